This design comes from an exercise in tuning for small area, a short achievable clock period and few clock cycles per item on the open sky130 flow, not from production work. RTL that was checked went through simulation tests only; none was proved equivalent to the original. Order is by start time. A run may have started before the one above it ended, and the first run may already hold edits. Not every run is shown, and edits may drop behaviour that the tests do not exercise. No functional check of the RTL was part of runs 5 to 23, 41, 46, 49, 54, 55, 57 and 58. No activity file was given, so power comes from the tool's default toggle rates.

$ cat flow/config.mk
export PLATFORM = sky130hd
export DESIGN_NAME = audio_rd_dma
export DESIGN_NICKNAME = audio_rd_dma
export VERILOG_FILES = /design/flow/design.v
export SDC_FILE = /design/flow/constraint.sdc
export NUM_CORES = 4
export LEC_CHECK = 0
export CAP_MARGIN = 20
export CORE_MARGIN = 2
export CORE_UTILIZATION = 40
export SLEW_MARGIN = 20
$ cat flow/constraint.sdc
create_clock -name core_clock -period 5.5 [get_ports {gclk}]
set_input_delay 1.1000 -clock core_clock [delete_from_list [all_inputs] [get_ports {gclk}]]
set_output_delay 1.1000 -clock core_clock [all_outputs]
set_load 0.01 [all_outputs]
$ cat flow/design.v
package aud_dma_pkg;
    typedef enum logic [1:0] {
        ST_IDLE = 2'd0,
        ST_REQ  = 2'd1,
        ST_DATA = 2'd2
    } dma_state_t;
    localparam logic [2:0]  AXI_SIZE_64    = 3'd3;
    localparam logic [1:0]  AXI_BURST_INCR = 2'b01;
    localparam int unsigned BYTES_PER_BEAT = 8;
    function automatic logic [31:0] burst_bytes(input logic [4:0] beats);
        burst_bytes = {27'd0, beats} * BYTES_PER_BEAT;
    endfunction
endpackage
module aud_rd_fifo #(
    parameter int DW    = 64,
    parameter int DEPTH = 32
) (
    input  logic                     clk,
    input  logic                     rst_n,
    input  logic                     push,
    input  logic [DW-1:0]            push_data,
    input  logic                     pop,
    output logic [DW-1:0]            pop_data,
    output logic                     not_empty,
    output logic [$clog2(DEPTH):0]   free
);
    localparam int            AW      = $clog2(DEPTH);
    localparam logic [AW:0]   DEPTH_C = DEPTH[AW:0];
    localparam logic [AW:0]   CNT_ONE = {{AW{1'b0}}, 1'b1};
    localparam logic [AW-1:0] PTR_ONE = {{(AW-1){1'b0}}, 1'b1};
    logic [DW-1:0] mem_r [DEPTH];
    logic [AW-1:0] wr_ptr_r;
    logic [AW-1:0] rd_ptr_r;
    logic [AW:0]   count_r;
    logic          not_empty_r;
    logic [AW:0]   count_s;
    logic          push_ok_s;
    logic          pop_ok_s;
    always_comb begin
        pop_ok_s  = pop && (count_r != '0);
        push_ok_s = push && ((count_r != DEPTH_C) || pop_ok_s);
        case ({push_ok_s, pop_ok_s})
            2'b10:   count_s = count_r + CNT_ONE;
            2'b01:   count_s = count_r - CNT_ONE;
            default: count_s = count_r;
        endcase
    end
    always_ff @(posedge clk) begin
        if (push_ok_s) begin
            mem_r[wr_ptr_r] <= push_data;
        end
    end
    always_ff @(posedge clk or negedge rst_n) begin
        if (!rst_n) begin
            wr_ptr_r    <= '0;
            rd_ptr_r    <= '0;
            count_r     <= '0;
            not_empty_r <= 1'b0;
        end else begin
            if (push_ok_s) begin
                wr_ptr_r <= wr_ptr_r + PTR_ONE;
            end
            if (pop_ok_s) begin
                rd_ptr_r <= rd_ptr_r + PTR_ONE;
            end
            count_r     <= count_s;
            not_empty_r <= (count_s != '0);
        end
    end
    assign pop_data  = mem_r[rd_ptr_r];
    assign not_empty = not_empty_r;
    assign free      = DEPTH_C - count_r;
endmodule
module audio_rd_dma #(
    parameter int              ID_W        = 4,
    parameter logic [ID_W-1:0] AXI_ID      = 1,
    parameter int              BURST_BEATS = 8,
    parameter int              FIFO_DEPTH  = 32
) (
    input  logic            gclk,
    input  logic            gresetn,
    input  logic            cfg_start,
    input  logic            cfg_stop,
    input  logic [31:0]     cfg_base,
    input  logic [15:0]     cfg_words,
    input  logic            cfg_loop,
    output logic            busy,
    output logic            done,
    output logic            err,
    output logic [ID_W-1:0] aid,
    output logic [31:0]     aaddr,
    output logic            avalid,
    output logic            awrite,
    output logic [3:0]      alen,
    output logic [2:0]      asize,
    output logic [1:0]      aburst,
    input  logic            aready,
    input  logic [ID_W-1:0] rid,
    input  logic [63:0]     rdata,
    input  logic            rlast,
    input  logic            rvalid,
    output logic            rready,
    output logic [63:0]     smp_data,
    output logic            smp_valid,
    input  logic            smp_ready
);
    localparam int          FW         = $clog2(FIFO_DEPTH) + 1;
    localparam logic [4:0]  BB_LEN     = BURST_BEATS[4:0];
    localparam logic [15:0] BB_WORDS   = BURST_BEATS[15:0];
    localparam logic [FW-1:0] BB_FREE  = BURST_BEATS[FW-1:0];
    localparam logic [31:0] ALIGN_MASK = (BURST_BEATS == 16) ? 32'hFFFF_FF80
                                                             : 32'hFFFF_FFC0;
    function automatic logic [4:0] burst_len(input logic [15:0] rem);
        if (rem >= BB_WORDS) begin
            burst_len = BB_LEN;
        end else begin
            burst_len = rem[4:0];
        end
    endfunction
    function automatic logic [3:0] to_alen(input logic [4:0] beats);
        logic [4:0] tmp;
        tmp = beats - 5'd1;
        to_alen = tmp[3:0];
    endfunction
    aud_dma_pkg::dma_state_t    state_r, nxt_state_s;
    logic [31:0]   base_r, nxt_base_s;
    logic [15:0]   words_r, nxt_words_s;
    logic          loop_r, nxt_loop_s;
    logic [15:0]   remaining_r, nxt_remaining_s;
    logic [4:0]    beats_left_r, nxt_beats_left_s;
    logic          stop_pend_r, nxt_stop_s;
    logic          err_r, nxt_err_s;
    logic          busy_r, nxt_busy_s;
    logic          done_r, nxt_done_s;
    logic          avalid_r, nxt_avalid_s;
    logic [31:0]   aaddr_r, nxt_aaddr_s;
    logic [3:0]    alen_r, nxt_alen_s;
    logic          rready_r, nxt_rready_s;
    logic          stop_now_s;
    logic          beat_s;
    logic          last_exp_s;
    logic [4:0]    cur_len_s;
    logic          fifo_push_s;
    logic [FW-1:0] fifo_free_s;
    logic          fifo_not_empty_s;
    logic [63:0]   fifo_data_s;
    always_ff @(posedge gclk or negedge gresetn) begin
        if (!gresetn) begin
            state_r <= aud_dma_pkg::ST_IDLE;
        end else begin
            state_r <= nxt_state_s;
        end
    end
    always_comb begin
        nxt_state_s      = state_r;
        nxt_base_s       = base_r;
        nxt_words_s      = words_r;
        nxt_loop_s       = loop_r;
        nxt_remaining_s  = remaining_r;
        nxt_beats_left_s = beats_left_r;
        nxt_stop_s       = stop_pend_r | cfg_stop;
        nxt_err_s        = err_r;
        nxt_busy_s       = busy_r;
        nxt_done_s       = 1'b0;
        nxt_avalid_s     = avalid_r;
        nxt_aaddr_s      = aaddr_r;
        nxt_alen_s       = alen_r;
        nxt_rready_s     = rready_r;
        fifo_push_s      = 1'b0;
        stop_now_s       = stop_pend_r | cfg_stop;
        beat_s           = rvalid & rready_r;
        last_exp_s       = (beats_left_r == 5'd1);
        cur_len_s        = {1'b0, alen_r} + 5'd1;
        case (state_r)
            aud_dma_pkg::ST_IDLE: begin
                nxt_stop_s = 1'b0;
                if (cfg_start) begin
                    nxt_err_s = 1'b0;
                    if (cfg_words != 16'd0) begin
                        nxt_state_s     = aud_dma_pkg::ST_REQ;
                        nxt_busy_s      = 1'b1;
                        nxt_base_s      = cfg_base & ALIGN_MASK;
                        nxt_words_s     = cfg_words;
                        nxt_loop_s      = cfg_loop;
                        nxt_remaining_s = cfg_words;
                        nxt_aaddr_s     = cfg_base & ALIGN_MASK;
                        nxt_alen_s      = to_alen(burst_len(cfg_words));
                    end else begin
                        nxt_done_s = 1'b1;
                    end
                end else begin
                    nxt_state_s = aud_dma_pkg::ST_IDLE;
                end
            end
            aud_dma_pkg::ST_REQ: begin
                if (avalid_r) begin
                    if (aready) begin
                        nxt_avalid_s     = 1'b0;
                        nxt_rready_s     = 1'b1;
                        nxt_state_s      = aud_dma_pkg::ST_DATA;
                        nxt_beats_left_s = cur_len_s;
                        nxt_remaining_s  = remaining_r - {11'd0, cur_len_s};
                    end else begin
                        nxt_avalid_s = 1'b1;
                    end
                end else if (stop_now_s) begin
                    nxt_state_s = aud_dma_pkg::ST_IDLE;
                    nxt_busy_s  = 1'b0;
                    nxt_stop_s  = 1'b0;
                end else if (fifo_free_s >= BB_FREE) begin
                    nxt_avalid_s = 1'b1;
                end else begin
                    nxt_avalid_s = 1'b0;
                end
            end
            aud_dma_pkg::ST_DATA: begin
                if (beat_s) begin
                    if (rid == AXI_ID) begin
                        fifo_push_s = 1'b1;
                    end else begin
                        nxt_err_s = 1'b1;
                    end
                    if (rlast != last_exp_s) begin
                        nxt_err_s = 1'b1;
                    end else begin
                        nxt_err_s = nxt_err_s;
                    end
                    nxt_beats_left_s = beats_left_r - 5'd1;
                    if (last_exp_s) begin
                        nxt_rready_s = 1'b0;
                        if ((remaining_r != 16'd0) && !stop_now_s) begin
                            nxt_state_s = aud_dma_pkg::ST_REQ;
                            nxt_aaddr_s = aaddr_r + aud_dma_pkg::burst_bytes(cur_len_s);
                            nxt_alen_s  = to_alen(burst_len(remaining_r));
                        end else if ((remaining_r == 16'd0) && loop_r && !stop_now_s) begin
                            nxt_state_s     = aud_dma_pkg::ST_REQ;
                            nxt_aaddr_s     = base_r;
                            nxt_remaining_s = words_r;
                            nxt_alen_s      = to_alen(burst_len(words_r));
                        end else begin
                            nxt_state_s = aud_dma_pkg::ST_IDLE;
                            nxt_busy_s  = 1'b0;
                            nxt_stop_s  = 1'b0;
                            nxt_done_s  = !stop_now_s;
                        end
                    end else begin
                        nxt_rready_s = 1'b1;
                    end
                end else begin
                    nxt_state_s = aud_dma_pkg::ST_DATA;
                end
            end
            default: begin
                nxt_state_s  = aud_dma_pkg::ST_IDLE;
                nxt_busy_s   = 1'b0;
                nxt_avalid_s = 1'b0;
                nxt_rready_s = 1'b0;
                nxt_stop_s   = 1'b0;
            end
        endcase
    end
    always_ff @(posedge gclk or negedge gresetn) begin
        if (!gresetn) begin
            base_r       <= 32'd0;
            words_r      <= 16'd0;
            loop_r       <= 1'b0;
            remaining_r  <= 16'd0;
            beats_left_r <= 5'd0;
            stop_pend_r  <= 1'b0;
            err_r        <= 1'b0;
            busy_r       <= 1'b0;
            done_r       <= 1'b0;
            avalid_r     <= 1'b0;
            aaddr_r      <= 32'd0;
            alen_r       <= 4'd0;
            rready_r     <= 1'b0;
        end else begin
            base_r       <= nxt_base_s;
            words_r      <= nxt_words_s;
            loop_r       <= nxt_loop_s;
            remaining_r  <= nxt_remaining_s;
            beats_left_r <= nxt_beats_left_s;
            stop_pend_r  <= nxt_stop_s;
            err_r        <= nxt_err_s;
            busy_r       <= nxt_busy_s;
            done_r       <= nxt_done_s;
            avalid_r     <= nxt_avalid_s;
            aaddr_r      <= nxt_aaddr_s;
            alen_r       <= nxt_alen_s;
            rready_r     <= nxt_rready_s;
        end
    end
    aud_rd_fifo #(
        .DW    (64),
        .DEPTH (FIFO_DEPTH)
    ) u_fifo (
        .clk       (gclk),
        .rst_n     (gresetn),
        .push      (fifo_push_s),
        .push_data (rdata),
        .pop       (smp_ready),
        .pop_data  (fifo_data_s),
        .not_empty (fifo_not_empty_s),
        .free      (fifo_free_s)
    );
    assign busy      = busy_r;
    assign done      = done_r;
    assign err       = err_r;
    assign aid       = AXI_ID;
    assign aaddr     = aaddr_r;
    assign avalid    = avalid_r;
    assign awrite    = 1'b0;
    assign alen      = alen_r;
    assign asize     = aud_dma_pkg::AXI_SIZE_64;
    assign aburst    = aud_dma_pkg::AXI_BURST_INCR;
    assign rready    = rready_r;
    assign smp_data  = fifo_data_s;
    assign smp_valid = fifo_not_empty_s;
endmodule
$ cat flow/run.sh
#!/bin/bash
# synth_recipe.tcl (not shown) runs the flow's synth.tcl, then flattens the netlist and writes it again
# the make line also repeats each setting of config.mk as NAME=value (left out here)
make -C /OpenROAD-flow-scripts/flow DESIGN_CONFIG=/design/flow/config.mk WORK_HOME=/design/flow/orfs CLKGATE_MAP_FILE= SYNTH_SCRIPT=/design/flow/synth_recipe.tcl finish
==> results of run 1 <==
## worst paths after layout
kind | slack (ps) | cells after the start | startpoint | end
setup / recovery | 240 | 6 | u_fifo.rd_ptr_r[0]$_DFFE_PN0N_ | smp_data[50]
hold / removal | 340 | 1 | gresetn | rready_r$_DFFE_PN0P_
setup reg to reg | 1610 | 10 | alen_r[0]$_DFFE_PN0P_ | aaddr_r[25]$_DFFE_PN0P_
hold reg to reg | 480 | 1 | base_r[14]$_DFFE_PN0P_ | base_r[14]$_DFFE_PN0P_
max in group asynchronous | 4060 | 2 | gresetn | base_r[16]$_DFFE_PN0P_
min in group core_clock | 480 | 1 | base_r[14]$_DFFE_PN0P_ | base_r[14]$_DFFE_PN0P_
## layout make-up
cell class / instances / area, um2 / area share
flip-flops and latches: 2170 / 64600 / 0.648
multi-input cells: 1420 / 20100 / 0.202
clock buffers: 264 / 5670 / 0.0569
repair buffers: 365 / 4150 / 0.0417
well taps: 2821 / 3530 / 0.0354
clock inverters: 141 / 1390 / 0.0140
inverters: 35 / 131 / 0.00132
diodes: 4 / 10.0 / 0.000101
## metal layers
| layer | track usage | up-vias | wire, um |
|---|---|---|---|
| met5 | 0 | - | 69 |
| li1 | - | 17000 | - |
| met2 | 0.320 | 1400 | 105000 |
| met4 | 0.0448 | 10 | 4110 |
| met1 | 0.267 | 22400 | 88700 |
| met3 | 0.0331 | 290 | 12500 |
## placed cells by master, fill, tap and decap left out, types with 9 or more instances in the layout
cell,count
a211oi_1,13
a21oi_1,44
a31oi_1,20
and3_1,12
buf_12,69
buf_4,75
bufinv_16,18
clkbuf_1,43
clkbuf_16,219
clkdlybuf4s50_1,216
clkinv_1,66
clkinv_16,9
clkinv_2,34
conb_1,13
dfrtp_1,117
edfxtp_1,2048
ha_1,23
inv_1,34
mux2_1,46
mux2_2,67
mux4_2,640
nand2_1,78
nand3_1,32
nand4_1,11
nor2_1,60
nor2_4,33
nor2b_1,19
nor3_1,22
nor4_1,11
o211ai_1,9
o21a_1,9
o21ai_0,55
xnor2_1,19
## per-stage QoR
stage	worst slack (ps)	setup TNS (ps)	hold WS (ps)	instances
CTS	121	0	321	7216
finish	245	0	343	7220
floorplan	-76.3	-65780	449	3845
detailed placement	1020	0	470	6811
global placement	1030	0	461	6810
global route	42.9	0	364	7217
## sequential cells by signal, indices dropped and copies added (netlist names), 4 cells and up
name and cells:
u_fifo.rd_ptr_r 5, remaining_r 16, alen_r 4, words_r 16
aaddr_r 29, u_fifo.wr_ptr_r 5, base_r 26, u_fifo.count_r 6
u_fifo.mem_r 2048, beats_left_r 5
## power breakdown
| group | switching, uW | internal [uW] | leakage (uW) | total [uW] |
|---|---|---|---|---|
| Combinational | 7170 | 7910 | 0.00784 | 15100 |
| Clock | 6350 | 8210 | 0.00342 | 14600 |
| Sequential | 748 | 18500 | 0.0199 | 19300 |
## cells by family after synthesis
family | count (synthesis)
DFF | 2170
AOI/OAI and AO/OA | 266
adders and majority gates | 29
buffers and inverters | 255
and+or+nand+nor | 330
xor gates and xnor gates | 24
muxes | 758
other | 2
==> summary.txt, run 1 <==
status timing/DRC/antenna clean; Clock Skew 88.1 ps; Compound-Gate Fraction of Synth Area 0.0216; Adder-Cell Fraction of Synth Area 0.00448; clock buffer count from CTS 218; initial antenna violation count 13; Hold Vio Cnt, Final 0; Final period util 0.955; xor and xnor fraction of the mapped netlist area 0.00246; delay-heaviest family, CP multiplexers; DR WL/cell 29.1 um; total track usage 0.193; grt total ovfl 0; Critical-path top delay cell dfrtp_4; CTS tree built; H-tree depth 4; Die Wd 466 um; max_cap viols 0; Syn Inst Count 3834; mux contribution to synthesized area 0.184; # IOs 241; core area 212000 um2; Yosys top cell area share 0.719; Slew @ Worst Pin 1090 ps; IO Port Bufs 221; post_cts resized 0; Tot Pwr 48900 uW; Synth Cell Area 85500 um2; crit start category flop; CP Capture Type output pin; GPL Wtd Cong 0.816; P_leak 0.0311 uW; DRC errors left 0; Yosys Warn Count 2; DR vias 41100; vias per cell 5.70; final core occ 0.469; Crit Path Max Fanout 23; average size of a mapped cell 22.3 um2; register bit total from synthesis 2170; simple-gate share of the synthesized area 0.0193; f_max 190 MHz; Initial Utilization 0.403; Nets 4362; critical path arrival 4160 ps; Yosys top cell by area edfxtp_1; dpl hpwl 110 mm; minimum clock period 5260 ps; clock transition at the registers of the reported paths 60 ps; Commonest cells post-synth edfxtp_1 (2048), mux4_2 (640), dfrtp_1 (122); Final setup viols 0; Clock Sink Count 2170; num rows 169; Synth area leaders edfxtp_1 (72%), mux4_2 (17%), dfrtp_1 (3.6%); number of flops mapped to enable cells by yosys 2048; Routed WL 210 mm; global-route wire length before repair 303 mm; Pre-Repair DR Iteration Count 7; post-route ant nets 0; Max-slew headroom 0.273; root buf cell clkbuf_16; hold buffers post-CTS 0; Die Ht 466 um; Initial DRC Count 4267; pwr dens 491 nW/um2; number of global-route vias before repair 41900; final-report max-slew violation count 0; count of different cell masters after synthesis 90; Layout area overhead 16.5%; Fillers 17400; largest family of logic cells by synthesized area multiplexers; kind of critical path flop to output pin; ys async rst share 0.0562; worst stage delay on the critical path 640 ps; count leader, synth edfxtp_1; Crit path required time 4400 ps; placed inst area 92500 um2; largest net degree at the start of global routing 90; clock buffer depth 3; crit path cell chain buf_12 -> buf_4 -> mux4_2 -> mux4_2 -> mux2_2 -> clkdlybuf4s50_1; Post-synth top flop edfxtp_1; sequential-to-total area share from yosys stat 0.755; Peak VDD IR 0.359 mV; RSZ-0062 raised after global routing no; worst skew pair latency 880 ps; die area 217000 um2; CP dominant cell by count mux4_2; fraction of layout cells with a size suffix above 1 0.278; postcts setup bufs 0; worst path bufs/invs 3; final instance area 99600 um2; Hold WC Path Type input pin to asynchronous set/reset pin
Testbench counts, summed over its fixed seeds: cycles 23,761, items 9,450.
==> run 2: changes to the inputs <==
==> flow/design.v (replaced) <==
package aud_dma_pkg;
    typedef enum logic [1:0] {
        ST_IDLE = 2'd0,
        ST_REQ  = 2'd1,
        ST_DATA = 2'd2
    } dma_state_t;
    localparam logic [2:0]  AXI_SIZE_64    = 3'd3;
    localparam logic [1:0]  AXI_BURST_INCR = 2'b01;
    localparam int unsigned BYTES_PER_BEAT = 8;
    function automatic logic [31:0] burst_bytes(input logic [4:0] beats);
        burst_bytes = {27'd0, beats} * BYTES_PER_BEAT;
    endfunction
endpackage
module audio_rd_dma #(
    parameter int              ID_W        = 4,
    parameter logic [ID_W-1:0] AXI_ID      = 1,
    parameter int              BURST_BEATS = 8,
    parameter int              FIFO_DEPTH  = 32
) (
    input  logic            gclk,
    input  logic            gresetn,
    input  logic            cfg_start,
    input  logic            cfg_stop,
    input  logic [31:0]     cfg_base,
    input  logic [15:0]     cfg_words,
    input  logic            cfg_loop,
    output logic            busy,
    output logic            done,
    output logic            err,
    output logic [ID_W-1:0] aid,
    output logic [31:0]     aaddr,
    output logic            avalid,
    output logic            awrite,
    output logic [3:0]      alen,
    output logic [2:0]      asize,
    output logic [1:0]      aburst,
    input  logic            aready,
    input  logic [ID_W-1:0] rid,
    input  logic [63:0]     rdata,
    input  logic            rlast,
    input  logic            rvalid,
    output logic            rready,
    output logic [63:0]     smp_data,
    output logic            smp_valid,
    input  logic            smp_ready
);
    localparam logic [1:0] MAX_OUT = 2'd3;
    logic [25:0] base_r;       
    logic [25:0] aaddr_r;      
    logic [12:0] whi_r;        
    logic [2:0]  llen_r;       
    logic [12:0] rk_r;         
    logic        loop_r;
    logic        busy_r, done_r, err_r, stop_r, avalid_r;
    logic        prd_r;        
    logic [1:0]  oc_r;         
    logic [2:0]  db_r;         
    logic        start_s, stop_now_s, acc_s, act_s, beat_s, id_ok_s;
    logic        last_req_s, last_burst_s, last_exp_s, cmp_s;
    logic        nat_end_s, stop_end_s, restart_s;
    logic [1:0]  oc_nxt_s;
    logic        prd_nxt_s, busy_nxt_s;
    assign start_s    = cfg_start & ~busy_r;
    assign stop_now_s = busy_r & (cfg_stop | stop_r);
    assign acc_s      = avalid_r & aready;
    assign act_s      = (oc_r != 2'd0);
    assign id_ok_s    = (rid == AXI_ID);
    assign beat_s     = rvalid & smp_ready & act_s;
    assign last_req_s   = (rk_r == whi_r);
    assign last_burst_s = prd_r & (oc_r == 2'd1);
    assign last_exp_s   = (db_r == 3'd7) | (last_burst_s & (db_r == llen_r));
    assign cmp_s        = beat_s & last_exp_s;
    always_comb begin
        case ({acc_s, cmp_s})
            2'b10:   oc_nxt_s = oc_r + 2'd1;
            2'b01:   oc_nxt_s = oc_r - 2'd1;
            default: oc_nxt_s = oc_r;
        endcase
    end
    assign nat_end_s  = cmp_s & last_burst_s & ~loop_r;
    assign stop_end_s = stop_now_s & ~avalid_r & (oc_nxt_s == 2'd0);
    assign restart_s  = prd_r & loop_r & ~stop_now_s & (oc_nxt_s == 2'd0);
    assign prd_nxt_s  = (prd_r | (acc_s & last_req_s)) & ~restart_s;
    assign busy_nxt_s = busy_r & ~nat_end_s & ~stop_end_s;
    always_ff @(posedge gclk or negedge gresetn) begin
        if (!gresetn) begin
            busy_r   <= 1'b0;
            done_r   <= 1'b0;
            err_r    <= 1'b0;
            stop_r   <= 1'b0;
            avalid_r <= 1'b0;
            prd_r    <= 1'b0;
            oc_r     <= 2'd0;
            db_r     <= 3'd0;
        end else begin
            oc_r   <= oc_nxt_s;
            stop_r <= ~start_s & (stop_r | cfg_stop);
            if (start_s) begin
                busy_r   <= (cfg_words != 16'd0);
                done_r   <= (cfg_words == 16'd0);
                err_r    <= 1'b0;
                avalid_r <= (cfg_words != 16'd0);
                prd_r    <= 1'b0;
            end else begin
                busy_r   <= busy_nxt_s;
                done_r   <= nat_end_s & ~stop_now_s;
                if (beat_s & (~id_ok_s | (rlast != last_exp_s))) begin
                    err_r <= 1'b1;
                end
                if (avalid_r & ~aready) begin
                    avalid_r <= 1'b1;
                end else begin
                    avalid_r <= busy_nxt_s & ~stop_now_s & ~prd_nxt_s &
                                (oc_nxt_s != MAX_OUT);
                end
                prd_r <= prd_nxt_s;
            end
            if (beat_s) begin
                db_r <= last_exp_s ? 3'd0 : db_r + 3'd1;
            end
        end
    end
    always_ff @(posedge gclk) begin
        if (start_s) begin
            base_r  <= cfg_base[31:6];
            aaddr_r <= cfg_base[31:6];
            whi_r   <= cfg_words[15:3];
            llen_r  <= cfg_words[2:0] - 3'd1;
            rk_r    <= {12'd0, (cfg_words[2:0] == 3'd0)};
            loop_r  <= cfg_loop;
        end else if (restart_s) begin
            aaddr_r <= base_r;
            rk_r    <= {12'd0, (llen_r == 3'd7)};
        end else if (acc_s) begin
            aaddr_r <= aaddr_r + 26'd1;
            rk_r    <= rk_r + 13'd1;
        end
    end
    assign busy      = busy_r;
    assign done      = done_r;
    assign err       = err_r;
    assign aid       = AXI_ID;
    assign aaddr     = {aaddr_r, 6'd0};
    assign avalid    = avalid_r;
    assign awrite    = 1'b0;
    assign alen      = last_req_s ? {1'b0, llen_r} : 4'd7;
    assign asize     = aud_dma_pkg::AXI_SIZE_64;
    assign aburst    = aud_dma_pkg::AXI_BURST_INCR;
    assign rready    = smp_ready & act_s;
    assign smp_data  = rdata;
    assign smp_valid = rvalid & id_ok_s & act_s;
endmodule
==> run 2 against run 1 <==
  * Clock skew fell by 80 ps
  * Final area decreased by 94%
  * Power decreased by 94%
  * Via count fell by 91%
  * Sequential share of layout area decreased by 22 points
  * Die area fell by 94%
  * Combinational power decreased by 94%
  * Register-to-register slack got worse by 270 ps
  * Critical path type is now input pin to flop
  * Critical endpoint is now aaddr_r[24]$_DFFE_PP_
  * Largest cell class unchanged
==> summary.txt, run 2 <==
max_cap viols 0; Slew @ Worst Pin 883 ps; ant diodes 0; DR WL/cell 16.2 um; kind of critical path input pin to flop; status timing/DRC/antenna clean; Multi-input gate area 1970 um2; worst skew pair latency 350 ps; clock transition at the registers of the reported paths 70 ps; Setup Total Neg Slack 0 ps; number of flops mapped to enable cells by yosys 70; Die Ht 119 um; dpl hpwl 8.08 mm; final core occ 0.478; pwr dens 449 nW/um2; crit path to aaddr_r[24]$_DFFE_PP_; crit path cell chain clkdlybuf4s50_1 -> nor2b_1 -> nand2_1 -> nor2_1 -> inv_1 -> ha_1 -> mux2i_1 -> a311oi_2 -> nor2_2 -> nor2_1 -> nand2_1 -> buf_4; Synth Cell Area 5270 um2; Layout area overhead 15.4%; post-route ant nets 0; Hold Vio Cnt, Final 0; IO Port Bufs 89; hold buffers post-CTS 0; top flop regs aaddr_r (26), base_r (26); Final WS setup 1020 ps; Max-slew headroom 0.406; average size of a mapped cell 10.3 um2; final cell count without fillers 713; crit start category input pin; CTS tree built; Hold Path Depth 2; global-route wire length before repair 18.4 mm; Placement Setup Slack 594 ps; total track usage 0.165; critical path arrival 4510 ps; grt total ovfl 0; Peak VDD IR 0.258 mV; largest family of logic cells by synthesized area simple AND/OR/NAND/NOR gates; count of different cell masters after synthesis 55; Hold WC Path Type flop to flop; Yosys top cell by area edfxtp_1; mux contribution to synthesized area 0.0133; Compound-Gate Fraction of Synth Area 0.0966; Clock Skew 7.61 ps; worst stage delay on the critical path 690 ps; Crit Path Max Fanout 20; # IOs 241; Critical-path top delay cell nor2_2; DR vias 3627; Clock Sink Count 93; DRC errors left 0; Nets 671; Tot Pwr 2730 uW; Yosys Warn Count 1; Crit path required time 5530 ps; simple-gate share of the synthesized area 0.159; Fillers 1213; root buf cell clkbuf_16; Post-synth top flop edfxtp_1; post_cts resized 0; Critical path origin smp_ready; final-report max-slew violation count 0; most common cell after layout, fill and taps aside clkdlybuf4s50_1; Pre-Repair DR Iteration Count 4; reg2reg end aaddr_r[24]$_DFFE_PP_; Routed WL 11.5 mm; minimum clock period 4480 ps; Initial Utilization 0.415; placed cell count 697; Synth area leaders edfxtp_1 (40%), buf_4 (12%), dfrtp_1 (5.2%); Seq. cell area 2620 um2; count leader, synth buf_4; FF-to-FF setup slack 1340 ps; H-tree depth 3; Die Wd 119 um; fraction of layout cells with a size suffix above 1 0.0591; Final setup viols 0; clock buffer depth 2; postcts setup bufs 0; hold_ws 544 ps; CP Capture Type flop; final instance area 6080 um2; Yosys top cell area share 0.399; number of global-route vias before repair 3543; largest net degree at the start of global routing 76; num rows 41; register bit total from synthesis 93; die area 14100 um2; Initial DRC Count 151; Final period util 0.815; ys async rst share 0.118; commonest cells after routing, fill and taps aside clkdlybuf4s50_1 (89), edfxtp_1 (70), nand2_1 (50), o21ai_0 (36), nor2_1 (34); Commonest cells post-synth buf_4 (81), edfxtp_1 (70), nand2_1 (50); initial antenna violation count 0; clock buffer count from CTS 9; core area 12700 um2; P_leak 0.00216 uW; RSZ-0062 raised after global routing no; GPL Wtd Cong 0.860; worst reg2reg path depth 11; Reg2Reg Launch Point oc_r[0]$_DFF_PN0_; Adder-Cell Fraction of Synth Area 0.0237; placed inst area 5780 um2; vias per cell 5.09; sequential-to-total area share from yosys stat 0.496; Syn Inst Count 514; f_max 223 MHz; xor and xnor fraction of the mapped netlist area 0.0698
[run 2: cells by family (layout without fill, tap and decap cells)]
group | Yosys count | after routing
fa+ha+maj | 10 | 10
compound gates | 79 | 79
buf+inv | 113 | 125
flops | 93 | 93
mux | 7 | 7
simple gates | 168 | 168
xor+xnor | 42 | 42
other cells | 2 | 17
[run 2: layout make-up]
type / instances / share of cell area
Clock buffer: 11 / 0.0399
Clock inverter: 5 / 0.00946
Inverter: 17 / 0.0105
Multi-Input combinational cell: 323 / 0.324
Sequential cell: 93 / 0.430
Tap cell: 172 / 0.0354
Timing Repair Buffer: 92 / 0.150
[run 2: worst max-delay path: cells and delay by family]
| family | cells | cell delay [ps] |
|---|---|---|
| multiplexers | 1 | 290 |
| adder cells (fa/ha/maj) | 1 | 220 |
| AO/OA/AOI/OAI | 1 | 200 |
| AND/OR/NAND/NOR | 6 | 1800 |
| buffers and inverters | 3 | 880 |
[run 2: how the worst min path moves through the flow]
stage	from	endpoint	slack (ps)
floorplan	stop_r$_DFF_PN0_	stop_r$_DFF_PN0_	480
global placement	db_r[2]$_DFFE_PN0P_	db_r[2]$_DFFE_PN0P_	520
detailed placement	db_r[2]$_DFFE_PN0P_	db_r[2]$_DFFE_PN0P_	530
CTS	db_r[2]$_DFFE_PN0P_	db_r[2]$_DFFE_PN0P_	550
global route	db_r[1]$_DFFE_PN0P_	db_r[1]$_DFFE_PN0P_	570
finish	db_r[2]$_DFFE_PN0P_	db_r[2]$_DFFE_PN0P_	540
[run 2: layer usage]
metal | wire, um | GRT usage | vias to the layer above
met5 | 0 | 0 | -
met4 | 269 | 0.0804 | 0
met3 | 831 | 0.0450 | 35
met2 | 5400 | 0.265 | 126
met1 | 5050 | 0.206 | 1695
li1 | - | - | 1771
[run 2: report_power, final]
| group | internal (uW) | switching, uW |
|---|---|---|
| sequential | 1020 | 198 |
| combinational | 432 | 446 |
| clock | 366 | 271 |
Testbench counts for the RTL of run 2, summed over its fixed seeds: cycles 12,291, items 9,450.
==> run 3: changes to the inputs <==
--- a/flow/config.mk
+++ b/flow/config.mk
@@ -7,5 +7,6 @@
 export LEC_CHECK = 0
 export CAP_MARGIN = 20
 export CORE_MARGIN = 2
-export CORE_UTILIZATION = 40
+export CORE_UTILIZATION = 60
+export SETUP_SLACK_MARGIN = 3.2
 export SLEW_MARGIN = 20
==> run 3 against run 2 <==
  * Synthesized area did not move
  * Final area rose by 15%
  * Synthesized cell count did not move
  * Critical endpoint is now smp_valid
  * Power rose by 8.6%
  * Maximum frequency rose by 43%
  * Die area fell by 32%
  * Sequential power fell by 4%
  * Sequential share of layout area fell by 5.4 points
  * Still clean on timing, DRC and antenna
  * Clock skew rose by 4.9 ps
==> summary.txt, run 3 <==
Yosys Warn Count 1; simple-gate share of the synthesized area 0.159; kind of critical path input pin to output pin; fraction of layout cells with a size suffix above 1 0.297; Initial Utilization 0.611; num rows 34; Crit path required time 4400 ps; top flop regs aaddr_r (26), base_r (26); P_leak 0.00260 uW; Net Switching 1140 uW; Syn Inst Count 514; sequential-to-total area share from yosys stat 0.496; switching portion of total power 0.384; # IOs 241; Logic power comb 1400 uW; crit path cell chain buf_6 -> or4b_4 -> nor3b_2 -> buf_2; seq pwr 1160 uW; Peak VDD IR 0.265 mV; Yosys top cell by area edfxtp_1; critical path arrival 2040 ps; Synth Cell Area 5270 um2; Final WS setup 2360 ps; ys async rst share 0.118; final-report max-slew violation count 0; Top power group combinational cells; crit path to smp_valid; worst reg2reg path depth 12; FF-to-FF setup slack 2640 ps; dpl hpwl 7.88 mm; Max-slew headroom 0.446; RSZ-0062 raised after global routing yes; worst path bufs/invs 2; mux contribution to synthesized area 0.0133; Hold Path Depth 2; most common cell after layout, fill and taps aside edfxtp_1; xor and xnor fraction of the mapped netlist area 0.0698; Crit Path Max Fanout 2; Post-synth top flop edfxtp_1; Clock Sink Count 93; Die Ht 97.8 um; count of different cell masters after synthesis 55; grt total ovfl 0; number of flops mapped to enable cells by yosys 70; Clk pwr share 0.136; Synth area leaders edfxtp_1 (40%), buf_4 (12%), dfrtp_1 (5.2%); f_max 318 MHz; Initial DRC Count 241; Critical path origin rid[2]; ant diodes 0; largest family of logic cells by synthesized area simple AND/OR/NAND/NOR gates; Critical-path top delay cell or4b_4; Placement Setup Slack 1490 ps; hold_ws 547 ps; Hold Path Sink rk_r[1]$_SDFFE_PP0P_; Adder-Cell Fraction of Synth Area 0.0237; Pre-Repair DR Iteration Count 5; final core occ 0.808; max_cap viols 0; die area 9560 um2; post-route ant nets 0; HP Start rk_r[1]$_SDFFE_PP0P_; Hold WC Path Type flop to flop; Slew @ Worst Pin 823 ps; total track usage 0.286; worst skew pair latency 370 ps; crit start category input pin; Compound-Gate Fraction of Synth Area 0.0966; Setup Total Neg Slack 0 ps; Yosys top cell area share 0.399; Reg2Reg Launch Point db_r[0]$_DFFE_PN0P_; root buf cell clkbuf_8; clock buffer count from CTS 9; Die Wd 97.8 um; clock transition at the registers of the reported paths 80 ps; initial antenna violation count 0; delay-heaviest family, CP simple AND/OR/NAND/NOR gates; Fillers 510; clk pwr 404 uW; CTS tree built; register bit total from synthesis 93; Layout area overhead 32.3%; commonest cells after routing, fill and taps aside edfxtp_1 (70), clkdlybuf4s50_1 (47), nand2_1 (44), buf_4 (36), dlygate4sd2_1 (30); Final setup viols 0; count leader, synth buf_4; Clock Skew 12.5 ps; Final period util 0.571; Reg power frac 0.391; Gate power share 0.473; Commonest cells post-synth buf_4 (81), edfxtp_1 (70), nand2_1 (50); DRC errors left 0; clock buffer depth 2; reg2reg end aaddr_r[6]$_DFFE_PP_; Tot Pwr 2970 uW; IO Port Bufs 89; Pint 1830 uW; worst stage delay on the critical path 530 ps; status timing/DRC/antenna clean; minimum clock period 3140 ps; pwr dens 425 nW/um2; number of global-route vias before repair 4333; core area 8640 um2; H-tree depth 3; average size of a mapped cell 10.3 um2; global-route wire length before repair 21.6 mm; CP Depth 4; CP Capture Type output pin; Hold Vio Cnt, Final 0; largest net degree at the start of global routing 32; GPL Wtd Cong 0.854; Routed WL 14.5 mm; vias per cell 6.08; DR vias 4317; Nets 732; DR WL/cell 20.5 um
run 3: cell count changes in the layout (fill, tap and decap cells not counted), moves of 7 or more:
cell             change
clkbuf_16            -8
nor2_4              +11
nor2_1              -16
o21ai_0             -28
buf_2                +7
o21ai_1             +16
o21ai_2             +11
buf_6               +17
buf_4               +33
dlygate4sd2_1       +30
clkdlybuf4s50_1     -42
clkbuf_8             +8
run 3: worst register-to-register path, cell delays in order (launching register included):
cell	delay [ps]
dfrtp_1	400
ha_1	220
ha_2	190
a41oi_4	230
nor2_4	90
ha_4	310
nor3_4	50
a311oi_4	300
buf_6	170
buf_6	90
or2_4	220
mux2i_2	250
o21ai_1	90
run 3: final cells by class:
| cell class | instances | area (um2) | area share |
|---|---|---|---|
| timing repair buffer | 146 | 1380 | 0.198 |
| sequential | 93 | 2620 | 0.376 |
| multi-input combinational | 329 | 2580 | 0.370 |
| timing repair inverter | 1 | 8.76 | 0.00126 |
| clock buffer | 12 | 135 | 0.0194 |
| tap | 108 | 135 | 0.0194 |
| clock inverter | 4 | 26.3 | 0.00377 |
| inverter | 17 | 80.1 | 0.0115 |
run 3: timing repair:
action,in CTS,in global routing
hold buffers,0,0
setup buffers,46,6
gates cloned,8,1
gates resized for setup,179,48
pin swaps,39,28
endpoints found under the setup margin,150,77
run 3: metrics by stage:
stage	cells	area, um2
3_5_place_dp	633	5770
5_1_grt	710	6980
2_1_floorplan	529	5680
4_1_cts	703	6710
3_3_place_gp	633	5770
6_report	710	6980
run 3: metal layers:
metal	up-vias	wire length (um)	track usage
li1	1912	-	-
met1	2086	5610	0.350
met2	250	7250	0.477
met3	69	1120	0.0923
met4	0	538	0.107
met5	-	0	0
run 3: kinds of logic (layout without fill, tap and decap cells):
logic type	Yosys count	after routing
adders and majority gates	10	10
and+or+nand+nor	168	174
AOI/OAI and AO/OA	79	79
other	2	17
buffers and inverters	113	180
DFF	93	93
muxes	7	7
xor gates and xnor gates	42	42
==> run 4: changes to the inputs <==
--- a/flow/config.mk
+++ b/flow/config.mk
@@ -8,5 +8,5 @@
 export CAP_MARGIN = 20
 export CORE_MARGIN = 2
 export CORE_UTILIZATION = 60
-export SETUP_SLACK_MARGIN = 3.2
+export SETUP_SLACK_MARGIN = 2.5
 export SLEW_MARGIN = 20
==> run 4 against run 3 <==
  * Die area did not move
  * Flip-flop and latch count did not move
  * Highest routed layer unchanged
  * Largest cell class unchanged
  * Sequential share of layout area is 3.9 points higher
  * Critical path depth is the same
  * Clock power increased by 11%
  * Count of clock-buffer cells in the layout decreased by 3
  * Cell count decreased by 5.4%
  * Via count is 10% lower
  * Still clean
  * Non-clock buffer count decreased by 33
  * Utilization decreased by 7.6 points
==> summary.txt, run 4 <==
global-route wire length before repair 19.3 mm; total track usage 0.254; CTS tree built; Net Switching 994 uW; Hold Vio Cnt, Final 0; Post-synth top flop edfxtp_1; Gate power share 0.379; count leader, synth buf_4; worst stage delay on the critical path 530 ps; Reg power frac 0.454; Routed WL 12.1 mm; DRC errors left 0; crit start category input pin; clock buffer depth 2; Pre-Repair DR Iteration Count 5; Syn Inst Count 514; FF-to-FF setup slack 2610 ps; Yosys Warn Count 1; Yosys top cell area share 0.399; dpl hpwl 7.80 mm; met1 wire length 5.01 mm; Clk pwr share 0.166; fraction of layout cells with a size suffix above 1 0.165; Synth Cell Area 5270 um2; ant diodes 0; length of routed met3 wiring 1.06 mm; Commonest cells post-synth buf_4 (81), edfxtp_1 (70), nand2_1 (50); final core occ 0.732; max_cap viols 0; most common cell after layout, fill and taps aside clkdlybuf4s50_1; Pint 1700 uW; final-report max-slew violation count 0; average size of a mapped cell 10.3 um2; worst path bufs/invs 2; Adder-Cell Fraction of Synth Area 0.0237; mux contribution to synthesized area 0.0133; ys async rst share 0.118; Initial Utilization 0.611; Crit Path Max Fanout 2; count of different cell masters after synthesis 55; largest net degree at the start of global routing 46; Max-slew headroom 0.539; Clock Sink Count 93; num rows 34; Hold WC Path Type flop to flop; DR WL/cell 18.0 um; clock transition at the registers of the reported paths 100 ps; core area 8640 um2; Initial DRC Count 200; number of flops mapped to enable cells by yosys 70; met2 wire len 5.79 mm; Clock Skew 17.4 ps; DR vias 3868; root buf cell clkbuf_8; # IOs 241; final cell count without fillers 672; P_leak 0.00232 uW; post-route ant nets 0; Final setup viols 0; xor and xnor fraction of the mapped netlist area 0.0698; Final WS setup 2370 ps; Critical-path top delay cell or4b_4; RSZ-0062 raised after global routing yes; Fillers 629; CP dominant cell by count buf_2; status timing/DRC/antenna clean; Die Wd 97.8 um; IO Port Bufs 89; CP Capture Type output pin; pwr dens 426 nW/um2; Compound-Gate Fraction of Synth Area 0.0966; grt total ovfl 0; sequential-to-total area share from yosys stat 0.496; largest family of logic cells by synthesized area simple AND/OR/NAND/NOR gates; Final period util 0.569; worst skew pair latency 380 ps; GPL Wtd Cong 0.815; DR top layer met4; simple-gate share of the synthesized area 0.159; Slew @ Worst Pin 685 ps; kind of critical path input pin to output pin; Placement Setup Slack 1540 ps; vias per cell 5.76; H-tree depth 3; switching portion of total power 0.369; number of global-route vias before repair 3883; Die Ht 97.8 um; Nets 694; crit path cell chain buf_2 -> or4b_4 -> nor3b_2 -> buf_2; Crit path required time 4400 ps; commonest cells after routing, fill and taps aside clkdlybuf4s50_1 (77), edfxtp_1 (70), nand2_1 (46), nor2_1 (32), o21ai_0 (29); Peak VDD IR 0.230 mV; Synth area leaders edfxtp_1 (40%), buf_4 (12%), dfrtp_1 (5.2%); Yosys top cell by area edfxtp_1; register bit total from synthesis 93; placed cell count 632; f_max 320 MHz; top flop regs aaddr_r (26), base_r (26); minimum clock period 3130 ps; clock buffer count from CTS 9; hold buffers post-CTS 0; delay-heaviest family, CP simple AND/OR/NAND/NOR gates; die area 9560 um2; Setup Total Neg Slack 0 ps; Layout area overhead 19.8%; critical path arrival 2030 ps; initial antenna violation count 0
-- run 4: timing repair --
item	in CTS	in global routing
setup buffers	15	6
resized for setup	52	17
pin swaps	16	8
cloned	3	0
endpoints found under the setup margin	88	69
-- run 4: per-stage QoR --
stage / instance area [um2] / hold WS, ps / power, uW
floorplan: 5450 / 484 / 1790
global placement: 5780 / 511 / 2110
detailed placement: 5780 / 523 / 2140
CTS: 6240 / 509 / 2670
global route: 6320 / 568 / 2850
finish: 6320 / 533 / 2690
-- run 4: cell type report --
type | instances | area (um2) | area share
clock inverter | 7 | 65.1 | 0.0103
clock buffer | 9 | 124 | 0.0196
multi-input combinational | 325 | 2200 | 0.348
inverter | 17 | 66.3 | 0.0105
tap | 108 | 135 | 0.0214
timing repair buffer | 113 | 1100 | 0.175
sequential | 93 | 2630 | 0.415
-- run 4: path summary, 6_finish.rpt --
path	start	to	cells past startpoint
max	rid[3]	smp_valid	4
min	rk_r[1]$_SDFFE_PP0P_	rk_r[1]$_SDFFE_PP0P_	2
max reg2reg	oc_r[1]$_DFF_PN0_	aaddr_r[21]$_DFFE_PP_	13
min reg2reg	rk_r[1]$_SDFFE_PP0P_	rk_r[1]$_SDFFE_PP0P_	2
max in group asynchronous	gresetn	oc_r[0]$_DFF_PN0_	1
min in group asynchronous	gresetn	err_r$_DFFE_PN0P_	1
-- run 4: tightest hold or removal path: stages (launching register included) --
cell	delay, ps
dfxtp_2	370
nand2_1	70
a21oi_1	60
-- run 4: power groups by stage --
stage | Sequential [uW] | Clock (uW) | Combinational (uW)
after floorplan | 1210 | 0 | 577
final | 1220 | 448 | 1020
after global routing | 1250 | 480 | 1120
after detailed placement | 1230 | 0 | 909
after CTS | 1220 | 457 | 988
after global placement | 1220 | 0 | 885
-- run 4: metal layers --
metal	global-route usage	vias up
li1	-	1824
met1	0.328	1824
met2	0.404	188
met3	0.0859	32
met4	0.0897	0
met5	0	-
==> run 5: changes to the inputs <==
--- a/flow/design.v
+++ b/flow/design.v
@@ -45,7 +45,6 @@
     input  logic            smp_ready
 );
     localparam logic [1:0] MAX_OUT = 2'd3;
-    logic [25:0] base_r;       
     logic [25:0] aaddr_r;      
     logic [12:0] whi_r;        
     logic [2:0]  llen_r;       
@@ -58,8 +57,7 @@
     logic        start_s, stop_now_s, acc_s, act_s, beat_s, id_ok_s;
     logic        last_req_s, last_burst_s, last_exp_s, cmp_s;
     logic        nat_end_s, stop_end_s, restart_s;
-    logic [1:0]  oc_nxt_s;
-    logic        prd_nxt_s, busy_nxt_s;
+    logic [25:0] pass_base_s;
     assign start_s    = cfg_start & ~busy_r;
     assign stop_now_s = busy_r & (cfg_stop | stop_r);
     assign acc_s      = avalid_r & aready;
@@ -70,18 +68,10 @@
     assign last_burst_s = prd_r & (oc_r == 2'd1);
     assign last_exp_s   = (db_r == 3'd7) | (last_burst_s & (db_r == llen_r));
     assign cmp_s        = beat_s & last_exp_s;
-    always_comb begin
-        case ({acc_s, cmp_s})
-            2'b10:   oc_nxt_s = oc_r + 2'd1;
-            2'b01:   oc_nxt_s = oc_r - 2'd1;
-            default: oc_nxt_s = oc_r;
-        endcase
-    end
     assign nat_end_s  = cmp_s & last_burst_s & ~loop_r;
-    assign stop_end_s = stop_now_s & ~avalid_r & (oc_nxt_s == 2'd0);
-    assign restart_s  = prd_r & loop_r & ~stop_now_s & (oc_nxt_s == 2'd0);
-    assign prd_nxt_s  = (prd_r | (acc_s & last_req_s)) & ~restart_s;
-    assign busy_nxt_s = busy_r & ~nat_end_s & ~stop_end_s;
+    assign stop_end_s = stop_now_s & ~avalid_r & (oc_r == 2'd0);
+    assign restart_s  = prd_r & ~stop_now_s & (oc_r == 2'd0);
+    assign pass_base_s = aaddr_r + {13'h1fff, ~whi_r} + {25'd0, (llen_r == 3'd7)};
     always_ff @(posedge gclk or negedge gresetn) begin
         if (!gresetn) begin
             busy_r   <= 1'b0;
@@ -93,7 +83,11 @@
             oc_r     <= 2'd0;
             db_r     <= 3'd0;
         end else begin
-            oc_r   <= oc_nxt_s;
+            case ({acc_s, cmp_s})
+                2'b10:   oc_r <= oc_r + 2'd1;
+                2'b01:   oc_r <= oc_r - 2'd1;
+                default: oc_r <= oc_r;
+            endcase
             stop_r <= ~start_s & (stop_r | cfg_stop);
             if (start_s) begin
                 busy_r   <= (cfg_words != 16'd0);
@@ -102,18 +96,21 @@
                 avalid_r <= (cfg_words != 16'd0);
                 prd_r    <= 1'b0;
             end else begin
-                busy_r   <= busy_nxt_s;
-                done_r   <= nat_end_s & ~stop_now_s;
+                busy_r <= busy_r & ~nat_end_s & ~stop_end_s;
+                done_r <= nat_end_s & ~stop_now_s;
                 if (beat_s & (~id_ok_s | (rlast != last_exp_s))) begin
                     err_r <= 1'b1;
                 end
-                if (avalid_r & ~aready) begin
-                    avalid_r <= 1'b1;
+                if (avalid_r) begin
+                    avalid_r <= ~aready;
                 end else begin
-                    avalid_r <= busy_nxt_s & ~stop_now_s & ~prd_nxt_s &
-                                (oc_nxt_s != MAX_OUT);
+                    avalid_r <= busy_r & ~stop_now_s & ~prd_r & (oc_r != MAX_OUT);
                 end
-                prd_r <= prd_nxt_s;
+                if (acc_s & last_req_s) begin
+                    prd_r <= 1'b1;
+                end else if (restart_s) begin
+                    prd_r <= 1'b0;
+                end
             end
             if (beat_s) begin
                 db_r <= last_exp_s ? 3'd0 : db_r + 3'd1;
@@ -122,18 +119,17 @@
     end
     always_ff @(posedge gclk) begin
         if (start_s) begin
-            base_r  <= cfg_base[31:6];
             aaddr_r <= cfg_base[31:6];
             whi_r   <= cfg_words[15:3];
             llen_r  <= cfg_words[2:0] - 3'd1;
             rk_r    <= {12'd0, (cfg_words[2:0] == 3'd0)};
             loop_r  <= cfg_loop;
-        end else if (restart_s) begin
-            aaddr_r <= base_r;
-            rk_r    <= {12'd0, (llen_r == 3'd7)};
         end else if (acc_s) begin
             aaddr_r <= aaddr_r + 26'd1;
             rk_r    <= rk_r + 13'd1;
+        end else if (restart_s & loop_r) begin
+            aaddr_r <= pass_base_s;
+            rk_r    <= {12'd0, (llen_r == 3'd7)};
         end
     end
     assign busy      = busy_r;
--- a/flow/config.mk
+++ b/flow/config.mk
@@ -8,5 +8,5 @@
 export CAP_MARGIN = 20
 export CORE_MARGIN = 2
 export CORE_UTILIZATION = 60
-export SETUP_SLACK_MARGIN = 2.5
+export SETUP_SLACK_MARGIN = 3.0
 export SLEW_MARGIN = 20
==> run 5 against run 4 <==
  * Count of clock-buffer cells in the layout stayed put
  * Cell count is 22% higher
  * Via count is 33% higher
  * Power is 38% higher
  * Critical endpoint is now alen[2]
  * Largest cell class is now multi-input combinational cells
  * Sequential share of layout area is 15 points lower
  * First-iteration DRC count is 58% higher
  * Critical path type is now flop to output pin
==> summary.txt, run 5 <==
average size of a mapped cell 8.54 um2; grt total ovfl 0; Compound-Gate Fraction of Synth Area 0.161; Synth area leaders edfxtp_1 (25%), buf_4 (11%), dfrtp_1 (5.1%); Reg2Reg Launch Point llen_r[2]$_DFFE_PP_; register bit total from synthesis 67; initial antenna violation count 0; xor and xnor fraction of the mapped netlist area 0.0765; Pre-Repair DR Iteration Count 5; status timing/DRC/antenna clean; clock buffer count from CTS 9; Final setup viols 0; pwr dens 543 nW/um2; CP Capture Type output pin; Crit Path Max Fanout 3; switching portion of total power 0.445; worst reg2reg path depth 9; Synth Cell Area 5380 um2; DR vias 5154; worst skew pair latency 350 ps; Clock Skew 13.0 ps; Die Wd 98.7 um; Critical-path top delay cell edfxtp_1; Critical path origin whi_r[10]$_DFFE_PP_; Hold Vio Cnt, Final 0; Reg power frac 0.257; Syn Inst Count 630; Max-slew headroom 0.591; DR WL/cell 20.0 um; final instance area 6850 um2; vias per cell 6.28; core area 8720 um2; total track usage 0.308; H-tree depth 3; Yosys Warn Count 1; sequential-to-total area share from yosys stat 0.341; Adder-Cell Fraction of Synth Area 0.0586; Pint 2070 uW; Top power group combinational cells; critical path arrival 2150 ps; Die Ht 98.7 um; dpl hpwl 10.3 mm; post-route ant nets 0; number of flops mapped to enable cells by yosys 44; number of global-route vias before repair 4832; top flop regs aaddr_r (26), rk_r (13), whi_r (13); f_max 308 MHz; Net Switching 1650 uW; # IOs 241; clock transition at the registers of the reported paths 80 ps; worst stage delay on the critical path 450 ps; DRC errors left 0; Clock Sink Count 67; largest family of logic cells by synthesized area simple AND/OR/NAND/NOR gates; count of different cell masters after synthesis 66; num rows 34; final-report max-slew violation count 0; P_leak 0.00269 uW; Peak VDD IR 0.223 mV; Commonest cells post-synth buf_4 (81), nand2_1 (57), nor2_1 (48); ys async rst share 0.164; Final period util 0.590; Setup Total Neg Slack 0 ps; Gate power share 0.627; largest reg by FF count aaddr_r; global-route wire length before repair 23.9 mm; Initial DRC Count 316; IO Port Bufs 89; largest net degree at the start of global routing 40; max_cap viols 0; Crit path required time 4400 ps; Hold Path Depth 1; Logic power comb 2330 uW; clk pwr 434 uW; clock buffer depth 2; minimum clock period 3250 ps; CTS tree built; count leader, synth buf_4; Routed WL 16.4 mm; commonest cells after routing, fill and taps aside clkdlybuf4s50_1 (74), buf_4 (64), nand2_1 (57), nor2_1 (47), edfxtp_1 (44); Nets 857; die area 9740 um2; Clk pwr share 0.117; most common cell after layout, fill and taps aside clkdlybuf4s50_1; Slew @ Worst Pin 605 ps; Initial Utilization 0.617; Yosys top cell area share 0.246; simple-gate share of the synthesized area 0.201; fraction of layout cells with a size suffix above 1 0.222; Layout area overhead 27.3%; hold buffers post-CTS 0; Hold WC Path Type flop to flop; mux contribution to synthesized area 0.00977; crit start category flop; RSZ-0062 raised after global routing yes; Post-synth top flop edfxtp_1; ant diodes 0; kind of critical path flop to output pin; GPL Wtd Cong 0.953; number of flip-flops in the largest register 26; Yosys top cell by area edfxtp_1; final core occ 0.785; HP Start rk_r[8]$_SDFFE_PP0P_; placed inst area 5840 um2; root buf cell clkbuf_8; seq pwr 954 uW; crit path cell chain xor2_1 -> nor4_2 -> nand4_1 -> nor4_4 -> buf_4 -> nand2b_4 -> buf_6
## run 5: changes by cell type in the layout (fill, tap and decap cells not counted), sizes merged, moves of 11 or more
cell	delta
nor2	+13
a31oi	+11
buf	+44
a21oi	+28
ha	+12
edfxtp	-26
nand3	+11
## run 5: metrics by stage
step / power, uW / worst slack, ps / instances / hold WS [ps]
2_1_floorplan: 2190 / 2530 / 645 / 460
3_3_place_gp: 2660 / 1610 / 737 / 478
3_5_place_dp: 2710 / 1590 / 737 / 496
4_1_cts: 3420 / 2170 / 805 / 513
5_1_grt: 3910 / 2120 / 821 / 562
6_report: 3720 / 2250 / 821 / 512
## run 5: area by class of cell
type                            instances  area (um2)
Clock buffer                            9         124
Fill cell                             593        1870
Multi-Input combinational cell        448        3150
Timing Repair Buffer                  156        1420
Clock inverter                          7        75.1
Inverter                               25         103
Sequential cell                        67        1840
Tap cell                              108         135
Timing Repair inverter                  1        7.51
## run 5: layer usage
metal,GRT usage,share of wire
met5,0,0
met4,0.136,0.031
met3,0.0652,0.10
met2,0.519,0.49
met1,0.383,0.38
## run 5: worst paths after layout
kind,end,slack (ps)
hold reg to reg,rk_r[8]$_SDFFE_PP0P_,510
max in group asynchronous,avalid_r$_DFF_PN0_,4040
hold / removal,rk_r[8]$_SDFFE_PP0P_,510
setup / recovery,alen[2],2250
min in group asynchronous,oc_r[0]$_DFFE_PN0P_,1080
setup reg to reg,aaddr_r[12]$_DFFE_PP_,2640
## run 5: cell families after synthesis
family,count (synthesis)
AOI/OAI and AO/OA,139
adders and majority gates,24
other,2
muxes,5
and+or+nand+nor,214
buffers and inverters,132
DFF,67
xor gates and xnor gates,47
## run 5: repair_timing
item	CTS	global route
setup endpoints to repair	116	50
gates cloned	3	0
pin swaps	11	33
resized for setup	58	59
setup buffers	49	16
## run 5: critical path, delay by kind of cell, from the launching register on
family,cells,cell delay (ps)
AND/OR/NAND/NOR,4,860
flip-flops,1,450
buffers and inverters,2,310
XOR/XNOR,1,180
==> run 6: changes to the inputs <==
--- a/flow/config.mk
+++ b/flow/config.mk
@@ -5,8 +5,9 @@
 export SDC_FILE = /design/flow/constraint.sdc
 export NUM_CORES = 4
 export LEC_CHECK = 0
+export ABC_AREA = 1
 export CAP_MARGIN = 20
 export CORE_MARGIN = 2
 export CORE_UTILIZATION = 60
-export SETUP_SLACK_MARGIN = 3.0
+export SETUP_SLACK_MARGIN = 2.5
 export SLEW_MARGIN = 20
==> run 6 against run 5 <==
  * Still clean
  * Routed wire length barely moved
  * Critical path depth rose by 1
  * Register-to-register slack improved by 30 ps
==> summary.txt, run 6 <==
final cell count without fillers 960; pwr dens 501 nW/um2; Yosys top cell by area edfxtp_1; Peak VDD IR 0.222 mV; Net Switching 1500 uW; initial antenna violation count 0; Tot Pwr 3290 uW; worst stage delay on the critical path 420 ps; Crit Path Max Fanout 3; average size of a mapped cell 7.07 um2; Clock Skew 17.3 ps; Top power group combinational cells; max_cap viols 0; Placement Setup Slack 1790 ps; Clock Sink Count 67; final-report max-slew violation count 0; count of different cell masters after synthesis 51; crit path cell chain inv_1 -> nand2_1 -> nand4_1 -> nor4_2 -> nor3b_4 -> buf_4 -> nand2_4 -> buf_6; count leader, synth nand2_1; Gate power share 0.538; clock buffer count from CTS 9; hold_ws 503 ps; Synth Cell Area 5660 um2; final instance area 6570 um2; minimum clock period 3200 ps; status timing/DRC/antenna clean; DRC errors left 0; Hold Vio Cnt, Final 0; number of flops mapped to enable cells by yosys 44; placed inst area 6100 um2; GPL Wtd Cong 0.985; dpl hpwl 12.5 mm; H-tree depth 3; Logic power comb 1770 uW; Clk pwr share 0.156; core area 9200 um2; root buf cell clkbuf_8; num rows 35; final core occ 0.714; Pre-Repair DR Iteration Count 5; total track usage 0.327; DR vias 5289; Syn Inst Count 801; Nets 993; kind of critical path flop to output pin; Max-slew headroom 0.649; GR Layer Usage met3 0.102; # IOs 241; Final WS setup 2300 ps; seq pwr 1010 uW; vias per cell 5.51; most common cell after layout, fill and taps aside nand2_1; Initial DRC Count 307; global-route wire length before repair 25.7 mm; Reg power frac 0.306; Die Ht 101 um; Initial Utilization 0.616; Hold WC Path Type flop to flop; ant diodes 0; clk pwr 515 uW; Final period util 0.582; RSZ-0062 raised after global routing yes; Pint 1790 uW; crit start category flop; Post-synth top flop edfxtp_1; Yosys Warn Count 1; Crit path required time 4400 ps; critical path arrival 2100 ps; die area 10200 um2; GR peak layer met2; Final setup viols 0; Critical-path top delay cell nor4_2; clock buffer depth 2; post-route ant nets 0; Yosys top cell area share 0.233; clock transition at the registers of the reported paths 80 ps; fraction of layout cells with a size suffix above 1 0.102; f_max 312 MHz; IO Port Bufs 89; hold buffers post-CTS 0; Setup Total Neg Slack 0 ps; Commonest cells post-synth nand2_1 (210), inv_1 (105), buf_4 (84); number of flip-flops in the largest register 26; CP Capture Type output pin; DR WL/cell 17.1 um; grt met1 use 0.390; ys async rst share 0.164; Layout area overhead 16.0%; P_leak 0.00312 uW; Routed WL 16.4 mm; switching portion of total power 0.456; placed cell count 927; CTS tree built; Slew @ Worst Pin 525 ps; grt total ovfl 0; commonest cells after routing, fill and taps aside nand2_1 (207), inv_1 (101), clkdlybuf4s50_1 (80), nor2_1 (67), nand3_1 (64); met2 Use GR 0.551; worst skew pair latency 360 ps; number of global-route vias before repair 5109; register bit total from synthesis 67; largest net degree at the start of global routing 37; Synth area leaders edfxtp_1 (23%), nand2_1 (14%), buf_4 (11%); Die Wd 101 um; largest reg by FF count aaddr_r; top flop regs aaddr_r (26), rk_r (13), whi_r (13); sequential-to-total area share from yosys stat 0.324
==> run 6: cell count changes after synthesis, sizes merged, moves of 16 or more <==
cell   before  now
nand2      57  220
inv        25  108
nand3      26   66
nor2       48   77
xnor2      24    7
o21ai      43   27
xor2       23    7
==> run 6: logic make-up (layout without fill, tap and decap cells) <==
family | Yosys count | in the layout | synth area share
and+or+nand+nor | 408 | 408 | 0.322
buffers and inverters | 201 | 234 | 0.191
AOI/OAI and AO/OA | 85 | 85 | 0.0844
DFF | 67 | 67 | 0.324
adders and majority gates | 24 | 24 | 0.0557
xor gates and xnor gates | 14 | 14 | 0.0216
other | 2 | 17 | 0.00133
==> run 6: worst max-delay path, delay by kind of cell, from the launching register on <==
family | cells | cell delay [ps]
buf+inv | 3 | 390
flops | 1 | 390
simple gates | 5 | 960
==> run 6: final timing paths <==
check,start,to,slack (ps),cells after the start
worst max-delay path,whi_r[6]$_DFFE_PP_,alen[2],2300,8
worst min-delay path,rk_r[12]$_SDFFE_PP0P_,rk_r[12]$_SDFFE_PP0P_,500,2
worst max register to register,llen_r[2]$_DFFE_PP_,aaddr_r[24]$_DFFE_PP_,2670,15
min in group asynchronous,gresetn,done_r$_DFF_PN0_,1090,1
max in group asynchronous,gresetn,stop_r$_DFF_PN0_,4070,1
worst min register to register,rk_r[12]$_SDFFE_PP0P_,rk_r[12]$_SDFFE_PP0P_,500,2
==> run 6: metal layers <==
layer / wire length [um] / up-vias
li1: - / 2591
met1: 6340 / 2402
met2: 7980 / 261
met3: 1660 / 35
met4: 438 / 0
met5: 0 / -
==> run 6: final cells by class <==
class | instances | area, um2
clock inverters | 3 | 47.5
clock buffers | 13 | 203
fillers | 770 | 2630
well taps | 111 | 139
repair buffers | 109 | 1020
multi-input cells | 548 | 2900
inverters | 109 | 422
flip-flops and latches | 67 | 1840
==> run 6: what timing repair did <==
item,in CTS,in global routing
pin swaps,9,6
endpoints found under the setup margin,43,37
hold endpoints to repair,0,0
resized for setup,48,12
setup buffers,12,5
==> run 7: changes to the inputs <==
--- a/flow/config.mk
+++ b/flow/config.mk
@@ -5,7 +5,6 @@
 export SDC_FILE = /design/flow/constraint.sdc
 export NUM_CORES = 4
 export LEC_CHECK = 0
-export ABC_AREA = 1
 export CAP_MARGIN = 20
 export CORE_MARGIN = 2
 export CORE_UTILIZATION = 60
==> run 7 against run 6 <==
  * Sequential power rose by 7%
  * Global-route usage down 2.9 points
  * Synthesized cell count fell by 21%
  * Utilization decreased by 0.38 points
  * Maximum frequency is 4.2% lower
  * Clock skew decreased by 2.8 ps
  * Register-to-register slack lost 40 ps
  * Combinational power down 3%
  * First-iteration DRC count shrank 25%
  * Routed wire length fell by 8.9%
  * Non-clock buffer count shrank 5
  * Flip-flop and latch count unchanged
  * Critical endpoint is now alen[1]
  * Largest power group unchanged
==> summary.txt, run 7 <==
hold_ws 521 ps; commonest cells after routing, fill and taps aside clkdlybuf4s50_1 (80), nand2_1 (57), nor2_1 (48), edfxtp_1 (44), o21ai_0 (40); crit start category flop; die area 9740 um2; RSZ-0062 raised after global routing yes; f_max 299 MHz; number of flip-flops in the largest register 26; Max-slew headroom 0.622; clock buffer depth 2; Initial DRC Count 230; Peak VDD IR 0.238 mV; H-tree depth 3; pwr dens 529 nW/um2; total track usage 0.298; crit path cell chain xor2_1 -> nor4_2 -> nand4_1 -> nor4_4 -> buf_4 -> nand2b_4 -> buf_6; number of flops mapped to enable cells by yosys 44; sequential-to-total area share from yosys stat 0.341; max_cap viols 0; simple-gate share of the synthesized area 0.201; register bit total from synthesis 67; placed cell count 739; top flop regs aaddr_r (26), rk_r (13), whi_r (13); P_leak 0.00239 uW; FF-to-FF setup slack 2630 ps; Nets 802; global-route wire length before repair 23.0 mm; count leader, synth buf_4; placed inst area 5790 um2; largest reg by FF count aaddr_r; grt total ovfl 0; Die Wd 98.7 um; Clock Skew 14.5 ps; Setup Total Neg Slack 0 ps; Hold WC Path Type flop to flop; CTS tree built; Critical path origin whi_r[2]$_DFFE_PP_; ys async rst share 0.164; final instance area 6200 um2; Layout area overhead 15.2%; met1 wire length 5.93 mm; most common cell after layout, fill and taps aside clkdlybuf4s50_1; crit path to alen[1]; Yosys top cell area share 0.246; Gate power share 0.521; post-route ant nets 0; Synth area leaders edfxtp_1 (25%), buf_4 (11%), dfrtp_1 (5.1%); Final setup viols 0; Pint 1830 uW; Net Switching 1450 uW; dpl hpwl 11.0 mm; Clock Sink Count 67; IO Port Bufs 89; kind of critical path flop to output pin; worst reg2reg path depth 9; length of routed met3 wiring 1.42 mm; xor and xnor fraction of the mapped netlist area 0.0765; final-report max-slew violation count 0; met2 wire len 7.14 mm; Initial Utilization 0.617; worst skew pair latency 370 ps; Final WS setup 2160 ps; mux contribution to synthesized area 0.00977; Crit path required time 4400 ps; switching portion of total power 0.441; root buf cell clkbuf_8; largest net degree at the start of global routing 36; Placement Setup Slack 1470 ps; Die Ht 98.7 um; status timing/DRC/antenna clean; final core occ 0.711; Commonest cells post-synth buf_4 (81), nand2_1 (57), nor2_1 (48); initial antenna violation count 0; Clk pwr share 0.150; largest family of logic cells by synthesized area simple AND/OR/NAND/NOR gates; minimum clock period 3340 ps; CP Depth 7; GPL Wtd Cong 0.906; average size of a mapped cell 8.54 um2; core area 8720 um2; worst path bufs/invs 2; Reg power frac 0.329; DR vias 4736; ant diodes 0; Post-synth top flop edfxtp_1; delay-heaviest family, CP simple AND/OR/NAND/NOR gates; clock transition at the registers of the reported paths 90 ps; Yosys top cell by area edfxtp_1; clock buffer count from CTS 9; final cell count without fillers 766; hold buffers post-CTS 0; number of global-route vias before repair 4461; Reg2Reg Launch Point llen_r[0]$_DFFE_PP_; # IOs 241; HP Start rk_r[8]$_SDFFE_PP0P_; Compound-Gate Fraction of Synth Area 0.161; Routed WL 15.0 mm; Yosys Warn Count 1; DRC errors left 0; Final period util 0.607; Syn Inst Count 630; worst stage delay on the critical path 410 ps; Tot Pwr 3280 uW; critical path arrival 2240 ps; vias per cell 6.18; Synth Cell Area 5380 um2; Slew @ Worst Pin 559 ps; Pre-Repair DR Iteration Count 5; DR WL/cell 19.5 um; Crit Path Max Fanout 3; fraction of layout cells with a size suffix above 1 0.106; Adder-Cell Fraction of Synth Area 0.0586; CP Capture Type output pin; DR top layer met5; Critical-path top delay cell edfxtp_1; Hold Vio Cnt, Final 0; count of different cell masters after synthesis 66; num rows 34; reg2reg end aaddr_r[20]$_DFFE_PP_
run 7: cell types whose count changed in the layout (fill, tap and decap cells not counted), moves of 16 or more:
cell / delta
xor2_1: +16
nor2_1: -19
nand2_1: -150
inv_1: -78
o21ai_0: +16
nand3_1: -39
xnor2_1: +17
run 7: area by class of cell:
class,count,area [um2]
Sequential cell,67,1840
Clock inverter,4,53.8
Tap cell,108,135
Fill cell,700,2520
Inverter,25,100
Timing Repair Buffer,104,975
Multi-Input combinational cell,446,2920
Clock buffer,12,178
run 7: worst min-delay path by stage:
stage               slack (ps)                    to  cells past startpoint
global route               540  rk_r[7]$_SDFFE_PP0P_                      1
global placement           480  rk_r[7]$_SDFFE_PP0P_                      1
detailed placement         500  rk_r[8]$_SDFFE_PP0P_                      1
floorplan                  460  rk_r[8]$_SDFFE_PP0P_                      1
CTS                        520  rk_r[8]$_SDFFE_PP0P_                      1
finish                     520  rk_r[8]$_SDFFE_PP0P_                      1
run 7: kinds of logic (layout without fill, tap and decap cells):
group / count (synthesis) / in the layout
and+or+nand+nor: 214 / 214
AOI/OAI and AO/OA: 139 / 139
buffers and inverters: 132 / 145
DFF: 67 / 67
xor gates and xnor gates: 47 / 47
adders and majority gates: 24 / 24
muxes: 5 / 5
other: 2 / 17
run 7: routing by layer:
metal	GRT usage	vias to the layer above
li1	-	2223
met1	0.374	2173
met2	0.495	298
met3	0.0773	40
met4	0.111	2
met5	0.0256	-
run 7: power groups by stage:
stage | sequential (uW) | combinational, uW | clock (uW)
after floorplan | 1020 | 1120 | 0
after global placement | 1070 | 1570 | 0
after detailed placement | 1070 | 1610 | 0
after CTS | 1070 | 1640 | 498
after global routing | 1110 | 1880 | 506
final | 1080 | 1710 | 492
run 7: what timing repair did:
item                       4_1_cts  5_1_grt
pin swaps                        7        7
gates resized for setup         39       24
setup buffers                    4        7
setup endpoints to repair       42       29
==> run 8: changes to the inputs <==
--- a/flow/design.v
+++ b/flow/design.v
@@ -57,7 +57,8 @@
     logic        start_s, stop_now_s, acc_s, act_s, beat_s, id_ok_s;
     logic        last_req_s, last_burst_s, last_exp_s, cmp_s;
     logic        nat_end_s, stop_end_s, restart_s;
-    logic [25:0] pass_base_s;
+    logic [25:0] addr_b_s;
+    logic        addr_ci_s;
     assign start_s    = cfg_start & ~busy_r;
     assign stop_now_s = busy_r & (cfg_stop | stop_r);
     assign acc_s      = avalid_r & aready;
@@ -71,7 +72,8 @@
     assign nat_end_s  = cmp_s & last_burst_s & ~loop_r;
     assign stop_end_s = stop_now_s & ~avalid_r & (oc_r == 2'd0);
     assign restart_s  = prd_r & ~stop_now_s & (oc_r == 2'd0);
-    assign pass_base_s = aaddr_r + {13'h1fff, ~whi_r} + {25'd0, (llen_r == 3'd7)};
+    assign addr_b_s  = restart_s ? {13'h1fff, ~whi_r} : 26'd0;
+    assign addr_ci_s = restart_s ? (llen_r == 3'd7) : 1'b1;
     always_ff @(posedge gclk or negedge gresetn) begin
         if (!gresetn) begin
             busy_r   <= 1'b0;
@@ -124,12 +126,9 @@
             llen_r  <= cfg_words[2:0] - 3'd1;
             rk_r    <= {12'd0, (cfg_words[2:0] == 3'd0)};
             loop_r  <= cfg_loop;
-        end else if (acc_s) begin
-            aaddr_r <= aaddr_r + 26'd1;
-            rk_r    <= rk_r + 13'd1;
-        end else if (restart_s & loop_r) begin
-            aaddr_r <= pass_base_s;
-            rk_r    <= {12'd0, (llen_r == 3'd7)};
+        end else if (acc_s | (restart_s & loop_r)) begin
+            aaddr_r <= aaddr_r + addr_b_s + {25'd0, addr_ci_s};
+            rk_r    <= restart_s ? {12'd0, (llen_r == 3'd7)} : rk_r + 13'd1;
         end
     end
     assign busy      = busy_r;
==> run 8 against run 7 <==
  * Utilization increased by 10 points
  * Count of clock-buffer cells in the layout shrank 3
  * Routed wire length about the same
  * Sequential share of layout area is 2.4 points lower
  * Non-clock buffer count grew 37
  * Hold slack better by 8.2 ps
  * Critical path type is now input pin to flop
  * Die area down 4.1%
  * First-iteration DRC count increased by 18%
==> summary.txt, run 8 <==
status timing/DRC/antenna clean; clock buffer count from CTS 9; Hold WC Path Type flop to flop; Layout area overhead 30.7%; Final WS setup 1800 ps; placed cell count 691; register bit total from synthesis 67; vias per cell 6.14; final core occ 0.815; Final setup viols 0; sequential-to-total area share from yosys stat 0.357; fraction of layout cells with a size suffix above 1 0.237; CTS tree built; crit path cell chain buf_6 -> o21ai_4 -> nand3_4 -> buf_6 -> inv_8 -> nand2b_4 -> fa_2 -> inv_2 -> fa_2 -> a211oi_4 -> o21a_1 -> o31a_1 -> buf_4 -> o21ai_4 -> a31oi_1 -> xor2_1 -> o21ai_1; count leader, synth buf_4; Clock Skew 15.2 ps; Reg2Reg Launch Point oc_r[0]$_DFFE_PN0P_; GPL Wtd Cong 0.922; Pre-Repair DR Iteration Count 5; P_leak 0.00278 uW; hold buffers post-CTS 0; root buf cell clkbuf_8; Clock Sink Count 67; Tot Pwr 2550 uW; Nets 805; kind of critical path input pin to flop; Placement Setup Slack 858 ps; f_max 270 MHz; Hold Vio Cnt, Final 0; worst skew pair latency 360 ps; average size of a mapped cell 8.95 um2; Initial Utilization 0.623; crit start category input pin; Post-synth top flop edfxtp_1; critical path arrival 3780 ps; Peak VDD IR 0.231 mV; Yosys top cell by area edfxtp_1; number of global-route vias before repair 4795; Fillers 520; global-route wire length before repair 23.3 mm; clock buffer depth 2; most common cell after layout, fill and taps aside clkdlybuf4s50_1; Die Wd 96.6 um; HP Start err_r$_DFFE_PN0P_; RSZ-0062 raised after global routing yes; Slew @ Worst Pin 1030 ps; worst stage delay on the critical path 410 ps; dpl hpwl 9.35 mm; die area 9340 um2; commonest cells after routing, fill and taps aside clkdlybuf4s50_1 (79), buf_4 (46), nor2_1 (45), nand2_1 (44), edfxtp_1 (44); largest net degree at the start of global routing 54; top flop regs aaddr_r (26), rk_r (13), whi_r (13); core area 8260 um2; Synth Cell Area 5150 um2; Critical-path top delay cell fa_2; IO Port Bufs 89; number of flip-flops in the largest register 26; minimum clock period 3700 ps; placed inst area 5660 um2; DR vias 4636; ys async rst share 0.164; Yosys Warn Count 1; grt total ovfl 0; DR WL/cell 19.8 um; DRC errors left 0; num rows 33; final instance area 6730 um2; Setup Total Neg Slack 0 ps; post-route ant nets 0; Synth area leaders edfxtp_1 (26%), buf_4 (12%), ha_1 (8.0%); final-report max-slew violation count 0; Crit Path Max Fanout 4; count of different cell masters after synthesis 59; Die Ht 96.6 um; clock transition at the registers of the reported paths 90 ps; Final period util 0.674; Syn Inst Count 575; max_cap viols 0; Initial DRC Count 272; total track usage 0.303; initial antenna violation count 0; Max-slew headroom 0.313; largest reg by FF count aaddr_r; Critical path origin cfg_stop; # IOs 241; Routed WL 15.0 mm; Commonest cells post-synth buf_4 (81), nor2_1 (53), nand2_1 (46); pwr dens 379 nW/um2; final cell count without fillers 755; Yosys top cell area share 0.257; H-tree depth 3; hold_ws 529 ps; CP Capture Type flop; Crit path required time 5580 ps; ant diodes 0; number of flops mapped to enable cells by yosys 44
==> run 8: final timing paths <==
check	endpoint	slack, ps	depth (start not counted)
worst max-delay path	aaddr_r[18]$_DFFE_PP_	1800	17
worst min-delay path	err_r$_DFFE_PN0P_	530	2
worst max register to register	aaddr_r[18]$_DFFE_PP_	1920	17
worst min register to register	err_r$_DFFE_PN0P_	530	2
max in group asynchronous	busy_r$_DFF_PN0_	4040	1
min in group asynchronous	err_r$_DFFE_PN0P_	1100	1
==> run 8: layout make-up <==
type | count | area [um2] | share of cell area
tap | 105 | 131 | 0.0195
multi-input combinational | 405 | 3180 | 0.472
sequential | 67 | 1840 | 0.273
inverter | 21 | 86.3 | 0.0128
clock buffer | 9 | 124 | 0.0184
timing repair buffer | 141 | 1290 | 0.192
clock inverter | 7 | 82.6 | 0.0123
==> run 8: logic make-up (layout without fill, tap and decap cells) <==
logic type / count (synthesis) / count (layout) / share of synthesized area
mux: 1 / 1 / 0.00219
buf+inv: 118 / 178 / 0.147
compound gates: 133 / 133 / 0.166
flops: 67 / 67 / 0.357
fa+ha+maj: 35 / 35 / 0.0880
simple gates: 173 / 173 / 0.161
xor+xnor: 46 / 46 / 0.0782
other cells: 2 / 17 / 0.00146
==> run 8: worst max-delay path, delay by kind of cell <==
kind            cells  cell delay [ps]
compound gates      7             1160
fa+ha+maj           2              650
simple gates        2              170
xor+xnor            1              160
buf+inv             5              540
==> run 8: what timing repair did <==
action / 4_1_cts / 5_1_grt
setup buffers: 42 / 6
pin swaps: 35 / 14
gates resized for setup: 106 / 30
setup endpoints to repair: 30 / 27
==> run 8: power by group <==
group          internal (uW)  switching, uW
Sequential               746            141
Combinational            563            648
Clock                    218            236
Total                   1530           1030
==> run 8: layer usage <==
metal	wire [um]	track usage	share of wire
met5	0	0	0
met4	696	0.161	0.047
met3	1210	0.0715	0.081
met2	7310	0.509	0.49
met1	5750	0.359	0.38
==> run 9: changes to the inputs <==
--- a/flow/design.v
+++ b/flow/design.v
@@ -48,32 +48,36 @@
     logic [25:0] aaddr_r;      
     logic [12:0] whi_r;        
     logic [2:0]  llen_r;       
-    logic [12:0] rk_r;         
+    logic [12:0] rem_r;        
+    logic        full_r;       
+    logic        lastq_r;      
     logic        loop_r;
     logic        busy_r, done_r, err_r, stop_r, avalid_r;
     logic        prd_r;        
     logic [1:0]  oc_r;         
     logic [2:0]  db_r;         
     logic        start_s, stop_now_s, acc_s, act_s, beat_s, id_ok_s;
-    logic        last_req_s, last_burst_s, last_exp_s, cmp_s;
-    logic        nat_end_s, stop_end_s, restart_s;
+    logic        last_burst_s, last_exp_s, cmp_s;
+    logic        nat_end_s, stop_end_s, restart_s, adv_s;
     logic [25:0] addr_b_s;
     logic        addr_ci_s;
+    logic [12:0] rem_nxt_s;
     assign start_s    = cfg_start & ~busy_r;
     assign stop_now_s = busy_r & (cfg_stop | stop_r);
     assign acc_s      = avalid_r & aready;
     assign act_s      = (oc_r != 2'd0);
     assign id_ok_s    = (rid == AXI_ID);
     assign beat_s     = rvalid & smp_ready & act_s;
-    assign last_req_s   = (rk_r == whi_r);
     assign last_burst_s = prd_r & (oc_r == 2'd1);
     assign last_exp_s   = (db_r == 3'd7) | (last_burst_s & (db_r == llen_r));
     assign cmp_s        = beat_s & last_exp_s;
     assign nat_end_s  = cmp_s & last_burst_s & ~loop_r;
     assign stop_end_s = stop_now_s & ~avalid_r & (oc_r == 2'd0);
-    assign restart_s  = prd_r & ~stop_now_s & (oc_r == 2'd0);
-    assign addr_b_s  = restart_s ? {13'h1fff, ~whi_r} : 26'd0;
-    assign addr_ci_s = restart_s ? (llen_r == 3'd7) : 1'b1;
+    assign restart_s  = prd_r & loop_r & ~stop_now_s & (oc_r == 2'd0);
+    assign addr_b_s  = prd_r ? {13'h1fff, ~whi_r} : 26'd0;
+    assign addr_ci_s = prd_r ? full_r : 1'b1;
+    assign rem_nxt_s = prd_r ? whi_r : rem_r - 13'd1;
+    assign adv_s     = acc_s | restart_s;
     always_ff @(posedge gclk or negedge gresetn) begin
         if (!gresetn) begin
             busy_r   <= 1'b0;
@@ -108,7 +112,7 @@
                 end else begin
                     avalid_r <= busy_r & ~stop_now_s & ~prd_r & (oc_r != MAX_OUT);
                 end
-                if (acc_s & last_req_s) begin
+                if (acc_s & lastq_r) begin
                     prd_r <= 1'b1;
                 end else if (restart_s) begin
                     prd_r <= 1'b0;
@@ -124,11 +128,14 @@
             aaddr_r <= cfg_base[31:6];
             whi_r   <= cfg_words[15:3];
             llen_r  <= cfg_words[2:0] - 3'd1;
-            rk_r    <= {12'd0, (cfg_words[2:0] == 3'd0)};
+            full_r  <= (cfg_words[2:0] == 3'd0);
+            rem_r   <= cfg_words[15:3];
+            lastq_r <= (cfg_words[15:3] == {12'd0, (cfg_words[2:0] == 3'd0)});
             loop_r  <= cfg_loop;
-        end else if (acc_s | (restart_s & loop_r)) begin
+        end else if (adv_s) begin
             aaddr_r <= aaddr_r + addr_b_s + {25'd0, addr_ci_s};
-            rk_r    <= restart_s ? {12'd0, (llen_r == 3'd7)} : rk_r + 13'd1;
+            rem_r   <= rem_nxt_s;
+            lastq_r <= (rem_nxt_s == {12'd0, full_r});
         end
     end
     assign busy      = busy_r;
@@ -138,7 +145,7 @@
     assign aaddr     = {aaddr_r, 6'd0};
     assign avalid    = avalid_r;
     assign awrite    = 1'b0;
-    assign alen      = last_req_s ? {1'b0, llen_r} : 4'd7;
+    assign alen      = lastq_r ? {1'b0, llen_r} : 4'd7;
     assign asize     = aud_dma_pkg::AXI_SIZE_64;
     assign aburst    = aud_dma_pkg::AXI_BURST_INCR;
     assign rready    = smp_ready & act_s;
==> run 9 against run 8 <==
  * Via count fell by 2.3%
  * Highest routed layer unchanged
  * Synthesized cell count rose by 5.4%
  * Still clean
  * Final area fell by 8.3%
  * Routed wire length fell by 8.2%
  * Combinational power rose by 91%
  * Maximum frequency rose by 18%
==> summary.txt, run 9 <==
status timing/DRC/antenna clean; largest family of logic cells by synthesized area simple AND/OR/NAND/NOR gates; final cell count without fillers 737; number of flip-flops in the largest register 26; post-route ant nets 0; worst stage delay on the critical path 530 ps; final core occ 0.708; placed cell count 715; commonest cells after routing, fill and taps aside clkdlybuf4s50_1 (83), nand2_1 (68), edfxtp_1 (58), nor2_1 (52), a21oi_1 (45); core area 8720 um2; Synth area leaders edfxtp_1 (32%), buf_4 (11%), ha_1 (7.6%); Final setup viols 0; Compound-Gate Fraction of Synth Area 0.174; Critical-path top delay cell or4b_4; number of flops mapped to enable cells by yosys 58; Final period util 0.570; global-route wire length before repair 21.2 mm; crit start category input pin; Commonest cells post-synth buf_4 (81), nand2_1 (68), edfxtp_1 (58); ys async rst share 0.159; number of global-route vias before repair 4327; Nets 784; Max-slew headroom 0.568; clock transition at the registers of the reported paths 80 ps; max_cap viols 0; Yosys top cell area share 0.321; initial antenna violation count 0; Tot Pwr 3870 uW; CTS tree built; Yosys top cell by area edfxtp_1; worst path bufs/invs 2; root buf cell clkbuf_8; register bit total from synthesis 69; HP Start err_r$_DFFE_PN0P_; IO Port Bufs 89; DR WL/cell 18.6 um; crit path cell chain buf_6 -> or4b_4 -> nor3b_2 -> buf_2; hold buffers post-CTS 0; largest net degree at the start of global routing 67; Peak VDD IR 0.331 mV; Critical path origin rid[2]; Initial DRC Count 310; DRC errors left 0; Yosys Warn Count 1; DR vias 4528; Synth Cell Area 5420 um2; xor and xnor fraction of the mapped netlist area 0.0485; Final WS setup 2360 ps; # IOs 241; Hold Vio Cnt, Final 0; Syn Inst Count 606; clock buffer depth 2; delay-heaviest family, CP simple AND/OR/NAND/NOR gates; P_leak 0.00238 uW; CP Capture Type output pin; Post-synth top flop edfxtp_1; Initial Utilization 0.622; minimum clock period 3140 ps; Clock Skew 14.0 ps; Seq. cell area 2020 um2; Setup Total Neg Slack 0 ps; GR peak layer met2; fraction of layout cells with a size suffix above 1 0.0986; total track usage 0.273; Layout area overhead 13.9%; grt total ovfl 0; num rows 34; Slew @ Worst Pin 648 ps; RSZ-0062 raised after global routing yes; placed inst area 5860 um2; sequential-to-total area share from yosys stat 0.372; Multi-input gate area 2800 um2; Placement Setup Slack 1620 ps; GR Layer Usage met3 0.0624; final instance area 6180 um2; kind of critical path input pin to output pin; Adder-Cell Fraction of Synth Area 0.0835; met2 Use GR 0.436; GPL Wtd Cong 0.953; count of different cell masters after synthesis 67; worst skew pair latency 350 ps; Die Wd 99.1 um; dpl hpwl 9.78 mm; pwr dens 626 nW/um2; die area 9810 um2; ant diodes 0; clock buffer count from CTS 9; Die Ht 99.1 um; vias per cell 6.14; Reg2Reg Launch Point prd_r$_DFFE_PN0P_; hold_ws 507 ps; Fillers 697; mux contribution to synthesized area 0.00208; simple-gate share of the synthesized area 0.177; f_max 319 MHz; critical path arrival 2040 ps; most common cell after layout, fill and taps aside clkdlybuf4s50_1; grt met1 use 0.358; Crit path required time 4400 ps; Pre-Repair DR Iteration Count 5; average size of a mapped cell 8.95 um2; Crit Path Max Fanout 2; Hold WC Path Type flop to flop; H-tree depth 3; largest reg by FF count aaddr_r; final-report max-slew violation count 0; Clock Sink Count 69; top flop regs aaddr_r (26), rem_r (13), whi_r (13); count leader, synth buf_4; Routed WL 13.7 mm
==> run 9: cell types whose count changed after synthesis, moves of 12 or more <==
cell      delta
dfxtp_1     -12
o21ai_1     -15
clkbuf_1    +12
o21ai_0     +13
a21oi_1     +13
nand2_1     +22
edfxtp_1    +14
==> run 9: kinds of logic after synthesis <==
family,count (synthesis)
simple gates,198
compound gates,148
buf+inv,123
flops,69
fa+ha+maj,35
xor+xnor,30
other cells,2
mux,1
==> run 9: what timing repair did <==
item                                    in CTS  in global routing
gates resized for setup                     25                 12
pin swaps                                    3                  4
endpoints found under the setup margin      20                 10
setup buffers                                4                  2
==> run 9: layout make-up <==
cell class                      count  area share
Inverter                           18      0.0118
Timing Repair Buffer               97       0.153
Clock inverter                      3     0.00365
Tap cell                          108      0.0219
Multi-Input combinational cell    429       0.453
Clock buffer                       13      0.0294
Sequential cell                    69       0.327
==> run 9: layer usage <==
layer	share of wire	vias to the layer above
met3	0.097	67
met4	0.033	0
li1	-	2128
met5	0	-
met2	0.46	223
met1	0.41	2110
==> run 9: power by group <==
group / switching [uW] / total (uW) / internal [uW]
registers: 190 / 1120 / 929
logic: 1300 / 2310 / 1000
clock network: 219 / 440 / 222
total: 1710 / 3870 / 2150
==> run 9: final timing paths <==
| path | end | slack (ps) | cells after the start |
|---|---|---|---|
| worst max register to register | aaddr_r[22]$_DFFE_PP_ | 2550 | 9 |
| worst max-delay path | smp_valid | 2360 | 4 |
| worst min register to register | err_r$_DFFE_PN0P_ | 510 | 1 |
| min in group asynchronous | oc_r[0]$_DFFE_PN0P_ | 1080 | 1 |
| max in group asynchronous | prd_r$_DFFE_PN0P_ | 4020 | 1 |
| worst min-delay path | err_r$_DFFE_PN0P_ | 510 | 1 |
==> run 10: changes to the inputs <==
--- a/flow/config.mk
+++ b/flow/config.mk
@@ -5,6 +5,7 @@
 export SDC_FILE = /design/flow/constraint.sdc
 export NUM_CORES = 4
 export LEC_CHECK = 0
+export ABC_CLOCK_PERIOD_IN_PS = 1500
 export CAP_MARGIN = 20
 export CORE_MARGIN = 2
 export CORE_UTILIZATION = 60
==> run 10 against run 9 <==
  * Clock power about the same
  * Combinational power barely moved
  * Routed wire length unchanged
  * Via count stayed put
  * Largest cell class unchanged
  * Global-route usage did not move
  * Maximum frequency unchanged
  * Count of clock-buffer cells in the layout did not move
  * Synthesized area unchanged
  * First-iteration DRC count did not move
  * Critical endpoint unchanged
  * Still clean on timing, DRC and antenna
  * Sequential share of layout area unchanged
==> summary.txt, run 10 <==
status timing/DRC/antenna clean; Crit path required time 4400 ps; f_max 319 MHz; Max-slew headroom 0.568; Commonest cells post-synth buf_4 (81), nand2_1 (68), edfxtp_1 (58); core area 8720 um2; RSZ-0062 raised after global routing yes; # IOs 241; Synth Cell Area 5420 um2; CTS tree built; Critical path origin rid[2]; Reg2Reg Launch Point prd_r$_DFFE_PN0P_; number of flops mapped to enable cells by yosys 58; final-report max-slew violation count 0; Post-synth top flop edfxtp_1; Clock Sink Count 69; most common cell after layout, fill and taps aside clkdlybuf4s50_1; fraction of layout cells with a size suffix above 1 0.0986; Clock Skew 14.0 ps; sequential-to-total area share from yosys stat 0.372; ant diodes 0; Pre-Repair DR Iteration Count 5; initial antenna violation count 0; Hold WC Path Type flop to flop; Final period util 0.570; worst reg2reg path depth 9; largest net degree at the start of global routing 67; pwr dens 626 nW/um2; clock transition at the registers of the reported paths 80 ps; DR vias 4528; average size of a mapped cell 8.95 um2; post-route ant nets 0; Synth area leaders edfxtp_1 (32%), buf_4 (11%), ha_1 (7.6%); Initial DRC Count 310; die area 9810 um2; worst skew pair latency 350 ps; Slew @ Worst Pin 648 ps; vias per cell 6.14; Routed WL 13.7 mm; global-route wire length before repair 21.2 mm; count of different cell masters after synthesis 67; crit path to smp_valid; number of flip-flops in the largest register 26; Hold Path Sink err_r$_DFFE_PN0P_; Hold Vio Cnt, Final 0; Yosys top cell by area edfxtp_1; largest reg by FF count aaddr_r; commonest cells after routing, fill and taps aside clkdlybuf4s50_1 (83), nand2_1 (68), edfxtp_1 (58), nor2_1 (52), a21oi_1 (45); HP Start err_r$_DFFE_PN0P_; Initial Utilization 0.622; Die Ht 99.1 um; dpl hpwl 9.78 mm; grt total ovfl 0; Peak VDD IR 0.331 mV; Placement Setup Slack 1620 ps; CP Capture Type output pin; crit start category input pin; minimum clock period 3140 ps; kind of critical path input pin to output pin; Final setup viols 0; GPL Wtd Cong 0.953; Nets 784; ys async rst share 0.159; Final WS setup 2360 ps; top flop regs aaddr_r (26), rem_r (13), whi_r (13); Die Wd 99.1 um; DR WL/cell 18.6 um; max_cap viols 0; root buf cell clkbuf_8; hold buffers post-CTS 0; FF-to-FF setup slack 2550 ps; count leader, synth buf_4; Crit Path Max Fanout 2; Layout area overhead 13.9%; Syn Inst Count 606; Yosys Warn Count 1; reg2reg end aaddr_r[22]$_DFFE_PP_; clock buffer count from CTS 9; critical path arrival 2040 ps; num rows 34; register bit total from synthesis 69; H-tree depth 3; Yosys top cell area share 0.321; number of global-route vias before repair 4327; total track usage 0.273; clock buffer depth 2; IO Port Bufs 89; DRC errors left 0; Hold Path Depth 1; Setup Total Neg Slack 0 ps; P_leak 0.00238 uW
[run 10: cell counts after synthesis]
Identical to the previous run, type by type.
[run 10: cell type report]
class / count / area [um2]
clock buffer: 13 / 181
clock inverter: 3 / 22.5
fill: 697 / 2540
inverter: 18 / 72.6
multi-input combinational: 429 / 2800
sequential: 69 / 2020
tap: 108 / 135
timing repair buffer: 97 / 946
[run 10: repair_timing]
item / in CTS / in global routing
setup endpoints to repair: 20 / 10
resized for setup: 25 / 12
pin swaps: 3 / 4
setup buffers: 4 / 2
[run 10: cell families after synthesis]
family	count (synthesis)	share of synthesized area
fa+ha+maj	35	0.0835
xor+xnor	30	0.0485
other cells	2	0.00139
flops	69	0.372
mux	1	0.00208
buf+inv	123	0.141
simple gates	198	0.177
compound gates	148	0.174
[run 10: critical path, cell delays in order]
cell	delay, ps
buf_6	90
or4b_4	530
nor3b_2	160
buf_2	150
[run 10: per-layer routing]
metal / global-route usage / vias up / routed length, um
met2: 0.436 / 223 / 6380
met4: 0.113 / 0 / 451
met1: 0.358 / 2110 / 5580
met5: 0 / - / 0
li1: - / 2128 / -
met3: 0.0624 / 67 / 1330
[run 10: where the power goes]
group	switching, uW	internal, uW	leakage, uW
Sequential	190	929	0.000684
Clock	219	222	0.000101
Combinational	1300	1000	0.00159
Total	1710	2150	0.00238
[run 10: through the flow]
| stage | hold slack, ps | utilization | cells | power (uW) | area (um2) |
|---|---|---|---|---|---|
| 4_1_cts | 515 | 0.701 | 735 | 3790 | 6120 |
| 5_1_grt | 531 | 0.708 | 737 | 4150 | 6180 |
| 3_3_place_gp | 479 | 0.672 | 715 | 3240 | 5860 |
| 6_report | 507 | 0.708 | 737 | 3870 | 6180 |
| 2_1_floorplan | 474 | - | 621 | 2680 | 5520 |
| 3_5_place_dp | 491 | 0.672 | 715 | 3300 | 5860 |
==> run 11: changes to the inputs <==
--- a/flow/config.mk
+++ b/flow/config.mk
@@ -5,9 +5,8 @@
 export SDC_FILE = /design/flow/constraint.sdc
 export NUM_CORES = 4
 export LEC_CHECK = 0
-export ABC_CLOCK_PERIOD_IN_PS = 1500
 export CAP_MARGIN = 20
 export CORE_MARGIN = 2
 export CORE_UTILIZATION = 60
-export SETUP_SLACK_MARGIN = 2.5
+export SETUP_SLACK_MARGIN = 2.3
 export SLEW_MARGIN = 20
==> run 11 against run 10 <==
  * Cell count is 0.14% lower
  * Worst setup slack worse by 39 ps
  * Global-route usage is 0.10 points higher
  * Via count is 0.55% lower
  * Critical path type unchanged
==> summary.txt, run 11 <==
number of flops mapped to enable cells by yosys 58; Slew @ Worst Pin 557 ps; commonest cells after routing, fill and taps aside clkdlybuf4s50_1 (83), nand2_1 (68), edfxtp_1 (58), nor2_1 (52), a21oi_1 (46); Initial DRC Count 240; P_leak 0.00238 uW; Initial Utilization 0.622; number of global-route vias before repair 4383; IO Port Bufs 89; Final setup viols 0; Yosys top cell by area edfxtp_1; num rows 34; Nets 783; critical path arrival 2070 ps; Reg power frac 0.294; crit start category input pin; GPL Wtd Cong 0.927; Multi-input gate area 2750 um2; root buf cell clkbuf_8; grt total ovfl 0; Routed WL 13.5 mm; Crit path required time 4400 ps; count leader, synth buf_4; Die Wd 99.1 um; Setup Total Neg Slack 0 ps; Clock Sink Count 69; worst reg2reg path depth 11; Post-synth top flop edfxtp_1; Layout area overhead 12.6%; Crit Path Max Fanout 2; fraction of layout cells with a size suffix above 1 0.0812; Top power group combinational cells; switching portion of total power 0.438; clk pwr 440 uW; Synth Cell Area 5420 um2; post-route ant nets 0; initial antenna violation count 0; count of different cell masters after synthesis 67; Commonest cells post-synth buf_4 (81), nand2_1 (68), edfxtp_1 (58); Seq. cell area 2020 um2; Gate power share 0.590; met1 wire length 5.66 mm; top flop regs aaddr_r (26), rem_r (13), whi_r (13); DR WL/cell 18.3 um; H-tree depth 3; DRC errors left 0; sequential-to-total area share from yosys stat 0.372; seq pwr 1120 uW; Hold Path Sink err_r$_DFFE_PN0P_; Yosys Warn Count 1; FF-to-FF setup slack 2450 ps; CP Capture Type output pin; Hold WC Path Type flop to flop; Logic power comb 2250 uW; global-route wire length before repair 21.3 mm; Final period util 0.577; largest reg by FF count aaddr_r; Yosys top cell area share 0.321; f_max 315 MHz; Die Ht 99.1 um; Clock Skew 12.7 ps; Fillers 724; Pint 2140 uW; Peak VDD IR 0.269 mV; Reg2Reg Launch Point prd_r$_DFFE_PN0P_; status timing/DRC/antenna clean; Syn Inst Count 606; core area 8720 um2; DR top layer met4; Hold Vio Cnt, Final 0; Max-slew headroom 0.625; Clk pwr share 0.116; Hold Path Depth 1; max_cap viols 0; HP Start err_r$_DFFE_PN0P_; ant diodes 0; placed inst area 5840 um2; final-report max-slew violation count 0; clock buffer count from CTS 9; crit path to smp_valid; ys async rst share 0.159; die area 9810 um2; # IOs 241; worst skew pair latency 360 ps; Synth area leaders edfxtp_1 (32%), buf_4 (11%), ha_1 (7.6%); clock buffer depth 2; Net Switching 1670 uW; Pre-Repair DR Iteration Count 5; met2 wire len 6.18 mm; DR vias 4503; dpl hpwl 9.84 mm; average size of a mapped cell 8.95 um2; Critical path origin rid[3]; register bit total from synthesis 69; pwr dens 623 nW/um2; kind of critical path input pin to output pin; final instance area 6100 um2; vias per cell 6.12; minimum clock period 3170 ps; clock transition at the registers of the reported paths 80 ps; number of flip-flops in the largest register 26; most common cell after layout, fill and taps aside clkdlybuf4s50_1; length of routed met3 wiring 1.12 mm; CTS tree built; largest net degree at the start of global routing 53; reg2reg end aaddr_r[12]$_DFFE_PP_; total track usage 0.274; RSZ-0062 raised after global routing yes
[run 11: cell types whose count changed in the layout (fill, tap and decap cells not counted), sizes merged]
| cell | before | now |
|---|---|---|
| clkinvlp | 1 | 0 |
| clkbuf | 13 | 17 |
| buf | 12 | 8 |
| clkdlybuf4s15 | 2 | 1 |
| dlygate4sd2 | 0 | 1 |
| clkinv | 0 | 1 |
| inv | 20 | 19 |
[run 11: kinds of logic after synthesis]
kind of cell               share of synthesized area
other                                        0.00139
muxes                                        0.00208
adders and majority gates                     0.0835
DFF                                            0.372
xor gates and xnor gates                      0.0485
buffers and inverters                          0.141
and+or+nand+nor                                0.177
AOI/OAI and AO/OA                              0.174
[run 11: through the flow]
step | cells | utilization | hold slack [ps] | power [uW] | setup WS, ps
6_report | 736 | 0.700 | 499 | 3810 | 2330
3_3_place_gp | 716 | 0.670 | 485 | 3220 | 1440
3_5_place_dp | 716 | 0.670 | 483 | 3290 | 1410
5_1_grt | 736 | 0.700 | 530 | 4100 | 2280
4_1_cts | 733 | 0.697 | 505 | 3770 | 2190
2_1_floorplan | 621 | - | 474 | 2660 | 2350
[run 11: routing by layer]
layer | vias up | track usage
li1 | 2118 | -
met1 | 2123 | 0.355
met2 | 201 | 0.432
met3 | 61 | 0.0660
met4 | 0 | 0.130
met5 | - | 0
[run 11: repair_timing]
item	4_1_cts	5_1_grt
hold buffers	0	0
endpoints found under the setup margin	15	11
endpoints found under the hold margin	0	0
setup buffers	1	3
resized for setup	17	9
pin swaps	2	2
[run 11: worst max-delay path, cell delays in order]
cell and delay, ps:
clkbuf_2 80, or4b_4 540, nor3b_2 200, buf_2 150
[run 11: layout make-up]
type                            instances  area share
Clock buffer                           14      0.0320
Clock inverter                          2     0.00184
Inverter                               18      0.0115
Multi-Input combinational cell        429       0.450
Sequential cell                        69       0.331
Tap cell                              108      0.0221
Timing Repair Buffer                   96       0.152
==> run 12: changes to the inputs <==
==> flow/flow/run.sh (new file) <==
#!/bin/bash
# Standard ORFS layout (standard.sh, standard synthesis unchanged) with
# extra ORFS settings passed as make variables.
set -euo pipefail
bash standard.sh BUFFER_PORTS_ARGS="-buffer_cell sky130_fd_sc_hd__buf_2" RECOVER_POWER=100 finish > standard.log 2>&1
==> flow/standard.sh (new file) <==
#!/bin/bash
# synth_recipe.tcl (not shown) runs the flow's synth.tcl, then flattens the netlist and writes it again
# the make line also repeats each setting of config.mk as NAME=value (left out here)
make -C /OpenROAD-flow-scripts/flow DESIGN_CONFIG=/design/flow/config.mk WORK_HOME=/design/flow/orfs CLKGATE_MAP_FILE= SYNTH_SCRIPT=/design/flow/synth_recipe.tcl "${@:-finish}"
--- a/flow/config.mk
+++ b/flow/config.mk
@@ -8,5 +8,5 @@
 export CAP_MARGIN = 20
 export CORE_MARGIN = 2
 export CORE_UTILIZATION = 60
-export SETUP_SLACK_MARGIN = 2.3
+export SETUP_SLACK_MARGIN = 2.5
 export SLEW_MARGIN = 20
removed: flow/run.sh
==> run 12 against run 11 <==
  * The layout now fails its checks (capacitance limit, slew limit)
  * First-iteration DRC count down 12%
  * Global-route usage fell by 0.68 points
  * Worst setup slack got worse by 790 ps
  * Count of clock-buffer cells in the layout down 4
  * Critical path type is now flop to flop
  * Largest cell class unchanged
==> summary.txt, run 12 <==
register bit total from synthesis 69; Crit path required time 5690 ps; Clock Skew 15.1 ps; sequential-to-total area share from yosys stat 0.372; Die Wd 99.1 um; kind of critical path flop to flop; number of flip-flops in the largest register 26; switching portion of total power 0.444; DR WL/cell 17.8 um; Critical-path top delay cell clkinvlp_2; P_leak 0.00221 uW; Final period util 0.721; number of global-route vias before repair 4223; global-route wire length before repair 20.8 mm; Routed WL 13.1 mm; CTS tree built; pwr dens 655 nW/um2; final-report max-slew violation count 41; IO Port Bufs 89; Tot Pwr 3700 uW; count of different cell masters after synthesis 67; Hold WC Path Type flop to flop; worst path bufs/invs 2; CP dominant cell by count fa_1; Synth Cell Area 5420 um2; initial antenna violation count 0; Clock Sink Count 69; Clk pwr share 0.137; critical path arrival 4150 ps; num rows 34; delay-heaviest family, CP compound AO/OA/AOI/OAI gates; clock buffer count from CTS 9; grt total ovfl 0; largest net degree at the start of global routing 67; Crit Path Max Fanout 21; number of flops mapped to enable cells by yosys 58; Initial DRC Count 212; core area 8720 um2; Post-synth top flop edfxtp_1; post_cts resized 6; Nets 783; RSZ-0062 raised after global routing yes; dpl hpwl 9.56 mm; Final setup viols 0; root buf cell clkbuf_8; GPL Wtd Cong 0.987; Hold Vio Cnt, Final 0; Layout area overhead 4.29%; CP Capture Type flop; clock transition at the registers of the reported paths 80 ps; worst stage delay on the critical path 620 ps; SO Faults capacitance limit, slew limit; DR vias 4350; minimum clock period 3960 ps; largest reg by FF count aaddr_r; Die Ht 99.1 um; Setup Total Neg Slack 0 ps; H-tree depth 3; Gate power share 0.559; Initial Utilization 0.622; hold_ws 505 ps; crit path cell chain clkinvlp_2 -> nor2_1 -> fa_1 -> inv_1 -> fa_1 -> a21o_1 -> a311oi_1 -> a2bb2oi_1 -> a211oi_1 -> and4_1 -> nor3_1; Syn Inst Count 606; fraction of layout cells with a size suffix above 1 0.134; ys async rst share 0.159; top flop regs aaddr_r (26), rem_r (13), whi_r (13); clock buffer depth 2; Pint 2060 uW; Yosys Warn Count 1; Peak VDD IR 0.313 mV; vias per cell 5.91; count leader, synth buf_4; Reg power frac 0.304; worst skew pair latency 350 ps; hold buffers post-CTS 0; postcts setup bufs 4; most common cell after layout, fill and taps aside nand2_1; ant diodes 0; average size of a mapped cell 8.95 um2; # IOs 241; Pre-Repair DR Iteration Count 4; DRC errors left 0; Net Switching 1650 uW; f_max 252 MHz; max_cap viols 1; total track usage 0.267; Commonest cells post-synth buf_4 (81), nand2_1 (68), edfxtp_1 (58); Yosys top cell area share 0.321; post-route ant nets 0; Max-slew headroom -0.386; commonest cells after routing, fill and taps aside nand2_1 (68), edfxtp_1 (58), clkbuf_1 (55), nor2_1 (52), a21oi_1 (45); Yosys top cell by area edfxtp_1; die area 9810 um2; Slew @ Worst Pin 2070 ps; crit start category flop; status complete, but fails checks; Synth area leaders edfxtp_1 (32%), buf_4 (11%), ha_1 (7.6%)
-- run 12: area by class of cell --
class,count,area [um2]
timing repair buffer,96,427
tap,108,135
multi-input combinational,429,2770
fill,771,3070
inverter,18,68.8
sequential,69,2020
clock inverter,6,110
clock buffer,10,128
-- run 12: cells by family after synthesis --
kind of cell,synth area share
and+or+nand+nor,0.177
AOI/OAI and AO/OA,0.174
buffers and inverters,0.141
DFF,0.372
adders and majority gates,0.0835
xor gates and xnor gates,0.0485
other,0.00139
muxes,0.00208
-- run 12: stage by stage --
step | setup slack, ps | util | cells | instance area, um2
2_1_floorplan | 2520 | - | 621 | 5520
3_3_place_gp | 1920 | 0.621 | 715 | 5420
3_5_place_dp | 1860 | 0.621 | 715 | 5420
4_1_cts | 2330 | 0.655 | 735 | 5720
5_1_grt | 1300 | 0.648 | 736 | 5650
6_report | 1540 | 0.648 | 736 | 5650
-- run 12: power groups by stage --
stage / clock network (uW) / logic (uW) / registers, uW
2_1_floorplan: 0 / 1550 / 1130
3_3_place_gp: 0 / 1970 / 1130
3_5_place_dp: 0 / 2010 / 1140
4_1_cts: 512 / 2080 / 1110
5_1_grt: 538 / 2310 / 1160
6_report: 507 / 2070 / 1130
-- run 12: final timing paths --
check                           cells past startpoint                     to         startpoint  slack [ps]
worst max-delay path                               11  aaddr_r[22]$_DFFE_PP_  prd_r$_DFFE_PN0P_        1540
worst min-delay path                                1      err_r$_DFFE_PN0P_  err_r$_DFFE_PN0P_         510
worst max register to register                     11  aaddr_r[22]$_DFFE_PP_  prd_r$_DFFE_PN0P_        1540
worst min register to register                      1      err_r$_DFFE_PN0P_  err_r$_DFFE_PN0P_         510
max in group asynchronous                           1      prd_r$_DFFE_PN0P_            gresetn        4320
min in group asynchronous                           1      err_r$_DFFE_PN0P_            gresetn         730
-- run 12: per-layer routing --
layer	global-route usage	routed length (um)	vias to the layer above
li1	-	-	2125
met1	0.360	5770	2023
met2	0.428	6050	151
met3	0.0525	953	51
met4	0.0991	322	0
met5	0	0	-
==> run 13: changes to the inputs <==
==> flow/flow/run.sh (replaced) <==
#!/bin/bash
# Standard ORFS layout (standard.sh, standard synthesis unchanged) with
# extra ORFS settings passed as make variables.
set -euo pipefail
bash standard.sh BUFFER_PORTS_ARGS="-buffer_cell sky130_fd_sc_hd__buf_1" finish > standard.log 2>&1
==> run 13 against run 12 <==
  * Now clean on timing, DRC and antenna
  * Register-to-register slack improved by 1100 ps
  * Final area is 0.77% lower
  * Flip-flop and latch count did not move
  * First-iteration DRC count increased by 35%
  * Clock power shrank 21%
  * Worst setup slack improved by 810 ps
  * Utilization is 0.50 points lower
  * Critical path type is now input pin to output pin
  * Highest routed layer unchanged
==> summary.txt, run 13 <==
status timing/DRC/antenna clean; max_cap viols 0; CP Capture Type output pin; delay-heaviest family, CP simple AND/OR/NAND/NOR gates; total track usage 0.262; Final setup viols 0; Top power group combinational cells; largest net degree at the start of global routing 50; seq pwr 1130 uW; initial antenna violation count 0; Peak VDD IR 0.273 mV; clk pwr 400 uW; commonest cells after routing, fill and taps aside buf_1 (88), nand2_1 (68), edfxtp_1 (58), nor2_1 (51), a21oi_1 (44); Pre-Repair DR Iteration Count 5; Initial DRC Count 287; Net Switching 1660 uW; Final WS setup 2350 ps; GPL Wtd Cong 0.996; pwr dens 646 nW/um2; Placement Setup Slack 1890 ps; final-report max-slew violation count 0; clock transition at the registers of the reported paths 70 ps; fraction of layout cells with a size suffix above 1 0.0892; Layout area overhead 3.48%; largest reg by FF count aaddr_r; f_max 318 MHz; met1 wire length 5.60 mm; P_leak 0.00212 uW; met2 wire len 5.92 mm; global-route wire length before repair 20.3 mm; H-tree depth 3; Fillers 756; Reg power frac 0.310; Pint 1960 uW; DRC errors left 0; CTS tree built; number of flops mapped to enable cells by yosys 58; Critical-path top delay cell or4b_4; kind of critical path input pin to output pin; Max-slew headroom 0.570; Setup Total Neg Slack 0 ps; Synth Cell Area 5420 um2; clock buffer count from CTS 9; sequential-to-total area share from yosys stat 0.372; Clock Sink Count 69; register bit total from synthesis 69; Initial Utilization 0.622; minimum clock period 3150 ps; Logic power comb 2100 uW; IO Port Bufs 89; critical path arrival 2050 ps; num rows 34; count leader, synth buf_4; most common cell after layout, fill and taps aside buf_1; Clk pwr share 0.110; DR WL/cell 17.7 um; vias per cell 6.01; average size of a mapped cell 8.95 um2; grt total ovfl 0; Final period util 0.573; root buf cell clkbuf_8; Clock Skew 14.3 ps; worst path bufs/invs 2; Slew @ Worst Pin 646 ps; die area 9810 um2; Yosys top cell by area edfxtp_1; DR top layer met4; Die Wd 99.1 um; Crit Path Max Fanout 2; Yosys top cell area share 0.321; worst skew pair latency 350 ps; Gate power share 0.579; dpl hpwl 9.50 mm; Routed WL 13.0 mm; Post-synth top flop edfxtp_1; DR vias 4422; Hold WC Path Type flop to flop; Syn Inst Count 606; Seq. cell area 2020 um2; number of flip-flops in the largest register 26; RSZ-0062 raised after global routing yes; # IOs 241; Multi-input gate area 2810 um2; count of different cell masters after synthesis 67; Synth area leaders edfxtp_1 (32%), buf_4 (11%), ha_1 (7.6%); Yosys Warn Count 1; ys async rst share 0.159; Crit path required time 4400 ps; core area 8720 um2; Commonest cells post-synth buf_4 (81), nand2_1 (68), edfxtp_1 (58); length of routed met3 wiring 1.12 mm; ant diodes 0; worst stage delay on the critical path 540 ps; number of global-route vias before repair 4073; crit path cell chain buf_1 -> or4b_4 -> nor3b_2 -> buf_2; post-route ant nets 0; Die Ht 99.1 um; Hold Vio Cnt, Final 0; crit start category input pin; top flop regs aaddr_r (26), rem_r (13), whi_r (13); Nets 783; switching portion of total power 0.458; clock buffer depth 2
-- run 13: cell counts after synthesis --
No cell type changed its count.
-- run 13: path summary, 6_finish.rpt --
path / from / end / slack [ps] / depth (start not counted)
worst max-delay path: rid[1] / smp_valid / 2350 / 4
worst min-delay path: oc_r[1]$_DFFE_PN0P_ / oc_r[1]$_DFFE_PN0P_ / 530 / 2
worst max register to register: prd_r$_DFFE_PN0P_ / aaddr_r[22]$_DFFE_PP_ / 2610 / 9
worst min register to register: oc_r[1]$_DFFE_PN0P_ / oc_r[1]$_DFFE_PN0P_ / 530 / 2
max in group asynchronous: gresetn / prd_r$_DFFE_PN0P_ / 4300 / 1
min in group asynchronous: gresetn / oc_r[1]$_DFFE_PN0P_ / 740 / 1
-- run 13: stage by stage --
stage          cells  total power, uW  hold slack, ps  instance area (um2)   util
2_1_floorplan    621             2680             474                 5520      -
3_3_place_gp     715             3060             477                 5310  0.608
3_5_place_dp     715             3120             516                 5310  0.608
4_1_cts          735             3570             532                 5550  0.636
5_1_grt          736             3920             579                 5610  0.643
6_report         736             3620             527                 5610  0.643
-- run 13: metal layers --
layer,vias up,track usage
met4,0,0.0969
met3,55,0.0525
met1,2040,0.356
li1,2123,-
met2,204,0.417
met5,-,0
-- run 13: repair_timing --
item                                    in CTS  in global routing
hold buffers                                 0                  0
pin swaps                                    1                  4
gates resized for setup                      6                 13
endpoints found under the setup margin      19                 11
setup buffers                                4                  1
-- run 13: logic make-up after synthesis --
family / after synthesis / synth area share
AO/OA/AOI/OAI: 148 / 0.174
AND/OR/NAND/NOR: 198 / 0.177
buffers and inverters: 123 / 0.141
other: 2 / 0.00139
adder cells (fa/ha/maj): 35 / 0.0835
XOR/XNOR: 30 / 0.0485
flip-flops: 69 / 0.372
multiplexers: 1 / 0.00208
-- run 13: cell type report --
type	instances	share of cell area
Multi-Input combinational cell	429	0.500
Sequential cell	69	0.360
Timing Repair Buffer	96	0.0698
Clock buffer	15	0.0314
Tap cell	108	0.0241
Inverter	18	0.0129
Clock inverter	1	0.00134
==> run 14: changes to the inputs <==
==> flow/flow/run.sh (replaced) <==
#!/bin/bash
# Layout with standard.sh (ORFS), with two changes:
#  - synthesis runs flow/my_synth.tcl: synth_recipe.tcl's steps, except that
#    the ABC mapping uses Yosys's default ABC script with a delay target
#    (registers are mapped exactly as in the standard synthesis);
#  - extra ORFS settings passed as make variables (see below).
# Each tool's output goes to standard.log (ORFS keeps per-step logs in orfs/logs).
set -euo pipefail
export MY_ABC_NOSCRIPT=1 MY_ABC_D=3000
bash standard.sh SYNTH_SCRIPT=$PWD/flow/my_synth.tcl BUFFER_PORTS_ARGS="-buffer_cell sky130_fd_sc_hd__buf_1" finish > standard.log 2>&1
==> flow/flow/my_synth.tcl (new file) <==
proc synth {args} { yosys synth -nofsm -noshare {*}$args }
# Map with a custom ABC script instead of the speed script.
proc abc {args} {
  set i [lsearch -exact $args -script]
  if {$i >= 0 && [info exists ::env(MY_ABC_SCRIPT)]} { lset args [expr {$i+1}] $::env(MY_ABC_SCRIPT) }
  if {[info exists ::env(MY_ABC_D)]} { set j [lsearch -exact $args -D]; if {$j>=0} {lset args [expr {$j+1}] $::env(MY_ABC_D)} }
  if {[info exists ::env(MY_ABC_NOSCRIPT)]} { set i [lsearch -exact $args -script]; set args [lreplace $args $i [expr {$i+1}]] }
  if {[info exists ::env(MY_ABC_NOD)]} { set j [lsearch -exact $args -D]; if {$j>=0} {set args [lreplace $args $j [expr {$j+1}]]} }
  puts "MYABC: $args"
  yosys abc {*}$args
}
source $::env(SCRIPTS_DIR)/synth.tcl
# left out here: clear keep_hierarchy, flatten, clean up, hide names made inside functions, write 1_2_yosys.v
==> run 14 against run 13 <==
  * Register-to-register slack got worse by 1500 ps
  * Via count down 15%
  * Power shrank 3.0%
  * Clock skew fell by 5.6 ps
  * Clock power is 1% higher
  * Critical path type is now flop to flop
  * Largest power group unchanged
==> summary.txt, run 14 <==
post-route ant nets 0; minimum clock period 4420 ps; DR vias 3779; most common cell after layout, fill and taps aside buf_1; Tot Pwr 3510 uW; grt total ovfl 0; Die Wd 94.8 um; max_cap viols 0; Clock Sink Count 69; ys async rst share 0.159; pwr dens 622 nW/um2; Routed WL 10.8 mm; Peak VDD IR 0.319 mV; largest reg by FF count aaddr_r; dpl hpwl 7.08 mm; IO Port Bufs 89; Clock Skew 8.77 ps; largest net degree at the start of global routing 41; num rows 33; post_cts resized 27; Yosys Warn Count 1; CTS tree built; f_max 226 MHz; count of different cell masters after synthesis 42; clock transition at the registers of the reported paths 80 ps; sequential-to-total area share from yosys stat 0.408; top flop regs aaddr_r (26), rem_r (13), whi_r (13); CP dominant cell by count o21ai_2; Syn Inst Count 524; number of flops mapped to enable cells by yosys 58; Nets 752; Post-synth top flop edfxtp_1; vias per cell 5.38; final-report max-slew violation count 0; crit path to aaddr_r[25]$_DFFE_PP_; GPL Wtd Cong 0.846; count leader, synth buf_4; final core occ 0.698; Initial Utilization 0.611; CP Depth 26; # IOs 241; worst skew pair latency 350 ps; Yosys top cell area share 0.352; placed cell count 644; Pre-Repair DR Iteration Count 4; Synth Cell Area 4950 um2; Hold WC Path Type flop to flop; DR WL/cell 15.3 um; worst stage delay on the critical path 480 ps; commonest cells after routing, fill and taps aside buf_1 (88), edfxtp_1 (58), nand2_1 (51), nor2_1 (38), buf_4 (35); Crit path required time 5600 ps; Hold Vio Cnt, Final 0; Critical path origin prd_r$_DFFE_PN0P_; Final WS setup 1080 ps; Synth area leaders edfxtp_1 (35%), buf_4 (12%), ha_1 (8.3%); P_leak 0.00230 uW; Die Ht 94.8 um; die area 8990 um2; Crit Path Max Fanout 6; Slew @ Worst Pin 622 ps; fraction of layout cells with a size suffix above 1 0.226; placed inst area 4890 um2; RSZ-0062 raised after global routing yes; Final period util 0.804; Setup Total Neg Slack 0 ps; root buf cell clkbuf_8; hold buffers post-CTS 0; clock buffer depth 2; worst path bufs/invs 0; total track usage 0.235; register bit total from synthesis 69; Final setup viols 0; Hold Path Sink err_r$_DFFE_PN0P_; FF-to-FF setup slack 1080 ps; Placement Setup Slack 979 ps; Fillers 659; Max-slew headroom 0.585; Reg2Reg Launch Point prd_r$_DFFE_PN0P_; Hold Path Depth 2; postcts setup bufs 30; Commonest cells post-synth buf_4 (81), edfxtp_1 (58), nand2_1 (52); DRC errors left 0; core area 8090 um2; crit start category flop; H-tree depth 3; CP Capture Type flop; global-route wire length before repair 16.4 mm; clock buffer count from CTS 9; status timing/DRC/antenna clean; number of flip-flops in the largest register 26; Layout area overhead 14.2%; critical path arrival 4520 ps; Critical-path top delay cell dfrtp_2; kind of critical path flop to flop; average size of a mapped cell 9.44 um2; Yosys top cell by area edfxtp_1; ant diodes 0; hold_ws 513 ps; HP Start err_r$_DFFE_PN0P_; reg2reg end aaddr_r[25]$_DFFE_PP_; worst reg2reg path depth 26; final cell count without fillers 702; Initial DRC Count 108; final instance area 5650 um2; initial antenna violation count 0; delay-heaviest family, CP compound AO/OA/AOI/OAI gates; number of global-route vias before repair 3676
run 14: logic make-up (layout without fill, tap and decap cells):
kind of cell | Yosys count | after routing | synth area share
adder cells (fa/ha/maj) | 35 | 35 | 0.0916
XOR/XNOR | 24 | 24 | 0.0425
flip-flops | 69 | 69 | 0.408
AND/OR/NAND/NOR | 145 | 145 | 0.140
other | 2 | 17 | 0.00152
buffers and inverters | 129 | 187 | 0.159
AO/OA/AOI/OAI | 120 | 120 | 0.158
run 14: worst register-to-register path, stage by stage, from the launching register on:
cell and delay [ps]:
dfrtp_2 480, nor2b_4 160, fa_2 400, nor2b_2 130
o21ai_2 70, a21oi_2 170, o21ai_2 80, a21oi_2 170
o21ai_2 80, a21boi_2 170, o21ai_2 80, a21boi_2 150
o21ai_2 80, a21oi_2 170, o21ai_2 80, a21boi_2 170
o21ai_2 80, a21boi_2 180, o21ai_2 90, a21boi_2 160
o21ai_2 80, a21boi_2 170, o21ai_2 100, a2111oi_4 330
a2111oi_2 80, xnor2_1 170, a21oi_1 80
run 14: power breakdown:
group	internal [uW]	switching, uW	total (uW)
combinational	957	1070	2020
clock	205	201	406
sequential	925	161	1090
run 14: cell type report:
| class | count | area [um2] | share of cell area |
|---|---|---|---|
| Timing Repair Buffer | 135 | 761 | 0.135 |
| Clock inverter | 6 | 53.8 | 0.00953 |
| Inverter | 36 | 135 | 0.0239 |
| Clock buffer | 10 | 128 | 0.0226 |
| Multi-Input combinational cell | 341 | 2420 | 0.429 |
| Tap cell | 105 | 131 | 0.0233 |
| Sequential cell | 69 | 2020 | 0.357 |
run 14: metal layers:
| metal | part of all wire | global-route usage | wire length (um) | vias to the layer above |
|---|---|---|---|---|
| li1 | - | - | - | 1856 |
| met2 | 0.49 | 0.412 | 5270 | 161 |
| met3 | 0.070 | 0.0662 | 756 | 30 |
| met1 | 0.42 | 0.276 | 4500 | 1732 |
| met5 | 0 | 0 | 0 | - |
| met4 | 0.021 | 0.0845 | 223 | 0 |
==> run 15: changes to the inputs <==
--- a/flow/flow/run.sh
+++ b/flow/flow/run.sh
@@ -7,4 +7,4 @@
 # Each tool's output goes to standard.log (ORFS keeps per-step logs in orfs/logs).
 set -euo pipefail
 export MY_ABC_NOSCRIPT=1 MY_ABC_D=3000
-bash standard.sh SYNTH_SCRIPT=$PWD/flow/my_synth.tcl BUFFER_PORTS_ARGS="-buffer_cell sky130_fd_sc_hd__buf_1" finish > standard.log 2>&1
+bash standard.sh SYNTH_SCRIPT=$PWD/flow/my_synth.tcl ADDER_MAP_FILE= BUFFER_PORTS_ARGS="-buffer_cell sky130_fd_sc_hd__buf_1" finish > standard.log 2>&1
==> run 15 against run 14 <==
  * Clock power down 9.6%
  * Flip-flop and latch count unchanged
  * Sequential power rose by 4%
  * Global-route usage rose by 2.8 points
  * Register-to-register slack improved by 770 ps
  * First-iteration DRC count rose by 94%
  * Worst setup slack improved by 770 ps
  * Power increased by 1.9%
  * Sequential share of layout area is 1.4 points higher
  * Critical endpoint is now aaddr_r[16]$_DFFE_PP_
  * Synthesized cell count is 3.1% higher
==> summary.txt, run 15 <==
status timing/DRC/antenna clean; DR vias 3915; Crit path required time 5580 ps; CP Capture Type flop; Slew @ Worst Pin 646 ps; final core occ 0.704; Hold WC Path Type flop to flop; switching portion of total power 0.437; Reg power frac 0.316; dpl hpwl 8.18 mm; CP dominant cell by count buf_4; final-report max-slew violation count 0; GR Layer Usage met3 0.0951; Net Switching 1560 uW; Routed WL 11.8 mm; pwr dens 658 nW/um2; Gate power share 0.581; hold buffers post-CTS 0; Max-slew headroom 0.570; core area 7730 um2; number of flops mapped to enable cells by yosys 58; f_max 274 MHz; Final period util 0.664; Critical path origin prd_r$_DFFE_PN0P_; Crit Path Max Fanout 3; Clock Skew 14.6 ps; Synth area leaders edfxtp_1 (36%), buf_4 (13%), dfrtp_1 (5.7%); Layout area overhead 13.1%; IO Port Bufs 89; fraction of layout cells with a size suffix above 1 0.177; met1 wire length 4.70 mm; total track usage 0.264; top flop regs aaddr_r (26), rem_r (13), whi_r (13); Clock Sink Count 69; register bit total from synthesis 69; Yosys top cell area share 0.362; average size of a mapped cell 8.90 um2; HP Start err_r$_DFFE_PN0P_; DR WL/cell 16.8 um; Commonest cells post-synth buf_4 (81), nor2_1 (73), edfxtp_1 (58); global-route wire length before repair 18.0 mm; ant diodes 0; Critical-path top delay cell dfrtp_2; GPL Wtd Cong 0.876; worst skew pair latency 340 ps; crit path cell chain and2b_2 -> maj3_2 -> maj3_2 -> a211oi_4 -> nor3_2 -> o311ai_2 -> a21oi_2 -> a21o_1 -> a31oi_4 -> nor2_1 -> a31oi_2 -> buf_4 -> buf_4 -> buf_4 -> xnor2_1 -> a21oi_1; minimum clock period 3650 ps; Pre-Repair DR Iteration Count 4; count leader, synth buf_4; DRC errors left 0; largest reg by FF count aaddr_r; commonest cells after routing, fill and taps aside buf_1 (89), nor2_1 (69), edfxtp_1 (58), nand2_1 (56), o21ai_0 (39); worst stage delay on the critical path 410 ps; Nets 724; postcts setup bufs 25; critical path arrival 3740 ps; most common cell after layout, fill and taps aside buf_1; clock buffer count from CTS 9; ys async rst share 0.159; Yosys Warn Count 1; worst path bufs/invs 3; grt total ovfl 0; P_leak 0.00206 uW; H-tree depth 3; clock buffer depth 2; Fillers 623; GR peak layer met2; largest net degree at the start of global routing 55; # IOs 241; number of flip-flops in the largest register 26; met2 Use GR 0.453; Synth Cell Area 4810 um2; Hold Path Depth 2; CP Depth 16; RSZ-0062 raised after global routing yes; number of global-route vias before repair 3735; Peak VDD IR 0.323 mV; vias per cell 5.55; clock transition at the registers of the reported paths 70 ps; kind of critical path flop to flop; DR top layer met4; Initial Utilization 0.622; post-route ant nets 0; Yosys top cell by area edfxtp_1; crit start category flop; Reg2Reg Launch Point prd_r$_DFFE_PN0P_; Seq. cell area 2020 um2; met2 wire len 5.92 mm; die area 8740 um2; Hold Vio Cnt, Final 0; num rows 32; Syn Inst Count 540; max_cap viols 0; Die Wd 93.5 um; Initial DRC Count 210; Setup Total Neg Slack 0 ps; length of routed met3 wiring 1.13 mm; sequential-to-total area share from yosys stat 0.420; Post-synth top flop edfxtp_1; worst reg2reg path depth 16; initial antenna violation count 0; delay-heaviest family, CP compound AO/OA/AOI/OAI gates; Multi-input gate area 2430 um2; Clk pwr share 0.102; count of different cell masters after synthesis 52; Pint 2020 uW; grt met1 use 0.314; CTS tree built; root buf cell clkbuf_8; Final setup viols 0; post_cts resized 32; Die Ht 93.5 um
==> run 15: cell types whose count changed in the layout (fill, tap and decap cells not counted), sizes merged, moves of 8 or more <==
cell    before  now
xor2         8   29
o21bai       9    1
nor2        39   73
inv         36    9
ha          33    0
nor2b       16    2
and2         0    9
==> run 15: final timing paths <==
| kind | slack [ps] | to |
|---|---|---|
| max in group asynchronous | 4280 | prd_r$_DFFE_PN0P_ |
| setup / recovery | 1850 | aaddr_r[16]$_DFFE_PP_ |
| hold / removal | 510 | err_r$_DFFE_PN0P_ |
| setup reg to reg | 1850 | aaddr_r[16]$_DFFE_PP_ |
| hold reg to reg | 510 | err_r$_DFFE_PN0P_ |
| min in group asynchronous | 760 | err_r$_DFFE_PN0P_ |
==> run 15: cell families (layout without fill, tap and decap cells) <==
group | Yosys count | after routing | synth area share
other | 2 | 17 | 0.00156
and+or+nand+nor | 190 | 190 | 0.181
buffers and inverters | 105 | 154 | 0.145
AOI/OAI and AO/OA | 120 | 120 | 0.154
xor gates and xnor gates | 52 | 52 | 0.0947
adders and majority gates | 2 | 2 | 0.00442
DFF | 69 | 69 | 0.420
==> run 15: through the flow <==
step	hold slack, ps	setup slack [ps]	instances	total power (uW)	area, um2
2_1_floorplan	477	2070	555	2410	4890
3_3_place_gp	486	1600	655	2700	4730
3_5_place_dp	500	1570	655	2740	4730
4_1_cts	517	1900	696	3360	5220
5_1_grt	561	1690	706	3860	5440
6_report	512	1850	706	3580	5440
==> run 15: power by group through the flow <==
stage / clock network (uW) / registers [uW] / logic (uW)
6_report: 367 / 1130 / 2080
5_1_grt: 395 / 1160 / 2300
4_1_cts: 372 / 1120 / 1860
3_5_place_dp: 0 / 1130 / 1620
3_3_place_gp: 0 / 1120 / 1580
2_1_floorplan: 0 / 1150 / 1270
==> run 15: area by class of cell <==
class,instances,share of cell area
tap,102,0.0235
clock buffer,14,0.0281
timing repair buffer,128,0.122
multi-input combinational,381,0.446
sequential,69,0.371
inverter,10,0.00736
clock inverter,2,0.00184
==> run 16: changes to the inputs <==
--- a/flow/design.v
+++ b/flow/design.v
@@ -59,8 +59,10 @@
     logic        start_s, stop_now_s, acc_s, act_s, beat_s, id_ok_s;
     logic        last_burst_s, last_exp_s, cmp_s;
     logic        nat_end_s, stop_end_s, restart_s, adv_s;
-    logic [25:0] addr_b_s;
+    logic [12:0] addr_b_s;
     logic        addr_ci_s;
+    logic [13:0] lo_sum_s;
+    logic [12:0] hi_inc_s, hi_dec_s, hi_nxt_s;
     logic [12:0] rem_nxt_s;
     assign start_s    = cfg_start & ~busy_r;
     assign stop_now_s = busy_r & (cfg_stop | stop_r);
@@ -74,8 +76,18 @@
     assign nat_end_s  = cmp_s & last_burst_s & ~loop_r;
     assign stop_end_s = stop_now_s & ~avalid_r & (oc_r == 2'd0);
     assign restart_s  = prd_r & loop_r & ~stop_now_s & (oc_r == 2'd0);
-    assign addr_b_s  = prd_r ? {13'h1fff, ~whi_r} : 26'd0;
+    assign addr_b_s  = prd_r ? ~whi_r : 13'd0;
     assign addr_ci_s = prd_r ? full_r : 1'b1;
+    assign lo_sum_s  = {1'b0, aaddr_r[12:0]} + {1'b0, addr_b_s} + {13'd0, addr_ci_s};
+    assign hi_inc_s  = aaddr_r[25:13] + 13'd1;
+    assign hi_dec_s  = aaddr_r[25:13] - 13'd1;
+    always_comb begin
+        case ({prd_r, lo_sum_s[13]})
+            2'b01:   hi_nxt_s = hi_inc_s;
+            2'b10:   hi_nxt_s = hi_dec_s;
+            default: hi_nxt_s = aaddr_r[25:13];
+        endcase
+    end
     assign rem_nxt_s = prd_r ? whi_r : rem_r - 13'd1;
     assign adv_s     = acc_s | restart_s;
     always_ff @(posedge gclk or negedge gresetn) begin
@@ -133,7 +145,7 @@
             lastq_r <= (cfg_words[15:3] == {12'd0, (cfg_words[2:0] == 3'd0)});
             loop_r  <= cfg_loop;
         end else if (adv_s) begin
-            aaddr_r <= aaddr_r + addr_b_s + {25'd0, addr_ci_s};
+            aaddr_r <= {hi_nxt_s, lo_sum_s[12:0]};
             rem_r   <= rem_nxt_s;
             lastq_r <= (rem_nxt_s == {12'd0, full_r});
         end
==> run 16 against run 15 <==
  * The layout now fails its checks (setup timing)
  * Die area is 2.6% lower
  * Largest power group unchanged
  * Highest routed layer unchanged
  * Flip-flop and latch count stayed put
  * Largest cell class unchanged
  * Sequential power hardly changed
==> summary.txt, run 16 <==
status complete, but fails checks; SO Faults setup timing; clock buffer count from CTS 9; f_max 174 MHz; minimum clock period 5750 ps; Reg power frac 0.311; RSZ-0062 raised after global routing yes; Pre-Repair DR Iteration Count 4; Commonest cells post-synth buf_4 (81), nand2_1 (64), edfxtp_1 (58); DR WL/cell 15.4 um; post-route ant nets 0; final cell count without fillers 690; worst path bufs/invs 1; Peak VDD IR 0.338 mV; DRC errors left 0; Hold WC Path Type flop to flop; total track usage 0.254; core area 7650 um2; Final period util 1.04; DR vias 3678; num rows 32; placed inst area 4850 um2; H-tree depth 3; most common cell after layout, fill and taps aside buf_1; clock transition at the registers of the reported paths 80 ps; average size of a mapped cell 9.36 um2; CTS tree built; worst stage delay on the critical path 440 ps; Critical-path top delay cell or4_4; #MultiIn Comb 343; Yosys top cell by area edfxtp_1; number of global-route vias before repair 3499; Post-synth top flop edfxtp_1; initial antenna violation count 0; worst skew pair latency 360 ps; global-route wire length before repair 16.7 mm; switching portion of total power 0.394; crit path cell chain nand2b_4 -> maj3_2 -> maj3_2 -> maj3_2 -> maj3_2 -> maj3_2 -> maj3_2 -> maj3_2 -> a21oi_4 -> o311ai_4 -> a21oi_2 -> o21a_2 -> buf_6 -> maj3_4 -> a221oi_2 -> or4_4 -> a311oi_2 -> nor2_1 -> o311a_1 -> o311ai_2 -> xnor2_1 -> a21oi_1; Net Switching 1430 uW; sequential-to-total area share from yosys stat 0.431; Syn Inst Count 500; Seq. cell area 2020 um2; Initial DRC Count 145; kind of critical path flop to flop; Fillers 603; final core occ 0.711; Clock-cell share 0.0378; Synth area leaders edfxtp_1 (37%), buf_4 (13%), xnor2_1 (6.2%); Yosys Warn Count 1; Final WS setup -245 ps; Die Ht 92.3 um; count of different cell masters after synthesis 55; num tapcells 102; clock buffer depth 2; max_cap viols 0; vias per cell 5.33; Initial Utilization 0.612; fraction of area in multi-input gates 0.404; Layout clock buffers 10; # IOs 241; dpl hpwl 7.64 mm; Max-slew headroom 0.556; Synth Cell Area 4680 um2; register bit total from synthesis 69; number of flip-flops in the largest register 26; largest class multi-input combinational cells; crit start category flop; Crit path required time 5600 ps; FFs & Latches 69; Crit Path Max Fanout 4; Slew @ Worst Pin 666 ps; Multi-input gate area 2190 um2; CP Capture Type flop; P_leak 0.00213 uW; CP dominant cell by count maj3_2; Non-CTS buffers 153; final-report max-slew violation count 0; largest net degree at the start of global routing 61; fraction of area in registers 0.371; ys async rst share 0.159; Nets 708; final instance area 5430 um2; GPL Wtd Cong 0.803; Non-clk invs 7; Yosys top cell area share 0.372; Routed WL 10.6 mm; Clk pwr share 0.125; grt total ovfl 0; Die Wd 92.3 um; Layout area overhead 16.1%; delay-heaviest family, CP adder cells; die area 8520 um2; top flop regs aaddr_r (26), rem_r (13), whi_r (13); hold buffers post-CTS 0; largest reg by FF count aaddr_r; pwr dens 670 nW/um2; Hold Vio Cnt, Final 0; IO Port Bufs 89; number of flops mapped to enable cells by yosys 58; critical path arrival 5850 ps; placed cell count 647; commonest cells after routing, fill and taps aside buf_1 (89), nand2_1 (63), edfxtp_1 (58), buf_4 (53), nor2_1 (51); root buf cell clkbuf_8; buffering overhead 0.159; Pint 2210 uW; Gate power share 0.564; Clock Skew 8.31 ps; Clock Sink Count 69; ant diodes 0; Final setup viols 3; Tot Pwr 3640 uW; count leader, synth buf_4; fraction of layout cells with a size suffix above 1 0.209
run 16: routing by layer:
layer / GRT usage / wire length (um)
met4: 0.123 / 347
met3: 0.0570 / 668
met5: 0 / 0
met1: 0.305 / 4320
met2: 0.431 / 5290
run 16: per-stage QoR:
| stage | hold WS [ps] | worst slack (ps) | TNS [ps] |
|---|---|---|---|
| 3_5_place_dp | 499 | -552 | -1320 |
| 5_1_grt | 553 | -476 | -1300 |
| 4_1_cts | 512 | -393 | -824 |
| 6_report | 511 | -245 | -475 |
| 3_3_place_gp | 480 | -380 | -748 |
| 2_1_floorplan | 478 | -177 | -255 |
run 16: path summary, 6_finish.rpt:
check	from	endpoint	slack, ps	cells past startpoint
worst min register to register	err_r$_DFFE_PN0P_	err_r$_DFFE_PN0P_	510	2
worst max-delay path	full_r$_DFFE_PP_	aaddr_r[25]$_DFFE_PP_	-250	22
max in group asynchronous	gresetn	prd_r$_DFFE_PN0P_	4330	1
min in group asynchronous	gresetn	oc_r[0]$_DFFE_PN0P_	740	1
worst max register to register	full_r$_DFFE_PP_	aaddr_r[25]$_DFFE_PP_	-250	22
worst min-delay path	err_r$_DFFE_PN0P_	err_r$_DFFE_PN0P_	510	2
run 16: power by group through the flow:
stage          Combinational (uW)  Sequential, uW  Clock, uW
6_report                     2050            1130        456
5_1_grt                      2280            1160        476
4_1_cts                      1940            1120        453
3_5_place_dp                 1750            1120          0
3_3_place_gp                 1700            1120          0
2_1_floorplan                1260            1140          0
run 16: cells by family after synthesis:
kind of cell | count (synthesis) | share of synthesized area
xor gates and xnor gates | 55 | 0.103
DFF | 69 | 0.431
and+or+nand+nor | 172 | 0.169
AOI/OAI and AO/OA | 90 | 0.122
other | 2 | 0.00160
adders and majority gates | 9 | 0.0219
buffers and inverters | 103 | 0.151
run 16: repair_timing:
item | CTS | global route
pin swaps | 30 | 31
resized for setup | 19 | 17
setup endpoints to repair | 33 | 36
setup buffers | 16 | 11
==> run 17: changes to the inputs <==
--- a/flow/flow/run.sh
+++ b/flow/flow/run.sh
@@ -6,5 +6,5 @@
 #  - extra ORFS settings passed as make variables (see below).
 # Each tool's output goes to standard.log (ORFS keeps per-step logs in orfs/logs).
 set -euo pipefail
-export MY_ABC_NOSCRIPT=1 MY_ABC_D=3000
+export MY_ABC_NOSCRIPT=1 MY_ABC_D=2000
 bash standard.sh SYNTH_SCRIPT=$PWD/flow/my_synth.tcl ADDER_MAP_FILE= BUFFER_PORTS_ARGS="-buffer_cell sky130_fd_sc_hd__buf_1" finish > standard.log 2>&1
==> run 17 against run 16 <==
  * Still fails the layout checks on setup timing
  * Non-clock buffer count is the same
  * Worst setup slack is the same
  * Synthesized cell count is the same
  * Final area did not move
  * Routed wire length is the same
  * Clock power is essentially flat
  * Register-to-register slack is essentially flat
  * Critical path type unchanged
  * Synthesized area is the same
  * Count of clock-buffer cells in the layout unchanged
  * Die area stayed put
  * Maximum frequency stayed put
==> summary.txt, run 17 <==
final core occ 0.711; count leader, synth buf_4; Crit Path Max Fanout 4; CTS tree built; Max-slew headroom 0.556; Yosys top cell area share 0.372; core area 7650 um2; status complete, but fails checks; worst stage delay on the critical path 440 ps; crit start category flop; clock buffer count from CTS 9; DRC errors left 0; Nets 708; Synth Cell Area 4680 um2; initial antenna violation count 0; count of different cell masters after synthesis 55; dpl hpwl 7.64 mm; Critical-path top delay cell or4_4; Slew @ Worst Pin 666 ps; Pre-Repair DR Iteration Count 4; met2 Use GR 0.431; Hold WC Path Type flop to flop; register bit total from synthesis 69; minimum clock period 5750 ps; Syn Inst Count 500; Logic power comb 2050 uW; global-route wire length before repair 16.7 mm; SO Faults setup timing; P_leak 0.00213 uW; clk pwr 456 uW; Routed WL 10.6 mm; pwr dens 670 nW/um2; Final WS setup -245 ps; hold buffers post-CTS 0; total track usage 0.254; largest reg by FF count aaddr_r; Gate power share 0.564; Reg power frac 0.311; num rows 32; Crit path required time 5600 ps; Top power group combinational cells; post-route ant nets 0; Final setup viols 3; number of flip-flops in the largest register 26; RSZ-0062 raised after global routing yes; Commonest cells post-synth buf_4 (81), nand2_1 (64), edfxtp_1 (58); f_max 174 MHz; Peak VDD IR 0.338 mV; ys async rst share 0.159; worst path bufs/invs 1; grt met1 use 0.305; Post-synth top flop edfxtp_1; number of flops mapped to enable cells by yosys 58; hold_ws 511 ps; average size of a mapped cell 9.36 um2; number of global-route vias before repair 3499; Hold Vio Cnt, Final 0; Layout area overhead 16.1%; Die Ht 92.3 um; Final period util 1.04; ant diodes 0; max_cap viols 0; # IOs 241; worst skew pair latency 360 ps; H-tree depth 3; Tot Pwr 3640 uW; Clk pwr share 0.125; fraction of layout cells with a size suffix above 1 0.209; top flop regs aaddr_r (26), rem_r (13), whi_r (13); GPL Wtd Cong 0.803; most common cell after layout, fill and taps aside buf_1; final-report max-slew violation count 0; largest net degree at the start of global routing 61; critical path arrival 5850 ps; final cell count without fillers 690; placed cell count 647; Yosys Warn Count 1; seq pwr 1130 uW; switching portion of total power 0.394; vias per cell 5.33; crit path cell chain nand2b_4 -> maj3_2 -> maj3_2 -> maj3_2 -> maj3_2 -> maj3_2 -> maj3_2 -> maj3_2 -> a21oi_4 -> o311ai_4 -> a21oi_2 -> o21a_2 -> buf_6 -> maj3_4 -> a221oi_2 -> or4_4 -> a311oi_2 -> nor2_1 -> o311a_1 -> o311ai_2 -> xnor2_1 -> a21oi_1; Placement Setup Slack -552 ps; Net Switching 1430 uW; placed inst area 4850 um2; met1 wire length 4.32 mm; root buf cell clkbuf_8; Setup Total Neg Slack -475 ps; DR top layer met4; clock buffer depth 2; Initial Utilization 0.612; GR peak layer met2; Clock Skew 8.31 ps; Clock Sink Count 69; kind of critical path flop to flop; final instance area 5430 um2; clock transition at the registers of the reported paths 80 ps; delay-heaviest family, CP adder cells; grt total ovfl 0; IO Port Bufs 89; CP Capture Type flop; Yosys top cell by area edfxtp_1; Initial DRC Count 145; GR Layer Usage met3 0.0570; DR vias 3678; met2 wire len 5.29 mm; length of routed met3 wiring 668 um; Die Wd 92.3 um; die area 8520 um2; CP dominant cell by count maj3_2; Pint 2210 uW; Synth area leaders edfxtp_1 (37%), buf_4 (13%), xnor2_1 (6.2%); sequential-to-total area share from yosys stat 0.431; commonest cells after routing, fill and taps aside buf_1 (89), nand2_1 (63), edfxtp_1 (58), buf_4 (53), nor2_1 (51); DR WL/cell 15.4 um
## run 17: cell counts in the layout (fill, tap and decap cells not counted)
Identical to the previous run, type by type.
## run 17: kinds of logic (layout without fill, tap and decap cells)
logic type	after synthesis	count (layout)	synth area share
flip-flops	69	69	0.431
AND/OR/NAND/NOR	172	172	0.169
AO/OA/AOI/OAI	90	90	0.122
buffers and inverters	103	176	0.151
other	2	17	0.00160
adder cells (fa/ha/maj)	9	9	0.0219
XOR/XNOR	55	55	0.103
## run 17: what timing repair did
action / in CTS / in global routing
setup buffers: 16 / 11
pin swaps: 30 / 31
gates resized for setup: 19 / 17
endpoints found under the setup margin: 33 / 36
## run 17: final cells by class
cell class | count | area (um2)
inverter | 7 | 26.3
clock inverter | 6 | 77.6
clock buffer | 10 | 128
multi-input combinational | 343 | 2190
tap | 102 | 128
sequential | 69 | 2020
fill | 603 | 2210
timing repair buffer | 153 | 865
## run 17: worst register-to-register path: stages, from the launching register on
cell      delay, ps
edfxtp_1        410
nand2b_4        170
maj3_2          330
maj3_2          320
maj3_2          310
maj3_2          330
maj3_2          330
maj3_2          330
maj3_2          350
a21oi_4         180
o311ai_4        110
a21oi_2         170
o21a_2          180
buf_6           110
maj3_4          190
a221oi_2         70
or4_4           440
a311oi_2        280
nor2_1           80
o311a_1         330
o311ai_2        250
xnor2_1         160
a21oi_1          80
## run 17: path summary, 6_finish.rpt
check | from | to | slack [ps] | cells past startpoint
worst max register to register | full_r$_DFFE_PP_ | aaddr_r[25]$_DFFE_PP_ | -250 | 22
worst max-delay path | full_r$_DFFE_PP_ | aaddr_r[25]$_DFFE_PP_ | -250 | 22
worst min register to register | err_r$_DFFE_PN0P_ | err_r$_DFFE_PN0P_ | 510 | 2
min in group asynchronous | gresetn | oc_r[0]$_DFFE_PN0P_ | 740 | 1
worst min-delay path | err_r$_DFFE_PN0P_ | err_r$_DFFE_PN0P_ | 510 | 2
max in group asynchronous | gresetn | prd_r$_DFFE_PN0P_ | 4330 | 1
==> run 18: changes to the inputs <==
--- a/flow/design.v
+++ b/flow/design.v
@@ -61,7 +61,7 @@
     logic        nat_end_s, stop_end_s, restart_s, adv_s;
     logic [12:0] addr_b_s;
     logic        addr_ci_s;
-    logic [13:0] lo_sum_s;
+    logic [14:0] lo_sum_s;
     logic [12:0] hi_inc_s, hi_dec_s, hi_nxt_s;
     logic [12:0] rem_nxt_s;
     assign start_s    = cfg_start & ~busy_r;
@@ -78,11 +78,11 @@
     assign restart_s  = prd_r & loop_r & ~stop_now_s & (oc_r == 2'd0);
     assign addr_b_s  = prd_r ? ~whi_r : 13'd0;
     assign addr_ci_s = prd_r ? full_r : 1'b1;
-    assign lo_sum_s  = {1'b0, aaddr_r[12:0]} + {1'b0, addr_b_s} + {13'd0, addr_ci_s};
+    assign lo_sum_s  = {1'b0, aaddr_r[12:0], 1'b1} + {1'b0, addr_b_s, addr_ci_s};
     assign hi_inc_s  = aaddr_r[25:13] + 13'd1;
     assign hi_dec_s  = aaddr_r[25:13] - 13'd1;
     always_comb begin
-        case ({prd_r, lo_sum_s[13]})
+        case ({prd_r, lo_sum_s[14]})
             2'b01:   hi_nxt_s = hi_inc_s;
             2'b10:   hi_nxt_s = hi_dec_s;
             default: hi_nxt_s = aaddr_r[25:13];
@@ -145,7 +145,7 @@
             lastq_r <= (cfg_words[15:3] == {12'd0, (cfg_words[2:0] == 3'd0)});
             loop_r  <= cfg_loop;
         end else if (adv_s) begin
-            aaddr_r <= {hi_nxt_s, lo_sum_s[12:0]};
+            aaddr_r <= {hi_nxt_s, lo_sum_s[13:1]};
             rem_r   <= rem_nxt_s;
             lastq_r <= (rem_nxt_s == {12'd0, full_r});
         end
--- a/flow/flow/run.sh
+++ b/flow/flow/run.sh
@@ -6,5 +6,5 @@
 #  - extra ORFS settings passed as make variables (see below).
 # Each tool's output goes to standard.log (ORFS keeps per-step logs in orfs/logs).
 set -euo pipefail
-export MY_ABC_NOSCRIPT=1 MY_ABC_D=2000
-bash standard.sh SYNTH_SCRIPT=$PWD/flow/my_synth.tcl ADDER_MAP_FILE= BUFFER_PORTS_ARGS="-buffer_cell sky130_fd_sc_hd__buf_1" finish > standard.log 2>&1
+
+bash standard.sh SYNTH_SCRIPT=$PWD/flow/my_synth.tcl BUFFER_PORTS_ARGS="-buffer_cell sky130_fd_sc_hd__buf_1" finish > standard.log 2>&1
==> run 18 against run 17 <==
  * The run now finishes clean
  * Clock skew increased by 1.0 ps
  * Count of clock-buffer cells in the layout is the same
  * Hold slack got worse by 14 ps
  * Critical endpoint unchanged
  * Clock power grew 32%
  * Utilization down 0.29 points
  * Critical path depth fell by 8
==> summary.txt, run 18 <==
reg2reg end aaddr_r[25]$_DFFE_PP_; commonest cells after routing, fill and taps aside buf_1 (88), nand2_1 (58), edfxtp_1 (58), buf_4 (35), nor2_1 (33); Crit Path Max Fanout 5; fraction of layout cells with a size suffix above 1 0.198; placed inst area 5280 um2; Initial DRC Count 172; max_cap viols 0; Net Switching 2010 uW; Gate power share 0.635; Clk pwr share 0.126; Commonest cells post-synth buf_4 (81), nand2_1 (59), edfxtp_1 (58); Die Ht 97.4 um; total track usage 0.255; root buf cell clkbuf_8; average size of a mapped cell 9.34 um2; number of global-route vias before repair 3961; dpl hpwl 8.71 mm; Reg2Reg Launch Point prd_r$_DFFE_PN0P_; DR WL/cell 17.3 um; Hold Path Depth 1; Final period util 0.734; clock transition at the registers of the reported paths 80 ps; Synth Cell Area 5240 um2; status timing/DRC/antenna clean; crit start category flop; number of flip-flops in the largest register 26; number of flops mapped to enable cells by yosys 58; Reg power frac 0.239; grt total ovfl 0; Yosys top cell by area edfxtp_1; Post-synth top flop edfxtp_1; Final setup viols 0; Hold Vio Cnt, Final 0; DR vias 4212; Slew @ Worst Pin 688 ps; count of different cell masters after synthesis 62; global-route wire length before repair 19.3 mm; Logic power comb 3050 uW; top flop regs aaddr_r (26), rem_r (13), whi_r (13); Max-slew headroom 0.537; Setup Total Neg Slack 0 ps; critical path arrival 4210 ps; # IOs 241; HP Start err_r$_DFFE_PN0P_; clock buffer count from CTS 9; worst reg2reg path depth 14; H-tree depth 3; final-report max-slew violation count 0; RSZ-0062 raised after global routing yes; vias per cell 5.75; ys async rst share 0.159; num rows 34; Initial Utilization 0.609; Routed WL 12.7 mm; P_leak 0.00243 uW; f_max 248 MHz; register bit total from synthesis 69; IO Port Bufs 89; Die Wd 97.4 um; post-route ant nets 0; DRC errors left 0; core area 8590 um2; Critical path origin prd_r$_DFFE_PN0P_; largest net degree at the start of global routing 42; Crit path required time 5670 ps; sequential-to-total area share from yosys stat 0.385; crit path to aaddr_r[25]$_DFFE_PP_; FF-to-FF setup slack 1460 ps; Hold WC Path Type flop to flop; ant diodes 0; seq pwr 1150 uW; Synth area leaders edfxtp_1 (33%), buf_4 (12%), ha_1 (7.9%); most common cell after layout, fill and taps aside buf_1; final instance area 6080 um2; Syn Inst Count 561; Clock Skew 9.36 ps; Top power group combinational cells; Pint 2790 uW; Hold Path Sink err_r$_DFFE_PN0P_; GPL Wtd Cong 0.800; Clock Sink Count 69; CP Capture Type flop; Layout area overhead 16.1%; pwr dens 789 nW/um2; Yosys Warn Count 1; count leader, synth buf_4; clk pwr 604 uW; CTS tree built; initial antenna violation count 0; clock buffer depth 2; largest reg by FF count aaddr_r; minimum clock period 4040 ps; kind of critical path flop to flop; die area 9490 um2; Pre-Repair DR Iteration Count 4; Yosys top cell area share 0.333; worst skew pair latency 350 ps; Peak VDD IR 0.325 mV; Nets 780; switching portion of total power 0.418
==> run 18: area by class of cell <==
cell class,count,area [um2]
clock inverters,6,159
clock buffers,10,128
repair buffers,128,656
well taps,108,135
flip-flops and latches,69,2020
fillers,671,2510
inverters,20,85.1
repair inverters,1,7.51
multi-input cells,391,2890
==> run 18: metrics by stage <==
stage | utilization | total power, uW | hold slack (ps) | cells | worst slack, ps
finish | 0.708 | 4800 | 497 | 733 | 1460
global route | 0.708 | 5140 | 531 | 733 | 1310
CTS | 0.690 | 4510 | 502 | 720 | 1590
detailed placement | 0.614 | 3510 | 483 | 682 | 844
global placement | 0.614 | 3440 | 477 | 682 | 857
floorplan | - | 3030 | 474 | 576 | 1660
==> run 18: routing by layer <==
layer | vias to the layer above | part of all wire | track usage
met2 | 135 | 0.48 | 0.416
li1 | 2042 | - | -
met4 | 0 | 0.040 | 0.126
met5 | - | 0 | 0
met1 | 1965 | 0.42 | 0.328
met3 | 70 | 0.057 | 0.0424
==> run 18: what timing repair did <==
action                                  in CTS  in global routing
hold buffers                                 0                  0
endpoints found under the setup margin      32                 26
hold endpoints to repair                     0                  0
gates resized for setup                     41                 14
setup buffers                               21                 13
gates cloned                                 1                  0
pin swaps                                   18                 16
==> run 18: kinds of logic after synthesis <==
logic type	Yosys count	synth area share
mux	1	0.00215
other cells	2	0.00143
compound gates	133	0.172
fa+ha+maj	35	0.0865
flops	69	0.385
buf+inv	116	0.142
xor+xnor	27	0.0452
simple gates	178	0.166
==> run 18: critical path, cell delays in order, from the launching register on <==
cell	delay, ps
dfrtp_2	500
nand2b_4	110
inv_2	50
fa_2	360
a21o_1	200
a221o_1	370
a2111oi_4	430
nor2_4	110
fa_2	370
nand2b_4	150
a21o_1	170
a211o_1	280
and3b_1	180
or3_1	330
a31oi_1	250
==> run 19: changes to the inputs <==
--- a/flow/flow/run.sh
+++ b/flow/flow/run.sh
@@ -6,5 +6,5 @@
 #  - extra ORFS settings passed as make variables (see below).
 # Each tool's output goes to standard.log (ORFS keeps per-step logs in orfs/logs).
 set -euo pipefail
-
-bash standard.sh SYNTH_SCRIPT=$PWD/flow/my_synth.tcl BUFFER_PORTS_ARGS="-buffer_cell sky130_fd_sc_hd__buf_1" finish > standard.log 2>&1
+export MY_ABC_NOSCRIPT=1 MY_ABC_D=3000
+bash standard.sh SYNTH_SCRIPT=$PWD/flow/my_synth.tcl ADDER_MAP_FILE= BUFFER_PORTS_ARGS="-buffer_cell sky130_fd_sc_hd__buf_1" finish > standard.log 2>&1
==> run 19 against run 18 <==
  * Clock power fell by 43%
  * Synthesized cell count fell by 8.9%
  * Routed wire length fell by 16%
  * Critical path type unchanged
  * Largest power group unchanged
  * Worst setup slack got worse by 310 ps
  * Critical path depth rose by 6
  * Non-clock buffer count fell by 1
==> summary.txt, run 19 <==
die area 8580 um2; number of flip-flops in the largest register 26; root buf cell clkbuf_8; IO Port Bufs 89; Hold Vio Cnt, Final 0; Initial DRC Count 154; GPL Wtd Cong 0.755; Routed WL 10.7 mm; P_leak 0.00196 uW; Initial Utilization 0.613; Clk pwr share 0.101; Die Ht 92.6 um; Pint 2010 uW; Die Wd 92.6 um; clk pwr 345 uW; Crit Path Max Fanout 6; ant diodes 0; Yosys Warn Count 1; Crit path required time 5580 ps; number of flops mapped to enable cells by yosys 58; Layout area overhead 11.4%; worst skew pair latency 340 ps; Commonest cells post-synth buf_4 (81), nand2_1 (68), edfxtp_1 (58); final core occ 0.683; Synth Cell Area 4710 um2; clock buffer depth 2; Synth area leaders edfxtp_1 (37%), buf_4 (13%), xnor2_1 (6.1%); placed inst area 4640 um2; max_cap viols 0; Post-synth top flop edfxtp_1; average size of a mapped cell 9.22 um2; total track usage 0.252; count of different cell masters after synthesis 59; DR WL/cell 15.8 um; RSZ-0062 raised after global routing yes; Top power group combinational cells; number of global-route vias before repair 3616; register bit total from synthesis 69; switching portion of total power 0.412; DR vias 3709; Critical path origin prd_r$_DFFE_PN0P_; Placement Setup Slack 818 ps; Tot Pwr 3430 uW; CTS tree built; FF-to-FF setup slack 1150 ps; count leader, synth buf_4; most common cell after layout, fill and taps aside buf_1; # IOs 241; Hold Path Depth 2; Hold WC Path Type flop to flop; Net Switching 1410 uW; commonest cells after routing, fill and taps aside buf_1 (89), nand2_1 (67), edfxtp_1 (58), nor2_1 (51); Peak VDD IR 0.346 mV; Clock Sink Count 69; reg2reg end aaddr_r[25]$_DFFE_PP_; Syn Inst Count 511; final cell count without fillers 675; num rows 32; f_max 230 MHz; Yosys top cell by area edfxtp_1; largest net degree at the start of global routing 42; CP Capture Type flop; Final setup viols 0; worst reg2reg path depth 20; status timing/DRC/antenna clean; Yosys top cell area share 0.370; Reg power frac 0.327; Nets 693; top flop regs aaddr_r (26), rem_r (13), whi_r (13); minimum clock period 4350 ps; placed cell count 626; fraction of layout cells with a size suffix above 1 0.178; Final period util 0.791; Setup Total Neg Slack 0 ps; Logic power comb 1960 uW; final instance area 5250 um2; Gate power share 0.572; Slew @ Worst Pin 733 ps; hold_ws 519 ps; dpl hpwl 7.37 mm; initial antenna violation count 0; Clock Skew 13.7 ps; H-tree depth 3; Final WS setup 1150 ps; clock transition at the registers of the reported paths 70 ps; Hold Path Sink err_r$_DFFE_PN0P_; kind of critical path flop to flop; DRC errors left 0; core area 7690 um2; Pre-Repair DR Iteration Count 4; sequential-to-total area share from yosys stat 0.428; post-route ant nets 0; clock buffer count from CTS 9; Max-slew headroom 0.511; vias per cell 5.49; final-report max-slew violation count 0; pwr dens 652 nW/um2; global-route wire length before repair 16.9 mm; ys async rst share 0.159; largest reg by FF count aaddr_r; grt total ovfl 0; Reg2Reg Launch Point prd_r$_DFFE_PN0P_; HP Start err_r$_DFFE_PN0P_; seq pwr 1120 uW; critical path arrival 4430 ps; crit start category flop
[run 19: area by class of cell]
| type | instances | area (um2) |
|---|---|---|
| flip-flops and latches | 69 | 2020 |
| clock inverters | 4 | 15.0 |
| inverters | 7 | 26.3 |
| multi-input cells | 354 | 2270 |
| repair buffers | 127 | 662 |
| well taps | 102 | 128 |
| clock buffers | 12 | 135 |
| fillers | 658 | 2440 |
[run 19: routing by layer]
metal  share of wire  GRT usage
met2            0.48      0.420
met1            0.42      0.314
met3           0.070     0.0683
met4           0.026     0.0944
met5               0          0
[run 19: critical path: stages (launching register included)]
cell and delay [ps]:
dfrtp_2 440, nor2b_4 140, maj3_2 300, o21a_1 210, o21a_1 230, o211ai_2 170
nand3_2 130, a2111oi_4 340, o21ai_1 110, a31oi_1 200, o22ai_2 170, and2_4 220
or2_4 250, a31oi_4 260, o211ai_2 130, nand3b_1 140, a31o_2 170, a311o_1 200
o21ai_2 70, xnor2_1 150, a21oi_1 80
[run 19: timing repair]
| action | 4_1_cts | 5_1_grt |
|---|---|---|
| gates cloned | 1 | 0 |
| endpoints found under the setup margin | 27 | 31 |
| hold buffers | 0 | 0 |
| setup buffers | 23 | 9 |
| hold endpoints to repair | 0 | 0 |
| gates resized for setup | 27 | 21 |
| pin swaps | 26 | 33 |
[run 19: worst max-delay path by stage]
stage / to / slack, ps / cells after the start
after global placement: aaddr_r[25]$_DFFE_PP_ / 920 / 19
after floorplan: aaddr_r[25]$_DFFE_PP_ / 1380 / 22
final: aaddr_r[25]$_DFFE_PP_ / 1150 / 20
after CTS: aaddr_r[24]$_DFFE_PP_ / 990 / 21
after detailed placement: aaddr_r[25]$_DFFE_PP_ / 820 / 19
after global routing: aaddr_r[23]$_DFFE_PP_ / 880 / 20
[run 19: cells by family after synthesis]
logic type,Yosys count,share of synthesized area
buffers and inverters,104,0.151
other,2,0.00159
and+or+nand+nor,180,0.178
adders and majority gates,1,0.00239
xor gates and xnor gates,49,0.0911
DFF,69,0.428
AOI/OAI and AO/OA,106,0.148
==> run 20: changes to the inputs <==
--- a/flow/flow/run.sh
+++ b/flow/flow/run.sh
@@ -6,5 +6,5 @@
 #  - extra ORFS settings passed as make variables (see below).
 # Each tool's output goes to standard.log (ORFS keeps per-step logs in orfs/logs).
 set -euo pipefail
-export MY_ABC_NOSCRIPT=1 MY_ABC_D=3000
+export MY_ABC_NOSCRIPT=1 MY_ABC_D=1000
 bash standard.sh SYNTH_SCRIPT=$PWD/flow/my_synth.tcl ADDER_MAP_FILE= BUFFER_PORTS_ARGS="-buffer_cell sky130_fd_sc_hd__buf_1" finish > standard.log 2>&1
==> run 20 against run 19 <==
  * Non-clock buffer count unchanged
  * Maximum frequency is the same
  * Synthesized area did not move
  * Register-to-register slack about the same
  * Routed wire length unchanged
  * Critical path type unchanged
  * Critical endpoint unchanged
  * Largest cell class unchanged
  * Highest routed layer unchanged
==> summary.txt, run 20 <==
Tot Pwr 3430 uW; clock transition at the registers of the reported paths 70 ps; RSZ-0062 raised after global routing yes; Setup Total Neg Slack 0 ps; IO Port Bufs 89; Syn Inst Count 511; number of flops mapped to enable cells by yosys 58; sequential-to-total area share from yosys stat 0.428; dpl hpwl 7.37 mm; DR WL/cell 15.8 um; GPL Wtd Cong 0.755; final core occ 0.683; post-route ant nets 0; number of flip-flops in the largest register 26; Placement Setup Slack 818 ps; Die Wd 92.6 um; H-tree depth 3; Post-synth top flop edfxtp_1; placed cell count 626; status timing/DRC/antenna clean; minimum clock period 4350 ps; pwr dens 652 nW/um2; Yosys top cell by area edfxtp_1; clock buffer count from CTS 9; ant diodes 0; final cell count without fillers 675; Nets 693; fraction of layout cells with a size suffix above 1 0.178; largest reg by FF count aaddr_r; DR vias 3709; Critical-path top delay cell dfrtp_2; f_max 230 MHz; worst skew pair latency 340 ps; DRC errors left 0; P_leak 0.00196 uW; Crit Path Max Fanout 6; global-route wire length before repair 16.9 mm; clock buffer depth 2; grt total ovfl 0; crit path cell chain nor2b_4 -> maj3_2 -> o21a_1 -> o21a_1 -> o211ai_2 -> nand3_2 -> a2111oi_4 -> o21ai_1 -> a31oi_1 -> o22ai_2 -> and2_4 -> or2_4 -> a31oi_4 -> o211ai_2 -> nand3b_1 -> a31o_2 -> a311o_1 -> o21ai_2 -> xnor2_1 -> a21oi_1; core area 7690 um2; CTS tree built; final-report max-slew violation count 0; Die Ht 92.6 um; delay-heaviest family, CP compound AO/OA/AOI/OAI gates; Yosys top cell area share 0.370; Crit path required time 5580 ps; Multi-input gate area 2270 um2; count of different cell masters after synthesis 59; root buf cell clkbuf_8; postcts setup bufs 23; Clock Sink Count 69; num rows 32; placed inst area 4640 um2; max_cap viols 0; commonest cells after routing, fill and taps aside buf_1 (89), nand2_1 (67), edfxtp_1 (58), nor2_1 (51); Clock Skew 13.7 ps; Final period util 0.791; CP Capture Type flop; Synth Cell Area 4710 um2; Slew @ Worst Pin 733 ps; Peak VDD IR 0.346 mV; # IOs 241; Commonest cells post-synth buf_4 (81), nand2_1 (68), edfxtp_1 (58); vias per cell 5.49; worst stage delay on the critical path 440 ps; Layout area overhead 11.4%; hold buffers post-CTS 0; Seq. cell area 2020 um2; Final setup viols 0; hold_ws 519 ps; Routed WL 10.7 mm; Synth area leaders edfxtp_1 (37%), buf_4 (13%), xnor2_1 (6.1%); largest net degree at the start of global routing 42; Initial Utilization 0.613; Hold Vio Cnt, Final 0; initial antenna violation count 0; Final WS setup 1150 ps; ys async rst share 0.159; worst path bufs/invs 0; Fillers 658; number of global-route vias before repair 3616; Hold WC Path Type flop to flop; critical path arrival 4430 ps; Initial DRC Count 154; Max-slew headroom 0.511; Pre-Repair DR Iteration Count 4; die area 8580 um2; Yosys Warn Count 1; top flop regs aaddr_r (26), rem_r (13), whi_r (13); post_cts resized 27; total track usage 0.252; crit start category flop; kind of critical path flop to flop; average size of a mapped cell 9.22 um2; count leader, synth buf_4; final instance area 5250 um2; most common cell after layout, fill and taps aside buf_1; register bit total from synthesis 69
run 20: final cells by class:
cell class	instances	share of cell area
Multi-Input combinational cell	354	0.432
Tap cell	102	0.0243
Inverter	7	0.00500
Clock buffer	12	0.0257
Timing Repair Buffer	127	0.126
Sequential cell	69	0.384
Clock inverter	4	0.00286
run 20: layer usage:
metal / global-route usage / up-vias / routed length (um)
met5: 0 / - / 0
met4: 0.0944 / 0 / 274
met3: 0.0683 / 38 / 744
met2: 0.420 / 125 / 5120
met1: 0.314 / 1751 / 4530
li1: - / 1795 / -
run 20: cell families after synthesis:
group | after synthesis | synth area share
other | 2 | 0.00159
DFF | 69 | 0.428
AOI/OAI and AO/OA | 106 | 0.148
xor gates and xnor gates | 49 | 0.0911
buffers and inverters | 104 | 0.151
and+or+nand+nor | 180 | 0.178
adders and majority gates | 1 | 0.00239
run 20: tightest hold or removal path: cells and delay by family (launching register included):
kind	cells	cell delay, ps
compound gates	1	50
flops	1	350
simple gates	1	80
run 20: path summary, 6_finish.rpt:
| path | startpoint | cells after the start | slack (ps) | end |
|---|---|---|---|---|
| max in group asynchronous | gresetn | 1 | 4330 | prd_r$_DFFE_PN0P_ |
| worst min-delay path | err_r$_DFFE_PN0P_ | 2 | 520 | err_r$_DFFE_PN0P_ |
| worst max-delay path | prd_r$_DFFE_PN0P_ | 20 | 1150 | aaddr_r[25]$_DFFE_PP_ |
| worst min register to register | err_r$_DFFE_PN0P_ | 2 | 520 | err_r$_DFFE_PN0P_ |
| worst max register to register | prd_r$_DFFE_PN0P_ | 20 | 1150 | aaddr_r[25]$_DFFE_PP_ |
| min in group asynchronous | gresetn | 1 | 740 | err_r$_DFFE_PN0P_ |
run 20: power by group:
| group | internal [uW] | total, uW | switching [uW] |
|---|---|---|---|
| clock network | 159 | 345 | 186 |
| logic | 934 | 1960 | 1020 |
| registers | 920 | 1120 | 201 |
| total | 2010 | 3430 | 1410 |
==> run 21: changes to the inputs <==
--- a/flow/flow/run.sh
+++ b/flow/flow/run.sh
@@ -6,5 +6,5 @@
 #  - extra ORFS settings passed as make variables (see below).
 # Each tool's output goes to standard.log (ORFS keeps per-step logs in orfs/logs).
 set -euo pipefail
-export MY_ABC_NOSCRIPT=1 MY_ABC_D=1000
+export MY_ABC_NOSCRIPT=1 MY_ABC_D=500
 bash standard.sh SYNTH_SCRIPT=$PWD/flow/my_synth.tcl ADDER_MAP_FILE= BUFFER_PORTS_ARGS="-buffer_cell sky130_fd_sc_hd__buf_1" finish > standard.log 2>&1
==> run 21 against run 20 <==
  * Still clean on timing, DRC and antenna
  * Sequential share of layout area unchanged
  * Hold slack unchanged
  * Synthesized area unchanged
  * Maximum frequency unchanged
  * Global-route usage unchanged
  * Critical path depth unchanged
  * Count of clock-buffer cells in the layout unchanged
  * Non-clock buffer count unchanged
  * Utilization unchanged
  * Cell count unchanged
==> summary.txt, run 21 <==
Reg power frac 0.327; Final setup viols 0; die area 8580 um2; postcts setup bufs 23; register bit total from synthesis 69; Final period util 0.791; Non-CTS buffers 127; Hold Vio Cnt, Final 0; Pint 2010 uW; Layout area overhead 11.4%; Critical path origin prd_r$_DFFE_PN0P_; critical path arrival 4430 ps; IO Port Bufs 89; Crit Path Max Fanout 6; FF-to-FF setup slack 1150 ps; DR WL/cell 15.8 um; clock buffer count from CTS 9; Reg2Reg Launch Point prd_r$_DFFE_PN0P_; Compound-Gate Fraction of Synth Area 0.148; Seq. cell area 2020 um2; number of global-route vias before repair 3616; DRC errors left 0; # IOs 241; Initial Utilization 0.613; Post-synth top flop edfxtp_1; total track usage 0.252; reg2reg end aaddr_r[25]$_DFFE_PP_; initial antenna violation count 0; crit path to aaddr_r[25]$_DFFE_PP_; Critical-path top delay cell dfrtp_2; global-route wire length before repair 16.9 mm; Max-slew headroom 0.511; crit start category flop; dpl hpwl 7.37 mm; grt total ovfl 0; buffering overhead 0.126; Clock Sink Count 69; CP Depth 20; worst skew pair latency 340 ps; vias per cell 5.49; Setup Total Neg Slack 0 ps; sequential-to-total area share from yosys stat 0.428; count of different cell masters after synthesis 59; fraction of area in multi-input gates 0.432; status timing/DRC/antenna clean; largest class multi-input combinational cells; pwr dens 652 nW/um2; crit path cell chain nor2b_4 -> maj3_2 -> o21a_1 -> o21a_1 -> o211ai_2 -> nand3_2 -> a2111oi_4 -> o21ai_1 -> a31oi_1 -> o22ai_2 -> and2_4 -> or2_4 -> a31oi_4 -> o211ai_2 -> nand3b_1 -> a31o_2 -> a311o_1 -> o21ai_2 -> xnor2_1 -> a21oi_1; Yosys top cell by area edfxtp_1; Clk pwr share 0.101; Synth Cell Area 4710 um2; delay-heaviest family, CP compound AO/OA/AOI/OAI gates; post_cts resized 27; fraction of area in registers 0.384; xor and xnor fraction of the mapped netlist area 0.0911; Synth area leaders edfxtp_1 (37%), buf_4 (13%), xnor2_1 (6.1%); worst reg2reg path depth 20; number of flip-flops in the largest register 26; count leader, synth buf_4; worst path bufs/invs 0; Die Wd 92.6 um; placed inst area 4640 um2; Top power group combinational cells; Commonest cells post-synth buf_4 (81), nand2_1 (68), edfxtp_1 (58); number of flops mapped to enable cells by yosys 58; ant diodes 0; Logic power comb 1960 uW; Crit path required time 5580 ps; commonest cells after routing, fill and taps aside buf_1 (89), nand2_1 (67), edfxtp_1 (58), nor2_1 (51); most common cell after layout, fill and taps aside buf_1; largest family of logic cells by synthesized area simple AND/OR/NAND/NOR gates; largest reg by FF count aaddr_r; GPL Wtd Cong 0.755; core area 7690 um2; Clock Skew 13.7 ps; ys async rst share 0.159; Fillers 658; Peak VDD IR 0.346 mV; Multi-input gate area 2270 um2; Routed WL 10.7 mm; switching portion of total power 0.412; CTS tree built; FFs & Latches 69; hold buffers post-CTS 0; kind of critical path flop to flop; post-route ant nets 0; largest net degree at the start of global routing 42; Adder-Cell Fraction of Synth Area 0.00239; worst stage delay on the critical path 440 ps; Pre-Repair DR Iteration Count 4; Slew @ Worst Pin 733 ps; Gate power share 0.572; average size of a mapped cell 9.22 um2; Non-clk invs 7; Placement Setup Slack 818 ps; f_max 230 MHz; Net Switching 1410 uW; clock transition at the registers of the reported paths 70 ps; num tapcells 102; top flop regs aaddr_r (26), rem_r (13), whi_r (13); Final WS setup 1150 ps; Nets 693
==> run 21: cells by family after synthesis <==
logic type                 after synthesis
AOI/OAI and AO/OA                      106
other                                    2
buffers and inverters                  104
DFF                                     69
and+or+nand+nor                        180
adders and majority gates                1
xor gates and xnor gates                49
==> run 21: worst reg2reg max path: stages (launching register included) <==
cell and delay (ps):
dfrtp_2 440, nor2b_4 140, maj3_2 300, o21a_1 210, o21a_1 230, o211ai_2 170, nand3_2 130, a2111oi_4 340
o21ai_1 110, a31oi_1 200, o22ai_2 170, and2_4 220, or2_4 250, a31oi_4 260, o211ai_2 140, nand3b_1 140
a31o_2 170, a311o_1 200, o21ai_2 70, xnor2_1 150, a21oi_1 80
==> run 21: layer usage <==
metal / global-route usage / wire [um] / up-vias
met5: 0 / 0 / -
met4: 0.0944 / 274 / 0
met3: 0.0683 / 744 / 38
met2: 0.420 / 5120 / 125
met1: 0.314 / 4530 / 1751
li1: - / - / 1795
==> run 21: per-stage QoR <==
stage	util	cells	hold slack [ps]
after global placement	0.604	626	489
final	0.683	675	519
after global routing	0.683	675	560
after floorplan	-	526	477
after detailed placement	0.604	626	507
after CTS	0.662	666	524
==> run 21: worst min path at each step <==
| stage | cells past startpoint | startpoint | endpoint | slack [ps] |
|---|---|---|---|---|
| final | 2 | err_r$_DFFE_PN0P_ | err_r$_DFFE_PN0P_ | 520 |
| after global routing | 2 | err_r$_DFFE_PN0P_ | err_r$_DFFE_PN0P_ | 560 |
| after CTS | 2 | stop_r$_DFF_PN0_ | stop_r$_DFF_PN0_ | 520 |
| after detailed placement | 2 | stop_r$_DFF_PN0_ | stop_r$_DFF_PN0_ | 510 |
| after global placement | 2 | err_r$_DFFE_PN0P_ | err_r$_DFFE_PN0P_ | 490 |
| after floorplan | 2 | stop_r$_DFF_PN0_ | stop_r$_DFF_PN0_ | 480 |
==> run 22: changes to the inputs <==
--- a/flow/design.v
+++ b/flow/design.v
@@ -75,7 +75,7 @@
     assign cmp_s        = beat_s & last_exp_s;
     assign nat_end_s  = cmp_s & last_burst_s & ~loop_r;
     assign stop_end_s = stop_now_s & ~avalid_r & (oc_r == 2'd0);
-    assign restart_s  = prd_r & loop_r & ~stop_now_s & (oc_r == 2'd0);
+    assign restart_s  = busy_r & prd_r & loop_r & (oc_r == 2'd0);
     assign addr_b_s  = prd_r ? ~whi_r : 13'd0;
     assign addr_ci_s = prd_r ? full_r : 1'b1;
     assign lo_sum_s  = {1'b0, aaddr_r[12:0], 1'b1} + {1'b0, addr_b_s, addr_ci_s};
--- a/flow/flow/run.sh
+++ b/flow/flow/run.sh
@@ -6,5 +6,5 @@
 #  - extra ORFS settings passed as make variables (see below).
 # Each tool's output goes to standard.log (ORFS keeps per-step logs in orfs/logs).
 set -euo pipefail
-export MY_ABC_NOSCRIPT=1 MY_ABC_D=500
+export MY_ABC_SCRIPT=$PWD/flow/abc_map.script MY_ABC_NOD=1
 bash standard.sh SYNTH_SCRIPT=$PWD/flow/my_synth.tcl ADDER_MAP_FILE= BUFFER_PORTS_ARGS="-buffer_cell sky130_fd_sc_hd__buf_1" finish > standard.log 2>&1
==> flow/flow/abc_map.script (new file) <==
strash; dch; map -D 1800; topo; stime -c; buffer -c; upsize -c -D 1800; dnsize -c -D 1800
==> run 22 against run 21 <==
  * Still clean
  * Power grew 15%
  * Via count grew 22%
  * Worst setup slack gained 1300 ps
==> summary.txt, run 22 <==
Reg2Reg Launch Point prd_r$_DFFE_PN0P_; core area 8180 um2; Pre-Repair DR Iteration Count 6; root buf cell clkbuf_8; Yosys Warn Count 1; Initial Utilization 0.613; Fillers 598; Gate power share 0.597; Seq. cell area 2020 um2; Synth Cell Area 5010 um2; Clock Sink Count 69; buffering overhead 0.128; minimum clock period 3080 ps; CTS tree built; Setup Total Neg Slack 0 ps; Routed WL 13.4 mm; initial antenna violation count 0; critical path arrival 3270 ps; Synth area leaders edfxtp_1 (35%), buf_4 (12%), nand2_1 (9.4%); final instance area 6050 um2; sequential-to-total area share from yosys stat 0.402; final cell count without fillers 813; reg2reg end aaddr_r[24]$_DFFE_PP_; IO Port Bufs 89; fraction of area in registers 0.334; num tapcells 105; P_leak 0.00242 uW; RSZ-0062 raised after global routing yes; clock buffer depth 2; FFs & Latches 69; crit start category flop; Yosys top cell by area edfxtp_1; Net Switching 1830 uW; Clock Skew 11.4 ps; #MultiIn Comb 425; global-route wire length before repair 19.4 mm; CP Capture Type flop; Placement Setup Slack 1490 ps; clock buffer count from CTS 9; largest net degree at the start of global routing 36; die area 9100 um2; top flop regs aaddr_r (26), rem_r (13), whi_r (13); switching portion of total power 0.463; ant diodes 0; f_max 325 MHz; Initial DRC Count 406; # IOs 241; H-tree depth 3; Non-clk invs 61; post-route ant nets 0; Critical path origin prd_r$_DFFE_PN0P_; largest reg by FF count aaddr_r; worst reg2reg path depth 15; Die Ht 95.4 um; final core occ 0.740; Peak VDD IR 0.288 mV; GPL Wtd Cong 0.873; DRC errors left 0; Crit path required time 5690 ps; fraction of area in multi-input gates 0.439; largest class multi-input combinational cells; Post-synth top flop edfxtp_1; Hold WC Path Type flop to flop; total track usage 0.277; number of global-route vias before repair 4073; Syn Inst Count 632; count leader, synth nand2_1; most common cell after layout, fill and taps aside nand2_1; Clk pwr share 0.114; Final period util 0.559; Final WS setup 2420 ps; status timing/DRC/antenna clean; placed inst area 4880 um2; Clock-cell share 0.0345; register bit total from synthesis 69; worst skew pair latency 360 ps; Crit Path Max Fanout 7; grt total ovfl 0; DR WL/cell 16.5 um; Die Wd 95.4 um; kind of critical path flop to flop; Pint 2120 uW; Reg power frac 0.289; Commonest cells post-synth nand2_1 (125), nor2_1 (90), buf_4 (81); clock transition at the registers of the reported paths 80 ps; Final setup viols 0; number of flops mapped to enable cells by yosys 58; commonest cells after routing, fill and taps aside nand2_1 (106), buf_1 (87), nor2_1 (61), edfxtp_1 (58), inv_1 (54); Layout clock buffers 11; crit path to aaddr_r[24]$_DFFE_PP_; FF-to-FF setup slack 2420 ps; hold buffers post-CTS 0; post_cts resized 67; Hold Vio Cnt, Final 0; Non-CTS buffers 137; average size of a mapped cell 7.93 um2; num rows 33; pwr dens 653 nW/um2; postcts setup bufs 36; fraction of layout cells with a size suffix above 1 0.236; max_cap viols 0; placed cell count 749; DR vias 4524; Multi-input gate area 2660 um2; Max-slew headroom 0.485; vias per cell 5.56; ys async rst share 0.159; Layout area overhead 20.6%; Slew @ Worst Pin 770 ps; number of flip-flops in the largest register 26; count of different cell masters after synthesis 48; Yosys top cell area share 0.347; final-report max-slew violation count 0; dpl hpwl 8.48 mm; Nets 828
[run 22: power groups by stage]
stage / registers [uW] / logic, uW / clock network, uW
floorplan: 1100 / 1260 / 0
global placement: 1100 / 1560 / 0
detailed placement: 1110 / 1590 / 0
CTS: 1120 / 2050 / 448
global route: 1170 / 2580 / 472
finish: 1140 / 2360 / 449
[run 22: kinds of logic after synthesis]
kind of cell | share of synthesized area
flip-flops | 0.402
other | 0.00150
buffers and inverters | 0.181
AO/OA/AOI/OAI | 0.130
AND/OR/NAND/NOR | 0.231
XOR/XNOR | 0.0539
[run 22: worst max-delay path, stage by stage (launching register included)]
cell,delay (ps)
dfrtp_4,550
inv_12,70
nor2_4,120
and2_4,170
nor2_2,60
a21oi_1,230
o21ai_4,110
a21oi_4,230
nand3_4,180
buf_12,190
xor2_4,180
buf_4,170
nor4_4,130
nand4_1,150
and3_1,170
o31ai_1,180
[run 22: per-layer routing]
layer,vias to the layer above,global-route usage,part of all wire
met1,2103,0.383,0.42
li1,2154,-,-
met5,-,0,0
met4,0,0.0845,0.019
met3,46,0.0545,0.082
met2,221,0.442,0.48
[run 22: worst min path at each step]
stage                                endpoint                start  cells after the start
after global placement      err_r$_DFFE_PN0P_    err_r$_DFFE_PN0P_                      2
after floorplan           db_r[1]$_DFFE_PN0P_  db_r[1]$_DFFE_PN0P_                      1
after global routing        err_r$_DFFE_PN0P_    err_r$_DFFE_PN0P_                      2
after detailed placement    err_r$_DFFE_PN0P_    err_r$_DFFE_PN0P_                      2
after CTS                   err_r$_DFFE_PN0P_    err_r$_DFFE_PN0P_                      2
final                       err_r$_DFFE_PN0P_    err_r$_DFFE_PN0P_                      2
[run 22: stage by stage]
step,power (uW),hold slack [ps]
after CTS,3620,516
after global routing,4220,532
after floorplan,2360,476
final,3950,503
after detailed placement,2700,497
after global placement,2660,476
==> run 23: changes to the inputs <==
==> flow/flow/abc_map.script (replaced) <==
&get -n; &st; &dch; &nf -D 1500; &put; topo; stime -c; buffer -c; upsize -c -D 1500; dnsize -c -D 1500
==> run 23 against run 22 <==
  * First-iteration DRC count shrank 42%
  * Global-route usage shrank 2.4 points
  * Synthesized area grew 2.4%
  * Worst setup slack lost 500 ps
  * Clock power shrank 8.5%
  * Register-to-register slack lost 500 ps
  * Count of clock-buffer cells in the layout shrank 2
  * Combinational power shrank 8%
  * Cell count shrank 15%
==> summary.txt, run 23 <==
status timing/DRC/antenna clean; met2 Use GR 0.418; global-route wire length before repair 18.0 mm; initial antenna violation count 0; Nets 707; Max-slew headroom 0.585; Syn Inst Count 536; minimum clock period 3580 ps; P_leak 0.00209 uW; critical path arrival 3650 ps; commonest cells after routing, fill and taps aside buf_1 (89), edfxtp_1 (58), nor2_1 (46), a21oi_1 (37), xnor2_1 (34); Tot Pwr 3790 uW; hold buffers post-CTS 0; Fillers 653; Commonest cells post-synth buf_4 (81), edfxtp_1 (58), nor2_1 (46); number of flops mapped to enable cells by yosys 58; Die Wd 96.5 um; Slew @ Worst Pin 621 ps; ys async rst share 0.159; Initial Utilization 0.622; GPL Wtd Cong 0.896; number of flip-flops in the largest register 26; Layout area overhead 12.4%; Hold WC Path Type flop to flop; Crit Path Max Fanout 7; final core occ 0.699; Final setup viols 0; xor and xnor fraction of the mapped netlist area 0.111; max_cap viols 0; postcts setup bufs 16; dpl hpwl 8.09 mm; length of routed met3 wiring 713 um; num rows 33; Final period util 0.650; number of global-route vias before repair 3706; # IOs 241; register bit total from synthesis 69; grt total ovfl 0; Clock Sink Count 69; Clock Skew 11.9 ps; HP Start oc_r[1]$_DFFE_PN0P_; Synth area leaders edfxtp_1 (34%), buf_4 (12%), xnor2_1 (7.2%); ant diodes 0; clock buffer depth 2; largest family of logic cells by synthesized area simple AND/OR/NAND/NOR gates; Adder-Cell Fraction of Synth Area 0.0166; largest reg by FF count aaddr_r; worst stage delay on the critical path 580 ps; count leader, synth buf_4; CTS tree built; Synth Cell Area 5140 um2; Reg2Reg Launch Point prd_r$_DFFE_PN0P_; met2 wire len 5.72 mm; DR vias 4000; GR peak layer met2; Die Ht 96.5 um; Yosys top cell by area edfxtp_1; DRC errors left 0; hold_ws 517 ps; post-route ant nets 0; sequential-to-total area share from yosys stat 0.393; average size of a mapped cell 9.58 um2; H-tree depth 3; DR top layer met4; root buf cell clkbuf_8; grt met1 use 0.346; top flop regs aaddr_r (26), rem_r (13), whi_r (13); Yosys top cell area share 0.339; Hold Vio Cnt, Final 0; post_cts resized 28; f_max 280 MHz; DR WL/cell 17.2 um; simple-gate share of the synthesized area 0.172; Routed WL 11.9 mm; Initial DRC Count 237; mux contribution to synthesized area 0.00219; final-report max-slew violation count 0; count of different cell masters after synthesis 63; clock transition at the registers of the reported paths 70 ps; most common cell after layout, fill and taps aside buf_1; Pre-Repair DR Iteration Count 5; Critical-path top delay cell or4_4; total track usage 0.253; vias per cell 5.78; crit start category flop; Compound-Gate Fraction of Synth Area 0.158; largest net degree at the start of global routing 57; core area 8260 um2; Peak VDD IR 0.275 mV; Post-synth top flop edfxtp_1; clock buffer count from CTS 9; placed inst area 5020 um2; worst skew pair latency 350 ps; GR Layer Usage met3 0.0481; Setup Total Neg Slack 0 ps; CP Capture Type flop; met1 wire length 5.34 mm; kind of critical path flop to flop; pwr dens 657 nW/um2; die area 9320 um2; Yosys Warn Count 1; Crit path required time 5580 ps; Critical path origin prd_r$_DFFE_PN0P_; crit path cell chain buf_12 -> and2b_2 -> xnor2_4 -> or4_4 -> o21ai_4 -> nor3_4 -> buf_12 -> buf_6 -> xnor2_4 -> or4_4 -> o31ai_4 -> xnor2_1 -> a21oi_1; fraction of layout cells with a size suffix above 1 0.193; RSZ-0062 raised after global routing yes; IO Port Bufs 89; final instance area 5770 um2
[run 23: changes by cell type in the layout (fill, tap and decap cells not counted), moves of 16 or more]
cell	change
inv_1	-42
nand2_1	-79
nor2_2	-19
nor2_4	-16
xnor2_1	+27
[run 23: through the flow]
stage / cells / setup WS [ps]
floorplan: 551 / 2290
CTS: 683 / 1910
global placement: 650 / 1250
detailed placement: 650 / 1200
finish: 692 / 1920
global route: 692 / 1740
[run 23: layout make-up]
type | instances | area, um2 | share of cell area
multi-input cells | 370 | 2760 | 0.477
flip-flops and latches | 69 | 2020 | 0.350
well taps | 105 | 131 | 0.0228
inverters | 12 | 45.0 | 0.00780
clock inverters | 7 | 66.3 | 0.0115
repair buffers | 120 | 632 | 0.109
clock buffers | 9 | 124 | 0.0215
[run 23: cells by family after synthesis]
| group | count (synthesis) |
|---|---|
| AO/OA/AOI/OAI | 120 |
| XOR/XNOR | 63 |
| adder cells (fa/ha/maj) | 8 |
| buffers and inverters | 112 |
| flip-flops | 69 |
| multiplexers | 1 |
| other | 2 |
| AND/OR/NAND/NOR | 161 |
[run 23: where the power goes]
part           internal (uW)  leakage (uW)  switching, uW  total (uW)
combinational            994       0.00132           1190        2180
sequential               927      0.000672            271        1200
clock                    206     0.0000903            205         411
total                   2130       0.00209           1660        3790
[run 23: final timing paths]
path / end / slack (ps) / cells after the start
max in group asynchronous: prd_r$_DFFE_PN0P_ / 4320 / 1
worst max register to register: aaddr_r[25]$_DFFE_PP_ / 1920 / 13
min in group asynchronous: done_r$_DFF_PN0_ / 740 / 1
worst min-delay path: oc_r[1]$_DFFE_PN0P_ / 520 / 1
worst min register to register: oc_r[1]$_DFFE_PN0P_ / 520 / 1
worst max-delay path: aaddr_r[25]$_DFFE_PP_ / 1920 / 13
[run 23: critical path: cells and delay by family, from the launching register on]
kind,cells,cell delay (ps)
AND/OR/NAND/NOR,4,1450
buffers and inverters,3,440
AO/OA/AOI/OAI,3,510
XOR/XNOR,3,480
flip-flops,1,440
==> run 24: changes to the inputs <==
--- a/flow/design.v
+++ b/flow/design.v
@@ -62,7 +62,8 @@
     logic [12:0] addr_b_s;
     logic        addr_ci_s;
     logic [14:0] lo_sum_s;
-    logic [12:0] hi_inc_s, hi_dec_s, hi_nxt_s;
+    logic [12:0] hi_nxt_s;
+    logic        hi_fix_r;     
     logic [12:0] rem_nxt_s;
     assign start_s    = cfg_start & ~busy_r;
     assign stop_now_s = busy_r & (cfg_stop | stop_r);
@@ -79,15 +80,7 @@
     assign addr_b_s  = prd_r ? ~whi_r : 13'd0;
     assign addr_ci_s = prd_r ? full_r : 1'b1;
     assign lo_sum_s  = {1'b0, aaddr_r[12:0], 1'b1} + {1'b0, addr_b_s, addr_ci_s};
-    assign hi_inc_s  = aaddr_r[25:13] + 13'd1;
-    assign hi_dec_s  = aaddr_r[25:13] - 13'd1;
-    always_comb begin
-        case ({prd_r, lo_sum_s[14]})
-            2'b01:   hi_nxt_s = hi_inc_s;
-            2'b10:   hi_nxt_s = hi_dec_s;
-            default: hi_nxt_s = aaddr_r[25:13];
-        endcase
-    end
+    assign hi_nxt_s  = hi_fix_r ? aaddr_r[25:13] - 13'd1 : aaddr_r[25:13] + 13'd1;
     assign rem_nxt_s = prd_r ? whi_r : rem_r - 13'd1;
     assign adv_s     = acc_s | restart_s;
     always_ff @(posedge gclk or negedge gresetn) begin
@@ -100,7 +93,9 @@
             prd_r    <= 1'b0;
             oc_r     <= 2'd0;
             db_r     <= 3'd0;
+            hi_fix_r <= 1'b0;
         end else begin
+            hi_fix_r <= restart_s & ~lo_sum_s[14];
             case ({acc_s, cmp_s})
                 2'b10:   oc_r <= oc_r + 2'd1;
                 2'b01:   oc_r <= oc_r - 2'd1;
@@ -145,9 +140,14 @@
             lastq_r <= (cfg_words[15:3] == {12'd0, (cfg_words[2:0] == 3'd0)});
             loop_r  <= cfg_loop;
         end else if (adv_s) begin
-            aaddr_r <= {hi_nxt_s, lo_sum_s[13:1]};
+            aaddr_r[12:0] <= lo_sum_s[13:1];
+            if (~prd_r & (&aaddr_r[12:0])) begin
+                aaddr_r[25:13] <= hi_nxt_s;
+            end
             rem_r   <= rem_nxt_s;
             lastq_r <= (rem_nxt_s == {12'd0, full_r});
+        end else if (hi_fix_r) begin
+            aaddr_r[25:13] <= hi_nxt_s;
         end
     end
     assign busy      = busy_r;
==> flow/flow/abc_map.script (replaced) <==
strash; dch; map -D 1800; topo; stime -c; buffer -c; upsize -c -D 1800; dnsize -c -D 1800
==> run 24 against run 23 <==
  * Hold slack got worse by 3.6 ps
  * Final area fell by 11%
  * Clock power rose by 4.9%
  * Sequential power fell by 7%
  * Clock skew fell by 1.8 ps
  * Worst setup slack improved by 680 ps
  * Die area fell by 2.7%
  * Flip-flop and latch count rose by 1
  * Critical path type is now input pin to output pin
  * Critical endpoint is now smp_valid
  * Largest power group unchanged
  * Highest routed layer unchanged
==> summary.txt, run 24 <==
core area 8130 um2; ys async rst share 0.171; total track usage 0.249; Peak VDD IR 0.285 mV; pwr dens 568 nW/um2; Clock Skew 10.1 ps; Fillers 776; Max-slew headroom 0.508; max_cap viols 0; number of global-route vias before repair 3532; Final WS setup 2600 ps; Setup Total Neg Slack 0 ps; Final period util 0.527; Routed WL 11.3 mm; length of routed met3 wiring 773 um; DRC errors left 0; met1 wire length 4.91 mm; Hold Path Depth 1; Die Wd 95.2 um; minimum clock period 2900 ps; delay-heaviest family, CP simple AND/OR/NAND/NOR gates; Crit Path Max Fanout 2; DR top layer met4; final instance area 5130 um2; Placement Setup Slack 1520 ps; Hold Vio Cnt, Final 0; initial antenna violation count 0; critical path arrival 1800 ps; Critical-path top delay cell nor4b_4; CTS tree built; f_max 345 MHz; final-report max-slew violation count 0; met2 Use GR 0.414; grt total ovfl 0; met2 wire len 5.41 mm; largest reg by FF count aaddr_r; largest net degree at the start of global routing 48; crit path cell chain buf_1 -> nor4b_4 -> nand2_1 -> nor2_1 -> buf_1; count leader, synth nand2_1; IO Port Bufs 89; number of flip-flops in the largest register 26; grt met1 use 0.323; die area 9070 um2; top flop regs aaddr_r (26), rem_r (13), whi_r (13); crit start category input pin; dpl hpwl 8.67 mm; reg2reg end aaddr_r[11]$_DFFE_PP_; kind of critical path input pin to output pin; DR vias 3972; Yosys top cell by area edfxtp_1; commonest cells after routing, fill and taps aside nand2_1 (98), nor2_1 (91), buf_1 (89), inv_1 (75); ant diodes 0; worst path bufs/invs 2; average size of a mapped cell 7.94 um2; Synth Cell Area 4990 um2; worst skew pair latency 350 ps; placed cell count 745; count of different cell masters after synthesis 42; GR Layer Usage met3 0.0435; FF-to-FF setup slack 2690 ps; Die Ht 95.2 um; Pre-Repair DR Iteration Count 4; Layout area overhead 2.73%; RSZ-0062 raised after global routing yes; sequential-to-total area share from yosys stat 0.409; Synth area leaders edfxtp_1 (35%), buf_4 (12%), nand2_1 (7.4%); hold buffers post-CTS 0; clock buffer depth 2; Slew @ Worst Pin 739 ps; # IOs 241; Reg2Reg Launch Point prd_r$_DFFE_PN0P_; Yosys top cell area share 0.349; num rows 33; CP dominant cell by count buf_1; HP Start oc_r[0]$_DFFE_PN0P_; Nets 777; Syn Inst Count 629; Post-synth top flop edfxtp_1; vias per cell 5.21; post-route ant nets 0; root buf cell clkbuf_8; Commonest cells post-synth nand2_1 (99), nor2_1 (91), buf_4 (81); H-tree depth 3; placed inst area 4860 um2; Tot Pwr 2910 uW; GR peak layer met2; Yosys Warn Count 1; clock transition at the registers of the reported paths 80 ps; CP Capture Type output pin; fraction of layout cells with a size suffix above 1 0.0578; clock buffer count from CTS 9; GPL Wtd Cong 0.851; Seq. cell area 2040 um2; most common cell after layout, fill and taps aside nand2_1; number of flops mapped to enable cells by yosys 58; register bit total from synthesis 70; Crit path required time 4400 ps; P_leak 0.00212 uW; Initial Utilization 0.614; Clock Sink Count 70; final cell count without fillers 762; Multi-input gate area 2070 um2; worst reg2reg path depth 12; Initial DRC Count 159; DR WL/cell 14.8 um; global-route wire length before repair 17.3 mm; Final setup viols 0; status timing/DRC/antenna clean; Hold WC Path Type flop to flop; Hold Path Sink oc_r[0]$_DFFE_PN0P_; worst stage delay on the critical path 290 ps
==> run 24: changes by cell type in the layout (fill, tap and decap cells not counted), moves of 12 or more <==
cell     delta
nand2_1    +71
inv_1      +63
xnor2_1    -31
o21ai_0    +34
a21oi_1    -17
xor2_1     +12
buf_4      -23
nor2_1     +45
==> run 24: kinds of logic after synthesis <==
logic type / Yosys count / share of synthesized area
compound gates: 106 / 0.131
xor+xnor: 33 / 0.0579
buf+inv: 174 / 0.194
flops: 70 / 0.409
other cells: 2 / 0.00150
simple gates: 244 / 0.207
==> run 24: final cells by class <==
type | instances | share of cell area
multi-input combinational | 400 | 0.403
tap | 105 | 0.0256
clock inverter | 3 | 0.00439
clock buffer | 13 | 0.0354
sequential | 70 | 0.398
inverter | 79 | 0.0615
timing repair buffer | 92 | 0.0720
==> run 24: per-stage QoR <==
stage	utilization	hold slack, ps
after global routing	0.631	537
after CTS	0.629	508
final	0.631	514
after floorplan	-	464
after detailed placement	0.598	492
after global placement	0.598	485
==> run 24: power by group <==
group | leakage (uW) | total (uW) | internal, uW | switching, uW
sequential | 0.000690 | 1110 | 919 | 194
combinational | 0.00133 | 1370 | 478 | 893
clock | 0.000104 | 431 | 221 | 210
==> run 24: worst max path at each step <==
| stage | startpoint | end | slack (ps) | depth (start not counted) |
|---|---|---|---|---|
| final | rid[1] | smp_valid | 2600 | 5 |
| after CTS | prd_r$_DFFE_PN0P_ | aaddr_r[11]$_DFFE_PP_ | 2520 | 12 |
| after global placement | cfg_start | aaddr_r[19]$_DFFE_PP_ | 1600 | 6 |
| after floorplan | cfg_start | aaddr_r[13]$_DFFE_PP_ | 2500 | 6 |
| after global routing | prd_r$_DFFE_PN0P_ | aaddr_r[11]$_DFFE_PP_ | 2490 | 13 |
| after detailed placement | cfg_start | aaddr_r[20]$_DFFE_PP_ | 1520 | 8 |
==> run 24: timing repair <==
item                       in CTS  in global routing
resized for setup               5                  5
setup buffers                   1                  0
setup endpoints to repair      15                 24
Testbench counts for the RTL of run 24, summed over its fixed seeds: cycles 12,335, items 9,450.
==> run 25: changes to the inputs <==
==> flow/flow/abc_map.script (replaced) <==
&get -n; &st; &dch; &nf -D 1500; &put; topo; stime -c; buffer -c; upsize -c -D 1500; dnsize -c -D 1500
==> run 25 against run 24 <==
  * Routed wire length shrank 2.1%
  * Combinational power grew 5%
  * Critical path depth shrank 1
  * Maximum frequency shrank 0.72%
  * Critical path type unchanged
  * Critical endpoint unchanged
==> summary.txt, run 25 <==
average size of a mapped cell 9.53 um2; RSZ-0062 raised after global routing no; placed inst area 4870 um2; Final setup viols 0; Clock Skew 9.85 ps; register bit total from synthesis 70; max_cap viols 0; global-route wire length before repair 16.9 mm; Crit path required time 4400 ps; Seq. cell area 2040 um2; Crit Path Max Fanout 2; Multi-input gate area 2310 um2; DR vias 3697; die area 9100 um2; DR WL/cell 16.9 um; Die Ht 95.4 um; IO Port Bufs 89; top flop regs aaddr_r (26), rem_r (13), whi_r (13); Post-synth top flop edfxtp_1; Slew @ Worst Pin 677 ps; Syn Inst Count 526; sequential-to-total area share from yosys stat 0.407; count leader, synth buf_4; largest net degree at the start of global routing 38; Layout area overhead 0.923%; Final period util 0.531; postcts setup bufs 0; hold_ws 515 ps; worst skew pair latency 350 ps; ant diodes 0; final-report max-slew violation count 0; fraction of layout cells with a size suffix above 1 0.0799; clock buffer count from CTS 9; final instance area 5060 um2; num rows 33; number of global-route vias before repair 3437; Tot Pwr 3000 uW; P_leak 0.00182 uW; placed cell count 639; total track usage 0.243; CTS tree built; largest reg by FF count aaddr_r; Fillers 737; core area 8180 um2; Die Wd 95.4 um; count of different cell masters after synthesis 64; number of flops mapped to enable cells by yosys 58; hold buffers post-CTS 0; Synth area leaders edfxtp_1 (35%), buf_4 (13%), xnor2_1 (7.0%); Clock Sink Count 70; minimum clock period 2920 ps; Yosys top cell by area edfxtp_1; DRC errors left 0; Routed WL 11.1 mm; Commonest cells post-synth buf_4 (84), edfxtp_1 (58), nor2_1 (48); Synth Cell Area 5010 um2; Hold Vio Cnt, Final 0; most common cell after layout, fill and taps aside buf_1; Hold WC Path Type flop to flop; H-tree depth 3; root buf cell clkbuf_8; clock transition at the registers of the reported paths 90 ps; Peak VDD IR 0.297 mV; grt total ovfl 0; f_max 342 MHz; Initial DRC Count 148; # IOs 241; pwr dens 593 nW/um2; Yosys top cell area share 0.347; crit start category input pin; dpl hpwl 8.14 mm; number of flip-flops in the largest register 26; CP Capture Type output pin; clock buffer depth 2; Max-slew headroom 0.548; post-route ant nets 0; vias per cell 5.64; Final WS setup 2580 ps; kind of critical path input pin to output pin; initial antenna violation count 0; commonest cells after routing, fill and taps aside buf_1 (89), edfxtp_1 (58), nor2_1 (48), xnor2_1 (40), a21oi_1 (37); critical path arrival 1820 ps; Setup Total Neg Slack 0 ps; final core occ 0.619; post_cts resized 1; Pre-Repair DR Iteration Count 4; Yosys Warn Count 1; ys async rst share 0.171; GPL Wtd Cong 0.844; Placement Setup Slack 2210 ps; final cell count without fillers 656; status timing/DRC/antenna clean; Nets 671; Initial Utilization 0.613
[run 25: cell count changes after synthesis, sizes merged, moves of 11 or more]
cell / before / now
inv: 79 / 7
nand2: 99 / 34
nor2: 94 / 49
xnor2: 3 / 40
o21ai: 63 / 38
a21oi: 21 / 37
nor3: 17 / 2
nand2b: 0 / 11
[run 25: final timing paths]
check	from	endpoint	slack, ps	cells past startpoint
min reg2reg	err_r$_DFFE_PN0P_	err_r$_DFFE_PN0P_	520	2
max	rid[1]	smp_valid	2580	4
min	err_r$_DFFE_PN0P_	err_r$_DFFE_PN0P_	520	2
min in group asynchronous	gresetn	db_r[2]$_DFFE_PN0P_	750	1
max reg2reg	prd_r$_DFFE_PN0P_	aaddr_r[12]$_DFFE_PP_	2720	8
max in group asynchronous	gresetn	hi_fix_r$_DFF_PN0_	4270	1
[run 25: critical path: stages]
cell	delay (ps)
buf_1	80
nor4b_2	290
and3_1	190
buf_1	160
[run 25: logic make-up (layout without fill, tap and decap cells)]
family,after synthesis,count (layout),synth area share
buf+inv,107,117,0.145
flops,70,70,0.407
xor+xnor,67,67,0.119
other cells,2,17,0.00150
simple gates,152,152,0.163
mux,1,1,0.00225
fa+ha+maj,9,9,0.0180
compound gates,118,118,0.145
[run 25: cell type report]
| cell class | count | share of cell area |
|---|---|---|
| multi-input combinational | 364 | 0.457 |
| clock buffer | 9 | 0.0245 |
| clock inverter | 7 | 0.00964 |
| timing repair buffer | 94 | 0.0742 |
| inverter | 7 | 0.00519 |
| tap | 105 | 0.0260 |
| sequential | 70 | 0.404 |
[run 25: routing by layer]
metal  track usage  part of all wire  vias to the layer above
met3        0.0522             0.058                       20
met5             0                 0                        -
met4        0.0833             0.012                        0
li1              -                 -                     1794
met1         0.314              0.44                     1756
met2         0.407              0.49                      127
[run 25: report_power, final]
part / switching, uW / total [uW] / internal [uW]
clock: 221 / 386 / 165
combinational: 838 / 1440 / 599
sequential: 253 / 1180 / 926
total: 1310 / 3000 / 1690
==> run 26: changes to the inputs <==
==> flow/flow/run.sh (replaced) <==
#!/bin/bash
# Layout with standard.sh (ORFS), with two changes:
#  - synthesis runs flow/my_synth.tcl: synth_recipe.tcl's steps (same Yosys
#    synth -nofsm -noshare, flatten and renaming), except that the ABC call
#    uses flow/abc_map.script and no adder map; registers are mapped exactly
#    as in the standard synthesis;
#  - extra ORFS settings passed as make variables (see below).
# Each tool's output goes to standard.log (ORFS keeps per-step logs in orfs/logs).
set -euo pipefail
export MY_ABC_SCRIPT=$PWD/flow/abc_map.script MY_ABC_NOD=1
bash standard.sh SYNTH_SCRIPT=$PWD/flow/my_synth.tcl ADDER_MAP_FILE= BUFFER_PORTS_ARGS="-buffer_cell sky130_fd_sc_hd__buf_1" finish > standard.log 2>&1
==> run 26 against run 25 <==
  * Register-to-register slack about the same
  * Sequential power about the same
  * Largest power group unchanged
  * Clock skew unchanged
  * Hold slack unchanged
  * Die area unchanged
  * Still clean
==> summary.txt, run 26 <==
worst reg2reg path depth 8; average size of a mapped cell 9.53 um2; die area 9100 um2; Pint 1690 uW; Reg2Reg Launch Point prd_r$_DFFE_PN0P_; final-report max-slew violation count 0; core area 8180 um2; Hold Path Depth 2; clk pwr 386 uW; largest net degree at the start of global routing 38; Routed WL 11.1 mm; Die Wd 95.4 um; register bit total from synthesis 70; placed cell count 639; Multi-input gate area 2310 um2; count leader, synth buf_4; Syn Inst Count 526; Compound-Gate Fraction of Synth Area 0.145; Clock Sink Count 70; Hold Vio Cnt, Final 0; ant diodes 0; DR vias 3697; Logic power comb 1440 uW; Gate power share 0.479; DR top layer met4; kind of critical path input pin to output pin; GR peak layer met2; Die Ht 95.4 um; GR Layer Usage met3 0.0522; CTS tree built; number of flip-flops in the largest register 26; largest family of logic cells by synthesized area simple AND/OR/NAND/NOR gates; grt total ovfl 0; max_cap viols 0; CP Capture Type output pin; most common cell after layout, fill and taps aside buf_1; Nets 671; Clock Skew 9.85 ps; Hold Path Sink err_r$_DFFE_PN0P_; Clk pwr share 0.128; Pre-Repair DR Iteration Count 4; Crit Path Max Fanout 2; Hold WC Path Type flop to flop; pwr dens 593 nW/um2; clock buffer depth 2; f_max 342 MHz; num rows 33; ys async rst share 0.171; DRC errors left 0; met1 wire length 4.85 mm; commonest cells after routing, fill and taps aside buf_1 (89), edfxtp_1 (58), nor2_1 (48), xnor2_1 (40), a21oi_1 (37); seq pwr 1180 uW; Reg power frac 0.393; dpl hpwl 8.14 mm; GPL Wtd Cong 0.844; met2 Use GR 0.407; Yosys top cell by area edfxtp_1; global-route wire length before repair 16.9 mm; hold buffers post-CTS 0; clock transition at the registers of the reported paths 90 ps; RSZ-0062 raised after global routing no; critical path arrival 1820 ps; root buf cell clkbuf_8; count of different cell masters after synthesis 64; final cell count without fillers 656; IO Port Bufs 89; largest reg by FF count aaddr_r; Slew @ Worst Pin 677 ps; Adder-Cell Fraction of Synth Area 0.0180; Crit path required time 4400 ps; top flop regs aaddr_r (26), rem_r (13), whi_r (13); Post-synth top flop edfxtp_1; status timing/DRC/antenna clean; total track usage 0.243; Layout area overhead 0.923%; mux contribution to synthesized area 0.00225; clock buffer count from CTS 9; sequential-to-total area share from yosys stat 0.407; HP Start err_r$_DFFE_PN0P_; Synth Cell Area 5010 um2; Seq. cell area 2040 um2; Fillers 737; initial antenna violation count 0; Net Switching 1310 uW; Final period util 0.531; Yosys top cell area share 0.347; Commonest cells post-synth buf_4 (84), edfxtp_1 (58), nor2_1 (48); grt met1 use 0.314; Max-slew headroom 0.548; xor and xnor fraction of the mapped netlist area 0.119; Initial Utilization 0.613; switching portion of total power 0.437; P_leak 0.00182 uW; worst skew pair latency 350 ps; Initial DRC Count 148; fraction of layout cells with a size suffix above 1 0.0799; minimum clock period 2920 ps; Yosys Warn Count 1; Setup Total Neg Slack 0 ps; # IOs 241; simple-gate share of the synthesized area 0.163; Top power group combinational cells; DR WL/cell 16.9 um; Peak VDD IR 0.297 mV; met2 wire len 5.47 mm; number of flops mapped to enable cells by yosys 58; Final setup viols 0; H-tree depth 3; length of routed met3 wiring 638 um; post-route ant nets 0; FF-to-FF setup slack 2720 ps; crit start category input pin; Synth area leaders edfxtp_1 (35%), buf_4 (13%), xnor2_1 (7.0%); number of global-route vias before repair 3437; vias per cell 5.64; reg2reg end aaddr_r[12]$_DFFE_PP_
-- run 26: cell counts after synthesis --
Identical to the previous run, type by type.
-- run 26: logic make-up (layout without fill, tap and decap cells) --
family | count (synthesis) | after routing
buf+inv | 107 | 117
compound gates | 118 | 118
xor+xnor | 67 | 67
mux | 1 | 1
flops | 70 | 70
other cells | 2 | 17
simple gates | 152 | 152
fa+ha+maj | 9 | 9
-- run 26: timing repair --
item,in CTS,in global routing
setup buffers,0,0
resized for setup,1,2
setup endpoints to repair,1,14
-- run 26: area by class of cell --
| class | count | area share |
|---|---|---|
| Multi-Input combinational cell | 364 | 0.457 |
| Clock buffer | 9 | 0.0245 |
| Sequential cell | 70 | 0.404 |
| Clock inverter | 7 | 0.00964 |
| Timing Repair Buffer | 94 | 0.0742 |
| Inverter | 7 | 0.00519 |
| Tap cell | 105 | 0.0260 |
-- run 26: how the worst max path moves through the flow --
stage                       endpoint      start  slack (ps)
2_1_floorplan  aaddr_r[13]$_DFFE_PP_  cfg_start        2610
3_3_place_gp   aaddr_r[19]$_DFFE_PP_  cfg_start        2230
3_5_place_dp   aaddr_r[21]$_DFFE_PP_  cfg_start        2210
4_1_cts        aaddr_r[14]$_DFFE_PP_  cfg_start        2560
5_1_grt                    smp_valid     rid[1]        2500
6_report                   smp_valid     rid[1]        2580
-- run 26: critical path: stages --
cell     delay [ps]
buf_1            80
nor4b_2         290
and3_1          190
buf_1           160
-- run 26: per-stage QoR --
| stage | instance area [um2] | worst slack, ps | utilization | hold slack (ps) | total power, uW |
|---|---|---|---|---|---|
| 3_3_place_gp | 4870 | 2230 | 0.595 | 477 | 2580 |
| 3_5_place_dp | 4870 | 2210 | 0.595 | 505 | 2620 |
| 5_1_grt | 5060 | 2500 | 0.619 | 542 | 3220 |
| 2_1_floorplan | 5070 | 2610 | - | 477 | 2290 |
| 6_report | 5060 | 2580 | 0.619 | 515 | 3000 |
| 4_1_cts | 5050 | 2560 | 0.617 | 524 | 3010 |
==> run 27: changes to the inputs <==
--- a/flow/config.mk
+++ b/flow/config.mk
@@ -8,5 +8,5 @@
 export CAP_MARGIN = 20
 export CORE_MARGIN = 2
 export CORE_UTILIZATION = 60
-export SETUP_SLACK_MARGIN = 2.5
+export SETUP_SLACK_MARGIN = 2.8
 export SLEW_MARGIN = 20
==> run 27 against run 26 <==
  * Critical path type unchanged
  * Count of clock-buffer cells in the layout is the same
  * Still clean
  * First-iteration DRC count shrank 18%
  * Global-route usage up 0.14 points
  * Sequential share of layout area fell by 0.52 points
  * Critical endpoint unchanged
  * Hold slack about the same
  * Synthesized cell count unchanged
==> summary.txt, run 27 <==
status timing/DRC/antenna clean; Pre-Repair DR Iteration Count 5; Routed WL 10.9 mm; Layout area overhead 2.42%; ant diodes 0; Initial Utilization 0.613; pwr dens 596 nW/um2; final core occ 0.628; clock buffer count from CTS 9; most common cell after layout, fill and taps aside buf_1; top flop regs aaddr_r (26), rem_r (13), whi_r (13); GPL Wtd Cong 0.852; Clk pwr share 0.140; total track usage 0.245; post-route ant nets 0; Tot Pwr 3060 uW; Hold Vio Cnt, Final 0; Setup Total Neg Slack 0 ps; Yosys top cell area share 0.347; Net Switching 1310 uW; hold buffers post-CTS 0; commonest cells after routing, fill and taps aside buf_1 (88), edfxtp_1 (58), nor2_1 (48), xnor2_1 (39), a21oi_1 (36); Yosys Warn Count 1; largest net degree at the start of global routing 58; Commonest cells post-synth buf_4 (84), edfxtp_1 (58), nor2_1 (48); Compound-Gate Fraction of Synth Area 0.145; clock transition at the registers of the reported paths 80 ps; Crit Path Max Fanout 2; # IOs 241; largest reg by FF count aaddr_r; count leader, synth buf_4; ys async rst share 0.171; Reg power frac 0.388; Initial DRC Count 122; reg2reg end lastq_r$_DFFE_PP_; H-tree depth 3; HP Start err_r$_DFFE_PN0P_; DR WL/cell 16.7 um; grt total ovfl 0; Die Wd 95.4 um; P_leak 0.00185 uW; global-route wire length before repair 16.9 mm; Max-slew headroom 0.542; fraction of layout cells with a size suffix above 1 0.0964; mux contribution to synthesized area 0.00225; clock buffer depth 2; register bit total from synthesis 70; max_cap viols 0; Synth area leaders edfxtp_1 (35%), buf_4 (13%), xnor2_1 (7.0%); num rows 33; kind of critical path input pin to output pin; worst reg2reg path depth 7; minimum clock period 2920 ps; DR vias 3683; Hold Path Sink err_r$_DFFE_PN0P_; sequential-to-total area share from yosys stat 0.407; worst skew pair latency 350 ps; CP Capture Type output pin; final-report max-slew violation count 0; number of flops mapped to enable cells by yosys 58; Peak VDD IR 0.299 mV; initial antenna violation count 0; Crit path required time 4400 ps; Die Ht 95.4 um; average size of a mapped cell 9.53 um2; core area 8180 um2; DRC errors left 0; IO Port Bufs 89; xor and xnor fraction of the mapped netlist area 0.119; Slew @ Worst Pin 687 ps; Hold WC Path Type flop to flop; FF-to-FF setup slack 2980 ps; Nets 670; root buf cell clkbuf_8; number of global-route vias before repair 3459; Post-synth top flop edfxtp_1; CTS tree built; Gate power share 0.473; crit start category input pin; postcts setup bufs 0; Synth Cell Area 5010 um2; Final setup viols 0; Fillers 734; vias per cell 5.62; Clock Skew 14.9 ps; f_max 343 MHz; dpl hpwl 7.95 mm; Adder-Cell Fraction of Synth Area 0.0180; Clock Sink Count 70; Reg2Reg Launch Point rem_r[1]$_DFFE_PP_; Syn Inst Count 526; Yosys top cell by area edfxtp_1; Final period util 0.531; Pint 1750 uW; die area 9100 um2; largest family of logic cells by synthesized area simple AND/OR/NAND/NOR gates; Hold Path Depth 2; switching portion of total power 0.427; critical path arrival 1820 ps; RSZ-0062 raised after global routing yes; post_cts resized 6; count of different cell masters after synthesis 64; number of flip-flops in the largest register 26; simple-gate share of the synthesized area 0.163
-- run 27: worst max path at each step --
stage               startpoint         to  depth (start not counted)
finish                  rid[3]  smp_valid                          4
global route            rid[3]  smp_valid                          4
CTS                     rid[3]  smp_valid                          4
detailed placement      rid[1]  smp_valid                          4
global placement        rid[1]  smp_valid                          4
floorplan               rid[1]  smp_valid                          2
-- run 27: routing by layer --
metal	vias up	track usage	share of wire
li1	1799	-	-
met1	1695	0.315	0.42
met2	152	0.396	0.49
met3	37	0.0656	0.067
met4	0	0.0940	0.021
met5	-	0	0
-- run 27: cell type report --
type	count	area, um2	share of cell area
Timing Repair Buffer	93	378	0.0736
Sequential cell	70	2050	0.399
Multi-Input combinational cell	364	2350	0.459
Tap cell	105	131	0.0256
Clock inverter	7	73.8	0.0144
Inverter	7	26.3	0.00512
Clock buffer	9	124	0.0241
-- run 27: worst max-delay path, cell delays in order --
cell and delay (ps):
buf_1 80, nor4b_2 310, and3_1 200, buf_2 130
-- run 27: stage by stage --
stage | hold slack [ps] | instance area (um2) | setup slack, ps | cells
global route | 535 | 5130 | 2540 | 655
CTS | 524 | 5090 | 2570 | 655
detailed placement | 507 | 4880 | 2530 | 639
floorplan | 477 | 5080 | 2810 | 541
global placement | 497 | 4880 | 2600 | 639
finish | 516 | 5130 | 2580 | 655
-- run 27: cells by family (layout without fill, tap and decap cells) --
logic type,after synthesis,after routing
other cells,2,17
flops,70,70
buf+inv,107,116
mux,1,1
fa+ha+maj,9,9
simple gates,152,152
compound gates,118,118
xor+xnor,67,67
-- run 27: power groups by stage --
stage               Clock (uW)  Sequential [uW]  Combinational (uW)
CTS                        434             1180                1440
floorplan                    0             1170                1120
finish                     427             1190                1450
global route               453             1230                1630
detailed placement           0             1190                1430
global placement             0             1180                1400
==> run 28: changes to the inputs <==
--- a/flow/config.mk
+++ b/flow/config.mk
@@ -8,5 +8,5 @@
 export CAP_MARGIN = 20
 export CORE_MARGIN = 2
 export CORE_UTILIZATION = 60
-export SETUP_SLACK_MARGIN = 2.8
+export SETUP_SLACK_MARGIN = 2.2
 export SLEW_MARGIN = 20
==> run 28 against run 27 <==
  * Sequential power about the same
  * Routed wire length increased by 1.1%
  * Via count increased by 1.6%
  * Clock power shrank 9.8%
  * Die area unchanged
  * Worst setup slack worse by 85 ps
  * First-iteration DRC count is 9.8% higher
  * Count of clock-buffer cells in the layout is the same
==> summary.txt, run 28 <==
status timing/DRC/antenna clean; Peak VDD IR 0.297 mV; Seq. cell area 2040 um2; Net Switching 1310 uW; #MultiIn Comb 364; met2 Use GR 0.407; hold buffers post-CTS 0; switching portion of total power 0.436; Clock-cell share 0.0342; ant diodes 0; count leader, synth buf_4; register bit total from synthesis 70; critical path arrival 1900 ps; Commonest cells post-synth buf_4 (84), edfxtp_1 (58), nor2_1 (48); Critical-path top delay cell nor4b_1; worst stage delay on the critical path 360 ps; CTS tree built; minimum clock period 3000 ps; die area 9100 um2; # IOs 241; vias per cell 5.71; IO Port Bufs 89; num rows 33; Final period util 0.546; H-tree depth 3; root buf cell clkbuf_8; initial antenna violation count 0; count of different cell masters after synthesis 64; post_cts resized 0; Multi-input gate area 2300 um2; ys async rst share 0.171; f_max 333 MHz; Layout clock buffers 9; Die Ht 95.4 um; fraction of layout cells with a size suffix above 1 0.0744; Hold Vio Cnt, Final 0; dpl hpwl 8.14 mm; max_cap viols 0; global-route wire length before repair 16.9 mm; Crit Path Max Fanout 2; Yosys top cell area share 0.347; Non-CTS buffers 94; Gate power share 0.478; Crit path required time 4400 ps; grt total ovfl 0; Die Wd 95.4 um; postcts setup bufs 0; Layout area overhead 0.749%; fraction of area in multi-input gates 0.456; Non-clk invs 7; Yosys Warn Count 1; Slew @ Worst Pin 932 ps; number of flops mapped to enable cells by yosys 58; CP dominant cell by count buf_1; Setup Total Neg Slack 0 ps; GR peak layer met2; Pint 1690 uW; core area 8180 um2; Pre-Repair DR Iteration Count 4; P_leak 0.00182 uW; total track usage 0.243; Initial Utilization 0.613; DRC errors left 0; final-report max-slew violation count 0; Clock Sink Count 70; largest net degree at the start of global routing 38; DR vias 3743; Initial DRC Count 134; RSZ-0062 raised after global routing no; Routed WL 11.1 mm; crit start category input pin; Reg power frac 0.393; most common cell after layout, fill and taps aside buf_1; GPL Wtd Cong 0.844; final instance area 5050 um2; sequential-to-total area share from yosys stat 0.407; GR Layer Usage met3 0.0522; Yosys top cell by area edfxtp_1; buffering overhead 0.0743; clock buffer count from CTS 9; Clock Skew 9.95 ps; crit path cell chain buf_1 -> nor4b_1 -> and3_1 -> buf_1; Synth Cell Area 5010 um2; CP Capture Type output pin; Clk pwr share 0.128; fraction of area in registers 0.404; Max-slew headroom 0.379; Hold WC Path Type flop to flop; commonest cells after routing, fill and taps aside buf_1 (89), edfxtp_1 (58), nor2_1 (48), xnor2_1 (40), a21oi_1 (37); number of global-route vias before repair 3438; Final setup viols 0; clock transition at the registers of the reported paths 90 ps; DR WL/cell 16.9 um; pwr dens 593 nW/um2; average size of a mapped cell 9.53 um2; grt met1 use 0.313; Syn Inst Count 526; worst skew pair latency 340 ps; Synth area leaders edfxtp_1 (35%), buf_4 (13%), xnor2_1 (7.0%); Post-synth top flop edfxtp_1; Nets 671; placed inst area 4870 um2; Fillers 740; post-route ant nets 0; num tapcells 105; number of flip-flops in the largest register 26; largest reg by FF count aaddr_r; clock buffer depth 2; top flop regs aaddr_r (26), rem_r (13), whi_r (13); largest class multi-input combinational cells; kind of critical path input pin to output pin; FFs & Latches 70
[run 28: worst paths after layout]
path                               startpoint                     to  slack (ps)  depth (start not counted)
hold / removal              err_r$_DFFE_PN0P_      err_r$_DFFE_PN0P_         520                          2
hold reg to reg             err_r$_DFFE_PN0P_      err_r$_DFFE_PN0P_         520                          2
max in group asynchronous             gresetn       busy_r$_DFF_PN0_        4300                          1
min in group asynchronous             gresetn    db_r[2]$_DFFE_PN0P_         760                          1
setup / recovery                       rid[1]              smp_valid        2500                          4
setup reg to reg           hi_fix_r$_DFF_PN0_  aaddr_r[22]$_DFFE_PP_        2700                          7
[run 28: kinds of logic after synthesis]
| logic type | after synthesis | synth area share |
|---|---|---|
| simple gates | 152 | 0.163 |
| compound gates | 118 | 0.145 |
| buf+inv | 107 | 0.145 |
| flops | 70 | 0.407 |
| xor+xnor | 67 | 0.119 |
| fa+ha+maj | 9 | 0.0180 |
| other cells | 2 | 0.00150 |
| mux | 1 | 0.00225 |
[run 28: worst max-delay path, delay by kind of cell]
family        cells  cell delay, ps
simple gates      2             570
buf+inv           2             230
[run 28: per-layer routing]
metal | vias to the layer above | share of wire
met4 | 0 | 0.015
met1 | 1786 | 0.43
li1 | 1799 | -
met2 | 134 | 0.50
met5 | - | 0
met3 | 24 | 0.059
[run 28: power groups by stage]
| stage | combinational [uW] | clock [uW] | sequential, uW |
|---|---|---|---|
| after CTS | 1440 | 387 | 1180 |
| after global placement | 1400 | 0 | 1180 |
| after global routing | 1600 | 407 | 1210 |
| after floorplan | 1120 | 0 | 1170 |
| final | 1430 | 385 | 1180 |
| after detailed placement | 1430 | 0 | 1190 |
[run 28: through the flow]
step | hold slack, ps | std cells | util | power (uW) | setup WS (ps)
floorplan | 477 | 541 | - | 2290 | 2610
CTS | 524 | 655 | 0.616 | 3010 | 2500
finish | 515 | 656 | 0.618 | 3000 | 2500
global placement | 477 | 639 | 0.595 | 2580 | 2230
detailed placement | 505 | 639 | 0.595 | 2620 | 2210
global route | 542 | 656 | 0.618 | 3220 | 2390
==> run 29: changes to the inputs <==
--- a/flow/flow/run.sh
+++ b/flow/flow/run.sh
@@ -8,4 +8,4 @@
 # Each tool's output goes to standard.log (ORFS keeps per-step logs in orfs/logs).
 set -euo pipefail
 export MY_ABC_SCRIPT=$PWD/flow/abc_map.script MY_ABC_NOD=1
-bash standard.sh SYNTH_SCRIPT=$PWD/flow/my_synth.tcl ADDER_MAP_FILE= BUFFER_PORTS_ARGS="-buffer_cell sky130_fd_sc_hd__buf_1" finish > standard.log 2>&1
+bash standard.sh SYNTH_SCRIPT=$PWD/flow/my_synth.tcl ADDER_MAP_FILE= SKIP_REPAIR_TIE_FANOUT=1 BUFFER_PORTS_ARGS="-buffer_cell sky130_fd_sc_hd__buf_1" finish > standard.log 2>&1
--- a/flow/config.mk
+++ b/flow/config.mk
@@ -8,5 +8,7 @@
 export CAP_MARGIN = 20
 export CORE_MARGIN = 2
 export CORE_UTILIZATION = 60
-export SETUP_SLACK_MARGIN = 2.2
+export CTS_CLUSTER_DIAMETER = 100
+export CTS_CLUSTER_SIZE = 40
+export SETUP_SLACK_MARGIN = 2.5
 export SLEW_MARGIN = 20
==> run 29 against run 28 <==
  * Still clean on timing, DRC and antenna
  * Non-clock buffer count fell by 1
  * Register-to-register slack better by 40 ps
  * Synthesized area unchanged
  * Combinational power barely moved
  * Die area stayed put
  * Via count shrank 2.1%
  * Clock skew increased by 7.8 ps
  * Clock power is 2% lower
  * Synthesized cell count did not move
  * Maximum frequency is 3.4% higher
  * Routed wire length is 2.0% lower
==> summary.txt, run 29 <==
Routed WL 10.8 mm; CP dominant cell by count buf_1; ant diodes 0; total track usage 0.242; IO Port Bufs 89; Max-slew headroom 0.380; Slew @ Worst Pin 929 ps; final cell count without fillers 640; count of different cell masters after synthesis 64; largest net degree at the start of global routing 41; worst skew pair latency 350 ps; placed cell count 624; Final period util 0.528; f_max 344 MHz; DR top layer met4; ys async rst share 0.171; average size of a mapped cell 9.53 um2; pwr dens 598 nW/um2; register bit total from synthesis 70; Final setup viols 0; top flop regs aaddr_r (26), rem_r (13), whi_r (13); vias per cell 5.73; Die Wd 95.4 um; # IOs 241; GR peak layer met2; Yosys Warn Count 1; Initial DRC Count 181; commonest cells after routing, fill and taps aside buf_1 (89), edfxtp_1 (58), nor2_1 (48), xnor2_1 (40), a21oi_1 (37); P_leak 0.00177 uW; Setup Total Neg Slack 0 ps; grt total ovfl 0; Die Ht 95.4 um; Critical-path top delay cell nor4b_2; Reg2Reg Launch Point prd_r$_DFFE_PN0P_; Multi-input gate area 2260 um2; hold_ws 510 ps; Layout area overhead -0.524%; post-route ant nets 0; RSZ-0062 raised after global routing no; number of flip-flops in the largest register 26; minimum clock period 2900 ps; Hold Vio Cnt, Final 0; crit path cell chain buf_1 -> nor4b_2 -> and3_1 -> buf_1; Final WS setup 2600 ps; largest reg by FF count aaddr_r; Yosys top cell by area edfxtp_1; Initial Utilization 0.613; H-tree depth 3; GR Layer Usage met3 0.0538; postcts setup bufs 0; number of global-route vias before repair 3431; Synth Cell Area 5010 um2; Pre-Repair DR Iteration Count 4; max_cap viols 0; Crit path required time 4400 ps; Nets 655; most common cell after layout, fill and taps aside buf_1; Clock Sink Count 70; grt met1 use 0.314; kind of critical path input pin to output pin; global-route wire length before repair 16.8 mm; Fillers 742; clock buffer depth 2; Hold Path Sink err_r$_DFFE_PN0P_; status timing/DRC/antenna clean; DR vias 3665; DR WL/cell 16.9 um; sequential-to-total area share from yosys stat 0.407; CTS tree built; met2 wire len 5.22 mm; Hold WC Path Type flop to flop; Hold Path Depth 2; dpl hpwl 7.93 mm; Post-synth top flop edfxtp_1; initial antenna violation count 0; core area 8180 um2; clock buffer count from CTS 9; delay-heaviest family, CP simple AND/OR/NAND/NOR gates; number of flops mapped to enable cells by yosys 58; worst path bufs/invs 2; CP Capture Type output pin; Synth area leaders edfxtp_1 (35%), buf_4 (13%), xnor2_1 (7.0%); fraction of layout cells with a size suffix above 1 0.0785; GPL Wtd Cong 0.820; HP Start err_r$_DFFE_PN0P_; FF-to-FF setup slack 2740 ps; root buf cell clkbuf_8; count leader, synth buf_4; crit start category input pin; met2 Use GR 0.391; Commonest cells post-synth buf_4 (84), edfxtp_1 (58), nor2_1 (48); Syn Inst Count 526; die area 9100 um2; worst stage delay on the critical path 290 ps; length of routed met3 wiring 651 um; Crit Path Max Fanout 2; final-report max-slew violation count 0; Seq. cell area 2040 um2; Yosys top cell area share 0.347; critical path arrival 1800 ps; reg2reg end aaddr_r[12]$_DFFE_PP_; Peak VDD IR 0.252 mV; Clock Skew 17.7 ps; worst reg2reg path depth 8; clock transition at the registers of the reported paths 80 ps; DRC errors left 0; final core occ 0.610; Placement Setup Slack 2420 ps; met1 wire length 4.66 mm; num rows 33
run 29: cell counts after synthesis:
Identical to the previous run, type by type.
run 29: cell families after synthesis:
logic type,share of synthesized area
buffers and inverters,0.145
adder cells (fa/ha/maj),0.0180
multiplexers,0.00225
XOR/XNOR,0.119
AND/OR/NAND/NOR,0.163
other,0.00150
flip-flops,0.407
AO/OA/AOI/OAI,0.145
run 29: cell type report:
| type | count | share of cell area |
|---|---|---|
| inverters | 7 | 0.00527 |
| well taps | 105 | 0.0263 |
| multi-input cells | 349 | 0.452 |
| repair buffers | 93 | 0.0730 |
| clock inverters | 5 | 0.00702 |
| flip-flops and latches | 70 | 0.410 |
| clock buffers | 11 | 0.0263 |
run 29: per-stage QoR:
| stage | cell area [um2] | total power, uW |
|---|---|---|
| after global routing | 4990 | 3210 |
| after detailed placement | 4810 | 2610 |
| final | 4990 | 2980 |
| after CTS | 4980 | 2990 |
| after global placement | 4810 | 2580 |
| after floorplan | 5010 | 2290 |
run 29: how the worst max path moves through the flow:
stage               from               endpoint  slack (ps)  cells after the start
6_report          rid[1]              smp_valid        2600                      4
5_1_grt           rid[1]              smp_valid        2560                      4
4_1_cts           rid[1]              smp_valid        2510                      4
3_5_place_dp   cfg_start       done_r$_DFF_PN0_        2420                      6
3_3_place_gp   cfg_start       done_r$_DFF_PN0_        2420                      6
2_1_floorplan  cfg_start  aaddr_r[13]$_DFFE_PP_        2610                      4
run 29: worst reg2reg max path, delay by kind of cell (launching register included):
kind / cells / cell delay [ps]
compound gates: 3 / 430
xor+xnor: 2 / 600
buf+inv: 1 / 320
flops: 1 / 410
simple gates: 2 / 760
run 29: where the power goes:
part | switching, uW | internal [uW] | leakage, uW | total [uW]
registers | 252 | 927 | 0.000693 | 1180
clock network | 213 | 165 | 0.0000803 | 378
logic | 828 | 595 | 0.000992 | 1420
total | 1290 | 1690 | 0.00177 | 2980
run 29: repair_timing:
action | CTS | global route
resized for setup | 0 | 3
hold buffers | 0 | 0
setup endpoints to repair | 0 | 4
==> run 30: changes to the inputs <==
--- a/flow/config.mk
+++ b/flow/config.mk
@@ -7,8 +7,6 @@
 export LEC_CHECK = 0
 export CAP_MARGIN = 20
 export CORE_MARGIN = 2
-export CORE_UTILIZATION = 60
-export CTS_CLUSTER_DIAMETER = 100
-export CTS_CLUSTER_SIZE = 40
+export CORE_UTILIZATION = 75
 export SETUP_SLACK_MARGIN = 2.5
 export SLEW_MARGIN = 20
==> run 30 against run 29 <==
  * Critical path type unchanged
  * Synthesized area stayed put
  * Die area shrank 19%
  * Clock power up 4%
  * Flip-flop and latch count unchanged
  * Utilization is 16 points higher
  * Sequential power about the same
  * Clock skew down 6.4 ps
  * Combinational power about the same
  * Hold slack better by 12 ps
  * Global-route usage is 6.1 points higher
  * Still clean on timing, DRC and antenna
  * Largest power group unchanged
==> summary.txt, run 30 <==
commonest cells after routing, fill and taps aside buf_1 (89), edfxtp_1 (58), nor2_1 (48), xnor2_1 (40), a21oi_1 (37); mux contribution to synthesized area 0.00225; delay-heaviest family, CP simple AND/OR/NAND/NOR gates; crit path to smp_valid; DRC errors left 0; Gate power share 0.469; Critical path origin rid[1]; RSZ-0062 raised after global routing no; Initial Utilization 0.781; Critical-path top delay cell nor4b_2; clock buffer depth 2; register bit total from synthesis 70; sequential-to-total area share from yosys stat 0.407; dpl hpwl 8.16 mm; number of global-route vias before repair 3661; critical path arrival 1790 ps; # IOs 241; Reg2Reg Launch Point prd_r$_DFFE_PN0P_; average size of a mapped cell 9.53 um2; CP Capture Type output pin; root buf cell clkbuf_8; Final WS setup 2610 ps; post-route ant nets 0; IO Port Bufs 89; Compound-Gate Fraction of Synth Area 0.145; Adder-Cell Fraction of Synth Area 0.0180; post_cts resized 1; pwr dens 605 nW/um2; clock transition at the registers of the reported paths 90 ps; kind of critical path input pin to output pin; Placement Setup Slack 2370 ps; Hold Vio Cnt, Final 0; Hold Path Sink err_r$_DFFE_PN0P_; Commonest cells post-synth buf_4 (84), edfxtp_1 (58), nor2_1 (48); largest net degree at the start of global routing 41; Max-slew headroom 0.499; worst stage delay on the critical path 280 ps; ant diodes 0; count leader, synth buf_4; largest family of logic cells by synthesized area simple AND/OR/NAND/NOR gates; CP dominant cell by count buf_1; clock buffer count from CTS 9; Yosys top cell by area edfxtp_1; status timing/DRC/antenna clean; Final setup viols 0; simple-gate share of the synthesized area 0.163; minimum clock period 2890 ps; DR top layer met4; f_max 346 MHz; Die Wd 85.8 um; Post-synth top flop edfxtp_1; H-tree depth 3; Clock Sink Count 70; worst reg2reg path depth 7; Reg power frac 0.401; final cell count without fillers 611; Clock Skew 11.4 ps; CTS tree built; GPL Wtd Cong 0.905; Peak VDD IR 0.390 mV; Setup Total Neg Slack 0 ps; final core occ 0.773; Yosys top cell area share 0.347; CP Depth 4; Crit Path Max Fanout 2; postcts setup bufs 0; DR WL/cell 18.0 um; crit path cell chain buf_1 -> nor4b_2 -> and3_1 -> buf_1; worst skew pair latency 350 ps; ys async rst share 0.171; Syn Inst Count 526; num rows 29; grt total ovfl 0; number of flip-flops in the largest register 26; P_leak 0.00176 uW; Clk pwr share 0.131; Pint 1690 uW; total track usage 0.303; hold buffers post-CTS 0; Crit path required time 4400 ps; Initial DRC Count 232; placed cell count 595; initial antenna violation count 0; Die Ht 85.8 um; Net Switching 1320 uW; Slew @ Worst Pin 751 ps; number of flops mapped to enable cells by yosys 58; crit start category input pin; vias per cell 6.21; Routed WL 11.0 mm; met2 wire len 5.65 mm; xor and xnor fraction of the mapped netlist area 0.119; top flop regs aaddr_r (26), rem_r (13), whi_r (13); Hold WC Path Type flop to flop; count of different cell masters after synthesis 64; max_cap viols 0; FF-to-FF setup slack 2740 ps; Synth area leaders edfxtp_1 (35%), buf_4 (13%), xnor2_1 (7.0%); global-route wire length before repair 17.4 mm; switching portion of total power 0.438; largest reg by FF count aaddr_r; most common cell after layout, fill and taps aside buf_1; length of routed met3 wiring 845 um; Layout area overhead -1.02%; Synth Cell Area 5010 um2; Nets 654; die area 7350 um2; Hold Path Depth 2; HP Start err_r$_DFFE_PN0P_; Final period util 0.526; fraction of layout cells with a size suffix above 1 0.0824; core area 6420 um2; final-report max-slew violation count 0; Pre-Repair DR Iteration Count 25; met1 wire length 4.29 mm; reg2reg end aaddr_r[12]$_DFFE_PP_; DR vias 3794; Yosys Warn Count 1; worst path bufs/invs 2
==> run 30: changes by cell type in the layout (fill, tap and decap cells not counted), sizes merged <==
cell / before / now
clkbuf: 11 / 9
clkinvlp: 2 / 4
buf: 93 / 92
==> run 30: worst reg2reg max path: stages (launching register included) <==
cell and delay, ps:
dfrtp_2 710, nor2b_2 450, xnor2_1 150, or4b_1 570, o2111a_1 260, o31ai_1 100
xnor2_1 170, a21oi_1 90
==> run 30: routing by layer <==
layer | vias to the layer above | track usage
met5 | - | 0
met4 | 0 | 0.118
met3 | 23 | 0.0722
met2 | 201 | 0.519
met1 | 1791 | 0.372
li1 | 1779 | -
==> run 30: cell families (layout without fill, tap and decap cells) <==
| kind of cell | after synthesis | after routing |
|---|---|---|
| simple gates | 152 | 152 |
| flops | 70 | 70 |
| compound gates | 118 | 118 |
| buf+inv | 107 | 115 |
| other cells | 2 | 2 |
| mux | 1 | 1 |
| xor+xnor | 67 | 67 |
| fa+ha+maj | 9 | 9 |
==> run 30: layout make-up <==
type                            count  area (um2)
Clock buffer                        9         124
Clock inverter                      7        58.8
Fill cell                         466        1460
Inverter                            7        26.3
Multi-Input combinational cell    349        2260
Sequential cell                    70        2040
Tap cell                           77        96.3
Timing Repair Buffer               92         357
==> run 30: through the flow <==
stage	hold slack, ps	cell area (um2)	power [uW]
after detailed placement	504	4770	2600
after floorplan	477	5010	2290
after global placement	476	4770	2550
after CTS	523	4950	3000
final	522	4960	3000
after global routing	573	4960	3220
==> run 30: power by group through the flow <==
stage	clock network, uW	registers [uW]	logic, uW
floorplan	0	1170	1120
global placement	0	1200	1350
detailed placement	0	1210	1400
CTS	398	1200	1410
global route	413	1240	1570
finish	392	1200	1410
==> run 31: changes to the inputs <==
==> flow/flow/abc_map.script (replaced) <==
&get -n; &st; &dch; &nf -D 1000; &put; topo; stime -c; buffer -c; upsize -c -D 1000; dnsize -c -D 1000
--- a/flow/config.mk
+++ b/flow/config.mk
@@ -7,6 +7,8 @@
 export LEC_CHECK = 0
 export CAP_MARGIN = 20
 export CORE_MARGIN = 2
-export CORE_UTILIZATION = 75
+export CORE_UTILIZATION = 60
+export CTS_CLUSTER_DIAMETER = 100
+export CTS_CLUSTER_SIZE = 40
 export SETUP_SLACK_MARGIN = 2.5
 export SLEW_MARGIN = 20
==> run 31 against run 30 <==
  * Non-clock buffer count is 1 higher
  * Largest cell class unchanged
  * Count of clock-buffer cells in the layout is 2 higher
  * Still clean on timing, DRC and antenna
  * Synthesized area did not move
  * Utilization shrank 16 points
  * Highest routed layer unchanged
  * Clock power fell by 4%
==> summary.txt, run 31 <==
CP dominant cell by count buf_1; minimum clock period 2900 ps; number of flip-flops in the largest register 26; GPL Wtd Cong 0.820; Hold WC Path Type flop to flop; total track usage 0.242; count of different cell masters after synthesis 64; Final period util 0.528; Routed WL 10.8 mm; Reg2Reg Launch Point prd_r$_DFFE_PN0P_; Placement Setup Slack 2420 ps; largest family of logic cells by synthesized area simple AND/OR/NAND/NOR gates; Crit Path Max Fanout 2; DRC errors left 0; DR vias 3665; Clk pwr share 0.127; vias per cell 5.73; Gate power share 0.477; Seq. cell area 2040 um2; HP Start err_r$_DFFE_PN0P_; dpl hpwl 7.93 mm; count leader, synth buf_4; worst stage delay on the critical path 290 ps; Clock Skew 17.7 ps; final-report max-slew violation count 0; Clock Sink Count 70; RSZ-0062 raised after global routing no; post-route ant nets 0; Pre-Repair DR Iteration Count 4; Hold Path Sink err_r$_DFFE_PN0P_; core area 8180 um2; most common cell after layout, fill and taps aside buf_1; Initial DRC Count 181; Slew @ Worst Pin 929 ps; Layout area overhead -0.524%; Yosys Warn Count 1; die area 9100 um2; IO Port Bufs 89; switching portion of total power 0.434; Nets 655; Hold Path Depth 2; largest reg by FF count aaddr_r; Synth Cell Area 5010 um2; Final setup viols 0; number of global-route vias before repair 3431; largest net degree at the start of global routing 41; number of flops mapped to enable cells by yosys 58; Initial Utilization 0.613; reg2reg end aaddr_r[12]$_DFFE_PP_; clock buffer count from CTS 9; Post-synth top flop edfxtp_1; # IOs 241; global-route wire length before repair 16.8 mm; mux contribution to synthesized area 0.00225; worst reg2reg path depth 8; num rows 33; Crit path required time 4400 ps; ys async rst share 0.171; max_cap viols 0; register bit total from synthesis 70; Final WS setup 2600 ps; Yosys top cell area share 0.347; Die Wd 95.4 um; sequential-to-total area share from yosys stat 0.407; hold_ws 510 ps; Critical-path top delay cell nor4b_2; top flop regs aaddr_r (26), rem_r (13), whi_r (13); Compound-Gate Fraction of Synth Area 0.145; simple-gate share of the synthesized area 0.163; Setup Total Neg Slack 0 ps; delay-heaviest family, CP simple AND/OR/NAND/NOR gates; placed inst area 4810 um2; root buf cell clkbuf_8; CP Capture Type output pin; Hold Vio Cnt, Final 0; Peak VDD IR 0.252 mV; CTS tree built; Synth area leaders edfxtp_1 (35%), buf_4 (13%), xnor2_1 (7.0%); Max-slew headroom 0.380; ant diodes 0; Adder-Cell Fraction of Synth Area 0.0180; xor and xnor fraction of the mapped netlist area 0.119; clock transition at the registers of the reported paths 80 ps; average size of a mapped cell 9.53 um2; Yosys top cell by area edfxtp_1; commonest cells after routing, fill and taps aside buf_1 (89), edfxtp_1 (58), nor2_1 (48), xnor2_1 (40), a21oi_1 (37); clock buffer depth 2; f_max 344 MHz; final core occ 0.610; Multi-input gate area 2260 um2; Reg power frac 0.396; hold buffers post-CTS 0; P_leak 0.00177 uW; worst path bufs/invs 2; kind of critical path input pin to output pin; Syn Inst Count 526; Die Ht 95.4 um; Net Switching 1290 uW; initial antenna violation count 0; Commonest cells post-synth buf_4 (84), edfxtp_1 (58), nor2_1 (48); Fillers 742; fraction of layout cells with a size suffix above 1 0.0785; FF-to-FF setup slack 2740 ps; pwr dens 598 nW/um2; DR WL/cell 16.9 um; crit start category input pin; crit path cell chain buf_1 -> nor4b_2 -> and3_1 -> buf_1; worst skew pair latency 350 ps; final instance area 4990 um2; H-tree depth 3; Pint 1690 uW; status timing/DRC/antenna clean; grt total ovfl 0; critical path arrival 1800 ps
==> run 31: cell counts after synthesis <==
Identical to the previous run, type by type.
==> run 31: layout make-up <==
cell class	instances	share of cell area
clock inverter	5	0.00702
timing repair buffer	93	0.0730
tap	105	0.0263
clock buffer	11	0.0263
multi-input combinational	349	0.452
sequential	70	0.410
inverter	7	0.00527
==> run 31: routing by layer <==
metal  up-vias  routed length [um]  track usage
met2       133                5220        0.391
met1      1722                4660        0.314
met4         0                 301        0.106
met3        37                 651       0.0538
li1       1773                   -            -
met5         -                   0            0
==> run 31: worst min-delay path: stages (launching register included) <==
cell,delay (ps)
dfrtp_1,360
a21oi_1,50
nor2_1,70
==> run 31: cells by family after synthesis <==
logic type | Yosys count
fa+ha+maj | 9
xor+xnor | 67
other cells | 2
mux | 1
buf+inv | 107
compound gates | 118
flops | 70
simple gates | 152
==> run 31: worst max path at each step <==
| stage | start | to | depth (start not counted) |
|---|---|---|---|
| 2_1_floorplan | cfg_start | aaddr_r[13]$_DFFE_PP_ | 4 |
| 3_5_place_dp | cfg_start | done_r$_DFF_PN0_ | 6 |
| 3_3_place_gp | cfg_start | done_r$_DFF_PN0_ | 6 |
| 4_1_cts | rid[1] | smp_valid | 4 |
| 6_report | rid[1] | smp_valid | 4 |
| 5_1_grt | rid[1] | smp_valid | 4 |
==> run 31: power groups by stage <==
stage | Combinational [uW] | Clock (uW) | Sequential [uW]
after CTS | 1430 | 384 | 1180
final | 1420 | 378 | 1180
after global placement | 1400 | 0 | 1180
after detailed placement | 1420 | 0 | 1190
after floorplan | 1120 | 0 | 1170
after global routing | 1590 | 400 | 1220
==> run 31: stage by stage <==
step | std cells | total power, uW
floorplan | 526 | 2290
global placement | 624 | 2580
detailed placement | 624 | 2610
CTS | 640 | 2990
global route | 640 | 3210
finish | 640 | 2980
==> run 31: what timing repair did <==
| item | in CTS | in global routing |
|---|---|---|
| setup buffers | 0 | 0 |
| endpoints found under the setup margin | 0 | 4 |
| gates resized for setup | 0 | 3 |
==> run 32: changes to the inputs <==
==> flow/flow/abc_map.script (replaced) <==
&get -n; &st; &dch; &nf -D 2500; &put; topo; stime -c; buffer -c; upsize -c -D 2500; dnsize -c -D 2500
==> run 32 against run 31 <==
  * Maximum frequency about the same
  * Critical path depth unchanged
  * Routed wire length decreased by 2.3%
  * Synthesized cell count unchanged
  * Hold slack improved by 6.9 ps
  * Flip-flop and latch count unchanged
  * Cell count decreased by 0.31%
  * Register-to-register slack got worse by 40 ps
  * Combinational power decreased by 3%
  * Count of clock-buffer cells in the layout decreased by 1
  * Utilization increased by 0.20 points
  * Synthesized area decreased by 1.7%
  * Largest cell class unchanged
==> summary.txt, run 32 <==
status timing/DRC/antenna clean; core area 8090 um2; root buf cell clkbuf_8; number of global-route vias before repair 3396; placed cell count 623; number of flops mapped to enable cells by yosys 58; final instance area 4950 um2; ant diodes 0; final-report max-slew violation count 0; Pre-Repair DR Iteration Count 4; DR vias 3651; final cell count without fillers 638; grt total ovfl 0; largest net degree at the start of global routing 59; Die Ht 94.6 um; CTS tree built; final core occ 0.612; Hold WC Path Type flop to flop; Setup Total Neg Slack 0 ps; CP Capture Type output pin; pwr dens 609 nW/um2; # IOs 241; worst skew pair latency 350 ps; Max-slew headroom 0.531; Nets 654; vias per cell 5.72; Final setup viols 0; RSZ-0062 raised after global routing no; ys async rst share 0.171; Clock Skew 12.8 ps; Post-synth top flop edfxtp_1; Synth Cell Area 4930 um2; Synth area leaders edfxtp_1 (35%), buf_4 (12%), xnor2_1 (7.1%); Crit Path Max Fanout 2; Hold Vio Cnt, Final 0; Routed WL 10.6 mm; clock buffer depth 2; Crit path required time 4400 ps; count of different cell masters after synthesis 50; commonest cells after routing, fill and taps aside buf_1 (89), edfxtp_1 (58), nor2_1 (49), xnor2_1 (40), o21ai_0 (38); hold_ws 517 ps; number of flip-flops in the largest register 26; dpl hpwl 7.67 mm; Yosys Warn Count 1; fraction of layout cells with a size suffix above 1 0.0544; Clock Sink Count 70; most common cell after layout, fill and taps aside buf_1; initial antenna violation count 0; Syn Inst Count 526; die area 8950 um2; largest reg by FF count aaddr_r; global-route wire length before repair 16.6 mm; Yosys top cell by area edfxtp_1; Commonest cells post-synth buf_4 (81), edfxtp_1 (58), nor2_1 (49); H-tree depth 3; average size of a mapped cell 9.36 um2; max_cap viols 0; Yosys top cell area share 0.354; clock buffer count from CTS 9; crit start category input pin; critical path arrival 1810 ps; total track usage 0.240; sequential-to-total area share from yosys stat 0.415; clock transition at the registers of the reported paths 70 ps; GPL Wtd Cong 0.831; postcts setup bufs 0; Peak VDD IR 0.302 mV; Initial Utilization 0.609; DR WL/cell 16.6 um; IO Port Bufs 89; post-route ant nets 0; count leader, synth buf_4; minimum clock period 2910 ps; kind of critical path input pin to output pin; f_max 344 MHz; register bit total from synthesis 70; P_leak 0.00172 uW; num rows 33; Tot Pwr 3020 uW; Die Wd 94.6 um; Slew @ Worst Pin 704 ps; Initial DRC Count 144; Final period util 0.529; Layout area overhead 0.559%; Final WS setup 2590 ps; placed inst area 4740 um2; top flop regs aaddr_r (26), rem_r (13), whi_r (13); DRC errors left 0; Placement Setup Slack 2240 ps
==> run 32: power by group <==
group	total (uW)	internal [uW]	switching (uW)
Combinational	1380	580	795
Sequential	1200	929	267
Clock	447	250	197
==> run 32: final timing paths <==
kind	start	end	slack, ps	cells past startpoint
setup / recovery	rid[1]	smp_valid	2590	4
hold / removal	err_r$_DFFE_PN0P_	err_r$_DFFE_PN0P_	520	2
setup reg to reg	prd_r$_DFFE_PN0P_	aaddr_r[12]$_DFFE_PP_	2700	7
hold reg to reg	err_r$_DFFE_PN0P_	err_r$_DFFE_PN0P_	520	2
max in group asynchronous	gresetn	prd_r$_DFFE_PN0P_	4200	1
min in group asynchronous	gresetn	err_r$_DFFE_PN0P_	770	1
==> run 32: area by class of cell <==
class	instances	area, um2
clock buffers	10	128
clock inverters	5	75.1
fillers	765	3140
inverters	7	26.3
multi-input cells	349	2190
flip-flops and latches	70	2050
well taps	105	131
repair buffers	92	357
==> run 32: timing repair <==
action,in CTS,in global routing
pin swaps,0,0
hold buffers,0,0
endpoints found under the hold margin,0,0
resized for setup,1,4
setup endpoints to repair,2,4
==> run 32: cells by family after synthesis <==
logic type / Yosys count / share of synthesized area
adder cells (fa/ha/maj): 9 / 0.0183
AO/OA/AOI/OAI: 118 / 0.145
XOR/XNOR: 67 / 0.119
multiplexers: 1 / 0.00229
flip-flops: 70 / 0.415
AND/OR/NAND/NOR: 152 / 0.156
buffers and inverters: 107 / 0.143
other: 2 / 0.00152
==> run 32: critical path, cell delays in order <==
cell	delay (ps)
buf_1	80
nor4b_2	290
and3_1	190
buf_1	150
==> run 32: metal layers <==
metal / share of wire / up-vias / global-route usage
li1: - / 1781 / -
met1: 0.44 / 1732 / 0.312
met2: 0.48 / 116 / 0.394
met3: 0.067 / 22 / 0.0662
met4: 0.015 / 0 / 0.0700
met5: 0 / - / 0
==> run 33: changes to the inputs <==
==> flow/flow/abc_map.script (replaced) <==
&get -n; &st; &syn2; &dch; &nf -D 1500; &put; topo; stime -c; buffer -c; upsize -c -D 1500; dnsize -c -D 1500
==> run 33 against run 32 <==
  * Global-route usage grew 1.8 points
  * Worst setup slack improved by 2.3 ps
  * Hold slack got worse by 20 ps
  * Count of clock-buffer cells in the layout rose by 4
  * Synthesized cell count rose by 14%
  * Critical path depth is the same
  * First-iteration DRC count is 50% higher
  * Critical path type unchanged
  * Flip-flop and latch count unchanged
  * Clock skew increased by 3.6 ps
  * Register-to-register slack gained 90 ps
==> summary.txt, run 33 <==
number of flip-flops in the largest register 26; status timing/DRC/antenna clean; DR vias 4131; dpl hpwl 9.46 mm; pwr dens 543 nW/um2; critical path arrival 1810 ps; sequential-to-total area share from yosys stat 0.383; register bit total from synthesis 70; grt met1 use 0.359; placed cell count 699; final instance area 5360 um2; RSZ-0062 raised after global routing yes; # IOs 241; clock buffer count from CTS 9; GR Layer Usage met3 0.0608; Initial Utilization 0.614; Initial DRC Count 216; ys async rst share 0.171; reg2reg end aaddr_r[11]$_DFFE_PP_; worst stage delay on the critical path 290 ps; GR peak layer met2; Yosys top cell area share 0.327; largest class multi-input combinational cells; met1 wire length 5.66 mm; Commonest cells post-synth buf_4 (84), edfxtp_1 (58), nor2_1 (58); Final setup viols 0; initial antenna violation count 0; met2 wire len 5.69 mm; number of flops mapped to enable cells by yosys 58; fraction of area in registers 0.382; vias per cell 5.77; crit path to smp_valid; FF-to-FF setup slack 2790 ps; Crit path required time 4400 ps; minimum clock period 2910 ps; final core occ 0.618; CP dominant cell by count buf_1; Seq. cell area 2040 um2; worst path bufs/invs 2; count of different cell masters after synthesis 64; crit path cell chain buf_1 -> nor4b_2 -> and3_1 -> buf_1; fraction of area in multi-input gates 0.475; FFs & Latches 70; Clock Skew 16.4 ps; Reg2Reg Launch Point prd_r$_DFFE_PN0P_; ant diodes 0; Critical path origin rid[2]; #MultiIn Comb 417; largest net degree at the start of global routing 57; Routed WL 12.6 mm; Die Wd 98.2 um; post-route ant nets 0; grt total ovfl 0; Yosys Warn Count 1; P_leak 0.00188 uW; count leader, synth buf_4; met2 Use GR 0.403; Clock-cell share 0.0402; num tapcells 108; Non-CTS buffers 93; max_cap viols 0; buffering overhead 0.0686; final-report max-slew violation count 0; Slew @ Worst Pin 685 ps; Crit Path Max Fanout 2; DRC errors left 0; worst reg2reg path depth 9; Yosys top cell by area edfxtp_1; final cell count without fillers 716; commonest cells after routing, fill and taps aside buf_1 (89), nor2_1 (58), edfxtp_1 (58), nand2_1 (53), a21oi_1 (46); Die Ht 98.2 um; Synth area leaders edfxtp_1 (33%), buf_4 (12%), dfrtp_1 (5.6%); f_max 344 MHz; crit start category input pin; DR top layer met4; CP Capture Type output pin; placed inst area 5120 um2; Nets 728; Layout area overhead 0.634%; Hold WC Path Type flop to flop; most common cell after layout, fill and taps aside buf_1; Critical-path top delay cell nor4b_2; Final period util 0.528; Max-slew headroom 0.541; GPL Wtd Cong 0.851; Layout clock buffers 14; clock buffer depth 2; largest reg by FF count aaddr_r; Pre-Repair DR Iteration Count 4; kind of critical path input pin to output pin; IO Port Bufs 89; Clock Sink Count 70; fraction of layout cells with a size suffix above 1 0.0691; DR WL/cell 17.6 um; number of global-route vias before repair 3848; length of routed met3 wiring 974 um; H-tree depth 3; total track usage 0.258; global-route wire length before repair 19.8 mm; root buf cell clkbuf_8; Synth Cell Area 5330 um2; Placement Setup Slack 2190 ps; CP Depth 4; Post-synth top flop edfxtp_1; worst skew pair latency 340 ps; Setup Total Neg Slack 0 ps; Final WS setup 2590 ps; hold_ws 497 ps; die area 9650 um2; top flop regs aaddr_r (26), rem_r (13), whi_r (13); clock transition at the registers of the reported paths 80 ps; core area 8680 um2; delay-heaviest family, CP simple AND/OR/NAND/NOR gates; CTS tree built; Multi-input gate area 2550 um2; Fillers 815; Hold Vio Cnt, Final 0; Syn Inst Count 602; Tot Pwr 2910 uW; num rows 34; Non-clk invs 12; average size of a mapped cell 8.85 um2; Peak VDD IR 0.282 mV
run 33: changes by cell type after synthesis, sizes merged, moves of 7 or more:
cell    change
a21oi       +9
maj3        -8
nand2      +19
nand2b     +20
nor2        +9
o21ai      +11
xnor2       -7
run 33: timing repair:
item / 4_1_cts / 5_1_grt
endpoints found under the setup margin: 1 / 14
hold buffers: 0 / 0
endpoints found under the hold margin: 0 / 0
gates resized for setup: 1 / 5
setup buffers: 0 / 0
gates cloned: 0 / 1
pin swaps: 0 / 1
run 33: cells by family (layout without fill, tap and decap cells):
| logic type | count (synthesis) | in the layout | share of synthesized area |
|---|---|---|---|
| AOI/OAI and AO/OA | 145 | 145 | 0.168 |
| xor gates and xnor gates | 59 | 59 | 0.0970 |
| adders and majority gates | 1 | 1 | 0.00188 |
| buffers and inverters | 115 | 121 | 0.141 |
| DFF | 70 | 70 | 0.383 |
| muxes | 4 | 4 | 0.00752 |
| other | 2 | 2 | 0.00141 |
| and+or+nand+nor | 206 | 206 | 0.199 |
run 33: power breakdown:
part	internal (uW)	leakage (uW)	switching, uW
Sequential	882	0.000687	285
Clock	243	0.000113	202
Combinational	547	0.00108	750
run 33: how the worst min path moves through the flow:
| stage | from | endpoint | slack (ps) | cells past startpoint |
|---|---|---|---|---|
| 2_1_floorplan | stop_r$_DFF_PN0_ | stop_r$_DFF_PN0_ | 480 | 2 |
| 3_3_place_gp | err_r$_DFFE_PN0P_ | err_r$_DFFE_PN0P_ | 480 | 2 |
| 6_report | err_r$_DFFE_PN0P_ | err_r$_DFFE_PN0P_ | 500 | 2 |
| 5_1_grt | err_r$_DFFE_PN0P_ | err_r$_DFFE_PN0P_ | 530 | 2 |
| 3_5_place_dp | err_r$_DFFE_PN0P_ | err_r$_DFFE_PN0P_ | 490 | 2 |
| 4_1_cts | err_r$_DFFE_PN0P_ | err_r$_DFFE_PN0P_ | 500 | 2 |
==> run 34: changes to the inputs <==
--- a/flow/flow/run.sh
+++ b/flow/flow/run.sh
@@ -7,5 +7,5 @@
 #  - extra ORFS settings passed as make variables (see below).
 # Each tool's output goes to standard.log (ORFS keeps per-step logs in orfs/logs).
 set -euo pipefail
-export MY_ABC_SCRIPT=$PWD/flow/abc_map.script MY_ABC_NOD=1
+export MY_ABC_NOSCRIPT=1 MY_ABC_D=3000
 bash standard.sh SYNTH_SCRIPT=$PWD/flow/my_synth.tcl ADDER_MAP_FILE= SKIP_REPAIR_TIE_FANOUT=1 BUFFER_PORTS_ARGS="-buffer_cell sky130_fd_sc_hd__buf_1" finish > standard.log 2>&1
removed: flow/flow/abc_map.script
==> run 34 against run 33 <==
  * Sequential share of layout area increased by 3.4 points
  * Sequential power about the same
  * Count of clock-buffer cells in the layout decreased by 4
  * Non-clock buffer count increased by 15
  * Worst setup slack got worse by 360 ps
  * Via count decreased by 12%
  * Critical path type is now flop to flop
  * Die area decreased by 12%
  * Power increased by 0.34%
  * Clock skew increased by 1.4 ps
  * Still clean on timing, DRC and antenna
==> summary.txt, run 34 <==
global-route wire length before repair 16.7 mm; worst reg2reg path depth 12; minimum clock period 3270 ps; switching portion of total power 0.400; Hold Vio Cnt, Final 0; commonest cells after routing, fill and taps aside buf_1 (89), nand2_1 (70), nor2_1 (60), edfxtp_1 (58), o21ai_0 (44); HP Start err_r$_DFFE_PN0P_; Syn Inst Count 519; initial antenna violation count 0; number of flip-flops in the largest register 26; worst skew pair latency 340 ps; Commonest cells post-synth buf_4 (81), nand2_1 (70), nor2_1 (60); final-report max-slew violation count 0; Net Switching 1170 uW; # IOs 241; Clk pwr share 0.154; max_cap viols 0; Setup Total Neg Slack 0 ps; largest net degree at the start of global routing 42; CP dominant cell by count maj3_2; Routed WL 10.6 mm; Gate power share 0.455; vias per cell 5.58; Peak VDD IR 0.266 mV; GPL Wtd Cong 0.914; core area 7650 um2; kind of critical path flop to flop; Hold Path Sink err_r$_DFFE_PN0P_; count of different cell masters after synthesis 48; DR vias 3625; Die Wd 92.3 um; ant diodes 0; Reg power frac 0.391; Critical-path top delay cell dfrtp_4; Pint 1750 uW; num rows 32; crit path to aaddr_r[12]$_DFFE_PP_; Max-slew headroom 0.543; RSZ-0062 raised after global routing yes; DRC errors left 0; number of global-route vias before repair 3479; clock buffer depth 2; DR WL/cell 16.4 um; Slew @ Worst Pin 685 ps; Initial DRC Count 198; Initial Utilization 0.612; crit start category flop; fraction of layout cells with a size suffix above 1 0.104; f_max 306 MHz; Logic power comb 1330 uW; worst stage delay on the critical path 490 ps; Final setup viols 0; reg2reg end aaddr_r[12]$_DFFE_PP_; Final period util 0.594; Yosys top cell by area edfxtp_1; IO Port Bufs 89; clock transition at the registers of the reported paths 80 ps; Critical path origin prd_r$_DFFE_PN0P_; most common cell after layout, fill and taps aside buf_1; ys async rst share 0.171; Hold WC Path Type flop to flop; Yosys top cell area share 0.372; clk pwr 450 uW; pwr dens 592 nW/um2; status timing/DRC/antenna clean; total track usage 0.248; Clock Skew 17.8 ps; count leader, synth buf_4; top flop regs aaddr_r (26), rem_r (13), whi_r (13); post-route ant nets 0; FF-to-FF setup slack 2230 ps; die area 8530 um2; Die Ht 92.3 um; clock buffer count from CTS 9; CP Capture Type flop; crit path cell chain nor2b_4 -> maj3_2 -> maj3_2 -> maj3_2 -> maj3_2 -> a211oi_4 -> o311ai_2 -> o211ai_1 -> a211oi_1 -> o22ai_1 -> xnor2_1 -> a21oi_1; Crit path required time 5590 ps; sequential-to-total area share from yosys stat 0.436; seq pwr 1140 uW; H-tree depth 3; Clock Sink Count 70; Yosys Warn Count 1; Nets 668; Hold Path Depth 2; Synth area leaders edfxtp_1 (37%), buf_4 (13%), dfrtp_1 (6.4%); Pre-Repair DR Iteration Count 4; Synth Cell Area 4680 um2; grt total ovfl 0; Crit Path Max Fanout 3; largest reg by FF count aaddr_r; CTS tree built; number of flops mapped to enable cells by yosys 58; register bit total from synthesis 70; average size of a mapped cell 9.02 um2; P_leak 0.00182 uW; Post-synth top flop edfxtp_1; Reg2Reg Launch Point prd_r$_DFFE_PN0P_; dpl hpwl 7.69 mm; Layout area overhead 5.29%; critical path arrival 3350 ps; Tot Pwr 2920 uW; root buf cell clkbuf_8; Top power group combinational cells
run 34: cell families (layout without fill, tap and decap cells):
| kind of cell | after synthesis | after routing | synth area share |
|---|---|---|---|
| fa+ha+maj | 5 | 5 | 0.0115 |
| simple gates | 186 | 186 | 0.179 |
| other cells | 2 | 2 | 0.00160 |
| flops | 70 | 70 | 0.436 |
| compound gates | 101 | 101 | 0.130 |
| xor+xnor | 50 | 50 | 0.0935 |
| buf+inv | 105 | 134 | 0.149 |
run 34: what timing repair did:
| item | CTS | global route |
|---|---|---|
| setup endpoints to repair | 11 | 14 |
| setup buffers | 12 | 3 |
| cloned | 1 | 0 |
| hold buffers | 0 | 0 |
| gates resized for setup | 7 | 8 |
| pin swaps | 9 | 12 |
run 34: layout make-up:
class	count	area, um2
repair inverters	1	5.00
fillers	688	2720
flip-flops and latches	70	2050
repair buffers	108	477
multi-input cells	344	2020
inverters	9	37.5
clock buffers	10	128
clock inverters	6	86.3
well taps	102	128
run 34: layer usage:
| layer | share of wire | global-route usage | vias to the layer above |
|---|---|---|---|
| met4 | 0.0098 | 0.0597 | 0 |
| met3 | 0.10 | 0.0797 | 19 |
| li1 | - | - | 1767 |
| met5 | 0 | 0 | - |
| met1 | 0.42 | 0.323 | 1659 |
| met2 | 0.47 | 0.406 | 180 |
run 34: through the flow:
step / worst slack, ps / utilization / cell area, um2 / hold slack (ps) / instances
finish: 2230 / 0.645 / 4930 / 524 / 650
floorplan: 2420 / - / 4710 / 497 / 519
global placement: 1750 / 0.593 / 4540 / 483 / 618
global route: 2130 / 0.645 / 4930 / 541 / 650
detailed placement: 1690 / 0.593 / 4540 / 497 / 618
CTS: 2220 / 0.637 / 4870 / 515 / 647
run 34: critical path: cells and delay by family (launching register included):
kind,cells,cell delay [ps]
AND/OR/NAND/NOR,1,130
flip-flops,1,490
AO/OA/AOI/OAI,6,950
XOR/XNOR,1,140
adder cells (fa/ha/maj),4,1300
==> run 35: changes to the inputs <==
--- a/flow/flow/run.sh
+++ b/flow/flow/run.sh
@@ -7,5 +7,5 @@
 #  - extra ORFS settings passed as make variables (see below).
 # Each tool's output goes to standard.log (ORFS keeps per-step logs in orfs/logs).
 set -euo pipefail
-export MY_ABC_NOSCRIPT=1 MY_ABC_D=3000
+export MY_ABC_SCRIPT=$PWD/flow/abc_map.script MY_ABC_NOD=1
 bash standard.sh SYNTH_SCRIPT=$PWD/flow/my_synth.tcl ADDER_MAP_FILE= SKIP_REPAIR_TIE_FANOUT=1 BUFFER_PORTS_ARGS="-buffer_cell sky130_fd_sc_hd__buf_1" finish > standard.log 2>&1
==> flow/flow/abc_map.script (new file) <==
&get -n; &st; &dch; &nf -D 1500; &put
==> run 35 against run 34 <==
  * Still clean
  * Clock skew down 5.6 ps
  * Non-clock buffer count down 18
  * Flip-flop and latch count unchanged
  * Worst setup slack better by 360 ps
  * Final area down 0.38%
  * Critical path depth down 8
  * Routed wire length up 1.2%
  * Clock power down 16%
  * Utilization down 1.2 points
  * Highest routed layer unchanged
==> summary.txt, run 35 <==
final-report max-slew violation count 0; Nets 652; Die Ht 94.0 um; CP dominant cell by count buf_1; placed inst area 4720 um2; average size of a mapped cell 9.58 um2; Hold Vio Cnt, Final 0; Slew @ Worst Pin 718 ps; RSZ-0062 raised after global routing no; P_leak 0.00168 uW; HP Start err_r$_DFFE_PN0P_; placed cell count 618; delay-heaviest family, CP simple AND/OR/NAND/NOR gates; number of flip-flops in the largest register 26; count of different cell masters after synthesis 48; count leader, synth buf_4; final cell count without fillers 634; Layout area overhead 1.16%; die area 8830 um2; Final period util 0.528; post-route ant nets 0; Commonest cells post-synth buf_4 (81), edfxtp_1 (58), nor2_1 (49); Adder-Cell Fraction of Synth Area 0.0186; Clk pwr share 0.129; Setup Total Neg Slack 0 ps; status timing/DRC/antenna clean; num rows 32; largest net degree at the start of global routing 58; Synth Cell Area 4850 um2; largest reg by FF count aaddr_r; worst reg2reg path depth 7; register bit total from synthesis 70; top flop regs aaddr_r (26), rem_r (13), whi_r (13); hold_ws 518 ps; critical path arrival 1810 ps; crit path to smp_valid; Yosys Warn Count 1; IO Port Bufs 89; xor and xnor fraction of the mapped netlist area 0.121; Placement Setup Slack 2280 ps; Peak VDD IR 0.266 mV; Post-synth top flop edfxtp_1; DR vias 3643; Net Switching 1270 uW; initial antenna violation count 0; CTS tree built; Synth area leaders edfxtp_1 (36%), buf_4 (13%), xnor2_1 (7.2%); Initial Utilization 0.625; Routed WL 10.8 mm; worst stage delay on the critical path 300 ps; mux contribution to synthesized area 0.00232; Clock Skew 12.2 ps; pwr dens 600 nW/um2; final core occ 0.632; commonest cells after routing, fill and taps aside buf_1 (89), edfxtp_1 (58), nor2_1 (49), xnor2_1 (40), o21ai_0 (38); DRC errors left 0; ys async rst share 0.171; clock buffer depth 2; minimum clock period 2910 ps; DR WL/cell 17.0 um; final instance area 4910 um2; reg2reg end lastq_r$_DFFE_PP_; number of global-route vias before repair 3435; Multi-input gate area 2190 um2; root buf cell clkbuf_8; most common cell after layout, fill and taps aside buf_1; core area 7770 um2; Tot Pwr 2950 uW; Pint 1680 uW; worst path bufs/invs 2; Pre-Repair DR Iteration Count 5; Final setup viols 0; GPL Wtd Cong 0.830; worst skew pair latency 340 ps; kind of critical path input pin to output pin; Critical-path top delay cell nor4b_2; Fillers 702; fraction of layout cells with a size suffix above 1 0.0414; Crit Path Max Fanout 2; # IOs 241; largest family of logic cells by synthesized area simple AND/OR/NAND/NOR gates; Crit path required time 4400 ps; total track usage 0.247; Die Wd 94.0 um; Seq. cell area 2050 um2; Hold WC Path Type flop to flop; grt total ovfl 0; H-tree depth 3; Reg2Reg Launch Point rem_r[1]$_DFFE_PP_; number of flops mapped to enable cells by yosys 58; Gate power share 0.465; dpl hpwl 7.88 mm; clock buffer count from CTS 9; max_cap viols 0; sequential-to-total area share from yosys stat 0.421; CP Depth 4; Max-slew headroom 0.519; Reg power frac 0.406; Yosys top cell area share 0.359; simple-gate share of the synthesized area 0.158; CP Capture Type output pin; crit path cell chain buf_1 -> nor4b_2 -> and3_1 -> buf_1; vias per cell 5.75; Compound-Gate Fraction of Synth Area 0.147; Initial DRC Count 111; crit start category input pin; clock transition at the registers of the reported paths 80 ps; FF-to-FF setup slack 2740 ps; Yosys top cell by area edfxtp_1; Critical path origin rid[1]; switching portion of total power 0.429; f_max 344 MHz; Final WS setup 2590 ps; global-route wire length before repair 16.8 mm; Syn Inst Count 507; Clock Sink Count 70; ant diodes 0
[run 35: how the worst min path moves through the flow]
stage	depth (start not counted)	to	slack [ps]
floorplan	2	oc_r[1]$_DFFE_PN0P_	480
global placement	2	err_r$_DFFE_PN0P_	480
detailed placement	2	err_r$_DFFE_PN0P_	500
CTS	2	err_r$_DFFE_PN0P_	520
global route	2	err_r$_DFFE_PN0P_	540
finish	2	err_r$_DFFE_PN0P_	520
[run 35: per-layer routing]
metal	up-vias	track usage	wire (um)
li1	1780	-	-
met1	1706	0.334	4810
met2	145	0.405	5130
met3	12	0.0474	739
met4	0	0.0761	89
met5	-	0	0
[run 35: power by group through the flow]
| stage | clock [uW] | combinational [uW] | sequential, uW |
|---|---|---|---|
| after floorplan | 0 | 1040 | 1190 |
| after detailed placement | 0 | 1360 | 1200 |
| after global routing | 407 | 1550 | 1230 |
| after global placement | 0 | 1340 | 1200 |
| final | 380 | 1370 | 1200 |
| after CTS | 387 | 1370 | 1190 |
[run 35: cell type report]
class                   count  area share
well taps                 102      0.0260
clock inverters             4     0.00433
clock buffers              12      0.0316
inverters                   7     0.00586
repair buffers             90      0.0696
multi-input cells         349       0.446
flip-flops and latches     70       0.417
[run 35: repair_timing]
item,in CTS,in global routing
setup endpoints to repair,15,33
endpoints found under the hold margin,0,0
setup buffers,0,0
hold buffers,0,0
gates resized for setup,1,4
cloned,0,0
pin swaps,0,0
[run 35: logic make-up (layout without fill, tap and decap cells)]
group / after synthesis / after routing
flip-flops: 70 / 70
XOR/XNOR: 67 / 67
other: 2 / 2
multiplexers: 1 / 1
AO/OA/AOI/OAI: 118 / 118
AND/OR/NAND/NOR: 152 / 152
buffers and inverters: 88 / 113
adder cells (fa/ha/maj): 9 / 9
[run 35: worst min-delay path, cell delays in order (launching register included)]
cell and delay [ps]:
dfrtp_1 350, a21oi_1 40, nor2_1 90
==> run 36: changes to the inputs <==
--- a/flow/flow/run.sh
+++ b/flow/flow/run.sh
@@ -8,4 +8,4 @@
 # Each tool's output goes to standard.log (ORFS keeps per-step logs in orfs/logs).
 set -euo pipefail
 export MY_ABC_SCRIPT=$PWD/flow/abc_map.script MY_ABC_NOD=1
-bash standard.sh SYNTH_SCRIPT=$PWD/flow/my_synth.tcl ADDER_MAP_FILE= SKIP_REPAIR_TIE_FANOUT=1 BUFFER_PORTS_ARGS="-buffer_cell sky130_fd_sc_hd__buf_1" finish > standard.log 2>&1
+bash standard.sh SYNTH_SCRIPT=$PWD/flow/my_synth.tcl ADDER_MAP_FILE= SKIP_REPAIR_TIE_FANOUT=1 BUFFER_PORTS_ARGS="-buffer_cell sky130_fd_sc_hd__buf_1" CTS_ARGS="-sink_clustering_enable -repair_clock_nets -dont_use_dummy_load -buf_list sky130_fd_sc_hd__clkbuf_8 -sink_clustering_size 30 -sink_clustering_max_diameter 150" finish > standard.log 2>&1
--- a/flow/config.mk
+++ b/flow/config.mk
@@ -8,7 +8,5 @@
 export CAP_MARGIN = 20
 export CORE_MARGIN = 2
 export CORE_UTILIZATION = 60
-export CTS_CLUSTER_DIAMETER = 100
-export CTS_CLUSTER_SIZE = 40
 export SETUP_SLACK_MARGIN = 2.5
 export SLEW_MARGIN = 20
==> run 36 against run 35 <==
  * Clock skew is 8.9 ps higher
  * Critical path depth stayed put
  * First-iteration DRC count grew 9.9%
  * Global-route usage is 0.069 points lower
  * Cell count down 1.1%
  * Sequential power barely moved
  * Sequential share of layout area is 0.45 points higher
  * Register-to-register slack hardly changed
  * Power is 2.3% lower
  * Via count is 0.85% lower
  * Die area stayed put
  * Synthesized cell count did not move
  * Highest routed layer unchanged
==> summary.txt, run 36 <==
status timing/DRC/antenna clean; f_max 344 MHz; Commonest cells post-synth buf_4 (81), edfxtp_1 (58), nor2_1 (49); number of flops mapped to enable cells by yosys 58; hold_ws 518 ps; met1 wire length 4.85 mm; # IOs 241; clock transition at the registers of the reported paths 80 ps; Final WS setup 2590 ps; H-tree depth 3; Hold Vio Cnt, Final 0; Initial DRC Count 122; placed cell count 618; IO Port Bufs 89; RSZ-0062 raised after global routing no; Setup Total Neg Slack 0 ps; commonest cells after routing, fill and taps aside buf_1 (89), edfxtp_1 (58), nor2_1 (49), xnor2_1 (40), o21ai_0 (38); GR peak layer met2; Yosys Warn Count 1; Layout area overhead 0.0773%; Initial Utilization 0.625; worst stage delay on the critical path 300 ps; Critical-path top delay cell nor4b_2; Clock Skew 21.1 ps; length of routed met3 wiring 697 um; Seq. cell area 2050 um2; clock buffer count from CTS 9; vias per cell 5.76; critical path arrival 1810 ps; top flop regs aaddr_r (26), rem_r (13), whi_r (13); ys async rst share 0.171; final core occ 0.625; final-report max-slew violation count 0; initial antenna violation count 0; CP Capture Type output pin; largest net degree at the start of global routing 58; count of different cell masters after synthesis 48; die area 8830 um2; Yosys top cell area share 0.359; Crit path required time 4400 ps; grt total ovfl 0; num rows 32; Slew @ Worst Pin 716 ps; Routed WL 10.7 mm; post-route ant nets 0; CP dominant cell by count buf_1; total track usage 0.247; P_leak 0.00165 uW; crit path cell chain buf_1 -> nor4b_2 -> and3_1 -> buf_1; clock buffer depth 2; largest reg by FF count aaddr_r; worst skew pair latency 340 ps; root buf cell clkbuf_8; average size of a mapped cell 9.58 um2; Tot Pwr 2880 uW; Nets 652; Clock Sink Count 70; Synth area leaders edfxtp_1 (36%), buf_4 (13%), xnor2_1 (7.2%); GR Layer Usage met3 0.0449; CTS tree built; DR vias 3612; Peak VDD IR 0.262 mV; hold buffers post-CTS 0; number of global-route vias before repair 3428; Synth Cell Area 4850 um2; register bit total from synthesis 70; final instance area 4860 um2; Yosys top cell by area edfxtp_1; fraction of layout cells with a size suffix above 1 0.0305; Pre-Repair DR Iteration Count 5; grt met1 use 0.335; pwr dens 593 nW/um2; ant diodes 0; core area 7770 um2; number of flip-flops in the largest register 26; Placement Setup Slack 2280 ps; DR top layer met4; Multi-input gate area 2190 um2; placed inst area 4720 um2; Hold WC Path Type flop to flop; DR WL/cell 17.0 um; met2 wire len 5.08 mm; dpl hpwl 7.88 mm; max_cap viols 0; sequential-to-total area share from yosys stat 0.421; Max-slew headroom 0.521; met2 Use GR 0.401; Post-synth top flop edfxtp_1; crit start category input pin; final cell count without fillers 627; Final period util 0.528; Die Wd 94.0 um; global-route wire length before repair 16.8 mm; Die Ht 94.0 um; Final setup viols 0; kind of critical path input pin to output pin; DRC errors left 0; count leader, synth buf_4; Crit Path Max Fanout 2; minimum clock period 2910 ps; most common cell after layout, fill and taps aside buf_1; Syn Inst Count 507; Fillers 695; GPL Wtd Cong 0.830
-- run 36: final timing paths --
path / from / end / slack [ps] / cells past startpoint
min reg2reg: err_r$_DFFE_PN0P_ / err_r$_DFFE_PN0P_ / 520 / 2
max reg2reg: rem_r[1]$_DFFE_PP_ / lastq_r$_DFFE_PP_ / 2750 / 7
min: err_r$_DFFE_PN0P_ / err_r$_DFFE_PN0P_ / 520 / 2
min in group asynchronous: gresetn / done_r$_DFF_PN0_ / 750 / 1
max in group asynchronous: gresetn / prd_r$_DFFE_PN0P_ / 4280 / 1
max: rid[1] / smp_valid / 2590 / 4
-- run 36: logic make-up after synthesis --
| logic type | Yosys count | synth area share |
|---|---|---|
| AO/OA/AOI/OAI | 118 | 0.147 |
| XOR/XNOR | 67 | 0.121 |
| adder cells (fa/ha/maj) | 9 | 0.0186 |
| buffers and inverters | 88 | 0.131 |
| flip-flops | 70 | 0.421 |
| multiplexers | 1 | 0.00232 |
| other | 2 | 0.00155 |
| AND/OR/NAND/NOR | 152 | 0.158 |
-- run 36: repair_timing --
| action | 4_1_cts | 5_1_grt |
|---|---|---|
| setup buffers | 0 | 0 |
| resized for setup | 1 | 4 |
| endpoints found under the setup margin | 15 | 32 |
| cloned | 0 | 0 |
-- run 36: cell type report --
| cell class | count | area share |
|---|---|---|
| Sequential cell | 70 | 0.421 |
| Timing Repair Buffer | 90 | 0.0703 |
| Multi-Input combinational cell | 349 | 0.451 |
| Clock buffer | 9 | 0.0255 |
| Tap cell | 102 | 0.0263 |
| Inverter | 7 | 0.00592 |
-- run 36: report_power, final --
| group | switching, uW | internal [uW] | leakage [uW] |
|---|---|---|---|
| logic | 802 | 565 | 0.000893 |
| registers | 266 | 931 | 0.000691 |
| clock network | 170 | 146 | 0.0000647 |
| total | 1240 | 1640 | 0.00165 |
-- run 36: worst max-delay path: cells and delay by family --
family        cells  cell delay, ps
buf+inv           2             230
simple gates      2             480
==> run 37: changes to the inputs <==
==> flow/flow/run.sh (replaced) <==
#!/bin/bash
# Layout with standard.sh (ORFS), with two changes:
#  - synthesis runs flow/my_synth.tcl: synth_recipe.tcl's steps (same Yosys
#    synth -nofsm -noshare, flatten and renaming), except that the ABC call
#    uses flow/abc_map.script and no adder map; registers are mapped exactly
#    as in the standard synthesis;
#  - extra ORFS settings passed as make variables (see below).
# Each tool's output goes to standard.log (ORFS keeps per-step logs in orfs/logs).
set -euo pipefail
export MY_ABC_SCRIPT=$PWD/flow/abc_map.script MY_ABC_NOD=1
bash standard.sh SYNTH_SCRIPT=$PWD/flow/my_synth.tcl ADDER_MAP_FILE= SKIP_REPAIR_TIE_FANOUT=1 BUFFER_PORTS_ARGS="-buffer_cell sky130_fd_sc_hd__buf_1" CTS_ARGS="-sink_clustering_enable -repair_clock_nets -dont_use_dummy_load -buf_list sky130_fd_sc_hd__clkbuf_4 -sink_clustering_size 20 -sink_clustering_max_diameter 100" finish > standard.log 2>&1
==> run 37 against run 36 <==
  * First-iteration DRC count up 13%
  * Clock power down 25%
  * Cell count stayed put
  * Final area decreased by 1.2%
  * Hold slack gained 8.0 ps
  * Non-clock buffer count did not move
  * Die area unchanged
  * Routed wire length barely moved
==> summary.txt, run 37 <==
Final setup viols 0; Initial Utilization 0.625; status timing/DRC/antenna clean; die area 8830 um2; DR WL/cell 17.0 um; kind of critical path input pin to output pin; CP dominant cell by count buf_1; clock buffer count from CTS 9; buffering overhead 0.0711; Yosys Warn Count 1; RSZ-0062 raised after global routing no; Layout clock buffers 9; count of different cell masters after synthesis 48; Die Wd 94.0 um; Max-slew headroom 0.530; GPL Wtd Cong 0.830; Layout area overhead -1.08%; Multi-input gate area 2190 um2; Yosys top cell by area edfxtp_1; H-tree depth 3; P_leak 0.00163 uW; number of global-route vias before repair 3427; Die Ht 94.0 um; Peak VDD IR 0.254 mV; CP Capture Type output pin; worst skew pair latency 410 ps; Crit path required time 4400 ps; total track usage 0.246; DR vias 3649; Routed WL 10.7 mm; crit start category input pin; Hold Vio Cnt, Final 0; IO Port Bufs 89; commonest cells after routing, fill and taps aside buf_1 (89), edfxtp_1 (58), nor2_1 (49), xnor2_1 (40), o21ai_0 (38); top flop regs aaddr_r (26), rem_r (13), whi_r (13); vias per cell 5.82; grt total ovfl 0; Initial DRC Count 138; worst path bufs/invs 2; Final period util 0.528; Synth area leaders edfxtp_1 (36%), buf_4 (13%), xnor2_1 (7.2%); root buf cell clkbuf_4; fraction of layout cells with a size suffix above 1 0.0305; FFs & Latches 70; placed cell count 618; delay-heaviest family, CP simple AND/OR/NAND/NOR gates; global-route wire length before repair 16.8 mm; minimum clock period 2900 ps; sequential-to-total area share from yosys stat 0.421; ant diodes 0; critical path arrival 1800 ps; hold_ws 526 ps; final cell count without fillers 627; #MultiIn Comb 349; Syn Inst Count 507; most common cell after layout, fill and taps aside buf_1; Setup Total Neg Slack 0 ps; num tapcells 102; register bit total from synthesis 70; ys async rst share 0.171; final core occ 0.618; worst stage delay on the critical path 290 ps; largest class multi-input combinational cells; Commonest cells post-synth buf_4 (81), edfxtp_1 (58), nor2_1 (49); num rows 32; f_max 344 MHz; Pre-Repair DR Iteration Count 4; dpl hpwl 7.88 mm; Crit Path Max Fanout 2; Clock-cell share 0.0141; DRC errors left 0; count leader, synth buf_4; largest net degree at the start of global routing 58; Synth Cell Area 4850 um2; max_cap viols 0; Hold WC Path Type flop to flop; Slew @ Worst Pin 702 ps; Nets 652; core area 7770 um2; initial antenna violation count 0; pwr dens 583 nW/um2; Non-CTS buffers 90; Clock Sink Count 70; crit path cell chain buf_1 -> nor4b_2 -> and3_1 -> buf_1; Critical-path top delay cell nor4b_2; average size of a mapped cell 9.58 um2; Yosys top cell area share 0.359; clock buffer depth 2; Seq. cell area 2050 um2; Fillers 703; CTS tree built; number of flip-flops in the largest register 26; # IOs 241; postcts setup bufs 0; largest reg by FF count aaddr_r; number of flops mapped to enable cells by yosys 58; Clock Skew 34.9 ps; Non-clk invs 7; clock transition at the registers of the reported paths 100 ps; fraction of area in multi-input gates 0.456; post-route ant nets 0; final-report max-slew violation count 0; Tot Pwr 2800 uW; fraction of area in registers 0.426; Post-synth top flop edfxtp_1
## run 37: cells by family (layout without fill, tap and decap cells)
group | Yosys count | after routing | share of synthesized area
muxes | 1 | 1 | 0.00232
xor gates and xnor gates | 67 | 67 | 0.121
DFF | 70 | 70 | 0.421
buffers and inverters | 88 | 106 | 0.131
AOI/OAI and AO/OA | 118 | 118 | 0.147
other | 2 | 2 | 0.00155
adders and majority gates | 9 | 9 | 0.0186
and+or+nand+nor | 152 | 152 | 0.158
## run 37: final timing paths
path	from	endpoint	slack [ps]	depth (start not counted)
worst min-delay path	oc_r[0]$_DFFE_PN0P_	oc_r[0]$_DFFE_PN0P_	530	1
max in group asynchronous	gresetn	hi_fix_r$_DFF_PN0_	4330	1
worst min register to register	oc_r[0]$_DFFE_PN0P_	oc_r[0]$_DFFE_PN0P_	530	1
worst max register to register	prd_r$_DFFE_PN0P_	aaddr_r[11]$_DFFE_PP_	2740	7
min in group asynchronous	gresetn	done_r$_DFF_PN0_	680	1
worst max-delay path	rid[1]	smp_valid	2600	4
## run 37: per-stage QoR
stage,setup WS (ps),cell area (um2)
after floorplan,2540,4860
after global placement,2320,4720
after detailed placement,2280,4720
after CTS,2520,4790
after global routing,2510,4800
final,2600,4800
## run 37: layer usage
| layer | up-vias | part of all wire | GRT usage | wire [um] |
|---|---|---|---|---|
| met5 | - | 0 | 0 | 0 |
| met4 | 0 | 0.010 | 0.0761 | 108 |
| met3 | 14 | 0.062 | 0.0425 | 662 |
| met2 | 148 | 0.48 | 0.401 | 5100 |
| met1 | 1717 | 0.45 | 0.335 | 4810 |
| li1 | 1770 | - | - | - |
## run 37: timing repair
action / in CTS / in global routing
resized for setup: 1 / 4
pin swaps: 0 / 0
hold buffers: 0 / 0
endpoints found under the setup margin: 15 / 22
## run 37: report_power, final
part           switching [uW]  leakage [uW]  total (uW)  internal [uW]
logic                     803      0.000893        1370            565
registers                 266      0.000691        1200            929
clock network             161     0.0000414         237           76.3
total                    1230       0.00163        2800           1570
==> run 38: changes to the inputs <==
==> flow/flow/run.sh (replaced) <==
#!/bin/bash
# Layout with standard.sh (ORFS), with two changes:
#  - synthesis runs flow/my_synth.tcl: synth_recipe.tcl's steps (same Yosys
#    synth -nofsm -noshare, flatten and renaming), except that the ABC call
#    uses flow/abc_map.script and no adder map; registers are mapped exactly
#    as in the standard synthesis;
#  - extra ORFS settings passed as make variables (see below).
# Each tool's output goes to standard.log (ORFS keeps per-step logs in orfs/logs).
set -euo pipefail
export MY_ABC_SCRIPT=$PWD/flow/abc_map.script MY_ABC_NOD=1
bash standard.sh SYNTH_SCRIPT=$PWD/flow/my_synth.tcl ADDER_MAP_FILE= SKIP_REPAIR_TIE_FANOUT=1 BUFFER_PORTS_ARGS="-buffer_cell sky130_fd_sc_hd__buf_1" CTS_ARGS="-sink_clustering_enable -repair_clock_nets -dont_use_dummy_load -root_buf sky130_fd_sc_hd__clkbuf_16 -buf_list sky130_fd_sc_hd__clkbuf_2" finish > standard.log 2>&1
==> run 38 against run 37 <==
  * Highest routed layer unchanged
  * Synthesized area stayed put
  * Largest cell class unchanged
  * Flip-flop and latch count did not move
  * Largest power group unchanged
  * Routed wire length rose by 0.27%
  * Maximum frequency shrank 0.27%
  * Still clean
==> summary.txt, run 38 <==
Critical-path top delay cell nor4b_2; worst stage delay on the critical path 300 ps; clock transition at the registers of the reported paths 60 ps; Final period util 0.529; core area 7770 um2; Final WS setup 2590 ps; Hold Vio Cnt, Final 0; status timing/DRC/antenna clean; count of different cell masters after synthesis 48; Clock Sink Count 70; GR Layer Usage met3 0.0449; crit path cell chain buf_1 -> nor4b_2 -> and3_1 -> buf_1; Slew @ Worst Pin 722 ps; die area 8830 um2; grt met1 use 0.332; Yosys top cell area share 0.359; placed cell count 618; DR top layer met4; GPL Wtd Cong 0.830; Synth area leaders edfxtp_1 (36%), buf_4 (13%), xnor2_1 (7.2%); num rows 32; Reg2Reg Launch Point rem_r[1]$_DFFE_PP_; Clock Skew 13.6 ps; Crit Path Max Fanout 2; f_max 343 MHz; Tot Pwr 3040 uW; number of global-route vias before repair 3434; CP Depth 4; IO Port Bufs 89; GR peak layer met2; crit start category input pin; commonest cells after routing, fill and taps aside buf_1 (89), edfxtp_1 (58), nor2_1 (49), xnor2_1 (40), o21ai_0 (38); root buf cell clkbuf_16; delay-heaviest family, CP simple AND/OR/NAND/NOR gates; Initial Utilization 0.625; critical path arrival 1810 ps; clock buffer count from CTS 9; length of routed met3 wiring 707 um; worst path bufs/invs 2; Die Ht 94.0 um; crit path to smp_valid; pwr dens 613 nW/um2; placed inst area 4720 um2; Die Wd 94.0 um; post-route ant nets 0; final core occ 0.639; Yosys Warn Count 1; number of flops mapped to enable cells by yosys 58; largest reg by FF count aaddr_r; met2 wire len 5.04 mm; H-tree depth 3; Pre-Repair DR Iteration Count 4; hold buffers post-CTS 0; DR vias 3612; Layout area overhead 2.17%; final-report max-slew violation count 0; CP Capture Type output pin; Crit path required time 4400 ps; Commonest cells post-synth buf_4 (81), edfxtp_1 (58), nor2_1 (49); dpl hpwl 7.88 mm; DRC errors left 0; worst reg2reg path depth 7; most common cell after layout, fill and taps aside buf_1; Max-slew headroom 0.517; hold_ws 513 ps; RSZ-0062 raised after global routing no; kind of critical path input pin to output pin; sequential-to-total area share from yosys stat 0.421; grt total ovfl 0; global-route wire length before repair 16.8 mm; vias per cell 5.76; max_cap viols 0; Critical path origin rid[1]; fraction of layout cells with a size suffix above 1 0.0305; final instance area 4960 um2; Initial DRC Count 134; register bit total from synthesis 70; # IOs 241; minimum clock period 2910 ps; Placement Setup Slack 2280 ps; total track usage 0.247; average size of a mapped cell 9.58 um2; Final setup viols 0; Nets 652; Syn Inst Count 507; ant diodes 0; met1 wire length 4.80 mm; count leader, synth buf_4; initial antenna violation count 0; top flop regs aaddr_r (26), rem_r (13), whi_r (13); reg2reg end lastq_r$_DFFE_PP_; Setup Total Neg Slack 0 ps; Yosys top cell by area edfxtp_1; final cell count without fillers 627; FF-to-FF setup slack 2760 ps; Hold WC Path Type flop to flop; P_leak 0.00169 uW; largest net degree at the start of global routing 58; CTS tree built; Routed WL 10.7 mm; DR WL/cell 17.1 um; Synth Cell Area 4850 um2; ys async rst share 0.171; Post-synth top flop edfxtp_1; number of flip-flops in the largest register 26; clock buffer depth 2; met2 Use GR 0.405; Peak VDD IR 0.276 mV; worst skew pair latency 330 ps; CP dominant cell by count buf_1
run 38: cell types whose count changed in the layout (fill, tap and decap cells not counted):
cell       previous run  this run
clkbuf_16             0         9
clkbuf_4              9         0
run 38: power breakdown:
part           internal (uW)  leakage, uW  switching [uW]  total (uW)
logic                    565     0.000893             803        1370
clock network            286     0.000111             188         475
registers                932     0.000691             265        1200
run 38: final cells by class:
cell class,count,area (um2)
multi-input combinational,349,2190
sequential,70,2050
timing repair buffer,90,342
tap,102,128
fill,678,2810
clock buffer,9,225
inverter,7,28.8
run 38: cell families (layout without fill, tap and decap cells):
| logic type | Yosys count | after routing | share of synthesized area |
|---|---|---|---|
| AOI/OAI and AO/OA | 118 | 118 | 0.147 |
| other | 2 | 2 | 0.00155 |
| buffers and inverters | 88 | 106 | 0.131 |
| xor gates and xnor gates | 67 | 67 | 0.121 |
| DFF | 70 | 70 | 0.421 |
| and+or+nand+nor | 152 | 152 | 0.158 |
| muxes | 1 | 1 | 0.00232 |
| adders and majority gates | 9 | 9 | 0.0186 |
run 38: repair_timing:
item	CTS	global route
setup buffers	0	0
gates resized for setup	1	4
cloned	0	0
setup endpoints to repair	15	32
run 38: worst min-delay path, delay by kind of cell (launching register included):
family / cells / cell delay [ps]
and+or+nand+nor: 1 / 90
DFF: 1 / 340
AOI/OAI and AO/OA: 1 / 40
run 38: worst min path at each step:
stage,start,end,depth (start not counted)
3_5_place_dp,err_r$_DFFE_PN0P_,err_r$_DFFE_PN0P_,2
3_3_place_gp,err_r$_DFFE_PN0P_,err_r$_DFFE_PN0P_,2
6_report,err_r$_DFFE_PN0P_,err_r$_DFFE_PN0P_,2
4_1_cts,err_r$_DFFE_PN0P_,err_r$_DFFE_PN0P_,2
5_1_grt,err_r$_DFFE_PN0P_,err_r$_DFFE_PN0P_,2
2_1_floorplan,oc_r[1]$_DFFE_PN0P_,oc_r[1]$_DFFE_PN0P_,2
==> run 39: changes to the inputs <==
==> flow/flow/run.sh (replaced) <==
#!/bin/bash
# Layout with standard.sh (ORFS), with two changes:
#  - synthesis runs flow/my_synth.tcl: synth_recipe.tcl's steps (same Yosys
#    synth -nofsm -noshare, flatten and renaming), except that the ABC call
#    uses flow/abc_map.script and no adder map; registers are mapped exactly
#    as in the standard synthesis;
#  - extra ORFS settings passed as make variables (see below).
# Each tool's output goes to standard.log (ORFS keeps per-step logs in orfs/logs).
set -euo pipefail
export MY_ABC_SCRIPT=$PWD/flow/abc_map.script MY_ABC_NOD=1
bash standard.sh SYNTH_SCRIPT=$PWD/flow/my_synth.tcl ADDER_MAP_FILE= SKIP_REPAIR_TIE_FANOUT=1 BUFFER_PORTS_ARGS="-buffer_cell sky130_fd_sc_hd__buf_1" CTS_ARGS="-sink_clustering_enable -repair_clock_nets -dont_use_dummy_load -root_buf sky130_fd_sc_hd__clkbuf_8 -buf_list sky130_fd_sc_hd__clkbuf_4" finish > standard.log 2>&1
==> run 39 against run 38 <==
  * First-iteration DRC count decreased by 9.0%
  * Clock power decreased by 33%
  * Still clean
  * Critical path type unchanged
  * Cell count unchanged
  * Largest power group unchanged
==> summary.txt, run 39 <==
status timing/DRC/antenna clean; top flop regs aaddr_r (26), rem_r (13), whi_r (13); Nets 652; DR vias 3612; Clk pwr share 0.110; number of global-route vias before repair 3428; Tot Pwr 2880 uW; count of different cell masters after synthesis 48; H-tree depth 3; Max-slew headroom 0.521; ys async rst share 0.171; Die Wd 94.0 um; RSZ-0062 raised after global routing no; CP dominant cell by count buf_1; dpl hpwl 7.88 mm; Yosys Warn Count 1; register bit total from synthesis 70; Syn Inst Count 507; P_leak 0.00165 uW; Crit Path Max Fanout 2; max_cap viols 0; crit path cell chain buf_1 -> nor4b_2 -> and3_1 -> buf_1; worst path bufs/invs 2; vias per cell 5.76; Reg power frac 0.415; Peak VDD IR 0.262 mV; Setup Total Neg Slack 0 ps; Die Ht 94.0 um; largest reg by FF count aaddr_r; crit start category input pin; count leader, synth buf_4; fraction of layout cells with a size suffix above 1 0.0305; pwr dens 593 nW/um2; post-route ant nets 0; sequential-to-total area share from yosys stat 0.421; Critical-path top delay cell nor4b_2; hold buffers post-CTS 0; Commonest cells post-synth buf_4 (81), edfxtp_1 (58), nor2_1 (49); global-route wire length before repair 16.8 mm; # IOs 241; Final period util 0.528; Hold Vio Cnt, Final 0; kind of critical path input pin to output pin; average size of a mapped cell 9.58 um2; Synth area leaders edfxtp_1 (36%), buf_4 (13%), xnor2_1 (7.2%); placed inst area 4720 um2; Yosys top cell area share 0.359; f_max 344 MHz; GPL Wtd Cong 0.830; DRC errors left 0; DR WL/cell 17.0 um; initial antenna violation count 0; worst skew pair latency 340 ps; hold_ws 518 ps; CP Capture Type output pin; Multi-input gate area 2190 um2; root buf cell clkbuf_8; Hold WC Path Type flop to flop; placed cell count 618; Initial Utilization 0.625; Synth Cell Area 4850 um2; Routed WL 10.7 mm; switching portion of total power 0.430; Seq. cell area 2050 um2; minimum clock period 2910 ps; Pre-Repair DR Iteration Count 5; Gate power share 0.475; Crit path required time 4400 ps; Fillers 695; Layout area overhead 0.0773%; commonest cells after routing, fill and taps aside buf_1 (89), edfxtp_1 (58), nor2_1 (49), xnor2_1 (40), o21ai_0 (38); clock buffer depth 2; Post-synth top flop edfxtp_1; num rows 32; number of flops mapped to enable cells by yosys 58; Clock Skew 21.1 ps; die area 8830 um2; Clock Sink Count 70; final cell count without fillers 627; Yosys top cell by area edfxtp_1; Final setup viols 0; total track usage 0.247; largest net degree at the start of global routing 58; Pint 1640 uW; clock buffer count from CTS 9; CTS tree built; postcts setup bufs 0; final-report max-slew violation count 0; Placement Setup Slack 2280 ps; worst stage delay on the critical path 300 ps; final instance area 4860 um2; core area 7770 um2; Net Switching 1240 uW; Slew @ Worst Pin 716 ps; final core occ 0.625; IO Port Bufs 89; ant diodes 0; delay-heaviest family, CP simple AND/OR/NAND/NOR gates; number of flip-flops in the largest register 26; clock transition at the registers of the reported paths 80 ps; Final WS setup 2590 ps; Initial DRC Count 122; critical path arrival 1810 ps; grt total ovfl 0; most common cell after layout, fill and taps aside buf_1
==> run 39: worst paths after layout <==
check | start | end | slack (ps) | cells after the start
max in group asynchronous | gresetn | prd_r$_DFFE_PN0P_ | 4280 | 1
worst min-delay path | err_r$_DFFE_PN0P_ | err_r$_DFFE_PN0P_ | 520 | 2
worst max-delay path | rid[1] | smp_valid | 2590 | 4
worst max register to register | rem_r[1]$_DFFE_PP_ | lastq_r$_DFFE_PP_ | 2750 | 7
min in group asynchronous | gresetn | done_r$_DFF_PN0_ | 750 | 1
worst min register to register | err_r$_DFFE_PN0P_ | err_r$_DFFE_PN0P_ | 520 | 2
==> run 39: routing by layer <==
layer / GRT usage / part of all wire / vias to the layer above
met3: 0.0449 / 0.065 / 8
met1: 0.335 / 0.45 / 1698
met4: 0.0797 / 0.0040 / 0
met5: 0 / 0 / -
met2: 0.401 / 0.48 / 139
li1: - / - / 1767
==> run 39: what timing repair did <==
action / CTS / global route
endpoints found under the hold margin: 0 / 0
setup endpoints to repair: 15 / 32
gates resized for setup: 1 / 4
==> run 39: cell families after synthesis <==
family | after synthesis | share of synthesized area
other | 2 | 0.00155
AOI/OAI and AO/OA | 118 | 0.147
buffers and inverters | 88 | 0.131
adders and majority gates | 9 | 0.0186
xor gates and xnor gates | 67 | 0.121
and+or+nand+nor | 152 | 0.158
DFF | 70 | 0.421
muxes | 1 | 0.00232
==> run 39: power by group through the flow <==
stage | logic (uW) | clock network (uW) | registers [uW]
after CTS | 1370 | 322 | 1190
after global placement | 1340 | 0 | 1200
after floorplan | 1040 | 0 | 1190
final | 1370 | 316 | 1200
after global routing | 1550 | 341 | 1230
after detailed placement | 1360 | 0 | 1200
==> run 39: cell type report <==
type	count	share of cell area
clock buffers	9	0.0255
inverters	7	0.00592
multi-input cells	349	0.451
flip-flops and latches	70	0.421
well taps	102	0.0263
repair buffers	90	0.0703
==> run 40: changes to the inputs <==
==> flow/flow/run.sh (replaced) <==
#!/bin/bash
# Layout with standard.sh (ORFS), with two changes:
#  - synthesis runs flow/my_synth.tcl: synth_recipe.tcl's steps (same Yosys
#    synth -nofsm -noshare, flatten and renaming), except that the ABC call
#    uses flow/abc_map.script and no adder map; registers are mapped exactly
#    as in the standard synthesis;
#  - extra ORFS settings passed as make variables (see below).
# Each tool's output goes to standard.log (ORFS keeps per-step logs in orfs/logs).
set -euo pipefail
export MY_ABC_SCRIPT=$PWD/flow/abc_map.script MY_ABC_NOD=1
bash standard.sh SYNTH_SCRIPT=$PWD/flow/my_synth.tcl ADDER_MAP_FILE= SKIP_REPAIR_TIE_FANOUT=1 BUFFER_PORTS_ARGS="-buffer_cell sky130_fd_sc_hd__buf_1" CTS_ARGS="-sink_clustering_enable -repair_clock_nets -dont_use_dummy_load -buf_list sky130_fd_sc_hd__clkbuf_8" finish > standard.log 2>&1
==> run 40 against run 39 <==
  * Still clean on timing, DRC and antenna
  * Clock skew did not move
  * Sequential power barely moved
  * Worst setup slack did not move
  * Hold slack did not move
  * Sequential share of layout area did not move
  * Die area did not move
  * Synthesized cell count did not move
  * Clock power barely moved
  * Critical path depth did not move
  * Largest cell class unchanged
  * Highest routed layer unchanged
==> summary.txt, run 40 <==
worst stage delay on the critical path 300 ps; Yosys Warn Count 1; P_leak 0.00165 uW; HP Start err_r$_DFFE_PN0P_; Initial Utilization 0.625; Die Wd 94.0 um; Commonest cells post-synth buf_4 (81), edfxtp_1 (58), nor2_1 (49); Reg power frac 0.415; Yosys top cell area share 0.359; IO Port Bufs 89; largest family of logic cells by synthesized area simple AND/OR/NAND/NOR gates; Pre-Repair DR Iteration Count 5; post_cts resized 1; pwr dens 593 nW/um2; mux contribution to synthesized area 0.00232; GR Layer Usage met3 0.0449; commonest cells after routing, fill and taps aside buf_1 (89), edfxtp_1 (58), nor2_1 (49), xnor2_1 (40), o21ai_0 (38); grt total ovfl 0; minimum clock period 2910 ps; Synth area leaders edfxtp_1 (36%), buf_4 (13%), xnor2_1 (7.2%); max_cap viols 0; final core occ 0.625; clock buffer depth 2; number of global-route vias before repair 3428; DR vias 3612; Final period util 0.528; placed cell count 618; count leader, synth buf_4; hold buffers post-CTS 0; Max-slew headroom 0.521; root buf cell clkbuf_8; Routed WL 10.7 mm; total track usage 0.247; kind of critical path input pin to output pin; Pint 1640 uW; most common cell after layout, fill and taps aside buf_1; Clock Sink Count 70; f_max 344 MHz; Critical-path top delay cell nor4b_2; H-tree depth 3; Die Ht 94.0 um; simple-gate share of the synthesized area 0.158; Gate power share 0.475; Yosys top cell by area edfxtp_1; Crit Path Max Fanout 2; vias per cell 5.76; Final WS setup 2590 ps; Hold Vio Cnt, Final 0; largest reg by FF count aaddr_r; crit path cell chain buf_1 -> nor4b_2 -> and3_1 -> buf_1; worst path bufs/invs 2; average size of a mapped cell 9.58 um2; ys async rst share 0.171; CP Capture Type output pin; Net Switching 1240 uW; Layout area overhead 0.0773%; Synth Cell Area 4850 um2; delay-heaviest family, CP simple AND/OR/NAND/NOR gates; number of flops mapped to enable cells by yosys 58; top flop regs aaddr_r (26), rem_r (13), whi_r (13); CP dominant cell by count buf_1; Slew @ Worst Pin 716 ps; Crit path required time 4400 ps; Nets 652; post-route ant nets 0; DR WL/cell 17.0 um; core area 7770 um2; Adder-Cell Fraction of Synth Area 0.0186; critical path arrival 1810 ps; CTS tree built; initial antenna violation count 0; crit start category input pin; register bit total from synthesis 70; Initial DRC Count 122; Final setup viols 0; grt met1 use 0.335; switching portion of total power 0.430; status timing/DRC/antenna clean; Compound-Gate Fraction of Synth Area 0.147; met2 Use GR 0.401; xor and xnor fraction of the mapped netlist area 0.121; dpl hpwl 7.88 mm; final cell count without fillers 627; Peak VDD IR 0.262 mV; clock buffer count from CTS 9; RSZ-0062 raised after global routing no; Clock Skew 21.1 ps; number of flip-flops in the largest register 26; Hold WC Path Type flop to flop; clock transition at the registers of the reported paths 80 ps; Reg2Reg Launch Point rem_r[1]$_DFFE_PP_; sequential-to-total area share from yosys stat 0.421; num rows 32; postcts setup bufs 0; GR peak layer met2; Post-synth top flop edfxtp_1; GPL Wtd Cong 0.830; fraction of layout cells with a size suffix above 1 0.0305; Placement Setup Slack 2280 ps; global-route wire length before repair 16.8 mm; count of different cell masters after synthesis 48; Tot Pwr 2880 uW; DRC errors left 0; ant diodes 0; # IOs 241; worst skew pair latency 340 ps; final-report max-slew violation count 0; largest net degree at the start of global routing 58; die area 8830 um2; Critical path origin rid[1]; Syn Inst Count 507; Setup Total Neg Slack 0 ps; Clk pwr share 0.110
-- run 40: cell counts in the layout (fill, tap and decap cells not counted) --
Identical to the previous run, type by type.
-- run 40: power by group through the flow --
stage	logic (uW)	clock network, uW	registers (uW)
CTS	1370	322	1190
finish	1370	316	1200
floorplan	1040	0	1190
global placement	1340	0	1200
global route	1550	341	1230
detailed placement	1360	0	1200
-- run 40: logic make-up after synthesis --
logic type	Yosys count
AND/OR/NAND/NOR	152
AO/OA/AOI/OAI	118
buffers and inverters	88
flip-flops	70
XOR/XNOR	67
adder cells (fa/ha/maj)	9
other	2
multiplexers	1
-- run 40: routing by layer --
metal / vias up / part of all wire
li1: 1767 / -
met1: 1698 / 0.45
met2: 139 / 0.48
met3: 8 / 0.065
met4: 0 / 0.0040
met5: - / 0
-- run 40: final timing paths --
path	endpoint	slack, ps	cells after the start
worst max-delay path	smp_valid	2590	4
worst min-delay path	err_r$_DFFE_PN0P_	520	2
worst max register to register	lastq_r$_DFFE_PP_	2750	7
worst min register to register	err_r$_DFFE_PN0P_	520	2
max in group asynchronous	prd_r$_DFFE_PN0P_	4280	1
min in group asynchronous	done_r$_DFF_PN0_	750	1
-- run 40: worst min-delay path: stages (launching register included) --
cell     delay (ps)
dfrtp_1         350
a21oi_1          40
nor2_1           90
-- run 40: stage by stage --
| stage | area, um2 | hold WS, ps |
|---|---|---|
| finish | 4860 | 518 |
| global route | 4860 | 536 |
| CTS | 4850 | 519 |
| detailed placement | 4720 | 501 |
| global placement | 4720 | 476 |
| floorplan | 4860 | 477 |
-- run 40: layout make-up --
class                      instances  area, um2
clock buffer                       9        124
inverter                           7       28.8
multi-input combinational        349       2190
tap                              102        128
timing repair buffer              90        342
sequential                        70       2050
fill                             695       2910
==> run 41: changes to the inputs <==
--- a/flow/design.v
+++ b/flow/design.v
@@ -49,7 +49,7 @@
     logic [12:0] whi_r;        
     logic [2:0]  llen_r;       
     logic [12:0] rem_r;        
-    logic        full_r;       
+    logic        full_s;       
     logic        lastq_r;      
     logic        loop_r;
     logic        busy_r, done_r, err_r, stop_r, avalid_r;
@@ -65,6 +65,7 @@
     logic [12:0] hi_nxt_s;
     logic        hi_fix_r;     
     logic [12:0] rem_nxt_s;
+    assign full_s     = (llen_r == 3'd7);
     assign start_s    = cfg_start & ~busy_r;
     assign stop_now_s = busy_r & (cfg_stop | stop_r);
     assign acc_s      = avalid_r & aready;
@@ -78,7 +79,7 @@
     assign stop_end_s = stop_now_s & ~avalid_r & (oc_r == 2'd0);
     assign restart_s  = busy_r & prd_r & loop_r & (oc_r == 2'd0);
     assign addr_b_s  = prd_r ? ~whi_r : 13'd0;
-    assign addr_ci_s = prd_r ? full_r : 1'b1;
+    assign addr_ci_s = prd_r ? full_s : 1'b1;
     assign lo_sum_s  = {1'b0, aaddr_r[12:0], 1'b1} + {1'b0, addr_b_s, addr_ci_s};
     assign hi_nxt_s  = hi_fix_r ? aaddr_r[25:13] - 13'd1 : aaddr_r[25:13] + 13'd1;
     assign rem_nxt_s = prd_r ? whi_r : rem_r - 13'd1;
@@ -135,7 +136,6 @@
             aaddr_r <= cfg_base[31:6];
             whi_r   <= cfg_words[15:3];
             llen_r  <= cfg_words[2:0] - 3'd1;
-            full_r  <= (cfg_words[2:0] == 3'd0);
             rem_r   <= cfg_words[15:3];
             lastq_r <= (cfg_words[15:3] == {12'd0, (cfg_words[2:0] == 3'd0)});
             loop_r  <= cfg_loop;
@@ -145,7 +145,7 @@
                 aaddr_r[25:13] <= hi_nxt_s;
             end
             rem_r   <= rem_nxt_s;
-            lastq_r <= (rem_nxt_s == {12'd0, full_r});
+            lastq_r <= (rem_nxt_s == {12'd0, full_s});
         end else if (hi_fix_r) begin
             aaddr_r[25:13] <= hi_nxt_s;
         end
==> run 41 against run 40 <==
  * Still clean
  * Die area about the same
  * Critical path depth is the same
  * Clock skew down 0.55 ps
  * Highest routed layer unchanged
==> summary.txt, run 41 <==
postcts setup bufs 0; max_cap viols 0; minimum clock period 2910 ps; Nets 659; count of different cell masters after synthesis 47; Slew @ Worst Pin 903 ps; initial antenna violation count 0; largest net degree at the start of global routing 45; placed cell count 625; pwr dens 608 nW/um2; Peak VDD IR 0.324 mV; post-route ant nets 0; Multi-input gate area 2240 um2; most common cell after layout, fill and taps aside buf_1; GR peak layer met2; GR Layer Usage met3 0.0538; final core occ 0.626; Yosys top cell by area edfxtp_1; Die Wd 94.0 um; hold_ws 503 ps; Tot Pwr 2960 uW; grt met1 use 0.311; dpl hpwl 8.63 mm; Seq. cell area 2020 um2; met2 Use GR 0.449; grt total ovfl 0; sequential-to-total area share from yosys stat 0.414; Hold Vio Cnt, Final 0; RSZ-0062 raised after global routing yes; final cell count without fillers 634; number of flip-flops in the largest register 26; DR WL/cell 17.8 um; critical path arrival 1810 ps; ys async rst share 0.174; Placement Setup Slack 2030 ps; Die Ht 94.0 um; core area 7770 um2; largest reg by FF count aaddr_r; vias per cell 5.87; crit start category input pin; status timing/DRC/antenna clean; average size of a mapped cell 9.45 um2; fraction of layout cells with a size suffix above 1 0.0301; DRC errors left 0; Crit Path Max Fanout 2; Yosys Warn Count 1; f_max 344 MHz; P_leak 0.00167 uW; Routed WL 11.3 mm; Synth area leaders edfxtp_1 (35%), buf_4 (13%), xnor2_1 (7.9%); Max-slew headroom 0.398; Layout area overhead 0.155%; Pre-Repair DR Iteration Count 7; Final period util 0.529; number of global-route vias before repair 3517; hold buffers post-CTS 0; kind of critical path input pin to output pin; Initial DRC Count 117; Crit path required time 4400 ps; final instance area 4860 um2; Final setup viols 0; clock buffer depth 2; Clock Skew 20.5 ps; worst skew pair latency 340 ps; Hold WC Path Type flop to flop; IO Port Bufs 89; count leader, synth buf_4; register bit total from synthesis 69; GPL Wtd Cong 0.949; Commonest cells post-synth buf_4 (81), edfxtp_1 (57), nor2_1 (53); DR vias 3721; final-report max-slew violation count 0; Setup Total Neg Slack 0 ps; Syn Inst Count 514; top flop regs aaddr_r (26), rem_r (13), whi_r (13); ant diodes 0; number of flops mapped to enable cells by yosys 57; clock buffer count from CTS 9; Post-synth top flop edfxtp_1; die area 8830 um2; total track usage 0.258; commonest cells after routing, fill and taps aside buf_1 (88), edfxtp_1 (57), nor2_1 (53), xnor2_1 (44), a21oi_1 (39); CTS tree built; placed inst area 4720 um2; root buf cell clkbuf_8; num rows 32; H-tree depth 3; Final WS setup 2590 ps; global-route wire length before repair 17.4 mm; clock transition at the registers of the reported paths 70 ps; Fillers 686; # IOs 241; CP Capture Type output pin; Initial Utilization 0.625; Yosys top cell area share 0.352; Clock Sink Count 69; Synth Cell Area 4860 um2
run 41: final cells by class:
cell class                 count  share of cell area
clock buffer                   9              0.0255
inverter                       4             0.00334
multi-input combinational    360               0.460
sequential                    69               0.414
tap                          102              0.0262
timing repair buffer          90              0.0705
run 41: report_power, final:
| part | switching [uW] | internal (uW) | total [uW] |
|---|---|---|---|
| sequential | 281 | 922 | 1200 |
| clock | 164 | 146 | 310 |
| combinational | 851 | 592 | 1440 |
| total | 1300 | 1660 | 2960 |
run 41: final timing paths:
path / slack (ps) / startpoint / end / cells after the start
min in group asynchronous: 760 / gresetn / oc_r[0]$_DFFE_PN0P_ / 1
max reg2reg: 2690 / prd_r$_DFFE_PN0P_ / aaddr_r[11]$_DFFE_PP_ / 7
max in group asynchronous: 4240 / gresetn / prd_r$_DFFE_PN0P_ / 1
min: 500 / err_r$_DFFE_PN0P_ / err_r$_DFFE_PN0P_ / 2
max: 2590 / rid[2] / smp_valid / 4
min reg2reg: 500 / err_r$_DFFE_PN0P_ / err_r$_DFFE_PN0P_ / 2
run 41: logic make-up (layout without fill, tap and decap cells):
| kind of cell | Yosys count | count (layout) | synth area share |
|---|---|---|---|
| adders and majority gates | 7 | 7 | 0.0144 |
| xor gates and xnor gates | 69 | 69 | 0.124 |
| and+or+nand+nor | 164 | 164 | 0.168 |
| muxes | 1 | 1 | 0.00232 |
| DFF | 69 | 69 | 0.414 |
| other | 2 | 2 | 0.00155 |
| buffers and inverters | 85 | 103 | 0.128 |
| AOI/OAI and AO/OA | 117 | 117 | 0.147 |
run 41: timing repair:
item | 4_1_cts | 5_1_grt
gates resized for setup | 3 | 2
gates cloned | 0 | 0
pin swaps | 0 | 1
setup endpoints to repair | 20 | 17
run 41: critical path, cell delays in order:
cell and delay, ps:
buf_1 80, nor4b_2 310, and3_1 190, clkbuf_2 130
run 41: per-layer routing:
layer | vias up | routed length [um]
met5 | - | 0
met4 | 0 | 238
met2 | 161 | 5630
li1 | 1809 | -
met1 | 1727 | 4640
met3 | 24 | 785
==> run 42: changes to the inputs <==
--- a/flow/design.v
+++ b/flow/design.v
@@ -11,6 +11,20 @@
         burst_bytes = {27'd0, beats} * BYTES_PER_BEAT;
     endfunction
 endpackage
+module aud_smp_gate #(
+    parameter int              ID_W   = 4,
+    parameter logic [ID_W-1:0] AXI_ID = 1
+) (
+    input  logic            rvalid,
+    input  logic [ID_W-1:0] rid,
+    input  logic            smp_ready,
+    input  logic [1:0]      oc,
+    output logic            smp_valid,
+    output logic            rready
+);
+    assign smp_valid = rvalid & (oc != 2'd0) & (rid == AXI_ID);
+    assign rready    = smp_ready & (oc != 2'd0);
+endmodule
 module audio_rd_dma #(
     parameter int              ID_W        = 4,
     parameter logic [ID_W-1:0] AXI_ID      = 1,
@@ -160,7 +174,13 @@
     assign alen      = lastq_r ? {1'b0, llen_r} : 4'd7;
     assign asize     = aud_dma_pkg::AXI_SIZE_64;
     assign aburst    = aud_dma_pkg::AXI_BURST_INCR;
-    assign rready    = smp_ready & act_s;
     assign smp_data  = rdata;
-    assign smp_valid = rvalid & id_ok_s & act_s;
+    aud_smp_gate u_gate (
+        .rvalid    (rvalid),
+        .rid       (rid),
+        .smp_ready (smp_ready),
+        .oc        (oc_r),
+        .smp_valid (smp_valid),
+        .rready    (rready)
+    );
 endmodule
==> flow/flow/run.sh (replaced) <==
#!/bin/bash
# Layout with standard.sh (ORFS), with these changes:
#  - synthesis runs flow/my_synth.tcl: synth_recipe.tcl's steps (same Yosys
#    synth -nofsm -noshare, flatten and renaming), except the ABC calls: the
#    design is mapped with flow/abc_map.script, and the small combinational
#    module aud_smp_gate (kept as its own module until the final flatten via
#    SYNTH_KEEP_MODULES) with flow/abc_gate.script; no adder map. Registers
#    are mapped exactly as in the standard synthesis;
#  - port buffers are buf_1, tie cells are not duplicated, CTS settings.
# Output goes to standard.log (ORFS keeps per-step logs under orfs/logs).
set -euo pipefail
export MY_ABC_SCRIPT=$PWD/flow/abc_map.script MY_GATE_SCRIPT=$PWD/flow/abc_gate.script
bash standard.sh SYNTH_SCRIPT=$PWD/flow/my_synth.tcl SYNTH_KEEP_MODULES=aud_smp_gate ADDER_MAP_FILE= SKIP_REPAIR_TIE_FANOUT=1 BUFFER_PORTS_ARGS="-buffer_cell sky130_fd_sc_hd__buf_1" CTS_ARGS="-sink_clustering_enable -repair_clock_nets -dont_use_dummy_load -buf_list sky130_fd_sc_hd__clkbuf_8" finish > standard.log 2>&1
==> flow/flow/abc_gate.script (new file) <==
strash; dch; map -D 50
==> flow/flow/my_synth.tcl (replaced) <==
proc synth {args} { yosys synth -nofsm -noshare {*}$args }
# ABC mapping: the design with flow/abc_map.script; the sample-path gating
# module (kept apart by SYNTH_KEEP_MODULES until the flatten below) with
# flow/abc_gate.script, a delay-driven mapping.
proc abc {args} {
  set i [lsearch -exact $args -script]
  set j [lsearch -exact $args -D]
  if {$j >= 0} { set args [lreplace $args $j [expr {$j+1}]] }
  set main [lreplace $args [expr {$i+1}] [expr {$i+1}] $::env(MY_ABC_SCRIPT)]
  set gate [lreplace $args [expr {$i+1}] [expr {$i+1}] $::env(MY_GATE_SCRIPT)]
  puts "MYABC main: $main"
  yosys abc {*}$main $::env(DESIGN_NAME)
  puts "MYABC gate: $gate"
  yosys abc {*}$gate aud_smp_gate
}
source $::env(SCRIPTS_DIR)/synth.tcl
# left out here: clear keep_hierarchy, flatten, clean up, hide names made inside functions, write 1_2_yosys.v
==> run 42 against run 41 <==
  * Critical path depth rose by 3
  * Sequential share of layout area rose by 0.38 points
  * Final area fell by 1.0%
  * Worst setup slack improved by 160 ps
  * Power fell by 7.7%
  * Count of clock-buffer cells in the layout did not move
  * Synthesized area fell by 0.85%
  * Largest cell class unchanged
==> summary.txt, run 42 <==
Nets 663; Clock Sink Count 69; crit start category flop; Clk pwr share 0.116; ant diodes 0; Crit Path Max Fanout 24; GPL Wtd Cong 0.872; Synth area leaders edfxtp_1 (36%), buf_4 (13%), xnor2_1 (8.0%); Net Switching 1180 uW; Die Wd 93.6 um; Adder-Cell Fraction of Synth Area 0.0104; top flop regs aaddr_r (26), rem_r (13), whi_r (13); Initial Utilization 0.620; clk pwr 317 uW; DRC errors left 0; Seq. cell area 2010 um2; root buf cell clkbuf_8; placed inst area 4690 um2; Gate power share 0.474; Pint 1550 uW; largest net degree at the start of global routing 45; global-route wire length before repair 17.3 mm; seq pwr 1120 uW; Multi-input gate area 2180 um2; critical path arrival 2800 ps; RSZ-0062 raised after global routing no; grt total ovfl 0; count leader, synth buf_4; final-report max-slew violation count 0; Die Ht 93.6 um; Layout area overhead -0.0259%; Pre-Repair DR Iteration Count 4; grt met1 use 0.337; initial antenna violation count 0; f_max 364 MHz; mux contribution to synthesized area 0.00234; dpl hpwl 8.44 mm; Logic power comb 1290 uW; Clock Skew 20.2 ps; met2 wire len 5.22 mm; clock transition at the registers of the reported paths 80 ps; CTS tree built; postcts setup bufs 0; Commonest cells post-synth buf_4 (81), nor2_1 (58), edfxtp_1 (57); Syn Inst Count 518; GR peak layer met2; # IOs 241; Setup Total Neg Slack 0 ps; xor and xnor fraction of the mapped netlist area 0.120; simple-gate share of the synthesized area 0.169; Max-slew headroom 0.392; P_leak 0.00162 uW; number of global-route vias before repair 3460; worst skew pair latency 340 ps; Post-synth top flop edfxtp_1; Yosys top cell area share 0.355; ys async rst share 0.174; Top power group combinational cells; average size of a mapped cell 9.30 um2; Reg power frac 0.410; DR vias 3706; length of routed met3 wiring 947 um; clock buffer count from CTS 9; CP Capture Type flop; count of different cell masters after synthesis 46; Initial DRC Count 179; H-tree depth 3; Slew @ Worst Pin 911 ps; number of flops mapped to enable cells by yosys 57; clock buffer depth 2; status timing/DRC/antenna clean; Hold WC Path Type flop to flop; register bit total from synthesis 69; Tot Pwr 2730 uW; post-route ant nets 0; Final period util 0.500; Yosys top cell by area edfxtp_1; Peak VDD IR 0.256 mV; switching portion of total power 0.432; hold buffers post-CTS 0; kind of critical path flop to flop; sequential-to-total area share from yosys stat 0.418; Synth Cell Area 4820 um2; Fillers 710; GR Layer Usage met3 0.0620; met1 wire length 4.73 mm; Routed WL 11.2 mm; Compound-Gate Fraction of Synth Area 0.149; DR WL/cell 17.5 um; Crit path required time 5550 ps; vias per cell 5.81; met2 Use GR 0.406; most common cell after layout, fill and taps aside buf_1; IO Port Bufs 89; die area 8760 um2; total track usage 0.254; Hold Vio Cnt, Final 0; pwr dens 567 nW/um2; largest reg by FF count aaddr_r; final core occ 0.620; final instance area 4810 um2; DR top layer met5; number of flip-flops in the largest register 26; core area 7770 um2; commonest cells after routing, fill and taps aside buf_1 (89), nor2_1 (58), edfxtp_1 (57), xnor2_1 (44), nand2_1 (43); max_cap viols 0; fraction of layout cells with a size suffix above 1 0.0261; minimum clock period 2750 ps; num rows 32; Yosys Warn Count 1; largest family of logic cells by synthesized area simple AND/OR/NAND/NOR gates; Final setup viols 0
-- run 42: changes by cell type in the layout (fill, tap and decap cells not counted), sizes merged, moves of 2 or more --
cell / previous run / this run
maj3: 7 / 5
and3b: 6 / 3
nand2: 39 / 43
nor3: 4 / 6
o21ai: 36 / 41
nor2: 53 / 58
xor2: 25 / 22
a31o: 5 / 1
and3: 5 / 3
-- run 42: worst max-delay path, cell delays in order (launching register included) --
cell and delay [ps]:
dfrtp_1 940, xor2_1 330, a31oi_1 190, o21ai_0 310, a21oi_1 180, o31ai_1 260
xor2_1 170, a21oi_1 90
-- run 42: layout make-up --
| cell class | count | area share |
|---|---|---|
| multi-input cells | 363 | 0.454 |
| clock buffers | 9 | 0.0257 |
| well taps | 102 | 0.0265 |
| flip-flops and latches | 69 | 0.418 |
| repair buffers | 90 | 0.0709 |
| inverters | 5 | 0.00494 |
-- run 42: stage by stage --
step / setup WS, ps / cells / hold WS, ps
6_report: 2750 / 638 / 492
3_5_place_dp: 2490 / 629 / 485
2_1_floorplan: 2550 / 518 / 477
4_1_cts: 2600 / 638 / 503
5_1_grt: 2560 / 638 / 536
3_3_place_gp: 2530 / 629 / 480
-- run 42: timing repair --
| action | 4_1_cts | 5_1_grt |
|---|---|---|
| setup endpoints to repair | 0 | 4 |
| hold endpoints to repair | 0 | 0 |
| gates resized for setup | 0 | 1 |
-- run 42: worst paths after layout --
check	start	endpoint	slack, ps	cells after the start
worst max-delay path	hi_fix_r$_DFF_PN0_	aaddr_r[22]$_DFFE_PP_	2750	7
worst min-delay path	err_r$_DFFE_PN0P_	err_r$_DFFE_PN0P_	490	2
worst max register to register	hi_fix_r$_DFF_PN0_	aaddr_r[22]$_DFFE_PP_	2750	7
worst min register to register	err_r$_DFFE_PN0P_	err_r$_DFFE_PN0P_	490	2
max in group asynchronous	gresetn	prd_r$_DFFE_PN0P_	4240	1
min in group asynchronous	gresetn	stop_r$_DFF_PN0_	770	1
Testbench counts for the RTL of run 42, summed over its fixed seeds: cycles 12,335, items 9,450.
==> run 43: changes to the inputs <==
--- a/flow/config.mk
+++ b/flow/config.mk
@@ -8,5 +8,5 @@
 export CAP_MARGIN = 20
 export CORE_MARGIN = 2
 export CORE_UTILIZATION = 60
-export SETUP_SLACK_MARGIN = 2.5
+export SETUP_SLACK_MARGIN = 3.3
 export SLEW_MARGIN = 20
==> run 43 against run 42 <==
  * Sequential share of layout area is 8.1 points lower
  * Still clean on timing, DRC and antenna
  * Maximum frequency is 3.3% higher
  * Critical path depth down 2
  * Hold slack improved by 9.0 ps
  * Clock skew decreased by 5.7 ps
  * Critical path type is now input pin to output pin
  * Worst setup slack better by 89 ps
==> summary.txt, run 43 <==
status timing/DRC/antenna clean; H-tree depth 3; grt total ovfl 0; number of flip-flops in the largest register 26; number of flops mapped to enable cells by yosys 57; Hold WC Path Type flop to flop; Logic power comb 2110 uW; Crit Path Max Fanout 2; sequential-to-total area share from yosys stat 0.418; Nets 719; Setup Total Neg Slack 0 ps; DRC errors left 0; ys async rst share 0.174; Crit path required time 4400 ps; seq pwr 1150 uW; Layout area overhead 24.6%; DR vias 4252; core area 7770 um2; Clock Skew 14.5 ps; Pint 2010 uW; DR WL/cell 20.0 um; clock transition at the registers of the reported paths 70 ps; Slew @ Worst Pin 718 ps; largest family of logic cells by synthesized area simple AND/OR/NAND/NOR gates; Synth Cell Area 4820 um2; dpl hpwl 8.08 mm; Post-synth top flop edfxtp_1; Net Switching 1570 uW; HP Start err_r$_DFFE_PN0P_; Max-slew headroom 0.521; post-route ant nets 0; placed inst area 4740 um2; num rows 32; Gate power share 0.589; pwr dens 597 nW/um2; clock buffer depth 2; Fillers 527; mux contribution to synthesized area 0.00234; minimum clock period 2660 ps; Final setup viols 0; worst reg2reg path depth 8; Adder-Cell Fraction of Synth Area 0.0104; Initial DRC Count 250; count leader, synth buf_4; Commonest cells post-synth buf_4 (81), nor2_1 (58), edfxtp_1 (57); count of different cell masters after synthesis 46; Hold Path Sink err_r$_DFFE_PN0P_; f_max 376 MHz; CP Capture Type output pin; GPL Wtd Cong 0.813; Hold Vio Cnt, Final 0; Die Wd 93.6 um; total track usage 0.287; switching portion of total power 0.439; largest net degree at the start of global routing 45; Synth area leaders edfxtp_1 (36%), buf_4 (13%), xnor2_1 (8.0%); Clk pwr share 0.090; Yosys top cell by area edfxtp_1; Die Ht 93.6 um; CTS tree built; Compound-Gate Fraction of Synth Area 0.149; P_leak 0.00215 uW; IO Port Bufs 89; RSZ-0062 raised after global routing yes; initial antenna violation count 0; ant diodes 0; Hold Path Depth 2; Routed WL 13.8 mm; kind of critical path input pin to output pin; Initial Utilization 0.620; Reg power frac 0.321; register bit total from synthesis 69; Yosys top cell area share 0.355; largest reg by FF count aaddr_r; final-report max-slew violation count 0; Yosys Warn Count 1; placed cell count 628; number of global-route vias before repair 3872; critical path arrival 1560 ps; Final period util 0.484; Reg2Reg Launch Point prd_r$_DFFE_PN0P_; most common cell after layout, fill and taps aside buf_1; crit start category input pin; Clock Sink Count 69; final instance area 6000 um2; vias per cell 6.13; # IOs 241; die area 8760 um2; root buf cell clkbuf_8; Peak VDD IR 0.301 mV; clock buffer count from CTS 9; xor and xnor fraction of the mapped netlist area 0.120; average size of a mapped cell 9.30 um2; Top power group combinational cells; max_cap viols 0; commonest cells after routing, fill and taps aside buf_1 (83), edfxtp_1 (57), nor2_1 (49), buf_4 (48), nand2_1 (41); reg2reg end aaddr_r[12]$_DFFE_PP_; global-route wire length before repair 19.5 mm; final cell count without fillers 694; FF-to-FF setup slack 3160 ps; clk pwr 324 uW; Pre-Repair DR Iteration Count 5; simple-gate share of the synthesized area 0.169; Syn Inst Count 518; worst skew pair latency 340 ps; top flop regs aaddr_r (26), rem_r (13), whi_r (13); fraction of layout cells with a size suffix above 1 0.270
run 43: cell counts after synthesis:
Identical to the previous run, type by type.
run 43: critical path, cell delays in order:
cell and delay, ps:
buf_8 100, nor2_4 90, nand3_2 80, nor2_4 90
buf_6 100
run 43: cell type report:
class | instances | area, um2 | share of cell area
Tap cell | 102 | 128 | 0.0213
Clock buffer | 9 | 124 | 0.0207
Multi-Input combinational cell | 365 | 2820 | 0.470
Inverter | 5 | 35.0 | 0.00584
Timing Repair Buffer | 144 | 873 | 0.146
Sequential cell | 69 | 2020 | 0.337
run 43: per-module statistics from Yosys (local to each module, per instance):
module        flip-flops and latches  cell area, um2
aud_smp_gate                       0            28.8
audio_rd_dma                      69            4790
run 43: worst max path at each step:
stage          slack [ps]  depth (start not counted)      start                     to
2_1_floorplan        3020                          3  cfg_start  aaddr_r[13]$_DFFE_PP_
3_3_place_gp         2460                          3  cfg_start     rem_r[4]$_DFFE_PP_
3_5_place_dp         2450                          3  cfg_start   aaddr_r[3]$_DFFE_PP_
4_1_cts              2820                          5     rid[2]              smp_valid
5_1_grt              2810                          5     rid[3]              smp_valid
6_report             2840                          5     rid[3]              smp_valid
run 43: timing repair:
action	in CTS	in global routing
cloned	2	2
pin swaps	17	37
setup endpoints to repair	137	100
endpoints found under the hold margin	0	0
setup buffers	28	25
resized for setup	72	69
hold buffers	0	0
run 43: metrics by stage:
stage / worst slack [ps] / total power (uW) / hold WS [ps] / utilization
final: 2840 / 3580 / 501 / 0.772
after global placement: 2460 / 2400 / 481 / 0.610
after CTS: 2820 / 3100 / 508 / 0.696
after detailed placement: 2450 / 2440 / 491 / 0.610
after floorplan: 3020 / 2140 / 477 / -
after global routing: 2810 / 3780 / 573 / 0.772
run 43: routing by layer:
layer	part of all wire	track usage
met1	0.40	0.378
met2	0.50	0.474
met3	0.079	0.0516
met4	0.028	0.106
met5	0	0
==> run 44: changes to the inputs <==
--- a/flow/config.mk
+++ b/flow/config.mk
@@ -8,5 +8,5 @@
 export CAP_MARGIN = 20
 export CORE_MARGIN = 2
 export CORE_UTILIZATION = 60
-export SETUP_SLACK_MARGIN = 3.3
+export SETUP_SLACK_MARGIN = 3.0
 export SLEW_MARGIN = 20
==> run 44 against run 43 <==
  * Still clean on timing, DRC and antenna
  * Sequential power barely moved
  * Final area down 17%
  * Hold slack improved by 5.4 ps
  * Global-route usage fell by 1.6 points
  * Largest cell class unchanged
  * Highest routed layer unchanged
==> summary.txt, run 44 <==
met1 wire length 4.94 mm; Die Wd 93.6 um; dpl hpwl 8.46 mm; clock transition at the registers of the reported paths 80 ps; kind of critical path input pin to output pin; grt met1 use 0.349; clock buffer count from CTS 9; Final WS setup 2830 ps; minimum clock period 2670 ps; met2 wire len 5.61 mm; Pint 1590 uW; f_max 375 MHz; global-route wire length before repair 18.3 mm; Net Switching 1230 uW; core area 7770 um2; # IOs 241; Placement Setup Slack 2440 ps; Final period util 0.485; sequential-to-total area share from yosys stat 0.418; count of different cell masters after synthesis 46; Commonest cells post-synth buf_4 (81), nor2_1 (58), edfxtp_1 (57); fraction of layout cells with a size suffix above 1 0.0668; Initial DRC Count 210; number of flops mapped to enable cells by yosys 57; num rows 32; GPL Wtd Cong 0.850; Max-slew headroom 0.496; Slew @ Worst Pin 756 ps; max_cap viols 0; Yosys Warn Count 1; hold_ws 507 ps; post-route ant nets 0; top flop regs aaddr_r (26), rem_r (13), whi_r (13); CP Capture Type output pin; Critical-path top delay cell buf_2; Hold WC Path Type flop to flop; die area 8760 um2; Setup Total Neg Slack 0 ps; DR WL/cell 18.7 um; RSZ-0062 raised after global routing yes; Nets 666; final core occ 0.638; delay-heaviest family, CP simple AND/OR/NAND/NOR gates; Reg power frac 0.398; root buf cell clkbuf_8; average size of a mapped cell 9.30 um2; ys async rst share 0.174; Yosys top cell area share 0.355; Peak VDD IR 0.316 mV; largest net degree at the start of global routing 45; Layout area overhead 2.94%; pwr dens 567 nW/um2; Crit path required time 4400 ps; final-report max-slew violation count 0; switching portion of total power 0.436; Clk pwr share 0.114; Initial Utilization 0.620; CTS tree built; Clock Skew 24.1 ps; worst stage delay on the critical path 130 ps; clock buffer depth 2; Routed WL 12.0 mm; length of routed met3 wiring 1.11 mm; Post-synth top flop edfxtp_1; Die Ht 93.6 um; grt total ovfl 0; P_leak 0.00167 uW; DR top layer met4; IO Port Bufs 89; DRC errors left 0; register bit total from synthesis 69; commonest cells after routing, fill and taps aside buf_1 (87), nor2_1 (57), edfxtp_1 (57), xnor2_1 (43), nand2_1 (43); count leader, synth buf_4; Gate power share 0.487; total track usage 0.271; worst skew pair latency 350 ps; most common cell after layout, fill and taps aside buf_1; critical path arrival 1570 ps; Clock Sink Count 69; Hold Vio Cnt, Final 0; Final setup viols 0; Synth Cell Area 4820 um2; Crit Path Max Fanout 2; GR peak layer met2; initial antenna violation count 0; vias per cell 5.92; Yosys top cell by area edfxtp_1; Pre-Repair DR Iteration Count 4; DR vias 3797; worst path bufs/invs 2; GR Layer Usage met3 0.0685; number of flip-flops in the largest register 26; Syn Inst Count 518; Synth area leaders edfxtp_1 (36%), buf_4 (13%), xnor2_1 (8.0%); status timing/DRC/antenna clean; number of global-route vias before repair 3665; H-tree depth 3; crit start category input pin; met2 Use GR 0.439; ant diodes 0; crit path cell chain buf_1 -> nor2_1 -> nand3_1 -> nor2_2 -> buf_2; largest reg by FF count aaddr_r
==> run 44: layout make-up <==
class | instances | area, um2
clock buffers | 9 | 124
fillers | 705 | 2810
inverters | 5 | 31.3
multi-input cells | 365 | 2300
flip-flops and latches | 69 | 2020
well taps | 102 | 128
repair buffers | 91 | 355
==> run 44: metrics by stage <==
| step | instances | power, uW | area [um2] |
|---|---|---|---|
| after floorplan | 518 | 2110 | 4840 |
| after global placement | 628 | 2380 | 4700 |
| after detailed placement | 628 | 2410 | 4700 |
| after CTS | 638 | 2770 | 4870 |
| after global routing | 641 | 3030 | 4960 |
| final | 641 | 2810 | 4960 |
==> run 44: repair_timing <==
item / CTS / global route
setup buffers: 0 / 2
gates cloned: 1 / 1
pin swaps: 0 / 1
hold buffers: 0 / 0
endpoints found under the setup margin: 61 / 18
gates resized for setup: 12 / 15
==> run 44: cell families after synthesis <==
kind of cell,synth area share
simple gates,0.169
compound gates,0.149
buf+inv,0.130
flops,0.418
xor+xnor,0.120
fa+ha+maj,0.0104
other cells,0.00156
mux,0.00234
==> run 44: power groups by stage <==
stage          clock network (uW)  registers [uW]  logic [uW]
2_1_floorplan                   0            1100        1010
3_3_place_gp                    0            1120        1260
3_5_place_dp                    0            1120        1290
4_1_cts                       324            1120        1320
5_1_grt                       343            1150        1540
6_report                      321            1120        1370
==> run 44: path summary, 6_finish.rpt <==
check | depth (start not counted) | slack [ps] | end | startpoint
worst max-delay path | 5 | 2830 | smp_valid | rid[3]
worst min-delay path | 2 | 510 | err_r$_DFFE_PN0P_ | err_r$_DFFE_PN0P_
worst max register to register | 8 | 2920 | aaddr_r[10]$_DFFE_PP_ | prd_r$_DFFE_PN0P_
worst min register to register | 2 | 510 | err_r$_DFFE_PN0P_ | err_r$_DFFE_PN0P_
max in group asynchronous | 1 | 4140 | hi_fix_r$_DFF_PN0_ | gresetn
min in group asynchronous | 1 | 790 | err_r$_DFFE_PN0P_ | gresetn
==> run 45: changes to the inputs <==
--- a/flow/config.mk
+++ b/flow/config.mk
@@ -8,5 +8,5 @@
 export CAP_MARGIN = 20
 export CORE_MARGIN = 2
 export CORE_UTILIZATION = 60
-export SETUP_SLACK_MARGIN = 3.0
+export SETUP_SLACK_MARGIN = 2.8
 export SLEW_MARGIN = 20
==> run 45 against run 44 <==
  * Still clean
  * Final area decreased by 2.4%
  * Utilization decreased by 1.5 points
  * Clock skew increased by 0.96 ps
  * Combinational power decreased by 4%
  * Non-clock buffer count decreased by 2
  * Clock power decreased by 2%
  * Register-to-register slack improved by 40 ps
  * Maximum frequency increased by 0.38%
  * Flip-flop and latch count unchanged
  * Critical path depth unchanged
  * Sequential power about the same
  * Worst setup slack improved by 10 ps
==> summary.txt, run 45 <==
total track usage 0.268; Hold Path Depth 2; xor and xnor fraction of the mapped netlist area 0.120; Hold WC Path Type flop to flop; Nets 663; RSZ-0062 raised after global routing yes; post-route ant nets 0; Final setup viols 0; Critical-path top delay cell clkbuf_2; grt met1 use 0.353; Yosys top cell by area edfxtp_1; Layout area overhead 0.442%; sequential-to-total area share from yosys stat 0.418; Reg2Reg Launch Point prd_r$_DFFE_PN0P_; pwr dens 568 nW/um2; number of flops mapped to enable cells by yosys 57; DR WL/cell 18.2 um; root buf cell clkbuf_8; minimum clock period 2660 ps; # IOs 241; count leader, synth buf_4; die area 8760 um2; count of different cell masters after synthesis 46; Pint 1560 uW; clock buffer depth 2; average size of a mapped cell 9.30 um2; Post-synth top flop edfxtp_1; Yosys Warn Count 1; Pre-Repair DR Iteration Count 6; Final WS setup 2840 ps; ant diodes 0; global-route wire length before repair 18.3 mm; dpl hpwl 8.43 mm; P_leak 0.00163 uW; reg2reg end aaddr_r[12]$_DFFE_PP_; Hold Vio Cnt, Final 0; crit start category input pin; worst stage delay on the critical path 130 ps; worst skew pair latency 340 ps; Critical path origin rid[3]; Top power group combinational cells; largest reg by FF count aaddr_r; Reg power frac 0.410; postcts setup bufs 0; initial antenna violation count 0; crit path cell chain buf_1 -> nor2_1 -> nand3_1 -> nor2_1 -> clkbuf_2; Synth area leaders edfxtp_1 (36%), buf_4 (13%), xnor2_1 (8.0%); mux contribution to synthesized area 0.00234; core area 7770 um2; number of global-route vias before repair 3671; Synth Cell Area 4820 um2; hold buffers post-CTS 0; GR peak layer met2; Net Switching 1190 uW; DR vias 3759; worst reg2reg path depth 7; seq pwr 1130 uW; Max-slew headroom 0.501; register bit total from synthesis 69; Slew @ Worst Pin 747 ps; HP Start err_r$_DFFE_PN0P_; Commonest cells post-synth buf_4 (81), nor2_1 (58), edfxtp_1 (57); Compound-Gate Fraction of Synth Area 0.149; Clock Sink Count 69; largest family of logic cells by synthesized area simple AND/OR/NAND/NOR gates; CTS tree built; Syn Inst Count 518; number of flip-flops in the largest register 26; top flop regs aaddr_r (26), rem_r (13), whi_r (13); fraction of layout cells with a size suffix above 1 0.0354; Crit path required time 4400 ps; clock transition at the registers of the reported paths 80 ps; Clock Skew 25.1 ps; Crit Path Max Fanout 2; hold_ws 499 ps; num rows 32; kind of critical path input pin to output pin; DRC errors left 0; Clk pwr share 0.114; switching portion of total power 0.434; Gate power share 0.476; Initial DRC Count 188; ys async rst share 0.174; largest net degree at the start of global routing 45; Die Wd 93.6 um; IO Port Bufs 89; clock buffer count from CTS 9; FF-to-FF setup slack 2960 ps; Peak VDD IR 0.226 mV; Yosys top cell area share 0.355; grt total ovfl 0; f_max 376 MHz; CP Capture Type output pin; Initial Utilization 0.620; CP dominant cell by count nor2_1; Adder-Cell Fraction of Synth Area 0.0104; final-report max-slew violation count 0; most common cell after layout, fill and taps aside buf_1; GPL Wtd Cong 0.867; vias per cell 5.89; Logic power comb 1310 uW; Die Ht 93.6 um; GR Layer Usage met3 0.0572; Final period util 0.483; Hold Path Sink err_r$_DFFE_PN0P_; status timing/DRC/antenna clean; simple-gate share of the synthesized area 0.169; max_cap viols 0; commonest cells after routing, fill and taps aside buf_1 (88), nor2_1 (58), edfxtp_1 (57), xnor2_1 (44), nand2_1 (43); H-tree depth 3; met2 Use GR 0.445; Routed WL 11.6 mm; critical path arrival 1560 ps; Setup Total Neg Slack 0 ps; clk pwr 314 uW; Placement Setup Slack 2290 ps
[run 45: how the worst max path moves through the flow]
stage                     slack [ps]                    end  depth (start not counted)
after global placement          2320  aaddr_r[19]$_DFFE_PP_                          4
after detailed placement        2290  aaddr_r[17]$_DFFE_PP_                          4
after floorplan                 2900  aaddr_r[13]$_DFFE_PP_                          3
after CTS                       2810              smp_valid                          5
final                           2840              smp_valid                          5
after global routing            2740              smp_valid                          5
[run 45: area by class of cell]
type,instances,area (um2)
fillers,698,2930
well taps,102,128
flip-flops and latches,69,2020
inverters,5,23.8
clock buffers,9,124
repair buffers,89,335
multi-input cells,364,2210
[run 45: cell families (layout without fill, tap and decap cells)]
family          after synthesis  count (layout)
xor+xnor                     66              66
fa+ha+maj                     5               5
buf+inv                      86             103
other cells                   2               2
mux                           1               1
simple gates                169             170
compound gates              120             120
flops                        69              69
[run 45: repair_timing]
item / CTS / global route
endpoints found under the setup margin: 23 / 7
gates resized for setup: 3 / 5
hold endpoints to repair: 0 / 0
cloned: 1 / 0
[run 45: per-layer routing]
metal	share of wire	wire, um	vias up
met5	0	0	-
met4	0.021	242	0
met3	0.082	953	32
met2	0.48	5550	179
met1	0.42	4860	1736
li1	-	-	1812
[run 45: Yosys stat by module, one instance, submodules excluded]
module,cells,flops+latches
audio_rd_dma,512,69
aud_smp_gate,6,0
[run 45: through the flow]
stage | cells | total power, uW | utilization | cell area, um2
6_report | 638 | 2750 | 0.623 | 4840
5_1_grt | 638 | 2980 | 0.623 | 4840
4_1_cts | 638 | 2750 | 0.621 | 4820
3_5_place_dp | 628 | 2420 | 0.603 | 4690
3_3_place_gp | 628 | 2380 | 0.603 | 4690
2_1_floorplan | 518 | 2110 | - | 4830
[run 45: critical path: cells and delay by family]
family	cells	cell delay (ps)
buf+inv	2	210
simple gates	3	240
==> run 46: changes to the inputs <==
--- a/flow/design.v
+++ b/flow/design.v
@@ -92,11 +92,11 @@
     assign nat_end_s  = cmp_s & last_burst_s & ~loop_r;
     assign stop_end_s = stop_now_s & ~avalid_r & (oc_r == 2'd0);
     assign restart_s  = busy_r & prd_r & loop_r & (oc_r == 2'd0);
-    assign addr_b_s  = prd_r ? ~whi_r : 13'd0;
-    assign addr_ci_s = prd_r ? full_s : 1'b1;
+    assign addr_b_s = 13'd0;
+    assign addr_ci_s = 1'b1;
     assign lo_sum_s  = {1'b0, aaddr_r[12:0], 1'b1} + {1'b0, addr_b_s, addr_ci_s};
     assign hi_nxt_s  = hi_fix_r ? aaddr_r[25:13] - 13'd1 : aaddr_r[25:13] + 13'd1;
-    assign rem_nxt_s = prd_r ? whi_r : rem_r - 13'd1;
+    assign rem_nxt_s = rem_r - 13'd1;
     assign adv_s     = acc_s | restart_s;
     always_ff @(posedge gclk or negedge gresetn) begin
         if (!gresetn) begin
==> run 46 against run 45 <==
  * Still clean on timing, DRC and antenna
  * Sequential power is 9% lower
  * Hold slack better by 15 ps
  * Critical path depth stayed put
  * Flip-flop and latch count is 13 lower
  * First-iteration DRC count is 16% lower
  * Clock power is 31% lower
  * Critical endpoint unchanged
  * Largest cell class unchanged
==> summary.txt, run 46 <==
Die Ht 84.8 um; Initial Utilization 0.620; largest family of logic cells by synthesized area simple AND/OR/NAND/NOR gates; root buf cell clkbuf_8; Setup Total Neg Slack 0 ps; Logic power comb 864 uW; Slew @ Worst Pin 705 ps; number of flip-flops in the largest register 26; kind of critical path input pin to output pin; final cell count without fillers 515; CTS tree built; max_cap viols 0; Synth area leaders edfxtp_1 (34%), buf_4 (16%), dfrtp_1 (7.7%); hold buffers post-CTS 0; register bit total from synthesis 56; H-tree depth 2; largest reg by FF count aaddr_r; Crit path required time 4400 ps; CP Capture Type output pin; pwr dens 549 nW/um2; num rows 29; Final setup viols 0; Gate power share 0.409; final-report max-slew violation count 0; count of different cell masters after synthesis 39; seq pwr 1030 uW; total track usage 0.242; clock buffer count from CTS 5; vias per cell 5.97; Commonest cells post-synth buf_4 (81), edfxtp_1 (44), nor2_1 (43); Compound-Gate Fraction of Synth Area 0.151; Reg power frac 0.488; Initial DRC Count 158; crit start category input pin; clock buffer depth 2; Top power group registers; dpl hpwl 6.54 mm; Adder-Cell Fraction of Synth Area 0.00256; number of flops mapped to enable cells by yosys 44; sequential-to-total area share from yosys stat 0.414; clk pwr 216 uW; ys async rst share 0.214; Clk pwr share 0.103; largest net degree at the start of global routing 46; Layout area overhead -1.85%; ant diodes 0; DR WL/cell 17.1 um; worst path bufs/invs 2; Yosys top cell by area edfxtp_1; global-route wire length before repair 13.9 mm; Fillers 604; Hold WC Path Type flop to flop; Syn Inst Count 425; Max-slew headroom 0.530; worst skew pair latency 320 ps; crit path cell chain buf_1 -> nor2_1 -> nand3_1 -> nor2_1 -> buf_2; DR vias 3073; f_max 370 MHz; Routed WL 8.80 mm; minimum clock period 2700 ps; Clock Sink Count 56; DRC errors left 0; Peak VDD IR 0.281 mV; Critical-path top delay cell buf_2; post-route ant nets 0; top flop regs aaddr_r (26), rem_r (13); placed cell count 510; count leader, synth buf_4; Final period util 0.491; initial antenna violation count 0; switching portion of total power 0.440; mux contribution to synthesized area 0.00575; Yosys Warn Count 1; RSZ-0062 raised after global routing yes; simple-gate share of the synthesized area 0.172; fraction of layout cells with a size suffix above 1 0.0251; postcts setup bufs 0; most common cell after layout, fill and taps aside buf_1; clock transition at the registers of the reported paths 120 ps; Post-synth top flop edfxtp_1; Die Wd 84.8 um; grt total ovfl 0; status timing/DRC/antenna clean; xor and xnor fraction of the mapped netlist area 0.0895; Crit Path Max Fanout 2; delay-heaviest family, CP simple AND/OR/NAND/NOR gates; average size of a mapped cell 9.21 um2; critical path arrival 1600 ps; Nets 565; FF-to-FF setup slack 3140 ps; Synth Cell Area 3910 um2; worst stage delay on the critical path 140 ps; number of global-route vias before repair 2775; Pint 1180 uW; # IOs 241; Net Switching 929 uW; die area 7190 um2; IO Port Bufs 89; GPL Wtd Cong 0.912; P_leak 0.00129 uW; Pre-Repair DR Iteration Count 4; core area 6310 um2; CP dominant cell by count nor2_1; Hold Vio Cnt, Final 0; Yosys top cell area share 0.338; Clock Skew 29.9 ps; commonest cells after routing, fill and taps aside buf_1 (88), edfxtp_1 (44), nor2_1 (43), nand2_1 (39), o21ai_0 (29)
[run 46: through the flow]
step | util | worst slack (ps) | cell area [um2] | hold WS (ps) | total power (uW)
floorplan | - | 2960 | 3940 | 478 | 1660
global placement | 0.596 | 2490 | 3760 | 495 | 1880
detailed placement | 0.596 | 2460 | 3760 | 499 | 1900
CTS | 0.608 | 2800 | 3840 | 517 | 2120
global route | 0.608 | 2710 | 3840 | 563 | 2280
finish | 0.608 | 2800 | 3840 | 515 | 2110
[run 46: repair_timing]
action	in CTS	in global routing
resized for setup	2	3
pin swaps	1	2
endpoints found under the setup margin	11	21
endpoints found under the hold margin	0	0
[run 46: Yosys stat by module, one instance, submodules excluded]
module        times used  cells  flops+latches  cell area, um2
audio_rd_dma           1    419             56            3880
aud_smp_gate           1      6              0            28.8
[run 46: area by class of cell]
class	count	area, um2	area share
multi-input combinational	280	1680	0.436
tap	77	96.3	0.0251
sequential	56	1620	0.422
inverter	8	42.5	0.0111
timing repair buffer	89	335	0.0873
clock buffer	5	68.8	0.0179
[run 46: final timing paths]
path / end / from / cells after the start
min in group asynchronous: avalid_r$_DFF_PN0_ / gresetn / 1
max in group asynchronous: hi_fix_r$_DFF_PN0_ / gresetn / 1
worst max-delay path: smp_valid / rid[2] / 5
worst max register to register: aaddr_r[19]$_DFFE_PP_ / hi_fix_r$_DFF_PN0_ / 5
worst min-delay path: err_r$_DFFE_PN0P_ / err_r$_DFFE_PN0P_ / 2
worst min register to register: err_r$_DFFE_PN0P_ / err_r$_DFFE_PN0P_ / 2
[run 46: metal layers]
| metal | routed length [um] | track usage | vias up |
|---|---|---|---|
| met4 | 221 | 0.0880 | 0 |
| met3 | 565 | 0.0521 | 26 |
| met2 | 4240 | 0.392 | 137 |
| li1 | - | - | 1484 |
| met5 | 0 | 0 | - |
| met1 | 3770 | 0.322 | 1426 |
[run 46: worst min-delay path, stage by stage (launching register included)]
cell	delay [ps]
dfrtp_1	400
clkinv_1	40
a21oi_1	50
==> run 47: changes to the inputs <==
--- a/flow/design.v
+++ b/flow/design.v
@@ -92,11 +92,11 @@
     assign nat_end_s  = cmp_s & last_burst_s & ~loop_r;
     assign stop_end_s = stop_now_s & ~avalid_r & (oc_r == 2'd0);
     assign restart_s  = busy_r & prd_r & loop_r & (oc_r == 2'd0);
-    assign addr_b_s = 13'd0;
-    assign addr_ci_s = 1'b1;
+    assign addr_b_s  = prd_r ? ~whi_r : 13'd0;
+    assign addr_ci_s = prd_r ? full_s : 1'b1;
     assign lo_sum_s  = {1'b0, aaddr_r[12:0], 1'b1} + {1'b0, addr_b_s, addr_ci_s};
     assign hi_nxt_s  = hi_fix_r ? aaddr_r[25:13] - 13'd1 : aaddr_r[25:13] + 13'd1;
-    assign rem_nxt_s = rem_r - 13'd1;
+    assign rem_nxt_s = prd_r ? whi_r : rem_r - 13'd1;
     assign adv_s     = acc_s | restart_s;
     always_ff @(posedge gclk or negedge gresetn) begin
         if (!gresetn) begin
--- a/flow/config.mk
+++ b/flow/config.mk
@@ -7,6 +7,6 @@
 export LEC_CHECK = 0
 export CAP_MARGIN = 20
 export CORE_MARGIN = 2
-export CORE_UTILIZATION = 60
+export CORE_UTILIZATION = 50
 export SETUP_SLACK_MARGIN = 2.8
 export SLEW_MARGIN = 20
==> run 47 against run 46 <==
  * Synthesized cell count increased by 22%
  * Largest cell class unchanged
  * Highest routed layer unchanged
  * Final area increased by 28%
  * Critical path depth unchanged
  * Power increased by 31%
==> summary.txt, run 47 <==
status timing/DRC/antenna clean; num rows 35; root buf cell clkbuf_8; initial antenna violation count 0; num tapcells 129; hold buffers post-CTS 0; ant diodes 0; Hold WC Path Type flop to flop; worst skew pair latency 350 ps; Nets 663; Layout clock buffers 9; number of flops mapped to enable cells by yosys 57; f_max 372 MHz; grt total ovfl 0; Die Wd 102 um; RSZ-0062 raised after global routing yes; largest class multi-input combinational cells; met2 Use GR 0.368; average size of a mapped cell 9.30 um2; worst path bufs/invs 2; critical path arrival 1590 ps; DRC errors left 0; Synth area leaders edfxtp_1 (36%), buf_4 (13%), xnor2_1 (8.0%); mux contribution to synthesized area 0.00234; met2 wire len 5.54 mm; clock buffer depth 2; Layout area overhead 1.92%; Yosys top cell area share 0.355; clock buffer count from CTS 9; Clock-cell share 0.0252; IO Port Bufs 89; dpl hpwl 8.44 mm; simple-gate share of the synthesized area 0.169; delay-heaviest family, CP simple AND/OR/NAND/NOR gates; #MultiIn Comb 364; top flop regs aaddr_r (26), rem_r (13), whi_r (13); Crit path required time 4400 ps; Setup Total Neg Slack 0 ps; Fillers 910; Clock Sink Count 69; Syn Inst Count 518; Compound-Gate Fraction of Synth Area 0.149; xor and xnor fraction of the mapped netlist area 0.120; Placement Setup Slack 2280 ps; H-tree depth 3; Peak VDD IR 0.208 mV; register bit total from synthesis 69; Critical-path top delay cell buf_2; Crit Path Max Fanout 2; worst reg2reg path depth 7; fraction of area in multi-input gates 0.455; Final WS setup 2810 ps; Commonest cells post-synth buf_4 (81), nor2_1 (58), edfxtp_1 (57); worst stage delay on the critical path 130 ps; max_cap viols 0; Slew @ Worst Pin 761 ps; commonest cells after routing, fill and taps aside buf_1 (86), nor2_1 (57), edfxtp_1 (57), xnor2_1 (43), nand2_1 (43); Yosys Warn Count 1; Seq. cell area 2020 um2; Final setup viols 0; most common cell after layout, fill and taps aside buf_1; CP Capture Type output pin; DR top layer met4; DR WL/cell 17.4 um; Clock Skew 23.5 ps; sequential-to-total area share from yosys stat 0.418; Final period util 0.489; post-route ant nets 0; core area 9280 um2; pwr dens 562 nW/um2; Initial DRC Count 161; Yosys top cell by area edfxtp_1; length of routed met3 wiring 882 um; CP Depth 5; clock transition at the registers of the reported paths 80 ps; Initial Utilization 0.519; ys async rst share 0.174; Synth Cell Area 4820 um2; Die Ht 102 um; largest family of logic cells by synthesized area simple AND/OR/NAND/NOR gates; Pre-Repair DR Iteration Count 5; Hold Vio Cnt, Final 0; DR vias 3713; GPL Wtd Cong 0.864; global-route wire length before repair 17.7 mm; Post-synth top flop edfxtp_1; CTS tree built; crit path cell chain buf_8 -> nor2_4 -> nand3_2 -> nor2_1 -> buf_2; buffering overhead 0.0709; Routed WL 11.6 mm; # IOs 241; GR peak layer met2; vias per cell 5.58; fraction of layout cells with a size suffix above 1 0.0448; die area 10400 um2; met1 wire length 4.88 mm; GR Layer Usage met3 0.0472; FFs & Latches 69; largest reg by FF count aaddr_r; P_leak 0.00165 uW; FF-to-FF setup slack 2970 ps; Non-clk invs 5; fraction of area in registers 0.411; Hold Path Depth 2; number of flip-flops in the largest register 26; count leader, synth buf_4; Max-slew headroom 0.492; Non-CTS buffers 89; number of global-route vias before repair 3584; Multi-input gate area 2230 um2; crit start category input pin; Tot Pwr 2760 uW; grt met1 use 0.282; minimum clock period 2690 ps; final-report max-slew violation count 0; count of different cell masters after synthesis 46; largest net degree at the start of global routing 45; kind of critical path input pin to output pin; total track usage 0.220; Adder-Cell Fraction of Synth Area 0.0104
[run 47: cell count changes after synthesis, sizes merged, moves of 5 or more]
| cell | delta |
|---|---|
| nor2b | +11 |
| nor2 | +15 |
| a21oi | +18 |
| nand4 | -6 |
| xnor2 | +30 |
| nor4 | -6 |
| o21ai | +12 |
| edfxtp | +13 |
| a31oi | -6 |
| a21o | +5 |
[run 47: path summary, 6_finish.rpt]
| path | to | startpoint |
|---|---|---|
| min in group asynchronous | stop_r$_DFF_PN0_ | gresetn |
| setup / recovery | smp_valid | rid[2] |
| hold / removal | err_r$_DFFE_PN0P_ | err_r$_DFFE_PN0P_ |
| max in group asynchronous | hi_fix_r$_DFF_PN0_ | gresetn |
| setup reg to reg | aaddr_r[10]$_DFFE_PP_ | prd_r$_DFFE_PN0P_ |
| hold reg to reg | err_r$_DFFE_PN0P_ | err_r$_DFFE_PN0P_ |
[run 47: cell families after synthesis]
logic type,Yosys count
compound gates,120
xor+xnor,66
fa+ha+maj,5
buf+inv,86
flops,69
mux,1
other cells,2
simple gates,169
[run 47: per-stage QoR]
| step | std cells | hold slack [ps] | utilization | instance area (um2) |
|---|---|---|---|---|
| 2_1_floorplan | 518 | 477 | - | 4830 |
| 3_3_place_gp | 655 | 485 | 0.508 | 4720 |
| 3_5_place_dp | 655 | 484 | 0.508 | 4720 |
| 4_1_cts | 665 | 503 | 0.523 | 4860 |
| 5_1_grt | 665 | 532 | 0.529 | 4910 |
| 6_report | 665 | 496 | 0.529 | 4910 |
[run 47: report_power, final]
group	internal [uW]	switching, uW	total (uW)
logic	536	778	1310
clock network	146	171	317
registers	881	245	1130
[run 47: repair_timing]
action                                 in CTS  in global routing
setup buffers                               0                  0
endpoints found under the hold margin       0                  0
pin swaps                                   0                  3
cloned                                      1                  0
setup endpoints to repair                  42                 22
gates resized for setup                     2                 17
[run 47: per-module statistics from Yosys (local to each module, per instance)]
| module | cell area, um2 | flip-flops and latches |
|---|---|---|
| audio_rd_dma | 4790 | 69 |
| aud_smp_gate | 28.8 | 0 |
Testbench counts for the RTL of run 47, summed over its fixed seeds: cycles 12,335, items 9,450.
==> run 48: changes to the inputs <==
--- a/flow/config.mk
+++ b/flow/config.mk
@@ -7,6 +7,6 @@
 export LEC_CHECK = 0
 export CAP_MARGIN = 20
 export CORE_MARGIN = 2
-export CORE_UTILIZATION = 50
-export SETUP_SLACK_MARGIN = 2.8
+export CORE_UTILIZATION = 60
+export SETUP_SLACK_MARGIN = 2.7
 export SLEW_MARGIN = 20
==> run 48 against run 47 <==
  * Largest power group unchanged
  * Clock skew rose by 0.98 ps
  * Global-route usage rose by 4.8 points
  * Clock power barely moved
  * Synthesized area did not move
  * Hold slack improved by 0.72 ps
  * Sequential share of layout area rose by 0.62 points
  * Cell count fell by 4.1%
  * Count of clock-buffer cells in the layout did not move
  * Power fell by 0.46%
  * Combinational power barely moved
  * Largest cell class unchanged
  * Flip-flop and latch count did not move
==> summary.txt, run 48 <==
status timing/DRC/antenna clean; final-report max-slew violation count 0; Synth area leaders edfxtp_1 (36%), buf_4 (13%), xnor2_1 (8.0%); postcts setup bufs 0; GPL Wtd Cong 0.867; Syn Inst Count 518; Compound-Gate Fraction of Synth Area 0.149; dpl hpwl 8.43 mm; Clock Sink Count 69; IO Port Bufs 89; Crit Path Max Fanout 2; critical path arrival 1580 ps; number of flops mapped to enable cells by yosys 57; fraction of layout cells with a size suffix above 1 0.0299; # IOs 241; Gate power share 0.476; Slew @ Worst Pin 748 ps; FF-to-FF setup slack 2870 ps; Final period util 0.487; top flop regs aaddr_r (26), rem_r (13), whi_r (13); pwr dens 569 nW/um2; RSZ-0062 raised after global routing no; Adder-Cell Fraction of Synth Area 0.0104; Die Wd 93.6 um; Yosys Warn Count 1; Layout area overhead 0.156%; sequential-to-total area share from yosys stat 0.418; Hold Path Sink err_r$_DFFE_PN0P_; simple-gate share of the synthesized area 0.169; most common cell after layout, fill and taps aside buf_1; Yosys top cell by area edfxtp_1; clock buffer depth 2; mux contribution to synthesized area 0.00234; Pint 1550 uW; kind of critical path input pin to output pin; clock transition at the registers of the reported paths 80 ps; Reg2Reg Launch Point prd_r$_DFFE_PN0P_; Clock Skew 24.5 ps; total track usage 0.268; Nets 663; num rows 32; grt total ovfl 0; DRC errors left 0; Hold WC Path Type flop to flop; Post-synth top flop edfxtp_1; Initial Utilization 0.620; vias per cell 5.89; Pre-Repair DR Iteration Count 5; crit path to smp_valid; root buf cell clkbuf_8; Final setup viols 0; CP Capture Type output pin; number of global-route vias before repair 3671; DR WL/cell 18.2 um; clock buffer count from CTS 9; Clk pwr share 0.115; worst skew pair latency 340 ps; crit start category input pin; count leader, synth buf_4; global-route wire length before repair 18.3 mm; commonest cells after routing, fill and taps aside buf_1 (89), nor2_1 (58), edfxtp_1 (57), xnor2_1 (44), nand2_1 (43); f_max 373 MHz; Initial DRC Count 198; Hold Path Depth 2; P_leak 0.00163 uW; die area 8760 um2; average size of a mapped cell 9.30 um2; H-tree depth 3; register bit total from synthesis 69; HP Start err_r$_DFFE_PN0P_; Peak VDD IR 0.225 mV; number of flip-flops in the largest register 26; Crit path required time 4400 ps; post-route ant nets 0; Max-slew headroom 0.500; largest net degree at the start of global routing 45; max_cap viols 0; Tot Pwr 2740 uW; initial antenna violation count 0; ant diodes 0; Critical path origin rid[3]; Net Switching 1190 uW; Reg power frac 0.409; CTS tree built; Die Ht 93.6 um; switching portion of total power 0.434; Hold Vio Cnt, Final 0; count of different cell masters after synthesis 46; minimum clock period 2680 ps; worst reg2reg path depth 7; largest family of logic cells by synthesized area simple AND/OR/NAND/NOR gates; Synth Cell Area 4820 um2; core area 7770 um2; ys async rst share 0.174; Commonest cells post-synth buf_4 (81), nor2_1 (58), edfxtp_1 (57); Routed WL 11.6 mm; DR vias 3760; xor and xnor fraction of the mapped netlist area 0.120; Setup Total Neg Slack 0 ps; largest reg by FF count aaddr_r; Yosys top cell area share 0.355; reg2reg end aaddr_r[12]$_DFFE_PP_
==> run 48: cell counts after synthesis <==
Identical to the previous run, type by type.
==> run 48: worst max-delay path, cell delays in order <==
cell	delay (ps)
buf_1	80
nor2_1	90
nand3_1	70
nor2_1	80
buf_1	150
==> run 48: layer usage <==
layer  track usage  part of all wire  vias up
met3        0.0572             0.078       32
met5             0                 0        -
li1              -                 -     1809
met2         0.445              0.48      178
met1         0.353              0.42     1741
met4        0.0833             0.021        0
==> run 48: kinds of logic (layout without fill, tap and decap cells) <==
logic type / Yosys count / count (layout)
AND/OR/NAND/NOR: 169 / 170
AO/OA/AOI/OAI: 120 / 120
buffers and inverters: 86 / 103
flip-flops: 69 / 69
XOR/XNOR: 66 / 66
adder cells (fa/ha/maj): 5 / 5
other: 2 / 2
multiplexers: 1 / 1
==> run 48: Yosys stat by module (local to each module, per instance) <==
module	cells inside	cell area, um2	flops+latches
aud_smp_gate	6	28.8	0
audio_rd_dma	512	4790	69
==> run 48: power by group through the flow <==
| stage | Clock (uW) | Sequential (uW) | Combinational (uW) |
|---|---|---|---|
| floorplan | 0 | 1100 | 1010 |
| global placement | 0 | 1120 | 1260 |
| detailed placement | 0 | 1130 | 1290 |
| CTS | 320 | 1120 | 1310 |
| global route | 341 | 1160 | 1470 |
| finish | 315 | 1120 | 1310 |
==> run 48: what timing repair did <==
| item | CTS | global route |
|---|---|---|
| resized for setup | 1 | 2 |
| endpoints found under the setup margin | 19 | 16 |
| cloned | 1 | 0 |
| hold buffers | 0 | 0 |
==> run 48: final cells by class <==
type                    count  area (um2)
inverters                   5        23.8
multi-input cells         364        2200
well taps                 102         128
clock buffers               9         124
flip-flops and latches     69        2010
repair buffers             89         334
fillers                   701        2940
==> run 48: through the flow <==
step	instance area, um2	hold WS [ps]	worst slack [ps]	std cells	utilization
after floorplan	4830	477	2900	518	-
after CTS	4820	506	2760	638	0.621
final	4820	497	2820	638	0.621
after global routing	4820	553	2720	638	0.621
after global placement	4690	480	2320	628	0.603
after detailed placement	4690	487	2290	628	0.603
==> run 49: changes to the inputs <==
--- a/flow/design.v
+++ b/flow/design.v
@@ -78,6 +78,7 @@
     logic [14:0] lo_sum_s;
     logic [12:0] hi_nxt_s;
     logic        hi_fix_r;     
+    logic        ld_r;         
     logic [12:0] rem_nxt_s;
     assign full_s     = (llen_r == 3'd7);
     assign start_s    = cfg_start & ~busy_r;
@@ -91,7 +92,7 @@
     assign cmp_s        = beat_s & last_exp_s;
     assign nat_end_s  = cmp_s & last_burst_s & ~loop_r;
     assign stop_end_s = stop_now_s & ~avalid_r & (oc_r == 2'd0);
-    assign restart_s  = busy_r & prd_r & loop_r & (oc_r == 2'd0);
+    assign restart_s  = busy_r & prd_r & loop_r & ~ld_r & (oc_r == 2'd0);
     assign addr_b_s  = prd_r ? ~whi_r : 13'd0;
     assign addr_ci_s = prd_r ? full_s : 1'b1;
     assign lo_sum_s  = {1'b0, aaddr_r[12:0], 1'b1} + {1'b0, addr_b_s, addr_ci_s};
@@ -109,7 +110,9 @@
             oc_r     <= 2'd0;
             db_r     <= 3'd0;
             hi_fix_r <= 1'b0;
+            ld_r     <= 1'b0;
         end else begin
+            ld_r     <= start_s & (cfg_words != 16'd0);
             hi_fix_r <= restart_s & ~lo_sum_s[14];
             case ({acc_s, cmp_s})
                 2'b10:   oc_r <= oc_r + 2'd1;
@@ -121,8 +124,8 @@
                 busy_r   <= (cfg_words != 16'd0);
                 done_r   <= (cfg_words == 16'd0);
                 err_r    <= 1'b0;
-                avalid_r <= (cfg_words != 16'd0);
-                prd_r    <= 1'b0;
+                    avalid_r <= 1'b0;
+                prd_r    <= 1'b1;
             end else begin
                 busy_r <= busy_r & ~nat_end_s & ~stop_end_s;
                 done_r <= nat_end_s & ~stop_now_s;
@@ -131,12 +134,14 @@
                 end
                 if (avalid_r) begin
                     avalid_r <= ~aready;
+                end else if (ld_r) begin
+                    avalid_r <= ~stop_now_s;
                 end else begin
                     avalid_r <= busy_r & ~stop_now_s & ~prd_r & (oc_r != MAX_OUT);
                 end
                 if (acc_s & lastq_r) begin
                     prd_r <= 1'b1;
-                end else if (restart_s) begin
+                end else if (restart_s | ld_r) begin
                     prd_r <= 1'b0;
                 end
             end
@@ -150,18 +155,18 @@
             aaddr_r <= cfg_base[31:6];
             whi_r   <= cfg_words[15:3];
             llen_r  <= cfg_words[2:0] - 3'd1;
-            rem_r   <= cfg_words[15:3];
-            lastq_r <= (cfg_words[15:3] == {12'd0, (cfg_words[2:0] == 3'd0)});
             loop_r  <= cfg_loop;
         end else if (adv_s) begin
             aaddr_r[12:0] <= lo_sum_s[13:1];
             if (~prd_r & (&aaddr_r[12:0])) begin
                 aaddr_r[25:13] <= hi_nxt_s;
             end
+        end else if (hi_fix_r) begin
+            aaddr_r[25:13] <= hi_nxt_s;
+        end
+        if (adv_s | ld_r) begin
             rem_r   <= rem_nxt_s;
             lastq_r <= (rem_nxt_s == {12'd0, full_s});
-        end else if (hi_fix_r) begin
-            aaddr_r[25:13] <= hi_nxt_s;
         end
     end
     assign busy      = busy_r;
--- a/flow/config.mk
+++ b/flow/config.mk
@@ -8,5 +8,5 @@
 export CAP_MARGIN = 20
 export CORE_MARGIN = 2
 export CORE_UTILIZATION = 60
-export SETUP_SLACK_MARGIN = 2.7
+export SETUP_SLACK_MARGIN = 2.8
 export SLEW_MARGIN = 20
==> run 49 against run 48 <==
  * Hold slack better by 27 ps
  * Highest routed layer unchanged
  * Non-clock buffer count is the same
  * Synthesized cell count down 2.5%
  * Worst setup slack lost 40 ps
  * Maximum frequency decreased by 1.5%
  * Flip-flop and latch count up 1
  * Count of clock-buffer cells in the layout unchanged
  * Final area increased by 0.31%
  * Critical path depth did not move
  * Critical endpoint unchanged
  * Register-to-register slack barely moved
  * Die area decreased by 0.99%
  * Sequential power grew 11%
==> summary.txt, run 49 <==
Fillers 689; critical path arrival 1620 ps; Hold Path Sink err_r$_DFFE_PN0P_; Clk pwr share 0.103; HP Start err_r$_DFFE_PN0P_; Hold Path Depth 2; Gate power share 0.500; # IOs 241; Clock Skew 16.7 ps; Hold WC Path Type flop to flop; Pint 1710 uW; GPL Wtd Cong 0.925; status timing/DRC/antenna clean; CTS tree built; total track usage 0.256; Yosys top cell by area edfxtp_1; die area 8670 um2; clock buffer depth 2; postcts setup bufs 0; Layout area overhead 1.52%; RSZ-0062 raised after global routing yes; Tot Pwr 3130 uW; crit start category input pin; core area 7730 um2; Reg power frac 0.397; post-route ant nets 0; Die Wd 93.1 um; hold buffers post-CTS 0; worst skew pair latency 340 ps; Critical-path top delay cell buf_2; clock transition at the registers of the reported paths 70 ps; switching portion of total power 0.452; Crit Path Max Fanout 2; average size of a mapped cell 9.44 um2; number of flops mapped to enable cells by yosys 57; Reg2Reg Launch Point prd_r$_DFFE_PN0P_; Post-synth top flop edfxtp_1; grt total ovfl 0; IO Port Bufs 89; Yosys Warn Count 1; Commonest cells post-synth buf_4 (81), nor2_1 (59), edfxtp_1 (57); max_cap viols 0; largest net degree at the start of global routing 44; Crit path required time 4400 ps; ant diodes 0; count of different cell masters after synthesis 40; Nets 649; Clock Sink Count 70; Synth Cell Area 4770 um2; Synth area leaders edfxtp_1 (36%), buf_4 (13%), xnor2_1 (7.9%); vias per cell 5.89; CP Capture Type output pin; f_max 368 MHz; fraction of layout cells with a size suffix above 1 0.0575; worst reg2reg path depth 7; minimum clock period 2720 ps; worst path bufs/invs 2; number of flip-flops in the largest register 26; kind of critical path input pin to output pin; CP Depth 5; Final period util 0.495; Routed WL 11.5 mm; Final setup viols 0; top flop regs aaddr_r (26), rem_r (13), whi_r (13); sequential-to-total area share from yosys stat 0.427; dpl hpwl 8.47 mm; Slew @ Worst Pin 771 ps; Seq. cell area 2040 um2; DR WL/cell 18.5 um; pwr dens 646 nW/um2; P_leak 0.00163 uW; Initial DRC Count 178; Initial Utilization 0.617; H-tree depth 3; count leader, synth buf_4; reg2reg end aaddr_r[9]$_DFFE_PP_; crit path to smp_valid; root buf cell clkbuf_8; delay-heaviest family, CP simple AND/OR/NAND/NOR gates; DRC errors left 0; final-report max-slew violation count 0; number of global-route vias before repair 3481; initial antenna violation count 0; global-route wire length before repair 17.0 mm; commonest cells after routing, fill and taps aside buf_1 (86), edfxtp_1 (57), nor2_1 (56), a21oi_1 (44), xnor2_1 (41); Die Ht 93.1 um; Critical path origin rid[2]; register bit total from synthesis 70; Multi-input gate area 2160 um2; crit path cell chain buf_6 -> nor2_4 -> nand3_2 -> nor2_2 -> buf_2; most common cell after layout, fill and taps aside buf_1; DR vias 3674; Setup Total Neg Slack 0 ps; FF-to-FF setup slack 2860 ps; Net Switching 1410 uW; num rows 32; Peak VDD IR 0.262 mV; clock buffer count from CTS 9; Yosys top cell area share 0.359; worst stage delay on the critical path 130 ps; largest reg by FF count aaddr_r; Pre-Repair DR Iteration Count 4; ys async rst share 0.186; Syn Inst Count 505; Hold Vio Cnt, Final 0; Max-slew headroom 0.486
[run 49: metal layers]
metal  up-vias  track usage  share of wire
li1       1752            -              -
met1      1673        0.323           0.42
met2       196        0.389           0.44
met3        53       0.0790          0.094
met4         0        0.146          0.043
met5         -            0              0
[run 49: through the flow]
stage / std cells / utilization / worst slack, ps / area (um2) / hold WS, ps
CTS: 624 / 0.618 / 2810 / 4780 / 527
global route: 624 / 0.626 / 2690 / 4840 / 566
floorplan: 505 / - / 2850 / 4780 / 466
finish: 624 / 0.626 / 2780 / 4840 / 524
global placement: 615 / 0.599 / 2250 / 4630 / 492
detailed placement: 615 / 0.599 / 2220 / 4630 / 515
[run 49: cell families after synthesis]
kind of cell | count (synthesis) | synth area share
simple gates | 164 | 0.165
fa+ha+maj | 6 | 0.0126
xor+xnor | 68 | 0.125
mux | 1 | 0.00210
other cells | 2 | 0.00158
flops | 70 | 0.427
buf+inv | 88 | 0.133
compound gates | 106 | 0.133
[run 49: tightest hold or removal path: stages (launching register included)]
cell      delay (ps)
dfrtp_1          390
clkinv_1          50
a21oi_1           50
[run 49: power groups by stage]
stage          combinational (uW)  sequential [uW]  clock, uW
2_1_floorplan                1160             1210          0
3_3_place_gp                 1490             1240          0
3_5_place_dp                 1510             1240          0
4_1_cts                      1530             1240        326
5_1_grt                      1730             1280        337
6_report                     1560             1240        321
[run 49: final cells by class]
type	count	share of cell area
tap	102	0.0264
timing repair buffer	89	0.0724
sequential	70	0.422
multi-input combinational	347	0.447
inverter	7	0.00646
clock buffer	9	0.0256
[run 49: repair_timing]
item	in CTS	in global routing
setup endpoints to repair	24	8
pin swaps	0	3
gates resized for setup	7	19
[run 49: per-module statistics from Yosys, one instance, submodules excluded]
module        cells  flip-flops and latches
aud_smp_gate      6                       0
audio_rd_dma    499                      70
==> run 50: changes to the inputs <==
==> flow/design.v: back to that of run 42 <==
==> flow/flow/abc_map.script (replaced) <==
strash; dch; map -a; topo
==> run 50 against run 49 <==
  * Still clean on timing, DRC and antenna
  * Synthesized area increased by 1.7%
  * Final area increased by 11%
  * Cell count increased by 22%
  * Flip-flop and latch count decreased by 1
  * Critical endpoint is now lastq_r$_DFFE_PP_
==> summary.txt, run 50 <==
Fillers 675; Hold Vio Cnt, Final 0; core area 7770 um2; Layout area overhead 10.4%; most common cell after layout, fill and taps aside nand2_1; CP dominant cell by count nor2_4; hold_ws 491 ps; largest reg by FF count aaddr_r; max_cap viols 0; Clk pwr share 0.112; clock buffer depth 2; Commonest cells post-synth nand2_1 (112), nor2_1 (98), buf_4 (81); status timing/DRC/antenna clean; Critical path origin rem_r[1]$_DFFE_PP_; Setup Total Neg Slack 0 ps; Hold WC Path Type flop to flop; HP Start err_r$_DFFE_PN0P_; Die Wd 93.9 um; FF-to-FF setup slack 2600 ps; fraction of layout cells with a size suffix above 1 0.156; met2 Use GR 0.433; Synth area leaders edfxtp_1 (35%), buf_4 (13%), nand2_1 (8.7%); Pre-Repair DR Iteration Count 5; RSZ-0062 raised after global routing yes; Gate power share 0.516; Clock Skew 26.1 ps; Reg power frac 0.372; worst path bufs/invs 10; Final setup viols 0; pwr dens 535 nW/um2; IO Port Bufs 89; Reg2Reg Launch Point rem_r[1]$_DFFE_PP_; H-tree depth 3; GPL Wtd Cong 0.858; count of different cell masters after synthesis 29; Die Ht 93.9 um; Pint 1550 uW; Syn Inst Count 617; total track usage 0.261; f_max 345 MHz; die area 8810 um2; post-route ant nets 0; Crit Path Max Fanout 3; num rows 32; Slew @ Worst Pin 652 ps; Logic power comb 1480 uW; switching portion of total power 0.459; Top power group combinational cells; number of global-route vias before repair 3809; kind of critical path flop to flop; largest net degree at the start of global routing 85; ys async rst share 0.174; GR peak layer met2; # IOs 241; DR WL/cell 15.7 um; worst stage delay on the critical path 410 ps; DR vias 4234; sequential-to-total area share from yosys stat 0.415; CP Capture Type flop; grt met1 use 0.340; number of flip-flops in the largest register 26; vias per cell 5.54; Post-synth top flop edfxtp_1; Max-slew headroom 0.566; clock buffer count from CTS 9; Seq. cell area 2020 um2; final-report max-slew violation count 0; met2 wire len 5.87 mm; clk pwr 320 uW; GR Layer Usage met3 0.0538; Initial DRC Count 267; critical path arrival 2960 ps; Yosys Warn Count 1; Clock Sink Count 69; Multi-input gate area 2180 um2; count leader, synth nand2_1; ant diodes 0; Final period util 0.527; length of routed met3 wiring 816 um; delay-heaviest family, CP simple AND/OR/NAND/NOR gates; met1 wire length 5.03 mm; commonest cells after routing, fill and taps aside nand2_1 (106), buf_1 (88), nor2_1 (80), clkinv_1 (65), edfxtp_1 (57); Critical-path top delay cell edfxtp_1; crit start category flop; number of flops mapped to enable cells by yosys 57; Net Switching 1310 uW; worst skew pair latency 350 ps; Routed WL 12.0 mm; dpl hpwl 8.33 mm; clock transition at the registers of the reported paths 60 ps; Yosys top cell by area edfxtp_1; Yosys top cell area share 0.353; root buf cell clkbuf_8; P_leak 0.00197 uW; global-route wire length before repair 18.0 mm; top flop regs aaddr_r (26), rem_r (13), whi_r (13); hold buffers post-CTS 0; average size of a mapped cell 7.85 um2; register bit total from synthesis 69; grt total ovfl 0; CTS tree built; Initial Utilization 0.624; minimum clock period 2900 ps; Peak VDD IR 0.234 mV; DR top layer met4; initial antenna violation count 0; Synth Cell Area 4850 um2; Nets 789; Crit path required time 5560 ps; seq pwr 1060 uW; DRC errors left 0
run 50: kinds of logic after synthesis:
logic type      Yosys count  share of synthesized area
compound gates          103                      0.129
xor+xnor                 32                     0.0578
buf+inv                 161                      0.187
flops                    69                      0.415
other cells               2                    0.00155
simple gates            250                      0.209
run 50: final cells by class:
type / count / area share
Multi-Input combinational cell: 387 / 0.407
Timing Repair inverter: 1 / 0.00164
Sequential cell: 69 / 0.377
Clock buffer: 9 / 0.0231
Tap cell: 102 / 0.0238
Inverter: 80 / 0.0673
Timing Repair Buffer: 116 / 0.101
run 50: worst paths after layout:
path | endpoint | depth (start not counted)
worst max-delay path | lastq_r$_DFFE_PP_ | 25
worst min-delay path | err_r$_DFFE_PN0P_ | 1
worst max register to register | lastq_r$_DFFE_PP_ | 25
worst min register to register | err_r$_DFFE_PN0P_ | 1
max in group asynchronous | hi_fix_r$_DFF_PN0_ | 1
min in group asynchronous | busy_r$_DFF_PN0_ | 1
run 50: Yosys stat by module, one instance, submodules excluded:
module        cells  flip-flops and latches  copies in the design  cell area, um2
audio_rd_dma    611                      69                     1            4820
aud_smp_gate      6                       0                     1            28.8
run 50: worst register-to-register path, delay by kind of cell, from the launching register on:
| family | cells | cell delay (ps) |
|---|---|---|
| DFF | 1 | 410 |
| xor gates and xnor gates | 1 | 200 |
| and+or+nand+nor | 12 | 1260 |
| buffers and inverters | 10 | 600 |
| AOI/OAI and AO/OA | 2 | 180 |
run 50: through the flow:
stage / cell area (um2) / power (uW) / std cells / worst slack, ps / utilization
floorplan: 4880 / 1980 / 617 / 2550 / -
global placement: 4740 / 2240 / 728 / 2050 / 0.610
detailed placement: 4740 / 2280 / 728 / 2010 / 0.610
CTS: 5050 / 2660 / 750 / 2530 / 0.650
global route: 5350 / 3090 / 764 / 2400 / 0.689
finish: 5350 / 2860 / 764 / 2600 / 0.689
run 50: what timing repair did:
item | 4_1_cts | 5_1_grt
gates cloned | 0 | 1
pin swaps | 4 | 17
setup buffers | 13 | 13
setup endpoints to repair | 46 | 43
resized for setup | 31 | 50
Testbench counts for the RTL of run 50, summed over its fixed seeds: cycles 12,335, items 9,450.
==> run 51: changes to the inputs <==
==> flow/flow/abc_map.script (replaced) <==
&get -n; &st; &dch; &nf -R 1000; &put
==> run 51 against run 50 <==
  * Final area fell by 8.3%
  * Critical path depth is 20 lower
  * Die area is 3.1% lower
  * Largest cell class unchanged
  * Worst setup slack improved by 220 ps
  * Non-clock buffer count shrank 18
  * Combinational power fell by 11%
==> summary.txt, run 51 <==
xor and xnor fraction of the mapped netlist area 0.114; Initial Utilization 0.613; core area 7650 um2; length of routed met3 wiring 1.02 mm; Hold Path Sink err_r$_DFFE_PN0P_; Hold WC Path Type flop to flop; clock transition at the registers of the reported paths 70 ps; count leader, synth buf_4; clock buffer depth 2; global-route wire length before repair 17.6 mm; Pre-Repair DR Iteration Count 5; Crit path required time 4400 ps; Synth area leaders edfxtp_1 (36%), buf_4 (13%), xnor2_1 (7.5%); Hold Path Depth 2; grt total ovfl 0; RSZ-0062 raised after global routing yes; GR Layer Usage met3 0.0781; Slew @ Worst Pin 761 ps; hold buffers post-CTS 0; Clk pwr share 0.115; number of global-route vias before repair 3564; H-tree depth 3; Net Switching 1180 uW; GR peak layer met2; count of different cell masters after synthesis 37; FF-to-FF setup slack 2920 ps; Compound-Gate Fraction of Synth Area 0.145; DR vias 3790; simple-gate share of the synthesized area 0.175; max_cap viols 0; Final WS setup 2820 ps; Final period util 0.486; Layout area overhead 4.56%; Die Ht 92.4 um; total track usage 0.264; fraction of layout cells with a size suffix above 1 0.0874; kind of critical path input pin to output pin; Initial DRC Count 178; mux contribution to synthesized area 0; vias per cell 5.82; f_max 374 MHz; largest net degree at the start of global routing 46; number of flip-flops in the largest register 26; die area 8540 um2; Routed WL 11.2 mm; DRC errors left 0; Die Wd 92.4 um; status timing/DRC/antenna clean; num rows 32; worst reg2reg path depth 10; CTS tree built; root buf cell clkbuf_8; GPL Wtd Cong 0.815; ys async rst share 0.174; pwr dens 560 nW/um2; met2 Use GR 0.411; Pint 1570 uW; final-report max-slew violation count 0; minimum clock period 2680 ps; Placement Setup Slack 2230 ps; post-route ant nets 0; CP Capture Type output pin; Adder-Cell Fraction of Synth Area 0.00213; final core occ 0.641; Reg2Reg Launch Point rem_r[1]$_DFFE_PP_; Setup Total Neg Slack 0 ps; Clock Skew 24.4 ps; Synth Cell Area 4690 um2; Yosys top cell by area edfxtp_1; crit path to smp_valid; commonest cells after routing, fill and taps aside buf_1 (86), nor2_1 (62), edfxtp_1 (57), a21oi_1 (51), nand2_1 (50); Final setup viols 0; ant diodes 0; Peak VDD IR 0.299 mV; Critical path origin rid[2]; Max-slew headroom 0.492; Commonest cells post-synth buf_4 (81), nor2_1 (66), edfxtp_1 (57); met2 wire len 5.15 mm; critical path arrival 1580 ps; # IOs 241; met1 wire length 4.86 mm; IO Port Bufs 89; worst skew pair latency 340 ps; grt met1 use 0.356; Clock Sink Count 69; DR top layer met4; register bit total from synthesis 69; top flop regs aaddr_r (26), rem_r (13), whi_r (13); Syn Inst Count 521; hold_ws 504 ps; Hold Vio Cnt, Final 0; clock buffer count from CTS 9; switching portion of total power 0.430; sequential-to-total area share from yosys stat 0.429; HP Start err_r$_DFFE_PN0P_; Post-synth top flop edfxtp_1; DR WL/cell 17.2 um; Reg power frac 0.406; most common cell after layout, fill and taps aside buf_1; dpl hpwl 7.75 mm; largest reg by FF count aaddr_r; Yosys Warn Count 1; P_leak 0.00169 uW; Crit Path Max Fanout 2; Gate power share 0.479; Yosys top cell area share 0.365; number of flops mapped to enable cells by yosys 57; crit start category input pin; largest family of logic cells by synthesized area simple AND/OR/NAND/NOR gates; reg2reg end lastq_r$_DFFE_PP_; average size of a mapped cell 9.00 um2; Nets 676; initial antenna violation count 0
-- run 51: cell types whose count changed in the layout (fill, tap and decap cells not counted), moves of 12 or more --
| cell | change |
|---|---|
| clkinv_1 | -62 |
| nand2_1 | -56 |
| a21oi_1 | +32 |
| xnor2_1 | +32 |
| buf_4 | -18 |
| nor2_1 | -18 |
| nor2b_1 | +12 |
-- run 51: timing repair --
action	CTS	global route
pin swaps	2	7
gates resized for setup	12	29
cloned	1	1
endpoints found under the setup margin	28	7
setup buffers	5	3
-- run 51: cell type report --
cell class / instances / area [um2]
sequential: 69 / 2020
inverter: 4 / 27.5
clock buffer: 9 / 124
fill: 706 / 2740
tap: 102 / 128
multi-input combinational: 369 / 2190
timing repair buffer: 98 / 422
-- run 51: power by group through the flow --
| stage | registers (uW) | clock network (uW) | logic (uW) |
|---|---|---|---|
| floorplan | 1110 | 0 | 929 |
| global placement | 1110 | 0 | 1180 |
| detailed placement | 1120 | 0 | 1200 |
| CTS | 1100 | 324 | 1260 |
| global route | 1150 | 342 | 1470 |
| finish | 1110 | 317 | 1310 |
-- run 51: cells by family (layout without fill, tap and decap cells) --
logic type | after synthesis | after routing
and+or+nand+nor | 180 | 182
AOI/OAI and AO/OA | 123 | 123
buffers and inverters | 85 | 111
DFF | 69 | 69
xor gates and xnor gates | 61 | 61
other | 2 | 2
adders and majority gates | 1 | 1
-- run 51: per-stage QoR --
stage	area, um2	instances	total power [uW]
2_1_floorplan	4710	521	2040
4_1_cts	4770	647	2690
6_report	4900	651	2740
5_1_grt	4900	651	2960
3_3_place_gp	4570	632	2280
3_5_place_dp	4570	632	2320
-- run 51: Yosys stat by module (local to each module, per instance) --
module	cells inside	flops+latches
aud_smp_gate	6	0
audio_rd_dma	515	69
-- run 51: worst max-delay path, cell delays in order --
cell and delay (ps):
buf_8 100, nor2_4 90, nand3_2 70, nor2_2 90, buf_2 130
==> run 52: changes to the inputs <==
--- a/flow/flow/run.sh
+++ b/flow/flow/run.sh
@@ -10,4 +10,4 @@
 # Output goes to standard.log (ORFS keeps per-step logs under orfs/logs).
 set -euo pipefail
 export MY_ABC_SCRIPT=$PWD/flow/abc_map.script MY_GATE_SCRIPT=$PWD/flow/abc_gate.script
-bash standard.sh SYNTH_SCRIPT=$PWD/flow/my_synth.tcl SYNTH_KEEP_MODULES=aud_smp_gate ADDER_MAP_FILE= SKIP_REPAIR_TIE_FANOUT=1 BUFFER_PORTS_ARGS="-buffer_cell sky130_fd_sc_hd__buf_1" CTS_ARGS="-sink_clustering_enable -repair_clock_nets -dont_use_dummy_load -buf_list sky130_fd_sc_hd__clkbuf_8" finish > standard.log 2>&1
+bash standard.sh SYNTH_SCRIPT=$PWD/flow/my_synth.tcl SYNTH_KEEP_MODULES=aud_smp_gate ADDER_MAP_FILE= SKIP_REPAIR_TIE_FANOUT=1 BUFFER_PORTS_ARGS="-buffer_cell sky130_fd_sc_hd__buf_1" CTS_ARGS="-sink_clustering_enable -repair_clock_nets -dont_use_dummy_load -buf_list sky130_fd_sc_hd__clkbuf_8 -sink_clustering_size 50 -sink_clustering_max_diameter 300" finish > standard.log 2>&1
==> flow/flow/abc_map.script (replaced) <==
&get -n; &st; &dch; &nf -D 1500; &put
==> run 52 against run 51 <==
  * Sequential power barely moved
  * Combinational power barely moved
  * Clock skew rose by 0.76 ps
  * Power barely moved
  * Critical endpoint unchanged
==> summary.txt, run 52 <==
core area 7770 um2; average size of a mapped cell 9.30 um2; Reg power frac 0.410; Commonest cells post-synth buf_4 (81), nor2_1 (58), edfxtp_1 (57); critical path arrival 1560 ps; Yosys top cell by area edfxtp_1; GR peak layer met2; Final period util 0.483; worst reg2reg path depth 7; DR WL/cell 18.2 um; Net Switching 1190 uW; f_max 376 MHz; grt met1 use 0.353; P_leak 0.00163 uW; RSZ-0062 raised after global routing yes; Routed WL 11.6 mm; Hold Path Depth 2; global-route wire length before repair 18.3 mm; fraction of layout cells with a size suffix above 1 0.0354; crit path cell chain buf_1 -> nor2_1 -> nand3_1 -> nor2_1 -> clkbuf_2; worst path bufs/invs 2; initial antenna violation count 0; clock buffer count from CTS 9; Post-synth top flop edfxtp_1; status timing/DRC/antenna clean; Crit Path Max Fanout 2; minimum clock period 2660 ps; met2 wire len 5.55 mm; CTS tree built; Clk pwr share 0.114; count leader, synth buf_4; Pre-Repair DR Iteration Count 6; Yosys top cell area share 0.355; vias per cell 5.89; placed inst area 4690 um2; Synth Cell Area 4820 um2; clock transition at the registers of the reported paths 80 ps; post-route ant nets 0; number of global-route vias before repair 3671; length of routed met3 wiring 953 um; sequential-to-total area share from yosys stat 0.418; largest reg by FF count aaddr_r; # IOs 241; H-tree depth 3; number of flip-flops in the largest register 26; Peak VDD IR 0.226 mV; num rows 32; Gate power share 0.476; Layout area overhead 0.442%; ant diodes 0; register bit total from synthesis 69; IO Port Bufs 89; worst skew pair latency 340 ps; clock buffer depth 2; Initial DRC Count 188; final-report max-slew violation count 0; Hold Vio Cnt, Final 0; crit start category input pin; root buf cell clkbuf_8; Yosys Warn Count 1; final instance area 4840 um2; GR Layer Usage met3 0.0572; top flop regs aaddr_r (26), rem_r (13), whi_r (13); Crit path required time 4400 ps; worst stage delay on the critical path 130 ps; commonest cells after routing, fill and taps aside buf_1 (88), nor2_1 (58), edfxtp_1 (57), xnor2_1 (44), nand2_1 (43); Max-slew headroom 0.501; switching portion of total power 0.434; Hold WC Path Type flop to flop; CP Depth 5; kind of critical path input pin to output pin; dpl hpwl 8.43 mm; number of flops mapped to enable cells by yosys 57; Nets 663; die area 8760 um2; delay-heaviest family, CP simple AND/OR/NAND/NOR gates; met2 Use GR 0.445; total track usage 0.268; DR top layer met4; Critical-path top delay cell clkbuf_2; ys async rst share 0.174; Synth area leaders edfxtp_1 (36%), buf_4 (13%), xnor2_1 (8.0%); grt total ovfl 0; pwr dens 568 nW/um2; Die Ht 93.6 um; CP Capture Type output pin; most common cell after layout, fill and taps aside buf_1; Setup Total Neg Slack 0 ps; Syn Inst Count 518; max_cap viols 0; largest net degree at the start of global routing 45; Slew @ Worst Pin 747 ps; met1 wire length 4.86 mm; Die Wd 93.6 um; Clock Skew 25.1 ps; GPL Wtd Cong 0.867; count of different cell masters after synthesis 46; CP dominant cell by count nor2_1; DR vias 3759; Initial Utilization 0.620; DRC errors left 0; Clock Sink Count 69; Final setup viols 0; Pint 1560 uW
## run 52: timing repair
action,CTS,global route
gates cloned,1,0
gates resized for setup,3,5
hold buffers,0,0
endpoints found under the setup margin,23,7
setup buffers,0,0
## run 52: cell type report
cell class	count	area (um2)
Fill cell	698	2930
Tap cell	102	128
Inverter	5	23.8
Sequential cell	69	2020
Timing Repair Buffer	89	335
Multi-Input combinational cell	364	2210
Clock buffer	9	124
## run 52: power by group through the flow
stage | sequential, uW | clock, uW | combinational (uW)
after floorplan | 1100 | 0 | 1010
after global placement | 1120 | 0 | 1260
after detailed placement | 1130 | 0 | 1290
after CTS | 1120 | 320 | 1310
after global routing | 1160 | 341 | 1470
final | 1130 | 314 | 1310
## run 52: worst paths after layout
path                                   start               endpoint  slack (ps)
min in group asynchronous            gresetn       busy_r$_DFF_PN0_         770
hold / removal             err_r$_DFFE_PN0P_      err_r$_DFFE_PN0P_         500
setup reg to reg           prd_r$_DFFE_PN0P_  aaddr_r[12]$_DFFE_PP_        2960
hold reg to reg            err_r$_DFFE_PN0P_      err_r$_DFFE_PN0P_         500
max in group asynchronous            gresetn      prd_r$_DFFE_PN0P_        4190
setup / recovery                      rid[3]              smp_valid        2840
## run 52: metrics by stage
stage                     power, uW  utilization  std cells  hold slack, ps  worst slack [ps]
after floorplan                2110            -        518             477              2900
after global placement         2380        0.603        628             480              2320
after detailed placement       2420        0.603        628             487              2290
after CTS                      2750        0.621        638             506              2810
after global routing           2980        0.623        638             553              2740
final                          2750        0.623        638             499              2840
## run 52: cells by family after synthesis
family,count (synthesis),share of synthesized area
other,2,0.00156
buffers and inverters,86,0.130
AOI/OAI and AO/OA,120,0.149
xor gates and xnor gates,66,0.120
adders and majority gates,5,0.0104
muxes,1,0.00234
DFF,69,0.418
and+or+nand+nor,169,0.169
## run 52: modules after synthesis (local to each module, per instance)
module        times used  cell area [um2]
audio_rd_dma           1             4790
aud_smp_gate           1             28.8
==> run 53: changes to the inputs <==
--- a/flow/flow/run.sh
+++ b/flow/flow/run.sh
@@ -10,4 +10,4 @@
 # Output goes to standard.log (ORFS keeps per-step logs under orfs/logs).
 set -euo pipefail
 export MY_ABC_SCRIPT=$PWD/flow/abc_map.script MY_GATE_SCRIPT=$PWD/flow/abc_gate.script
-bash standard.sh SYNTH_SCRIPT=$PWD/flow/my_synth.tcl SYNTH_KEEP_MODULES=aud_smp_gate ADDER_MAP_FILE= SKIP_REPAIR_TIE_FANOUT=1 BUFFER_PORTS_ARGS="-buffer_cell sky130_fd_sc_hd__buf_1" CTS_ARGS="-sink_clustering_enable -repair_clock_nets -dont_use_dummy_load -buf_list sky130_fd_sc_hd__clkbuf_8 -sink_clustering_size 50 -sink_clustering_max_diameter 300" finish > standard.log 2>&1
+bash standard.sh SYNTH_SCRIPT=$PWD/flow/my_synth.tcl SYNTH_KEEP_MODULES=aud_smp_gate ADDER_MAP_FILE= SKIP_REPAIR_TIE_FANOUT=1 BUFFER_PORTS_ARGS="-buffer_cell sky130_fd_sc_hd__buf_1" CTS_ARGS="-repair_clock_nets -dont_use_dummy_load -buf_list sky130_fd_sc_hd__clkbuf_8" finish > standard.log 2>&1
==> run 53 against run 52 <==
  * Still clean
  * Hold slack stayed put
  * Clock power hardly changed
  * Synthesized cell count did not move
  * Via count stayed put
  * Power unchanged
  * Register-to-register slack barely moved
  * Combinational power hardly changed
  * Maximum frequency unchanged
  * Critical path type unchanged
  * Largest cell class unchanged
  * Largest power group unchanged
  * Highest routed layer unchanged
==> summary.txt, run 53 <==
status timing/DRC/antenna clean; switching portion of total power 0.434; Reg power frac 0.410; Clk pwr share 0.114; number of global-route vias before repair 3671; Net Switching 1190 uW; Initial DRC Count 188; post-route ant nets 0; count of different cell masters after synthesis 46; number of flops mapped to enable cells by yosys 57; DR WL/cell 18.2 um; number of flip-flops in the largest register 26; worst stage delay on the critical path 130 ps; Critical path origin rid[3]; delay-heaviest family, CP simple AND/OR/NAND/NOR gates; Synth Cell Area 4820 um2; # IOs 241; total track usage 0.268; minimum clock period 2660 ps; Syn Inst Count 518; Final WS setup 2840 ps; Yosys top cell by area edfxtp_1; Hold Vio Cnt, Final 0; die area 8760 um2; Routed WL 11.6 mm; clock buffer depth 2; pwr dens 568 nW/um2; Reg2Reg Launch Point prd_r$_DFFE_PN0P_; RSZ-0062 raised after global routing yes; Hold Path Depth 2; final-report max-slew violation count 0; num rows 32; initial antenna violation count 0; postcts setup bufs 0; Final setup viols 0; H-tree depth 3; kind of critical path input pin to output pin; crit path to smp_valid; CTS tree built; Peak VDD IR 0.226 mV; CP dominant cell by count nor2_1; core area 7770 um2; Hold WC Path Type flop to flop; Pint 1560 uW; Clock Sink Count 69; Setup Total Neg Slack 0 ps; root buf cell clkbuf_8; vias per cell 5.89; grt total ovfl 0; most common cell after layout, fill and taps aside buf_1; commonest cells after routing, fill and taps aside buf_1 (88), nor2_1 (58), edfxtp_1 (57), xnor2_1 (44), nand2_1 (43); fraction of layout cells with a size suffix above 1 0.0354; critical path arrival 1560 ps; Initial Utilization 0.620; crit path cell chain buf_1 -> nor2_1 -> nand3_1 -> nor2_1 -> clkbuf_2; IO Port Bufs 89; Critical-path top delay cell clkbuf_2; count leader, synth buf_4; Tot Pwr 2750 uW; Nets 663; sequential-to-total area share from yosys stat 0.418; Slew @ Worst Pin 747 ps; Die Wd 93.6 um; worst path bufs/invs 2; Placement Setup Slack 2290 ps; top flop regs aaddr_r (26), rem_r (13), whi_r (13); clock buffer count from CTS 9; worst reg2reg path depth 7; Yosys top cell area share 0.355; Gate power share 0.476; average size of a mapped cell 9.30 um2; Post-synth top flop edfxtp_1; Final period util 0.483; Yosys Warn Count 1; DRC errors left 0; CP Capture Type output pin; HP Start err_r$_DFFE_PN0P_; clock transition at the registers of the reported paths 80 ps; DR vias 3759; dpl hpwl 8.43 mm; Commonest cells post-synth buf_4 (81), nor2_1 (58), edfxtp_1 (57); Fillers 698; Synth area leaders edfxtp_1 (36%), buf_4 (13%), xnor2_1 (8.0%); GPL Wtd Cong 0.867; hold buffers post-CTS 0; Crit Path Max Fanout 2; worst skew pair latency 340 ps; Die Ht 93.6 um; Clock Skew 25.1 ps; largest reg by FF count aaddr_r; max_cap viols 0; reg2reg end aaddr_r[12]$_DFFE_PP_; largest net degree at the start of global routing 45; Hold Path Sink err_r$_DFFE_PN0P_; CP Depth 5; ant diodes 0; global-route wire length before repair 18.3 mm; FF-to-FF setup slack 2960 ps; Layout area overhead 0.442%; Crit path required time 4400 ps; f_max 376 MHz; Max-slew headroom 0.501; crit start category input pin; Pre-Repair DR Iteration Count 6; register bit total from synthesis 69; ys async rst share 0.174; P_leak 0.00163 uW
## run 53: area by class of cell
type	count	area (um2)	area share
tap	102	128	0.0264
sequential	69	2020	0.417
clock buffer	9	124	0.0256
timing repair buffer	89	335	0.0693
inverter	5	23.8	0.00491
multi-input combinational	364	2210	0.457
## run 53: cells by family (layout without fill, tap and decap cells)
group	after synthesis	count (layout)	share of synthesized area
AO/OA/AOI/OAI	120	120	0.149
XOR/XNOR	66	66	0.120
adder cells (fa/ha/maj)	5	5	0.0104
buffers and inverters	86	103	0.130
flip-flops	69	69	0.418
multiplexers	1	1	0.00234
other	2	2	0.00156
AND/OR/NAND/NOR	169	170	0.169
## run 53: worst min-delay path: cells and delay by family, from the launching register on
kind            cells  cell delay (ps)
flops               1              350
compound gates      1               50
simple gates        1               70
## run 53: metal layers
metal  GRT usage  vias up  share of wire
li1            -     1812              -
met1       0.353     1736           0.42
met2       0.445      179           0.48
met3      0.0572       32          0.082
met4      0.0833        0          0.021
met5           0        -              0
## run 53: power groups by stage
stage               logic [uW]  clock network (uW)  registers (uW)
CTS                       1310                 320            1120
finish                    1310                 314            1130
floorplan                 1010                   0            1100
global route              1470                 341            1160
detailed placement        1290                   0            1130
global placement          1260                   0            1120
## run 53: per-stage QoR
step	cells	utilization	instance area (um2)	hold slack, ps
6_report	638	0.623	4840	499
5_1_grt	638	0.623	4840	553
4_1_cts	638	0.621	4820	506
3_5_place_dp	628	0.603	4690	487
3_3_place_gp	628	0.603	4690	480
2_1_floorplan	518	-	4830	477
## run 53: Yosys stat by module (local to each module, per instance)
module / cell area (um2) / flip-flops and latches
aud_smp_gate: 28.8 / 0
audio_rd_dma: 4790 / 69
## run 53: what timing repair did
item,4_1_cts,5_1_grt
gates cloned,1,0
pin swaps,0,0
endpoints found under the setup margin,23,7
gates resized for setup,3,5
==> run 54: changes to the inputs <==
--- a/flow/design.v
+++ b/flow/design.v
@@ -59,7 +59,9 @@
     input  logic            smp_ready
 );
     localparam logic [1:0] MAX_OUT = 2'd3;
-    logic [25:0] aaddr_r;      
+    logic [12:0] alo_r;        
+    logic [12:0] ahi_r;        
+    logic        wrap_r;       
     logic [12:0] whi_r;        
     logic [2:0]  llen_r;       
     logic [12:0] rem_r;        
@@ -76,8 +78,6 @@
     logic [12:0] addr_b_s;
     logic        addr_ci_s;
     logic [14:0] lo_sum_s;
-    logic [12:0] hi_nxt_s;
-    logic        hi_fix_r;     
     logic [12:0] rem_nxt_s;
     assign full_s     = (llen_r == 3'd7);
     assign start_s    = cfg_start & ~busy_r;
@@ -94,8 +94,7 @@
     assign restart_s  = busy_r & prd_r & loop_r & (oc_r == 2'd0);
     assign addr_b_s  = prd_r ? ~whi_r : 13'd0;
     assign addr_ci_s = prd_r ? full_s : 1'b1;
-    assign lo_sum_s  = {1'b0, aaddr_r[12:0], 1'b1} + {1'b0, addr_b_s, addr_ci_s};
-    assign hi_nxt_s  = hi_fix_r ? aaddr_r[25:13] - 13'd1 : aaddr_r[25:13] + 13'd1;
+    assign lo_sum_s  = {1'b0, alo_r, 1'b1} + {1'b0, addr_b_s, addr_ci_s};
     assign rem_nxt_s = prd_r ? whi_r : rem_r - 13'd1;
     assign adv_s     = acc_s | restart_s;
     always_ff @(posedge gclk or negedge gresetn) begin
@@ -108,9 +107,7 @@
             prd_r    <= 1'b0;
             oc_r     <= 2'd0;
             db_r     <= 3'd0;
-            hi_fix_r <= 1'b0;
         end else begin
-            hi_fix_r <= restart_s & ~lo_sum_s[14];
             case ({acc_s, cmp_s})
                 2'b10:   oc_r <= oc_r + 2'd1;
                 2'b01:   oc_r <= oc_r - 2'd1;
@@ -147,28 +144,26 @@
     end
     always_ff @(posedge gclk) begin
         if (start_s) begin
-            aaddr_r <= cfg_base[31:6];
+            alo_r   <= cfg_base[18:6];
+            ahi_r   <= cfg_base[31:19];
+            wrap_r  <= 1'b0;
             whi_r   <= cfg_words[15:3];
             llen_r  <= cfg_words[2:0] - 3'd1;
             rem_r   <= cfg_words[15:3];
             lastq_r <= (cfg_words[15:3] == {12'd0, (cfg_words[2:0] == 3'd0)});
             loop_r  <= cfg_loop;
         end else if (adv_s) begin
-            aaddr_r[12:0] <= lo_sum_s[13:1];
-            if (~prd_r & (&aaddr_r[12:0])) begin
-                aaddr_r[25:13] <= hi_nxt_s;
-            end
+            alo_r   <= lo_sum_s[13:1];
+            wrap_r  <= ~prd_r & (wrap_r | (&alo_r));
             rem_r   <= rem_nxt_s;
             lastq_r <= (rem_nxt_s == {12'd0, full_s});
-        end else if (hi_fix_r) begin
-            aaddr_r[25:13] <= hi_nxt_s;
         end
     end
     assign busy      = busy_r;
     assign done      = done_r;
     assign err       = err_r;
     assign aid       = AXI_ID;
-    assign aaddr     = {aaddr_r, 6'd0};
+    assign aaddr     = {ahi_r + {12'd0, wrap_r}, alo_r, 6'd0};
     assign avalid    = avalid_r;
     assign awrite    = 1'b0;
     assign alen      = lastq_r ? {1'b0, llen_r} : 4'd7;
--- a/flow/flow/run.sh
+++ b/flow/flow/run.sh
@@ -10,4 +10,4 @@
 # Output goes to standard.log (ORFS keeps per-step logs under orfs/logs).
 set -euo pipefail
 export MY_ABC_SCRIPT=$PWD/flow/abc_map.script MY_GATE_SCRIPT=$PWD/flow/abc_gate.script
-bash standard.sh SYNTH_SCRIPT=$PWD/flow/my_synth.tcl SYNTH_KEEP_MODULES=aud_smp_gate ADDER_MAP_FILE= SKIP_REPAIR_TIE_FANOUT=1 BUFFER_PORTS_ARGS="-buffer_cell sky130_fd_sc_hd__buf_1" CTS_ARGS="-repair_clock_nets -dont_use_dummy_load -buf_list sky130_fd_sc_hd__clkbuf_8" finish > standard.log 2>&1
+bash standard.sh SYNTH_SCRIPT=$PWD/flow/my_synth.tcl SYNTH_KEEP_MODULES=aud_smp_gate ADDER_MAP_FILE= SKIP_REPAIR_TIE_FANOUT=1 BUFFER_PORTS_ARGS="-buffer_cell sky130_fd_sc_hd__buf_1" CTS_ARGS="-sink_clustering_enable -repair_clock_nets -dont_use_dummy_load -buf_list sky130_fd_sc_hd__clkbuf_8" finish > standard.log 2>&1
--- a/flow/config.mk
+++ b/flow/config.mk
@@ -8,5 +8,5 @@
 export CAP_MARGIN = 20
 export CORE_MARGIN = 2
 export CORE_UTILIZATION = 60
-export SETUP_SLACK_MARGIN = 2.8
+export SETUP_SLACK_MARGIN = 2.6
 export SLEW_MARGIN = 20
==> run 54 against run 53 <==
  * Routed wire length is 16% lower
  * Combinational power shrank 12%
  * Critical path depth up 3
  * Utilization up 1.9 points
  * Die area fell by 4.8%
  * Maximum frequency decreased by 7.0%
  * Synthesized cell count shrank 9.7%
  * Count of clock-buffer cells in the layout stayed put
  * Clock power is 1% higher
  * Critical path type is now flop to output pin
==> summary.txt, run 54 <==
Post-synth top flop edfxtp_1; Synth Cell Area 4580 um2; met2 wire len 4.74 mm; worst stage delay on the critical path 390 ps; Hold Vio Cnt, Final 0; Fillers 631; Layout area overhead 2.76%; clock transition at the registers of the reported paths 70 ps; largest net degree at the start of global routing 58; Crit Path Max Fanout 3; Hold WC Path Type flop to flop; largest family of logic cells by synthesized area simple AND/OR/NAND/NOR gates; P_leak 0.00161 uW; dpl hpwl 7.23 mm; placed cell count 577; Gate power share 0.458; Clock Skew 19.9 ps; Die Wd 91.3 um; DR top layer met4; f_max 350 MHz; Final period util 0.519; reg2reg end rem_r[12]$_DFFE_PP_; Pre-Repair DR Iteration Count 5; Initial DRC Count 197; Syn Inst Count 468; DRC errors left 0; Peak VDD IR 0.253 mV; fraction of layout cells with a size suffix above 1 0.0690; number of flops mapped to enable cells by yosys 57; hold_ws 505 ps; vias per cell 5.74; Reg power frac 0.416; Logic power comb 1150 uW; clock buffer depth 2; register bit total from synthesis 69; crit path cell chain nand3_4 -> nor2_4 -> and4_4 -> nand3_4 -> nor2_4 -> nand3_2 -> xnor2_1 -> buf_2; Initial Utilization 0.624; clock buffer count from CTS 9; final core occ 0.641; num rows 31; Clk pwr share 0.126; Yosys Warn Count 1; commonest cells after routing, fill and taps aside buf_1 (86), edfxtp_1 (57), nor2_1 (42), xnor2_1 (39), nand2_1 (37); Nets 620; IO Port Bufs 89; ys async rst share 0.159; HP Start err_r$_DFFE_PN0P_; Commonest cells post-synth buf_4 (81), edfxtp_1 (57), nor2_1 (44); H-tree depth 3; delay-heaviest family, CP simple AND/OR/NAND/NOR gates; initial antenna violation count 0; kind of critical path flop to output pin; Routed WL 9.76 mm; average size of a mapped cell 9.78 um2; final-report max-slew violation count 0; worst reg2reg path depth 7; Crit path required time 4400 ps; Final setup viols 0; length of routed met3 wiring 552 um; Placement Setup Slack 2280 ps; Synth area leaders edfxtp_1 (37%), buf_4 (13%), xnor2_1 (7.5%); xor and xnor fraction of the mapped netlist area 0.111; Hold Path Sink err_r$_DFFE_PN0P_; post-route ant nets 0; hold buffers post-CTS 0; sequential-to-total area share from yosys stat 0.439; Reg2Reg Launch Point rem_r[1]$_DFFE_PP_; Adder-Cell Fraction of Synth Area 0.0219; CP Capture Type output pin; most common cell after layout, fill and taps aside buf_1; number of global-route vias before repair 3337; Yosys top cell area share 0.374; max_cap viols 0; ant diodes 0; Net Switching 1050 uW; seq pwr 1050 uW; Yosys top cell by area edfxtp_1; crit start category flop; Slew @ Worst Pin 634 ps; minimum clock period 2860 ps; Compound-Gate Fraction of Synth Area 0.111; Critical-path top delay cell edfxtp_1; mux contribution to synthesized area 0.00465; die area 8340 um2; core area 7330 um2; Hold Path Depth 2; met1 wire length 4.11 mm; Max-slew headroom 0.577; FF-to-FF setup slack 2720 ps; root buf cell clkbuf_8; global-route wire length before repair 15.4 mm; pwr dens 536 nW/um2; final cell count without fillers 592; CTS tree built; final instance area 4700 um2; GPL Wtd Cong 0.890; total track usage 0.236; Die Ht 91.3 um; Tot Pwr 2520 uW; worst path bufs/invs 1; Final WS setup 2640 ps; DR WL/cell 16.5 um; Clock Sink Count 69; count leader, synth buf_4; simple-gate share of the synthesized area 0.173; clk pwr 318 uW; Top power group combinational cells; grt total ovfl 0; placed inst area 4450 um2; switching portion of total power 0.418; DR vias 3401; Pint 1470 uW; Setup Total Neg Slack 0 ps; # IOs 241; critical path arrival 1760 ps; worst skew pair latency 340 ps; status timing/DRC/antenna clean; RSZ-0062 raised after global routing yes; count of different cell masters after synthesis 45
==> run 54: changes by cell type after synthesis, sizes merged, moves of 5 or more <==
cell	change
a21oi	-12
maj3	+5
nand2	-6
nor2	-14
o21ai	-18
xnor2	-5
==> run 54: timing repair <==
item                       CTS  global route
gates resized for setup     12            13
setup buffers                5             1
pin swaps                    4             2
cloned                       0             0
hold endpoints to repair     0             0
setup endpoints to repair    8            38
==> run 54: cells by family after synthesis <==
| family | after synthesis |
|---|---|
| and+or+nand+nor | 155 |
| buffers and inverters | 88 |
| AOI/OAI and AO/OA | 84 |
| DFF | 69 |
| xor gates and xnor gates | 58 |
| adders and majority gates | 10 |
| other | 2 |
| muxes | 2 |
==> run 54: cell type report <==
class	instances	area [um2]	share of cell area
tap	99	124	0.0263
sequential	69	2010	0.428
inverter	7	31.3	0.00665
timing repair buffer	97	402	0.0854
multi-input combinational	311	2010	0.428
clock buffer	9	124	0.0263
==> run 54: per-module statistics from Yosys (local to each module, per instance) <==
| module | times used | area [um2] | flops+latches | cells inside |
|---|---|---|---|---|
| aud_smp_gate | 1 | 28.8 | 0 | 6 |
| audio_rd_dma | 1 | 4550 | 69 | 462 |
==> run 54: how the worst max path moves through the flow <==
stage                   startpoint             endpoint  slack, ps  depth (start not counted)
3_3_place_gp             cfg_start  alo_r[10]$_DFFE_PP_       2310                          4
6_report        ahi_r[1]$_DFFE_PP_            aaddr[31]       2640                          8
4_1_cts        wrap_r$_SDFFE_PP0P_            aaddr[31]       2600                          8
5_1_grt         ahi_r[1]$_DFFE_PP_            aaddr[31]       2520                          8
2_1_floorplan            cfg_start    lastq_r$_DFFE_PP_       2580                          6
3_5_place_dp             cfg_start  alo_r[10]$_DFFE_PP_       2280                          4
==> run 54: routing by layer <==
metal / track usage / up-vias
li1: - / 1642
met1: 0.284 / 1563
met2: 0.396 / 138
met3: 0.0440 / 58
met4: 0.134 / 0
met5: 0 / -
==> run 55: changes to the inputs <==
--- a/flow/config.mk
+++ b/flow/config.mk
@@ -8,5 +8,5 @@
 export CAP_MARGIN = 20
 export CORE_MARGIN = 2
 export CORE_UTILIZATION = 60
-export SETUP_SLACK_MARGIN = 2.6
+export SETUP_SLACK_MARGIN = 2.8
 export SLEW_MARGIN = 20
==> run 55 against run 54 <==
  * Clock power hardly changed
  * Synthesized area stayed put
  * Die area stayed put
  * Flip-flop and latch count stayed put
  * Count of clock-buffer cells in the layout stayed put
  * Largest power group unchanged
  * Via count is 1.1% higher
  * Maximum frequency is 0.98% lower
  * Combinational power is 5% higher
  * Power is 2.0% higher
  * Hold slack better by 2.4 ps
  * Critical endpoint unchanged
  * Sequential power hardly changed
  * Worst setup slack worse by 28 ps
==> summary.txt, run 55 <==
status timing/DRC/antenna clean; Hold Vio Cnt, Final 0; Crit path required time 4400 ps; DRC errors left 0; Seq. cell area 2010 um2; DR WL/cell 18.4 um; Layout area overhead 6.64%; hold buffers post-CTS 0; f_max 347 MHz; Hold WC Path Type flop to flop; Yosys Warn Count 1; critical path arrival 1790 ps; count of different cell masters after synthesis 45; IO Port Bufs 89; clock transition at the registers of the reported paths 70 ps; pwr dens 527 nW/um2; Die Ht 91.3 um; Initial DRC Count 148; most common cell after layout, fill and taps aside buf_1; CTS tree built; Initial Utilization 0.624; global-route wire length before repair 17.4 mm; GPL Wtd Cong 0.953; count leader, synth buf_4; final-report max-slew violation count 0; crit start category flop; dpl hpwl 8.20 mm; delay-heaviest family, CP simple AND/OR/NAND/NOR gates; Pre-Repair DR Iteration Count 4; max_cap viols 0; Commonest cells post-synth buf_4 (81), edfxtp_1 (57), nor2_1 (44); Max-slew headroom 0.508; Peak VDD IR 0.266 mV; Fillers 639; sequential-to-total area share from yosys stat 0.439; Slew @ Worst Pin 737 ps; final cell count without fillers 605; minimum clock period 2890 ps; commonest cells after routing, fill and taps aside buf_1 (80), edfxtp_1 (57), nor2_1 (40), xnor2_1 (38), nand2_1 (36); Yosys top cell area share 0.374; vias per cell 5.68; Synth area leaders edfxtp_1 (37%), buf_4 (13%), xnor2_1 (7.5%); worst skew pair latency 340 ps; number of flops mapped to enable cells by yosys 57; Nets 633; Clock Sink Count 69; hold_ws 507 ps; Syn Inst Count 468; worst path bufs/invs 1; CP Capture Type output pin; H-tree depth 3; postcts setup bufs 10; Die Wd 91.3 um; Final period util 0.525; ant diodes 0; placed cell count 576; kind of critical path flop to output pin; die area 8340 um2; largest net degree at the start of global routing 58; final instance area 4880 um2; worst stage delay on the critical path 380 ps; clock buffer count from CTS 9; Routed WL 11.1 mm; post_cts resized 26; DR vias 3438; Post-synth top flop edfxtp_1; placed inst area 4460 um2; total track usage 0.272; Crit Path Max Fanout 3; FF-to-FF setup slack 2810 ps; RSZ-0062 raised after global routing yes; Clock Skew 14.3 ps; Synth Cell Area 4580 um2; post-route ant nets 0; grt total ovfl 0; Yosys top cell by area edfxtp_1; Final setup viols 0; Setup Total Neg Slack 0 ps; P_leak 0.00172 uW; number of global-route vias before repair 3384; num rows 31; fraction of layout cells with a size suffix above 1 0.126; ys async rst share 0.159; initial antenna violation count 0; core area 7330 um2; # IOs 241; register bit total from synthesis 69; Critical-path top delay cell edfxtp_1; root buf cell clkbuf_8; average size of a mapped cell 9.78 um2; clock buffer depth 2; crit path cell chain nand3_2 -> nor2_4 -> and4_4 -> nand3_4 -> nor2_4 -> nand3_2 -> xnor2_2 -> buf_2; Multi-input gate area 2070 um2
-- run 55: cell counts after synthesis --
No cell type changed its count.
-- run 55: final timing paths --
path	startpoint	end	depth (start not counted)
setup / recovery	ahi_r[0]$_DFFE_PP_	aaddr[31]	8
hold / removal	stop_r$_DFF_PN0_	stop_r$_DFF_PN0_	2
setup reg to reg	rem_r[3]$_DFFE_PP_	rem_r[12]$_DFFE_PP_	7
hold reg to reg	stop_r$_DFF_PN0_	stop_r$_DFF_PN0_	2
max in group asynchronous	gresetn	prd_r$_DFFE_PN0P_	1
min in group asynchronous	gresetn	oc_r[1]$_DFFE_PN0P_	1
-- run 55: report_power, final --
part	switching, uW	leakage [uW]	internal [uW]	total, uW
Combinational	701	0.000981	509	1210
Clock	171	0.0000647	146	317
Sequential	201	0.000672	846	1050
Total	1070	0.00172	1500	2570
-- run 55: through the flow --
step | worst slack (ps) | power (uW) | util
after floorplan | 2820 | 1920 | -
after global placement | 2290 | 2160 | 0.608
after detailed placement | 2210 | 2190 | 0.608
after CTS | 2590 | 2540 | 0.647
after global routing | 2520 | 2770 | 0.666
final | 2610 | 2570 | 0.666
-- run 55: area by class of cell --
class	instances	share of cell area
multi-input combinational	312	0.424
sequential	69	0.412
timing repair buffer	109	0.106
clock buffer	9	0.0254
tap	99	0.0254
inverter	7	0.00641
-- run 55: cells by family after synthesis --
group / after synthesis / synth area share
and+or+nand+nor: 155 / 0.173
buffers and inverters: 88 / 0.139
AOI/OAI and AO/OA: 84 / 0.111
DFF: 69 / 0.439
xor gates and xnor gates: 58 / 0.111
adders and majority gates: 10 / 0.0219
other: 2 / 0.00164
muxes: 2 / 0.00465
-- run 55: layer usage --
metal | track usage | vias up | routed length (um)
li1 | - | 1657 | -
met3 | 0.115 | 24 | 1270
met4 | 0.0947 | 2 | 245
met5 | 0.0577 | - | 66
met1 | 0.332 | 1570 | 4400
met2 | 0.428 | 185 | 5150
==> run 56: changes to the inputs <==
--- a/flow/design.v
+++ b/flow/design.v
@@ -24,6 +24,13 @@
 );
     assign smp_valid = rvalid & (oc != 2'd0) & (rid == AXI_ID);
     assign rready    = smp_ready & (oc != 2'd0);
+endmodule
+module aud_addr_hi (
+    input  logic [12:0] base_hi,
+    input  logic        wrap,
+    output logic [12:0] addr_hi
+);
+    assign addr_hi = base_hi + {12'd0, wrap};
 endmodule
 module audio_rd_dma #(
     parameter int              ID_W        = 4,
@@ -62,6 +69,7 @@
     logic [12:0] alo_r;        
     logic [12:0] ahi_r;        
     logic        wrap_r;       
+    logic [12:0] addr_hi_s;
     logic [12:0] whi_r;        
     logic [2:0]  llen_r;       
     logic [12:0] rem_r;        
@@ -163,13 +171,18 @@
     assign done      = done_r;
     assign err       = err_r;
     assign aid       = AXI_ID;
-    assign aaddr     = {ahi_r + {12'd0, wrap_r}, alo_r, 6'd0};
+    assign aaddr     = {addr_hi_s, alo_r, 6'd0};
     assign avalid    = avalid_r;
     assign awrite    = 1'b0;
     assign alen      = lastq_r ? {1'b0, llen_r} : 4'd7;
     assign asize     = aud_dma_pkg::AXI_SIZE_64;
     assign aburst    = aud_dma_pkg::AXI_BURST_INCR;
     assign smp_data  = rdata;
+    aud_addr_hi u_addr_hi (
+        .base_hi (ahi_r),
+        .wrap    (wrap_r),
+        .addr_hi (addr_hi_s)
+    );
     aud_smp_gate u_gate (
         .rvalid    (rvalid),
         .rid       (rid),
==> flow/flow/run.sh (replaced) <==
#!/bin/bash
# Layout with standard.sh (ORFS), with these changes:
#  - synthesis runs flow/my_synth.tcl: synth_recipe.tcl's steps (same Yosys
#    synth -nofsm -noshare, flatten and renaming), except the ABC calls: the
#    design is mapped with flow/abc_map.script, and the small combinational
#    modules named in SYNTH_KEEP_MODULES (kept as modules of their own until
#    the final flatten) with flow/abc_gate.script; no adder map. Registers
#    are mapped exactly as in the standard synthesis;
#  - port buffers are buf_1, tie cells are not duplicated, CTS settings.
# Output goes to standard.log (ORFS keeps per-step logs under orfs/logs).
set -euo pipefail
export MY_ABC_SCRIPT=$PWD/flow/abc_map.script MY_GATE_SCRIPT=$PWD/flow/abc_gate.script
bash standard.sh SYNTH_SCRIPT=$PWD/flow/my_synth.tcl SYNTH_KEEP_MODULES="aud_smp_gate aud_addr_hi" ADDER_MAP_FILE= SKIP_REPAIR_TIE_FANOUT=1 BUFFER_PORTS_ARGS="-buffer_cell sky130_fd_sc_hd__buf_1" CTS_ARGS="-sink_clustering_enable -repair_clock_nets -dont_use_dummy_load -buf_list sky130_fd_sc_hd__clkbuf_8" finish > standard.log 2>&1
==> flow/flow/my_synth.tcl (replaced) <==
proc synth {args} { yosys synth -nofsm -noshare {*}$args }
# ABC mapping: the design with flow/abc_map.script; the small combinational
# modules named in SYNTH_KEEP_MODULES (kept apart until the flatten below)
# with flow/abc_gate.script, a delay-driven mapping.
proc abc {args} {
  set i [lsearch -exact $args -script]
  set j [lsearch -exact $args -D]
  if {$j >= 0} { set args [lreplace $args $j [expr {$j+1}]] }
  set main [lreplace $args [expr {$i+1}] [expr {$i+1}] $::env(MY_ABC_SCRIPT)]
  set gate [lreplace $args [expr {$i+1}] [expr {$i+1}] $::env(MY_GATE_SCRIPT)]
  puts "MYABC main: $main"
  yosys abc {*}$main $::env(DESIGN_NAME)
  foreach m $::env(SYNTH_KEEP_MODULES) {
    puts "MYABC gate $m: $gate"
    yosys abc {*}$gate $m
  }
}
source $::env(SCRIPTS_DIR)/synth.tcl
# left out here: clear keep_hierarchy, flatten, clean up, hide names made inside functions, write 1_2_yosys.v
==> run 56 against run 55 <==
  * Non-clock buffer count fell by 16
  * Power decreased by 0.60%
  * Die area is 1.6% higher
  * Still clean on timing, DRC and antenna
==> summary.txt, run 56 <==
crit path cell chain buf_8 -> nor2_4 -> nand3_2 -> nor2_1 -> buf_2; # IOs 241; Placement Setup Slack 2340 ps; worst skew pair latency 340 ps; status timing/DRC/antenna clean; Synth area leaders edfxtp_1 (37%), buf_4 (13%), dfrtp_1 (5.9%); count of different cell masters after synthesis 43; placed inst area 4530 um2; ys async rst share 0.159; crit start category input pin; Critical-path top delay cell buf_2; kind of critical path input pin to output pin; Peak VDD IR 0.302 mV; P_leak 0.00167 uW; Layout area overhead 2.88%; Crit Path Max Fanout 2; Nets 647; clock buffer count from CTS 9; f_max 370 MHz; final cell count without fillers 622; ant diodes 0; IO Port Bufs 89; minimum clock period 2700 ps; total track usage 0.277; placed cell count 610; grt total ovfl 0; root buf cell clkbuf_8; Max-slew headroom 0.563; Crit path required time 4400 ps; CTS tree built; Yosys top cell by area edfxtp_1; Routed WL 11.7 mm; average size of a mapped cell 9.33 um2; Hold WC Path Type flop to flop; Final setup viols 0; Hold Vio Cnt, Final 0; GPL Wtd Cong 0.897; Setup Total Neg Slack 0 ps; DR WL/cell 18.7 um; Post-synth top flop edfxtp_1; Initial Utilization 0.612; hold buffers post-CTS 0; most common cell after layout, fill and taps aside buf_1; DRC errors left 0; clock buffer depth 2; initial antenna violation count 0; clock transition at the registers of the reported paths 70 ps; post-route ant nets 0; Multi-input gate area 2110 um2; RSZ-0062 raised after global routing yes; Clock Skew 29.9 ps; die area 8480 um2; num rows 32; Die Wd 92.1 um; Slew @ Worst Pin 650 ps; Die Ht 92.1 um; largest net degree at the start of global routing 58; Initial DRC Count 159; worst stage delay on the critical path 130 ps; number of global-route vias before repair 3470; Clock Sink Count 69; DR vias 3651; hold_ws 502 ps; Final WS setup 2800 ps; H-tree depth 3; Fillers 680; critical path arrival 1600 ps; number of flops mapped to enable cells by yosys 57; sequential-to-total area share from yosys stat 0.431; vias per cell 5.87; Seq. cell area 2010 um2; dpl hpwl 8.86 mm; count leader, synth buf_4; Commonest cells post-synth buf_4 (81), nor2_1 (60), edfxtp_1 (57); final-report max-slew violation count 0; Tot Pwr 2560 uW; CP Capture Type output pin; Yosys top cell area share 0.368; max_cap viols 0; pwr dens 534 nW/um2; Yosys Warn Count 1; Synth Cell Area 4650 um2; Pre-Repair DR Iteration Count 4; Syn Inst Count 499; fraction of layout cells with a size suffix above 1 0.0712; final core occ 0.629; global-route wire length before repair 18.0 mm; register bit total from synthesis 69; core area 7610 um2; final instance area 4790 um2; commonest cells after routing, fill and taps aside buf_1 (86), edfxtp_1 (57), nor2_1 (54), nand2_1 (52), a21oi_1 (37); Final period util 0.491
==> run 56: Yosys stat by module, one instance, submodules excluded <==
module | flops+latches | times used | cells
audio_rd_dma | 69 | 1 | 436
aud_smp_gate | 0 | 1 | 6
aud_addr_hi | 0 | 1 | 57
==> run 56: cell type report <==
class	count	area share
multi-input cells	342	0.441
clock buffers	9	0.0259
well taps	102	0.0267
inverters	7	0.00706
repair buffers	93	0.0802
flip-flops and latches	69	0.420
==> run 56: cell families after synthesis <==
kind of cell | after synthesis | share of synthesized area
XOR/XNOR | 47 | 0.0884
buffers and inverters | 88 | 0.136
other | 2 | 0.00161
AO/OA/AOI/OAI | 91 | 0.119
adder cells (fa/ha/maj) | 9 | 0.0194
flip-flops | 69 | 0.431
AND/OR/NAND/NOR | 192 | 0.202
multiplexers | 1 | 0.00215
==> run 56: path summary, 6_finish.rpt <==
path                       slack [ps]         startpoint  depth (start not counted)                   to
max                              2800             rid[2]                          5            smp_valid
min                               500  err_r$_DFFE_PN0P_                          2    err_r$_DFFE_PN0P_
max reg2reg                      2940  prd_r$_DFFE_PN0P_                          8  alo_r[12]$_DFFE_PP_
min reg2reg                       500  err_r$_DFFE_PN0P_                          2    err_r$_DFFE_PN0P_
max in group asynchronous        4310            gresetn                          1    prd_r$_DFFE_PN0P_
min in group asynchronous         750            gresetn                          1   avalid_r$_DFF_PN0_
==> run 56: where the power goes <==
group / leakage, uW / internal [uW] / switching (uW)
clock network: 0.0000647 / 146 / 169
registers: 0.000674 / 846 / 210
logic: 0.000928 / 482 / 705
==> run 56: repair_timing <==
action	4_1_cts	5_1_grt
endpoints found under the hold margin	0	0
pin swaps	0	3
setup buffers	0	3
setup endpoints to repair	36	33
gates resized for setup	5	31
==> run 56: critical path: cells and delay by family <==
kind	cells	cell delay, ps
buf+inv	2	230
simple gates	3	270
==> run 56: layer usage <==
layer / global-route usage / wire [um]
met1: 0.366 / 5000
met2: 0.425 / 5270
met3: 0.130 / 1320
met4: 0.0410 / 70
met5: 0.0321 / 0
Testbench counts for the RTL of run 56, summed over its fixed seeds: cycles 12,335, items 9,450.
==> run 57: changes to the inputs <==
--- a/flow/design.v
+++ b/flow/design.v
@@ -31,6 +31,21 @@
     output logic [12:0] addr_hi
 );
     assign addr_hi = base_hi + {12'd0, wrap};
+endmodule
+module aud_addr_lo (
+    input  logic [12:0] addr_lo,
+    input  logic [12:0] whi,
+    input  logic        full,
+    input  logic        back,
+    output logic [12:0] next_lo
+);
+    logic [12:0] b;
+    logic        ci;
+    logic [14:0] sum;
+    assign b       = back ? ~whi : 13'd0;
+    assign ci      = back ? full : 1'b1;
+    assign sum     = {1'b0, addr_lo, 1'b1} + {1'b0, b, ci};
+    assign next_lo = sum[13:1];
 endmodule
 module audio_rd_dma #(
     parameter int              ID_W        = 4,
@@ -83,9 +98,7 @@
     logic        start_s, stop_now_s, acc_s, act_s, beat_s, id_ok_s;
     logic        last_burst_s, last_exp_s, cmp_s;
     logic        nat_end_s, stop_end_s, restart_s, adv_s;
-    logic [12:0] addr_b_s;
-    logic        addr_ci_s;
-    logic [14:0] lo_sum_s;
+    logic [12:0] lo_nxt_s;
     logic [12:0] rem_nxt_s;
     assign full_s     = (llen_r == 3'd7);
     assign start_s    = cfg_start & ~busy_r;
@@ -100,9 +113,13 @@
     assign nat_end_s  = cmp_s & last_burst_s & ~loop_r;
     assign stop_end_s = stop_now_s & ~avalid_r & (oc_r == 2'd0);
     assign restart_s  = busy_r & prd_r & loop_r & (oc_r == 2'd0);
-    assign addr_b_s  = prd_r ? ~whi_r : 13'd0;
-    assign addr_ci_s = prd_r ? full_s : 1'b1;
-    assign lo_sum_s  = {1'b0, alo_r, 1'b1} + {1'b0, addr_b_s, addr_ci_s};
+    aud_addr_lo u_addr_lo (
+        .addr_lo (alo_r),
+        .whi     (whi_r),
+        .full    (full_s),
+        .back    (prd_r),
+        .next_lo (lo_nxt_s)
+    );
     assign rem_nxt_s = prd_r ? whi_r : rem_r - 13'd1;
     assign adv_s     = acc_s | restart_s;
     always_ff @(posedge gclk or negedge gresetn) begin
@@ -161,7 +178,7 @@
             lastq_r <= (cfg_words[15:3] == {12'd0, (cfg_words[2:0] == 3'd0)});
             loop_r  <= cfg_loop;
         end else if (adv_s) begin
-            alo_r   <= lo_sum_s[13:1];
+            alo_r   <= lo_nxt_s;
             wrap_r  <= ~prd_r & (wrap_r | (&alo_r));
             rem_r   <= rem_nxt_s;
             lastq_r <= (rem_nxt_s == {12'd0, full_s});
--- a/flow/flow/run.sh
+++ b/flow/flow/run.sh
@@ -10,4 +10,4 @@
 # Output goes to standard.log (ORFS keeps per-step logs under orfs/logs).
 set -euo pipefail
 export MY_ABC_SCRIPT=$PWD/flow/abc_map.script MY_GATE_SCRIPT=$PWD/flow/abc_gate.script
-bash standard.sh SYNTH_SCRIPT=$PWD/flow/my_synth.tcl SYNTH_KEEP_MODULES="aud_smp_gate aud_addr_hi" ADDER_MAP_FILE= SKIP_REPAIR_TIE_FANOUT=1 BUFFER_PORTS_ARGS="-buffer_cell sky130_fd_sc_hd__buf_1" CTS_ARGS="-sink_clustering_enable -repair_clock_nets -dont_use_dummy_load -buf_list sky130_fd_sc_hd__clkbuf_8" finish > standard.log 2>&1
+bash standard.sh SYNTH_SCRIPT=$PWD/flow/my_synth.tcl SYNTH_KEEP_MODULES="aud_smp_gate aud_addr_hi aud_addr_lo" ADDER_MAP_FILE= SKIP_REPAIR_TIE_FANOUT=1 BUFFER_PORTS_ARGS="-buffer_cell sky130_fd_sc_hd__buf_1" CTS_ARGS="-sink_clustering_enable -repair_clock_nets -dont_use_dummy_load -buf_list sky130_fd_sc_hd__clkbuf_8" finish > standard.log 2>&1
==> run 57 against run 56 <==
  * Still clean on timing, DRC and antenna
  * Clock skew is 9.7 ps lower
  * Sequential power hardly changed
  * Global-route usage is 2.7 points higher
==> summary.txt, run 57 <==
Slew @ Worst Pin 613 ps; final-report max-slew violation count 0; met1 wire length 5.14 mm; initial antenna violation count 0; Placement Setup Slack 1950 ps; worst skew pair latency 340 ps; core area 7770 um2; Critical path origin rid[2]; ys async rst share 0.159; Max-slew headroom 0.592; CTS tree built; most common cell after layout, fill and taps aside nand2_1; met2 Use GR 0.484; Gate power share 0.475; CP Capture Type output pin; largest net degree at the start of global routing 70; ant diodes 0; Synth area leaders edfxtp_1 (35%), buf_4 (13%), nand2_1 (8.7%); grt total ovfl 0; worst reg2reg path depth 6; DRC errors left 0; average size of a mapped cell 8.37 um2; sequential-to-total area share from yosys stat 0.414; Fillers 715; die area 8810 um2; placed cell count 691; clk pwr 316 uW; dpl hpwl 9.95 mm; seq pwr 1070 uW; reg2reg end lastq_r$_DFFE_PP_; Layout area overhead 2.53%; crit start category input pin; Initial DRC Count 247; crit path cell chain buf_6 -> nor2_4 -> nand3_2 -> nor2_1 -> buf_2; Peak VDD IR 0.242 mV; clock transition at the registers of the reported paths 80 ps; worst stage delay on the critical path 140 ps; Crit path required time 4400 ps; P_leak 0.00178 uW; FF-to-FF setup slack 2950 ps; number of flops mapped to enable cells by yosys 57; Critical-path top delay cell buf_2; max_cap viols 0; Die Wd 93.9 um; worst path bufs/invs 2; count leader, synth nand2_1; minimum clock period 2720 ps; delay-heaviest family, CP simple AND/OR/NAND/NOR gates; global-route wire length before repair 20.6 mm; Net Switching 1200 uW; crit path to smp_valid; met2 wire len 6.23 mm; count of different cell masters after synthesis 43; root buf cell clkbuf_8; Initial Utilization 0.624; clock buffer count from CTS 9; Die Ht 93.9 um; GR peak layer met2; Hold Vio Cnt, Final 0; Yosys top cell by area edfxtp_1; GR Layer Usage met3 0.0995; Tot Pwr 2640 uW; H-tree depth 3; Pre-Repair DR Iteration Count 5; status timing/DRC/antenna clean; number of global-route vias before repair 4071; Final WS setup 2780 ps; Final setup viols 0; Reg power frac 0.405; Crit Path Max Fanout 2; CP Depth 5; critical path arrival 1620 ps; Synth Cell Area 4840 um2; DR WL/cell 18.9 um; Hold WC Path Type flop to flop; DR vias 4193; Yosys top cell area share 0.353; post-route ant nets 0; num rows 32; Post-synth top flop edfxtp_1; Commonest cells post-synth nand2_1 (112), buf_4 (81), edfxtp_1 (57); Nets 728; RSZ-0062 raised after global routing yes; kind of critical path input pin to output pin; IO Port Bufs 89; Reg2Reg Launch Point rem_r[1]$_DFFE_PP_; commonest cells after routing, fill and taps aside nand2_1 (112), buf_1 (86), edfxtp_1 (57), nor2_1 (42), o21ai_0 (34); Logic power comb 1250 uW; GPL Wtd Cong 0.951; Clock Sink Count 69; f_max 368 MHz; Top power group combinational cells; total track usage 0.304; Final period util 0.494; # IOs 241; Syn Inst Count 579; final instance area 4970 um2; register bit total from synthesis 69; Clk pwr share 0.120; grt met1 use 0.378; Clock Skew 20.2 ps; Routed WL 13.3 mm; DR top layer met4; vias per cell 5.96; Setup Total Neg Slack 0 ps; Yosys Warn Count 1; hold buffers post-CTS 0; fraction of layout cells with a size suffix above 1 0.0532; Pint 1440 uW; placed inst area 4730 um2; pwr dens 532 nW/um2; final cell count without fillers 703; length of routed met3 wiring 1.42 mm; switching portion of total power 0.455; clock buffer depth 2
## run 57: cell types whose count changed in the layout (fill, tap and decap cells not counted), sizes merged, moves of 6 or more
cell    change
a21oi       -6
a31o        -7
and3b       -9
clkinv     +21
maj3        -9
nand2      +60
nand3      +21
nand4      +12
nor2       -14
nor2b      -13
o21ai      +19
o21bai      +6
xnor2      -19
## run 57: area by class of cell
type                            count  area (um2)  share of cell area
Clock buffer                        9         124              0.0249
Inverter                           27         129              0.0259
Multi-Input combinational cell    402        2170               0.437
Sequential cell                    69        2010               0.405
Tap cell                          102         128              0.0257
Timing Repair Buffer               94         403              0.0811
## run 57: kinds of logic after synthesis
logic type / share of synthesized area
xor gates and xnor gates: 0.0416
DFF: 0.414
other: 0.00155
buffers and inverters: 0.146
AOI/OAI and AO/OA: 0.141
muxes: 0.00646
and+or+nand+nor: 0.248
## run 57: per-module statistics from Yosys, one instance, submodules excluded
module        flip-flops and latches  cell area (um2)
aud_smp_gate                       0             28.8
aud_addr_lo                        0              902
audio_rd_dma                      69             3650
aud_addr_hi                        0              264
## run 57: worst min-delay path by stage
stage                             start                   to  slack (ps)  cells after the start
global placement      err_r$_DFFE_PN0P_    err_r$_DFFE_PN0P_         480                      2
global route           stop_r$_DFF_PN0_     stop_r$_DFF_PN0_         600                      2
floorplan              stop_r$_DFF_PN0_     stop_r$_DFF_PN0_         480                      2
CTS                 db_r[2]$_DFFE_PN0P_  db_r[2]$_DFFE_PN0P_         550                      2
finish              db_r[2]$_DFFE_PN0P_  db_r[2]$_DFFE_PN0P_         540                      2
detailed placement  db_r[2]$_DFFE_PN0P_  db_r[2]$_DFFE_PN0P_         530                      2
## run 57: what timing repair did
item,4_1_cts,5_1_grt
setup buffers,1,2
setup endpoints to repair,20,19
pin swaps,0,3
gates resized for setup,7,25
## run 57: per-stage QoR
stage	util	hold WS, ps
2_1_floorplan	-	478
3_3_place_gp	0.609	480
3_5_place_dp	0.609	532
4_1_cts	0.629	551
5_1_grt	0.639	597
6_report	0.639	544
==> run 58: changes to the inputs <==
--- a/flow/config.mk
+++ b/flow/config.mk
@@ -8,5 +8,5 @@
 export CAP_MARGIN = 20
 export CORE_MARGIN = 2
 export CORE_UTILIZATION = 60
-export SETUP_SLACK_MARGIN = 2.8
+export SETUP_SLACK_MARGIN = 2.65
 export SLEW_MARGIN = 20
==> run 58 against run 57 <==
  * Clock skew grew 5.0 ps
  * Register-to-register slack lost 50 ps
  * Routed wire length shrank 1.7%
  * Critical path depth is the same
  * Critical path type is now flop to output pin
  * Die area is the same
==> summary.txt, run 58 <==
initial antenna violation count 0; number of flops mapped to enable cells by yosys 57; Clock Skew 25.2 ps; Crit Path Max Fanout 6; Peak VDD IR 0.238 mV; worst path bufs/invs 1; Commonest cells post-synth nand2_1 (112), buf_4 (81), edfxtp_1 (57); clock transition at the registers of the reported paths 80 ps; critical path arrival 1630 ps; Yosys top cell area share 0.353; DR vias 4178; delay-heaviest family, CP simple AND/OR/NAND/NOR gates; Initial DRC Count 284; ys async rst share 0.159; Slew @ Worst Pin 740 ps; Hold Path Depth 2; global-route wire length before repair 20.3 mm; Yosys Warn Count 1; fraction of layout cells with a size suffix above 1 0.0301; Final setup viols 0; Syn Inst Count 579; Final period util 0.496; Max-slew headroom 0.502; register bit total from synthesis 69; vias per cell 5.96; minimum clock period 2730 ps; count of different cell masters after synthesis 43; Hold Path Sink db_r[2]$_DFFE_PN0P_; Fillers 722; number of global-route vias before repair 4036; crit path to aaddr[30]; Initial Utilization 0.624; worst reg2reg path depth 6; most common cell after layout, fill and taps aside nand2_1; P_leak 0.00175 uW; Setup Total Neg Slack 0 ps; post-route ant nets 0; Synth area leaders edfxtp_1 (35%), buf_4 (13%), nand2_1 (8.7%); FF-to-FF setup slack 2900 ps; placed inst area 4730 um2; root buf cell clkbuf_8; RSZ-0062 raised after global routing yes; core area 7770 um2; status timing/DRC/antenna clean; worst skew pair latency 340 ps; Yosys top cell by area edfxtp_1; Routed WL 13.1 mm; count leader, synth nand2_1; GPL Wtd Cong 0.951; Crit path required time 4400 ps; HP Start db_r[2]$_DFFE_PN0P_; dpl hpwl 9.95 mm; total track usage 0.299; num rows 32; DRC errors left 0; f_max 366 MHz; clock buffer count from CTS 9; H-tree depth 3; final-report max-slew violation count 0; reg2reg end lastq_r$_DFFE_PP_; IO Port Bufs 89; Die Wd 93.9 um; Critical path origin wrap_r$_SDFFE_PP0P_; sequential-to-total area share from yosys stat 0.414; worst stage delay on the critical path 430 ps; commonest cells after routing, fill and taps aside nand2_1 (112), buf_1 (89), edfxtp_1 (57), nor2_1 (45), o21ai_0 (37); Layout area overhead 0.956%; final instance area 4890 um2; Post-synth top flop edfxtp_1; CP dominant cell by count nand2_1; largest net degree at the start of global routing 70; Synth Cell Area 4840 um2; grt total ovfl 0; CTS tree built; kind of critical path flop to output pin; crit start category flop; clock buffer depth 2; Die Ht 93.9 um; Hold WC Path Type flop to flop; hold buffers post-CTS 0; CP Capture Type output pin; die area 8810 um2; Reg2Reg Launch Point rem_r[1]$_DFFE_PP_; Pre-Repair DR Iteration Count 5; ant diodes 0; Hold Vio Cnt, Final 0; # IOs 241; Nets 726; Clock Sink Count 69; crit path cell chain nand2_1 -> nor2_1 -> nand4_1 -> nand2_1 -> buf_1; Critical-path top delay cell dfxtp_1; CP Depth 5; pwr dens 535 nW/um2; average size of a mapped cell 8.37 um2; max_cap viols 0; DR WL/cell 18.7 um
[run 58: cell counts after synthesis]
Identical to the previous run, type by type.
[run 58: timing repair]
item	in CTS	in global routing
pin swaps	0	0
setup endpoints to repair	11	14
setup buffers	0	1
gates resized for setup	4	4
[run 58: layout make-up]
type,instances,area (um2),share of cell area
Inverter,27,119,0.0243
Clock buffer,9,124,0.0253
Sequential cell,69,2010,0.411
Tap cell,102,128,0.0261
Timing Repair Buffer,92,374,0.0765
Multi-Input combinational cell,402,2140,0.437
[run 58: cell families after synthesis]
kind of cell / Yosys count / synth area share
other cells: 2 / 0.00155
xor+xnor: 23 / 0.0416
buf+inv: 108 / 0.146
simple gates: 259 / 0.248
compound gates: 115 / 0.141
flops: 69 / 0.414
mux: 3 / 0.00646
[run 58: modules after synthesis (local to each module, per instance)]
module	times used	cells inside
aud_addr_lo	1	176
aud_addr_hi	1	57
audio_rd_dma	1	340
aud_smp_gate	1	6
[run 58: per-stage QoR]
step / hold slack [ps] / power [uW] / worst slack, ps / utilization / instances
2_1_floorplan: 478 / 1940 / 2470 / - / 579
3_3_place_gp: 480 / 2230 / 2040 / 0.609 / 691
3_5_place_dp: 532 / 2260 / 1950 / 0.609 / 691
4_1_cts: 551 / 2590 / 2740 / 0.625 / 700
5_1_grt: 597 / 2840 / 2640 / 0.630 / 701
6_report: 544 / 2620 / 2770 / 0.630 / 701
[run 58: metal layers]
| layer | up-vias | GRT usage | share of wire |
|---|---|---|---|
| li1 | 2016 | - | - |
| met1 | 1885 | 0.372 | 0.39 |
| met2 | 221 | 0.477 | 0.46 |
| met3 | 56 | 0.100 | 0.10 |
| met4 | 0 | 0.120 | 0.045 |
| met5 | - | 0.0256 | 0 |
[run 58: worst reg2reg max path, stage by stage (launching register included)]
cell and delay, ps:
edfxtp_1 460, or4_1 670, or2_0 320, or3_1 350
a31oi_1 230, nor4_1 100, a41o_1 240
[run 58: power by group]
group | switching [uW] | internal (uW)
logic | 792 | 443
clock network | 172 | 146
registers | 223 | 842
==> run 59: changes to the inputs <==
--- a/flow/design.v
+++ b/flow/design.v
@@ -31,21 +31,6 @@
     output logic [12:0] addr_hi
 );
     assign addr_hi = base_hi + {12'd0, wrap};
-endmodule
-module aud_addr_lo (
-    input  logic [12:0] addr_lo,
-    input  logic [12:0] whi,
-    input  logic        full,
-    input  logic        back,
-    output logic [12:0] next_lo
-);
-    logic [12:0] b;
-    logic        ci;
-    logic [14:0] sum;
-    assign b       = back ? ~whi : 13'd0;
-    assign ci      = back ? full : 1'b1;
-    assign sum     = {1'b0, addr_lo, 1'b1} + {1'b0, b, ci};
-    assign next_lo = sum[13:1];
 endmodule
 module audio_rd_dma #(
     parameter int              ID_W        = 4,
@@ -98,7 +83,9 @@
     logic        start_s, stop_now_s, acc_s, act_s, beat_s, id_ok_s;
     logic        last_burst_s, last_exp_s, cmp_s;
     logic        nat_end_s, stop_end_s, restart_s, adv_s;
-    logic [12:0] lo_nxt_s;
+    logic [12:0] addr_b_s;
+    logic        addr_ci_s;
+    logic [14:0] lo_sum_s;
     logic [12:0] rem_nxt_s;
     assign full_s     = (llen_r == 3'd7);
     assign start_s    = cfg_start & ~busy_r;
@@ -113,13 +100,9 @@
     assign nat_end_s  = cmp_s & last_burst_s & ~loop_r;
     assign stop_end_s = stop_now_s & ~avalid_r & (oc_r == 2'd0);
     assign restart_s  = busy_r & prd_r & loop_r & (oc_r == 2'd0);
-    aud_addr_lo u_addr_lo (
-        .addr_lo (alo_r),
-        .whi     (whi_r),
-        .full    (full_s),
-        .back    (prd_r),
-        .next_lo (lo_nxt_s)
-    );
+    assign addr_b_s  = prd_r ? ~whi_r : 13'd0;
+    assign addr_ci_s = prd_r ? full_s : 1'b1;
+    assign lo_sum_s  = {1'b0, alo_r, 1'b1} + {1'b0, addr_b_s, addr_ci_s};
     assign rem_nxt_s = prd_r ? whi_r : rem_r - 13'd1;
     assign adv_s     = acc_s | restart_s;
     always_ff @(posedge gclk or negedge gresetn) begin
@@ -178,7 +161,7 @@
             lastq_r <= (cfg_words[15:3] == {12'd0, (cfg_words[2:0] == 3'd0)});
             loop_r  <= cfg_loop;
         end else if (adv_s) begin
-            alo_r   <= lo_nxt_s;
+            alo_r   <= lo_sum_s[13:1];
             wrap_r  <= ~prd_r & (wrap_r | (&alo_r));
             rem_r   <= rem_nxt_s;
             lastq_r <= (rem_nxt_s == {12'd0, full_s});
--- a/flow/flow/run.sh
+++ b/flow/flow/run.sh
@@ -10,4 +10,4 @@
 # Output goes to standard.log (ORFS keeps per-step logs under orfs/logs).
 set -euo pipefail
 export MY_ABC_SCRIPT=$PWD/flow/abc_map.script MY_GATE_SCRIPT=$PWD/flow/abc_gate.script
-bash standard.sh SYNTH_SCRIPT=$PWD/flow/my_synth.tcl SYNTH_KEEP_MODULES="aud_smp_gate aud_addr_hi aud_addr_lo" ADDER_MAP_FILE= SKIP_REPAIR_TIE_FANOUT=1 BUFFER_PORTS_ARGS="-buffer_cell sky130_fd_sc_hd__buf_1" CTS_ARGS="-sink_clustering_enable -repair_clock_nets -dont_use_dummy_load -buf_list sky130_fd_sc_hd__clkbuf_8" finish > standard.log 2>&1
+bash standard.sh SYNTH_SCRIPT=$PWD/flow/my_synth.tcl SYNTH_KEEP_MODULES="aud_smp_gate aud_addr_hi" ADDER_MAP_FILE= SKIP_REPAIR_TIE_FANOUT=1 BUFFER_PORTS_ARGS="-buffer_cell sky130_fd_sc_hd__buf_1" CTS_ARGS="-sink_clustering_enable -repair_clock_nets -dont_use_dummy_load -buf_list sky130_fd_sc_hd__clkbuf_8" finish > standard.log 2>&1
--- a/flow/config.mk
+++ b/flow/config.mk
@@ -8,5 +8,6 @@
 export CAP_MARGIN = 20
 export CORE_MARGIN = 2
 export CORE_UTILIZATION = 60
-export SETUP_SLACK_MARGIN = 2.65
+export GPL_TIMING_DRIVEN = 0
+export SETUP_SLACK_MARGIN = 2.7
 export SLEW_MARGIN = 20
==> run 59 against run 58 <==
  * Still clean on timing, DRC and antenna
  * Register-to-register slack worse by 60 ps
  * Cell count up 8.8%
  * Hold slack lost 36 ps
  * Synthesized area decreased by 3.9%
  * Clock skew down 0.90 ps
  * Die area down 3.8%
  * Largest power group unchanged
==> summary.txt, run 59 <==
Final period util 0.497; Yosys top cell area share 0.368; root buf cell clkbuf_8; Commonest cells post-synth buf_4 (81), nor2_1 (60), edfxtp_1 (57); Reg2Reg Launch Point prd_r$_DFFE_PN0P_; Multi-input gate area 2050 um2; DRC errors left 0; Critical path origin wrap_r$_SDFFE_PP0P_; Yosys Warn Count 1; delay-heaviest family, CP simple AND/OR/NAND/NOR gates; worst skew pair latency 350 ps; Crit Path Max Fanout 5; Final WS setup 2770 ps; Initial Utilization 0.612; Synth Cell Area 4650 um2; mux contribution to synthesized area 0.00215; kind of critical path flop to output pin; P_leak 0.00210 uW; simple-gate share of the synthesized area 0.202; f_max 366 MHz; reg2reg end alo_r[12]$_DFFE_PP_; Compound-Gate Fraction of Synth Area 0.119; CTS tree built; grt total ovfl 0; critical path arrival 1630 ps; Final setup viols 0; Routed WL 12.0 mm; final-report max-slew violation count 0; xor and xnor fraction of the mapped netlist area 0.0884; count of different cell masters after synthesis 43; core area 7610 um2; largest family of logic cells by synthesized area simple AND/OR/NAND/NOR gates; Setup Total Neg Slack 0 ps; Fillers 644; Clock Skew 24.3 ps; commonest cells after routing, fill and taps aside buf_1 (153), buf_4 (81), nor2_1 (58), edfxtp_1 (57), nand2_1 (52); Initial DRC Count 207; crit path cell chain nand3_1 -> nor2_1 -> nor2_1 -> a21oi_1 -> buf_1; final instance area 5530 um2; Synth area leaders edfxtp_1 (37%), buf_4 (13%), dfrtp_1 (5.9%); vias per cell 5.51; Crit path required time 4400 ps; count leader, synth buf_4; RSZ-0062 raised after global routing yes; Max-slew headroom 0.618; hold_ws 508 ps; hold buffers post-CTS 0; Syn Inst Count 499; most common cell after layout, fill and taps aside buf_1; H-tree depth 3; Critical-path top delay cell dfxtp_1; Nets 788; # IOs 241; worst reg2reg path depth 7; max_cap viols 0; worst path bufs/invs 1; placed inst area 5370 um2; Slew @ Worst Pin 573 ps; postcts setup bufs 0; CP Capture Type output pin; Hold WC Path Type flop to flop; Yosys top cell by area edfxtp_1; GPL Wtd Cong 0.886; DR vias 4207; placed cell count 754; num rows 32; crit start category flop; Layout area overhead 18.8%; ant diodes 0; number of flops mapped to enable cells by yosys 57; Die Ht 92.1 um; ys async rst share 0.159; Adder-Cell Fraction of Synth Area 0.0194; die area 8480 um2; total track usage 0.280; fraction of layout cells with a size suffix above 1 0.148; clock transition at the registers of the reported paths 70 ps; Hold Vio Cnt, Final 0; number of global-route vias before repair 3761; pwr dens 470 nW/um2; crit path to aaddr[25]; average size of a mapped cell 9.33 um2; CP Depth 5; post-route ant nets 0; initial antenna violation count 0; global-route wire length before repair 18.6 mm; minimum clock period 2730 ps; DR WL/cell 15.7 um; dpl hpwl 9.45 mm; Seq. cell area 2010 um2; final cell count without fillers 763; Die Wd 92.1 um; clock buffer count from CTS 9; register bit total from synthesis 69; largest net degree at the start of global routing 58; status timing/DRC/antenna clean; Post-synth top flop edfxtp_1; worst stage delay on the critical path 430 ps; Peak VDD IR 0.268 mV; Clock Sink Count 69; FF-to-FF setup slack 2840 ps; sequential-to-total area share from yosys stat 0.431; Placement Setup Slack 2310 ps; clock buffer depth 2; IO Port Bufs 153; CP dominant cell by count nor2_1; Pre-Repair DR Iteration Count 5
[run 59: worst register-to-register path: stages (launching register included)]
cell and delay (ps):
dfrtp_4 630, nor2b_1 400, xnor2_1 230, nor4_1 350
nand4_1 120, o21ai_0 410, xnor2_1 170, a21oi_1 80
[run 59: power breakdown]
part,leakage (uW),internal [uW],total (uW),switching (uW)
Sequential,0.000673,847,1060,218
Combinational,0.00136,508,1220,710
Clock,0.0000647,146,315,169
[run 59: cell type report]
cell class                 instances  area share
buffer                            81       0.110
clock buffer                       9      0.0224
inverter                           7     0.00566
multi-input combinational        342       0.371
sequential                        69       0.364
tap                              102      0.0231
timing repair buffer             153       0.104
[run 59: worst min path at each step]
stage	to	slack (ps)	from	cells past startpoint
final	err_r$_DFFE_PN0P_	510	err_r$_DFFE_PN0P_	2
after global routing	err_r$_DFFE_PN0P_	530	err_r$_DFFE_PN0P_	2
after CTS	err_r$_DFFE_PN0P_	510	err_r$_DFFE_PN0P_	2
after detailed placement	err_r$_DFFE_PN0P_	490	err_r$_DFFE_PN0P_	2
after global placement	err_r$_DFFE_PN0P_	480	err_r$_DFFE_PN0P_	2
after floorplan	stop_r$_DFF_PN0_	480	stop_r$_DFF_PN0_	2
[run 59: stage by stage]
| step | total power [uW] | utilization |
|---|---|---|
| finish | 2600 | 0.727 |
| CTS | 2590 | 0.724 |
| detailed placement | 2270 | 0.706 |
| floorplan | 1920 | - |
| global route | 2780 | 0.727 |
| global placement | 2240 | 0.706 |
[run 59: timing repair]
action,CTS,global route
gates resized for setup,3,7
pin swaps,0,0
endpoints found under the setup margin,26,17
[run 59: metal layers]
| metal | GRT usage | wire [um] |
|---|---|---|
| met4 | 0.0896 | 159 |
| met2 | 0.433 | 5580 |
| met1 | 0.407 | 5380 |
| met3 | 0.0435 | 876 |
| met5 | 0 | 0 |
[run 59: cells by family after synthesis]
group / count (synthesis)
fa+ha+maj: 9
compound gates: 91
simple gates: 192
other cells: 2
xor+xnor: 47
mux: 1
buf+inv: 88
flops: 69
Testbench counts for the RTL of run 59, summed over its fixed seeds: cycles 12,335, items 9,450.
==> run 60: changes to the inputs <==
--- a/flow/config.mk
+++ b/flow/config.mk
@@ -8,6 +8,5 @@
 export CAP_MARGIN = 20
 export CORE_MARGIN = 2
 export CORE_UTILIZATION = 60
-export GPL_TIMING_DRIVEN = 0
-export SETUP_SLACK_MARGIN = 2.7
+export SETUP_SLACK_MARGIN = 2.6
 export SLEW_MARGIN = 20
==> run 60 against run 59 <==
  * Clock skew decreased by 7.2 ps
  * Cell count is 19% lower
  * Sequential share of layout area is 6.6 points higher
  * Still clean
  * Register-to-register slack got worse by 30 ps
  * Combinational power fell by 6%
==> summary.txt, run 60 <==
Yosys top cell by area edfxtp_1; Peak VDD IR 0.232 mV; met2 wire len 4.82 mm; global-route wire length before repair 17.3 mm; grt total ovfl 0; GPL Wtd Cong 0.905; ys async rst share 0.159; clock buffer depth 2; H-tree depth 3; vias per cell 5.76; final instance area 4680 um2; worst skew pair latency 340 ps; root buf cell clkbuf_8; CTS tree built; Clock Sink Count 69; length of routed met3 wiring 1.04 mm; total track usage 0.263; GR peak layer met2; initial antenna violation count 0; post-route ant nets 0; worst stage delay on the critical path 500 ps; final-report max-slew violation count 0; DRC errors left 0; Initial DRC Count 220; Layout area overhead 0.457%; pwr dens 538 nW/um2; placed inst area 4530 um2; largest net degree at the start of global routing 58; ant diodes 0; DR WL/cell 17.6 um; post_cts resized 2; Hold Vio Cnt, Final 0; Setup Total Neg Slack 0 ps; commonest cells after routing, fill and taps aside buf_1 (89), nor2_1 (59), edfxtp_1 (57), nand2_1 (52), a21oi_1 (37); Post-synth top flop edfxtp_1; GR Layer Usage met3 0.0871; IO Port Bufs 89; kind of critical path flop to flop; Commonest cells post-synth buf_4 (81), nor2_1 (60), edfxtp_1 (57); Synth area leaders edfxtp_1 (37%), buf_4 (13%), dfrtp_1 (5.9%); number of global-route vias before repair 3447; crit path cell chain buf_4 -> nor2b_1 -> xor2_1 -> a31o_1 -> a21oi_1 -> o21ai_0 -> xor2_1 -> a21oi_1; number of flops mapped to enable cells by yosys 57; Clock Skew 17.0 ps; Final WS setup 2810 ps; sequential-to-total area share from yosys stat 0.431; Crit path required time 5580 ps; Die Ht 92.1 um; grt met1 use 0.348; Syn Inst Count 499; num rows 32; CP Capture Type flop; minimum clock period 2690 ps; # IOs 241; met2 Use GR 0.404; Final setup viols 0; final core occ 0.615; hold buffers post-CTS 0; Hold WC Path Type flop to flop; die area 8480 um2; most common cell after layout, fill and taps aside buf_1; Slew @ Worst Pin 624 ps; DR top layer met4; count of different cell masters after synthesis 43; Nets 645; clock transition at the registers of the reported paths 70 ps; Die Wd 92.1 um; Yosys Warn Count 1; crit start category flop; met1 wire length 4.81 mm; status timing/DRC/antenna clean; Critical-path top delay cell dfrtp_2; Placement Setup Slack 2220 ps; average size of a mapped cell 9.33 um2; DR vias 3574; count leader, synth buf_4; core area 7610 um2; fraction of layout cells with a size suffix above 1 0.0347; clock buffer count from CTS 9; Max-slew headroom 0.584; final cell count without fillers 620; postcts setup bufs 0; max_cap viols 0; Yosys top cell area share 0.368; f_max 372 MHz; Crit Path Max Fanout 26; Pre-Repair DR Iteration Count 5; critical path arrival 2770 ps; RSZ-0062 raised after global routing yes; Synth Cell Area 4650 um2; register bit total from synthesis 69; dpl hpwl 8.48 mm; P_leak 0.00163 uW; Initial Utilization 0.612; placed cell count 611; Routed WL 10.9 mm; Final period util 0.489
run 60: area by class of cell:
cell class | instances | area (um2)
Clock buffer | 9 | 124
Fill cell | 707 | 2930
Inverter | 7 | 31.3
Multi-Input combinational cell | 342 | 2040
Sequential cell | 69 | 2010
Tap cell | 102 | 128
Timing Repair Buffer | 91 | 349
run 60: worst max-delay path, delay by kind of cell, from the launching register on:
kind / cells / cell delay, ps
compound gates: 4 / 780
flops: 1 / 500
simple gates: 1 / 320
xor+xnor: 2 / 540
buf+inv: 1 / 290
run 60: final timing paths:
check | end | from | cells after the start | slack, ps
setup / recovery | alo_r[8]$_DFFE_PP_ | prd_r$_DFFE_PN0P_ | 8 | 2810
hold / removal | err_r$_DFFE_PN0P_ | err_r$_DFFE_PN0P_ | 2 | 500
setup reg to reg | alo_r[8]$_DFFE_PP_ | prd_r$_DFFE_PN0P_ | 8 | 2810
hold reg to reg | err_r$_DFFE_PN0P_ | err_r$_DFFE_PN0P_ | 2 | 500
max in group asynchronous | prd_r$_DFFE_PN0P_ | gresetn | 1 | 4300
min in group asynchronous | avalid_r$_DFF_PN0_ | gresetn | 1 | 740
run 60: per-module statistics from Yosys (local to each module, per instance):
| module | cells | flops+latches | copies in the design |
|---|---|---|---|
| aud_addr_hi | 57 | 0 | 1 |
| aud_smp_gate | 6 | 0 | 1 |
| audio_rd_dma | 436 | 69 | 1 |
run 60: per-stage QoR:
stage	total power [uW]	hold WS, ps
3_3_place_gp	2170	481
2_1_floorplan	1920	478
6_report	2510	504
4_1_cts	2520	517
5_1_grt	2710	559
3_5_place_dp	2200	501
run 60: kinds of logic after synthesis:
group,count (synthesis),synth area share
AO/OA/AOI/OAI,91,0.119
XOR/XNOR,47,0.0884
adder cells (fa/ha/maj),9,0.0194
buffers and inverters,88,0.136
flip-flops,69,0.431
multiplexers,1,0.00215
other,2,0.00161
AND/OR/NAND/NOR,192,0.202
run 60: report_power, final:
part	internal (uW)	switching [uW]	total, uW
combinational	463	684	1150
sequential	846	208	1050
clock	146	168	314
total	1450	1060	2510
==> run 61: changes to the inputs <==
--- a/flow/config.mk
+++ b/flow/config.mk
@@ -8,5 +8,5 @@
 export CAP_MARGIN = 20
 export CORE_MARGIN = 2
 export CORE_UTILIZATION = 60
-export SETUP_SLACK_MARGIN = 2.6
+export SETUP_SLACK_MARGIN = 2.7
 export SLEW_MARGIN = 20
==> run 61 against run 60 <==
  * Register-to-register slack better by 70 ps
  * Routed wire length is 5.0% higher
  * Sequential power is essentially flat
==> summary.txt, run 61 <==
pwr dens 538 nW/um2; Placement Setup Slack 2340 ps; CP dominant cell by count nor2_1; placed inst area 4530 um2; HP Start err_r$_DFFE_PN0P_; Commonest cells post-synth buf_4 (81), nor2_1 (60), edfxtp_1 (57); Initial DRC Count 194; clock buffer depth 2; most common cell after layout, fill and taps aside buf_1; worst path bufs/invs 1; register bit total from synthesis 69; hold_ws 502 ps; ys async rst share 0.159; Setup Total Neg Slack 0 ps; final instance area 4710 um2; critical path arrival 1600 ps; Pre-Repair DR Iteration Count 5; DR WL/cell 18.4 um; fraction of layout cells with a size suffix above 1 0.0482; xor and xnor fraction of the mapped netlist area 0.0884; count of different cell masters after synthesis 43; post-route ant nets 0; Hold Vio Cnt, Final 0; CTS tree built; Peak VDD IR 0.299 mV; Compound-Gate Fraction of Synth Area 0.119; Final setup viols 0; Yosys Warn Count 1; kind of critical path flop to output pin; DR vias 3634; P_leak 0.00165 uW; final cell count without fillers 621; CP Capture Type output pin; die area 8480 um2; Syn Inst Count 499; f_max 371 MHz; commonest cells after routing, fill and taps aside buf_1 (88), nor2_1 (57), edfxtp_1 (57), nand2_1 (52), a21oi_1 (37); Routed WL 11.5 mm; Nets 646; average size of a mapped cell 9.33 um2; Die Ht 92.1 um; placed cell count 610; delay-heaviest family, CP simple AND/OR/NAND/NOR gates; RSZ-0062 raised after global routing yes; core area 7610 um2; worst skew pair latency 340 ps; Initial Utilization 0.612; final-report max-slew violation count 0; mux contribution to synthesized area 0.00215; vias per cell 5.85; initial antenna violation count 0; count leader, synth buf_4; reg2reg end alo_r[11]$_DFFE_PP_; Yosys top cell by area edfxtp_1; Crit Path Max Fanout 5; Fillers 690; largest family of logic cells by synthesized area simple AND/OR/NAND/NOR gates; number of flops mapped to enable cells by yosys 57; IO Port Bufs 89; clock buffer count from CTS 9; num rows 32; FF-to-FF setup slack 2880 ps; minimum clock period 2700 ps; simple-gate share of the synthesized area 0.202; Hold Path Sink err_r$_DFFE_PN0P_; sequential-to-total area share from yosys stat 0.431; total track usage 0.277; final core occ 0.620; Post-synth top flop edfxtp_1; H-tree depth 3; grt total ovfl 0; dpl hpwl 8.86 mm; Clock Sink Count 69; Die Wd 92.1 um; crit start category flop; Synth Cell Area 4650 um2; Crit path required time 4400 ps; ant diodes 0; status timing/DRC/antenna clean; crit path cell chain nand3_1 -> nor2_1 -> nor2_1 -> a21oi_1 -> buf_1; max_cap viols 0; Final period util 0.490; global-route wire length before repair 18.0 mm; Max-slew headroom 0.568; Adder-Cell Fraction of Synth Area 0.0194; Synth area leaders edfxtp_1 (37%), buf_4 (13%), dfrtp_1 (5.9%); Reg2Reg Launch Point prd_r$_DFFE_PN0P_; largest net degree at the start of global routing 58; Hold Path Depth 2; worst reg2reg path depth 8; # IOs 241; Layout area overhead 1.29%; DRC errors left 0; Clock Skew 30.5 ps; number of global-route vias before repair 3460; Yosys top cell area share 0.368; root buf cell clkbuf_8; Slew @ Worst Pin 643 ps; worst stage delay on the critical path 430 ps; clock transition at the registers of the reported paths 70 ps; Hold WC Path Type flop to flop; Final WS setup 2800 ps; GPL Wtd Cong 0.897; Tot Pwr 2540 uW; Critical-path top delay cell dfxtp_1
==> run 61: cell types whose count changed in the layout (fill, tap and decap cells not counted), sizes merged <==
cell | previous run | this run
clkinv | 7 | 6
clkbuf | 9 | 10
inv | 0 | 1
==> run 61: cells by family after synthesis <==
group           Yosys count
other cells               2
fa+ha+maj                 9
simple gates            192
buf+inv                  88
mux                       1
xor+xnor                 47
compound gates           91
flops                    69
==> run 61: what timing repair did <==
action	4_1_cts	5_1_grt
hold buffers	0	0
setup buffers	0	2
resized for setup	2	13
setup endpoints to repair	31	24
pin swaps	0	1
==> run 61: tightest hold or removal path: cells and delay by family (launching register included) <==
family | cells | cell delay [ps]
DFF | 1 | 350
and+or+nand+nor | 1 | 70
AOI/OAI and AO/OA | 1 | 40
==> run 61: area by class of cell <==
type,instances,area [um2],share of cell area
Multi-Input combinational cell,342,2060,0.438
Tap cell,102,128,0.0271
Inverter,7,33.8,0.00717
Clock buffer,9,124,0.0263
Timing Repair Buffer,92,358,0.0759
Sequential cell,69,2010,0.426
==> run 61: layer usage <==
metal	part of all wire	global-route usage	wire length (um)	vias to the layer above
met1	0.43	0.366	4950	1698
met2	0.45	0.424	5110	196
met4	0.0058	0.0410	66	0
li1	-	-	-	1734
met5	0	0.0321	0	-
met3	0.12	0.130	1320	6
==> run 61: power by group <==
part	internal, uW	switching (uW)	leakage [uW]
logic	473	695	0.000909
clock network	146	166	0.0000647
registers	846	212	0.000673
==> run 61: how the worst max path moves through the flow <==
| stage | endpoint | depth (start not counted) | start |
|---|---|---|---|
| after detailed placement | alo_r[10]$_DFFE_PP_ | 3 | cfg_start |
| after floorplan | smp_valid | 3 | rid[3] |
| after global placement | alo_r[10]$_DFFE_PP_ | 3 | cfg_start |
| after CTS | alo_r[12]$_DFFE_PP_ | 8 | prd_r$_DFFE_PN0P_ |
| final | aaddr[25] | 5 | wrap_r$_SDFFE_PP0P_ |
| after global routing | aaddr[25] | 5 | wrap_r$_SDFFE_PP0P_ |

## separate check: timing with driven ports
The flow's constraints put no driver on any port. The routed layouts listed below were extracted and timed again, unchanged, in two steps.
Step 1 (the two cells are an assumption about what drives the block):
set clk [get_ports {gclk}]
set_driving_cell -lib_cell sky130_fd_sc_hd__clkbuf_16 $clk
set_driving_cell -lib_cell sky130_fd_sc_hd__buf_2 [delete_from_list [all_inputs] $clk]
Step 2 adds t to the input delays and takes it off the output delays; t is the mean of the earliest and latest rising clock arrival at the registers after step 1. Input paths then give back, and output paths get back, about the clock's delay inside the block.
Slacks: ideal / step 1 / step 2; pairs: ideal / step 1.
run | t (ns) | slack for setup (ns) | worst setup path at the end
run 1 | 0.927 | 0.245 / 0.153 / 1.080 | register to output
run 2 | 0.388 | 1.020 / 1.033 / 0.646 | input to register
run 3 | 0.395 | 2.357 / 2.324 / 2.199 | input to register
run 4 | 0.400 | 2.373 / 2.350 / 2.189 | input to register
run 5 | 0.380 | 2.253 / 2.220 / 2.295 | input to output
run 6 | 0.388 | 2.300 / 2.267 / 2.247 | input to register
run 7 | 0.389 | 2.161 / 2.131 / 2.138 | input to register
run 8 | 0.387 | 1.796 / 1.791 / 1.404 | input to register
run 9 | 0.376 | 2.364 / 2.333 / 2.230 | input to register
run 10 | 0.376 | 2.364 / 2.333 / 2.230 | input to register
run 11 | 0.383 | 2.325 / 2.304 / 2.139 | input to register
run 12 | 0.374 | 1.536 / 1.536 / 1.394 | input to register
run 13 | 0.370 | 2.351 / 2.330 / 2.330 | input to output
run 14 | 0.367 | 1.080 / 1.080 / 1.080 | register to register
run 15 | 0.365 | 1.846 / 1.846 / 1.846 | register to register
run 16 | 0.386 | -0.245 / -0.245 / -0.245 | register to register
run 17 | 0.386 | -0.245 / -0.245 / -0.245 | register to register
run 18 | 0.376 | 1.461 / 1.461 / 1.461 | register to register
run 19 | 0.363 | 1.152 / 1.152 / 1.152 | register to register
run 20 | 0.363 | 1.152 / 1.152 / 1.152 | register to register
run 21 | 0.363 | 1.152 / 1.152 / 1.152 | register to register
run 22 | 0.378 | 2.423 / 2.423 / 2.401 | input to register
run 23 | 0.368 | 1.925 / 1.925 / 1.925 | register to register
run 24 | 0.377 | 2.600 / 2.576 / 2.367 | input to register
run 25 | 0.376 | 2.579 / 2.559 / 2.421 | input to register
run 26 | 0.376 | 2.579 / 2.559 / 2.421 | input to register
run 27 | 0.380 | 2.581 / 2.560 / 2.560 | input to output
run 28 | 0.374 | 2.496 / 2.475 / 2.230 | input to register
run 29 | 0.379 | 2.595 / 2.575 / 2.418 | input to register
run 30 | 0.374 | 2.609 / 2.590 / 2.524 | input to register
run 31 | 0.379 | 2.595 / 2.575 / 2.418 | input to register
run 32 | 0.366 | 2.592 / 2.570 / 2.465 | input to register
run 33 | 0.367 | 2.595 / 2.575 / 2.381 | input to register
run 34 | 0.357 | 2.234 / 2.234 / 2.234 | register to register
run 35 | 0.369 | 2.593 / 2.571 / 2.513 | input to register
run 36 | 0.359 | 2.593 / 2.571 / 2.490 | input to register
run 37 | 0.415 | 2.596 / 2.575 / 2.523 | input to register
run 38 | 0.357 | 2.588 / 2.563 / 2.510 | input to register
run 39 | 0.359 | 2.593 / 2.571 / 2.490 | input to register
run 40 | 0.359 | 2.593 / 2.571 / 2.490 | input to register
run 41 | 0.364 | 2.592 / 2.571 / 2.238 | input to register
run 42 | 0.353 | 2.751 / 2.751 / 2.535 | input to register
run 43 | 0.368 | 2.840 / 2.794 / 2.794 | input to output
run 44 | 0.365 | 2.831 / 2.802 / 2.790 | input to register
run 45 | 0.357 | 2.842 / 2.821 / 2.592 | input to register
run 46 | 0.332 | 2.798 / 2.776 / 2.641 | input to register
run 47 | 0.361 | 2.809 / 2.770 / 2.592 | input to register
run 48 | 0.359 | 2.819 / 2.799 / 2.588 | input to register
run 49 | 0.361 | 2.779 / 2.746 / 2.692 | input to register
run 50 | 0.358 | 2.603 / 2.603 / 2.603 | register to register
run 51 | 0.359 | 2.825 / 2.786 / 2.637 | input to register
run 52 | 0.357 | 2.842 / 2.821 / 2.592 | input to register
run 53 | 0.357 | 2.842 / 2.821 / 2.592 | input to register
run 54 | 0.359 | 2.643 / 2.618 / 2.598 | input to register
run 55 | 0.362 | 2.615 / 2.586 / 2.773 | input to output
run 56 | 0.355 | 2.801 / 2.762 / 2.748 | input to register
run 57 | 0.355 | 2.783 / 2.740 / 2.647 | input to register
run 58 | 0.358 | 2.771 / 2.742 / 2.622 | input to register
run 59 | 0.369 | 2.768 / 2.737 / 2.743 | input to register
run 60 | 0.365 | 2.809 / 2.791 / 2.657 | input to register
run 61 | 0.354 | 2.803 / 2.773 / 2.775 | input to register
For run 8, which loses most, drivers alone change the setup slack by -0.005 ns; drivers and shift together by -0.392 ns.
